What follows belongs to an exercise in optimizing a design on an open flow for small area, a short achievable clock period and few clock cycles; a production flow would make more cautious choices.
At most, simulation tests tie the RTL to the original design; equivalence was not proved.
Order is by start time. A run may have started before the one above it ended, and the first run may already hold edits.
Some runs may be left out. An edit can pass the tests and still lose a function that they never use.
No functional check of the RTL was part of runs 3 to 6.
Power figures rest on the tool's default switching activity, not on a simulated workload.

## flow/constraint.sdc

```tcl
create_clock -name core_clock -period 11.0 [get_ports {clk}]
set_input_delay 2.2000 -clock core_clock [delete_from_list [all_inputs] [get_ports {clk}]]
set_output_delay 2.2000 -clock core_clock [all_outputs]
set_load 0.01 [all_outputs]
```

## flow/run.sh

```bash
#!/bin/bash
# synth_recipe.tcl (not shown) runs the flow's synth.tcl, then flattens the netlist and writes it again
# the make line also repeats each setting of config.mk as NAME=value (left out here)
make -C /OpenROAD-flow-scripts/flow DESIGN_CONFIG=/design/flow/config.mk WORK_HOME=/design/flow/orfs CLKGATE_MAP_FILE= SYNTH_SCRIPT=/design/flow/synth_recipe.tcl finish
```

## flow/config.mk

```make
export PLATFORM = sky130hd
export DESIGN_NAME = qsim_top
export DESIGN_NICKNAME = qsim_top
export VERILOG_FILES = /design/flow/design.v
export SDC_FILE = /design/flow/constraint.sdc
export NUM_CORES = 4
export LEC_CHECK = 0
export CAP_MARGIN = 20
export CORE_MARGIN = 2
export CORE_UTILIZATION = 40
export SLEW_MARGIN = 20
```

## flow/design.v

```verilog
`timescale 1ns/1ps
module qsim_ctrl (
  input  logic clk,
  input  logic reset_n,
  input  logic dut_valid,
  output logic dut_ready,
  output logic load_go,
  output logic apply_go,
  output logic store_go,
  input  logic load_done,
  input  logic apply_done,
  input  logic store_done
);
  localparam logic [2:0] IDLE   = 3'd0;
  localparam logic [2:0] HEADER = 3'd1;
  localparam logic [2:0] LOAD   = 3'd2;
  localparam logic [2:0] APPLY  = 3'd3;
  localparam logic [2:0] STORE  = 3'd4;
  logic [2:0]  state;
  logic [2:0]  state_nxt;
  logic        hdr_wait;   
  always_comb begin
    state_nxt = state;
    case (state)
      IDLE: begin
        if (dut_valid && dut_ready) state_nxt = HEADER;
      end
      HEADER: begin
        if (hdr_wait) state_nxt = LOAD;   
      end
      LOAD: begin
        if (load_done) state_nxt = APPLY;
      end
      APPLY: begin
        if (apply_done) state_nxt = STORE;
      end
      STORE: begin
        if (store_done) state_nxt = IDLE;   
      end
      default: state_nxt = IDLE;
    endcase
  end
  always_ff @(posedge clk) begin
    if (!reset_n) begin
      state     <= IDLE;
      hdr_wait  <= 1'b0;
      dut_ready <= 1'b1;
    end else begin
      state     <= state_nxt;
      hdr_wait  <= (state == HEADER) && !hdr_wait;
      dut_ready <= (state_nxt == IDLE);
    end
  end
  assign load_go  = (state == HEADER) || (state == LOAD);
  assign apply_go = (state == APPLY);
  assign store_go = (state == STORE);
endmodule
`timescale 1ns/1ps
module qsim_loader #(
  parameter int MAX_QUBITS = 2,
  parameter int MAX_GATES  = 4
) (
  input  logic                          clk,
  input  logic                          reset_n,
  input  logic                          load_go,
  output logic [7:0]                    state_in_addr,
  input  logic [31:0]                   state_in_data,   
  output logic [$clog2(MAX_QUBITS+1)-1:0] num_qubits,
  output logic [$clog2(MAX_GATES+1)-1:0]  num_gates,
  output logic                          load_we,
  output logic [MAX_QUBITS-1:0]         load_idx,
  output logic [31:0]                   load_data,
  output logic                          load_done
);
  localparam int ADDR_W = 8;
  localparam int QB_W  = $clog2(MAX_QUBITS + 1);
  localparam int GW    = $clog2(MAX_GATES + 1);
  localparam int IDX_W = MAX_QUBITS;
  localparam int CNT_W = MAX_QUBITS + 2;   
  logic [CNT_W-1:0] cnt;     
  logic [CNT_W-1:0] n_amp;   
  assign n_amp = CNT_W'(1) << num_qubits;
  assign state_in_addr = ADDR_W'((cnt == '0) ? cnt : cnt - 1'b1);
  assign load_we   = load_go && (cnt >= CNT_W'(3)) && (cnt <= n_amp + CNT_W'(2));
  assign load_idx  = IDX_W'(cnt - CNT_W'(3));
  assign load_data = state_in_data;
  always_ff @(posedge clk) begin
    if (!reset_n) begin
      cnt        <= '0;
      num_qubits <= '0;
      num_gates  <= '0;
      load_done  <= 1'b0;
    end else begin
      cnt       <= load_go ? cnt + 1'b1 : '0;
      load_done <= load_go && (cnt == n_amp + CNT_W'(2));
      if (load_go && (cnt == CNT_W'(1))) begin   
        num_qubits <= state_in_data[16 +: QB_W];
        num_gates  <= state_in_data[0 +: GW];
      end
    end
  end
endmodule
`timescale 1ns/1ps
module qsim_state_bank #(
  parameter int MAX_QUBITS = 2
) (
  input  logic                            clk,
  input  logic                            reset_n,
  input  logic                            load_we,
  input  logic [MAX_QUBITS-1:0]           load_idx,
  input  logic [31:0]                     load_data,
  input  logic [MAX_QUBITS-1:0]           rd_idx,
  output logic [31:0]                     rd_data,
  input  logic                            row_we,
  input  logic [MAX_QUBITS-1:0]           row_idx,
  input  logic [31:0]                     row_data,
  input  logic                            bank_swap,
  input  logic                            store_go,
  input  logic [$clog2(MAX_QUBITS+1)-1:0] num_qubits,
  output logic                            state_out_en,
  output logic [7:0]                      state_out_addr,
  output logic [31:0]                     state_out_data,
  output logic                            store_done
);
  localparam int ADDR_W  = 8;
  localparam int IDX_W   = MAX_QUBITS;
  localparam int NUM_AMP = 1 << MAX_QUBITS;
  logic [31:0]      mem [2][NUM_AMP];   
  logic             front;              
  logic             back;               
  logic [IDX_W:0]   st_cnt;
  logic [IDX_W:0]   n_amp;
  assign n_amp   = (IDX_W + 1)'(1) << num_qubits;
  assign back    = ~front;
  assign rd_data = mem[front][rd_idx];
  always_ff @(posedge clk) begin
    if (load_we) mem[front][load_idx] <= load_data;   
    if (row_we) mem[back][row_idx]  <= row_data;     
  end
  always_ff @(posedge clk) begin
    if (!reset_n) front <= 1'b0;
    else          front <= front ^ bank_swap;
  end
  always_ff @(posedge clk) begin
    if (!reset_n) begin
      st_cnt       <= '0;
      state_out_en   <= 1'b0;
      state_out_addr <= '0;
      state_out_data <= '0;
      store_done   <= 1'b0;
    end else begin
      state_out_en    <= 1'b0;
      store_done      <= 1'b0;
      if (!store_go) begin
        st_cnt <= '0;
      end else if (st_cnt < n_amp) begin
        state_out_en      <= 1'b1;
        state_out_addr    <= ADDR_W'(st_cnt);
        state_out_data    <= mem[front][st_cnt[IDX_W-1:0]];
        st_cnt            <= st_cnt + 1'b1;
        store_done        <= (st_cnt == n_amp - 1'b1);   
      end
    end
  end
endmodule
`timescale 1ns/1ps
module qsim_gate_engine #(
  parameter int MAX_QUBITS = 2,
  parameter int MAX_GATES  = 4
) (
  input  logic clk,
  input  logic reset_n,
  input  logic apply_go,
  input  logic [$clog2(MAX_QUBITS+1)-1:0] num_qubits,
  input  logic [$clog2(MAX_GATES+1)-1:0]  num_gates,
  output logic [7:0]            gate_addr,
  input  logic [31:0]           gate_data,   
  output logic [MAX_QUBITS-1:0] rd_idx,
  input  logic [31:0]           rd_data,
  output logic                  row_we,
  output logic [MAX_QUBITS-1:0] row_idx,
  output logic [31:0]           row_data,
  output logic                  bank_swap,
  output logic                  apply_done
);
  localparam int DATA_W = 16;     
  localparam int FRAC_W = 13;     
  localparam int ACC_W  = 40;     
  localparam int ADDR_W = 8;
  localparam int GW     = $clog2(MAX_GATES + 1);
  localparam int IDX_W  = MAX_QUBITS;
  localparam int PROD_W = 2 * DATA_W;
  logic [GW-1:0] g;
  logic [IDX_W-1:0] i, j, n_last, s1_row, s2_row;
  logic started, issue, col_end, row_end, last_gate;
  logic s1_vld, s1_first, s1_col_end, s1_row_end, s2_we, s2_swap;
  logic [31:0] amp_q;   
  logic signed [PROD_W-1:0] p_rr, p_ii, p_ri, p_ir;
  logic signed [PROD_W:0]   sum_re, sum_im;
  logic signed [ACC_W-1:0]  term_re, term_im, acc_re, acc_im;
  assign n_last    = IDX_W'((1 << num_qubits) - 1);
  assign col_end   = (j == n_last);
  assign row_end   = (i == n_last);
  assign last_gate = (g == num_gates - GW'(1));
  assign gate_addr = (ADDR_W'(g) << (2 * num_qubits)) + (ADDR_W'(i) << num_qubits) + ADDR_W'(j);
  assign rd_idx    = j;
  assign p_rr    = PROD_W'($signed(gate_data[31:16])) * PROD_W'($signed(amp_q[31:16]));
  assign p_ii    = PROD_W'($signed(gate_data[15:0])) * PROD_W'($signed(amp_q[15:0]));
  assign p_ri    = PROD_W'($signed(gate_data[31:16])) * PROD_W'($signed(amp_q[15:0]));
  assign p_ir    = PROD_W'($signed(gate_data[15:0])) * PROD_W'($signed(amp_q[31:16]));
  assign sum_re  = (PROD_W + 1)'(p_rr) - (PROD_W + 1)'(p_ii);
  assign sum_im  = (PROD_W + 1)'(p_ri) + (PROD_W + 1)'(p_ir);
  assign term_re = ACC_W'(sum_re >>> FRAC_W);
  assign term_im = ACC_W'(sum_im >>> FRAC_W);
  always_ff @(posedge clk) begin
    if (!reset_n) begin
      {started, issue, s1_vld, s2_we, s2_swap} <= '0;
      g <= '0;
      i <= '0;
      j <= '0;
    end else begin
      s1_vld  <= issue;
      s2_we   <= s1_vld && s1_col_end;
      s2_swap <= s1_vld && s1_col_end && s1_row_end;   
      if (!apply_go) begin
        started <= 1'b0;
        issue   <= 1'b0;
      end else if (!started) begin
        {started, issue} <= {1'b1, num_gates != '0};
        {g, i, j}        <= '0;
      end else if (issue) begin
        j <= col_end ? '0 : j + 1'b1;
        if (col_end) i <= row_end ? '0 : i + 1'b1;
        if (col_end && row_end) issue <= 1'b0;   
      end else if (bank_swap && !last_gate) begin
        g     <= g + 1'b1;
        issue <= 1'b1;
      end
    end
  end
  always_ff @(posedge clk) begin
    amp_q <= rd_data;
    {s1_first, s1_col_end, s1_row_end} <= {j == '0, col_end, row_end};
    {s1_row, s2_row} <= {i, s1_row};
    if (s1_vld) begin
      acc_re <= s1_first ? term_re : acc_re + term_re;
      acc_im <= s1_first ? term_im : acc_im + term_im;
    end
  end
  assign row_we      = s2_we;
  assign row_idx     = s2_row;
  assign row_data[31:16] = acc_re[DATA_W-1:0];   
  assign row_data[15:0]  = acc_im[DATA_W-1:0];
  assign bank_swap   = s2_swap;
  assign apply_done  = (s2_swap && last_gate) || (apply_go && (num_gates == '0));
endmodule
`timescale 1ns/1ps
module qsim_top #(
  parameter int MAX_QUBITS = 3,
  parameter int MAX_GATES  = 4
) (
  input  logic              clk,
  input  logic              reset_n,
  input  logic              dut_valid,
  output logic              dut_ready,
  output logic [7:0]        state_in_addr,
  input  logic [31:0]       state_in_data,    
  output logic [7:0]        gate_addr,
  input  logic [31:0]       gate_data,        
  output logic              state_out_en,
  output logic [7:0]        state_out_addr,
  output logic [31:0]       state_out_data    
);
  localparam int QB_W  = $clog2(MAX_QUBITS + 1);
  localparam int GW    = $clog2(MAX_GATES + 1);
  localparam int IDX_W = MAX_QUBITS;
  logic             load_go, apply_go, store_go;
  logic             load_done, apply_done, store_done;
  logic [QB_W-1:0]  num_qubits;
  logic [GW-1:0]    num_gates;
  logic             load_we;   
  logic [IDX_W-1:0] load_idx;
  logic [31:0]      load_data;
  logic [IDX_W-1:0] rd_idx;    
  logic [31:0]      rd_data;
  logic             row_we;    
  logic [IDX_W-1:0] row_idx;
  logic [31:0]      row_data;
  logic             bank_swap;
  qsim_ctrl u_ctrl (
    .clk(clk), .reset_n(reset_n),
    .dut_valid(dut_valid), .dut_ready(dut_ready),
    .load_go(load_go), .apply_go(apply_go), .store_go(store_go),
    .load_done(load_done), .apply_done(apply_done), .store_done(store_done)
  );
  qsim_loader #(.MAX_QUBITS(MAX_QUBITS), .MAX_GATES(MAX_GATES)) u_loader (
    .clk(clk), .reset_n(reset_n), .load_go(load_go),
    .state_in_addr(state_in_addr), .state_in_data(state_in_data),
    .num_qubits(num_qubits), .num_gates(num_gates),
    .load_we(load_we), .load_idx(load_idx), .load_data(load_data),
    .load_done(load_done)
  );
  qsim_state_bank #(.MAX_QUBITS(MAX_QUBITS)) u_bank (
    .clk(clk), .reset_n(reset_n),
    .load_we(load_we), .load_idx(load_idx), .load_data(load_data),
    .rd_idx(rd_idx), .rd_data(rd_data),
    .row_we(row_we), .row_idx(row_idx), .row_data(row_data),
    .bank_swap(bank_swap), .store_go(store_go), .num_qubits(num_qubits),
    .state_out_en(state_out_en), .state_out_addr(state_out_addr),
    .state_out_data(state_out_data), .store_done(store_done)
  );
  qsim_gate_engine #(.MAX_QUBITS(MAX_QUBITS), .MAX_GATES(MAX_GATES)) u_engine (
    .clk(clk), .reset_n(reset_n), .apply_go(apply_go),
    .num_qubits(num_qubits), .num_gates(num_gates),
    .gate_addr(gate_addr), .gate_data(gate_data),
    .rd_idx(rd_idx), .rd_data(rd_data),
    .row_we(row_we), .row_idx(row_idx), .row_data(row_data),
    .bank_swap(bank_swap), .apply_done(apply_done)
  );
endmodule
```

==> summary.txt, run 1 <==
Synth Warn # 4; routability cong. 0.9045; mux share of post-synthesis cell area 18.16%; count of flip-flops with a built-in enable after synthesis 544; Total Nets Final 7987; detailed-routing iteration count for the pre-antenna-repair pass 5; antenna violations before repair 14; floorplan die width 431.3 um; most used cell along the critical path sky130_fd_sc_hd__fa_1; total routing usage reported by global routing 23.41%; total number of vias 47870; time the worst path needs with I/O delays and setup around 11 ns; adder-cell share of the synthesized area 34.83%; clock latency at the later pin of the worst-skew pair around 0.66 ns; family with the most delay on the worst path adder cells; Max H-tree Level 3; slew margin rel. 24.02%; maximum clock path buffer count 3; required time of the critical path ~11 ns; crit path max-delay cell type sky130_fd_sc_hd__fa_1; clock buffer count from CTS 68; setup violators final 0; remaining routing DRC violations 0; achievable frequency 93.13 MHz; type of the worst setup path primary input to register; flip-flop and latch count after synthesis 658; leading cell types by total area after synthesis sky130_fd_sc_hd__fa_1 (29%), sky130_fd_sc_hd__edfxtp_1 (22%), sky130_fd_sc_hd__mux4_2 (9.9%), sky130_fd_sc_hd__mux2_2 (8.1%), sky130_fd_sc_hd__inv_1 (6.3%); Total Routed Length 214700 um; antenna viol nets, final 0; hold path start u_engine.s1_row[0]$_DFF_P_; layout cell share with drive strength beyond 1 a little under a quarter; synthesized netlist cell count 6295; CTS tree done; area share of and/or/nand/nor cells after synthesis 9.224%; area of the die 0.1860 mm^2; setup_tns 0 ns; sequential share of the synthesized area 25.49%; average wire per standard cell 23.99 um; worst slack after detailed placement -1.018 ns; Initial Utilization between 40% and 50%; number of endpoints with negative hold slack in the final report 0; Worst Hold Class register to register; Critical R2R Launch u_engine.amp_q[25]$_DFF_P_; largest incremental delay on the critical path 0.60 ns; Die Y-Extent approximately 430 um; Mapped Avg Cell Area roughly 12 um^2; CTS clock-pin slew for the worst setup and hold paths around 0.070 ns; end-of-flow core utilization 45.47%; Worst R2R Setup Slack about 1.2 ns; share of the synthesized area in compound gates (AO/OA/AOI/OAI) 1.941%; worst slew pin tran 1.138 ns; number of distinct library cells after synthesis around 70; destination of the worst hold path u_engine.s2_row[0]$_DFF_P_; ports placed on the boundary 125; worst flop-to-flop path endpoint u_engine.acc_im[15]$_DFFE_PP_; critical-path maximum fanout 7; Reg2Reg Depth 33; core region area 0.1811 mm^2; result of the run no timing/DRC/antenna violations; vias per std cell 5.350; number of design-rule violations left by the first detailed-router iteration 3735; Final Skew 0.03311 ns; CTS root buf sky130_fd_sc_hd__clkbuf_16; via count of the first global-routing pass 52540; clock sink count 658; Final Max Tran Viols 0; input/output buffers 120; Commonest cells post-synth sky130_fd_sc_hd__inv_1 (1225), sky130_fd_sc_hd__fa_1 (1052), sky130_fd_sc_hd__nand2_1 (569); top-area cell type share of the netlist area 28.83%; combinational family with the most area after synthesis adder cells; # Max-Cap Violations 0; grt total ovfl 0; global-route wire length before repair between 300000 and 400000 um; fraction of registers with async set/reset 0%; maximum number of pins on one net before global-route repair 105; number of rows created at floorplan 156; Netlist Area Pre-Place ~0.073 mm^2; xor/xnor share of the synthesized area 1.882%; ratio of final minimum period to clock period between 90% and 100%; library cell occupying the most area in the post-synthesis netlist sky130_fd_sc_hd__fa_1; most frequently used flop master after synthesis sky130_fd_sc_hd__edfxtp_1; Detailed Place HPWL between 150000 and 200000 um; Area growth syn-to-layout 12.76%; hold path depth 0; data arrival at the endpoint of the critical path roughly 11 ns; Critical Path Start Type primary input; kind of end point of the critical path register; Worst Slack Setup Final 0.2625 ns; most used standard cell by instance count after synthesis sky130_fd_sc_hd__inv_1; WP buf/inv 7
-- how the worst max path moves through the flow --
stage	cells after the start	startpoint	to	slack [ns]
floorplan	34	gate_data[9]	u_engine.acc_im[15]$_DFFE_PP_	0.02
global placement	34	gate_data[25]	u_engine.acc_im[15]$_DFFE_PP_	-0.99
detailed placement	34	gate_data[25]	u_engine.acc_im[15]$_DFFE_PP_	-1.02
global route	35	gate_data[4]	u_engine.acc_im[15]$_DFFE_PP_	-0.02
CTS	34	gate_data[25]	u_engine.acc_re[15]$_DFFE_PP_	0.004
finish	35	gate_data[4]	u_engine.acc_im[15]$_DFFE_PP_	0.26
-- what timing repair did --
action                                 CTS  global route
endpoints found under the hold margin    0             0
cloned                                   0             4
pin swaps                                7            38
setup endpoints to repair                4            11
gates resized for setup                 10            69
setup buffers                            2            10
hold buffers                             0             0
-- logic make-up (layout without fill, tap and decap cells) --
kind of cell,Yosys count,count (layout)
and+or+nand+nor,1351,1351
buffers and inverters,1642,1917
AOI/OAI and AO/OA,225,225
xor gates and xnor gates,157,157
muxes,859,859
DFF,658,658
adders and majority gates,1402,1402
other,1,10
-- registers in the layout (all words and copies together), names as in the netlist, 4 cells and up --
name and flops:
u_bank.mem 512, u_bank.st_cnt 4, u_bank.state_out_addr 4, u_bank.state_out_data 32, u_engine.acc_im 16, u_engine.acc_re 16, u_engine.amp_q 32, u_loader.cnt 5
-- layout make-up --
cell class,instances,area [um^2]
inverters,1227,4606
diodes,6,15.01
fillers,16680,98770
well taps,2370,2965
repair buffers,565,5077
multi-input cells,3998,48750
clock inverters,31,357.8
flip-flops and latches,658,18650
clock buffers,94,1943
-- routing by layer --
metal  global-route usage, %  wire length, um  share of wire (%)
met3                   2.985            13380                6.2
met2                   40.89           108500                 51
met5                       0               56              0.026
met1                   29.78            83820                 39
met4                   8.397             9003                4.2
-- placed cells by master (no fill, tap or decap), types with 102 or more instances in the layout --
| cell | synthesis | routed |
|---|---|---|
| sky130_fd_sc_hd__mux2_2 | 527 | 527 |
| sky130_fd_sc_hd__clkdlybuf4s50_1 | 0 | 102 |
| sky130_fd_sc_hd__inv_1 | 1225 | 1225 |
| sky130_fd_sc_hd__edfxtp_1 | 544 | 544 |
| sky130_fd_sc_hd__fa_1 | 1052 | 1046 |
| sky130_fd_sc_hd__ha_1 | 350 | 348 |
| sky130_fd_sc_hd__xnor2_1 | 123 | 123 |
| sky130_fd_sc_hd__buf_4 | 6 | 400 |
| sky130_fd_sc_hd__dfxtp_1 | 114 | 102 |
| sky130_fd_sc_hd__nand2_1 | 569 | 568 |
| sky130_fd_sc_hd__and2_1 | 517 | 517 |
| sky130_fd_sc_hd__nor2_1 | 113 | 102 |
| sky130_fd_sc_hd__mux4_2 | 320 | 320 |
-- stage by stage --
stage / hold WS (ns) / std cells / area, um^2
after global routing: 0.3377 / 8946 / 82360
final: 0.3246 / 8949 / 82360
after floorplan: 0.3096 / 6298 / 73060
after global placement: 0.3120 / 8802 / 79580
after CTS: 0.3248 / 8928 / 81930
after detailed placement: 0.3121 / 8802 / 79580
Testbench counts, summed over its fixed seeds: cycles 53,966.
Power of run 1 is not shown: default switching activity piles up to over one toggle a cycle in this logic, so the estimate is an artifact.
==> run 2: changes to the inputs <==
==> flow/design.v (replaced) <==
`timescale 1ns/1ps
`timescale 1ns/1ps
`timescale 1ns/1ps
module qsim_state_bank (
  input  logic        clk,
  input  logic [1:0]  q,
  input  logic        we,
  input  logic [31:0] wdata,
  input  logic        big,
  output logic [31:0] head,
  output logic [31:0] tap
);
  logic [31:0] r [8];
  logic [31:0] tail;
  assign tail = we ? wdata : r[0];
  assign head = r[0];
  assign tap  = big ? r[2] : r[0];
  always_ff @(posedge clk) begin
    r[7] <= tail;
    r[6] <= r[7];
    r[5] <= r[6];
    r[4] <= r[5];
    r[3] <= (q == 2'd2) ? tail : r[4];
    r[2] <= r[3];
    r[1] <= (q == 2'd1) ? tail : r[2];
    r[0] <= (q == 2'd0) ? tail : r[1];
  end
endmodule
`timescale 1ns/1ps
module qsim_gate_engine (
  input  logic        clk,
  input  logic [31:0] gate_data,
  input  logic [31:0] state_in_data,
  input  logic        op_mem,     
  input  logic        op_st,      
  input  logic        cap_tap,    
  input  logic [31:0] tap,
  input  logic        cap_sum,    
  input  logic [31:0] head_r,     
  input  logic [31:0] head_s,
  input  logic        sel_r,      
  input  logic        sel_s,      
  output logic [31:0] sum,
  output logic [31:0] op
);
  logic [7:0] one_a, two_a, neg_a, one_b, two_b, neg_b;
  logic [31:0] st;
  function automatic logic [23:0] booth(input logic [15:0] x);
    logic [16:0] xe;
    logic [7:0]  one, two, neg;
    xe = {x, 1'b0};
    for (int k = 0; k < 8; k++) begin
      one[k] = xe[2*k+1] ^ xe[2*k];
      two[k] = (xe[2*k+2] & ~xe[2*k+1] & ~xe[2*k]) | (~xe[2*k+2] & xe[2*k+1] & xe[2*k]);
      neg[k] = xe[2*k+2];
    end
    booth = {one, two, neg};
  endfunction
  always_ff @(posedge clk) begin
    {one_a, two_a, neg_a} <= booth(gate_data[31:16]);
    {one_b, two_b, neg_b} <= booth(gate_data[15:0]);
    if (op_mem)     op <= state_in_data;
    else if (op_st) op <= st;
    if (cap_sum)      st <= sum;
    else if (cap_tap) st <= tap;
  end
  logic [28:0] rs_re, rc_re, rs_im, rc_im;
  qsim_mac_tree u_re (
    .one_a(one_a), .two_a(two_a), .neg_a(neg_a),
    .one_b(one_b), .two_b(two_b), .neg_b(neg_b),
    .x1(op[31:16]), .x2(op[15:0]), .negb(1'b1),
    .rs(rs_re), .rc(rc_re)
  );
  qsim_mac_tree u_im (
    .one_a(one_a), .two_a(two_a), .neg_a(neg_a),
    .one_b(one_b), .two_b(two_b), .neg_b(neg_b),
    .x1(op[15:0]), .x2(op[31:16]), .negb(1'b0),
    .rs(rs_im), .rc(rc_im)
  );
  logic [28:0] s_re, c_re, s_im, c_im;
  always_ff @(posedge clk) begin
    s_re <= rs_re;
    c_re <= rc_re;
    s_im <= rs_im;
    c_im <= rc_im;
  end
  function automatic logic [15:0] acc_add(input logic [15:0] acc, input logic [28:0] s,
                                          input logic [28:0] c);
    logic [13:0] lo;
    logic [15:0] t, u;
    logic [16:0] r;
    lo = {1'b0, s[12:0]} + {1'b0, c[12:0]};
    t  = acc ^ s[28:13] ^ c[28:13];
    u  = (acc & s[28:13]) | (acc & c[28:13]) | (s[28:13] & c[28:13]);
    r  = {t, 1'b1} + {u[14:0], 1'b0, lo[13]};
    acc_add = r[16:1];
  endfunction
  logic [31:0] acc_in;
  assign acc_in = ({32{sel_r}} & head_r) | ({32{sel_s}} & head_s);
  assign sum[31:16] = acc_add(acc_in[31:16], s_re, c_re);
  assign sum[15:0]  = acc_add(acc_in[15:0], s_im, c_im);
endmodule
module qsim_mac_tree (
  input  logic [7:0]  one_a,
  input  logic [7:0]  two_a,
  input  logic [7:0]  neg_a,
  input  logic [7:0]  one_b,
  input  logic [7:0]  two_b,
  input  logic [7:0]  neg_b,
  input  logic [15:0] x1,
  input  logic [15:0] x2,
  input  logic        negb,
  output logic [28:0] rs,
  output logic [28:0] rc
);
  logic neg1;
  logic pp2;
  logic pp3;
  logic pp4;
  logic pp5;
  logic pp6;
  logic pp7;
  logic pp8;
  logic pp9;
  logic pp10;
  logic pp11;
  logic pp12;
  logic pp13;
  logic pp14;
  logic pp15;
  logic pp16;
  logic pp17;
  logic pp18;
  logic ns19;
  logic neg20;
  logic pp21;
  logic pp22;
  logic pp23;
  logic pp24;
  logic pp25;
  logic pp26;
  logic pp27;
  logic pp28;
  logic pp29;
  logic pp30;
  logic pp31;
  logic pp32;
  logic pp33;
  logic pp34;
  logic pp35;
  logic pp36;
  logic pp37;
  logic ns38;
  logic neg39;
  logic pp40;
  logic pp41;
  logic pp42;
  logic pp43;
  logic pp44;
  logic pp45;
  logic pp46;
  logic pp47;
  logic pp48;
  logic pp49;
  logic pp50;
  logic pp51;
  logic pp52;
  logic pp53;
  logic pp54;
  logic pp55;
  logic pp56;
  logic ns57;
  logic neg58;
  logic pp59;
  logic pp60;
  logic pp61;
  logic pp62;
  logic pp63;
  logic pp64;
  logic pp65;
  logic pp66;
  logic pp67;
  logic pp68;
  logic pp69;
  logic pp70;
  logic pp71;
  logic pp72;
  logic pp73;
  logic pp74;
  logic pp75;
  logic ns76;
  logic neg77;
  logic pp78;
  logic pp79;
  logic pp80;
  logic pp81;
  logic pp82;
  logic pp83;
  logic pp84;
  logic pp85;
  logic pp86;
  logic pp87;
  logic pp88;
  logic pp89;
  logic pp90;
  logic pp91;
  logic pp92;
  logic pp93;
  logic pp94;
  logic ns95;
  logic neg96;
  logic pp97;
  logic pp98;
  logic pp99;
  logic pp100;
  logic pp101;
  logic pp102;
  logic pp103;
  logic pp104;
  logic pp105;
  logic pp106;
  logic pp107;
  logic pp108;
  logic pp109;
  logic pp110;
  logic pp111;
  logic pp112;
  logic pp113;
  logic ns114;
  logic neg115;
  logic pp116;
  logic pp117;
  logic pp118;
  logic pp119;
  logic pp120;
  logic pp121;
  logic pp122;
  logic pp123;
  logic pp124;
  logic pp125;
  logic pp126;
  logic pp127;
  logic pp128;
  logic pp129;
  logic pp130;
  logic pp131;
  logic pp132;
  logic neg133;
  logic pp134;
  logic pp135;
  logic pp136;
  logic pp137;
  logic pp138;
  logic pp139;
  logic pp140;
  logic pp141;
  logic pp142;
  logic pp143;
  logic pp144;
  logic pp145;
  logic pp146;
  logic pp147;
  logic pp148;
  logic pp149;
  logic pp150;
  logic neg151;
  logic pp152;
  logic pp153;
  logic pp154;
  logic pp155;
  logic pp156;
  logic pp157;
  logic pp158;
  logic pp159;
  logic pp160;
  logic pp161;
  logic pp162;
  logic pp163;
  logic pp164;
  logic pp165;
  logic pp166;
  logic pp167;
  logic pp168;
  logic ns169;
  logic neg170;
  logic pp171;
  logic pp172;
  logic pp173;
  logic pp174;
  logic pp175;
  logic pp176;
  logic pp177;
  logic pp178;
  logic pp179;
  logic pp180;
  logic pp181;
  logic pp182;
  logic pp183;
  logic pp184;
  logic pp185;
  logic pp186;
  logic pp187;
  logic ns188;
  logic neg189;
  logic pp190;
  logic pp191;
  logic pp192;
  logic pp193;
  logic pp194;
  logic pp195;
  logic pp196;
  logic pp197;
  logic pp198;
  logic pp199;
  logic pp200;
  logic pp201;
  logic pp202;
  logic pp203;
  logic pp204;
  logic pp205;
  logic pp206;
  logic ns207;
  logic neg208;
  logic pp209;
  logic pp210;
  logic pp211;
  logic pp212;
  logic pp213;
  logic pp214;
  logic pp215;
  logic pp216;
  logic pp217;
  logic pp218;
  logic pp219;
  logic pp220;
  logic pp221;
  logic pp222;
  logic pp223;
  logic pp224;
  logic pp225;
  logic ns226;
  logic neg227;
  logic pp228;
  logic pp229;
  logic pp230;
  logic pp231;
  logic pp232;
  logic pp233;
  logic pp234;
  logic pp235;
  logic pp236;
  logic pp237;
  logic pp238;
  logic pp239;
  logic pp240;
  logic pp241;
  logic pp242;
  logic pp243;
  logic pp244;
  logic ns245;
  logic neg246;
  logic pp247;
  logic pp248;
  logic pp249;
  logic pp250;
  logic pp251;
  logic pp252;
  logic pp253;
  logic pp254;
  logic pp255;
  logic pp256;
  logic pp257;
  logic pp258;
  logic pp259;
  logic pp260;
  logic pp261;
  logic pp262;
  logic pp263;
  logic ns264;
  logic neg265;
  logic pp266;
  logic pp267;
  logic pp268;
  logic pp269;
  logic pp270;
  logic pp271;
  logic pp272;
  logic pp273;
  logic pp274;
  logic pp275;
  logic pp276;
  logic pp277;
  logic pp278;
  logic pp279;
  logic pp280;
  logic pp281;
  logic pp282;
  logic neg283;
  logic pp284;
  logic pp285;
  logic pp286;
  logic pp287;
  logic pp288;
  logic pp289;
  logic pp290;
  logic pp291;
  logic pp292;
  logic pp293;
  logic pp294;
  logic pp295;
  logic pp296;
  logic pp297;
  logic pp298;
  logic pp299;
  logic pp300;
  logic s301;
  logic c302;
  logic s303;
  logic c304;
  logic s305;
  logic c306;
  logic s307;
  logic c308;
  logic s309;
  logic c310;
  logic s311;
  logic c312;
  logic s313;
  logic c314;
  logic s315;
  logic c316;
  logic s317;
  logic c318;
  logic s319;
  logic c320;
  logic s321;
  logic c322;
  logic s323;
  logic c324;
  logic s325;
  logic c326;
  logic s327;
  logic c328;
  logic s329;
  logic c330;
  logic s331;
  logic c332;
  logic s333;
  logic c334;
  logic s335;
  logic c336;
  logic s337;
  logic c338;
  logic s339;
  logic c340;
  logic s341;
  logic c342;
  logic s343;
  logic c344;
  logic s345;
  logic c346;
  logic s347;
  logic c348;
  logic s349;
  logic c350;
  logic s351;
  logic c352;
  logic s353;
  logic c354;
  logic s355;
  logic c356;
  logic s357;
  logic c358;
  logic s359;
  logic c360;
  logic s361;
  logic c362;
  logic s363;
  logic c364;
  logic s365;
  logic c366;
  logic s367;
  logic c368;
  logic s369;
  logic c370;
  logic s371;
  logic c372;
  logic s373;
  logic c374;
  logic s375;
  logic c376;
  logic s377;
  logic c378;
  logic s379;
  logic c380;
  logic s381;
  logic c382;
  logic s383;
  logic c384;
  logic s385;
  logic c386;
  logic s387;
  logic c388;
  logic s389;
  logic c390;
  logic s391;
  logic c392;
  logic s393;
  logic c394;
  logic s395;
  logic c396;
  logic s397;
  logic c398;
  logic s399;
  logic c400;
  logic s401;
  logic c402;
  logic s403;
  logic c404;
  logic s405;
  logic c406;
  logic s407;
  logic c408;
  logic s409;
  logic c410;
  logic s411;
  logic c412;
  logic s413;
  logic c414;
  logic s415;
  logic c416;
  logic s417;
  logic c418;
  logic s419;
  logic c420;
  logic s421;
  logic c422;
  logic s423;
  logic c424;
  logic s425;
  logic c426;
  logic s427;
  logic c428;
  logic s429;
  logic c430;
  logic s431;
  logic c432;
  logic s433;
  logic c434;
  logic s435;
  logic c436;
  logic s437;
  logic c438;
  logic s439;
  logic c440;
  logic s441;
  logic c442;
  logic s443;
  logic c444;
  logic s445;
  logic c446;
  logic s447;
  logic c448;
  logic s449;
  logic c450;
  logic s451;
  logic c452;
  logic s453;
  logic c454;
  logic s455;
  logic c456;
  logic s457;
  logic c458;
  logic s459;
  logic c460;
  logic s461;
  logic c462;
  logic s463;
  logic c464;
  logic s465;
  logic c466;
  logic s467;
  logic c468;
  logic s469;
  logic c470;
  logic s471;
  logic c472;
  logic s473;
  logic c474;
  logic s475;
  logic c476;
  logic s477;
  logic c478;
  logic s479;
  logic c480;
  logic s481;
  logic c482;
  logic s483;
  logic c484;
  logic s485;
  logic c486;
  logic s487;
  logic c488;
  logic s489;
  logic c490;
  logic s491;
  logic c492;
  logic s493;
  logic c494;
  logic s495;
  logic c496;
  logic s497;
  logic c498;
  logic s499;
  logic c500;
  logic s501;
  logic c502;
  logic s503;
  logic c504;
  logic s505;
  logic c506;
  logic s507;
  logic c508;
  logic s509;
  logic c510;
  logic s511;
  logic c512;
  logic s513;
  logic c514;
  logic s515;
  logic c516;
  logic s517;
  logic c518;
  logic s519;
  logic c520;
  logic s521;
  logic c522;
  logic s523;
  logic c524;
  logic s525;
  logic c526;
  logic s527;
  logic c528;
  logic s529;
  logic c530;
  logic s531;
  logic c532;
  logic s533;
  logic c534;
  logic s535;
  logic c536;
  logic s537;
  logic c538;
  logic s539;
  logic c540;
  logic s541;
  logic c542;
  logic s543;
  logic c544;
  logic s545;
  logic c546;
  logic s547;
  logic c548;
  logic s549;
  logic c550;
  logic s551;
  logic c552;
  logic s553;
  logic c554;
  logic s555;
  logic c556;
  logic s557;
  logic c558;
  logic s559;
  logic c560;
  logic s561;
  logic c562;
  logic s563;
  logic c564;
  logic s565;
  logic c566;
  logic s567;
  logic c568;
  logic s569;
  logic c570;
  logic s571;
  logic c572;
  logic s573;
  logic c574;
  logic s575;
  logic c576;
  logic s577;
  logic c578;
  logic s579;
  logic c580;
  logic s581;
  logic c582;
  logic s583;
  logic c584;
  logic s585;
  logic c586;
  logic s587;
  logic c588;
  logic s589;
  logic c590;
  logic s591;
  logic c592;
  logic s593;
  logic c594;
  logic s595;
  logic c596;
  logic s597;
  logic c598;
  logic s599;
  logic c600;
  logic s601;
  logic c602;
  logic s603;
  logic c604;
  logic s605;
  logic c606;
  logic s607;
  logic c608;
  logic s609;
  logic c610;
  logic s611;
  logic c612;
  logic s613;
  logic c614;
  logic s615;
  logic c616;
  logic s617;
  logic c618;
  logic s619;
  logic c620;
  logic s621;
  logic c622;
  logic s623;
  logic c624;
  logic s625;
  logic c626;
  logic s627;
  logic c628;
  logic s629;
  logic c630;
  logic s631;
  logic c632;
  logic s633;
  logic c634;
  logic s635;
  logic c636;
  logic s637;
  logic c638;
  logic s639;
  logic c640;
  logic s641;
  logic c642;
  logic s643;
  logic c644;
  logic s645;
  logic c646;
  logic s647;
  logic c648;
  logic s649;
  logic c650;
  logic s651;
  logic c652;
  logic s653;
  logic c654;
  logic s655;
  logic c656;
  logic s657;
  logic c658;
  logic s659;
  logic c660;
  logic s661;
  logic c662;
  logic s663;
  logic c664;
  logic s665;
  logic c666;
  logic s667;
  logic c668;
  logic s669;
  logic c670;
  logic s671;
  logic c672;
  logic s673;
  logic c674;
  logic s675;
  logic c676;
  logic s677;
  logic c678;
  logic s679;
  logic c680;
  logic s681;
  logic c682;
  logic s683;
  logic c684;
  logic s685;
  logic c686;
  logic s687;
  logic c688;
  logic s689;
  logic c690;
  logic s691;
  logic c692;
  logic s693;
  logic c694;
  logic s695;
  logic c696;
  logic s697;
  logic c698;
  logic s699;
  logic c700;
  logic s701;
  logic c702;
  logic s703;
  logic c704;
  logic s705;
  logic c706;
  logic s707;
  logic c708;
  logic s709;
  logic c710;
  logic s711;
  logic c712;
  logic s713;
  logic c714;
  logic s715;
  logic c716;
  logic s717;
  logic c718;
  logic s719;
  logic c720;
  logic s721;
  logic c722;
  logic s723;
  logic c724;
  logic s725;
  logic c726;
  logic s727;
  logic c728;
  logic s729;
  logic c730;
  logic s731;
  logic c732;
  logic s733;
  logic c734;
  logic s735;
  logic c736;
  logic s737;
  logic c738;
  logic s739;
  logic c740;
  logic s741;
  logic c742;
  logic s743;
  logic c744;
  logic s745;
  logic c746;
  logic s747;
  logic c748;
  logic s749;
  logic c750;
  logic s751;
  logic c752;
  logic s753;
  logic c754;
  logic s755;
  logic c756;
  logic s757;
  logic c758;
  logic s759;
  logic c760;
  logic s761;
  logic c762;
  logic s763;
  logic c764;
  logic s765;
  logic c766;
  logic s767;
  logic c768;
  logic s769;
  logic c770;
  logic s771;
  logic c772;
  logic s773;
  logic c774;
  logic s775;
  logic c776;
  logic s777;
  logic c778;
  logic s779;
  logic c780;
  logic s781;
  logic c782;
  logic s783;
  logic c784;
  logic s785;
  logic c786;
  logic s787;
  logic c788;
  logic s789;
  logic c790;
  logic s791;
  logic c792;
  logic s793;
  logic c794;
  logic s795;
  logic c796;
  logic s797;
  logic c798;
  logic s799;
  logic c800;
  logic s801;
  logic c802;
  logic s803;
  logic c804;
  logic s805;
  logic c806;
  logic s807;
  logic c808;
  logic s809;
  logic c810;
  logic s811;
  logic c812;
  logic s813;
  logic c814;
  logic s815;
  logic c816;
  logic s817;
  logic c818;
  logic s819;
  logic c820;
  logic s821;
  logic c822;
  logic s823;
  logic c824;
  logic s825;
  logic c826;
  assign neg1 = neg_a[0];
  assign pp2 = ((one_a[0] & x1[0]) | (two_a[0] & 1'b0)) ^ neg1;
  assign pp3 = ((one_a[0] & x1[1]) | (two_a[0] & x1[0])) ^ neg1;
  assign pp4 = ((one_a[0] & x1[2]) | (two_a[0] & x1[1])) ^ neg1;
  assign pp5 = ((one_a[0] & x1[3]) | (two_a[0] & x1[2])) ^ neg1;
  assign pp6 = ((one_a[0] & x1[4]) | (two_a[0] & x1[3])) ^ neg1;
  assign pp7 = ((one_a[0] & x1[5]) | (two_a[0] & x1[4])) ^ neg1;
  assign pp8 = ((one_a[0] & x1[6]) | (two_a[0] & x1[5])) ^ neg1;
  assign pp9 = ((one_a[0] & x1[7]) | (two_a[0] & x1[6])) ^ neg1;
  assign pp10 = ((one_a[0] & x1[8]) | (two_a[0] & x1[7])) ^ neg1;
  assign pp11 = ((one_a[0] & x1[9]) | (two_a[0] & x1[8])) ^ neg1;
  assign pp12 = ((one_a[0] & x1[10]) | (two_a[0] & x1[9])) ^ neg1;
  assign pp13 = ((one_a[0] & x1[11]) | (two_a[0] & x1[10])) ^ neg1;
  assign pp14 = ((one_a[0] & x1[12]) | (two_a[0] & x1[11])) ^ neg1;
  assign pp15 = ((one_a[0] & x1[13]) | (two_a[0] & x1[12])) ^ neg1;
  assign pp16 = ((one_a[0] & x1[14]) | (two_a[0] & x1[13])) ^ neg1;
  assign pp17 = ((one_a[0] & x1[15]) | (two_a[0] & x1[14])) ^ neg1;
  assign pp18 = ((one_a[0] & x1[15]) | (two_a[0] & x1[15])) ^ neg1;
  assign ns19 = ~pp18;
  assign neg20 = neg_a[1];
  assign pp21 = ((one_a[1] & x1[0]) | (two_a[1] & 1'b0)) ^ neg20;
  assign pp22 = ((one_a[1] & x1[1]) | (two_a[1] & x1[0])) ^ neg20;
  assign pp23 = ((one_a[1] & x1[2]) | (two_a[1] & x1[1])) ^ neg20;
  assign pp24 = ((one_a[1] & x1[3]) | (two_a[1] & x1[2])) ^ neg20;
  assign pp25 = ((one_a[1] & x1[4]) | (two_a[1] & x1[3])) ^ neg20;
  assign pp26 = ((one_a[1] & x1[5]) | (two_a[1] & x1[4])) ^ neg20;
  assign pp27 = ((one_a[1] & x1[6]) | (two_a[1] & x1[5])) ^ neg20;
  assign pp28 = ((one_a[1] & x1[7]) | (two_a[1] & x1[6])) ^ neg20;
  assign pp29 = ((one_a[1] & x1[8]) | (two_a[1] & x1[7])) ^ neg20;
  assign pp30 = ((one_a[1] & x1[9]) | (two_a[1] & x1[8])) ^ neg20;
  assign pp31 = ((one_a[1] & x1[10]) | (two_a[1] & x1[9])) ^ neg20;
  assign pp32 = ((one_a[1] & x1[11]) | (two_a[1] & x1[10])) ^ neg20;
  assign pp33 = ((one_a[1] & x1[12]) | (two_a[1] & x1[11])) ^ neg20;
  assign pp34 = ((one_a[1] & x1[13]) | (two_a[1] & x1[12])) ^ neg20;
  assign pp35 = ((one_a[1] & x1[14]) | (two_a[1] & x1[13])) ^ neg20;
  assign pp36 = ((one_a[1] & x1[15]) | (two_a[1] & x1[14])) ^ neg20;
  assign pp37 = ((one_a[1] & x1[15]) | (two_a[1] & x1[15])) ^ neg20;
  assign ns38 = ~pp37;
  assign neg39 = neg_a[2];
  assign pp40 = ((one_a[2] & x1[0]) | (two_a[2] & 1'b0)) ^ neg39;
  assign pp41 = ((one_a[2] & x1[1]) | (two_a[2] & x1[0])) ^ neg39;
  assign pp42 = ((one_a[2] & x1[2]) | (two_a[2] & x1[1])) ^ neg39;
  assign pp43 = ((one_a[2] & x1[3]) | (two_a[2] & x1[2])) ^ neg39;
  assign pp44 = ((one_a[2] & x1[4]) | (two_a[2] & x1[3])) ^ neg39;
  assign pp45 = ((one_a[2] & x1[5]) | (two_a[2] & x1[4])) ^ neg39;
  assign pp46 = ((one_a[2] & x1[6]) | (two_a[2] & x1[5])) ^ neg39;
  assign pp47 = ((one_a[2] & x1[7]) | (two_a[2] & x1[6])) ^ neg39;
  assign pp48 = ((one_a[2] & x1[8]) | (two_a[2] & x1[7])) ^ neg39;
  assign pp49 = ((one_a[2] & x1[9]) | (two_a[2] & x1[8])) ^ neg39;
  assign pp50 = ((one_a[2] & x1[10]) | (two_a[2] & x1[9])) ^ neg39;
  assign pp51 = ((one_a[2] & x1[11]) | (two_a[2] & x1[10])) ^ neg39;
  assign pp52 = ((one_a[2] & x1[12]) | (two_a[2] & x1[11])) ^ neg39;
  assign pp53 = ((one_a[2] & x1[13]) | (two_a[2] & x1[12])) ^ neg39;
  assign pp54 = ((one_a[2] & x1[14]) | (two_a[2] & x1[13])) ^ neg39;
  assign pp55 = ((one_a[2] & x1[15]) | (two_a[2] & x1[14])) ^ neg39;
  assign pp56 = ((one_a[2] & x1[15]) | (two_a[2] & x1[15])) ^ neg39;
  assign ns57 = ~pp56;
  assign neg58 = neg_a[3];
  assign pp59 = ((one_a[3] & x1[0]) | (two_a[3] & 1'b0)) ^ neg58;
  assign pp60 = ((one_a[3] & x1[1]) | (two_a[3] & x1[0])) ^ neg58;
  assign pp61 = ((one_a[3] & x1[2]) | (two_a[3] & x1[1])) ^ neg58;
  assign pp62 = ((one_a[3] & x1[3]) | (two_a[3] & x1[2])) ^ neg58;
  assign pp63 = ((one_a[3] & x1[4]) | (two_a[3] & x1[3])) ^ neg58;
  assign pp64 = ((one_a[3] & x1[5]) | (two_a[3] & x1[4])) ^ neg58;
  assign pp65 = ((one_a[3] & x1[6]) | (two_a[3] & x1[5])) ^ neg58;
  assign pp66 = ((one_a[3] & x1[7]) | (two_a[3] & x1[6])) ^ neg58;
  assign pp67 = ((one_a[3] & x1[8]) | (two_a[3] & x1[7])) ^ neg58;
  assign pp68 = ((one_a[3] & x1[9]) | (two_a[3] & x1[8])) ^ neg58;
  assign pp69 = ((one_a[3] & x1[10]) | (two_a[3] & x1[9])) ^ neg58;
  assign pp70 = ((one_a[3] & x1[11]) | (two_a[3] & x1[10])) ^ neg58;
  assign pp71 = ((one_a[3] & x1[12]) | (two_a[3] & x1[11])) ^ neg58;
  assign pp72 = ((one_a[3] & x1[13]) | (two_a[3] & x1[12])) ^ neg58;
  assign pp73 = ((one_a[3] & x1[14]) | (two_a[3] & x1[13])) ^ neg58;
  assign pp74 = ((one_a[3] & x1[15]) | (two_a[3] & x1[14])) ^ neg58;
  assign pp75 = ((one_a[3] & x1[15]) | (two_a[3] & x1[15])) ^ neg58;
  assign ns76 = ~pp75;
  assign neg77 = neg_a[4];
  assign pp78 = ((one_a[4] & x1[0]) | (two_a[4] & 1'b0)) ^ neg77;
  assign pp79 = ((one_a[4] & x1[1]) | (two_a[4] & x1[0])) ^ neg77;
  assign pp80 = ((one_a[4] & x1[2]) | (two_a[4] & x1[1])) ^ neg77;
  assign pp81 = ((one_a[4] & x1[3]) | (two_a[4] & x1[2])) ^ neg77;
  assign pp82 = ((one_a[4] & x1[4]) | (two_a[4] & x1[3])) ^ neg77;
  assign pp83 = ((one_a[4] & x1[5]) | (two_a[4] & x1[4])) ^ neg77;
  assign pp84 = ((one_a[4] & x1[6]) | (two_a[4] & x1[5])) ^ neg77;
  assign pp85 = ((one_a[4] & x1[7]) | (two_a[4] & x1[6])) ^ neg77;
  assign pp86 = ((one_a[4] & x1[8]) | (two_a[4] & x1[7])) ^ neg77;
  assign pp87 = ((one_a[4] & x1[9]) | (two_a[4] & x1[8])) ^ neg77;
  assign pp88 = ((one_a[4] & x1[10]) | (two_a[4] & x1[9])) ^ neg77;
  assign pp89 = ((one_a[4] & x1[11]) | (two_a[4] & x1[10])) ^ neg77;
  assign pp90 = ((one_a[4] & x1[12]) | (two_a[4] & x1[11])) ^ neg77;
  assign pp91 = ((one_a[4] & x1[13]) | (two_a[4] & x1[12])) ^ neg77;
  assign pp92 = ((one_a[4] & x1[14]) | (two_a[4] & x1[13])) ^ neg77;
  assign pp93 = ((one_a[4] & x1[15]) | (two_a[4] & x1[14])) ^ neg77;
  assign pp94 = ((one_a[4] & x1[15]) | (two_a[4] & x1[15])) ^ neg77;
  assign ns95 = ~pp94;
  assign neg96 = neg_a[5];
  assign pp97 = ((one_a[5] & x1[0]) | (two_a[5] & 1'b0)) ^ neg96;
  assign pp98 = ((one_a[5] & x1[1]) | (two_a[5] & x1[0])) ^ neg96;
  assign pp99 = ((one_a[5] & x1[2]) | (two_a[5] & x1[1])) ^ neg96;
  assign pp100 = ((one_a[5] & x1[3]) | (two_a[5] & x1[2])) ^ neg96;
  assign pp101 = ((one_a[5] & x1[4]) | (two_a[5] & x1[3])) ^ neg96;
  assign pp102 = ((one_a[5] & x1[5]) | (two_a[5] & x1[4])) ^ neg96;
  assign pp103 = ((one_a[5] & x1[6]) | (two_a[5] & x1[5])) ^ neg96;
  assign pp104 = ((one_a[5] & x1[7]) | (two_a[5] & x1[6])) ^ neg96;
  assign pp105 = ((one_a[5] & x1[8]) | (two_a[5] & x1[7])) ^ neg96;
  assign pp106 = ((one_a[5] & x1[9]) | (two_a[5] & x1[8])) ^ neg96;
  assign pp107 = ((one_a[5] & x1[10]) | (two_a[5] & x1[9])) ^ neg96;
  assign pp108 = ((one_a[5] & x1[11]) | (two_a[5] & x1[10])) ^ neg96;
  assign pp109 = ((one_a[5] & x1[12]) | (two_a[5] & x1[11])) ^ neg96;
  assign pp110 = ((one_a[5] & x1[13]) | (two_a[5] & x1[12])) ^ neg96;
  assign pp111 = ((one_a[5] & x1[14]) | (two_a[5] & x1[13])) ^ neg96;
  assign pp112 = ((one_a[5] & x1[15]) | (two_a[5] & x1[14])) ^ neg96;
  assign pp113 = ((one_a[5] & x1[15]) | (two_a[5] & x1[15])) ^ neg96;
  assign ns114 = ~pp113;
  assign neg115 = neg_a[6];
  assign pp116 = ((one_a[6] & x1[0]) | (two_a[6] & 1'b0)) ^ neg115;
  assign pp117 = ((one_a[6] & x1[1]) | (two_a[6] & x1[0])) ^ neg115;
  assign pp118 = ((one_a[6] & x1[2]) | (two_a[6] & x1[1])) ^ neg115;
  assign pp119 = ((one_a[6] & x1[3]) | (two_a[6] & x1[2])) ^ neg115;
  assign pp120 = ((one_a[6] & x1[4]) | (two_a[6] & x1[3])) ^ neg115;
  assign pp121 = ((one_a[6] & x1[5]) | (two_a[6] & x1[4])) ^ neg115;
  assign pp122 = ((one_a[6] & x1[6]) | (two_a[6] & x1[5])) ^ neg115;
  assign pp123 = ((one_a[6] & x1[7]) | (two_a[6] & x1[6])) ^ neg115;
  assign pp124 = ((one_a[6] & x1[8]) | (two_a[6] & x1[7])) ^ neg115;
  assign pp125 = ((one_a[6] & x1[9]) | (two_a[6] & x1[8])) ^ neg115;
  assign pp126 = ((one_a[6] & x1[10]) | (two_a[6] & x1[9])) ^ neg115;
  assign pp127 = ((one_a[6] & x1[11]) | (two_a[6] & x1[10])) ^ neg115;
  assign pp128 = ((one_a[6] & x1[12]) | (two_a[6] & x1[11])) ^ neg115;
  assign pp129 = ((one_a[6] & x1[13]) | (two_a[6] & x1[12])) ^ neg115;
  assign pp130 = ((one_a[6] & x1[14]) | (two_a[6] & x1[13])) ^ neg115;
  assign pp131 = ((one_a[6] & x1[15]) | (two_a[6] & x1[14])) ^ neg115;
  assign pp132 = ((one_a[6] & x1[15]) | (two_a[6] & x1[15])) ^ neg115;
  assign neg133 = neg_a[7];
  assign pp134 = ((one_a[7] & x1[0]) | (two_a[7] & 1'b0)) ^ neg133;
  assign pp135 = ((one_a[7] & x1[1]) | (two_a[7] & x1[0])) ^ neg133;
  assign pp136 = ((one_a[7] & x1[2]) | (two_a[7] & x1[1])) ^ neg133;
  assign pp137 = ((one_a[7] & x1[3]) | (two_a[7] & x1[2])) ^ neg133;
  assign pp138 = ((one_a[7] & x1[4]) | (two_a[7] & x1[3])) ^ neg133;
  assign pp139 = ((one_a[7] & x1[5]) | (two_a[7] & x1[4])) ^ neg133;
  assign pp140 = ((one_a[7] & x1[6]) | (two_a[7] & x1[5])) ^ neg133;
  assign pp141 = ((one_a[7] & x1[7]) | (two_a[7] & x1[6])) ^ neg133;
  assign pp142 = ((one_a[7] & x1[8]) | (two_a[7] & x1[7])) ^ neg133;
  assign pp143 = ((one_a[7] & x1[9]) | (two_a[7] & x1[8])) ^ neg133;
  assign pp144 = ((one_a[7] & x1[10]) | (two_a[7] & x1[9])) ^ neg133;
  assign pp145 = ((one_a[7] & x1[11]) | (two_a[7] & x1[10])) ^ neg133;
  assign pp146 = ((one_a[7] & x1[12]) | (two_a[7] & x1[11])) ^ neg133;
  assign pp147 = ((one_a[7] & x1[13]) | (two_a[7] & x1[12])) ^ neg133;
  assign pp148 = ((one_a[7] & x1[14]) | (two_a[7] & x1[13])) ^ neg133;
  assign pp149 = ((one_a[7] & x1[15]) | (two_a[7] & x1[14])) ^ neg133;
  assign pp150 = ((one_a[7] & x1[15]) | (two_a[7] & x1[15])) ^ neg133;
  assign neg151 = neg_b[0] ^ negb;
  assign pp152 = ((one_b[0] & x2[0]) | (two_b[0] & 1'b0)) ^ neg151;
  assign pp153 = ((one_b[0] & x2[1]) | (two_b[0] & x2[0])) ^ neg151;
  assign pp154 = ((one_b[0] & x2[2]) | (two_b[0] & x2[1])) ^ neg151;
  assign pp155 = ((one_b[0] & x2[3]) | (two_b[0] & x2[2])) ^ neg151;
  assign pp156 = ((one_b[0] & x2[4]) | (two_b[0] & x2[3])) ^ neg151;
  assign pp157 = ((one_b[0] & x2[5]) | (two_b[0] & x2[4])) ^ neg151;
  assign pp158 = ((one_b[0] & x2[6]) | (two_b[0] & x2[5])) ^ neg151;
  assign pp159 = ((one_b[0] & x2[7]) | (two_b[0] & x2[6])) ^ neg151;
  assign pp160 = ((one_b[0] & x2[8]) | (two_b[0] & x2[7])) ^ neg151;
  assign pp161 = ((one_b[0] & x2[9]) | (two_b[0] & x2[8])) ^ neg151;
  assign pp162 = ((one_b[0] & x2[10]) | (two_b[0] & x2[9])) ^ neg151;
  assign pp163 = ((one_b[0] & x2[11]) | (two_b[0] & x2[10])) ^ neg151;
  assign pp164 = ((one_b[0] & x2[12]) | (two_b[0] & x2[11])) ^ neg151;
  assign pp165 = ((one_b[0] & x2[13]) | (two_b[0] & x2[12])) ^ neg151;
  assign pp166 = ((one_b[0] & x2[14]) | (two_b[0] & x2[13])) ^ neg151;
  assign pp167 = ((one_b[0] & x2[15]) | (two_b[0] & x2[14])) ^ neg151;
  assign pp168 = ((one_b[0] & x2[15]) | (two_b[0] & x2[15])) ^ neg151;
  assign ns169 = ~pp168;
  assign neg170 = neg_b[1] ^ negb;
  assign pp171 = ((one_b[1] & x2[0]) | (two_b[1] & 1'b0)) ^ neg170;
  assign pp172 = ((one_b[1] & x2[1]) | (two_b[1] & x2[0])) ^ neg170;
  assign pp173 = ((one_b[1] & x2[2]) | (two_b[1] & x2[1])) ^ neg170;
  assign pp174 = ((one_b[1] & x2[3]) | (two_b[1] & x2[2])) ^ neg170;
  assign pp175 = ((one_b[1] & x2[4]) | (two_b[1] & x2[3])) ^ neg170;
  assign pp176 = ((one_b[1] & x2[5]) | (two_b[1] & x2[4])) ^ neg170;
  assign pp177 = ((one_b[1] & x2[6]) | (two_b[1] & x2[5])) ^ neg170;
  assign pp178 = ((one_b[1] & x2[7]) | (two_b[1] & x2[6])) ^ neg170;
  assign pp179 = ((one_b[1] & x2[8]) | (two_b[1] & x2[7])) ^ neg170;
  assign pp180 = ((one_b[1] & x2[9]) | (two_b[1] & x2[8])) ^ neg170;
  assign pp181 = ((one_b[1] & x2[10]) | (two_b[1] & x2[9])) ^ neg170;
  assign pp182 = ((one_b[1] & x2[11]) | (two_b[1] & x2[10])) ^ neg170;
  assign pp183 = ((one_b[1] & x2[12]) | (two_b[1] & x2[11])) ^ neg170;
  assign pp184 = ((one_b[1] & x2[13]) | (two_b[1] & x2[12])) ^ neg170;
  assign pp185 = ((one_b[1] & x2[14]) | (two_b[1] & x2[13])) ^ neg170;
  assign pp186 = ((one_b[1] & x2[15]) | (two_b[1] & x2[14])) ^ neg170;
  assign pp187 = ((one_b[1] & x2[15]) | (two_b[1] & x2[15])) ^ neg170;
  assign ns188 = ~pp187;
  assign neg189 = neg_b[2] ^ negb;
  assign pp190 = ((one_b[2] & x2[0]) | (two_b[2] & 1'b0)) ^ neg189;
  assign pp191 = ((one_b[2] & x2[1]) | (two_b[2] & x2[0])) ^ neg189;
  assign pp192 = ((one_b[2] & x2[2]) | (two_b[2] & x2[1])) ^ neg189;
  assign pp193 = ((one_b[2] & x2[3]) | (two_b[2] & x2[2])) ^ neg189;
  assign pp194 = ((one_b[2] & x2[4]) | (two_b[2] & x2[3])) ^ neg189;
  assign pp195 = ((one_b[2] & x2[5]) | (two_b[2] & x2[4])) ^ neg189;
  assign pp196 = ((one_b[2] & x2[6]) | (two_b[2] & x2[5])) ^ neg189;
  assign pp197 = ((one_b[2] & x2[7]) | (two_b[2] & x2[6])) ^ neg189;
  assign pp198 = ((one_b[2] & x2[8]) | (two_b[2] & x2[7])) ^ neg189;
  assign pp199 = ((one_b[2] & x2[9]) | (two_b[2] & x2[8])) ^ neg189;
  assign pp200 = ((one_b[2] & x2[10]) | (two_b[2] & x2[9])) ^ neg189;
  assign pp201 = ((one_b[2] & x2[11]) | (two_b[2] & x2[10])) ^ neg189;
  assign pp202 = ((one_b[2] & x2[12]) | (two_b[2] & x2[11])) ^ neg189;
  assign pp203 = ((one_b[2] & x2[13]) | (two_b[2] & x2[12])) ^ neg189;
  assign pp204 = ((one_b[2] & x2[14]) | (two_b[2] & x2[13])) ^ neg189;
  assign pp205 = ((one_b[2] & x2[15]) | (two_b[2] & x2[14])) ^ neg189;
  assign pp206 = ((one_b[2] & x2[15]) | (two_b[2] & x2[15])) ^ neg189;
  assign ns207 = ~pp206;
  assign neg208 = neg_b[3] ^ negb;
  assign pp209 = ((one_b[3] & x2[0]) | (two_b[3] & 1'b0)) ^ neg208;
  assign pp210 = ((one_b[3] & x2[1]) | (two_b[3] & x2[0])) ^ neg208;
  assign pp211 = ((one_b[3] & x2[2]) | (two_b[3] & x2[1])) ^ neg208;
  assign pp212 = ((one_b[3] & x2[3]) | (two_b[3] & x2[2])) ^ neg208;
  assign pp213 = ((one_b[3] & x2[4]) | (two_b[3] & x2[3])) ^ neg208;
  assign pp214 = ((one_b[3] & x2[5]) | (two_b[3] & x2[4])) ^ neg208;
  assign pp215 = ((one_b[3] & x2[6]) | (two_b[3] & x2[5])) ^ neg208;
  assign pp216 = ((one_b[3] & x2[7]) | (two_b[3] & x2[6])) ^ neg208;
  assign pp217 = ((one_b[3] & x2[8]) | (two_b[3] & x2[7])) ^ neg208;
  assign pp218 = ((one_b[3] & x2[9]) | (two_b[3] & x2[8])) ^ neg208;
  assign pp219 = ((one_b[3] & x2[10]) | (two_b[3] & x2[9])) ^ neg208;
  assign pp220 = ((one_b[3] & x2[11]) | (two_b[3] & x2[10])) ^ neg208;
  assign pp221 = ((one_b[3] & x2[12]) | (two_b[3] & x2[11])) ^ neg208;
  assign pp222 = ((one_b[3] & x2[13]) | (two_b[3] & x2[12])) ^ neg208;
  assign pp223 = ((one_b[3] & x2[14]) | (two_b[3] & x2[13])) ^ neg208;
  assign pp224 = ((one_b[3] & x2[15]) | (two_b[3] & x2[14])) ^ neg208;
  assign pp225 = ((one_b[3] & x2[15]) | (two_b[3] & x2[15])) ^ neg208;
  assign ns226 = ~pp225;
  assign neg227 = neg_b[4] ^ negb;
  assign pp228 = ((one_b[4] & x2[0]) | (two_b[4] & 1'b0)) ^ neg227;
  assign pp229 = ((one_b[4] & x2[1]) | (two_b[4] & x2[0])) ^ neg227;
  assign pp230 = ((one_b[4] & x2[2]) | (two_b[4] & x2[1])) ^ neg227;
  assign pp231 = ((one_b[4] & x2[3]) | (two_b[4] & x2[2])) ^ neg227;
  assign pp232 = ((one_b[4] & x2[4]) | (two_b[4] & x2[3])) ^ neg227;
  assign pp233 = ((one_b[4] & x2[5]) | (two_b[4] & x2[4])) ^ neg227;
  assign pp234 = ((one_b[4] & x2[6]) | (two_b[4] & x2[5])) ^ neg227;
  assign pp235 = ((one_b[4] & x2[7]) | (two_b[4] & x2[6])) ^ neg227;
  assign pp236 = ((one_b[4] & x2[8]) | (two_b[4] & x2[7])) ^ neg227;
  assign pp237 = ((one_b[4] & x2[9]) | (two_b[4] & x2[8])) ^ neg227;
  assign pp238 = ((one_b[4] & x2[10]) | (two_b[4] & x2[9])) ^ neg227;
  assign pp239 = ((one_b[4] & x2[11]) | (two_b[4] & x2[10])) ^ neg227;
  assign pp240 = ((one_b[4] & x2[12]) | (two_b[4] & x2[11])) ^ neg227;
  assign pp241 = ((one_b[4] & x2[13]) | (two_b[4] & x2[12])) ^ neg227;
  assign pp242 = ((one_b[4] & x2[14]) | (two_b[4] & x2[13])) ^ neg227;
  assign pp243 = ((one_b[4] & x2[15]) | (two_b[4] & x2[14])) ^ neg227;
  assign pp244 = ((one_b[4] & x2[15]) | (two_b[4] & x2[15])) ^ neg227;
  assign ns245 = ~pp244;
  assign neg246 = neg_b[5] ^ negb;
  assign pp247 = ((one_b[5] & x2[0]) | (two_b[5] & 1'b0)) ^ neg246;
  assign pp248 = ((one_b[5] & x2[1]) | (two_b[5] & x2[0])) ^ neg246;
  assign pp249 = ((one_b[5] & x2[2]) | (two_b[5] & x2[1])) ^ neg246;
  assign pp250 = ((one_b[5] & x2[3]) | (two_b[5] & x2[2])) ^ neg246;
  assign pp251 = ((one_b[5] & x2[4]) | (two_b[5] & x2[3])) ^ neg246;
  assign pp252 = ((one_b[5] & x2[5]) | (two_b[5] & x2[4])) ^ neg246;
  assign pp253 = ((one_b[5] & x2[6]) | (two_b[5] & x2[5])) ^ neg246;
  assign pp254 = ((one_b[5] & x2[7]) | (two_b[5] & x2[6])) ^ neg246;
  assign pp255 = ((one_b[5] & x2[8]) | (two_b[5] & x2[7])) ^ neg246;
  assign pp256 = ((one_b[5] & x2[9]) | (two_b[5] & x2[8])) ^ neg246;
  assign pp257 = ((one_b[5] & x2[10]) | (two_b[5] & x2[9])) ^ neg246;
  assign pp258 = ((one_b[5] & x2[11]) | (two_b[5] & x2[10])) ^ neg246;
  assign pp259 = ((one_b[5] & x2[12]) | (two_b[5] & x2[11])) ^ neg246;
  assign pp260 = ((one_b[5] & x2[13]) | (two_b[5] & x2[12])) ^ neg246;
  assign pp261 = ((one_b[5] & x2[14]) | (two_b[5] & x2[13])) ^ neg246;
  assign pp262 = ((one_b[5] & x2[15]) | (two_b[5] & x2[14])) ^ neg246;
  assign pp263 = ((one_b[5] & x2[15]) | (two_b[5] & x2[15])) ^ neg246;
  assign ns264 = ~pp263;
  assign neg265 = neg_b[6] ^ negb;
  assign pp266 = ((one_b[6] & x2[0]) | (two_b[6] & 1'b0)) ^ neg265;
  assign pp267 = ((one_b[6] & x2[1]) | (two_b[6] & x2[0])) ^ neg265;
  assign pp268 = ((one_b[6] & x2[2]) | (two_b[6] & x2[1])) ^ neg265;
  assign pp269 = ((one_b[6] & x2[3]) | (two_b[6] & x2[2])) ^ neg265;
  assign pp270 = ((one_b[6] & x2[4]) | (two_b[6] & x2[3])) ^ neg265;
  assign pp271 = ((one_b[6] & x2[5]) | (two_b[6] & x2[4])) ^ neg265;
  assign pp272 = ((one_b[6] & x2[6]) | (two_b[6] & x2[5])) ^ neg265;
  assign pp273 = ((one_b[6] & x2[7]) | (two_b[6] & x2[6])) ^ neg265;
  assign pp274 = ((one_b[6] & x2[8]) | (two_b[6] & x2[7])) ^ neg265;
  assign pp275 = ((one_b[6] & x2[9]) | (two_b[6] & x2[8])) ^ neg265;
  assign pp276 = ((one_b[6] & x2[10]) | (two_b[6] & x2[9])) ^ neg265;
  assign pp277 = ((one_b[6] & x2[11]) | (two_b[6] & x2[10])) ^ neg265;
  assign pp278 = ((one_b[6] & x2[12]) | (two_b[6] & x2[11])) ^ neg265;
  assign pp279 = ((one_b[6] & x2[13]) | (two_b[6] & x2[12])) ^ neg265;
  assign pp280 = ((one_b[6] & x2[14]) | (two_b[6] & x2[13])) ^ neg265;
  assign pp281 = ((one_b[6] & x2[15]) | (two_b[6] & x2[14])) ^ neg265;
  assign pp282 = ((one_b[6] & x2[15]) | (two_b[6] & x2[15])) ^ neg265;
  assign neg283 = neg_b[7] ^ negb;
  assign pp284 = ((one_b[7] & x2[0]) | (two_b[7] & 1'b0)) ^ neg283;
  assign pp285 = ((one_b[7] & x2[1]) | (two_b[7] & x2[0])) ^ neg283;
  assign pp286 = ((one_b[7] & x2[2]) | (two_b[7] & x2[1])) ^ neg283;
  assign pp287 = ((one_b[7] & x2[3]) | (two_b[7] & x2[2])) ^ neg283;
  assign pp288 = ((one_b[7] & x2[4]) | (two_b[7] & x2[3])) ^ neg283;
  assign pp289 = ((one_b[7] & x2[5]) | (two_b[7] & x2[4])) ^ neg283;
  assign pp290 = ((one_b[7] & x2[6]) | (two_b[7] & x2[5])) ^ neg283;
  assign pp291 = ((one_b[7] & x2[7]) | (two_b[7] & x2[6])) ^ neg283;
  assign pp292 = ((one_b[7] & x2[8]) | (two_b[7] & x2[7])) ^ neg283;
  assign pp293 = ((one_b[7] & x2[9]) | (two_b[7] & x2[8])) ^ neg283;
  assign pp294 = ((one_b[7] & x2[10]) | (two_b[7] & x2[9])) ^ neg283;
  assign pp295 = ((one_b[7] & x2[11]) | (two_b[7] & x2[10])) ^ neg283;
  assign pp296 = ((one_b[7] & x2[12]) | (two_b[7] & x2[11])) ^ neg283;
  assign pp297 = ((one_b[7] & x2[13]) | (two_b[7] & x2[12])) ^ neg283;
  assign pp298 = ((one_b[7] & x2[14]) | (two_b[7] & x2[13])) ^ neg283;
  assign pp299 = ((one_b[7] & x2[15]) | (two_b[7] & x2[14])) ^ neg283;
  assign pp300 = ((one_b[7] & x2[15]) | (two_b[7] & x2[15])) ^ neg283;
  assign s301 = pp12 ^ pp29;
  assign c302 = pp12 & pp29;
  assign s303 = pp14 ^ pp31 ^ pp48;
  assign c304 = (pp14 & pp31) | (pp14 & pp48) | (pp31 & pp48);
  assign s305 = pp65 ^ pp82;
  assign c306 = pp65 & pp82;
  assign s307 = pp15 ^ pp32 ^ pp49;
  assign c308 = (pp15 & pp32) | (pp15 & pp49) | (pp32 & pp49);
  assign s309 = pp66 ^ pp83;
  assign c310 = pp66 & pp83;
  assign s311 = pp16 ^ pp33 ^ pp50;
  assign c312 = (pp16 & pp33) | (pp16 & pp50) | (pp33 & pp50);
  assign s313 = pp67 ^ pp84 ^ pp101;
  assign c314 = (pp67 & pp84) | (pp67 & pp101) | (pp84 & pp101);
  assign s315 = pp118 ^ pp134 ^ neg133;
  assign c316 = (pp118 & pp134) | (pp118 & neg133) | (pp134 & neg133);
  assign s317 = pp166 ^ pp183;
  assign c318 = pp166 & pp183;
  assign s319 = pp17 ^ pp34 ^ pp51;
  assign c320 = (pp17 & pp34) | (pp17 & pp51) | (pp34 & pp51);
  assign s321 = pp68 ^ pp85 ^ pp102;
  assign c322 = (pp68 & pp85) | (pp68 & pp102) | (pp85 & pp102);
  assign s323 = pp119 ^ pp135 ^ pp167;
  assign c324 = (pp119 & pp135) | (pp119 & pp167) | (pp135 & pp167);
  assign s325 = pp184 ^ pp201;
  assign c326 = pp184 & pp201;
  assign s327 = pp18 ^ pp35 ^ pp52;
  assign c328 = (pp18 & pp35) | (pp18 & pp52) | (pp35 & pp52);
  assign s329 = pp69 ^ pp86 ^ pp103;
  assign c330 = (pp69 & pp86) | (pp69 & pp103) | (pp86 & pp103);
  assign s331 = pp120 ^ pp136 ^ pp168;
  assign c332 = (pp120 & pp136) | (pp120 & pp168) | (pp136 & pp168);
  assign s333 = pp185 ^ pp202;
  assign c334 = pp185 & pp202;
  assign s335 = ns19 ^ pp36 ^ pp53;
  assign c336 = (ns19 & pp36) | (ns19 & pp53) | (pp36 & pp53);
  assign s337 = pp70 ^ pp87 ^ pp104;
  assign c338 = (pp70 & pp87) | (pp70 & pp104) | (pp87 & pp104);
  assign s339 = pp121 ^ pp137 ^ ns169;
  assign c340 = (pp121 & pp137) | (pp121 & ns169) | (pp137 & ns169);
  assign s341 = pp186 ^ pp203;
  assign c342 = pp186 & pp203;
  assign s343 = pp37 ^ pp54 ^ pp71;
  assign c344 = (pp37 & pp54) | (pp37 & pp71) | (pp54 & pp71);
  assign s345 = pp88 ^ pp105 ^ pp122;
  assign c346 = (pp88 & pp105) | (pp88 & pp122) | (pp105 & pp122);
  assign s347 = pp138 ^ pp187 ^ pp204;
  assign c348 = (pp138 & pp187) | (pp138 & pp204) | (pp187 & pp204);
  assign s349 = ns38 ^ pp55 ^ pp72;
  assign c350 = (ns38 & pp55) | (ns38 & pp72) | (pp55 & pp72);
  assign s351 = pp89 ^ pp106 ^ pp123;
  assign c352 = (pp89 & pp106) | (pp89 & pp123) | (pp106 & pp123);
  assign s353 = pp139 ^ ns188;
  assign c354 = pp139 & ns188;
  assign s355 = pp56 ^ pp73 ^ pp90;
  assign c356 = (pp56 & pp73) | (pp56 & pp90) | (pp73 & pp90);
  assign s357 = ns57 ^ pp74;
  assign c358 = ns57 & pp74;
  assign s359 = pp8 ^ pp25;
  assign c360 = pp8 & pp25;
  assign s361 = pp10 ^ pp27 ^ pp44;
  assign c362 = (pp10 & pp27) | (pp10 & pp44) | (pp27 & pp44);
  assign s363 = pp61 ^ pp78;
  assign c364 = pp61 & pp78;
  assign s365 = pp11 ^ pp28 ^ pp45;
  assign c366 = (pp11 & pp28) | (pp11 & pp45) | (pp28 & pp45);
  assign s367 = pp62 ^ pp79;
  assign c368 = pp62 & pp79;
  assign s369 = s301 ^ pp46 ^ pp63;
  assign c370 = (s301 & pp46) | (s301 & pp63) | (pp46 & pp63);
  assign s371 = pp80 ^ pp97 ^ neg96;
  assign c372 = (pp80 & pp97) | (pp80 & neg96) | (pp97 & neg96);
  assign s373 = pp162 ^ pp179 ^ pp196;
  assign c374 = (pp162 & pp179) | (pp162 & pp196) | (pp179 & pp196);
  assign s375 = c302 ^ pp13 ^ pp30;
  assign c376 = (c302 & pp13) | (c302 & pp30) | (pp13 & pp30);
  assign s377 = pp47 ^ pp64 ^ pp81;
  assign c378 = (pp47 & pp64) | (pp47 & pp81) | (pp64 & pp81);
  assign s379 = pp98 ^ pp163 ^ pp180;
  assign c380 = (pp98 & pp163) | (pp98 & pp180) | (pp163 & pp180);
  assign s381 = pp197 ^ pp214;
  assign c382 = pp197 & pp214;
  assign s383 = s303 ^ s305 ^ pp99;
  assign c384 = (s303 & s305) | (s303 & pp99) | (s305 & pp99);
  assign s385 = pp116 ^ neg115 ^ pp164;
  assign c386 = (pp116 & neg115) | (pp116 & pp164) | (neg115 & pp164);
  assign s387 = pp181 ^ pp198 ^ pp215;
  assign c388 = (pp181 & pp198) | (pp181 & pp215) | (pp198 & pp215);
  assign s389 = pp232 ^ pp249 ^ pp266;
  assign c390 = (pp232 & pp249) | (pp232 & pp266) | (pp249 & pp266);
  assign s391 = c304 ^ c306 ^ s307;
  assign c392 = (c304 & c306) | (c304 & s307) | (c306 & s307);
  assign s393 = s309 ^ pp100 ^ pp117;
  assign c394 = (s309 & pp100) | (s309 & pp117) | (pp100 & pp117);
  assign s395 = pp165 ^ pp182 ^ pp199;
  assign c396 = (pp165 & pp182) | (pp165 & pp199) | (pp182 & pp199);
  assign s397 = pp216 ^ pp233 ^ pp250;
  assign c398 = (pp216 & pp233) | (pp216 & pp250) | (pp233 & pp250);
  assign s399 = c308 ^ c310 ^ s311;
  assign c400 = (c308 & c310) | (c308 & s311) | (c310 & s311);
  assign s401 = s313 ^ s315 ^ s317;
  assign c402 = (s313 & s315) | (s313 & s317) | (s315 & s317);
  assign s403 = pp200 ^ pp217 ^ pp234;
  assign c404 = (pp200 & pp217) | (pp200 & pp234) | (pp217 & pp234);
  assign s405 = pp251 ^ pp268 ^ pp284;
  assign c406 = (pp251 & pp268) | (pp251 & pp284) | (pp268 & pp284);
  assign s407 = c312 ^ c314 ^ c316;
  assign c408 = (c312 & c314) | (c312 & c316) | (c314 & c316);
  assign s409 = c318 ^ s319 ^ s321;
  assign c410 = (c318 & s319) | (c318 & s321) | (s319 & s321);
  assign s411 = s323 ^ s325 ^ pp218;
  assign c412 = (s323 & s325) | (s323 & pp218) | (s325 & pp218);
  assign s413 = pp235 ^ pp252 ^ pp269;
  assign c414 = (pp235 & pp252) | (pp235 & pp269) | (pp252 & pp269);
  assign s415 = c320 ^ c322 ^ c324;
  assign c416 = (c320 & c322) | (c320 & c324) | (c322 & c324);
  assign s417 = c326 ^ s327 ^ s329;
  assign c418 = (c326 & s327) | (c326 & s329) | (s327 & s329);
  assign s419 = s331 ^ s333 ^ pp219;
  assign c420 = (s331 & s333) | (s331 & pp219) | (s333 & pp219);
  assign s421 = pp236 ^ pp253 ^ pp270;
  assign c422 = (pp236 & pp253) | (pp236 & pp270) | (pp253 & pp270);
  assign s423 = c328 ^ c330 ^ c332;
  assign c424 = (c328 & c330) | (c328 & c332) | (c330 & c332);
  assign s425 = c334 ^ s335 ^ s337;
  assign c426 = (c334 & s335) | (c334 & s337) | (s335 & s337);
  assign s427 = s339 ^ s341 ^ pp220;
  assign c428 = (s339 & s341) | (s339 & pp220) | (s341 & pp220);
  assign s429 = pp237 ^ pp254 ^ pp271;
  assign c430 = (pp237 & pp254) | (pp237 & pp271) | (pp254 & pp271);
  assign s431 = c336 ^ c338 ^ c340;
  assign c432 = (c336 & c338) | (c336 & c340) | (c338 & c340);
  assign s433 = c342 ^ s343 ^ s345;
  assign c434 = (c342 & s343) | (c342 & s345) | (s343 & s345);
  assign s435 = s347 ^ pp221 ^ pp238;
  assign c436 = (s347 & pp221) | (s347 & pp238) | (pp221 & pp238);
  assign s437 = pp255 ^ pp272 ^ pp288;
  assign c438 = (pp255 & pp272) | (pp255 & pp288) | (pp272 & pp288);
  assign s439 = c344 ^ c346 ^ c348;
  assign c440 = (c344 & c346) | (c344 & c348) | (c346 & c348);
  assign s441 = s349 ^ s351 ^ s353;
  assign c442 = (s349 & s351) | (s349 & s353) | (s351 & s353);
  assign s443 = pp205 ^ pp222 ^ pp239;
  assign c444 = (pp205 & pp222) | (pp205 & pp239) | (pp222 & pp239);
  assign s445 = pp256 ^ pp273 ^ pp289;
  assign c446 = (pp256 & pp273) | (pp256 & pp289) | (pp273 & pp289);
  assign s447 = c350 ^ c352 ^ c354;
  assign c448 = (c350 & c352) | (c350 & c354) | (c352 & c354);
  assign s449 = s355 ^ pp107 ^ pp124;
  assign c450 = (s355 & pp107) | (s355 & pp124) | (pp107 & pp124);
  assign s451 = pp140 ^ pp206 ^ pp223;
  assign c452 = (pp140 & pp206) | (pp140 & pp223) | (pp206 & pp223);
  assign s453 = pp240 ^ pp257 ^ pp274;
  assign c454 = (pp240 & pp257) | (pp240 & pp274) | (pp257 & pp274);
  assign s455 = c356 ^ s357 ^ pp91;
  assign c456 = (c356 & s357) | (c356 & pp91) | (s357 & pp91);
  assign s457 = pp108 ^ pp125 ^ pp141;
  assign c458 = (pp108 & pp125) | (pp108 & pp141) | (pp125 & pp141);
  assign s459 = ns207 ^ pp224 ^ pp241;
  assign c460 = (ns207 & pp224) | (ns207 & pp241) | (pp224 & pp241);
  assign s461 = pp258 ^ pp275 ^ pp291;
  assign c462 = (pp258 & pp275) | (pp258 & pp291) | (pp275 & pp291);
  assign s463 = c358 ^ pp75 ^ pp92;
  assign c464 = (c358 & pp75) | (c358 & pp92) | (pp75 & pp92);
  assign s465 = pp109 ^ pp126 ^ pp142;
  assign c466 = (pp109 & pp126) | (pp109 & pp142) | (pp126 & pp142);
  assign s467 = pp225 ^ pp242 ^ pp259;
  assign c468 = (pp225 & pp242) | (pp225 & pp259) | (pp242 & pp259);
  assign s469 = ns76 ^ pp93 ^ pp110;
  assign c470 = (ns76 & pp93) | (ns76 & pp110) | (pp93 & pp110);
  assign s471 = pp127 ^ pp143 ^ ns226;
  assign c472 = (pp127 & pp143) | (pp127 & ns226) | (pp143 & ns226);
  assign s473 = pp243 ^ pp260;
  assign c474 = pp243 & pp260;
  assign s475 = pp94 ^ pp111 ^ pp128;
  assign c476 = (pp94 & pp111) | (pp94 & pp128) | (pp111 & pp128);
  assign s477 = ns95 ^ pp112;
  assign c478 = ns95 & pp112;
  assign s479 = pp6 ^ pp23 ^ pp40;
  assign c480 = (pp6 & pp23) | (pp6 & pp40) | (pp23 & pp40);
  assign s481 = pp7 ^ pp24;
  assign c482 = pp7 & pp24;
  assign s483 = s359 ^ pp42 ^ pp59;
  assign c484 = (s359 & pp42) | (s359 & pp59) | (pp42 & pp59);
  assign s485 = neg58 ^ pp158 ^ pp175;
  assign c486 = (neg58 & pp158) | (neg58 & pp175) | (pp158 & pp175);
  assign s487 = c360 ^ pp9 ^ pp26;
  assign c488 = (c360 & pp9) | (c360 & pp26) | (pp9 & pp26);
  assign s489 = pp43 ^ pp60 ^ pp159;
  assign c490 = (pp43 & pp60) | (pp43 & pp159) | (pp60 & pp159);
  assign s491 = pp176 ^ pp193;
  assign c492 = pp176 & pp193;
  assign s493 = s361 ^ s363 ^ neg77;
  assign c494 = (s361 & s363) | (s361 & neg77) | (s363 & neg77);
  assign s495 = pp160 ^ pp177 ^ pp194;
  assign c496 = (pp160 & pp177) | (pp160 & pp194) | (pp177 & pp194);
  assign s497 = pp211 ^ pp228 ^ neg227;
  assign c498 = (pp211 & pp228) | (pp211 & neg227) | (pp228 & neg227);
  assign s499 = c362 ^ c364 ^ s365;
  assign c500 = (c362 & c364) | (c362 & s365) | (c364 & s365);
  assign s501 = s367 ^ pp161 ^ pp178;
  assign c502 = (s367 & pp161) | (s367 & pp178) | (pp161 & pp178);
  assign s503 = pp195 ^ pp212 ^ pp229;
  assign c504 = (pp195 & pp212) | (pp195 & pp229) | (pp212 & pp229);
  assign s505 = c366 ^ c368 ^ s369;
  assign c506 = (c366 & c368) | (c366 & s369) | (c368 & s369);
  assign s507 = s371 ^ s373 ^ pp213;
  assign c508 = (s371 & s373) | (s371 & pp213) | (s373 & pp213);
  assign s509 = pp230 ^ pp247 ^ neg246;
  assign c510 = (pp230 & pp247) | (pp230 & neg246) | (pp247 & neg246);
  assign s511 = c370 ^ c372 ^ c374;
  assign c512 = (c370 & c372) | (c370 & c374) | (c372 & c374);
  assign s513 = s375 ^ s377 ^ s379;
  assign c514 = (s375 & s377) | (s375 & s379) | (s377 & s379);
  assign s515 = s381 ^ pp231 ^ pp248;
  assign c516 = (s381 & pp231) | (s381 & pp248) | (pp231 & pp248);
  assign s517 = c376 ^ c378 ^ c380;
  assign c518 = (c376 & c378) | (c376 & c380) | (c378 & c380);
  assign s519 = c382 ^ s383 ^ s385;
  assign c520 = (c382 & s383) | (c382 & s385) | (s383 & s385);
  assign s521 = s387 ^ s389 ^ neg265;
  assign c522 = (s387 & s389) | (s387 & neg265) | (s389 & neg265);
  assign s523 = c384 ^ c386 ^ c388;
  assign c524 = (c384 & c386) | (c384 & c388) | (c386 & c388);
  assign s525 = c390 ^ s391 ^ s393;
  assign c526 = (c390 & s391) | (c390 & s393) | (s391 & s393);
  assign s527 = s395 ^ s397 ^ pp267;
  assign c528 = (s395 & s397) | (s395 & pp267) | (s397 & pp267);
  assign s529 = c392 ^ c394 ^ c396;
  assign c530 = (c392 & c394) | (c392 & c396) | (c394 & c396);
  assign s531 = c398 ^ s399 ^ s401;
  assign c532 = (c398 & s399) | (c398 & s401) | (s399 & s401);
  assign s533 = s403 ^ s405 ^ neg283;
  assign c534 = (s403 & s405) | (s403 & neg283) | (s405 & neg283);
  assign s535 = c400 ^ c402 ^ c404;
  assign c536 = (c400 & c402) | (c400 & c404) | (c402 & c404);
  assign s537 = c406 ^ s407 ^ s409;
  assign c538 = (c406 & s407) | (c406 & s409) | (s407 & s409);
  assign s539 = s411 ^ s413 ^ pp285;
  assign c540 = (s411 & s413) | (s411 & pp285) | (s413 & pp285);
  assign s541 = c408 ^ c410 ^ c412;
  assign c542 = (c408 & c410) | (c408 & c412) | (c410 & c412);
  assign s543 = c414 ^ s415 ^ s417;
  assign c544 = (c414 & s415) | (c414 & s417) | (s415 & s417);
  assign s545 = s419 ^ s421 ^ pp286;
  assign c546 = (s419 & s421) | (s419 & pp286) | (s421 & pp286);
  assign s547 = c416 ^ c418 ^ c420;
  assign c548 = (c416 & c418) | (c416 & c420) | (c418 & c420);
  assign s549 = c422 ^ s423 ^ s425;
  assign c550 = (c422 & s423) | (c422 & s425) | (s423 & s425);
  assign s551 = s427 ^ s429 ^ pp287;
  assign c552 = (s427 & s429) | (s427 & pp287) | (s429 & pp287);
  assign s553 = c424 ^ c426 ^ c428;
  assign c554 = (c424 & c426) | (c424 & c428) | (c426 & c428);
  assign s555 = c430 ^ s431 ^ s433;
  assign c556 = (c430 & s431) | (c430 & s433) | (s431 & s433);
  assign s557 = s435 ^ s437 ^ 1'b1;
  assign c558 = (s435 & s437) | (s435 & 1'b1) | (s437 & 1'b1);
  assign s559 = c432 ^ c434 ^ c436;
  assign c560 = (c432 & c434) | (c432 & c436) | (c434 & c436);
  assign s561 = c438 ^ s439 ^ s441;
  assign c562 = (c438 & s439) | (c438 & s441) | (s439 & s441);
  assign s563 = s443 ^ s445 ^ 1'b1;
  assign c564 = (s443 & s445) | (s443 & 1'b1) | (s445 & 1'b1);
  assign s565 = c440 ^ c442 ^ c444;
  assign c566 = (c440 & c442) | (c440 & c444) | (c442 & c444);
  assign s567 = c446 ^ s447 ^ s449;
  assign c568 = (c446 & s447) | (c446 & s449) | (s447 & s449);
  assign s569 = s451 ^ s453 ^ pp290;
  assign c570 = (s451 & s453) | (s451 & pp290) | (s453 & pp290);
  assign s571 = c448 ^ c450 ^ c452;
  assign c572 = (c448 & c450) | (c448 & c452) | (c450 & c452);
  assign s573 = c454 ^ s455 ^ s457;
  assign c574 = (c454 & s455) | (c454 & s457) | (s455 & s457);
  assign s575 = s459 ^ s461 ^ 1'b1;
  assign c576 = (s459 & s461) | (s459 & 1'b1) | (s461 & 1'b1);
  assign s577 = c456 ^ c458 ^ c460;
  assign c578 = (c456 & c458) | (c456 & c460) | (c458 & c460);
  assign s579 = c462 ^ s463 ^ s465;
  assign c580 = (c462 & s463) | (c462 & s465) | (s463 & s465);
  assign s581 = s467 ^ pp276 ^ pp292;
  assign c582 = (s467 & pp276) | (s467 & pp292) | (pp276 & pp292);
  assign s583 = c464 ^ c466 ^ c468;
  assign c584 = (c464 & c466) | (c464 & c468) | (c466 & c468);
  assign s585 = s469 ^ s471 ^ s473;
  assign c586 = (s469 & s471) | (s469 & s473) | (s471 & s473);
  assign s587 = pp277 ^ pp293 ^ 1'b1;
  assign c588 = (pp277 & pp293) | (pp277 & 1'b1) | (pp293 & 1'b1);
  assign s589 = c470 ^ c472 ^ c474;
  assign c590 = (c470 & c472) | (c470 & c474) | (c472 & c474);
  assign s591 = s475 ^ pp144 ^ pp244;
  assign c592 = (s475 & pp144) | (s475 & pp244) | (pp144 & pp244);
  assign s593 = pp261 ^ pp278 ^ pp294;
  assign c594 = (pp261 & pp278) | (pp261 & pp294) | (pp278 & pp294);
  assign s595 = c476 ^ s477 ^ pp129;
  assign c596 = (c476 & s477) | (c476 & pp129) | (s477 & pp129);
  assign s597 = pp145 ^ ns245 ^ pp262;
  assign c598 = (pp145 & ns245) | (pp145 & pp262) | (ns245 & pp262);
  assign s599 = pp279 ^ pp295 ^ 1'b1;
  assign c600 = (pp279 & pp295) | (pp279 & 1'b1) | (pp295 & 1'b1);
  assign s601 = c478 ^ pp113 ^ pp130;
  assign c602 = (c478 & pp113) | (c478 & pp130) | (pp113 & pp130);
  assign s603 = pp146 ^ pp263 ^ pp280;
  assign c604 = (pp146 & pp263) | (pp146 & pp280) | (pp263 & pp280);
  assign s605 = ns114 ^ pp131 ^ pp147;
  assign c606 = (ns114 & pp131) | (ns114 & pp147) | (pp131 & pp147);
  assign s607 = ns264 ^ pp281;
  assign c608 = ns264 & pp281;
  assign s609 = pp4 ^ pp21 ^ neg20;
  assign c610 = (pp4 & pp21) | (pp4 & neg20) | (pp21 & neg20);
  assign s611 = pp5 ^ pp22;
  assign c612 = pp5 & pp22;
  assign s613 = s479 ^ neg39 ^ pp156;
  assign c614 = (s479 & neg39) | (s479 & pp156) | (neg39 & pp156);
  assign s615 = pp173 ^ pp190;
  assign c616 = pp173 & pp190;
  assign s617 = c480 ^ s481 ^ pp41;
  assign c618 = (c480 & s481) | (c480 & pp41) | (s481 & pp41);
  assign s619 = pp157 ^ pp174 ^ pp191;
  assign c620 = (pp157 & pp174) | (pp157 & pp191) | (pp174 & pp191);
  assign s621 = c482 ^ s483 ^ s485;
  assign c622 = (c482 & s483) | (c482 & s485) | (s483 & s485);
  assign s623 = pp192 ^ pp209 ^ neg208;
  assign c624 = (pp192 & pp209) | (pp192 & neg208) | (pp209 & neg208);
  assign s625 = c484 ^ c486 ^ s487;
  assign c626 = (c484 & c486) | (c484 & s487) | (c486 & s487);
  assign s627 = s489 ^ s491 ^ pp210;
  assign c628 = (s489 & s491) | (s489 & pp210) | (s491 & pp210);
  assign s629 = c488 ^ c490 ^ c492;
  assign c630 = (c488 & c490) | (c488 & c492) | (c490 & c492);
  assign s631 = s493 ^ s495 ^ s497;
  assign c632 = (s493 & s495) | (s493 & s497) | (s495 & s497);
  assign s633 = c494 ^ c496 ^ c498;
  assign c634 = (c494 & c496) | (c494 & c498) | (c496 & c498);
  assign s635 = s499 ^ s501 ^ s503;
  assign c636 = (s499 & s501) | (s499 & s503) | (s501 & s503);
  assign s637 = c500 ^ c502 ^ c504;
  assign c638 = (c500 & c502) | (c500 & c504) | (c502 & c504);
  assign s639 = s505 ^ s507 ^ s509;
  assign c640 = (s505 & s507) | (s505 & s509) | (s507 & s509);
  assign s641 = c506 ^ c508 ^ c510;
  assign c642 = (c506 & c508) | (c506 & c510) | (c508 & c510);
  assign s643 = s511 ^ s513 ^ s515;
  assign c644 = (s511 & s513) | (s511 & s515) | (s513 & s515);
  assign s645 = c512 ^ c514 ^ c516;
  assign c646 = (c512 & c514) | (c512 & c516) | (c514 & c516);
  assign s647 = s517 ^ s519 ^ s521;
  assign c648 = (s517 & s519) | (s517 & s521) | (s519 & s521);
  assign s649 = c518 ^ c520 ^ c522;
  assign c650 = (c518 & c520) | (c518 & c522) | (c520 & c522);
  assign s651 = s523 ^ s525 ^ s527;
  assign c652 = (s523 & s525) | (s523 & s527) | (s525 & s527);
  assign s653 = c524 ^ c526 ^ c528;
  assign c654 = (c524 & c526) | (c524 & c528) | (c526 & c528);
  assign s655 = s529 ^ s531 ^ s533;
  assign c656 = (s529 & s531) | (s529 & s533) | (s531 & s533);
  assign s657 = c530 ^ c532 ^ c534;
  assign c658 = (c530 & c532) | (c530 & c534) | (c532 & c534);
  assign s659 = s535 ^ s537 ^ s539;
  assign c660 = (s535 & s537) | (s535 & s539) | (s537 & s539);
  assign s661 = c536 ^ c538 ^ c540;
  assign c662 = (c536 & c538) | (c536 & c540) | (c538 & c540);
  assign s663 = s541 ^ s543 ^ s545;
  assign c664 = (s541 & s543) | (s541 & s545) | (s543 & s545);
  assign s665 = c542 ^ c544 ^ c546;
  assign c666 = (c542 & c544) | (c542 & c546) | (c544 & c546);
  assign s667 = s547 ^ s549 ^ s551;
  assign c668 = (s547 & s549) | (s547 & s551) | (s549 & s551);
  assign s669 = c548 ^ c550 ^ c552;
  assign c670 = (c548 & c550) | (c548 & c552) | (c550 & c552);
  assign s671 = s553 ^ s555 ^ s557;
  assign c672 = (s553 & s555) | (s553 & s557) | (s555 & s557);
  assign s673 = c554 ^ c556 ^ c558;
  assign c674 = (c554 & c556) | (c554 & c558) | (c556 & c558);
  assign s675 = s559 ^ s561 ^ s563;
  assign c676 = (s559 & s561) | (s559 & s563) | (s561 & s563);
  assign s677 = c560 ^ c562 ^ c564;
  assign c678 = (c560 & c562) | (c560 & c564) | (c562 & c564);
  assign s679 = s565 ^ s567 ^ s569;
  assign c680 = (s565 & s567) | (s565 & s569) | (s567 & s569);
  assign s681 = c566 ^ c568 ^ c570;
  assign c682 = (c566 & c568) | (c566 & c570) | (c568 & c570);
  assign s683 = s571 ^ s573 ^ s575;
  assign c684 = (s571 & s573) | (s571 & s575) | (s573 & s575);
  assign s685 = c572 ^ c574 ^ c576;
  assign c686 = (c572 & c574) | (c572 & c576) | (c574 & c576);
  assign s687 = s577 ^ s579 ^ s581;
  assign c688 = (s577 & s579) | (s577 & s581) | (s579 & s581);
  assign s689 = c578 ^ c580 ^ c582;
  assign c690 = (c578 & c580) | (c578 & c582) | (c580 & c582);
  assign s691 = s583 ^ s585 ^ s587;
  assign c692 = (s583 & s585) | (s583 & s587) | (s585 & s587);
  assign s693 = c584 ^ c586 ^ c588;
  assign c694 = (c584 & c586) | (c584 & c588) | (c586 & c588);
  assign s695 = s589 ^ s591 ^ s593;
  assign c696 = (s589 & s591) | (s589 & s593) | (s591 & s593);
  assign s697 = c590 ^ c592 ^ c594;
  assign c698 = (c590 & c592) | (c590 & c594) | (c592 & c594);
  assign s699 = s595 ^ s597 ^ s599;
  assign c700 = (s595 & s597) | (s595 & s599) | (s597 & s599);
  assign s701 = c596 ^ c598 ^ c600;
  assign c702 = (c596 & c598) | (c596 & c600) | (c598 & c600);
  assign s703 = s601 ^ s603 ^ pp296;
  assign c704 = (s601 & s603) | (s601 & pp296) | (s603 & pp296);
  assign s705 = c602 ^ c604 ^ s605;
  assign c706 = (c602 & c604) | (c602 & s605) | (c604 & s605);
  assign s707 = s607 ^ pp297 ^ 1'b1;
  assign c708 = (s607 & pp297) | (s607 & 1'b1) | (pp297 & 1'b1);
  assign s709 = c606 ^ c608 ^ pp132;
  assign c710 = (c606 & c608) | (c606 & pp132) | (c608 & pp132);
  assign s711 = pp148 ^ pp282 ^ pp298;
  assign c712 = (pp148 & pp282) | (pp148 & pp298) | (pp282 & pp298);
  assign s713 = pp2 ^ neg1;
  assign c714 = pp2 & neg1;
  assign s715 = s609 ^ pp154;
  assign c716 = s609 & pp154;
  assign s717 = c610 ^ s611 ^ pp155;
  assign c718 = (c610 & s611) | (c610 & pp155) | (s611 & pp155);
  assign s719 = c612 ^ s613 ^ s615;
  assign c720 = (c612 & s613) | (c612 & s615) | (s613 & s615);
  assign s721 = c614 ^ c616 ^ s617;
  assign c722 = (c614 & c616) | (c614 & s617) | (c616 & s617);
  assign s723 = c618 ^ c620 ^ s621;
  assign c724 = (c618 & c620) | (c618 & s621) | (c620 & s621);
  assign s725 = c622 ^ c624 ^ s625;
  assign c726 = (c622 & c624) | (c622 & s625) | (c624 & s625);
  assign s727 = c626 ^ c628 ^ s629;
  assign c728 = (c626 & c628) | (c626 & s629) | (c628 & s629);
  assign s729 = c630 ^ c632 ^ s633;
  assign c730 = (c630 & c632) | (c630 & s633) | (c632 & s633);
  assign s731 = c634 ^ c636 ^ s637;
  assign c732 = (c634 & c636) | (c634 & s637) | (c636 & s637);
  assign s733 = c638 ^ c640 ^ s641;
  assign c734 = (c638 & c640) | (c638 & s641) | (c640 & s641);
  assign s735 = c642 ^ c644 ^ s645;
  assign c736 = (c642 & c644) | (c642 & s645) | (c644 & s645);
  assign s737 = c646 ^ c648 ^ s649;
  assign c738 = (c646 & c648) | (c646 & s649) | (c648 & s649);
  assign s739 = c650 ^ c652 ^ s653;
  assign c740 = (c650 & c652) | (c650 & s653) | (c652 & s653);
  assign s741 = c654 ^ c656 ^ s657;
  assign c742 = (c654 & c656) | (c654 & s657) | (c656 & s657);
  assign s743 = c658 ^ c660 ^ s661;
  assign c744 = (c658 & c660) | (c658 & s661) | (c660 & s661);
  assign s745 = c662 ^ c664 ^ s665;
  assign c746 = (c662 & c664) | (c662 & s665) | (c664 & s665);
  assign s747 = c666 ^ c668 ^ s669;
  assign c748 = (c666 & c668) | (c666 & s669) | (c668 & s669);
  assign s749 = c670 ^ c672 ^ s673;
  assign c750 = (c670 & c672) | (c670 & s673) | (c672 & s673);
  assign s751 = c674 ^ c676 ^ s677;
  assign c752 = (c674 & c676) | (c674 & s677) | (c676 & s677);
  assign s753 = c678 ^ c680 ^ s681;
  assign c754 = (c678 & c680) | (c678 & s681) | (c680 & s681);
  assign s755 = c682 ^ c684 ^ s685;
  assign c756 = (c682 & c684) | (c682 & s685) | (c684 & s685);
  assign s757 = c686 ^ c688 ^ s689;
  assign c758 = (c686 & c688) | (c686 & s689) | (c688 & s689);
  assign s759 = c690 ^ c692 ^ s693;
  assign c760 = (c690 & c692) | (c690 & s693) | (c692 & s693);
  assign s761 = c694 ^ c696 ^ s697;
  assign c762 = (c694 & c696) | (c694 & s697) | (c696 & s697);
  assign s763 = c698 ^ c700 ^ s701;
  assign c764 = (c698 & c700) | (c698 & s701) | (c700 & s701);
  assign s765 = c702 ^ c704 ^ s705;
  assign c766 = (c702 & c704) | (c702 & s705) | (c704 & s705);
  assign s767 = c706 ^ c708 ^ s709;
  assign c768 = (c706 & c708) | (c706 & s709) | (c708 & s709);
  assign s769 = s713 ^ pp152;
  assign c770 = s713 & pp152;
  assign s771 = c714 ^ pp3 ^ pp153;
  assign c772 = (c714 & pp3) | (c714 & pp153) | (pp3 & pp153);
  assign s773 = s715 ^ pp171 ^ neg170;
  assign c774 = (s715 & pp171) | (s715 & neg170) | (pp171 & neg170);
  assign s775 = c716 ^ s717 ^ pp172;
  assign c776 = (c716 & s717) | (c716 & pp172) | (s717 & pp172);
  assign s777 = c718 ^ s719 ^ neg189;
  assign c778 = (c718 & s719) | (c718 & neg189) | (s719 & neg189);
  assign s779 = c720 ^ s721 ^ s619;
  assign c780 = (c720 & s721) | (c720 & s619) | (s721 & s619);
  assign s781 = c722 ^ s723 ^ s623;
  assign c782 = (c722 & s723) | (c722 & s623) | (s723 & s623);
  assign s783 = c724 ^ s725 ^ s627;
  assign c784 = (c724 & s725) | (c724 & s627) | (s725 & s627);
  assign s785 = c726 ^ s727 ^ s631;
  assign c786 = (c726 & s727) | (c726 & s631) | (s727 & s631);
  assign s787 = c728 ^ s729 ^ s635;
  assign c788 = (c728 & s729) | (c728 & s635) | (s729 & s635);
  assign s789 = c730 ^ s731 ^ s639;
  assign c790 = (c730 & s731) | (c730 & s639) | (s731 & s639);
  assign s791 = c732 ^ s733 ^ s643;
  assign c792 = (c732 & s733) | (c732 & s643) | (s733 & s643);
  assign s793 = c734 ^ s735 ^ s647;
  assign c794 = (c734 & s735) | (c734 & s647) | (s735 & s647);
  assign s795 = c736 ^ s737 ^ s651;
  assign c796 = (c736 & s737) | (c736 & s651) | (s737 & s651);
  assign s797 = c738 ^ s739 ^ s655;
  assign c798 = (c738 & s739) | (c738 & s655) | (s739 & s655);
  assign s799 = c740 ^ s741 ^ s659;
  assign c800 = (c740 & s741) | (c740 & s659) | (s741 & s659);
  assign s801 = c742 ^ s743 ^ s663;
  assign c802 = (c742 & s743) | (c742 & s663) | (s743 & s663);
  assign s803 = c744 ^ s745 ^ s667;
  assign c804 = (c744 & s745) | (c744 & s667) | (s745 & s667);
  assign s805 = c746 ^ s747 ^ s671;
  assign c806 = (c746 & s747) | (c746 & s671) | (s747 & s671);
  assign s807 = c748 ^ s749 ^ s675;
  assign c808 = (c748 & s749) | (c748 & s675) | (s749 & s675);
  assign s809 = c750 ^ s751 ^ s679;
  assign c810 = (c750 & s751) | (c750 & s679) | (s751 & s679);
  assign s811 = c752 ^ s753 ^ s683;
  assign c812 = (c752 & s753) | (c752 & s683) | (s753 & s683);
  assign s813 = c754 ^ s755 ^ s687;
  assign c814 = (c754 & s755) | (c754 & s687) | (s755 & s687);
  assign s815 = c756 ^ s757 ^ s691;
  assign c816 = (c756 & s757) | (c756 & s691) | (s757 & s691);
  assign s817 = c758 ^ s759 ^ s695;
  assign c818 = (c758 & s759) | (c758 & s695) | (s759 & s695);
  assign s819 = c760 ^ s761 ^ s699;
  assign c820 = (c760 & s761) | (c760 & s699) | (s761 & s699);
  assign s821 = c762 ^ s763 ^ s703;
  assign c822 = (c762 & s763) | (c762 & s703) | (s763 & s703);
  assign s823 = c764 ^ s765 ^ s707;
  assign c824 = (c764 & s765) | (c764 & s707) | (s765 & s707);
  assign s825 = c766 ^ s767 ^ s711;
  assign c826 = (c766 & s767) | (c766 & s711) | (s767 & s711);
  assign rs[0] = s769;
  assign rc[0] = neg151;
  assign rs[1] = c770;
  assign rc[1] = s771;
  assign rs[2] = c772;
  assign rc[2] = s773;
  assign rs[3] = c774;
  assign rc[3] = s775;
  assign rs[4] = c776;
  assign rc[4] = s777;
  assign rs[5] = c778;
  assign rc[5] = s779;
  assign rs[6] = c780;
  assign rc[6] = s781;
  assign rs[7] = c782;
  assign rc[7] = s783;
  assign rs[8] = c784;
  assign rc[8] = s785;
  assign rs[9] = c786;
  assign rc[9] = s787;
  assign rs[10] = c788;
  assign rc[10] = s789;
  assign rs[11] = c790;
  assign rc[11] = s791;
  assign rs[12] = c792;
  assign rc[12] = s793;
  assign rs[13] = c794;
  assign rc[13] = s795;
  assign rs[14] = c796;
  assign rc[14] = s797;
  assign rs[15] = c798;
  assign rc[15] = s799;
  assign rs[16] = c800;
  assign rc[16] = s801;
  assign rs[17] = c802;
  assign rc[17] = s803;
  assign rs[18] = c804;
  assign rc[18] = s805;
  assign rs[19] = c806;
  assign rc[19] = s807;
  assign rs[20] = c808;
  assign rc[20] = s809;
  assign rs[21] = c810;
  assign rc[21] = s811;
  assign rs[22] = c812;
  assign rc[22] = s813;
  assign rs[23] = c814;
  assign rc[23] = s815;
  assign rs[24] = c816;
  assign rc[24] = s817;
  assign rs[25] = c818;
  assign rc[25] = s819;
  assign rs[26] = c820;
  assign rc[26] = s821;
  assign rs[27] = c822;
  assign rc[27] = s823;
  assign rs[28] = c824;
  assign rc[28] = s825;
endmodule
`timescale 1ns/1ps
module qsim_top #(
  parameter int MAX_QUBITS = 3,
  parameter int MAX_GATES  = 4
) (
  input  logic              clk,
  input  logic              reset_n,
  input  logic              dut_valid,
  output logic              dut_ready,
  output logic [7:0]        state_in_addr,
  input  logic [31:0]       state_in_data,    
  output logic [7:0]        gate_addr,
  input  logic [31:0]       gate_data,        
  output logic              state_out_en,
  output logic [7:0]        state_out_addr,
  output logic [31:0]       state_out_data    
);
  logic       hdr;           
  logic       act;           
  logic       dum;           
  logic [1:0] dcnt;          
  logic       copy;          
  logic [1:0] q_r;
  logic [2:0] m_r;
  logic [2:0] i, j;
  logic [1:0] g;
  logic [1:0] h_q;           
  logic [2:0] h_m;
  logic       h_copy;
  logic [2:0] mask;
  logic       last_i, last_j, last_g;
  logic [1:0] dgap;          
  assign h_q    = state_in_data[17:16];
  assign h_m    = state_in_data[2:0];
  assign h_copy = (h_m == 3'd0);
  assign mask   = 3'((4'd1 << q_r) - 4'd1);
  assign last_i = (i == mask);
  assign last_j = (j == mask);
  assign last_g = ({1'b0, g} == m_r - 3'd1);
  assign dgap   = (q_r == 2'd0) ? 2'd2 : (q_r == 2'd1) ? 2'd1 : 2'd0;
  logic       n_act, n_dum;
  logic [1:0] n_dcnt, n_g;
  logic [2:0] n_i, n_j;
  always_comb begin
    n_act  = act;
    n_dum  = dum;
    n_dcnt = dcnt;
    n_i    = i;
    n_j    = j;
    n_g    = g;
    if (act) begin
      if (copy) begin
        if (last_i) n_act = 1'b0;
        else        n_i   = i + 3'd1;
      end else if (dum) begin
        if (last_i) begin
          n_i    = '0;
          n_dcnt = dcnt - 2'd1;
          if (dcnt == 2'd1) n_dum = 1'b0;
        end else begin
          n_i = i + 3'd1;
        end
      end else if (!last_i) begin
        n_i = i + 3'd1;
      end else begin
        n_i = '0;
        if (!last_j) begin
          n_j = j + 3'd1;
        end else begin
          n_j = '0;
          if (last_g) begin
            n_act = 1'b0;
          end else begin
            n_g = g + 2'd1;
            if (dgap != 2'd0) begin
              n_dum  = 1'b1;
              n_dcnt = dgap;
            end
          end
        end
      end
    end
  end
  logic iss_v, iss_mem, iss_opst, iss_cap, iss_first, iss_sumcap, iss_out, iss_last, iss_copy;
  logic h_n1, h_m1;
  assign h_n1 = (h_q == 2'd0);
  assign h_m1 = (h_m == 3'd1);
  always_comb begin
    iss_v     = act && !dum;
    iss_first = (j == 3'd0);
    if (hdr) begin
      iss_copy   = h_copy;
      iss_mem    = 1'b1;
      iss_opst   = 1'b0;
      iss_cap    = 1'b0;
      iss_sumcap = !h_copy && h_n1 && !h_m1;
      iss_out    = h_copy || (h_n1 && h_m1);
      iss_last   = h_n1 && (h_copy || h_m1);
    end else begin
      iss_copy   = copy;
      iss_mem    = copy || (g == 2'd0);
      iss_opst   = !copy && (g != 2'd0) && (i == 3'd0);
      iss_cap    = !copy && (g != 2'd0) && !last_j && (i == j);
      iss_sumcap = !copy && (i == 3'd0) && last_j && !last_g;
      iss_out    = copy || (last_j && last_g);
      iss_last   = last_i && (copy || (last_j && last_g));
    end
  end
  logic accept;
  assign accept = dut_ready && dut_valid;
  logic [7:0] ga_n;
  assign ga_n = (8'(n_g) << (2 * q_r)) | (8'(n_i) << q_r) | 8'(n_j);
  always_ff @(posedge clk) begin
    if (!reset_n) begin
      hdr  <= 1'b0;
      act  <= 1'b0;
      dum  <= 1'b0;
      dcnt <= '0;
      copy <= 1'b0;
      q_r  <= '0;
      m_r  <= '0;
      i    <= '0;
      j    <= '0;
      g    <= '0;
      gate_addr     <= '0;
      state_in_addr <= '0;
    end else begin
      hdr <= accept;
      if (hdr) begin
        q_r  <= h_q;
        m_r  <= h_m;
        copy <= h_copy;
      end
      if (accept) begin
        act  <= 1'b1;
        dum  <= 1'b0;
        dcnt <= '0;
        i    <= '0;
        j    <= '0;
        g    <= '0;
        gate_addr     <= 8'd0;
        state_in_addr <= 8'd1;
      end else if (hdr) begin
        act  <= !(h_n1 && (h_copy || h_m1));
        dum  <= h_n1 && !h_copy && !h_m1;
        dcnt <= 2'd2;
        i    <= h_n1 ? 3'd0 : 3'd1;
        j    <= '0;
        g    <= (h_n1 && !h_copy && !h_m1) ? 2'd1 : 2'd0;
        gate_addr     <= 8'd1 << h_q;
        state_in_addr <= h_copy ? 8'd2 : 8'd1;
      end else begin
        act  <= n_act;
        dum  <= n_dum;
        dcnt <= n_dcnt;
        i    <= n_i;
        j    <= n_j;
        g    <= n_g;
        if (n_act) begin
          gate_addr     <= ga_n;
          state_in_addr <= 8'(copy ? n_i : n_j) + 8'd1;
        end else begin
          gate_addr     <= 8'd0;
          state_in_addr <= 8'd0;   
        end
      end
    end
  end
  logic       v1, mem1, opst1, cap1, first1, sumcap1, out1, last1, copy1, role1;
  logic [2:0] i1;
  logic       v2, cap2, first2, sumcap2, out2, last2, copy2, role2;
  logic [2:0] i2;
  logic       v3, sumcap3, out3, last3, role3, sel_r3, sel_s3;
  logic [2:0] i3;
  always_ff @(posedge clk) begin
    if (!reset_n) begin
      v1 <= 1'b0;
      v2 <= 1'b0;
      v3 <= 1'b0;
    end else begin
      v1 <= iss_v;
      v2 <= v1;
      v3 <= v2 && !copy2;
    end
  end
  always_ff @(posedge clk) begin
    {mem1, opst1, cap1, first1, sumcap1, out1, last1, copy1, role1} <=
      {iss_mem, iss_opst, iss_cap, iss_first, iss_sumcap, iss_out, iss_last, iss_copy, g[0]};
    i1 <= i;
    {cap2, first2, sumcap2, out2, last2, copy2, role2} <=
      {cap1, first1, sumcap1, out1, last1, copy1, role1};
    i2 <= i1;
    {sumcap3, out3, last3, role3} <= {sumcap2, out2, last2, role2};
    sel_r3 <= !role2 && !first2;
    sel_s3 <= role2 && !first2;
    i3 <= i2;
  end
  logic [31:0] tap_r, tap_s, head_r, head_s, sum;
  logic        we_r, we_s;
  logic [31:0] op;
  assign we_r     = v3 && !role3;
  assign we_s     = v3 && role3;
  qsim_gate_engine u_engine (
    .clk(clk),
    .gate_data(gate_data),
    .state_in_data(state_in_data),
    .op_mem(v1 && mem1), .op_st(v1 && opst1),
    .cap_tap(v2 && cap2), .tap(role2 ? tap_r : tap_s),
    .cap_sum(v3 && sumcap3),
    .head_r(head_r), .head_s(head_s), .sel_r(sel_r3), .sel_s(sel_s3),
    .sum(sum), .op(op)
  );
  qsim_state_bank u_ring_r (
    .clk(clk), .q(q_r), .we(we_r), .wdata(sum), .big(q_r[1]),
    .head(head_r), .tap(tap_r)
  );
  qsim_state_bank u_ring_s (
    .clk(clk), .q(q_r), .we(we_s), .wdata(sum), .big(q_r[1]),
    .head(head_s), .tap(tap_s)
  );
  logic fin;
  always_ff @(posedge clk) begin
    if (!reset_n) begin
      state_out_en <= 1'b0;
      fin          <= 1'b0;
      dut_ready    <= 1'b1;
    end else begin
      state_out_en <= (v3 && out3) || (v2 && copy2);
      fin          <= (v3 && last3) || (v2 && copy2 && last2);
      if (accept)   dut_ready <= 1'b0;
      else if (fin) dut_ready <= 1'b1;
    end
  end
  logic [2:0] out_idx;
  always_ff @(posedge clk) begin
    out_idx        <= copy2 ? i2 : i3;
    state_out_data <= copy2 ? op : sum;
  end
  assign state_out_addr = {5'd0, out_idx};
endmodule
==> flow/flow/run.sh (new file) <==
#!/bin/bash
set -euo pipefail
bash standard.sh SETUP_SLACK_MARGIN=6.5 finish > flow_make.log 2>&1
==> flow/standard.sh (new file) <==
#!/bin/bash
# synth_recipe.tcl (not shown) runs the flow's synth.tcl, then flattens the netlist and writes it again
# the make line also repeats each setting of config.mk as NAME=value (left out here)
make -C /OpenROAD-flow-scripts/flow DESIGN_CONFIG=/design/flow/config.mk WORK_HOME=/design/flow/orfs CLKGATE_MAP_FILE= SYNTH_SCRIPT=/design/flow/synth_recipe.tcl "${@:-finish}"
--- a/flow/config.mk
+++ b/flow/config.mk
@@ -5,6 +5,7 @@
 export SDC_FILE = /design/flow/constraint.sdc
 export NUM_CORES = 4
 export LEC_CHECK = 0
+export ABC_AREA = 1
 export CAP_MARGIN = 20
 export CORE_MARGIN = 2
 export CORE_UTILIZATION = 40
removed: flow/run.sh
==> summary.txt, run 2 <==
number of design-rule violations left by the first detailed-router iteration 3928 (+5.2%); type of the worst setup path register to register; core region area 0.1217 mm^2 (-33%); maximum clock path buffer count 3 (unchanged); Critical Path Start Type register; Worst Hold Class register to register; grt total ovfl 0 (unchanged); largest incremental delay on the critical path 0.55 ns (-0.05 ns); Initial Utilization 40.26% (-0.065 points); sequential cell area 0.01755 mm^2 (-5.9%); flip-flop and latch count after synthesis 843 (+28%); number of endpoints with negative hold slack in the final report 0 (unchanged); antenna viol nets, final 0 (unchanged); area used by multi-input combinational logic 0.02698 mm^2 (-45%); total routing usage reported by global routing 25.46% (+2.1 points); Total Nets Final 6075 (-24%); launching element of the worst setup path u_engine.neg_b[6]$_DFF_P_; ratio of final minimum period to clock period 40.88% (-57 points); slew margin rel. 15.08% (-8.9 points); Area growth syn-to-layout 14.35%; required time of the critical path 11.56 ns (+0.16 ns); Fill cells 11730 (-30%); number of rows created at floorplan 128 (-18%); count of flip-flops with a built-in enable after synthesis 64 (-88%); worst voltage drop across the vdd grid 0.0001947 V; Total Routed Length 163200 um (-24%); Sw Pwr 0.007723 W; average wire per standard cell 22.90 um (-4.5%); switching portion of total power 43.95%; number of distinct library cells after synthesis 46 (-33%); clock buffer count from CTS 89 (+31%); hold bufs inserted after CTS 0 (unchanged); crit path max-delay cell type sky130_fd_sc_hd__fa_1; via count of the first global-routing pass 39120 (-26%); critical-path cell list buf_4 > inv_2 > xor2_1 > inv_1 > fa_1 > fa_1 > inv_1 > fa_1 > fa_1 > inv_1 > fa_1; Critical R2R Launch u_engine.neg_b[6]$_DFF_P_; Netlist Area Pre-Place 0.04900 mm^2 (-33%); CTS tree done; time the worst path needs with I/O delays and setup 4.497 ns (-6.240 ns); top-area cell type share of the netlist area 31.82% (+3.0 points); relative contribution of the clock network to total power 18.4%; end-of-flow core utilization 46.04% (+0.57 points); Detailed Place HPWL 108000 um (-31%); result of the run no timing/DRC/antenna violations; critical-path maximum fanout 19 (+12); count of placed standard cells in the final layout, fillers left out 7126 (-20%); most frequently used flop master after synthesis sky130_fd_sc_hd__dfxtp_1; most frequent standard cell in the layout excluding fill and tap cells sky130_fd_sc_hd__inv_1; sequential group share of total power between 20% and 30%; CTS root buf sky130_fd_sc_hd__clkbuf_16; area of the die 0.1253 mm^2 (-33%); Final Skew 0.02555 ns (-0.007556 ns); ports placed on the boundary 125 (unchanged); global-route wire length before repair 242100 um (-26%); clock latency at the later pin of the worst-skew pair 0.70 ns (+0.04 ns); worst slew pin tran 1.261 ns (+0.1223 ns); most used standard cell by instance count after synthesis sky130_fd_sc_hd__inv_1; commonest cells after routing, fill and taps aside sky130_fd_sc_hd__inv_1 (850), sky130_fd_sc_hd__nand2_1 (781), sky130_fd_sc_hd__dfxtp_1 (764); maximum number of pins on one net before global-route repair 73 (-30%); most used cell along the critical path sky130_fd_sc_hd__fa_1; Cell Int Power between 0.009 and 0.01 W; Synth Warn # 4 (unchanged); Die Y-Extent 354.0 um (-18%); routability cong. 0.9312 (+3.0%); library cell occupying the most area in the post-synthesis netlist sky130_fd_sc_hd__dfxtp_1; clock sink count 843 (+28%); achievable frequency 222.4 MHz (+140%); data arrival at the endpoint of the critical path 5.06 ns (-6.08 ns); total number of vias 38730 (-19%); PnR Total Power about 0.018 W; combinational group share of total power a little over half; leading cell types by total area after synthesis sky130_fd_sc_hd__dfxtp_1 (32%), sky130_fd_sc_hd__fa_1 (19%), sky130_fd_sc_hd__xor2_1 (10%), sky130_fd_sc_hd__inv_1 (6.8%), sky130_fd_sc_hd__o22ai_1 (6.5%); total power density per cell area between 300 and 400 mW/mm^2; Final Max Tran Viols 0 (unchanged); fraction of registers with async set/reset 0% (unchanged); hold path start u_ring_s.r[7][31]$_DFF_P_; vias per std cell 5.434 (+1.6%); unrepaired setup endpoints after global routing true; detailed-routing iteration count for the pre-antenna-repair pass 6 (+1); remaining routing DRC violations 0 (unchanged); floorplan die width 354.0 um (-18%); setup violators final 0 (unchanged); CTS clock-pin slew for the worst setup and hold paths 0.07 ns (about the same); Commonest cells post-synth sky130_fd_sc_hd__inv_1 (883), sky130_fd_sc_hd__nand2_1 (785), sky130_fd_sc_hd__dfxtp_1 (779); antenna violations before repair 6 (-8); Max H-tree Level 3 (unchanged); kind of end point of the critical path register; setup_tns 0 ns (unchanged); input/output buffers 115 (-4.2%); sequential share of the synthesized area 35.75% (+10 points); synthesized netlist cell count 5407 (-14%); layout cell share with drive strength beyond 1 8.406% (-14 points); leakage power figure 25.64 nW; Mapped Avg Cell Area 9.063 um^2 (-22%); # Max-Cap Violations 0 (unchanged); Placed Instances 6908 (-22%); leading registers by flop count u_ring_r.r: 256 flops, u_ring_s.r: 256 flops
-- run 2: changes by cell type after synthesis, moves of 320 or more --
cell and change:
sky130_fd_sc_hd__mux4_2 -320, sky130_fd_sc_hd__fa_1 -588, sky130_fd_sc_hd__edfxtp_1 -480, sky130_fd_sc_hd__inv_1 -342
sky130_fd_sc_hd__and2_1 -499, sky130_fd_sc_hd__mux2_2 -480, sky130_fd_sc_hd__xor2_1 +529, sky130_fd_sc_hd__o22ai_1 +498
sky130_fd_sc_hd__dfxtp_1 +665
-- run 2: final timing paths --
path,endpoint,slack [ns],cells past startpoint
worst max register to register,u_engine.c_re[14]$_DFF_P_,6.50,11
worst min-delay path,u_ring_s.r[6][31]$_DFF_P_,0.32,0
worst max-delay path,u_engine.c_re[14]$_DFF_P_,6.50,11
worst min register to register,u_ring_s.r[6][31]$_DFF_P_,0.32,0
-- run 2: cell families after synthesis --
family / after synthesis / share of synthesized area (%)
buffers and inverters: 1260 / 9.751
AND/OR/NAND/NOR: 1095 / 9.026
AO/OA/AOI/OAI: 976 / 11.59
flip-flops: 843 / 35.75
XOR/XNOR: 598 / 10.70
adder cells (fa/ha/maj): 587 / 22.10
multiplexers: 47 / 1.080
other: 1 / 0.007652
-- run 2: area by class of cell --
type	count	share of cell area, %
inverter	915	6.308
antenna	5	0.02233
clock inverter	50	1.112
timing repair inverter	1	0.008931
timing repair buffer	259	4.861
multi-input combinational	3312	48.15
clock buffer	116	4.595
tap	1625	3.628
sequential	843	31.31
-- run 2: timing repair --
item                                    4_1_cts  5_1_grt
gates resized for setup                      58      153
setup buffers                                18       21
cloned                                        1        7
pin swaps                                     0        7
endpoints found under the setup margin       69       67
-- run 2: metal layers --
layer / wire, um / track usage [%] / vias up
met1: 64430 / 33.08 / 18630
met2: 71580 / 39.27 / 2364
li1: - / - / 17100
met3: 17910 / 6.412 / 622
met5: 23 / 0 / -
met4: 9254 / 13.02 / 4
-- run 2: metrics by stage --
step	worst slack [ns]	instance area, um^2	hold slack [ns]
after floorplan	6.514	49040	0.3096
after detailed placement	5.844	51650	0.3121
after global placement	5.856	51650	0.3097
after CTS	6.500	55190	0.3244
final	6.503	56040	0.3171
after global routing	6.397	56030	0.3246
-- run 2: critical path, delay by kind of cell (launching register included) --
family | cells | cell delay [ns]
adders and majority gates | 5 | 2.35
buffers and inverters | 5 | 1.19
xor gates and xnor gates | 1 | 0.49
DFF | 1 | 0.31
-- run 2: power groups by stage --
stage / clock network [W] / registers, W / logic (W)
global route: 0.00342 / 0.00491 / 0.0110
floorplan: 0 / 0.00476 / 0.00631
finish: 0.00324 / 0.00481 / 0.00952
CTS: 0.00330 / 0.00482 / 0.00948
global placement: 0 / 0.00484 / 0.00915
detailed placement: 0 / 0.00486 / 0.00934
Testbench counts for the RTL of run 2, summed over its fixed seeds: cycles 46,660.
==> run 3: changes to the inputs <==
--- a/flow/design.v
+++ b/flow/design.v
@@ -7,13 +7,13 @@
   input  logic        we,
   input  logic [31:0] wdata,
   input  logic        big,
-  output logic [31:0] head,
+  output logic [31:0] next,
   output logic [31:0] tap
 );
   logic [31:0] r [8];
   logic [31:0] tail;
   assign tail = we ? wdata : r[0];
-  assign head = r[0];
+  assign next = r[1];
   assign tap  = big ? r[2] : r[0];
   always_ff @(posedge clk) begin
     r[7] <= tail;
@@ -36,8 +36,8 @@
   input  logic        cap_tap,    
   input  logic [31:0] tap,
   input  logic        cap_sum,    
-  input  logic [31:0] head_r,     
-  input  logic [31:0] head_s,
+  input  logic [31:0] next_r,     
+  input  logic [31:0] next_s,
   input  logic        sel_r,      
   input  logic        sel_s,      
   output logic [31:0] sum,
@@ -78,7 +78,9 @@
     .rs(rs_im), .rc(rc_im)
   );
   logic [28:0] s_re, c_re, s_im, c_im;
+  logic [31:0] acc_in;   
   always_ff @(posedge clk) begin
+    acc_in <= ({32{sel_r}} & next_r) | ({32{sel_s}} & next_s);
     s_re <= rs_re;
     c_re <= rc_re;
     s_im <= rs_im;
@@ -95,8 +97,6 @@
     r  = {t, 1'b1} + {u[14:0], 1'b0, lo[13]};
     acc_add = r[16:1];
   endfunction
-  logic [31:0] acc_in;
-  assign acc_in = ({32{sel_r}} & head_r) | ({32{sel_s}} & head_s);
   assign sum[31:16] = acc_add(acc_in[31:16], s_re, c_re);
   assign sum[15:0]  = acc_add(acc_in[15:0], s_im, c_im);
 endmodule
@@ -1996,7 +1996,8 @@
   logic [2:0] i1;
   logic       v2, cap2, first2, sumcap2, out2, last2, copy2, role2;
   logic [2:0] i2;
-  logic       v3, sumcap3, out3, last3, role3, sel_r3, sel_s3;
+  logic       v3, sumcap3, out3, last3, role3, we_r3, we_s3;
+  logic       sel_r2, sel_s2;
   logic [2:0] i3;
   always_ff @(posedge clk) begin
     if (!reset_n) begin
@@ -2008,6 +2009,8 @@
       v2 <= v1;
       v3 <= v2 && !copy2;
     end
+    we_r3 <= v2 && !copy2 && !role2;
+    we_s3 <= v2 && !copy2 && role2;
   end
   always_ff @(posedge clk) begin
     {mem1, opst1, cap1, first1, sumcap1, out1, last1, copy1, role1} <=
@@ -2017,15 +2020,15 @@
       {cap1, first1, sumcap1, out1, last1, copy1, role1};
     i2 <= i1;
     {sumcap3, out3, last3, role3} <= {sumcap2, out2, last2, role2};
-    sel_r3 <= !role2 && !first2;
-    sel_s3 <= role2 && !first2;
     i3 <= i2;
   end
-  logic [31:0] tap_r, tap_s, head_r, head_s, sum;
+  logic [31:0] tap_r, tap_s, next_r, next_s, sum;
   logic        we_r, we_s;
   logic [31:0] op;
-  assign we_r     = v3 && !role3;
-  assign we_s     = v3 && role3;
+  assign we_r     = we_r3;
+  assign we_s     = we_s3;
+  assign sel_r2   = !role2 && !first2;
+  assign sel_s2   = role2 && !first2;
   qsim_gate_engine u_engine (
     .clk(clk),
     .gate_data(gate_data),
@@ -2033,16 +2036,16 @@
     .op_mem(v1 && mem1), .op_st(v1 && opst1),
     .cap_tap(v2 && cap2), .tap(role2 ? tap_r : tap_s),
     .cap_sum(v3 && sumcap3),
-    .head_r(head_r), .head_s(head_s), .sel_r(sel_r3), .sel_s(sel_s3),
+    .next_r(next_r), .next_s(next_s), .sel_r(sel_r2), .sel_s(sel_s2),
     .sum(sum), .op(op)
   );
   qsim_state_bank u_ring_r (
     .clk(clk), .q(q_r), .we(we_r), .wdata(sum), .big(q_r[1]),
-    .head(head_r), .tap(tap_r)
+    .next(next_r), .tap(tap_r)
   );
   qsim_state_bank u_ring_s (
     .clk(clk), .q(q_r), .we(we_s), .wdata(sum), .big(q_r[1]),
-    .head(head_s), .tap(tap_s)
+    .next(next_s), .tap(tap_s)
   );
   logic fin;
   always_ff @(posedge clk) begin
==> flow/flow/run.sh (replaced) <==
#!/bin/bash
# The standard layout with two changes to how it is made (the SDC, the
# standard synthesis and its registers are unchanged):
#  - after synthesis, fapol.py removes inverters between full adders by
#    flipping adders (a full adder is self-dual) and swapping xor/xnor;
#  - repair_timing aims at a setup margin below the design's period.
set -euo pipefail
R=orfs/results/sky130hd/qsim_top/base
bash standard.sh synth > flow_synth.log 2>&1
python3 flow/fapol.py $R/1_2_yosys.v $R/1_2_yosys.fapol.v > flow_fapol.log 2>&1
cp $R/1_2_yosys.v $R/1_2_yosys.orig.v
cp $R/1_2_yosys.fapol.v $R/1_2_yosys.v
rm -f $R/1_synth.odb $R/1_synth.sdc
bash standard.sh SETUP_SLACK_MARGIN=7 finish > flow_make.log 2>&1
==> flow/flow/fapol.py (new file) <==
#!/usr/bin/env python3
"""Remove inverters around full adders in a mapped sky130hd netlist.

A full adder is self-dual: complementing its three inputs complements both
outputs. Each fa cell (and each xor2/xnor2, by swapping the two) may be
flipped; the pass chooses flips that need the fewest inverters, then
rewrites the netlist with one inverter per signal whose complement is
still used. Registers, ports and every other cell are left as they are.
usage: fapol.py in.v out.v"""
import re, sys, random

src = open(sys.argv[1]).read()
cell_re = re.compile(r'^  (sky130_fd_sc_hd__\w+) (\S+)\s+\((.*?)\n  \);\n', re.S | re.M)
pin_re = re.compile(r'\.(\w+)\(([^()]*)\)')

cells = []
for m in cell_re.finditer(src):
    typ, name, body = m.group(1), m.group(2), m.group(3)
    pins = [(p, n.strip()) for p, n in pin_re.findall(body)]
    cells.append({'typ': typ, 'name': name, 'pins': pins, 'span': m.span()})

OUTPINS = {'X', 'Y', 'Q', 'Q_N', 'COUT', 'SUM', 'HI', 'LO'}
def is_inv(c): return re.match(r'sky130_fd_sc_hd__(clk)?inv_\d+$', c['typ'])
def is_fa(c): return c['typ'].startswith('sky130_fd_sc_hd__fa_')
def is_xor(c): return re.match(r'sky130_fd_sc_hd__x(n)?or2_\d+$', c['typ'])

# module ports
hdr = src[:src.index(');') + 2]
portnames = set()
for m in re.finditer(r'^\s*(input|output|inout)\s+(\[[^\]]*\]\s*)?(\S+?);', src, re.M):
    portnames.add(m.group(3))
def is_port(net):
    base = net.split('[')[0].strip()
    return base in portnames or net in portnames

driver = {}
for c in cells:
    for p, n in c['pins']:
        if p in OUTPINS:
            driver[n] = (c, p)

# inverters that may be collapsed: output not a port
inv_of = {}
for c in cells:
    if is_inv(c):
        d = dict(c['pins'])
        if not is_port(d['Y']) and d['A'] and not d['A'].startswith("1'"):
            inv_of[d['Y']] = d['A']

def base(net):
    p = 0
    seen = 0
    while net in inv_of and seen < 50:
        net = inv_of[net]; p ^= 1; seen += 1
    return net, p

flip_cells = [c for c in cells if is_fa(c) or is_xor(c)]
for c in flip_cells: c['f'] = 0
# driver cell of each base net that can flip
def drv_flip(b):
    d = driver.get(b)
    if d and 'f' in d[0]:
        return d[0]
    return None

# loads: list of (cell, pin, base, pol); skip collapsed inverters
loads = {}
kept = [c for c in cells if not (is_inv(c) and dict(c['pins'])['Y'] in inv_of)]
for c in kept:
    for p, n in c['pins']:
        if p in OUTPINS: continue
        if not n or n.startswith("1'") : continue
        b, pol = base(n)
        loads.setdefault(b, []).append((c, p, pol))
# ports driven by nets (output ports are loads too): handled via inverters kept.
# also nets that are output ports directly and driven by a collapsed inverter can't occur.

def need(b, c, pin, pol):
    """1 if this load needs the complement of b's physical value."""
    if is_xor(c):
        return 0
    d = drv_flip(b)
    fd = d['f'] if d else 0
    g = c['f'] if (is_fa(c) and 'f' in c) else 0
    return fd ^ pol ^ g

def cost_of(b):
    for c, pin, pol in loads.get(b, []):
        if need(b, c, pin, pol):
            return 1
    return 0

# bases touched by a flip of cell c
def touched(c):
    s = set()
    for p, n in c['pins']:
        if p in OUTPINS:
            s.add(n)
        elif is_fa(c) and n and not n.startswith("1'"):
            s.add(base(n)[0])
    return s

allb = set(loads)
total = sum(cost_of(b) for b in allb)
pass
improved = True
rounds = 0
while improved and rounds < 30:
    improved = False
    rounds += 1
    order = list(flip_cells)
    random.Random(rounds).shuffle(order)
    for c in order:
        t = touched(c)
        before = sum(cost_of(b) for b in t)
        c['f'] ^= 1
        after = sum(cost_of(b) for b in t)
        if after < before:
            total += after - before
            improved = True
        else:
            c['f'] ^= 1
pass

# rewrite
newinv = {}
def comp(b):
    if b not in newinv:
        newinv[b] = f"_fapol_{len(newinv)}_"
    return newinv[b]

out_cells = {}
for c in kept:
    typ = c['typ']
    if is_xor(c):
        par = c['f']
        for p, n in c['pins']:
            if p in OUTPINS or not n or n.startswith("1'"):
                continue
            b, pol = base(n)
            d = drv_flip(b)
            par ^= pol ^ (d['f'] if d else 0)
        if par:
            typ = typ.replace('xnor2', 'XOR2').replace('xor2', 'xnor2').replace('XOR2', 'xor2')
    pins = []
    for p, n in c['pins']:
        if p in OUTPINS or not n or n.startswith("1'"):
            pins.append((p, n)); continue
        b, pol = base(n)
        pins.append((p, comp(b) if need(b, c, p, pol) else b))
    if typ != c['typ']:
        ren = {'X': 'Y'} if 'xnor2' in typ else {'Y': 'X'}
        pins = [(ren.get(p, p), n) for p, n in pins]
    out_cells[id(c)] = (typ, pins)

def fmt(typ, name, pins):
    s = f"  {typ} {name}{' ' if name.startswith(chr(92)) else ''} (\n"
    s += ",\n".join(f"    .{p}({n}{' ' if n.startswith(chr(92)) else ''})" for p, n in pins)
    return s + "\n  );\n"

parts = []
pos = 0
for c in cells:
    a, e = c['span']
    parts.append(src[pos:a])
    if id(c) in out_cells:
        typ, pins = out_cells[id(c)]
        parts.append(fmt(typ, c['name'], pins))
    pos = e
tail = src[pos:]
body = "".join(parts)
# declare new wires and add inverters before endmodule
decl = "".join(f"  wire {w};\n" for w in newinv.values())
invs = "".join(fmt("sky130_fd_sc_hd__inv_1", f"_fapolinv_{i}_", [("A", b), ("Y", w)]) for i, (b, w) in enumerate(newinv.items()))
i = body.index(");\n") + 3   # after module header
body = body[:i] + decl + body[i:]
tail = tail.replace("endmodule", invs + "endmodule", 1)
open(sys.argv[2], "w").write(body + tail)
print("inverters after:", sum(1 for c in kept if is_inv(c)) + len(newinv), file=sys.stderr)
bad = [c['name'] for c in flip_cells if any(p in OUTPINS and is_port(n) for p, n in c['pins'])]
print("flippable driving ports:", bad[:5], file=sys.stderr)
nl = [c for c in cells if not any(p in OUTPINS for p,_ in c['pins'])]
print("cells without outputs:", len(nl), set(c['typ'] for c in nl), file=sys.stderr)
==> summary.txt, run 3 <==
result of the run no timing/DRC/antenna violations; Die Y-Extent 351.6 um (-0.68%); total power density per cell area 330.1 mW/mm^2 (+5.3%); core region area 0.1200 mm^2 (-1.4%); time the worst path needs with I/O delays and setup 4.391 ns (-0.1062 ns); kind of end point of the critical path register; data arrival at the endpoint of the critical path 4.97 ns (-0.09 ns); number of design-rule violations left by the first detailed-router iteration 4869 (+24%); slew margin rel. 36.26% (+21 points); clock buffer count from CTS 93 (+4.5%); Synth Warn # 4 (unchanged); maximum clock path buffer count 3 (unchanged); Detailed Place HPWL 104300 um (-3.4%); gr busiest metal met2; count of placed standard cells in the final layout, fillers left out 7007 (-1.7%); number of rows created at floorplan 127 (-0.78%); remaining routing DRC violations 0 (unchanged); maximum number of pins on one net before global-route repair 71 (-2.7%); total routing usage reported by global routing 28.62% (+3.2 points); critical-path maximum fanout 8 (-11); antenna viol nets, final 0 (unchanged); end-of-flow core utilization 49.66% (+3.6 points); setup violators final 0 (unchanged); required time of the critical path 11.58 ns (+0.02 ns); most frequent standard cell in the layout excluding fill and tap cells sky130_fd_sc_hd__dfxtp_1; Area growth syn-to-layout 23.27%; CTS root buf sky130_fd_sc_hd__clkbuf_16; ports placed on the boundary 125 (unchanged); # Max-Cap Violations 0 (unchanged); total number of vias 39700 (+2.5%); Final Skew 0.03347 ns (+0.007920 ns); input/output buffers 115 (unchanged); Max H-tree Level 3 (unchanged); Total Routed Length 180700 um (+11%); floorplan die width 351.6 um (-0.68%); met2 Use GR 42.42% (+3.1 points); detailed-routing iteration count for the pre-antenna-repair pass 7 (+1); vias per std cell 5.665 (+4.3%); WP buf/inv 3 (-2); area used by multi-input combinational logic 0.02826 mm^2 (+4.8%); layout cell share with drive strength beyond 1 18.59% (+10 points); met1 Resource Use GR 34.73% (+1.7 points); setup_tns 0 ns (unchanged); CTS clock-pin slew for the worst setup and hold paths 0.07 ns (about the same); commonest cells after routing, fill and taps aside sky130_fd_sc_hd__dfxtp_1 (786), sky130_fd_sc_hd__nand2_1 (734), sky130_fd_sc_hd__inv_1 (447); largest incremental delay on the critical path 0.53 ns (-0.02 ns); routability cong. 0.9542 (+2.5%); number of endpoints with negative hold slack in the final report 0 (unchanged); achievable frequency 227.7 MHz (+2.4%); global-route wire length before repair 259300 um (+7.1%); Final Max Tran Viols 0 (unchanged); via count of the first global-routing pass 39170 (+0.13%); area of the die 0.1236 mm^2 (-1.4%); CTS tree done; worst voltage drop across the vdd grid 0.0002396 V (+23%); synthesized netlist cell count 5081 (-6.0%); type of the worst setup path register to register; leakage power figure 25.31 nW (-1.3%); Critical Path Start Type register; Worst Hold Class register to register; Total Nets Final 5968 (-1.8%); global routing met3 resource utilization 9.488% (+3.1 points); Initial Utilization 40.29% (about the same); Mapped Avg Cell Area 9.512 um^2 (+5.0%); family with the most delay on the worst path adder cells; ratio of final minimum period to clock period 39.92% (-0.97 points); critical-path cell list clkinvlp_4 > buf_12 > o22ai_2 > xor2_1 > ha_1 > xor2_2 > fa_1 > fa_2 > fa_1 > fa_2 > fa_1 > inv_1; crit path max-delay cell type sky130_fd_sc_hd__fa_1; most used cell along the critical path sky130_fd_sc_hd__fa_1; leading registers by flop count u_ring_r.r: 256 flops, u_ring_s.r: 256 flops; Netlist Area Pre-Place 0.04833 mm^2 (-1.4%); unrepaired setup endpoints after global routing true; antenna violations before repair 9 (+3); average wire per standard cell 25.79 um (+13%); Fill cells 10750 (-8.3%); Placed Instances 6561 (-5.0%); sequential cell area 0.01818 mm^2 (+3.6%); grt total ovfl 0 (unchanged); worst slew pin tran 0.9529 ns (-0.3077 ns); clock latency at the later pin of the worst-skew pair 0.71 ns (about the same); clock sink count 874 (+3.7%)
==> run 3: changes by cell type in the layout (fill, tap and decap cells not counted), sizes merged, moves of 28 or more <==
cell	previous run	this run
buf	135	326
nand2	785	740
xor2	564	444
xnor2	34	152
nor2	138	166
inv	896	511
dfxtp	779	810
nand3	134	174
==> run 3: metrics by stage <==
stage	setup slack (ns)	power, W	area (um^2)	hold slack [ns]
final	6.609	0.01967	59580	0.3178
after global placement	6.161	0.01515	51100	0.3095
after global routing	6.569	0.02127	59580	0.3235
after detailed placement	6.124	0.01536	51100	0.3121
after CTS	6.691	0.01929	58360	0.3087
after floorplan	6.950	0.01197	49060	0.3096
==> run 3: layout make-up <==
type / count / share of cell area [%]
Timing Repair Buffer: 469 / 8.965
Sequential cell: 874 / 30.52
Inverter: 532 / 3.946
Clock inverter: 47 / 1.073
Clock buffer: 125 / 4.467
Timing Repair inverter: 12 / 0.1869
Tap cell: 1612 / 3.385
Antenna cell: 4 / 0.01680
Multi-Input combinational cell: 3332 / 47.44
==> run 3: timing repair <==
item | in CTS | in global routing
setup buffers | 174 | 53
cloned | 38 | 5
gates resized for setup | 439 | 156
pin swaps | 125 | 107
hold buffers | 0 | 0
endpoints found under the setup margin | 79 | 99
==> run 3: worst paths after layout <==
| kind | from | endpoint | slack [ns] | cells after the start |
|---|---|---|---|---|
| worst max-delay path | u_engine.op[20]$_DFFE_PP_ | u_engine.c_re[17]$_DFF_P_ | 6.61 | 12 |
| worst min-delay path | u_ring_r.r[7][14]$_DFF_P_ | u_ring_r.r[6][14]$_DFF_P_ | 0.32 | 0 |
| worst max register to register | u_engine.op[20]$_DFFE_PP_ | u_engine.c_re[17]$_DFF_P_ | 6.61 | 12 |
| worst min register to register | u_ring_r.r[7][14]$_DFF_P_ | u_ring_r.r[6][14]$_DFF_P_ | 0.32 | 0 |
==> run 3: report_power, final <==
part	switching, W	total [W]	leakage [nW]	internal [W]
Sequential	0.000489	0.00511	7.32	0.00462
Clock	0.00140	0.00332	1.60	0.00192
Combinational	0.00664	0.0112	16.4	0.00460
Total	0.00853	0.0197	25.3	0.0111
==> run 3: layer usage <==
layer / share of wire (%) / up-vias
met5: 0.068 / -
met4: 9.0 / 8
met1: 36 / 19140
met2: 42 / 2698
met3: 12 / 910
li1: - / 16950
==> run 4: changes to the inputs <==
--- a/flow/design.v
+++ b/flow/design.v
@@ -64,41 +64,39 @@
     if (cap_sum)      st <= sum;
     else if (cap_tap) st <= tap;
   end
-  logic [28:0] rs_re, rc_re, rs_im, rc_im;
+  logic [31:0] acc;
+  logic [28:0] a0_re, a1_re, a2_re, a0_im, a1_im, a2_im;
+  assign acc = ({32{sel_r}} & next_r) | ({32{sel_s}} & next_s);
   qsim_mac_tree u_re (
     .one_a(one_a), .two_a(two_a), .neg_a(neg_a),
     .one_b(one_b), .two_b(two_b), .neg_b(neg_b),
-    .x1(op[31:16]), .x2(op[15:0]), .negb(1'b1),
-    .rs(rs_re), .rc(rc_re)
+    .x1(op[31:16]), .x2(op[15:0]), .negb(1'b1), .acc(acc[31:16]),
+    .r0(a0_re), .r1(a1_re), .r2(a2_re)
   );
   qsim_mac_tree u_im (
     .one_a(one_a), .two_a(two_a), .neg_a(neg_a),
     .one_b(one_b), .two_b(two_b), .neg_b(neg_b),
-    .x1(op[15:0]), .x2(op[31:16]), .negb(1'b0),
-    .rs(rs_im), .rc(rc_im)
+    .x1(op[15:0]), .x2(op[31:16]), .negb(1'b0), .acc(acc[15:0]),
+    .r0(a0_im), .r1(a1_im), .r2(a2_im)
   );
-  logic [28:0] s_re, c_re, s_im, c_im;
-  logic [31:0] acc_in;   
+  logic [28:0] q0_re, q1_re, q2_re, q0_im, q1_im, q2_im;
   always_ff @(posedge clk) begin
-    acc_in <= ({32{sel_r}} & next_r) | ({32{sel_s}} & next_s);
-    s_re <= rs_re;
-    c_re <= rc_re;
-    s_im <= rs_im;
-    c_im <= rc_im;
+    {q0_re, q1_re, q2_re} <= {a0_re, a1_re, a2_re};
+    {q0_im, q1_im, q2_im} <= {a0_im, a1_im, a2_im};
   end
-  function automatic logic [15:0] acc_add(input logic [15:0] acc, input logic [28:0] s,
-                                          input logic [28:0] c);
+  function automatic logic [15:0] resolve(input logic [28:0] x, input logic [28:0] y,
+                                          input logic [28:0] z);
+    logic [28:0] t, u;
     logic [13:0] lo;
-    logic [15:0] t, u;
     logic [16:0] r;
-    lo = {1'b0, s[12:0]} + {1'b0, c[12:0]};
-    t  = acc ^ s[28:13] ^ c[28:13];
-    u  = (acc & s[28:13]) | (acc & c[28:13]) | (s[28:13] & c[28:13]);
-    r  = {t, 1'b1} + {u[14:0], 1'b0, lo[13]};
-    acc_add = r[16:1];
+    t  = x ^ y ^ z;
+    u  = (x & y) | (x & z) | (y & z);    
+    lo = {1'b0, t[12:0]} + {1'b0, u[11:0], 1'b0};
+    r  = {t[28:13], 1'b1} + {u[27:12], lo[13]};
+    resolve = r[16:1];
   endfunction
-  assign sum[31:16] = acc_add(acc_in[31:16], s_re, c_re);
-  assign sum[15:0]  = acc_add(acc_in[15:0], s_im, c_im);
+  assign sum[31:16] = resolve(q0_re, q1_re, q2_re);
+  assign sum[15:0]  = resolve(q0_im, q1_im, q2_im);
 endmodule
 module qsim_mac_tree (
   input  logic [7:0]  one_a,
@@ -110,8 +108,10 @@
   input  logic [15:0] x1,
   input  logic [15:0] x2,
   input  logic        negb,
-  output logic [28:0] rs,
-  output logic [28:0] rc
+  input  logic [15:0] acc,
+  output logic [28:0] r0,
+  output logic [28:0] r1,
+  output logic [28:0] r2
 );
   logic neg1;
   logic pp2;
@@ -903,42 +903,6 @@
   logic c788;
   logic s789;
   logic c790;
-  logic s791;
-  logic c792;
-  logic s793;
-  logic c794;
-  logic s795;
-  logic c796;
-  logic s797;
-  logic c798;
-  logic s799;
-  logic c800;
-  logic s801;
-  logic c802;
-  logic s803;
-  logic c804;
-  logic s805;
-  logic c806;
-  logic s807;
-  logic c808;
-  logic s809;
-  logic c810;
-  logic s811;
-  logic c812;
-  logic s813;
-  logic c814;
-  logic s815;
-  logic c816;
-  logic s817;
-  logic c818;
-  logic s819;
-  logic c820;
-  logic s821;
-  logic c822;
-  logic s823;
-  logic c824;
-  logic s825;
-  logic c826;
   assign neg1 = neg_a[0];
   assign pp2 = ((one_a[0] & x1[0]) | (two_a[0] & 1'b0)) ^ neg1;
   assign pp3 = ((one_a[0] & x1[1]) | (two_a[0] & x1[0])) ^ neg1;
@@ -1247,582 +1211,575 @@
   assign c306 = pp65 & pp82;
   assign s307 = pp15 ^ pp32 ^ pp49;
   assign c308 = (pp15 & pp32) | (pp15 & pp49) | (pp32 & pp49);
-  assign s309 = pp66 ^ pp83;
-  assign c310 = pp66 & pp83;
+  assign s309 = pp66 ^ pp83 ^ pp100;
+  assign c310 = (pp66 & pp83) | (pp66 & pp100) | (pp83 & pp100);
   assign s311 = pp16 ^ pp33 ^ pp50;
   assign c312 = (pp16 & pp33) | (pp16 & pp50) | (pp33 & pp50);
   assign s313 = pp67 ^ pp84 ^ pp101;
   assign c314 = (pp67 & pp84) | (pp67 & pp101) | (pp84 & pp101);
   assign s315 = pp118 ^ pp134 ^ neg133;
   assign c316 = (pp118 & pp134) | (pp118 & neg133) | (pp134 & neg133);
-  assign s317 = pp166 ^ pp183;
-  assign c318 = pp166 & pp183;
+  assign s317 = pp166 ^ pp183 ^ pp200;
+  assign c318 = (pp166 & pp183) | (pp166 & pp200) | (pp183 & pp200);
   assign s319 = pp17 ^ pp34 ^ pp51;
   assign c320 = (pp17 & pp34) | (pp17 & pp51) | (pp34 & pp51);
   assign s321 = pp68 ^ pp85 ^ pp102;
   assign c322 = (pp68 & pp85) | (pp68 & pp102) | (pp85 & pp102);
   assign s323 = pp119 ^ pp135 ^ pp167;
   assign c324 = (pp119 & pp135) | (pp119 & pp167) | (pp135 & pp167);
-  assign s325 = pp184 ^ pp201;
-  assign c326 = pp184 & pp201;
+  assign s325 = pp184 ^ pp201 ^ pp218;
+  assign c326 = (pp184 & pp201) | (pp184 & pp218) | (pp201 & pp218);
   assign s327 = pp18 ^ pp35 ^ pp52;
   assign c328 = (pp18 & pp35) | (pp18 & pp52) | (pp35 & pp52);
   assign s329 = pp69 ^ pp86 ^ pp103;
   assign c330 = (pp69 & pp86) | (pp69 & pp103) | (pp86 & pp103);
   assign s331 = pp120 ^ pp136 ^ pp168;
   assign c332 = (pp120 & pp136) | (pp120 & pp168) | (pp136 & pp168);
-  assign s333 = pp185 ^ pp202;
-  assign c334 = pp185 & pp202;
+  assign s333 = pp185 ^ pp202 ^ pp219;
+  assign c334 = (pp185 & pp202) | (pp185 & pp219) | (pp202 & pp219);
   assign s335 = ns19 ^ pp36 ^ pp53;
   assign c336 = (ns19 & pp36) | (ns19 & pp53) | (pp36 & pp53);
   assign s337 = pp70 ^ pp87 ^ pp104;
   assign c338 = (pp70 & pp87) | (pp70 & pp104) | (pp87 & pp104);
   assign s339 = pp121 ^ pp137 ^ ns169;
   assign c340 = (pp121 & pp137) | (pp121 & ns169) | (pp137 & ns169);
-  assign s341 = pp186 ^ pp203;
-  assign c342 = pp186 & pp203;
+  assign s341 = pp186 ^ pp203 ^ pp220;
+  assign c342 = (pp186 & pp203) | (pp186 & pp220) | (pp203 & pp220);
   assign s343 = pp37 ^ pp54 ^ pp71;
   assign c344 = (pp37 & pp54) | (pp37 & pp71) | (pp54 & pp71);
   assign s345 = pp88 ^ pp105 ^ pp122;
   assign c346 = (pp88 & pp105) | (pp88 & pp122) | (pp105 & pp122);
   assign s347 = pp138 ^ pp187 ^ pp204;
   assign c348 = (pp138 & pp187) | (pp138 & pp204) | (pp187 & pp204);
-  assign s349 = ns38 ^ pp55 ^ pp72;
-  assign c350 = (ns38 & pp55) | (ns38 & pp72) | (pp55 & pp72);
-  assign s351 = pp89 ^ pp106 ^ pp123;
-  assign c352 = (pp89 & pp106) | (pp89 & pp123) | (pp106 & pp123);
-  assign s353 = pp139 ^ ns188;
-  assign c354 = pp139 & ns188;
-  assign s355 = pp56 ^ pp73 ^ pp90;
-  assign c356 = (pp56 & pp73) | (pp56 & pp90) | (pp73 & pp90);
-  assign s357 = ns57 ^ pp74;
-  assign c358 = ns57 & pp74;
-  assign s359 = pp8 ^ pp25;
-  assign c360 = pp8 & pp25;
-  assign s361 = pp10 ^ pp27 ^ pp44;
-  assign c362 = (pp10 & pp27) | (pp10 & pp44) | (pp27 & pp44);
-  assign s363 = pp61 ^ pp78;
-  assign c364 = pp61 & pp78;
-  assign s365 = pp11 ^ pp28 ^ pp45;
-  assign c366 = (pp11 & pp28) | (pp11 & pp45) | (pp28 & pp45);
-  assign s367 = pp62 ^ pp79;
-  assign c368 = pp62 & pp79;
-  assign s369 = s301 ^ pp46 ^ pp63;
-  assign c370 = (s301 & pp46) | (s301 & pp63) | (pp46 & pp63);
-  assign s371 = pp80 ^ pp97 ^ neg96;
-  assign c372 = (pp80 & pp97) | (pp80 & neg96) | (pp97 & neg96);
-  assign s373 = pp162 ^ pp179 ^ pp196;
-  assign c374 = (pp162 & pp179) | (pp162 & pp196) | (pp179 & pp196);
-  assign s375 = c302 ^ pp13 ^ pp30;
-  assign c376 = (c302 & pp13) | (c302 & pp30) | (pp13 & pp30);
-  assign s377 = pp47 ^ pp64 ^ pp81;
-  assign c378 = (pp47 & pp64) | (pp47 & pp81) | (pp64 & pp81);
-  assign s379 = pp98 ^ pp163 ^ pp180;
-  assign c380 = (pp98 & pp163) | (pp98 & pp180) | (pp163 & pp180);
-  assign s381 = pp197 ^ pp214;
-  assign c382 = pp197 & pp214;
-  assign s383 = s303 ^ s305 ^ pp99;
-  assign c384 = (s303 & s305) | (s303 & pp99) | (s305 & pp99);
-  assign s385 = pp116 ^ neg115 ^ pp164;
-  assign c386 = (pp116 & neg115) | (pp116 & pp164) | (neg115 & pp164);
-  assign s387 = pp181 ^ pp198 ^ pp215;
-  assign c388 = (pp181 & pp198) | (pp181 & pp215) | (pp198 & pp215);
-  assign s389 = pp232 ^ pp249 ^ pp266;
-  assign c390 = (pp232 & pp249) | (pp232 & pp266) | (pp249 & pp266);
-  assign s391 = c304 ^ c306 ^ s307;
-  assign c392 = (c304 & c306) | (c304 & s307) | (c306 & s307);
-  assign s393 = s309 ^ pp100 ^ pp117;
-  assign c394 = (s309 & pp100) | (s309 & pp117) | (pp100 & pp117);
-  assign s395 = pp165 ^ pp182 ^ pp199;
-  assign c396 = (pp165 & pp182) | (pp165 & pp199) | (pp182 & pp199);
-  assign s397 = pp216 ^ pp233 ^ pp250;
-  assign c398 = (pp216 & pp233) | (pp216 & pp250) | (pp233 & pp250);
-  assign s399 = c308 ^ c310 ^ s311;
-  assign c400 = (c308 & c310) | (c308 & s311) | (c310 & s311);
-  assign s401 = s313 ^ s315 ^ s317;
-  assign c402 = (s313 & s315) | (s313 & s317) | (s315 & s317);
-  assign s403 = pp200 ^ pp217 ^ pp234;
-  assign c404 = (pp200 & pp217) | (pp200 & pp234) | (pp217 & pp234);
-  assign s405 = pp251 ^ pp268 ^ pp284;
-  assign c406 = (pp251 & pp268) | (pp251 & pp284) | (pp268 & pp284);
-  assign s407 = c312 ^ c314 ^ c316;
-  assign c408 = (c312 & c314) | (c312 & c316) | (c314 & c316);
-  assign s409 = c318 ^ s319 ^ s321;
-  assign c410 = (c318 & s319) | (c318 & s321) | (s319 & s321);
-  assign s411 = s323 ^ s325 ^ pp218;
-  assign c412 = (s323 & s325) | (s323 & pp218) | (s325 & pp218);
-  assign s413 = pp235 ^ pp252 ^ pp269;
-  assign c414 = (pp235 & pp252) | (pp235 & pp269) | (pp252 & pp269);
-  assign s415 = c320 ^ c322 ^ c324;
-  assign c416 = (c320 & c322) | (c320 & c324) | (c322 & c324);
-  assign s417 = c326 ^ s327 ^ s329;
-  assign c418 = (c326 & s327) | (c326 & s329) | (s327 & s329);
-  assign s419 = s331 ^ s333 ^ pp219;
-  assign c420 = (s331 & s333) | (s331 & pp219) | (s333 & pp219);
-  assign s421 = pp236 ^ pp253 ^ pp270;
-  assign c422 = (pp236 & pp253) | (pp236 & pp270) | (pp253 & pp270);
-  assign s423 = c328 ^ c330 ^ c332;
-  assign c424 = (c328 & c330) | (c328 & c332) | (c330 & c332);
-  assign s425 = c334 ^ s335 ^ s337;
-  assign c426 = (c334 & s335) | (c334 & s337) | (s335 & s337);
-  assign s427 = s339 ^ s341 ^ pp220;
-  assign c428 = (s339 & s341) | (s339 & pp220) | (s341 & pp220);
-  assign s429 = pp237 ^ pp254 ^ pp271;
-  assign c430 = (pp237 & pp254) | (pp237 & pp271) | (pp254 & pp271);
-  assign s431 = c336 ^ c338 ^ c340;
-  assign c432 = (c336 & c338) | (c336 & c340) | (c338 & c340);
-  assign s433 = c342 ^ s343 ^ s345;
-  assign c434 = (c342 & s343) | (c342 & s345) | (s343 & s345);
-  assign s435 = s347 ^ pp221 ^ pp238;
-  assign c436 = (s347 & pp221) | (s347 & pp238) | (pp221 & pp238);
-  assign s437 = pp255 ^ pp272 ^ pp288;
-  assign c438 = (pp255 & pp272) | (pp255 & pp288) | (pp272 & pp288);
-  assign s439 = c344 ^ c346 ^ c348;
-  assign c440 = (c344 & c346) | (c344 & c348) | (c346 & c348);
-  assign s441 = s349 ^ s351 ^ s353;
-  assign c442 = (s349 & s351) | (s349 & s353) | (s351 & s353);
-  assign s443 = pp205 ^ pp222 ^ pp239;
-  assign c444 = (pp205 & pp222) | (pp205 & pp239) | (pp222 & pp239);
-  assign s445 = pp256 ^ pp273 ^ pp289;
-  assign c446 = (pp256 & pp273) | (pp256 & pp289) | (pp273 & pp289);
-  assign s447 = c350 ^ c352 ^ c354;
-  assign c448 = (c350 & c352) | (c350 & c354) | (c352 & c354);
-  assign s449 = s355 ^ pp107 ^ pp124;
-  assign c450 = (s355 & pp107) | (s355 & pp124) | (pp107 & pp124);
-  assign s451 = pp140 ^ pp206 ^ pp223;
-  assign c452 = (pp140 & pp206) | (pp140 & pp223) | (pp206 & pp223);
-  assign s453 = pp240 ^ pp257 ^ pp274;
-  assign c454 = (pp240 & pp257) | (pp240 & pp274) | (pp257 & pp274);
-  assign s455 = c356 ^ s357 ^ pp91;
-  assign c456 = (c356 & s357) | (c356 & pp91) | (s357 & pp91);
-  assign s457 = pp108 ^ pp125 ^ pp141;
-  assign c458 = (pp108 & pp125) | (pp108 & pp141) | (pp125 & pp141);
-  assign s459 = ns207 ^ pp224 ^ pp241;
-  assign c460 = (ns207 & pp224) | (ns207 & pp241) | (pp224 & pp241);
-  assign s461 = pp258 ^ pp275 ^ pp291;
-  assign c462 = (pp258 & pp275) | (pp258 & pp291) | (pp275 & pp291);
-  assign s463 = c358 ^ pp75 ^ pp92;
-  assign c464 = (c358 & pp75) | (c358 & pp92) | (pp75 & pp92);
-  assign s465 = pp109 ^ pp126 ^ pp142;
-  assign c466 = (pp109 & pp126) | (pp109 & pp142) | (pp126 & pp142);
-  assign s467 = pp225 ^ pp242 ^ pp259;
-  assign c468 = (pp225 & pp242) | (pp225 & pp259) | (pp242 & pp259);
-  assign s469 = ns76 ^ pp93 ^ pp110;
-  assign c470 = (ns76 & pp93) | (ns76 & pp110) | (pp93 & pp110);
-  assign s471 = pp127 ^ pp143 ^ ns226;
-  assign c472 = (pp127 & pp143) | (pp127 & ns226) | (pp143 & ns226);
-  assign s473 = pp243 ^ pp260;
-  assign c474 = pp243 & pp260;
-  assign s475 = pp94 ^ pp111 ^ pp128;
-  assign c476 = (pp94 & pp111) | (pp94 & pp128) | (pp111 & pp128);
-  assign s477 = ns95 ^ pp112;
-  assign c478 = ns95 & pp112;
-  assign s479 = pp6 ^ pp23 ^ pp40;
-  assign c480 = (pp6 & pp23) | (pp6 & pp40) | (pp23 & pp40);
-  assign s481 = pp7 ^ pp24;
-  assign c482 = pp7 & pp24;
-  assign s483 = s359 ^ pp42 ^ pp59;
-  assign c484 = (s359 & pp42) | (s359 & pp59) | (pp42 & pp59);
-  assign s485 = neg58 ^ pp158 ^ pp175;
-  assign c486 = (neg58 & pp158) | (neg58 & pp175) | (pp158 & pp175);
-  assign s487 = c360 ^ pp9 ^ pp26;
-  assign c488 = (c360 & pp9) | (c360 & pp26) | (pp9 & pp26);
-  assign s489 = pp43 ^ pp60 ^ pp159;
-  assign c490 = (pp43 & pp60) | (pp43 & pp159) | (pp60 & pp159);
-  assign s491 = pp176 ^ pp193;
-  assign c492 = pp176 & pp193;
-  assign s493 = s361 ^ s363 ^ neg77;
-  assign c494 = (s361 & s363) | (s361 & neg77) | (s363 & neg77);
-  assign s495 = pp160 ^ pp177 ^ pp194;
-  assign c496 = (pp160 & pp177) | (pp160 & pp194) | (pp177 & pp194);
-  assign s497 = pp211 ^ pp228 ^ neg227;
-  assign c498 = (pp211 & pp228) | (pp211 & neg227) | (pp228 & neg227);
-  assign s499 = c362 ^ c364 ^ s365;
-  assign c500 = (c362 & c364) | (c362 & s365) | (c364 & s365);
-  assign s501 = s367 ^ pp161 ^ pp178;
-  assign c502 = (s367 & pp161) | (s367 & pp178) | (pp161 & pp178);
-  assign s503 = pp195 ^ pp212 ^ pp229;
-  assign c504 = (pp195 & pp212) | (pp195 & pp229) | (pp212 & pp229);
-  assign s505 = c366 ^ c368 ^ s369;
-  assign c506 = (c366 & c368) | (c366 & s369) | (c368 & s369);
-  assign s507 = s371 ^ s373 ^ pp213;
-  assign c508 = (s371 & s373) | (s371 & pp213) | (s373 & pp213);
-  assign s509 = pp230 ^ pp247 ^ neg246;
-  assign c510 = (pp230 & pp247) | (pp230 & neg246) | (pp247 & neg246);
-  assign s511 = c370 ^ c372 ^ c374;
-  assign c512 = (c370 & c372) | (c370 & c374) | (c372 & c374);
-  assign s513 = s375 ^ s377 ^ s379;
-  assign c514 = (s375 & s377) | (s375 & s379) | (s377 & s379);
-  assign s515 = s381 ^ pp231 ^ pp248;
-  assign c516 = (s381 & pp231) | (s381 & pp248) | (pp231 & pp248);
-  assign s517 = c376 ^ c378 ^ c380;
-  assign c518 = (c376 & c378) | (c376 & c380) | (c378 & c380);
-  assign s519 = c382 ^ s383 ^ s385;
-  assign c520 = (c382 & s383) | (c382 & s385) | (s383 & s385);
-  assign s521 = s387 ^ s389 ^ neg265;
-  assign c522 = (s387 & s389) | (s387 & neg265) | (s389 & neg265);
-  assign s523 = c384 ^ c386 ^ c388;
-  assign c524 = (c384 & c386) | (c384 & c388) | (c386 & c388);
-  assign s525 = c390 ^ s391 ^ s393;
-  assign c526 = (c390 & s391) | (c390 & s393) | (s391 & s393);
-  assign s527 = s395 ^ s397 ^ pp267;
-  assign c528 = (s395 & s397) | (s395 & pp267) | (s397 & pp267);
-  assign s529 = c392 ^ c394 ^ c396;
-  assign c530 = (c392 & c394) | (c392 & c396) | (c394 & c396);
-  assign s531 = c398 ^ s399 ^ s401;
-  assign c532 = (c398 & s399) | (c398 & s401) | (s399 & s401);
-  assign s533 = s403 ^ s405 ^ neg283;
-  assign c534 = (s403 & s405) | (s403 & neg283) | (s405 & neg283);
-  assign s535 = c400 ^ c402 ^ c404;
-  assign c536 = (c400 & c402) | (c400 & c404) | (c402 & c404);
-  assign s537 = c406 ^ s407 ^ s409;
-  assign c538 = (c406 & s407) | (c406 & s409) | (s407 & s409);
-  assign s539 = s411 ^ s413 ^ pp285;
-  assign c540 = (s411 & s413) | (s411 & pp285) | (s413 & pp285);
-  assign s541 = c408 ^ c410 ^ c412;
-  assign c542 = (c408 & c410) | (c408 & c412) | (c410 & c412);
-  assign s543 = c414 ^ s415 ^ s417;
-  assign c544 = (c414 & s415) | (c414 & s417) | (s415 & s417);
-  assign s545 = s419 ^ s421 ^ pp286;
-  assign c546 = (s419 & s421) | (s419 & pp286) | (s421 & pp286);
-  assign s547 = c416 ^ c418 ^ c420;
-  assign c548 = (c416 & c418) | (c416 & c420) | (c418 & c420);
-  assign s549 = c422 ^ s423 ^ s425;
-  assign c550 = (c422 & s423) | (c422 & s425) | (s423 & s425);
-  assign s551 = s427 ^ s429 ^ pp287;
-  assign c552 = (s427 & s429) | (s427 & pp287) | (s429 & pp287);
-  assign s553 = c424 ^ c426 ^ c428;
-  assign c554 = (c424 & c426) | (c424 & c428) | (c426 & c428);
-  assign s555 = c430 ^ s431 ^ s433;
-  assign c556 = (c430 & s431) | (c430 & s433) | (s431 & s433);
-  assign s557 = s435 ^ s437 ^ 1'b1;
-  assign c558 = (s435 & s437) | (s435 & 1'b1) | (s437 & 1'b1);
-  assign s559 = c432 ^ c434 ^ c436;
-  assign c560 = (c432 & c434) | (c432 & c436) | (c434 & c436);
-  assign s561 = c438 ^ s439 ^ s441;
-  assign c562 = (c438 & s439) | (c438 & s441) | (s439 & s441);
-  assign s563 = s443 ^ s445 ^ 1'b1;
-  assign c564 = (s443 & s445) | (s443 & 1'b1) | (s445 & 1'b1);
-  assign s565 = c440 ^ c442 ^ c444;
-  assign c566 = (c440 & c442) | (c440 & c444) | (c442 & c444);
-  assign s567 = c446 ^ s447 ^ s449;
-  assign c568 = (c446 & s447) | (c446 & s449) | (s447 & s449);
-  assign s569 = s451 ^ s453 ^ pp290;
-  assign c570 = (s451 & s453) | (s451 & pp290) | (s453 & pp290);
-  assign s571 = c448 ^ c450 ^ c452;
-  assign c572 = (c448 & c450) | (c448 & c452) | (c450 & c452);
-  assign s573 = c454 ^ s455 ^ s457;
-  assign c574 = (c454 & s455) | (c454 & s457) | (s455 & s457);
-  assign s575 = s459 ^ s461 ^ 1'b1;
-  assign c576 = (s459 & s461) | (s459 & 1'b1) | (s461 & 1'b1);
-  assign s577 = c456 ^ c458 ^ c460;
-  assign c578 = (c456 & c458) | (c456 & c460) | (c458 & c460);
-  assign s579 = c462 ^ s463 ^ s465;
-  assign c580 = (c462 & s463) | (c462 & s465) | (s463 & s465);
-  assign s581 = s467 ^ pp276 ^ pp292;
-  assign c582 = (s467 & pp276) | (s467 & pp292) | (pp276 & pp292);
-  assign s583 = c464 ^ c466 ^ c468;
-  assign c584 = (c464 & c466) | (c464 & c468) | (c466 & c468);
-  assign s585 = s469 ^ s471 ^ s473;
-  assign c586 = (s469 & s471) | (s469 & s473) | (s471 & s473);
-  assign s587 = pp277 ^ pp293 ^ 1'b1;
-  assign c588 = (pp277 & pp293) | (pp277 & 1'b1) | (pp293 & 1'b1);
-  assign s589 = c470 ^ c472 ^ c474;
-  assign c590 = (c470 & c472) | (c470 & c474) | (c472 & c474);
-  assign s591 = s475 ^ pp144 ^ pp244;
-  assign c592 = (s475 & pp144) | (s475 & pp244) | (pp144 & pp244);
-  assign s593 = pp261 ^ pp278 ^ pp294;
-  assign c594 = (pp261 & pp278) | (pp261 & pp294) | (pp278 & pp294);
-  assign s595 = c476 ^ s477 ^ pp129;
-  assign c596 = (c476 & s477) | (c476 & pp129) | (s477 & pp129);
-  assign s597 = pp145 ^ ns245 ^ pp262;
-  assign c598 = (pp145 & ns245) | (pp145 & pp262) | (ns245 & pp262);
-  assign s599 = pp279 ^ pp295 ^ 1'b1;
-  assign c600 = (pp279 & pp295) | (pp279 & 1'b1) | (pp295 & 1'b1);
-  assign s601 = c478 ^ pp113 ^ pp130;
-  assign c602 = (c478 & pp113) | (c478 & pp130) | (pp113 & pp130);
-  assign s603 = pp146 ^ pp263 ^ pp280;
-  assign c604 = (pp146 & pp263) | (pp146 & pp280) | (pp263 & pp280);
-  assign s605 = ns114 ^ pp131 ^ pp147;
-  assign c606 = (ns114 & pp131) | (ns114 & pp147) | (pp131 & pp147);
-  assign s607 = ns264 ^ pp281;
-  assign c608 = ns264 & pp281;
-  assign s609 = pp4 ^ pp21 ^ neg20;
-  assign c610 = (pp4 & pp21) | (pp4 & neg20) | (pp21 & neg20);
-  assign s611 = pp5 ^ pp22;
-  assign c612 = pp5 & pp22;
-  assign s613 = s479 ^ neg39 ^ pp156;
-  assign c614 = (s479 & neg39) | (s479 & pp156) | (neg39 & pp156);
-  assign s615 = pp173 ^ pp190;
-  assign c616 = pp173 & pp190;
-  assign s617 = c480 ^ s481 ^ pp41;
-  assign c618 = (c480 & s481) | (c480 & pp41) | (s481 & pp41);
-  assign s619 = pp157 ^ pp174 ^ pp191;
-  assign c620 = (pp157 & pp174) | (pp157 & pp191) | (pp174 & pp191);
-  assign s621 = c482 ^ s483 ^ s485;
-  assign c622 = (c482 & s483) | (c482 & s485) | (s483 & s485);
-  assign s623 = pp192 ^ pp209 ^ neg208;
-  assign c624 = (pp192 & pp209) | (pp192 & neg208) | (pp209 & neg208);
-  assign s625 = c484 ^ c486 ^ s487;
-  assign c626 = (c484 & c486) | (c484 & s487) | (c486 & s487);
-  assign s627 = s489 ^ s491 ^ pp210;
-  assign c628 = (s489 & s491) | (s489 & pp210) | (s491 & pp210);
-  assign s629 = c488 ^ c490 ^ c492;
-  assign c630 = (c488 & c490) | (c488 & c492) | (c490 & c492);
-  assign s631 = s493 ^ s495 ^ s497;
-  assign c632 = (s493 & s495) | (s493 & s497) | (s495 & s497);
-  assign s633 = c494 ^ c496 ^ c498;
-  assign c634 = (c494 & c496) | (c494 & c498) | (c496 & c498);
-  assign s635 = s499 ^ s501 ^ s503;
-  assign c636 = (s499 & s501) | (s499 & s503) | (s501 & s503);
-  assign s637 = c500 ^ c502 ^ c504;
-  assign c638 = (c500 & c502) | (c500 & c504) | (c502 & c504);
-  assign s639 = s505 ^ s507 ^ s509;
-  assign c640 = (s505 & s507) | (s505 & s509) | (s507 & s509);
-  assign s641 = c506 ^ c508 ^ c510;
-  assign c642 = (c506 & c508) | (c506 & c510) | (c508 & c510);
-  assign s643 = s511 ^ s513 ^ s515;
-  assign c644 = (s511 & s513) | (s511 & s515) | (s513 & s515);
-  assign s645 = c512 ^ c514 ^ c516;
-  assign c646 = (c512 & c514) | (c512 & c516) | (c514 & c516);
-  assign s647 = s517 ^ s519 ^ s521;
-  assign c648 = (s517 & s519) | (s517 & s521) | (s519 & s521);
-  assign s649 = c518 ^ c520 ^ c522;
-  assign c650 = (c518 & c520) | (c518 & c522) | (c520 & c522);
-  assign s651 = s523 ^ s525 ^ s527;
-  assign c652 = (s523 & s525) | (s523 & s527) | (s525 & s527);
-  assign s653 = c524 ^ c526 ^ c528;
-  assign c654 = (c524 & c526) | (c524 & c528) | (c526 & c528);
-  assign s655 = s529 ^ s531 ^ s533;
-  assign c656 = (s529 & s531) | (s529 & s533) | (s531 & s533);
-  assign s657 = c530 ^ c532 ^ c534;
-  assign c658 = (c530 & c532) | (c530 & c534) | (c532 & c534);
-  assign s659 = s535 ^ s537 ^ s539;
-  assign c660 = (s535 & s537) | (s535 & s539) | (s537 & s539);
-  assign s661 = c536 ^ c538 ^ c540;
-  assign c662 = (c536 & c538) | (c536 & c540) | (c538 & c540);
-  assign s663 = s541 ^ s543 ^ s545;
-  assign c664 = (s541 & s543) | (s541 & s545) | (s543 & s545);
-  assign s665 = c542 ^ c544 ^ c546;
-  assign c666 = (c542 & c544) | (c542 & c546) | (c544 & c546);
-  assign s667 = s547 ^ s549 ^ s551;
-  assign c668 = (s547 & s549) | (s547 & s551) | (s549 & s551);
-  assign s669 = c548 ^ c550 ^ c552;
-  assign c670 = (c548 & c550) | (c548 & c552) | (c550 & c552);
-  assign s671 = s553 ^ s555 ^ s557;
-  assign c672 = (s553 & s555) | (s553 & s557) | (s555 & s557);
-  assign s673 = c554 ^ c556 ^ c558;
-  assign c674 = (c554 & c556) | (c554 & c558) | (c556 & c558);
-  assign s675 = s559 ^ s561 ^ s563;
-  assign c676 = (s559 & s561) | (s559 & s563) | (s561 & s563);
-  assign s677 = c560 ^ c562 ^ c564;
-  assign c678 = (c560 & c562) | (c560 & c564) | (c562 & c564);
-  assign s679 = s565 ^ s567 ^ s569;
-  assign c680 = (s565 & s567) | (s565 & s569) | (s567 & s569);
-  assign s681 = c566 ^ c568 ^ c570;
-  assign c682 = (c566 & c568) | (c566 & c570) | (c568 & c570);
-  assign s683 = s571 ^ s573 ^ s575;
-  assign c684 = (s571 & s573) | (s571 & s575) | (s573 & s575);
-  assign s685 = c572 ^ c574 ^ c576;
-  assign c686 = (c572 & c574) | (c572 & c576) | (c574 & c576);
-  assign s687 = s577 ^ s579 ^ s581;
-  assign c688 = (s577 & s579) | (s577 & s581) | (s579 & s581);
-  assign s689 = c578 ^ c580 ^ c582;
-  assign c690 = (c578 & c580) | (c578 & c582) | (c580 & c582);
-  assign s691 = s583 ^ s585 ^ s587;
-  assign c692 = (s583 & s585) | (s583 & s587) | (s585 & s587);
-  assign s693 = c584 ^ c586 ^ c588;
-  assign c694 = (c584 & c586) | (c584 & c588) | (c586 & c588);
-  assign s695 = s589 ^ s591 ^ s593;
-  assign c696 = (s589 & s591) | (s589 & s593) | (s591 & s593);
-  assign s697 = c590 ^ c592 ^ c594;
-  assign c698 = (c590 & c592) | (c590 & c594) | (c592 & c594);
-  assign s699 = s595 ^ s597 ^ s599;
-  assign c700 = (s595 & s597) | (s595 & s599) | (s597 & s599);
-  assign s701 = c596 ^ c598 ^ c600;
-  assign c702 = (c596 & c598) | (c596 & c600) | (c598 & c600);
-  assign s703 = s601 ^ s603 ^ pp296;
-  assign c704 = (s601 & s603) | (s601 & pp296) | (s603 & pp296);
-  assign s705 = c602 ^ c604 ^ s605;
-  assign c706 = (c602 & c604) | (c602 & s605) | (c604 & s605);
-  assign s707 = s607 ^ pp297 ^ 1'b1;
-  assign c708 = (s607 & pp297) | (s607 & 1'b1) | (pp297 & 1'b1);
-  assign s709 = c606 ^ c608 ^ pp132;
-  assign c710 = (c606 & c608) | (c606 & pp132) | (c608 & pp132);
-  assign s711 = pp148 ^ pp282 ^ pp298;
-  assign c712 = (pp148 & pp282) | (pp148 & pp298) | (pp282 & pp298);
-  assign s713 = pp2 ^ neg1;
-  assign c714 = pp2 & neg1;
-  assign s715 = s609 ^ pp154;
-  assign c716 = s609 & pp154;
-  assign s717 = c610 ^ s611 ^ pp155;
-  assign c718 = (c610 & s611) | (c610 & pp155) | (s611 & pp155);
-  assign s719 = c612 ^ s613 ^ s615;
-  assign c720 = (c612 & s613) | (c612 & s615) | (s613 & s615);
-  assign s721 = c614 ^ c616 ^ s617;
-  assign c722 = (c614 & c616) | (c614 & s617) | (c616 & s617);
-  assign s723 = c618 ^ c620 ^ s621;
-  assign c724 = (c618 & c620) | (c618 & s621) | (c620 & s621);
-  assign s725 = c622 ^ c624 ^ s625;
-  assign c726 = (c622 & c624) | (c622 & s625) | (c624 & s625);
-  assign s727 = c626 ^ c628 ^ s629;
-  assign c728 = (c626 & c628) | (c626 & s629) | (c628 & s629);
-  assign s729 = c630 ^ c632 ^ s633;
-  assign c730 = (c630 & c632) | (c630 & s633) | (c632 & s633);
-  assign s731 = c634 ^ c636 ^ s637;
-  assign c732 = (c634 & c636) | (c634 & s637) | (c636 & s637);
-  assign s733 = c638 ^ c640 ^ s641;
-  assign c734 = (c638 & c640) | (c638 & s641) | (c640 & s641);
-  assign s735 = c642 ^ c644 ^ s645;
-  assign c736 = (c642 & c644) | (c642 & s645) | (c644 & s645);
-  assign s737 = c646 ^ c648 ^ s649;
-  assign c738 = (c646 & c648) | (c646 & s649) | (c648 & s649);
-  assign s739 = c650 ^ c652 ^ s653;
-  assign c740 = (c650 & c652) | (c650 & s653) | (c652 & s653);
-  assign s741 = c654 ^ c656 ^ s657;
-  assign c742 = (c654 & c656) | (c654 & s657) | (c656 & s657);
-  assign s743 = c658 ^ c660 ^ s661;
-  assign c744 = (c658 & c660) | (c658 & s661) | (c660 & s661);
-  assign s745 = c662 ^ c664 ^ s665;
-  assign c746 = (c662 & c664) | (c662 & s665) | (c664 & s665);
-  assign s747 = c666 ^ c668 ^ s669;
-  assign c748 = (c666 & c668) | (c666 & s669) | (c668 & s669);
-  assign s749 = c670 ^ c672 ^ s673;
-  assign c750 = (c670 & c672) | (c670 & s673) | (c672 & s673);
-  assign s751 = c674 ^ c676 ^ s677;
-  assign c752 = (c674 & c676) | (c674 & s677) | (c676 & s677);
-  assign s753 = c678 ^ c680 ^ s681;
-  assign c754 = (c678 & c680) | (c678 & s681) | (c680 & s681);
-  assign s755 = c682 ^ c684 ^ s685;
-  assign c756 = (c682 & c684) | (c682 & s685) | (c684 & s685);
-  assign s757 = c686 ^ c688 ^ s689;
-  assign c758 = (c686 & c688) | (c686 & s689) | (c688 & s689);
-  assign s759 = c690 ^ c692 ^ s693;
-  assign c760 = (c690 & c692) | (c690 & s693) | (c692 & s693);
-  assign s761 = c694 ^ c696 ^ s697;
-  assign c762 = (c694 & c696) | (c694 & s697) | (c696 & s697);
-  assign s763 = c698 ^ c700 ^ s701;
-  assign c764 = (c698 & c700) | (c698 & s701) | (c700 & s701);
-  assign s765 = c702 ^ c704 ^ s705;
-  assign c766 = (c702 & c704) | (c702 & s705) | (c704 & s705);
-  assign s767 = c706 ^ c708 ^ s709;
-  assign c768 = (c706 & c708) | (c706 & s709) | (c708 & s709);
-  assign s769 = s713 ^ pp152;
-  assign c770 = s713 & pp152;
-  assign s771 = c714 ^ pp3 ^ pp153;
-  assign c772 = (c714 & pp3) | (c714 & pp153) | (pp3 & pp153);
-  assign s773 = s715 ^ pp171 ^ neg170;
-  assign c774 = (s715 & pp171) | (s715 & neg170) | (pp171 & neg170);
-  assign s775 = c716 ^ s717 ^ pp172;
-  assign c776 = (c716 & s717) | (c716 & pp172) | (s717 & pp172);
-  assign s777 = c718 ^ s719 ^ neg189;
-  assign c778 = (c718 & s719) | (c718 & neg189) | (s719 & neg189);
-  assign s779 = c720 ^ s721 ^ s619;
-  assign c780 = (c720 & s721) | (c720 & s619) | (s721 & s619);
-  assign s781 = c722 ^ s723 ^ s623;
-  assign c782 = (c722 & s723) | (c722 & s623) | (s723 & s623);
-  assign s783 = c724 ^ s725 ^ s627;
-  assign c784 = (c724 & s725) | (c724 & s627) | (s725 & s627);
-  assign s785 = c726 ^ s727 ^ s631;
-  assign c786 = (c726 & s727) | (c726 & s631) | (s727 & s631);
-  assign s787 = c728 ^ s729 ^ s635;
-  assign c788 = (c728 & s729) | (c728 & s635) | (s729 & s635);
-  assign s789 = c730 ^ s731 ^ s639;
-  assign c790 = (c730 & s731) | (c730 & s639) | (s731 & s639);
-  assign s791 = c732 ^ s733 ^ s643;
-  assign c792 = (c732 & s733) | (c732 & s643) | (s733 & s643);
-  assign s793 = c734 ^ s735 ^ s647;
-  assign c794 = (c734 & s735) | (c734 & s647) | (s735 & s647);
-  assign s795 = c736 ^ s737 ^ s651;
-  assign c796 = (c736 & s737) | (c736 & s651) | (s737 & s651);
-  assign s797 = c738 ^ s739 ^ s655;
-  assign c798 = (c738 & s739) | (c738 & s655) | (s739 & s655);
-  assign s799 = c740 ^ s741 ^ s659;
-  assign c800 = (c740 & s741) | (c740 & s659) | (s741 & s659);
-  assign s801 = c742 ^ s743 ^ s663;
-  assign c802 = (c742 & s743) | (c742 & s663) | (s743 & s663);
-  assign s803 = c744 ^ s745 ^ s667;
-  assign c804 = (c744 & s745) | (c744 & s667) | (s745 & s667);
-  assign s805 = c746 ^ s747 ^ s671;
-  assign c806 = (c746 & s747) | (c746 & s671) | (s747 & s671);
-  assign s807 = c748 ^ s749 ^ s675;
-  assign c808 = (c748 & s749) | (c748 & s675) | (s749 & s675);
-  assign s809 = c750 ^ s751 ^ s679;
-  assign c810 = (c750 & s751) | (c750 & s679) | (s751 & s679);
-  assign s811 = c752 ^ s753 ^ s683;
-  assign c812 = (c752 & s753) | (c752 & s683) | (s753 & s683);
-  assign s813 = c754 ^ s755 ^ s687;
-  assign c814 = (c754 & s755) | (c754 & s687) | (s755 & s687);
-  assign s815 = c756 ^ s757 ^ s691;
-  assign c816 = (c756 & s757) | (c756 & s691) | (s757 & s691);
-  assign s817 = c758 ^ s759 ^ s695;
-  assign c818 = (c758 & s759) | (c758 & s695) | (s759 & s695);
-  assign s819 = c760 ^ s761 ^ s699;
-  assign c820 = (c760 & s761) | (c760 & s699) | (s761 & s699);
-  assign s821 = c762 ^ s763 ^ s703;
-  assign c822 = (c762 & s763) | (c762 & s703) | (s763 & s703);
-  assign s823 = c764 ^ s765 ^ s707;
-  assign c824 = (c764 & s765) | (c764 & s707) | (s765 & s707);
-  assign s825 = c766 ^ s767 ^ s711;
-  assign c826 = (c766 & s767) | (c766 & s711) | (s767 & s711);
-  assign rs[0] = s769;
-  assign rc[0] = neg151;
-  assign rs[1] = c770;
-  assign rc[1] = s771;
-  assign rs[2] = c772;
-  assign rc[2] = s773;
-  assign rs[3] = c774;
-  assign rc[3] = s775;
-  assign rs[4] = c776;
-  assign rc[4] = s777;
-  assign rs[5] = c778;
-  assign rc[5] = s779;
-  assign rs[6] = c780;
-  assign rc[6] = s781;
-  assign rs[7] = c782;
-  assign rc[7] = s783;
-  assign rs[8] = c784;
-  assign rc[8] = s785;
-  assign rs[9] = c786;
-  assign rc[9] = s787;
-  assign rs[10] = c788;
-  assign rc[10] = s789;
-  assign rs[11] = c790;
-  assign rc[11] = s791;
-  assign rs[12] = c792;
-  assign rc[12] = s793;
-  assign rs[13] = c794;
-  assign rc[13] = s795;
-  assign rs[14] = c796;
-  assign rc[14] = s797;
-  assign rs[15] = c798;
-  assign rc[15] = s799;
-  assign rs[16] = c800;
-  assign rc[16] = s801;
-  assign rs[17] = c802;
-  assign rc[17] = s803;
-  assign rs[18] = c804;
-  assign rc[18] = s805;
-  assign rs[19] = c806;
-  assign rc[19] = s807;
-  assign rs[20] = c808;
-  assign rc[20] = s809;
-  assign rs[21] = c810;
-  assign rc[21] = s811;
-  assign rs[22] = c812;
-  assign rc[22] = s813;
-  assign rs[23] = c814;
-  assign rc[23] = s815;
-  assign rs[24] = c816;
-  assign rc[24] = s817;
-  assign rs[25] = c818;
-  assign rc[25] = s819;
-  assign rs[26] = c820;
-  assign rc[26] = s821;
-  assign rs[27] = c822;
-  assign rc[27] = s823;
-  assign rs[28] = c824;
-  assign rc[28] = s825;
+  assign s349 = pp221 ^ pp238;
+  assign c350 = pp221 & pp238;
+  assign s351 = ns38 ^ pp55 ^ pp72;
+  assign c352 = (ns38 & pp55) | (ns38 & pp72) | (pp55 & pp72);
+  assign s353 = pp89 ^ pp106 ^ pp123;
+  assign c354 = (pp89 & pp106) | (pp89 & pp123) | (pp106 & pp123);
+  assign s355 = pp139 ^ ns188 ^ pp205;
+  assign c356 = (pp139 & ns188) | (pp139 & pp205) | (ns188 & pp205);
+  assign s357 = pp222 ^ pp239;
+  assign c358 = pp222 & pp239;
+  assign s359 = pp56 ^ pp73 ^ pp90;
+  assign c360 = (pp56 & pp73) | (pp56 & pp90) | (pp73 & pp90);
+  assign s361 = pp107 ^ pp124 ^ pp140;
+  assign c362 = (pp107 & pp124) | (pp107 & pp140) | (pp124 & pp140);
+  assign s363 = ns57 ^ pp74 ^ pp91;
+  assign c364 = (ns57 & pp74) | (ns57 & pp91) | (pp74 & pp91);
+  assign s365 = pp108 ^ pp125;
+  assign c366 = pp108 & pp125;
+  assign s367 = pp8 ^ pp25;
+  assign c368 = pp8 & pp25;
+  assign s369 = pp10 ^ pp27 ^ pp44;
+  assign c370 = (pp10 & pp27) | (pp10 & pp44) | (pp27 & pp44);
+  assign s371 = pp61 ^ pp78;
+  assign c372 = pp61 & pp78;
+  assign s373 = pp11 ^ pp28 ^ pp45;
+  assign c374 = (pp11 & pp28) | (pp11 & pp45) | (pp28 & pp45);
+  assign s375 = pp62 ^ pp79;
+  assign c376 = pp62 & pp79;
+  assign s377 = s301 ^ pp46 ^ pp63;
+  assign c378 = (s301 & pp46) | (s301 & pp63) | (pp46 & pp63);
+  assign s379 = pp80 ^ pp97 ^ neg96;
+  assign c380 = (pp80 & pp97) | (pp80 & neg96) | (pp97 & neg96);
+  assign s381 = pp162 ^ pp179 ^ pp196;
+  assign c382 = (pp162 & pp179) | (pp162 & pp196) | (pp179 & pp196);
+  assign s383 = c302 ^ pp13 ^ pp30;
+  assign c384 = (c302 & pp13) | (c302 & pp30) | (pp13 & pp30);
+  assign s385 = pp47 ^ pp64 ^ pp81;
+  assign c386 = (pp47 & pp64) | (pp47 & pp81) | (pp64 & pp81);
+  assign s387 = pp98 ^ pp163 ^ pp180;
+  assign c388 = (pp98 & pp163) | (pp98 & pp180) | (pp163 & pp180);
+  assign s389 = pp197 ^ pp214;
+  assign c390 = pp197 & pp214;
+  assign s391 = s303 ^ s305 ^ pp99;
+  assign c392 = (s303 & s305) | (s303 & pp99) | (s305 & pp99);
+  assign s393 = pp116 ^ neg115 ^ pp164;
+  assign c394 = (pp116 & neg115) | (pp116 & pp164) | (neg115 & pp164);
+  assign s395 = pp181 ^ pp198 ^ pp215;
+  assign c396 = (pp181 & pp198) | (pp181 & pp215) | (pp198 & pp215);
+  assign s397 = pp232 ^ pp249 ^ pp266;
+  assign c398 = (pp232 & pp249) | (pp232 & pp266) | (pp249 & pp266);
+  assign s399 = c304 ^ c306 ^ s307;
+  assign c400 = (c304 & c306) | (c304 & s307) | (c306 & s307);
+  assign s401 = s309 ^ pp117 ^ pp165;
+  assign c402 = (s309 & pp117) | (s309 & pp165) | (pp117 & pp165);
+  assign s403 = pp182 ^ pp199 ^ pp216;
+  assign c404 = (pp182 & pp199) | (pp182 & pp216) | (pp199 & pp216);
+  assign s405 = pp233 ^ pp250 ^ pp267;
+  assign c406 = (pp233 & pp250) | (pp233 & pp267) | (pp250 & pp267);
+  assign s407 = c308 ^ c310 ^ s311;
+  assign c408 = (c308 & c310) | (c308 & s311) | (c310 & s311);
+  assign s409 = s313 ^ s315 ^ s317;
+  assign c410 = (s313 & s315) | (s313 & s317) | (s315 & s317);
+  assign s411 = pp217 ^ pp234 ^ pp251;
+  assign c412 = (pp217 & pp234) | (pp217 & pp251) | (pp234 & pp251);
+  assign s413 = pp268 ^ pp284 ^ neg283;
+  assign c414 = (pp268 & pp284) | (pp268 & neg283) | (pp284 & neg283);
+  assign s415 = c312 ^ c314 ^ c316;
+  assign c416 = (c312 & c314) | (c312 & c316) | (c314 & c316);
+  assign s417 = c318 ^ s319 ^ s321;
+  assign c418 = (c318 & s319) | (c318 & s321) | (s319 & s321);
+  assign s419 = s323 ^ s325 ^ pp235;
+  assign c420 = (s323 & s325) | (s323 & pp235) | (s325 & pp235);
+  assign s421 = pp252 ^ pp269 ^ pp285;
+  assign c422 = (pp252 & pp269) | (pp252 & pp285) | (pp269 & pp285);
+  assign s423 = c320 ^ c322 ^ c324;
+  assign c424 = (c320 & c322) | (c320 & c324) | (c322 & c324);
+  assign s425 = c326 ^ s327 ^ s329;
+  assign c426 = (c326 & s327) | (c326 & s329) | (s327 & s329);
+  assign s427 = s331 ^ s333 ^ pp236;
+  assign c428 = (s331 & s333) | (s331 & pp236) | (s333 & pp236);
+  assign s429 = pp253 ^ pp270 ^ pp286;
+  assign c430 = (pp253 & pp270) | (pp253 & pp286) | (pp270 & pp286);
+  assign s431 = c328 ^ c330 ^ c332;
+  assign c432 = (c328 & c330) | (c328 & c332) | (c330 & c332);
+  assign s433 = c334 ^ s335 ^ s337;
+  assign c434 = (c334 & s335) | (c334 & s337) | (s335 & s337);
+  assign s435 = s339 ^ s341 ^ pp237;
+  assign c436 = (s339 & s341) | (s339 & pp237) | (s341 & pp237);
+  assign s437 = pp254 ^ pp271 ^ pp287;
+  assign c438 = (pp254 & pp271) | (pp254 & pp287) | (pp271 & pp287);
+  assign s439 = c336 ^ c338 ^ c340;
+  assign c440 = (c336 & c338) | (c336 & c340) | (c338 & c340);
+  assign s441 = c342 ^ s343 ^ s345;
+  assign c442 = (c342 & s343) | (c342 & s345) | (s343 & s345);
+  assign s443 = s347 ^ s349 ^ pp255;
+  assign c444 = (s347 & s349) | (s347 & pp255) | (s349 & pp255);
+  assign s445 = pp272 ^ pp288 ^ acc[5];
+  assign c446 = (pp272 & pp288) | (pp272 & acc[5]) | (pp288 & acc[5]);
+  assign s447 = c344 ^ c346 ^ c348;
+  assign c448 = (c344 & c346) | (c344 & c348) | (c346 & c348);
+  assign s449 = c350 ^ s351 ^ s353;
+  assign c450 = (c350 & s351) | (c350 & s353) | (s351 & s353);
+  assign s451 = s355 ^ s357 ^ pp256;
+  assign c452 = (s355 & s357) | (s355 & pp256) | (s357 & pp256);
+  assign s453 = pp273 ^ pp289 ^ acc[6];
+  assign c454 = (pp273 & pp289) | (pp273 & acc[6]) | (pp289 & acc[6]);
+  assign s455 = c352 ^ c354 ^ c356;
+  assign c456 = (c352 & c354) | (c352 & c356) | (c354 & c356);
+  assign s457 = c358 ^ s359 ^ s361;
+  assign c458 = (c358 & s359) | (c358 & s361) | (s359 & s361);
+  assign s459 = pp206 ^ pp223 ^ pp240;
+  assign c460 = (pp206 & pp223) | (pp206 & pp240) | (pp223 & pp240);
+  assign s461 = pp257 ^ pp274 ^ pp290;
+  assign c462 = (pp257 & pp274) | (pp257 & pp290) | (pp274 & pp290);
+  assign s463 = c360 ^ c362 ^ s363;
+  assign c464 = (c360 & c362) | (c360 & s363) | (c362 & s363);
+  assign s465 = s365 ^ pp141 ^ ns207;
+  assign c466 = (s365 & pp141) | (s365 & ns207) | (pp141 & ns207);
+  assign s467 = pp224 ^ pp241 ^ pp258;
+  assign c468 = (pp224 & pp241) | (pp224 & pp258) | (pp241 & pp258);
+  assign s469 = pp275 ^ pp291 ^ acc[8];
+  assign c470 = (pp275 & pp291) | (pp275 & acc[8]) | (pp291 & acc[8]);
+  assign s471 = c364 ^ c366 ^ pp75;
+  assign c472 = (c364 & c366) | (c364 & pp75) | (c366 & pp75);
+  assign s473 = pp92 ^ pp109 ^ pp126;
+  assign c474 = (pp92 & pp109) | (pp92 & pp126) | (pp109 & pp126);
+  assign s475 = pp142 ^ pp225 ^ pp242;
+  assign c476 = (pp142 & pp225) | (pp142 & pp242) | (pp225 & pp242);
+  assign s477 = pp259 ^ pp276 ^ pp292;
+  assign c478 = (pp259 & pp276) | (pp259 & pp292) | (pp276 & pp292);
+  assign s479 = ns76 ^ pp93 ^ pp110;
+  assign c480 = (ns76 & pp93) | (ns76 & pp110) | (pp93 & pp110);
+  assign s481 = pp127 ^ pp143 ^ ns226;
+  assign c482 = (pp127 & pp143) | (pp127 & ns226) | (pp143 & ns226);
+  assign s483 = pp243 ^ pp260 ^ pp277;
+  assign c484 = (pp243 & pp260) | (pp243 & pp277) | (pp260 & pp277);
+  assign s485 = pp293 ^ acc[10];
+  assign c486 = pp293 & acc[10];
+  assign s487 = pp94 ^ pp111 ^ pp128;
+  assign c488 = (pp94 & pp111) | (pp94 & pp128) | (pp111 & pp128);
+  assign s489 = pp144 ^ pp244 ^ pp261;
+  assign c490 = (pp144 & pp244) | (pp144 & pp261) | (pp244 & pp261);
+  assign s491 = ns95 ^ pp112 ^ pp129;
+  assign c492 = (ns95 & pp112) | (ns95 & pp129) | (pp112 & pp129);
+  assign s493 = pp145 ^ ns245;
+  assign c494 = pp145 & ns245;
+  assign s495 = pp6 ^ pp23 ^ pp40;
+  assign c496 = (pp6 & pp23) | (pp6 & pp40) | (pp23 & pp40);
+  assign s497 = pp7 ^ pp24;
+  assign c498 = pp7 & pp24;
+  assign s499 = s367 ^ pp42 ^ pp59;
+  assign c500 = (s367 & pp42) | (s367 & pp59) | (pp42 & pp59);
+  assign s501 = neg58 ^ pp158 ^ pp175;
+  assign c502 = (neg58 & pp158) | (neg58 & pp175) | (pp158 & pp175);
+  assign s503 = c368 ^ pp9 ^ pp26;
+  assign c504 = (c368 & pp9) | (c368 & pp26) | (pp9 & pp26);
+  assign s505 = pp43 ^ pp60 ^ pp159;
+  assign c506 = (pp43 & pp60) | (pp43 & pp159) | (pp60 & pp159);
+  assign s507 = pp176 ^ pp193;
+  assign c508 = pp176 & pp193;
+  assign s509 = s369 ^ s371 ^ neg77;
+  assign c510 = (s369 & s371) | (s369 & neg77) | (s371 & neg77);
+  assign s511 = pp160 ^ pp177 ^ pp194;
+  assign c512 = (pp160 & pp177) | (pp160 & pp194) | (pp177 & pp194);
+  assign s513 = pp211 ^ pp228 ^ neg227;
+  assign c514 = (pp211 & pp228) | (pp211 & neg227) | (pp228 & neg227);
+  assign s515 = c370 ^ c372 ^ s373;
+  assign c516 = (c370 & c372) | (c370 & s373) | (c372 & s373);
+  assign s517 = s375 ^ pp161 ^ pp178;
+  assign c518 = (s375 & pp161) | (s375 & pp178) | (pp161 & pp178);
+  assign s519 = pp195 ^ pp212 ^ pp229;
+  assign c520 = (pp195 & pp212) | (pp195 & pp229) | (pp212 & pp229);
+  assign s521 = c374 ^ c376 ^ s377;
+  assign c522 = (c374 & c376) | (c374 & s377) | (c376 & s377);
+  assign s523 = s379 ^ s381 ^ pp213;
+  assign c524 = (s379 & s381) | (s379 & pp213) | (s381 & pp213);
+  assign s525 = pp230 ^ pp247 ^ neg246;
+  assign c526 = (pp230 & pp247) | (pp230 & neg246) | (pp247 & neg246);
+  assign s527 = c378 ^ c380 ^ c382;
+  assign c528 = (c378 & c380) | (c378 & c382) | (c380 & c382);
+  assign s529 = s383 ^ s385 ^ s387;
+  assign c530 = (s383 & s385) | (s383 & s387) | (s385 & s387);
+  assign s531 = s389 ^ pp231 ^ pp248;
+  assign c532 = (s389 & pp231) | (s389 & pp248) | (pp231 & pp248);
+  assign s533 = c384 ^ c386 ^ c388;
+  assign c534 = (c384 & c386) | (c384 & c388) | (c386 & c388);
+  assign s535 = c390 ^ s391 ^ s393;
+  assign c536 = (c390 & s391) | (c390 & s393) | (s391 & s393);
+  assign s537 = s395 ^ s397 ^ neg265;
+  assign c538 = (s395 & s397) | (s395 & neg265) | (s397 & neg265);
+  assign s539 = c392 ^ c394 ^ c396;
+  assign c540 = (c392 & c394) | (c392 & c396) | (c394 & c396);
+  assign s541 = c398 ^ s399 ^ s401;
+  assign c542 = (c398 & s399) | (c398 & s401) | (s399 & s401);
+  assign s543 = s403 ^ s405 ^ acc[0];
+  assign c544 = (s403 & s405) | (s403 & acc[0]) | (s405 & acc[0]);
+  assign s545 = c400 ^ c402 ^ c404;
+  assign c546 = (c400 & c402) | (c400 & c404) | (c402 & c404);
+  assign s547 = c406 ^ s407 ^ s409;
+  assign c548 = (c406 & s407) | (c406 & s409) | (s407 & s409);
+  assign s549 = s411 ^ s413 ^ acc[1];
+  assign c550 = (s411 & s413) | (s411 & acc[1]) | (s413 & acc[1]);
+  assign s551 = c408 ^ c410 ^ c412;
+  assign c552 = (c408 & c410) | (c408 & c412) | (c410 & c412);
+  assign s553 = c414 ^ s415 ^ s417;
+  assign c554 = (c414 & s415) | (c414 & s417) | (s415 & s417);
+  assign s555 = s419 ^ s421 ^ acc[2];
+  assign c556 = (s419 & s421) | (s419 & acc[2]) | (s421 & acc[2]);
+  assign s557 = c416 ^ c418 ^ c420;
+  assign c558 = (c416 & c418) | (c416 & c420) | (c418 & c420);
+  assign s559 = c422 ^ s423 ^ s425;
+  assign c560 = (c422 & s423) | (c422 & s425) | (s423 & s425);
+  assign s561 = s427 ^ s429 ^ acc[3];
+  assign c562 = (s427 & s429) | (s427 & acc[3]) | (s429 & acc[3]);
+  assign s563 = c424 ^ c426 ^ c428;
+  assign c564 = (c424 & c426) | (c424 & c428) | (c426 & c428);
+  assign s565 = c430 ^ s431 ^ s433;
+  assign c566 = (c430 & s431) | (c430 & s433) | (s431 & s433);
+  assign s567 = s435 ^ s437 ^ acc[4];
+  assign c568 = (s435 & s437) | (s435 & acc[4]) | (s437 & acc[4]);
+  assign s569 = c432 ^ c434 ^ c436;
+  assign c570 = (c432 & c434) | (c432 & c436) | (c434 & c436);
+  assign s571 = c438 ^ s439 ^ s441;
+  assign c572 = (c438 & s439) | (c438 & s441) | (s439 & s441);
+  assign s573 = s443 ^ s445 ^ 1'b1;
+  assign c574 = (s443 & s445) | (s443 & 1'b1) | (s445 & 1'b1);
+  assign s575 = c440 ^ c442 ^ c444;
+  assign c576 = (c440 & c442) | (c440 & c444) | (c442 & c444);
+  assign s577 = c446 ^ s447 ^ s449;
+  assign c578 = (c446 & s447) | (c446 & s449) | (s447 & s449);
+  assign s579 = s451 ^ s453 ^ 1'b1;
+  assign c580 = (s451 & s453) | (s451 & 1'b1) | (s453 & 1'b1);
+  assign s581 = c448 ^ c450 ^ c452;
+  assign c582 = (c448 & c450) | (c448 & c452) | (c450 & c452);
+  assign s583 = c454 ^ s455 ^ s457;
+  assign c584 = (c454 & s455) | (c454 & s457) | (s455 & s457);
+  assign s585 = s459 ^ s461 ^ acc[7];
+  assign c586 = (s459 & s461) | (s459 & acc[7]) | (s461 & acc[7]);
+  assign s587 = c456 ^ c458 ^ c460;
+  assign c588 = (c456 & c458) | (c456 & c460) | (c458 & c460);
+  assign s589 = c462 ^ s463 ^ s465;
+  assign c590 = (c462 & s463) | (c462 & s465) | (s463 & s465);
+  assign s591 = s467 ^ s469 ^ 1'b1;
+  assign c592 = (s467 & s469) | (s467 & 1'b1) | (s469 & 1'b1);
+  assign s593 = c464 ^ c466 ^ c468;
+  assign c594 = (c464 & c466) | (c464 & c468) | (c466 & c468);
+  assign s595 = c470 ^ s471 ^ s473;
+  assign c596 = (c470 & s471) | (c470 & s473) | (s471 & s473);
+  assign s597 = s475 ^ s477 ^ acc[9];
+  assign c598 = (s475 & s477) | (s475 & acc[9]) | (s477 & acc[9]);
+  assign s599 = c472 ^ c474 ^ c476;
+  assign c600 = (c472 & c474) | (c472 & c476) | (c474 & c476);
+  assign s601 = c478 ^ s479 ^ s481;
+  assign c602 = (c478 & s479) | (c478 & s481) | (s479 & s481);
+  assign s603 = s483 ^ s485 ^ 1'b1;
+  assign c604 = (s483 & s485) | (s483 & 1'b1) | (s485 & 1'b1);
+  assign s605 = c480 ^ c482 ^ c484;
+  assign c606 = (c480 & c482) | (c480 & c484) | (c482 & c484);
+  assign s607 = c486 ^ s487 ^ s489;
+  assign c608 = (c486 & s487) | (c486 & s489) | (s487 & s489);
+  assign s609 = pp278 ^ pp294 ^ acc[11];
+  assign c610 = (pp278 & pp294) | (pp278 & acc[11]) | (pp294 & acc[11]);
+  assign s611 = c488 ^ c490 ^ s491;
+  assign c612 = (c488 & c490) | (c488 & s491) | (c490 & s491);
+  assign s613 = s493 ^ pp262 ^ pp279;
+  assign c614 = (s493 & pp262) | (s493 & pp279) | (pp262 & pp279);
+  assign s615 = pp295 ^ acc[12] ^ 1'b1;
+  assign c616 = (pp295 & acc[12]) | (pp295 & 1'b1) | (acc[12] & 1'b1);
+  assign s617 = c492 ^ c494 ^ pp113;
+  assign c618 = (c492 & c494) | (c492 & pp113) | (c494 & pp113);
+  assign s619 = pp130 ^ pp146 ^ pp263;
+  assign c620 = (pp130 & pp146) | (pp130 & pp263) | (pp146 & pp263);
+  assign s621 = pp280 ^ pp296 ^ acc[13];
+  assign c622 = (pp280 & pp296) | (pp280 & acc[13]) | (pp296 & acc[13]);
+  assign s623 = ns114 ^ pp131 ^ pp147;
+  assign c624 = (ns114 & pp131) | (ns114 & pp147) | (pp131 & pp147);
+  assign s625 = ns264 ^ pp281 ^ pp297;
+  assign c626 = (ns264 & pp281) | (ns264 & pp297) | (pp281 & pp297);
+  assign s627 = acc[14] ^ 1'b1;
+  assign c628 = acc[14] & 1'b1;
+  assign s629 = pp132 ^ pp148 ^ pp282;
+  assign c630 = (pp132 & pp148) | (pp132 & pp282) | (pp148 & pp282);
+  assign s631 = pp4 ^ pp21 ^ neg20;
+  assign c632 = (pp4 & pp21) | (pp4 & neg20) | (pp21 & neg20);
+  assign s633 = pp5 ^ pp22;
+  assign c634 = pp5 & pp22;
+  assign s635 = s495 ^ neg39 ^ pp156;
+  assign c636 = (s495 & neg39) | (s495 & pp156) | (neg39 & pp156);
+  assign s637 = pp173 ^ pp190;
+  assign c638 = pp173 & pp190;
+  assign s639 = c496 ^ s497 ^ pp41;
+  assign c640 = (c496 & s497) | (c496 & pp41) | (s497 & pp41);
+  assign s641 = pp157 ^ pp174 ^ pp191;
+  assign c642 = (pp157 & pp174) | (pp157 & pp191) | (pp174 & pp191);
+  assign s643 = c498 ^ s499 ^ s501;
+  assign c644 = (c498 & s499) | (c498 & s501) | (s499 & s501);
+  assign s645 = pp192 ^ pp209 ^ neg208;
+  assign c646 = (pp192 & pp209) | (pp192 & neg208) | (pp209 & neg208);
+  assign s647 = c500 ^ c502 ^ s503;
+  assign c648 = (c500 & c502) | (c500 & s503) | (c502 & s503);
+  assign s649 = s505 ^ s507 ^ pp210;
+  assign c650 = (s505 & s507) | (s505 & pp210) | (s507 & pp210);
+  assign s651 = c504 ^ c506 ^ c508;
+  assign c652 = (c504 & c506) | (c504 & c508) | (c506 & c508);
+  assign s653 = s509 ^ s511 ^ s513;
+  assign c654 = (s509 & s511) | (s509 & s513) | (s511 & s513);
+  assign s655 = c510 ^ c512 ^ c514;
+  assign c656 = (c510 & c512) | (c510 & c514) | (c512 & c514);
+  assign s657 = s515 ^ s517 ^ s519;
+  assign c658 = (s515 & s517) | (s515 & s519) | (s517 & s519);
+  assign s659 = c516 ^ c518 ^ c520;
+  assign c660 = (c516 & c518) | (c516 & c520) | (c518 & c520);
+  assign s661 = s521 ^ s523 ^ s525;
+  assign c662 = (s521 & s523) | (s521 & s525) | (s523 & s525);
+  assign s663 = c522 ^ c524 ^ c526;
+  assign c664 = (c522 & c524) | (c522 & c526) | (c524 & c526);
+  assign s665 = s527 ^ s529 ^ s531;
+  assign c666 = (s527 & s529) | (s527 & s531) | (s529 & s531);
+  assign s667 = c528 ^ c530 ^ c532;
+  assign c668 = (c528 & c530) | (c528 & c532) | (c530 & c532);
+  assign s669 = s533 ^ s535 ^ s537;
+  assign c670 = (s533 & s535) | (s533 & s537) | (s535 & s537);
+  assign s671 = c534 ^ c536 ^ c538;
+  assign c672 = (c534 & c536) | (c534 & c538) | (c536 & c538);
+  assign s673 = s539 ^ s541 ^ s543;
+  assign c674 = (s539 & s541) | (s539 & s543) | (s541 & s543);
+  assign s675 = c540 ^ c542 ^ c544;
+  assign c676 = (c540 & c542) | (c540 & c544) | (c542 & c544);
+  assign s677 = s545 ^ s547 ^ s549;
+  assign c678 = (s545 & s547) | (s545 & s549) | (s547 & s549);
+  assign s679 = c546 ^ c548 ^ c550;
+  assign c680 = (c546 & c548) | (c546 & c550) | (c548 & c550);
+  assign s681 = s551 ^ s553 ^ s555;
+  assign c682 = (s551 & s553) | (s551 & s555) | (s553 & s555);
+  assign s683 = c552 ^ c554 ^ c556;
+  assign c684 = (c552 & c554) | (c552 & c556) | (c554 & c556);
+  assign s685 = s557 ^ s559 ^ s561;
+  assign c686 = (s557 & s559) | (s557 & s561) | (s559 & s561);
+  assign s687 = c558 ^ c560 ^ c562;
+  assign c688 = (c558 & c560) | (c558 & c562) | (c560 & c562);
+  assign s689 = s563 ^ s565 ^ s567;
+  assign c690 = (s563 & s565) | (s563 & s567) | (s565 & s567);
+  assign s691 = c564 ^ c566 ^ c568;
+  assign c692 = (c564 & c566) | (c564 & c568) | (c566 & c568);
+  assign s693 = s569 ^ s571 ^ s573;
+  assign c694 = (s569 & s571) | (s569 & s573) | (s571 & s573);
+  assign s695 = c570 ^ c572 ^ c574;
+  assign c696 = (c570 & c572) | (c570 & c574) | (c572 & c574);
+  assign s697 = s575 ^ s577 ^ s579;
+  assign c698 = (s575 & s577) | (s575 & s579) | (s577 & s579);
+  assign s699 = c576 ^ c578 ^ c580;
+  assign c700 = (c576 & c578) | (c576 & c580) | (c578 & c580);
+  assign s701 = s581 ^ s583 ^ s585;
+  assign c702 = (s581 & s583) | (s581 & s585) | (s583 & s585);
+  assign s703 = c582 ^ c584 ^ c586;
+  assign c704 = (c582 & c584) | (c582 & c586) | (c584 & c586);
+  assign s705 = s587 ^ s589 ^ s591;
+  assign c706 = (s587 & s589) | (s587 & s591) | (s589 & s591);
+  assign s707 = c588 ^ c590 ^ c592;
+  assign c708 = (c588 & c590) | (c588 & c592) | (c590 & c592);
+  assign s709 = s593 ^ s595 ^ s597;
+  assign c710 = (s593 & s595) | (s593 & s597) | (s595 & s597);
+  assign s711 = c594 ^ c596 ^ c598;
+  assign c712 = (c594 & c596) | (c594 & c598) | (c596 & c598);
+  assign s713 = s599 ^ s601 ^ s603;
+  assign c714 = (s599 & s601) | (s599 & s603) | (s601 & s603);
+  assign s715 = c600 ^ c602 ^ c604;
+  assign c716 = (c600 & c602) | (c600 & c604) | (c602 & c604);
+  assign s717 = s605 ^ s607 ^ s609;
+  assign c718 = (s605 & s607) | (s605 & s609) | (s607 & s609);
+  assign s719 = c606 ^ c608 ^ c610;
+  assign c720 = (c606 & c608) | (c606 & c610) | (c608 & c610);
+  assign s721 = s611 ^ s613 ^ s615;
+  assign c722 = (s611 & s613) | (s611 & s615) | (s613 & s615);
+  assign s723 = c612 ^ c614 ^ c616;
+  assign c724 = (c612 & c614) | (c612 & c616) | (c614 & c616);
+  assign s725 = s617 ^ s619 ^ s621;
+  assign c726 = (s617 & s619) | (s617 & s621) | (s619 & s621);
+  assign s727 = c618 ^ c620 ^ c622;
+  assign c728 = (c618 & c620) | (c618 & c622) | (c620 & c622);
+  assign s729 = s623 ^ s625 ^ s627;
+  assign c730 = (s623 & s625) | (s623 & s627) | (s625 & s627);
+  assign s731 = c624 ^ c626 ^ c628;
+  assign c732 = (c624 & c626) | (c624 & c628) | (c626 & c628);
+  assign s733 = s629 ^ pp298 ^ acc[15];
+  assign c734 = (s629 & pp298) | (s629 & acc[15]) | (pp298 & acc[15]);
+  assign s735 = pp2 ^ neg1;
+  assign c736 = pp2 & neg1;
+  assign s737 = s631 ^ pp154;
+  assign c738 = s631 & pp154;
+  assign s739 = c632 ^ s633 ^ pp155;
+  assign c740 = (c632 & s633) | (c632 & pp155) | (s633 & pp155);
+  assign s741 = c634 ^ s635 ^ s637;
+  assign c742 = (c634 & s635) | (c634 & s637) | (s635 & s637);
+  assign s743 = c636 ^ c638 ^ s639;
+  assign c744 = (c636 & c638) | (c636 & s639) | (c638 & s639);
+  assign s745 = c640 ^ c642 ^ s643;
+  assign c746 = (c640 & c642) | (c640 & s643) | (c642 & s643);
+  assign s747 = c644 ^ c646 ^ s647;
+  assign c748 = (c644 & c646) | (c644 & s647) | (c646 & s647);
+  assign s749 = c648 ^ c650 ^ s651;
+  assign c750 = (c648 & c650) | (c648 & s651) | (c650 & s651);
+  assign s751 = c652 ^ c654 ^ s655;
+  assign c752 = (c652 & c654) | (c652 & s655) | (c654 & s655);
+  assign s753 = c656 ^ c658 ^ s659;
+  assign c754 = (c656 & c658) | (c656 & s659) | (c658 & s659);
+  assign s755 = c660 ^ c662 ^ s663;
+  assign c756 = (c660 & c662) | (c660 & s663) | (c662 & s663);
+  assign s757 = c664 ^ c666 ^ s667;
+  assign c758 = (c664 & c666) | (c664 & s667) | (c666 & s667);
+  assign s759 = c668 ^ c670 ^ s671;
+  assign c760 = (c668 & c670) | (c668 & s671) | (c670 & s671);
+  assign s761 = c672 ^ c674 ^ s675;
+  assign c762 = (c672 & c674) | (c672 & s675) | (c674 & s675);
+  assign s763 = c676 ^ c678 ^ s679;
+  assign c764 = (c676 & c678) | (c676 & s679) | (c678 & s679);
+  assign s765 = c680 ^ c682 ^ s683;
+  assign c766 = (c680 & c682) | (c680 & s683) | (c682 & s683);
+  assign s767 = c684 ^ c686 ^ s687;
+  assign c768 = (c684 & c686) | (c684 & s687) | (c686 & s687);
+  assign s769 = c688 ^ c690 ^ s691;
+  assign c770 = (c688 & c690) | (c688 & s691) | (c690 & s691);
+  assign s771 = c692 ^ c694 ^ s695;
+  assign c772 = (c692 & c694) | (c692 & s695) | (c694 & s695);
+  assign s773 = c696 ^ c698 ^ s699;
+  assign c774 = (c696 & c698) | (c696 & s699) | (c698 & s699);
+  assign s775 = c700 ^ c702 ^ s703;
+  assign c776 = (c700 & c702) | (c700 & s703) | (c702 & s703);
+  assign s777 = c704 ^ c706 ^ s707;
+  assign c778 = (c704 & c706) | (c704 & s707) | (c706 & s707);
+  assign s779 = c708 ^ c710 ^ s711;
+  assign c780 = (c708 & c710) | (c708 & s711) | (c710 & s711);
+  assign s781 = c712 ^ c714 ^ s715;
+  assign c782 = (c712 & c714) | (c712 & s715) | (c714 & s715);
+  assign s783 = c716 ^ c718 ^ s719;
+  assign c784 = (c716 & c718) | (c716 & s719) | (c718 & s719);
+  assign s785 = c720 ^ c722 ^ s723;
+  assign c786 = (c720 & c722) | (c720 & s723) | (c722 & s723);
+  assign s787 = c724 ^ c726 ^ s727;
+  assign c788 = (c724 & c726) | (c724 & s727) | (c726 & s727);
+  assign s789 = c728 ^ c730 ^ s731;
+  assign c790 = (c728 & c730) | (c728 & s731) | (c730 & s731);
+  assign r0[0] = s735;
+  assign r1[0] = pp152;
+  assign r2[0] = neg151;
+  assign r0[1] = c736;
+  assign r1[1] = pp3;
+  assign r2[1] = pp153;
+  assign r0[2] = s737;
+  assign r1[2] = pp171;
+  assign r2[2] = neg170;
+  assign r0[3] = c738;
+  assign r1[3] = s739;
+  assign r2[3] = pp172;
+  assign r0[4] = c740;
+  assign r1[4] = s741;
+  assign r2[4] = neg189;
+  assign r0[5] = c742;
+  assign r1[5] = s743;
+  assign r2[5] = s641;
+  assign r0[6] = c744;
+  assign r1[6] = s745;
+  assign r2[6] = s645;
+  assign r0[7] = c746;
+  assign r1[7] = s747;
+  assign r2[7] = s649;
+  assign r0[8] = c748;
+  assign r1[8] = s749;
+  assign r2[8] = s653;
+  assign r0[9] = c750;
+  assign r1[9] = s751;
+  assign r2[9] = s657;
+  assign r0[10] = c752;
+  assign r1[10] = s753;
+  assign r2[10] = s661;
+  assign r0[11] = c754;
+  assign r1[11] = s755;
+  assign r2[11] = s665;
+  assign r0[12] = c756;
+  assign r1[12] = s757;
+  assign r2[12] = s669;
+  assign r0[13] = c758;
+  assign r1[13] = s759;
+  assign r2[13] = s673;
+  assign r0[14] = c760;
+  assign r1[14] = s761;
+  assign r2[14] = s677;
+  assign r0[15] = c762;
+  assign r1[15] = s763;
+  assign r2[15] = s681;
+  assign r0[16] = c764;
+  assign r1[16] = s765;
+  assign r2[16] = s685;
+  assign r0[17] = c766;
+  assign r1[17] = s767;
+  assign r2[17] = s689;
+  assign r0[18] = c768;
+  assign r1[18] = s769;
+  assign r2[18] = s693;
+  assign r0[19] = c770;
+  assign r1[19] = s771;
+  assign r2[19] = s697;
+  assign r0[20] = c772;
+  assign r1[20] = s773;
+  assign r2[20] = s701;
+  assign r0[21] = c774;
+  assign r1[21] = s775;
+  assign r2[21] = s705;
+  assign r0[22] = c776;
+  assign r1[22] = s777;
+  assign r2[22] = s709;
+  assign r0[23] = c778;
+  assign r1[23] = s779;
+  assign r2[23] = s713;
+  assign r0[24] = c780;
+  assign r1[24] = s781;
+  assign r2[24] = s717;
+  assign r0[25] = c782;
+  assign r1[25] = s783;
+  assign r2[25] = s721;
+  assign r0[26] = c784;
+  assign r1[26] = s785;
+  assign r2[26] = s725;
+  assign r0[27] = c786;
+  assign r1[27] = s787;
+  assign r2[27] = s729;
+  assign r0[28] = c788;
+  assign r1[28] = s789;
+  assign r2[28] = s733;
 endmodule
 `timescale 1ns/1ps
 module qsim_top #(
==> summary.txt, run 4 <==
result of the run no timing/DRC/antenna violations; maximum clock path buffer count 3 (unchanged); via count of the first global-routing pass 37100 (-5.3%); commonest cells after routing, fill and taps aside sky130_fd_sc_hd__dfxtp_1 (816), sky130_fd_sc_hd__nand2_1 (659), sky130_fd_sc_hd__o22ai_1 (492); hold bufs inserted after CTS 0 (unchanged); CTS root buf sky130_fd_sc_hd__clkbuf_16; leakage power figure 23.42 nW (-7.5%); remaining routing DRC violations 0 (unchanged); time the worst path needs with I/O delays and setup 4.045 ns (-0.3458 ns); clock sink count 900 (+3.0%); worst slew pin tran 1.231 ns (+0.2781 ns); data arrival at the endpoint of the critical path 4.60 ns (-0.37 ns); setup_tns 0 ns (unchanged); Final Max Tran Viols 0 (unchanged); Netlist Area Pre-Place 0.04827 mm^2 (-0.12%); achievable frequency 247.2 MHz (+8.5%); routability cong. 0.9478 (-0.67%); Total Routed Length 161100 um (-11%); kind of end point of the critical path register; leading registers by flop count u_ring_r.r: 256 flops, u_ring_s.r: 256 flops; total routing usage reported by global routing 25.71% (-2.9 points); Synth Warn # 4 (unchanged); maximum number of pins on one net before global-route repair 85 (+20%); critical-path cell list buf_4 > inv_1 > xor2_1 > fa_1 > fa_1 > fa_1 > fa_1; area used by multi-input combinational logic 0.02677 mm^2 (-5.3%); most used cell along the critical path sky130_fd_sc_hd__fa_1; # Max-Cap Violations 0 (unchanged); Worst Hold Class register to register; type of the worst setup path register to register; ratio of final minimum period to clock period 36.77% (-3.1 points); clock latency at the later pin of the worst-skew pair 0.69 ns (-0.02 ns); total number of vias 37200 (-6.3%); Total Nets Final 5645 (-5.4%); total power density per cell area 333.7 mW/mm^2 (+1.1%); Detailed Place HPWL 104700 um (+0.31%); floorplan die width 351.4 um (about the same); area of the die 0.1235 mm^2 (-0.13%); Initial Utilization 40.29% (about the same); number of endpoints with negative hold slack in the final report 0 (unchanged); layout cell share with drive strength beyond 1 9.949% (-8.6 points); Fill cells 11280 (+4.9%); detailed-routing iteration count for the pre-antenna-repair pass 8 (+1); Critical Path Start Type register; ports placed on the boundary 125 (unchanged); Mapped Avg Cell Area 9.736 um^2 (+2.4%); average wire per standard cell 24.07 um (-6.7%); vias per std cell 5.559 (-1.9%); number of rows created at floorplan 127 (unchanged); worst voltage drop across the vdd grid 0.0003516 V (+47%); clock buffer count from CTS 93 (unchanged); input/output buffers 115 (unchanged); count of placed standard cells in the final layout, fillers left out 6692 (-4.5%); required time of the critical path 11.55 ns (-0.03 ns); largest incremental delay on the critical path 0.69 ns (+0.16 ns); Placed Instances 6443 (-1.8%); Die Y-Extent 351.4 um (about the same); sequential cell area 0.01869 mm^2 (+2.8%); CTS clock-pin slew for the worst setup and hold paths 0.06 ns (about the same); most frequent standard cell in the layout excluding fill and tap cells sky130_fd_sc_hd__dfxtp_1; Area growth syn-to-layout 15.25%; antenna viol nets, final 0 (unchanged); global-route wire length before repair 236800 um (-8.7%); number of design-rule violations left by the first detailed-router iteration 3911 (-20%); Max H-tree Level 3 (unchanged); grt total ovfl 0 (unchanged); synthesized netlist cell count 4958 (-2.4%); crit path max-delay cell type sky130_fd_sc_hd__inv_1; core region area 0.1198 mm^2 (-0.13%); slew margin rel. 17.35% (-19 points); CTS tree done; PnR Total Power 0.01856 W (-5.6%); setup violators final 0 (unchanged); Final Skew 0.02528 ns (-0.008194 ns); unrepaired setup endpoints after global routing true; worst hold slack after final layout 0.3206 ns (+0.002837 ns); antenna violations before repair 5 (-4); critical-path maximum fanout 24 (+16)
run 4: final cells by class:
class / instances / share of cell area (%)
Tap cell: 1612 / 3.625
Sequential cell: 900 / 33.59
Clock inverter: 38 / 0.9715
Antenna cell: 4 / 0.01799
Multi-Input combinational cell: 3233 / 48.12
Inverter: 478 / 3.382
Clock buffer: 136 / 5.044
Timing Repair Buffer: 291 / 5.242
run 4: power by group:
part	total (W)	internal, W	switching [W]
combinational	0.0100	0.00367	0.00635
clock	0.00337	0.00196	0.00141
sequential	0.00517	0.00470	0.000469
total	0.0186	0.0103	0.00823
run 4: final timing paths:
path	from	to	slack [ns]	cells after the start
worst max-delay path	u_engine.neg_b[5]$_DFF_P_	u_engine.q1_re[22]$_DFF_P_	6.95	7
worst min-delay path	u_ring_r.r[3][31]$_DFF_P_	u_ring_r.r[2][31]$_DFF_P_	0.32	0
worst max register to register	u_engine.neg_b[5]$_DFF_P_	u_engine.q1_re[22]$_DFF_P_	6.95	7
worst min register to register	u_ring_r.r[3][31]$_DFF_P_	u_ring_r.r[2][31]$_DFF_P_	0.32	0
run 4: critical path, delay by kind of cell, from the launching register on:
family	cells	cell delay, ns
flip-flops	1	0.31
XOR/XNOR	1	0.36
buffers and inverters	2	1.22
adder cells (fa/ha/maj)	4	2.00
run 4: repair_timing:
item | CTS | global route
endpoints found under the setup margin | 129 | 115
setup buffers | 45 | 22
gates cloned | 0 | 4
gates resized for setup | 67 | 126
pin swaps | 1 | 18
run 4: per-layer routing:
| layer | track usage (%) | part of all wire (%) | wire [um] | up-vias |
|---|---|---|---|---|
| met3 | 6.329 | 11 | 17370 | 590 |
| li1 | - | - | - | 16220 |
| met4 | 14.92 | 6.8 | 10940 | 2 |
| met1 | 33.70 | 40 | 63800 | 18140 |
| met2 | 38.61 | 43 | 68940 | 2247 |
| met5 | 0 | 0.0087 | 14 | - |
run 4: per-stage QoR:
step | utilization [%] | worst slack [ns] | area [um^2]
after global routing | 46.43 | 6.902 | 55630
after CTS | 45.82 | 7.001 | 54900
after detailed placement | 42.50 | 6.461 | 50920
after floorplan | - | 7.026 | 48310
after global placement | 42.50 | 6.528 | 50920
final | 46.44 | 6.955 | 55640
==> run 5: changes to the inputs <==
--- a/flow/design.v
+++ b/flow/design.v
@@ -23,7 +23,7 @@
     r[3] <= (q == 2'd2) ? tail : r[4];
     r[2] <= r[3];
     r[1] <= (q == 2'd1) ? tail : r[2];
-    r[0] <= (q == 2'd0) ? tail : r[1];
+    r[0] <= r[1];   
   end
 endmodule
 `timescale 1ns/1ps
--- a/flow/config.mk
+++ b/flow/config.mk
@@ -9,4 +9,6 @@
 export CAP_MARGIN = 20
 export CORE_MARGIN = 2
 export CORE_UTILIZATION = 40
+export CTS_BUF_LIST = sky130_fd_sc_hd__clkbuf_8
+export CTS_CLUSTER_SIZE = 30
 export SLEW_MARGIN = 20
==> summary.txt, run 5 <==
leading registers by flop count u_ring_r.r: 256 flops, u_ring_s.r: 256 flops; antenna violations before repair 3 (-2); met2 Use GR 37.29% (-1.3 points); Total Routed Length 151500 um (-5.9%); ports placed on the boundary 125 (unchanged); destination of the worst hold path u_ring_r.r[5][21]$_DFF_P_; synthesized netlist cell count 4779 (-3.6%); required time of the critical path 11.72 ns (+0.17 ns); worst slew pin tran 1.064 ns (-0.1669 ns); detailed-routing iteration count for the pre-antenna-repair pass 6 (-2); hold bufs inserted after CTS 0 (unchanged); Die Y-Extent 348.9 um (-0.70%); layout cell share with drive strength beyond 1 10.82% (+0.87 points); hold path depth 0 (unchanged); Final Max Tran Viols 0 (unchanged); result of the run no timing/DRC/antenna violations; input/output buffers 115 (unchanged); unrepaired setup endpoints after global routing true; slew margin rel. 28.55% (+11 points); core region area 0.1181 mm^2 (-1.4%); worst voltage drop across the vdd grid 0.0003301 V (-6.1%); # Max-Cap Violations 0 (unchanged); average wire per standard cell 23.20 um (-3.6%); commonest cells after routing, fill and taps aside sky130_fd_sc_hd__dfxtp_1 (817), sky130_fd_sc_hd__nand2_1 (600), sky130_fd_sc_hd__o22ai_1 (488); Critical Path Start Type register; number of design-rule violations left by the first detailed-router iteration 4306 (+10%); via count of the first global-routing pass 36550 (-1.5%); Critical R2R Launch u_engine.neg_a[4]$_DFF_P_; kind of end point of the critical path register; count of placed standard cells in the final layout, fillers left out 6530 (-2.4%); Placed Instances 6194 (-3.9%); antenna viol nets, final 0 (unchanged); Initial Utilization 40.30% (about the same); Total Nets Final 5521 (-2.2%); setup violators final 0 (unchanged); Netlist Area Pre-Place 0.04759 mm^2 (-1.4%); number of rows created at floorplan 126 (-0.79%); most frequent standard cell in the layout excluding fill and tap cells sky130_fd_sc_hd__dfxtp_1; Detailed Place HPWL 100100 um (-4.3%); routability cong. 0.9558 (+0.84%); vias per std cell 5.545 (-0.24%); total routing usage reported by global routing 24.88% (-0.82 points); CTS tree done; time the worst path needs with I/O delays and setup 3.956 ns (-0.08896 ns); Worst R2R Setup Slack 7.04 ns (+0.09 ns); maximum number of pins on one net before global-route repair 77 (-9.4%); Final Skew 0.06335 ns (+0.03807 ns); remaining routing DRC violations 0 (unchanged); clock buffer count from CTS 146 (+57%); Worst Hold Class register to register; ratio of final minimum period to clock period 35.96% (-0.81 points); area of the die 0.1218 mm^2 (-1.4%); Fill cells 11120 (-1.5%); PnR Total Power 0.01721 W (-7.3%); Reg2Reg Depth 9 (+2); Mapped Avg Cell Area 9.959 um^2 (+2.3%); Max H-tree Level 4 (+1); CTS clock-pin slew for the worst setup and hold paths 0.06 ns (about the same); clock latency at the later pin of the worst-skew pair 0.87 ns (+0.18 ns); global-route wire length before repair 227900 um (-3.7%); data arrival at the endpoint of the critical path 4.67 ns (+0.07 ns); type of the worst setup path register to register; setup_tns 0 ns (unchanged); hold path start u_ring_r.r[6][21]$_DFF_P_; met1 Resource Use GR 33.27% (-0.43 points); leakage power figure 23.15 nW (-1.2%); clock sink count 900 (unchanged); floorplan die width 348.9 um (-0.70%); Synth Warn # 4 (unchanged); achievable frequency 252.8 MHz (+2.2%); Area growth syn-to-layout 14.09%; number of endpoints with negative hold slack in the final report 0 (unchanged); worst flop-to-flop path endpoint u_engine.q1_re[26]$_DFF_P_; critical-path maximum fanout 17 (-29%); total number of vias 36210 (-2.7%); maximum clock path buffer count 3 (unchanged); CTS root buf sky130_fd_sc_hd__clkbuf_8; gr busiest metal met2; grt total ovfl 0 (unchanged); global routing met3 resource utilization 6.754% (+0.43 points); total power density per cell area 316.9 mW/mm^2 (-5.0%)
==> run 5: timing repair <==
action,CTS,global route
pin swaps,0,2
endpoints found under the setup margin,119,107
gates resized for setup,59,88
cloned,3,0
setup buffers,47,16
==> run 5: per-layer routing <==
metal | share of wire (%) | routed length [um]
met1 | 41 | 61980
met2 | 43 | 65790
met3 | 10 | 15340
met4 | 5.5 | 8278
met5 | 0.086 | 131
==> run 5: area by class of cell <==
cell class | instances | area, um^2 | area share, %
Antenna cell | 3 | 7.507 | 0.01383
Multi-Input combinational cell | 3106 | 26150 | 48.16
Tap cell | 1536 | 1922 | 3.539
Sequential cell | 900 | 18690 | 34.42
Timing Repair Buffer | 276 | 2596 | 4.781
Clock inverter | 87 | 691.9 | 1.274
Inverter | 440 | 1760 | 3.242
Clock buffer | 179 | 2464 | 4.537
Timing Repair inverter | 3 | 17.52 | 0.03226
==> run 5: power breakdown <==
| part | switching [W] | internal [W] |
|---|---|---|
| clock network | 0.00143 | 0.00165 |
| registers | 0.000410 | 0.00448 |
| logic | 0.00586 | 0.00338 |
==> run 5: how the worst max path moves through the flow <==
stage                                      end                  startpoint  slack [ns]  cells after the start
floorplan           u_engine.q1_im[21]$_DFF_P_   u_engine.neg_a[2]$_DFF_P_        7.03                      9
global placement    u_engine.q1_re[19]$_DFF_P_   u_engine.neg_a[1]$_DFF_P_        6.41                     10
detailed placement  u_engine.q1_re[19]$_DFF_P_   u_engine.neg_a[1]$_DFF_P_        6.26                     10
CTS                         state_out_data[18]  state_out_data[18]$_DFF_P_        7.00                      1
global route        u_engine.q1_im[18]$_DFF_P_   u_engine.two_a[1]$_DFF_P_        6.95                      9
finish              u_engine.q1_re[26]$_DFF_P_   u_engine.neg_a[4]$_DFF_P_        7.04                      9
==> run 5: critical path, stage by stage (launching register included) <==
cell and delay (ns):
sky130_fd_sc_hd__dfxtp_1 0.32, sky130_fd_sc_hd__buf_6 0.30, sky130_fd_sc_hd__clkinvlp_4 0.21, sky130_fd_sc_hd__buf_4 0.25
sky130_fd_sc_hd__xor2_1 0.68, sky130_fd_sc_hd__fa_1 0.54, sky130_fd_sc_hd__fa_1 0.43, sky130_fd_sc_hd__fa_1 0.54
sky130_fd_sc_hd__inv_1 0.05, sky130_fd_sc_hd__fa_1 0.44
==> run 5: per-stage QoR <==
step / cell area [um^2] / utilization [%] / setup WS (ns) / hold WS (ns)
6_report: 54300 / 45.98 / 7.044 / 0.2837
5_1_grt: 54300 / 45.98 / 6.950 / 0.2826
4_1_cts: 53810 / 45.57 / 7.004 / 0.2772
3_5_place_dp: 50110 / 42.44 / 6.259 / 0.3121
3_3_place_gp: 50110 / 42.44 / 6.414 / 0.3096
2_1_floorplan: 47630 / - / 7.026 / 0.3096
==> run 6: changes to the inputs <==
--- a/flow/design.v
+++ b/flow/design.v
@@ -1893,60 +1893,53 @@
   assign accept = dut_ready && dut_valid;
   logic [7:0] ga_n;
   assign ga_n = (8'(n_g) << (2 * q_r)) | (8'(n_i) << q_r) | 8'(n_j);
+  logic [7:0] sa_n;
+  always_comb begin
+    if (accept)      sa_n = 8'd1;
+    else if (hdr)    sa_n = h_copy ? 8'd2 : 8'd1;
+    else if (n_act)  sa_n = 8'(copy ? n_i : n_j) + 8'd1;
+    else             sa_n = 8'd0;   
+  end
   always_ff @(posedge clk) begin
     if (!reset_n) begin
-      hdr  <= 1'b0;
-      act  <= 1'b0;
+      hdr           <= 1'b0;
+      act           <= 1'b0;
+      state_in_addr <= '0;
+    end else begin
+      hdr           <= accept;
+      state_in_addr <= sa_n;
+      if (accept)   act <= 1'b1;
+      else if (hdr) act <= !(h_n1 && (h_copy || h_m1));
+      else          act <= n_act;
+    end
+  end
+  always_ff @(posedge clk) begin
+    if (hdr) begin
+      q_r  <= h_q;
+      m_r  <= h_m;
+      copy <= h_copy;
+    end
+    if (accept) begin
       dum  <= 1'b0;
       dcnt <= '0;
-      copy <= 1'b0;
-      q_r  <= '0;
-      m_r  <= '0;
       i    <= '0;
       j    <= '0;
       g    <= '0;
-      gate_addr     <= '0;
-      state_in_addr <= '0;
+      gate_addr <= 8'd0;
+    end else if (hdr) begin
+      dum  <= h_n1 && !h_copy && !h_m1;
+      dcnt <= 2'd2;
+      i    <= h_n1 ? 3'd0 : 3'd1;
+      j    <= '0;
+      g    <= (h_n1 && !h_copy && !h_m1) ? 2'd1 : 2'd0;
+      gate_addr <= 8'd1 << h_q;
     end else begin
-      hdr <= accept;
-      if (hdr) begin
-        q_r  <= h_q;
-        m_r  <= h_m;
-        copy <= h_copy;
-      end
-      if (accept) begin
-        act  <= 1'b1;
-        dum  <= 1'b0;
-        dcnt <= '0;
-        i    <= '0;
-        j    <= '0;
-        g    <= '0;
-        gate_addr     <= 8'd0;
-        state_in_addr <= 8'd1;
-      end else if (hdr) begin
-        act  <= !(h_n1 && (h_copy || h_m1));
-        dum  <= h_n1 && !h_copy && !h_m1;
-        dcnt <= 2'd2;
-        i    <= h_n1 ? 3'd0 : 3'd1;
-        j    <= '0;
-        g    <= (h_n1 && !h_copy && !h_m1) ? 2'd1 : 2'd0;
-        gate_addr     <= 8'd1 << h_q;
-        state_in_addr <= h_copy ? 8'd2 : 8'd1;
-      end else begin
-        act  <= n_act;
-        dum  <= n_dum;
-        dcnt <= n_dcnt;
-        i    <= n_i;
-        j    <= n_j;
-        g    <= n_g;
-        if (n_act) begin
-          gate_addr     <= ga_n;
-          state_in_addr <= 8'(copy ? n_i : n_j) + 8'd1;
-        end else begin
-          gate_addr     <= 8'd0;
-          state_in_addr <= 8'd0;   
-        end
-      end
+      dum  <= n_dum;
+      dcnt <= n_dcnt;
+      i    <= n_i;
+      j    <= n_j;
+      g    <= n_g;
+      gate_addr <= ga_n;
     end
   end
   logic       v1, mem1, opst1, cap1, first1, sumcap1, out1, last1, copy1, role1;
--- a/flow/config.mk
+++ b/flow/config.mk
@@ -8,7 +8,5 @@
 export ABC_AREA = 1
 export CAP_MARGIN = 20
 export CORE_MARGIN = 2
-export CORE_UTILIZATION = 40
-export CTS_BUF_LIST = sky130_fd_sc_hd__clkbuf_8
-export CTS_CLUSTER_SIZE = 30
+export CORE_UTILIZATION = 55
 export SLEW_MARGIN = 20
==> summary.txt, run 6 <==
Synth Warn # 4 (unchanged); input/output buffers 115 (unchanged); placed cell area 0.04972 mm^2 (-0.78%); unrepaired setup endpoints after global routing true; Critical R2R Launch u_engine.neg_a[3]$_DFF_P_; hold bufs inserted after CTS 0 (unchanged); leakage power figure 23.05 nW (-0.42%); commonest cells after routing, fill and taps aside sky130_fd_sc_hd__dfxtp_1 (813), sky130_fd_sc_hd__nand2_1 (585), sky130_fd_sc_hd__o22ai_1 (486); CTS clock-pin slew for the worst setup and hold paths 0.06 ns (about the same); Die Y-Extent 298.2 um (-15%); remaining routing DRC violations 0 (unchanged); time the worst path needs with I/O delays and setup 3.978 ns (+0.02147 ns); Placed Instances 5804 (-6.3%); Total Routed Length 151600 um (about the same); Mapped Avg Cell Area 9.979 um^2 (+0.21%); clock latency at the later pin of the worst-skew pair 0.70 ns (-0.17 ns); routability cong. 0.9598 (+0.42%); maximum clock path buffer count 3 (unchanged); vias per std cell 5.918 (+6.7%); total number of vias 35770 (-1.2%); worst voltage drop across the vdd grid 0.0003700 V (+12%); Final Max Tran Viols 0 (unchanged); via count of the first global-routing pass 35720 (-2.3%); kind of end point of the critical path register; achievable frequency 251.4 MHz (-0.54%); Final Skew 0.03352 ns (-0.02983 ns); Area growth syn-to-layout 13.56%; slew margin rel. 27.59% (-0.96 points); number of rows created at floorplan 107 (-15%); CTS tree done; setup_tns 0 ns (unchanged); result of the run no timing/DRC/antenna violations; floorplan die width 298.2 um (-15%); setup violators final 0 (unchanged); layout cell share with drive strength beyond 1 10.25% (-0.57 points); ports placed on the boundary 125 (unchanged); clock sink count 899 (-0.11%); antenna violations before repair 3 (unchanged); Detailed Place HPWL 101000 um (+0.84%); # Max-Cap Violations 0 (unchanged); global-route wire length before repair 227900 um (about the same); Post-Layout Inst Area 0.05406 mm^2 (-0.45%); number of endpoints with negative hold slack in the final report 0 (unchanged); launching element of the worst setup path u_engine.neg_a[3]$_DFF_P_; core region area 0.08541 mm^2 (-28%); number of design-rule violations left by the first detailed-router iteration 3432 (-20%); synthesized netlist cell count 4770 (-0.19%); Worst Slack Setup Final 7.022 ns (-0.02147 ns); count of placed standard cells in the final layout, fillers left out 6044 (-7.4%); clock buffer count from CTS 91 (-38%); maximum number of pins on one net before global-route repair 80 (+3.9%); average wire per standard cell 25.08 um (+8.1%); critical-path maximum fanout 27 (+10); Max H-tree Level 3 (-1); grt total ovfl 0 (unchanged); worst slack after detailed placement 6.423 ns (+0.1639 ns); required time of the critical path 11.55 ns (-0.17 ns); Total Nets Final 5470 (-0.92%); antenna viol nets, final 0 (unchanged); area of the die 0.08892 mm^2 (-27%); ratio of final minimum period to clock period 36.16% (+0.20 points); worst hold slack after final layout 0.3095 ns (+0.02582 ns); data arrival at the endpoint of the critical path 4.53 ns (-0.14 ns); Netlist Area Pre-Place 0.04760 mm^2 (about the same); Critical Path Start Type register; leading registers by flop count u_ring_r.r: 256 flops, u_ring_s.r: 256 flops; CTS root buf sky130_fd_sc_hd__clkbuf_16; most frequent standard cell in the layout excluding fill and tap cells sky130_fd_sc_hd__dfxtp_1; Worst Hold Class register to register; detailed-routing iteration count for the pre-antenna-repair pass 7 (+1); total power density per cell area 315.6 mW/mm^2 (-0.41%); type of the worst setup path register to register; Initial Utilization 55.73% (+15 points); total routing usage reported by global routing 34.36% (+9.5 points); worst slew pin tran 1.085 ns (+0.02091 ns); Fill cells 7104 (-36%); hold path start u_ring_s.r[7][9]$_DFF_P_
==> run 6: worst paths after layout <==
| path | endpoint | slack [ns] | depth (start not counted) |
|---|---|---|---|
| max | u_engine.q1_im[24]$_DFF_P_ | 7.02 | 10 |
| min | u_ring_s.r[6][9]$_DFF_P_ | 0.31 | 0 |
| max reg2reg | u_engine.q1_im[24]$_DFF_P_ | 7.02 | 10 |
| min reg2reg | u_ring_s.r[6][9]$_DFF_P_ | 0.31 | 0 |
==> run 6: timing repair <==
action                                  4_1_cts  5_1_grt
resized for setup                            55       96
gates cloned                                  1        0
endpoints found under the setup margin       90       90
setup buffers                                44       24
pin swaps                                     0        6
==> run 6: metal layers <==
metal  wire, um  part of all wire (%)  vias to the layer above  global-route usage (%)
met5         91                 0.060                        -                       0
met4      10410                   6.9                        6                   19.18
met3      16120                    11                      616                   9.517
met2      64680                    43                     2094                   51.29
met1      60310                    40                    17400                   45.19
li1           -                     -                    15660                       -
==> run 6: critical path, stage by stage, from the launching register on <==
cell                         delay (ns)
sky130_fd_sc_hd__dfxtp_1           0.32
sky130_fd_sc_hd__buf_6             0.41
sky130_fd_sc_hd__clkinvlp_4        0.19
sky130_fd_sc_hd__buf_4             0.22
sky130_fd_sc_hd__buf_4             0.19
sky130_fd_sc_hd__xor2_1            0.52
sky130_fd_sc_hd__fa_1              0.51
sky130_fd_sc_hd__inv_1             0.11
sky130_fd_sc_hd__fa_1              0.45
sky130_fd_sc_hd__fa_1              0.43
sky130_fd_sc_hd__fa_1              0.45
==> run 6: power by group <==
group	switching [W]	internal [W]	leakage (nW)
combinational	0.00578	0.00333	14.0
sequential	0.000373	0.00432	7.52
clock	0.00137	0.00189	1.58
total	0.00752	0.00954	23.0
==> run 6: metrics by stage <==
stage	util (%)	total power (W)
floorplan	-	0.01016
global placement	58.21	0.01331
detailed placement	58.21	0.01342
CTS	62.66	0.01687
global route	63.28	0.01836
finish	63.29	0.01706
==> run 6: cell type report <==
type                            instances  area [um^2]  share of cell area, %
Inverter                              458         1846                  3.414
Sequential cell                       899        18730                  34.64
Multi-Input combinational cell       3081        26090                  48.26
Timing Repair Buffer                  290         2715                  5.023
Timing Repair inverter                  1        7.507                0.01389
Tap cell                             1144         1431                  2.648
Clock inverter                         53        670.6                  1.241
Antenna cell                            1        2.502               0.004629
Clock buffer                          117         2569                  4.752
==> run 7: changes to the inputs <==
--- a/flow/design.v
+++ b/flow/design.v
@@ -43,8 +43,9 @@
   output logic [31:0] sum,
   output logic [31:0] op
 );
-  logic [7:0] one_a, two_a, neg_a, one_b, two_b, neg_b;
-  logic [31:0] st;
+  logic [7:0] one_na, two_na, neg_a, one_nb, two_nb, neg_b;
+  logic [7:0] one_a, two_a, one_b, two_b;
+  logic [31:0] st_n, op_n;
   function automatic logic [23:0] booth(input logic [15:0] x);
     logic [16:0] xe;
     logic [7:0]  one, two, neg;
@@ -57,13 +58,18 @@
     booth = {one, two, neg};
   endfunction
   always_ff @(posedge clk) begin
-    {one_a, two_a, neg_a} <= booth(gate_data[31:16]);
-    {one_b, two_b, neg_b} <= booth(gate_data[15:0]);
-    if (op_mem)     op <= state_in_data;
-    else if (op_st) op <= st;
-    if (cap_sum)      st <= sum;
-    else if (cap_tap) st <= tap;
+    {one_na, two_na, neg_a} <= booth(gate_data[31:16]) ^ {16'hffff, 8'h00};
+    {one_nb, two_nb, neg_b} <= booth(gate_data[15:0]) ^ {16'hffff, 8'h00};
+    if (op_mem)     op_n <= ~state_in_data;
+    else if (op_st) op_n <= st_n;
+    if (cap_sum)      st_n <= ~sum;
+    else if (cap_tap) st_n <= ~tap;
   end
+  assign one_a = ~one_na;
+  assign two_a = ~two_na;
+  assign one_b = ~one_nb;
+  assign two_b = ~two_nb;
+  assign op    = ~op_n;
   logic [31:0] acc;
   logic [28:0] a0_re, a1_re, a2_re, a0_im, a1_im, a2_im;
   assign acc = ({32{sel_r}} & next_r) | ({32{sel_s}} & next_s);
--- a/flow/config.mk
+++ b/flow/config.mk
@@ -8,5 +8,8 @@
 export ABC_AREA = 1
 export CAP_MARGIN = 20
 export CORE_MARGIN = 2
-export CORE_UTILIZATION = 55
+export CORE_UTILIZATION = 40
+export CTS_BUF_LIST = sky130_fd_sc_hd__clkbuf_16
+export CTS_CLUSTER_DIAMETER = 100
+export CTS_CLUSTER_SIZE = 25
 export SLEW_MARGIN = 20
==> summary.txt, run 7 <==
detailed-routing iteration count for the pre-antenna-repair pass 7 (unchanged); setup_tns 0 ns (unchanged); Area growth syn-to-layout 9.653%; Die Y-Extent 349.0 um (+17%); ports placed on the boundary 125 (unchanged); clock sink count 899 (unchanged); CTS root buf sky130_fd_sc_hd__clkbuf_16; critical-path cell list buf_4 > o22ai_1 > xor2_1 > fa_1 > fa_1 > inv_1 > fa_1 > fa_1 > fa_1; slew margin rel. 24.68% (-2.9 points); leakage power figure 21.98 nW (-4.6%); Final Max Tran Viols 0 (unchanged); worst flop-to-flop path endpoint u_engine.q1_im[14]$_DFF_P_; global-route wire length before repair 226900 um (-0.45%); remaining routing DRC violations 0 (unchanged); ratio of final minimum period to clock period 35.80% (-0.36 points); achievable frequency 253.9 MHz (+1.0%); maximum clock path buffer count 3 (unchanged); total power density per cell area 313.7 mW/mm^2 (-0.61%); Netlist Area Pre-Place 0.04760 mm^2 (about the same); Initial Utilization 40.31% (-15 points); clock buffer count from CTS 48 (-47%); clock latency at the later pin of the worst-skew pair 0.69 ns (about the same); number of endpoints with negative hold slack in the final report 0 (unchanged); hold bufs inserted after CTS 0 (unchanged); floorplan die width 349.0 um (+17%); via count of the first global-routing pass 35910 (+0.55%); CTS clock-pin slew for the worst setup and hold paths 0.10 ns (+0.04 ns); total routing usage reported by global routing 24.68% (-9.7 points); antenna violations before repair 8 (+5); synthesized netlist cell count 4830 (+1.3%); layout cell share with drive strength beyond 1 6.050% (-4.2 points); input/output buffers 115 (unchanged); data arrival at the endpoint of the critical path 4.48 ns (-0.05 ns); Synth Warn # 4 (unchanged); worst slew pin tran 1.130 ns (+0.04484 ns); Total Routed Length 150000 um (-1.0%); setup violators final 0 (unchanged); Setup crit end u_engine.q1_im[14]$_DFF_P_; result of the run no timing/DRC/antenna violations; number of design-rule violations left by the first detailed-router iteration 3762 (+9.6%); routability cong. 0.9102 (-5.2%); critical-path maximum fanout 33 (+22%); core region area 0.1181 mm^2 (+38%); Detailed Place HPWL 96160 um (-4.8%); Final Skew 0.03877 ns (+0.005247 ns); most used cell along the critical path sky130_fd_sc_hd__fa_1; vias per std cell 5.575 (-5.8%); Critical R2R Launch u_engine.op_n[10]$_DFFE_PP_; number of rows created at floorplan 126 (+18%); average wire per standard cell 23.75 um (-5.3%); Total Nets Final 5386 (-1.5%); area of the die 0.1218 mm^2 (+37%); most frequent standard cell in the layout excluding fill and tap cells sky130_fd_sc_hd__dfxtp_1; total number of vias 35220 (-1.5%); CTS tree done; antenna viol nets, final 0 (unchanged); Worst Hold Class register to register; launching element of the worst setup path u_engine.op_n[10]$_DFFE_PP_; commonest cells after routing, fill and taps aside sky130_fd_sc_hd__dfxtp_1 (816), sky130_fd_sc_hd__nand2_1 (671), sky130_fd_sc_hd__o22ai_1 (478); crit path max-delay cell type sky130_fd_sc_hd__fa_1; leading registers by flop count u_ring_r.r: 256 flops, u_ring_s.r: 256 flops; required time of the critical path 11.54 ns (about the same); largest incremental delay on the critical path 0.53 ns (about the same); type of the worst setup path register to register; Mapped Avg Cell Area 9.854 um^2 (-1.3%); Critical Path Start Type register; worst voltage drop across the vdd grid 0.0002677 V (-28%); Reg2Reg Depth 9 (-1); kind of end point of the critical path register; unrepaired setup endpoints after global routing true; grt total ovfl 0 (unchanged); PnR Total Power 0.01637 W (-4.0%); time the worst path needs with I/O delays and setup 3.938 ns (-0.03943 ns); Max H-tree Level 2 (-1); Worst R2R Setup Slack 7.06 ns (+0.04 ns); # Max-Cap Violations 0 (unchanged); maximum number of pins on one net before global-route repair 78 (-2.5%)
run 7: changes by cell type in the layout (fill, tap and decap cells not counted), sizes merged, moves of 17 or more:
cell      before  now
mux2          52    0
buf          170  123
o21ai        259  241
clkinv        33    9
clkbuf       122   49
clkinvlp      36   11
nand2        594  684
a21oi         89  120
a31oi         25    8
run 7: how the worst min path moves through the flow:
stage / cells after the start / to / start
floorplan: 0 / cap2$_DFF_P_ / cap1$_SDFF_PP0_
global placement: 0 / u_ring_r.r[6][4]$_DFF_P_ / u_ring_r.r[7][4]$_DFF_P_
detailed placement: 0 / last2$_DFF_P_ / last1$_DFF_P_
CTS: 0 / u_ring_s.r[2][3]$_DFF_P_ / u_ring_s.r[3][3]$_DFF_P_
global route: 0 / u_ring_s.r[4][3]$_DFF_P_ / u_ring_s.r[5][3]$_DFF_P_
finish: 0 / u_ring_s.r[2][3]$_DFF_P_ / u_ring_s.r[3][3]$_DFF_P_
run 7: per-layer routing:
metal	up-vias	GRT usage, %	routed length [um]
li1	15480	-	-
met2	1915	38.63	67230
met3	458	5.828	15020
met5	-	0	26
met4	4	11.41	7640
met1	17360	32.34	60140
run 7: report_power, final:
| part | switching (W) | internal, W |
|---|---|---|
| Sequential | 0.000380 | 0.00429 |
| Clock | 0.00119 | 0.000849 |
| Combinational | 0.00616 | 0.00350 |
run 7: layout make-up:
| class | instances | area (um^2) |
|---|---|---|
| inverters | 400 | 1539 |
| flip-flops and latches | 899 | 18720 |
| clock buffers | 48 | 1201 |
| diodes | 5 | 12.51 |
| well taps | 1536 | 1922 |
| clock inverters | 39 | 372.9 |
| fillers | 11240 | 65890 |
| multi-input cells | 3152 | 26160 |
| repair buffers | 239 | 2271 |
run 7: worst max-delay path: cells and delay by family, from the launching register on:
kind | cells | cell delay, ns
adder cells (fa/ha/maj) | 5 | 2.39
buffers and inverters | 2 | 0.55
flip-flops | 1 | 0.34
XOR/XNOR | 1 | 0.28
AO/OA/AOI/OAI | 1 | 0.19
run 7: stage by stage:
stage	hold WS (ns)	worst slack (ns)	cells	util, %	cell area [um^2]
floorplan	0.3096	7.009	4838	-	47630
global placement	0.3097	6.798	6200	42.31	49960
detailed placement	0.3121	6.698	6200	42.31	49960
CTS	0.3233	7.000	6307	43.86	51790
global route	0.3234	6.996	6318	44.20	52190
finish	0.3194	7.062	6318	44.20	52190
run 7: repair_timing:
action | CTS | global route
endpoints found under the hold margin | 0 | 0
resized for setup | 26 | 86
setup endpoints to repair | 82 | 119
setup buffers | 20 | 6
pin swaps | 0 | 4
Testbench counts for the RTL of run 7, summed over its fixed seeds: cycles 46,660.
==> run 8: changes to the inputs <==
--- a/flow/config.mk
+++ b/flow/config.mk
@@ -10,6 +10,6 @@
 export CORE_MARGIN = 2
 export CORE_UTILIZATION = 40
 export CTS_BUF_LIST = sky130_fd_sc_hd__clkbuf_16
-export CTS_CLUSTER_DIAMETER = 100
-export CTS_CLUSTER_SIZE = 25
+export CTS_CLUSTER_DIAMETER = 70
+export CTS_CLUSTER_SIZE = 30
 export SLEW_MARGIN = 20
==> summary.txt, run 8 <==
data arrival at the endpoint of the critical path 1.72 ns (-2.76 ns); antenna violations before repair 8 (unchanged); hold bufs inserted after CTS 0 (unchanged); core region area 0.1181 mm^2 (unchanged); Mapped Avg Cell Area 9.854 um^2 (unchanged); average wire per standard cell 23.69 um (-0.26%); worst voltage drop across the vdd grid 0.0002648 V (-1.1%); area of the die 0.1218 mm^2 (unchanged); setup_tns 0 ns (unchanged); type of the worst setup path register to output pin; synthesized netlist cell count 4830 (unchanged); total number of vias 35240 (+0.051%); CTS clock-pin slew for the worst setup and hold paths 0.11 ns (about the same); leading registers by flop count u_ring_r.r: 256 flops, u_ring_s.r: 256 flops; Total Nets Final 5396 (+0.19%); global-route wire length before repair 227300 um (+0.16%); kind of end point of the critical path output pin; Fill cells 11150 (-0.77%); achievable frequency 255.0 MHz (+0.43%); critical-path cell list clkdlybuf4s50_1; Critical Path Start Type register; Final Skew 0.05452 ns (+0.01575 ns); Synth Warn # 4 (unchanged); total power density per cell area 318.9 mW/mm^2 (+1.7%); CTS root buf sky130_fd_sc_hd__clkbuf_16; clock buffer count from CTS 57 (+19%); sequential cell area 0.01872 mm^2 (unchanged); clock latency at the later pin of the worst-skew pair 0.71 ns (+0.02 ns); ratio of final minimum period to clock period 35.65% (-0.15 points); clock sink count 899 (unchanged); slew margin rel. 19.48% (-5.2 points); Detailed Place HPWL 96160 um (unchanged); ports placed on the boundary 125 (unchanged); Worst Hold Class register to register; most frequent standard cell in the layout excluding fill and tap cells sky130_fd_sc_hd__dfxtp_1; worst slew pin tran 1.208 ns (+0.07799 ns); result of the run no timing/DRC/antenna violations; total routing usage reported by global routing 24.67% (about the same); Die Y-Extent 349.0 um (unchanged); Area growth syn-to-layout 11.05%; WP buf/inv 1 (-1); commonest cells after routing, fill and taps aside sky130_fd_sc_hd__dfxtp_1 (816), sky130_fd_sc_hd__nand2_1 (671), sky130_fd_sc_hd__o22ai_1 (478); area used by multi-input combinational logic 0.02617 mm^2 (about the same); required time of the critical path 8.80 ns (-2.74 ns); input/output buffers 115 (unchanged); crit path max-delay cell type sky130_fd_sc_hd__clkdlybuf4s50_1; via count of the first global-routing pass 36010 (+0.28%); leakage power figure 22.23 nW (+1.2%); largest incremental delay on the critical path 0.57 ns (+0.04 ns); time the worst path needs with I/O delays and setup 3.921 ns (-0.01671 ns); Total Routed Length 150200 um (about the same); vias per std cell 5.559 (-0.30%); remaining routing DRC violations 0 (unchanged); critical-path maximum fanout 1 (-97%); detailed-routing iteration count for the pre-antenna-repair pass 8 (+1); Initial Utilization 40.31% (unchanged); routability cong. 0.9102 (unchanged); unrepaired setup endpoints after global routing true; Max H-tree Level 2 (unchanged); CTS tree done; antenna viol nets, final 0 (unchanged); layout cell share with drive strength beyond 1 6.793% (+0.74 points); PnR Total Power 0.01686 W (+3.0%); # Max-Cap Violations 0 (unchanged); Netlist Area Pre-Place 0.04760 mm^2 (unchanged); number of rows created at floorplan 126 (unchanged); maximum clock path buffer count 3 (unchanged); floorplan die width 349.0 um (unchanged); family with the most delay on the worst path buffers and inverters; Final Max Tran Viols 0 (unchanged); maximum number of pins on one net before global-route repair 78 (unchanged); number of endpoints with negative hold slack in the final report 0 (unchanged); number of design-rule violations left by the first detailed-router iteration 3725 (-0.98%); setup violators final 0 (unchanged); grt total ovfl 0 (unchanged)
run 8: cell type report:
class                      count  share of cell area [%]
tap                         1536                   3.636
clock buffer                  61                   2.888
antenna                        5                 0.02367
multi-input combinational   3152                   49.51
clock inverter                47                   1.276
inverter                     400                   2.912
timing repair buffer         240                   4.346
sequential                   899                   35.41
run 8: path summary, 6_finish.rpt:
path | from | end | slack, ns | cells after the start
max | state_out_data[9]$_DFF_P_ | state_out_data[9] | 7.08 | 1
max reg2reg | u_engine.neg_b[6]$_DFF_P_ | u_engine.q1_re[20]$_DFF_P_ | 7.09 | 7
min reg2reg | u_ring_s.r[5][18]$_DFF_P_ | u_ring_s.r[4][18]$_DFF_P_ | 0.30 | 0
min | u_ring_s.r[5][18]$_DFF_P_ | u_ring_s.r[4][18]$_DFF_P_ | 0.30 | 0
run 8: timing repair:
action | CTS | global route
setup endpoints to repair | 82 | 115
pin swaps | 0 | 4
cloned | 0 | 0
setup buffers | 20 | 7
resized for setup | 26 | 94
run 8: layer usage:
layer | share of wire (%) | vias to the layer above | routed length, um | GRT usage [%]
met5 | 0.017 | - | 25 | 0
met3 | 10 | 450 | 15120 | 5.706
li1 | - | 15530 | - | -
met1 | 40 | 17350 | 60040 | 32.20
met2 | 45 | 1911 | 67380 | 38.67
met4 | 5.1 | 4 | 7606 | 11.77
run 8: metrics by stage:
stage	worst slack, ns	util, %	cells	instance area (um^2)	hold WS, ns
5_1_grt	6.963	44.76	6340	52860	0.3108
3_3_place_gp	6.798	42.31	6200	49960	0.3097
3_5_place_dp	6.698	42.31	6200	49960	0.3121
6_report	7.079	44.76	6340	52860	0.3040
2_1_floorplan	7.009	-	4838	47630	0.3096
4_1_cts	7.002	44.39	6328	52420	0.2996
run 8: power by group:
group	switching (W)	total, W	leakage [nW]	internal, W
Combinational	0.00619	0.00970	13.7	0.00351
Sequential	0.000377	0.00467	7.48	0.00429
Clock	0.00135	0.00249	1.07	0.00114
Total	0.00791	0.0169	22.2	0.00894
==> run 9: changes to the inputs <==
--- a/flow/flow/run.sh
+++ b/flow/flow/run.sh
@@ -11,4 +11,4 @@
 cp $R/1_2_yosys.v $R/1_2_yosys.orig.v
 cp $R/1_2_yosys.fapol.v $R/1_2_yosys.v
 rm -f $R/1_synth.odb $R/1_synth.sdc
-bash standard.sh SETUP_SLACK_MARGIN=7 finish > flow_make.log 2>&1
+bash standard.sh SETUP_SLACK_MARGIN=7.3 finish > flow_make.log 2>&1
==> summary.txt, run 9 <==
result of the run no timing/DRC/antenna violations; area used by multi-input combinational logic 0.02719 mm^2 (+3.9%); vias per std cell 5.677 (+2.1%); unrepaired setup endpoints after global routing true; number of design-rule violations left by the first detailed-router iteration 4632 (+24%); slew margin rel. 22.27% (+2.8 points); Synth Warn # 4 (unchanged); maximum clock path buffer count 3 (unchanged); CTS root buf sky130_fd_sc_hd__clkbuf_16; # Max-Cap Violations 0 (unchanged); achievable frequency 267.6 MHz (+5.0%); clock buffer count from CTS 56 (-1.8%); Final Skew 0.06491 ns (+0.01039 ns); Total Routed Length 164600 um (+9.6%); setup_tns 0 ns (unchanged); critical-path cell list buf_12 > clkinvlp_4 > nand2_4 > xor2_4 > fa_1 > fa_1 > inv_1 > fa_2 > fa_2 > fa_1; leading registers by flop count u_ring_r.r: 256 flops, u_ring_s.r: 256 flops; area of the die 0.1218 mm^2 (unchanged); required time of the critical path 11.58 ns (+2.78 ns); clock latency at the later pin of the worst-skew pair 0.73 ns (+0.02 ns); ratio of final minimum period to clock period 33.97% (-1.7 points); type of the worst setup path register to register; Detailed Place HPWL 96230 um (about the same); data arrival at the endpoint of the critical path 4.31 ns (+2.59 ns); Die Y-Extent 349.0 um (unchanged); number of endpoints with negative hold slack in the final report 0 (unchanged); number of rows created at floorplan 126 (unchanged); floorplan die width 349.0 um (unchanged); sequential cell area 0.01874 mm^2 (+0.11%); most frequent standard cell in the layout excluding fill and tap cells sky130_fd_sc_hd__dfxtp_1; switching portion of total power 47.26% (+0.31 points); total routing usage reported by global routing 25.45% (+0.77 points); setup violators final 0 (unchanged); remaining routing DRC violations 0 (unchanged); Final Max Tran Viols 0 (unchanged); routability cong. 0.9138 (+0.40%); core region area 0.1181 mm^2 (unchanged); global-route wire length before repair 232800 um (+2.4%); Post-Layout Inst Area 0.05601 mm^2 (+6.0%); Max H-tree Level 2 (unchanged); input/output buffers 115 (unchanged); layout cell share with drive strength beyond 1 13.24% (+6.4 points); Sw Pwr 0.008460 W (+6.9%); average wire per standard cell 25.51 um (+7.7%); leakage power figure 23.57 nW (+6.0%); Initial Utilization 40.31% (unchanged); Cell Int Power 0.009440 W (+5.6%); most used cell along the critical path sky130_fd_sc_hd__fa_1; clock sink count 899 (unchanged); worst voltage drop across the vdd grid 0.0002400 V (-9.4%); via count of the first global-routing pass 35960 (-0.13%); antenna violations before repair 5 (-3); kind of end point of the critical path register; time the worst path needs with I/O delays and setup 3.736 ns (-0.1850 ns); detailed-routing iteration count for the pre-antenna-repair pass 9 (+1); Critical Path Start Type register; Worst Hold Class register to register; worst slew pin tran 1.166 ns (-0.04183 ns); CTS tree done; commonest cells after routing, fill and taps aside sky130_fd_sc_hd__dfxtp_1 (806), sky130_fd_sc_hd__nand2_1 (656), sky130_fd_sc_hd__o22ai_1 (434); Area growth syn-to-layout 17.68%; Netlist Area Pre-Place 0.04760 mm^2 (unchanged); Mapped Avg Cell Area 9.854 um^2 (unchanged); total number of vias 36640 (+4.0%); placed cell area 0.04999 mm^2 (about the same); ports placed on the boundary 125 (unchanged); Fill cells 10740 (-3.7%); sequential group share of total power 26.1% (-1.6 points); synthesized netlist cell count 4830 (unchanged); hold bufs inserted after CTS 0 (unchanged); CTS clock-pin slew for the worst setup and hold paths 0.11 ns (about the same); grt total ovfl 0 (unchanged); antenna viol nets, final 0 (unchanged); maximum number of pins on one net before global-route repair 71 (-9.0%); relative contribution of the clock network to total power 14.0% (-0.7 points); total power density per cell area 319.6 mW/mm^2 (+0.21%); crit path max-delay cell type sky130_fd_sc_hd__fa_1; Total Nets Final 5515 (+2.2%); critical-path maximum fanout 7 (+6); largest incremental delay on the critical path 0.54 ns (-0.03 ns); combinational group share of total power 59.9% (+2.3 points)
==> run 9: timing repair <==
item	4_1_cts	5_1_grt
pin swaps	31	95
setup endpoints to repair	182	141
cloned	9	23
gates resized for setup	266	288
setup buffers	63	49
==> run 9: final cells by class <==
class                           count  share of cell area, %
Antenna cell                        3                0.01340
Clock buffer                       57                  2.546
Clock inverter                     48                  1.412
Inverter                          400                  2.779
Multi-Input combinational cell   3152                  48.53
Sequential cell                   899                  33.45
Tap cell                         1536                  3.431
Timing Repair Buffer              360                  7.834
==> run 9: power groups by stage <==
stage | Clock (W) | Sequential (W) | Combinational, W
after CTS | 0.00257 | 0.00467 | 0.00965
after global routing | 0.00269 | 0.00476 | 0.0117
final | 0.00251 | 0.00467 | 0.0107
after global placement | 0 | 0.00471 | 0.00917
after detailed placement | 0 | 0.00473 | 0.00926
after floorplan | 0 | 0.00465 | 0.00587
==> run 9: through the flow <==
step | total power, W | setup WS (ns) | std cells | hold WS, ns | utilization [%]
3_5_place_dp | 0.01399 | 6.675 | 6203 | 0.3121 | 42.33
3_3_place_gp | 0.01388 | 6.741 | 6203 | 0.3098 | 42.33
4_1_cts | 0.01689 | 7.270 | 6380 | 0.3256 | 45.61
2_1_floorplan | 0.01052 | 7.300 | 4838 | 0.3096 | -
5_1_grt | 0.01914 | 7.176 | 6454 | 0.3265 | 47.43
6_report | 0.01790 | 7.264 | 6455 | 0.3176 | 47.44
==> run 9: final timing paths <==
path / start / endpoint / slack, ns / cells past startpoint
worst min register to register: u_ring_r.r[3][3]$_DFF_P_ / u_ring_r.r[2][3]$_DFF_P_ / 0.32 / 0
worst min-delay path: u_ring_r.r[3][3]$_DFF_P_ / u_ring_r.r[2][3]$_DFF_P_ / 0.32 / 0
worst max register to register: u_engine.op_n[31]$_DFFE_PP_ / u_engine.q1_im[17]$_DFF_P_ / 7.26 / 10
worst max-delay path: u_engine.op_n[31]$_DFFE_PP_ / u_engine.q1_im[17]$_DFF_P_ / 7.26 / 10
==> run 9: critical path: cells and delay by family (launching register included) <==
| family | cells | cell delay (ns) |
|---|---|---|
| adders and majority gates | 5 | 2.37 |
| buffers and inverters | 3 | 0.44 |
| xor gates and xnor gates | 1 | 0.21 |
| DFF | 1 | 0.44 |
| and+or+nand+nor | 1 | 0.13 |
==> run 9: per-layer routing <==
metal,global-route usage [%],share of wire [%]
met1,33.33,39
met2,40.03,44
met3,5.780,12
met4,11.67,6.2
met5,0,0.0061
==> run 10: changes to the inputs <==
--- a/flow/flow/run.sh
+++ b/flow/flow/run.sh
@@ -11,4 +11,4 @@
 cp $R/1_2_yosys.v $R/1_2_yosys.orig.v
 cp $R/1_2_yosys.fapol.v $R/1_2_yosys.v
 rm -f $R/1_synth.odb $R/1_synth.sdc
-bash standard.sh SETUP_SLACK_MARGIN=7.3 finish > flow_make.log 2>&1
+bash standard.sh SETUP_SLACK_MARGIN=7 finish > flow_make.log 2>&1
--- a/flow/config.mk
+++ b/flow/config.mk
@@ -6,10 +6,10 @@
 export NUM_CORES = 4
 export LEC_CHECK = 0
 export ABC_AREA = 1
-export CAP_MARGIN = 20
+export CAP_MARGIN = 5
 export CORE_MARGIN = 2
 export CORE_UTILIZATION = 40
 export CTS_BUF_LIST = sky130_fd_sc_hd__clkbuf_16
 export CTS_CLUSTER_DIAMETER = 70
 export CTS_CLUSTER_SIZE = 30
-export SLEW_MARGIN = 20
+export SLEW_MARGIN = 5
==> summary.txt, run 10 <==
Final Skew 0.05594 ns (-0.008969 ns); type of the worst setup path register to register; average wire per standard cell 23.68 um (-7.1%); largest incremental delay on the critical path 1.04 ns (+0.50 ns); via count of the first global-routing pass 36020 (+0.15%); required time of the critical path 11.43 ns (-0.15 ns); total number of vias 35170 (-4.0%); number of rows created at floorplan 126 (unchanged); Critical Path Start Type register; leakage power figure 22.23 nW (-5.7%); CTS root buf sky130_fd_sc_hd__clkbuf_16; Mapped Avg Cell Area 9.854 um^2 (unchanged); routability cong. 0.9102 (-0.39%); Fill cells 11150 (+3.8%); critical-path maximum fanout 5 (-2); area of the die 0.1218 mm^2 (unchanged); clock sink count 899 (unchanged); crit path max-delay cell type sky130_fd_sc_hd__a2111oi_0; vias per std cell 5.548 (-2.3%); WL met1 59960 um (-5.6%); number of design-rule violations left by the first detailed-router iteration 3767 (-19%); unrepaired setup endpoints after global routing true; total routing usage reported by global routing 24.67% (-0.78 points); setup_tns 0 ns (unchanged); # Max-Cap Violations 0 (unchanged); hold bufs inserted after CTS 0 (unchanged); clock latency at the later pin of the worst-skew pair 0.72 ns (about the same); clock buffer count from CTS 57 (+1.8%); met2 routed wirelength 67620 um (-5.6%); Netlist Area Pre-Place 0.04760 mm^2 (unchanged); CTS tree done; grt total ovfl 0 (unchanged); Area growth syn-to-layout 11.05%; end-of-flow core utilization 44.76% (-2.7 points); CTS clock-pin slew for the worst setup and hold paths 0.11 ns (about the same); setup violators final 0 (unchanged); Max H-tree Level 2 (unchanged); Detailed Place HPWL 96160 um (about the same); total power density per cell area 318.8 mW/mm^2 (-0.23%); worst hold slack after final layout 0.3054 ns (-0.01220 ns); Initial Utilization 40.31% (unchanged); achievable frequency 252.8 MHz (-5.6%); antenna viol nets, final 0 (unchanged); critical-path cell list fa_1 > ha_1 > a21oi_1 > nor2_1 > nor2_1 > nor2_1 > a2111oi_0 > nand3_1 > nand2_1 > o21ai_0; kind of end point of the critical path register; number of endpoints with negative hold slack in the final report 0 (unchanged); remaining routing DRC violations 0 (unchanged); Worst Hold Class register to register; leading registers by flop count u_ring_r.r: 256 flops, u_ring_s.r: 256 flops; data arrival at the endpoint of the critical path 4.39 ns (+0.08 ns); Total Nets Final 5396 (-2.2%); global-route wire length before repair 227200 um (-2.4%); worst slew pin tran 1.339 ns (+0.1730 ns); most used cell along the critical path sky130_fd_sc_hd__nor2_1; worst voltage drop across the vdd grid 0.0002626 V (+9.4%); commonest cells after routing, fill and taps aside sky130_fd_sc_hd__dfxtp_1 (816), sky130_fd_sc_hd__nand2_1 (671), sky130_fd_sc_hd__o22ai_1 (478); sequential cell area 0.01872 mm^2 (-0.11%); slew margin rel. 8.425% (-14 points); ratio of final minimum period to clock period 35.97% (+2.0 points); antenna violations before repair 8 (+3); synthesized netlist cell count 4830 (unchanged); floorplan die width 349.0 um (unchanged); maximum number of pins on one net before global-route repair 78 (+9.9%); highest metal used met5; maximum clock path buffer count 3 (unchanged); met3 wire len 14970 um (-22%); Synth Warn # 4 (unchanged); Die Y-Extent 349.0 um (unchanged); Final Max Tran Viols 0 (unchanged); ports placed on the boundary 125 (unchanged); Total Routed Length 150200 um (-8.8%); time the worst path needs with I/O delays and setup 3.956 ns (+0.2199 ns); detailed-routing iteration count for the pre-antenna-repair pass 7 (-2); area used by multi-input combinational logic 0.02617 mm^2 (-3.7%); layout cell share with drive strength beyond 1 6.772% (-6.5 points); most frequent standard cell in the layout excluding fill and tap cells sky130_fd_sc_hd__dfxtp_1; input/output buffers 115 (unchanged); core region area 0.1181 mm^2 (unchanged); result of the run no timing/DRC/antenna violations
run 10: cell count changes in the layout (fill, tap and decap cells not counted), moves of 15 or more:
cell,delta
sky130_fd_sc_hd__o22ai_2,-36
sky130_fd_sc_hd__o22ai_1,+44
sky130_fd_sc_hd__buf_12,-53
sky130_fd_sc_hd__xor2_1,+15
sky130_fd_sc_hd__fa_1,+71
sky130_fd_sc_hd__fa_2,-71
sky130_fd_sc_hd__dlygate4sd2_1,-49
sky130_fd_sc_hd__nand2_1,+15
sky130_fd_sc_hd__clkbuf_16,-19
sky130_fd_sc_hd__a21oi_1,+15
sky130_fd_sc_hd__buf_4,-52
sky130_fd_sc_hd__buf_6,+20
sky130_fd_sc_hd__clkdlybuf4s50_1,+49
run 10: through the flow:
| step | total power, W | instances | setup slack (ns) | area (um^2) |
|---|---|---|---|---|
| 6_report | 0.01685 | 6340 | 7.044 | 52860 |
| 5_1_grt | 0.01820 | 6340 | 6.963 | 52860 |
| 4_1_cts | 0.01662 | 6328 | 7.002 | 52420 |
| 3_5_place_dp | 0.01397 | 6200 | 6.698 | 49960 |
| 3_3_place_gp | 0.01383 | 6200 | 6.798 | 49960 |
| 2_1_floorplan | 0.01052 | 4838 | 7.009 | 47630 |
run 10: worst max-delay path, delay by kind of cell, from the launching register on:
| family | cells | cell delay [ns] |
|---|---|---|
| compound gates | 3 | 1.49 |
| simple gates | 5 | 0.99 |
| fa+ha+maj | 2 | 0.88 |
| flops | 1 | 0.33 |
run 10: worst paths after layout:
| kind | depth (start not counted) | to | from | slack [ns] |
|---|---|---|---|---|
| worst min-delay path | 0 | u_ring_s.r[4][18]$_DFF_P_ | u_ring_s.r[5][18]$_DFF_P_ | 0.31 |
| worst max register to register | 10 | u_engine.st_n[14]$_DFFE_PP_ | u_engine.q2_im[20]$_DFF_P_ | 7.04 |
| worst min register to register | 0 | u_ring_s.r[4][18]$_DFF_P_ | u_ring_s.r[5][18]$_DFF_P_ | 0.31 |
| worst max-delay path | 10 | u_engine.st_n[14]$_DFFE_PP_ | u_engine.q2_im[20]$_DFF_P_ | 7.04 |
run 10: routing by layer:
layer | up-vias | global-route usage, %
met5 | - | 0
met4 | 4 | 11.77
met3 | 448 | 5.706
met2 | 1861 | 38.67
met1 | 17350 | 32.20
li1 | 15520 | -
run 10: power by group:
group | internal, W | switching [W] | total (W)
Sequential | 0.00429 | 0.000377 | 0.00467
Clock | 0.00114 | 0.00135 | 0.00249
Combinational | 0.00351 | 0.00619 | 0.00970
run 10: area by class of cell:
cell class / count / share of cell area (%)
diodes: 5 / 0.02367
inverters: 400 / 2.912
clock buffers: 61 / 2.888
flip-flops and latches: 899 / 35.41
repair buffers: 240 / 4.346
well taps: 1536 / 3.636
multi-input cells: 3152 / 49.51
clock inverters: 47 / 1.276
run 10: repair_timing:
item,4_1_cts,5_1_grt
setup buffers,20,7
endpoints found under the setup margin,82,115
pin swaps,0,4
resized for setup,26,94
==> run 11: changes to the inputs <==
--- a/flow/flow/run.sh
+++ b/flow/flow/run.sh
@@ -2,7 +2,8 @@
 # The standard layout with two changes to how it is made (the SDC, the
 # standard synthesis and its registers are unchanged):
 #  - after synthesis, fapol.py removes inverters between full adders by
-#    flipping adders (a full adder is self-dual) and swapping xor/xnor;
+#    flipping adders (a full adder is self-dual) and swapping xor/xnor,
+#    chosen by a greedy pass and then simulated annealing;
 #  - repair_timing aims at a setup margin below the design's period.
 set -euo pipefail
 R=orfs/results/sky130hd/qsim_top/base
--- a/flow/flow/fapol.py
+++ b/flow/flow/fapol.py
@@ -120,6 +120,31 @@
             improved = True
         else:
             c['f'] ^= 1
+pass
+# simulated annealing from the greedy result; keep the best assignment seen
+import math
+rng = random.Random(12345)
+best = total
+best_f = [c['f'] for c in flip_cells]
+T0, T1, steps = 1.5, 0.05, 300000
+tcache = {id(c): touched(c) for c in flip_cells}
+for k in range(steps):
+    T = T0 * (T1 / T0) ** (k / steps)
+    c = flip_cells[rng.randrange(len(flip_cells))]
+    t = tcache[id(c)]
+    before = sum(cost_of(b) for b in t)
+    c['f'] ^= 1
+    after = sum(cost_of(b) for b in t)
+    dlt = after - before
+    if dlt <= 0 or rng.random() < math.exp(-dlt / T):
+        total += dlt
+        if total < best:
+            best = total
+            best_f = [x['f'] for x in flip_cells]
+    else:
+        c['f'] ^= 1
+for x, f in zip(flip_cells, best_f):
+    x['f'] = f
 pass
 
 # rewrite
--- a/flow/config.mk
+++ b/flow/config.mk
@@ -6,10 +6,10 @@
 export NUM_CORES = 4
 export LEC_CHECK = 0
 export ABC_AREA = 1
-export CAP_MARGIN = 5
+export CAP_MARGIN = 20
 export CORE_MARGIN = 2
 export CORE_UTILIZATION = 40
 export CTS_BUF_LIST = sky130_fd_sc_hd__clkbuf_16
 export CTS_CLUSTER_DIAMETER = 70
 export CTS_CLUSTER_SIZE = 30
-export SLEW_MARGIN = 5
+export SLEW_MARGIN = 20
==> summary.txt, run 11 <==
global-route wire length before repair 216100 um (-4.9%); antenna viol nets, final 0 (unchanged); commonest cells after routing, fill and taps aside sky130_fd_sc_hd__dfxtp_1 (817), sky130_fd_sc_hd__nand2_1 (673), sky130_fd_sc_hd__o22ai_1 (478); layout cell share with drive strength beyond 1 6.816% (+0.044 points); Synth Warn # 4 (unchanged); Max H-tree Level 2 (unchanged); most frequent standard cell in the layout excluding fill and tap cells sky130_fd_sc_hd__dfxtp_1; clock sink count 899 (unchanged); CTS root buf sky130_fd_sc_hd__clkbuf_16; worst hold slack after final layout 0.2978 ns (-0.007584 ns); met2 routed wirelength 62740 um (-7.2%); input/output buffers 115 (unchanged); highest metal used met4; Die Y-Extent 346.7 um (-0.64%); synthesized netlist cell count 4665 (-3.4%); Final Max Tran Viols 0 (unchanged); total power density per cell area 312.5 mW/mm^2 (-2.0%); kind of end point of the critical path register; antenna violations before repair 1 (-7); largest incremental delay on the critical path 0.63 ns (-0.41 ns); Final Skew 0.08417 ns (+0.02823 ns); Initial Utilization 40.37% (+0.063 points); total number of vias 34210 (-2.7%); ports placed on the boundary 125 (unchanged); most used cell along the critical path sky130_fd_sc_hd__fa_1; ratio of final minimum period to clock period 36.02% (+0.048 points); Total Nets Final 5236 (-3.0%); time the worst path needs with I/O delays and setup 3.962 ns (+0.005330 ns); grt total ovfl 0 (unchanged); area of the die 0.1202 mm^2 (-1.3%); setup violators final 0 (unchanged); Detailed Place HPWL 91560 um (-4.8%); floorplan die width 346.7 um (-0.64%); routability cong. 0.9222 (+1.3%); WP buf/inv 2 (+2); achievable frequency 252.4 MHz (-0.13%); # Max-Cap Violations 0 (unchanged); Mapped Avg Cell Area 10.07 um^2 (+2.2%); CTS tree done; Netlist Area Pre-Place 0.04698 mm^2 (-1.3%); clock buffer count from CTS 56 (-1.8%); leakage power figure 21.04 nW (-5.4%); crit path max-delay cell type sky130_fd_sc_hd__inv_1; remaining routing DRC violations 0 (unchanged); WL met1 59520 um (-0.73%); maximum clock path buffer count 3 (unchanged); required time of the critical path 11.55 ns (+0.12 ns); critical-path cell list buf_4 > inv_1 > xor2_1 > fa_1 > fa_1 > fa_1 > fa_1; Worst Hold Class register to register; Fill cells 10950 (-1.8%); slew margin rel. 17.96% (+9.5 points); maximum number of pins on one net before global-route repair 81 (+3.8%); hold bufs inserted after CTS 0 (unchanged); setup_tns 0 ns (unchanged); result of the run no timing/DRC/antenna violations; vias per std cell 5.549 (about the same); critical-path maximum fanout 25 (+20); average wire per standard cell 23.06 um (-2.6%); worst slew pin tran 1.226 ns (-0.1125 ns); Area growth syn-to-layout 10.78%; total routing usage reported by global routing 23.48% (-1.2 points); worst voltage drop across the vdd grid 0.0003134 V (+19%); family with the most delay on the worst path adder cells; detailed-routing iteration count for the pre-antenna-repair pass 6 (-1); Critical Path Start Type register; number of design-rule violations left by the first detailed-router iteration 3616 (-4.0%); core region area 0.1164 mm^2 (-1.5%); via count of the first global-routing pass 34460 (-4.3%); type of the worst setup path register to register; number of endpoints with negative hold slack in the final report 0 (unchanged); CTS clock-pin slew for the worst setup and hold paths 0.11 ns (about the same); leading registers by flop count u_ring_r.r: 256 flops, u_ring_s.r: 256 flops; met3 wire len 14430 um (-3.6%); clock latency at the later pin of the worst-skew pair 0.73 ns (about the same); unrepaired setup endpoints after global routing true; Total Routed Length 142200 um (-5.3%); data arrival at the endpoint of the critical path 4.51 ns (+0.12 ns); number of rows created at floorplan 125 (-0.79%)
==> run 11: cell type report <==
type / count / area (um^2) / share of cell area (%)
clock inverter: 47 / 758.2 / 1.457
clock buffer: 57 / 1426 / 2.741
multi-input combinational: 3152 / 26080 / 50.12
antenna: 4 / 10.01 / 0.01923
tap: 1524 / 1907 / 3.664
timing repair buffer: 246 / 2207 / 4.241
inverter: 235 / 929.6 / 1.786
sequential: 899 / 18720 / 35.97
==> run 11: metrics by stage <==
step / worst slack [ns] / power (W) / instances / area (um^2) / util [%]
after floorplan: 7.043 / 0.01044 / 4673 / 47010 / -
after global placement: 6.552 / 0.01350 / 6020 / 49300 / 42.37
after CTS: 7.028 / 0.01619 / 6154 / 51790 / 44.51
after detailed placement: 6.491 / 0.01364 / 6020 / 49300 / 42.37
after global routing: 6.956 / 0.01762 / 6161 / 52030 / 44.72
final: 7.038 / 0.01626 / 6164 / 52040 / 44.72
==> run 11: worst paths after layout <==
| kind | endpoint | cells after the start | from | slack [ns] |
|---|---|---|---|---|
| worst max-delay path | u_engine.q1_re[17]$_DFF_P_ | 7 | u_engine.neg_b[5]$_DFF_P_ | 7.04 |
| worst min register to register | u_ring_s.r[4][21]$_DFF_P_ | 0 | u_ring_s.r[5][21]$_DFF_P_ | 0.30 |
| worst max register to register | u_engine.q1_re[17]$_DFF_P_ | 7 | u_engine.neg_b[5]$_DFF_P_ | 7.04 |
| worst min-delay path | u_ring_s.r[4][21]$_DFF_P_ | 0 | u_ring_s.r[5][21]$_DFF_P_ | 0.30 |
==> run 11: where the power goes <==
| group | switching (W) | internal, W | leakage, nW |
|---|---|---|---|
| sequential | 0.000366 | 0.00429 | 7.48 |
| clock | 0.00138 | 0.00110 | 1.04 |
| combinational | 0.00574 | 0.00340 | 12.5 |
| total | 0.00748 | 0.00878 | 21.0 |
==> run 11: what timing repair did <==
action / in CTS / in global routing
pin swaps: 0 / 4
setup endpoints to repair: 86 / 101
hold endpoints to repair: 0 / 0
resized for setup: 19 / 42
setup buffers: 30 / 6
==> run 11: worst reg2reg max path, stage by stage (launching register included) <==
cell                      delay [ns]
sky130_fd_sc_hd__dfxtp_1        0.32
sky130_fd_sc_hd__buf_4          0.50
sky130_fd_sc_hd__inv_1          0.66
sky130_fd_sc_hd__xor2_1         0.36
sky130_fd_sc_hd__fa_1           0.63
sky130_fd_sc_hd__fa_1           0.45
sky130_fd_sc_hd__fa_1           0.40
sky130_fd_sc_hd__fa_1           0.46
==> run 11: layer usage <==
layer  vias to the layer above  global-route usage (%)
met3                       327                   5.106
met5                         -                       0
met4                         0                   8.784
li1                      15200                       -
met1                     16890                   32.60
met2                      1796                   35.87
==> run 12: changes to the inputs <==
--- a/flow/flow/run.sh
+++ b/flow/flow/run.sh
@@ -12,4 +12,4 @@
 cp $R/1_2_yosys.v $R/1_2_yosys.orig.v
 cp $R/1_2_yosys.fapol.v $R/1_2_yosys.v
 rm -f $R/1_synth.odb $R/1_synth.sdc
-bash standard.sh SETUP_SLACK_MARGIN=7 finish > flow_make.log 2>&1
+bash standard.sh SETUP_SLACK_MARGIN=7.15 finish > flow_make.log 2>&1
==> summary.txt, run 12 <==
result of the run no timing/DRC/antenna violations; clock latency at the later pin of the worst-skew pair 0.75 ns (+0.02 ns); Post-Layout Inst Area 0.05282 mm^2 (+1.5%); number of rows created at floorplan 125 (unchanged); Netlist Area Pre-Place 0.04698 mm^2 (unchanged); antenna violations before repair 5 (+4); count of placed standard cells in the final layout, fillers left out 6184 (+0.32%); input/output buffers 115 (unchanged); Detailed Place HPWL 92070 um (+0.56%); Critical R2R Launch u_engine.neg_a[0]$_DFF_P_; Critical Path Start Type register; total routing usage reported by global routing 23.70% (+0.22 points); total number of vias 34590 (+1.1%); leading registers by flop count u_ring_r.r: 256 flops, u_ring_s.r: 256 flops; met2 Use GR 36.17% (+0.31 points); Total Nets Final 5253 (+0.32%); CTS tree done; detailed-routing iteration count for the pre-antenna-repair pass 8 (+2); most frequent standard cell in the layout excluding fill and tap cells sky130_fd_sc_hd__dfxtp_1; Final Max Tran Viols 0 (unchanged); commonest cells after routing, fill and taps aside sky130_fd_sc_hd__dfxtp_1 (814), sky130_fd_sc_hd__nand2_1 (664), sky130_fd_sc_hd__o22ai_1 (476); setup_tns 0 ns (unchanged); core region area 0.1164 mm^2 (unchanged); ports placed on the boundary 125 (unchanged); family with the most delay on the worst path buffers and inverters; Placed Instances 6021 (+0.017%); Die Y-Extent 346.7 um (unchanged); required time of the critical path 8.80 ns (-2.75 ns); type of the worst setup path register to output pin; vias per std cell 5.594 (+0.80%); clock sink count 899 (unchanged); Synth Warn # 4 (unchanged); CTS root buf sky130_fd_sc_hd__clkbuf_16; gr busiest metal met2; Max H-tree Level 2 (unchanged); met1 Resource Use GR 32.25% (-0.35 points); floorplan die width 346.7 um (unchanged); antenna viol nets, final 0 (unchanged); synthesized netlist cell count 4665 (unchanged); # Max-Cap Violations 0 (unchanged); largest incremental delay on the critical path 0.53 ns (-0.10 ns); critical-path cell list clkdlybuf4s50_1; maximum clock path buffer count 3 (unchanged); setup violators final 0 (unchanged); Initial Utilization 40.37% (unchanged); Mapped Avg Cell Area 10.07 um^2 (unchanged); time the worst path needs with I/O delays and setup 3.807 ns (-0.1545 ns); unrepaired setup endpoints after global routing true; grt total ovfl 0 (unchanged); launching element of the worst setup path gate_addr[4]$_SDFF_PP0_; kind of end point of the critical path output pin; average wire per standard cell 23.28 um (+0.92%); global-route wire length before repair 217700 um (+0.74%); crit path max-delay cell type sky130_fd_sc_hd__clkdlybuf4s50_1; hold path start u_ring_s.r[5][9]$_DFF_P_; worst slew pin tran 1.134 ns (-0.09214 ns); via count of the first global-routing pass 34990 (+1.5%); achievable frequency 262.7 MHz (+4.1%); placed cell area 0.04931 mm^2 (about the same); leakage power figure 21.42 nW (+1.8%); routability cong. 0.9287 (+0.70%); number of endpoints with negative hold slack in the final report 0 (unchanged); Worst Hold Class register to register; critical-path maximum fanout 1 (-96%); Final Skew 0.06621 ns (-0.01795 ns); ratio of final minimum period to clock period 34.61% (-1.4 points); data arrival at the endpoint of the critical path 1.61 ns (-2.90 ns); slew margin rel. 23.83% (+5.9 points); Total Routed Length 143900 um (+1.3%); worst voltage drop across the vdd grid 0.0003440 V (+9.8%); remaining routing DRC violations 0 (unchanged); global routing met3 resource utilization 5.641% (+0.54 points); CTS clock-pin slew for the worst setup and hold paths 0.11 ns (about the same); clock buffer count from CTS 60 (+7.1%); layout cell share with drive strength beyond 1 8.221% (+1.4 points); total power density per cell area 317.5 mW/mm^2 (+1.6%); area of the die 0.1202 mm^2 (unchanged); WP buf/inv 1 (-1); Area growth syn-to-layout 12.45%; number of design-rule violations left by the first detailed-router iteration 3801 (+5.1%); maximum number of pins on one net before global-route repair 67 (-17%)
run 12: metrics by stage:
stage / setup slack [ns] / utilization [%] / hold WS, ns / total power, W
2_1_floorplan: 7.166 / - / 0.3096 / 0.01044
6_report: 7.193 / 45.40 / 0.2969 / 0.01677
3_5_place_dp: 6.355 / 42.37 / 0.3121 / 0.01371
4_1_cts: 7.106 / 44.82 / 0.2997 / 0.01648
5_1_grt: 7.127 / 45.40 / 0.3097 / 0.01817
3_3_place_gp: 6.469 / 42.37 / 0.3096 / 0.01354
run 12: power breakdown:
| part | leakage (nW) | internal (W) | switching [W] | total [W] |
|---|---|---|---|---|
| Combinational | 12.8 | 0.00357 | 0.00591 | 0.00948 |
| Clock | 1.14 | 0.00117 | 0.00146 | 0.00263 |
| Sequential | 7.48 | 0.00429 | 0.000379 | 0.00467 |
run 12: layout make-up:
class                   instances  area [um^2]
fillers                     10990        63540
multi-input cells            3152        26320
flip-flops and latches        899        18730
repair buffers                258         2575
well taps                    1524         1907
clock buffers                  60         1501
inverters                     235        930.9
clock inverters                54        853.3
repair inverters                1        7.507
diodes                          1        2.502
run 12: worst paths after layout:
kind                           endpoint  slack [ns]  cells past startpoint
max                        gate_addr[4]        7.19                      1
min            u_ring_s.r[4][9]$_DFF_P_        0.30                      0
max reg2reg  u_engine.q1_re[13]$_DFF_P_        7.22                      9
min reg2reg    u_ring_s.r[4][9]$_DFF_P_        0.30                      0
run 12: metal layers:
metal | vias up | part of all wire [%]
met3 | 399 | 10
met4 | 2 | 4.6
li1 | 15250 | -
met5 | - | 0.0090
met1 | 17010 | 41
met2 | 1941 | 44
run 12: what timing repair did:
item                       4_1_cts  5_1_grt
setup endpoints to repair      142      122
setup buffers                   34       11
hold buffers                     0        0
gates cloned                     1        2
gates resized for setup         66      141
pin swaps                        1       14
==> run 13: changes to the inputs <==
--- a/flow/design.v
+++ b/flow/design.v
@@ -44,6 +44,7 @@
   output logic [31:0] op
 );
   logic [7:0] one_na, two_na, neg_a, one_nb, two_nb, neg_b;
+  logic [7:0] negr_b;   
   logic [7:0] one_a, two_a, one_b, two_b;
   logic [31:0] st_n, op_n;
   function automatic logic [23:0] booth(input logic [15:0] x);
@@ -60,6 +61,7 @@
   always_ff @(posedge clk) begin
     {one_na, two_na, neg_a} <= booth(gate_data[31:16]) ^ {16'hffff, 8'h00};
     {one_nb, two_nb, neg_b} <= booth(gate_data[15:0]) ^ {16'hffff, 8'h00};
+    negr_b <= ~booth(gate_data[15:0]);
     if (op_mem)     op_n <= ~state_in_data;
     else if (op_st) op_n <= st_n;
     if (cap_sum)      st_n <= ~sum;
@@ -75,8 +77,8 @@
   assign acc = ({32{sel_r}} & next_r) | ({32{sel_s}} & next_s);
   qsim_mac_tree u_re (
     .one_a(one_a), .two_a(two_a), .neg_a(neg_a),
-    .one_b(one_b), .two_b(two_b), .neg_b(neg_b),
-    .x1(op[31:16]), .x2(op[15:0]), .negb(1'b1), .acc(acc[31:16]),
+    .one_b(one_b), .two_b(two_b), .neg_b(negr_b),
+    .x1(op[31:16]), .x2(op[15:0]), .negb(1'b0), .acc(acc[31:16]),
     .r0(a0_re), .r1(a1_re), .r2(a2_re)
   );
   qsim_mac_tree u_im (
--- a/flow/flow/run.sh
+++ b/flow/flow/run.sh
@@ -12,4 +12,4 @@
 cp $R/1_2_yosys.v $R/1_2_yosys.orig.v
 cp $R/1_2_yosys.fapol.v $R/1_2_yosys.v
 rm -f $R/1_synth.odb $R/1_synth.sdc
-bash standard.sh SETUP_SLACK_MARGIN=7.15 finish > flow_make.log 2>&1
+bash standard.sh SETUP_SLACK_MARGIN=7 finish > flow_make.log 2>&1
==> summary.txt, run 13 <==
number of rows created at floorplan 125 (unchanged); layout cell share with drive strength beyond 1 6.760% (-1.5 points); Final Max Tran Viols 0 (unchanged); leading registers by flop count u_ring_r.r: 256 flops, u_ring_s.r: 256 flops; worst hold slack after final layout 0.2674 ns (-0.02949 ns); setup_tns 0 ns (unchanged); clock buffer count from CTS 66 (+10%); result of the run no timing/DRC/antenna violations; maximum clock path buffer count 3 (unchanged); vias per std cell 5.596 (about the same); time the worst path needs with I/O delays and setup 3.936 ns (+0.1283 ns); # Max-Cap Violations 0 (unchanged); Fill cells 11030 (+0.33%); Synth Warn # 4 (unchanged); Die Y-Extent 346.6 um (about the same); total number of vias 34530 (-0.19%); critical-path maximum fanout 32 (+31); required time of the critical path 11.53 ns (+2.73 ns); Critical Path Start Type register; clock sink count 907 (+0.89%); CTS clock-pin slew for the worst setup and hold paths 0.11 ns (about the same); synthesized netlist cell count 4653 (-0.26%); CTS tree done; average wire per standard cell 23.33 um (+0.25%); Total Nets Final 5239 (-0.27%); remaining routing DRC violations 0 (unchanged); Placed Instances 6023 (+0.033%); unrepaired setup endpoints after global routing false; floorplan die width 346.6 um (about the same); maximum number of pins on one net before global-route repair 75 (+12%); worst voltage drop across the vdd grid 0.0003149 V (-8.5%); count of placed standard cells in the final layout, fillers left out 6170 (-0.23%); grt total ovfl 0 (unchanged); data arrival at the endpoint of the critical path 4.46 ns (+2.85 ns); core region area 0.1164 mm^2 (unchanged); Detailed Place HPWL 92600 um (+0.57%); kind of end point of the critical path register; type of the worst setup path register to register; global-route wire length before repair 218400 um (+0.34%); number of design-rule violations left by the first detailed-router iteration 4056 (+6.7%); slew margin rel. 18.54% (-5.3 points); total routing usage reported by global routing 23.89% (+0.18 points); antenna violations before repair 3 (-2); total power density per cell area 316.3 mW/mm^2 (-0.37%); end-of-flow core utilization 45.12% (-0.28 points); clock latency at the later pin of the worst-skew pair 0.71 ns (-0.04 ns); Total Routed Length 144000 um (about the same); CTS root buf sky130_fd_sc_hd__clkbuf_16; antenna viol nets, final 0 (unchanged); Area growth syn-to-layout 11.81%; setup violators final 0 (unchanged); worst slack after detailed placement 6.390 ns (+0.03536 ns); sequential cell area 0.01888 mm^2 (+0.80%); Mapped Avg Cell Area 10.09 um^2 (+0.21%); Netlist Area Pre-Place 0.04696 mm^2 (about the same); commonest cells after routing, fill and taps aside sky130_fd_sc_hd__dfxtp_1 (826), sky130_fd_sc_hd__nand2_1 (688), sky130_fd_sc_hd__o22ai_1 (480); routability cong. 0.9192 (-1.0%); Worst Slack Setup Final 7.064 ns (-0.1283 ns); worst slew pin tran 1.220 ns (+0.08595 ns); ratio of final minimum period to clock period 35.78% (+1.2 points); input/output buffers 115 (unchanged); Worst Hold Class register to register; leakage power figure 21.46 nW (+0.19%); Max H-tree Level 3 (+1); area used by multi-input combinational logic 0.02594 mm^2 (-1.4%); Final Skew 0.07869 ns (+0.01248 ns); area of the die 0.1201 mm^2 (about the same); most frequent standard cell in the layout excluding fill and tap cells sky130_fd_sc_hd__dfxtp_1; ports placed on the boundary 125 (unchanged); number of endpoints with negative hold slack in the final report 0 (unchanged); via count of the first global-routing pass 34760 (-0.66%); Initial Utilization 40.35% (about the same); achievable frequency 254.1 MHz (-3.3%); detailed-routing iteration count for the pre-antenna-repair pass 8 (unchanged)
==> run 13: routing by layer <==
metal | GRT usage, % | vias up | part of all wire, %
met2 | 35.98 | 1969 | 44
met4 | 9.911 | 0 | 4.6
li1 | - | 15190 | -
met5 | 0.1601 | - | 0
met1 | 32.52 | 16970 | 41
met3 | 6.322 | 399 | 11
==> run 13: stage by stage <==
stage | total power [W] | area, um^2
after CTS | 0.01652 | 52160
final | 0.01661 | 52500
after global placement | 0.01345 | 49350
after detailed placement | 0.01359 | 49370
after floorplan | 0.01050 | 47000
after global routing | 0.01806 | 52500
==> run 13: timing repair <==
action                                  in CTS  in global routing
endpoints found under the setup margin      83                111
gates resized for setup                     16                 57
setup buffers                               16                  9
hold buffers                                 0                  0
pin swaps                                    0                  3
==> run 13: path summary, 6_finish.rpt <==
check | from | endpoint | slack [ns] | depth (start not counted)
worst min register to register | u_ring_r.r[6][12]$_DFF_P_ | u_ring_r.r[5][12]$_DFF_P_ | 0.27 | 0
worst max-delay path | u_engine.op_n[24]$_DFFE_PP_ | u_engine.q1_re[15]$_DFF_P_ | 7.06 | 8
worst min-delay path | u_ring_r.r[6][12]$_DFF_P_ | u_ring_r.r[5][12]$_DFF_P_ | 0.27 | 0
worst max register to register | u_engine.op_n[24]$_DFFE_PP_ | u_engine.q1_re[15]$_DFF_P_ | 7.06 | 8
==> run 13: power by group <==
part / internal (W) / total [W] / switching [W]
clock network: 0.00130 / 0.00280 / 0.00151
logic: 0.00346 / 0.00905 / 0.00560
registers: 0.00436 / 0.00475 / 0.000388
==> run 13: critical path, cell delays in order (launching register included) <==
cell,delay (ns)
sky130_fd_sc_hd__edfxtp_1,0.38
sky130_fd_sc_hd__buf_4,0.47
sky130_fd_sc_hd__o22ai_1,0.17
sky130_fd_sc_hd__xor2_1,0.20
sky130_fd_sc_hd__fa_1,0.54
sky130_fd_sc_hd__fa_1,0.62
sky130_fd_sc_hd__fa_1,0.46
sky130_fd_sc_hd__fa_1,0.43
sky130_fd_sc_hd__fa_1,0.47
==> run 13: area by class of cell <==
type,count,area share [%]
Clock inverter,53,1.740
Antenna cell,1,0.004766
Multi-Input combinational cell,3133,49.40
Tap cell,1524,3.632
Clock buffer,68,3.241
Inverter,244,1.804
Timing Repair Buffer,240,4.211
Sequential cell,907,35.96
Testbench counts for the RTL of run 13, summed over its fixed seeds: cycles 46,660.
==> run 14: changes to the inputs <==
==> flow/flow/run.sh (replaced) <==
#!/bin/bash
# The standard layout with three changes to how it is made (the SDC, the
# standard synthesis and its registers are unchanged):
#  - after synthesis, fapol.py removes inverters between full adders by
#    flipping adders (a full adder is self-dual) and swapping xor/xnor,
#    chosen by a greedy pass and then simulated annealing;
#  - repair_timing aims at a setup margin below the design's period;
#  - every port still gets its buffer, but a plain buf_4 instead of the
#    delay cell buffer_ports picks by default.
set -euo pipefail
R=orfs/results/sky130hd/qsim_top/base
bash standard.sh synth > flow_synth.log 2>&1
python3 flow/fapol.py $R/1_2_yosys.v $R/1_2_yosys.fapol.v > flow_fapol.log 2>&1
cp $R/1_2_yosys.v $R/1_2_yosys.orig.v
cp $R/1_2_yosys.fapol.v $R/1_2_yosys.v
rm -f $R/1_synth.odb $R/1_synth.sdc
bash standard.sh SETUP_SLACK_MARGIN=7.35 "BUFFER_PORTS_ARGS=-buffer_cell sky130_fd_sc_hd__buf_4" finish > flow_make.log 2>&1
==> summary.txt, run 14 <==
type of the worst setup path register to register; maximum clock path buffer count 3 (unchanged); CTS tree done; Netlist Area Pre-Place 0.04696 mm^2 (unchanged); CTS clock-pin slew for the worst setup and hold paths 0.12 ns (about the same); ratio of final minimum period to clock period 33.93% (-1.8 points); clock sink count 907 (unchanged); Synth Warn # 4 (unchanged); worst voltage drop across the vdd grid 0.0003205 V (+1.8%); Final Max Tran Viols 0 (unchanged); Total Nets Final 5310 (+1.4%); Initial Utilization 40.35% (unchanged); number of design-rule violations left by the first detailed-router iteration 4266 (+5.2%); hold path depth 0 (unchanged); global-route wire length before repair 218400 um (about the same); CTS root buf sky130_fd_sc_hd__clkbuf_16; # Max-Cap Violations 0 (unchanged); clock latency at the later pin of the worst-skew pair 0.74 ns (+0.03 ns); ports placed on the boundary 125 (unchanged); total power density per cell area 307.5 mW/mm^2 (-2.8%); commonest cells after routing, fill and taps aside sky130_fd_sc_hd__dfxtp_1 (815), sky130_fd_sc_hd__nand2_1 (673), sky130_fd_sc_hd__o22ai_1 (431); largest incremental delay on the critical path 0.54 ns (-0.08 ns); layout cell share with drive strength beyond 1 14.74% (+8.0 points); Die Y-Extent 346.6 um (unchanged); most frequent standard cell in the layout excluding fill and tap cells sky130_fd_sc_hd__dfxtp_1; critical-path cell list buf_12 > clkinvlp_4 > nand2_1 > xor2_2 > fa_1 > fa_1 > fa_1 > fa_1 > fa_1; setup violators final 0 (unchanged); synthesized netlist cell count 4653 (unchanged); Mapped Avg Cell Area 10.09 um^2 (unchanged); number of endpoints with negative hold slack in the final report 0 (unchanged); setup_tns 0 ns (unchanged); average wire per standard cell 23.53 um (+0.83%); family with the most delay on the worst path adder cells; remaining routing DRC violations 0 (unchanged); via count of the first global-routing pass 35070 (+0.89%); Detailed Place HPWL 93850 um (+1.3%); number of rows created at floorplan 125 (unchanged); floorplan die width 346.6 um (unchanged); leading registers by flop count u_ring_r.r: 256 flops, u_ring_s.r: 256 flops; clock buffer count from CTS 55 (-17%); unrepaired setup endpoints after global routing true; result of the run no timing/DRC/antenna violations; Placed Instances 6027 (+0.066%); vias per std cell 5.629 (+0.59%); antenna viol nets, final 0 (unchanged); Max H-tree Level 2 (-1); Worst Slack Setup Final 7.267 ns (+0.2027 ns); routability cong. 0.9072 (-1.3%); depth of the critical timing path with buffers and inverters included 9 (+1); area of the die 0.1201 mm^2 (unchanged); grt total ovfl 0 (unchanged); Final Skew 0.07701 ns (-0.001684 ns); WP buf/inv 2 (+1); critical-path maximum fanout 12 (-63%); input/output buffers 115 (unchanged); antenna violations before repair 2 (-1); total number of vias 35090 (+1.6%); slew margin rel. 28.51% (+10 points); Worst Hold Class register to register; hold bufs inserted after CTS 0 (unchanged); worst slew pin tran 1.072 ns (-0.1479 ns); Reg2Reg Depth 9 (+1); Area growth syn-to-layout 15.52%; Total Routed Length 146600 um (+1.9%); achievable frequency 267.9 MHz (+5.4%); total routing usage reported by global routing 23.78% (-0.10 points); time the worst path needs with I/O delays and setup 3.733 ns (-0.2027 ns); core region area 0.1164 mm^2 (unchanged); kind of end point of the critical path register; detailed-routing iteration count for the pre-antenna-repair pass 6 (-2); Critical Path Start Type register; maximum number of pins on one net before global-route repair 72 (-4.0%); worst slack after detailed placement 6.661 ns (+0.2710 ns); crit path max-delay cell type sky130_fd_sc_hd__fa_1; data arrival at the endpoint of the critical path 4.31 ns (-0.15 ns); required time of the critical path 11.57 ns (+0.04 ns); count of placed standard cells in the final layout, fillers left out 6233 (+1.0%); most used cell along the critical path sky130_fd_sc_hd__fa_1; leakage power figure 22.31 nW (+3.9%)
## run 14: layout make-up
class                      instances  area (um^2)
clock buffer                      55         1376
timing repair buffer             322         3458
antenna                            2        5.005
tap                             1524         1907
multi-input combinational       3133        26890
fill                           10850        62120
inverter                         244        950.9
clock inverter                    46        753.2
sequential                       907        18900
## run 14: power by group
| group | internal (W) | total, W | switching, W |
|---|---|---|---|
| logic | 0.00375 | 0.00949 | 0.00574 |
| registers | 0.00436 | 0.00475 | 0.000391 |
| clock network | 0.00105 | 0.00243 | 0.00138 |
| total | 0.00916 | 0.0167 | 0.00752 |
## run 14: worst reg2reg max path, stage by stage, from the launching register on
cell                         delay [ns]
sky130_fd_sc_hd__edfxtp_1          0.42
sky130_fd_sc_hd__buf_12            0.19
sky130_fd_sc_hd__clkinvlp_4        0.18
sky130_fd_sc_hd__nand2_1           0.14
sky130_fd_sc_hd__xor2_2            0.23
sky130_fd_sc_hd__fa_1              0.51
sky130_fd_sc_hd__fa_1              0.54
sky130_fd_sc_hd__fa_1              0.45
sky130_fd_sc_hd__fa_1              0.50
sky130_fd_sc_hd__fa_1              0.41
## run 14: per-stage QoR
stage | hold WS (ns) | cell area (um^2) | utilization [%] | power (W)
after floorplan | 0.3096 | 47040 | - | 0.01050
after global placement | 0.3097 | 49100 | 42.20 | 0.01336
after detailed placement | 0.3121 | 49100 | 42.20 | 0.01349
after CTS | 0.3155 | 52540 | 45.15 | 0.01628
after global routing | 0.3166 | 54240 | 46.61 | 0.01814
final | 0.3089 | 54240 | 46.61 | 0.01668
## run 14: metal layers
metal	GRT usage, %	share of wire, %	vias to the layer above	routed length, um
li1	-	-	15310	-
met1	32.94	41	17240	59570
met2	35.69	43	2120	63290
met3	5.539	11	416	16490
met4	10.00	5.0	2	7287
met5	0	0.0048	-	7
## run 14: path summary, 6_finish.rpt
kind | startpoint | endpoint | slack (ns)
hold reg to reg | u_ring_r.r[6][12]$_DFF_P_ | u_ring_r.r[5][12]$_DFF_P_ | 0.31
hold / removal | u_ring_r.r[6][12]$_DFF_P_ | u_ring_r.r[5][12]$_DFF_P_ | 0.31
setup / recovery | u_engine.op_n[15]$_DFFE_PP_ | u_engine.q1_re[18]$_DFF_P_ | 7.27
setup reg to reg | u_engine.op_n[15]$_DFFE_PP_ | u_engine.q1_re[18]$_DFF_P_ | 7.27
## run 14: timing repair
action / in CTS / in global routing
pin swaps: 37 / 97
endpoints found under the setup margin: 178 / 148
gates cloned: 10 / 9
gates resized for setup: 159 / 260
setup buffers: 46 / 38
==> run 15: changes to the inputs <==
--- a/flow/flow/run.sh
+++ b/flow/flow/run.sh
@@ -14,4 +14,4 @@
 cp $R/1_2_yosys.v $R/1_2_yosys.orig.v
 cp $R/1_2_yosys.fapol.v $R/1_2_yosys.v
 rm -f $R/1_synth.odb $R/1_synth.sdc
-bash standard.sh SETUP_SLACK_MARGIN=7.35 "BUFFER_PORTS_ARGS=-buffer_cell sky130_fd_sc_hd__buf_4" finish > flow_make.log 2>&1
+bash standard.sh SETUP_SLACK_MARGIN=7.15 "BUFFER_PORTS_ARGS=-buffer_cell sky130_fd_sc_hd__buf_4" finish > flow_make.log 2>&1
==> summary.txt, run 15 <==
clock latency at the later pin of the worst-skew pair 0.73 ns (about the same); Worst Hold Class register to register; Total Nets Final 5241 (-1.3%); Placed Instances 6030 (+0.050%); total routing usage reported by global routing 23.59% (-0.20 points); number of rows created at floorplan 125 (unchanged); n_diodes 0 (-2); ports placed on the boundary 125 (unchanged); average wire per standard cell 23.13 um (-1.7%); maximum clock path buffer count 3 (unchanged); Area growth syn-to-layout 10.93%; data arrival at the endpoint of the critical path 4.40 ns (+0.09 ns); CTS root buf sky130_fd_sc_hd__clkbuf_16; worst flop-to-flop path endpoint u_engine.q1_im[25]$_DFF_P_; met1 Resource Use GR 32.64% (-0.31 points); Die Y-Extent 346.6 um (unchanged); remaining routing DRC violations 0 (unchanged); Critical R2R Launch u_engine.neg_b[4]$_DFF_P_; Reg2Reg Depth 6 (-3); Final Skew 0.06953 ns (-0.007473 ns); number of design-rule violations left by the first detailed-router iteration 3838 (-10%); antenna viol nets, final 0 (unchanged); slew margin rel. 25.65% (-2.9 points); # Max-Cap Violations 0 (unchanged); clock sink count 907 (unchanged); destination of the worst hold path role2$_DFF_P_; worst slew pin tran 1.115 ns (+0.04288 ns); antenna violations before repair 2 (unchanged); core region area 0.1164 mm^2 (unchanged); via count of the first global-routing pass 34700 (-1.1%); worst hold slack after final layout 0.3177 ns (+0.008738 ns); worst voltage drop across the vdd grid 0.0002861 V (-11%); crit path max-delay cell type sky130_fd_sc_hd__dfxtp_1; family with the most delay on the worst path adder cells; global routing met3 resource utilization 4.956% (-0.58 points); worst slack after detailed placement 6.461 ns (-0.2005 ns); total number of vias 34350 (-2.1%); ratio of final minimum period to clock period 34.45% (+0.52 points); setup_tns 0 ns (unchanged); unrepaired setup endpoints after global routing false; clock buffer count from CTS 59 (+7.3%); critical-path cell list inv_1 > xnor2_1 > fa_1 > fa_1 > fa_1 > fa_1; floorplan die width 346.6 um (unchanged); hold path start role1$_DFF_P_; Mapped Avg Cell Area 10.09 um^2 (unchanged); synthesized netlist cell count 4653 (unchanged); input/output buffers 115 (unchanged); hold bufs inserted after CTS 0 (unchanged); sequential cell area 0.01888 mm^2 (-0.13%); leading registers by flop count u_ring_r.r: 256 flops, u_ring_s.r: 256 flops; area used by multi-input combinational logic 0.02598 mm^2 (-3.4%); Max H-tree Level 2 (unchanged); gr busiest metal met2; result of the run no timing/DRC/antenna violations; count of placed standard cells in the final layout, fillers left out 6168 (-1.0%); detailed-routing iteration count for the pre-antenna-repair pass 6 (unchanged); Worst R2R Setup Slack 7.21 ns (-0.06 ns); number of endpoints with negative hold slack in the final report 0 (unchanged); setup violators final 0 (unchanged); Critical Path Start Type register; Synth Warn # 4 (unchanged); hold path depth 0 (unchanged); depth of the critical timing path with buffers and inverters included 6 (-3); Final Max Tran Viols 0 (unchanged); global-route wire length before repair 216800 um (-0.70%); total power density per cell area 314.9 mW/mm^2 (+2.4%); kind of end point of the critical path register; routability cong. 0.8759 (-3.5%); Worst Slack Setup Final 7.210 ns (-0.05695 ns); most frequent standard cell in the layout excluding fill and tap cells sky130_fd_sc_hd__dfxtp_1; area of the die 0.1201 mm^2 (unchanged); Fill cells 11100 (+2.3%); met2 Use GR 36.08% (+0.39 points); Initial Utilization 40.35% (unchanged); Netlist Area Pre-Place 0.04696 mm^2 (unchanged); required time of the critical path 11.61 ns (+0.04 ns); vias per std cell 5.570 (-1.1%); PnR Total Power 0.01640 W (-1.7%); Detailed Place HPWL 93650 um (-0.21%); CTS tree done; Total Routed Length 142700 um (-2.7%); WP buf/inv 1 (-1); leakage power figure 21.55 nW (-3.4%); maximum number of pins on one net before global-route repair 74 (+2.8%); time the worst path needs with I/O delays and setup 3.790 ns (+0.05695 ns); commonest cells after routing, fill and taps aside sky130_fd_sc_hd__dfxtp_1 (828), sky130_fd_sc_hd__nand2_1 (687), sky130_fd_sc_hd__o22ai_1 (479); critical-path maximum fanout 10 (-2); most used cell along the critical path sky130_fd_sc_hd__fa_1; CTS clock-pin slew for the worst setup and hold paths 0.10 ns (-0.02 ns); type of the worst setup path register to register; grt total ovfl 0 (unchanged); layout cell share with drive strength beyond 1 9.281% (-5.5 points); largest incremental delay on the critical path 0.80 ns (+0.26 ns); achievable frequency 263.9 MHz (-1.5%)
## run 15: layout make-up
cell class,count,share of cell area [%]
repair buffers,249,4.033
flip-flops and latches,907,36.25
clock inverters,51,1.492
multi-input cells,3133,49.88
well taps,1524,3.661
inverters,244,1.804
clock buffers,60,2.883
## run 15: per-stage QoR
stage,instance area [um^2],utilization (%)
after floorplan,47000,-
after global placement,49120,42.21
after detailed placement,49120,42.21
after CTS,51680,44.41
after global routing,52090,44.76
final,52090,44.76
## run 15: per-layer routing
layer | wire length (um) | vias up
li1 | - | 15170
met1 | 59380 | 16940
met2 | 62740 | 1886
met3 | 14230 | 356
met4 | 6299 | 2
met5 | 13 | -
## run 15: timing repair
| action | 4_1_cts | 5_1_grt |
|---|---|---|
| setup buffers | 20 | 7 |
| gates resized for setup | 32 | 91 |
| pin swaps | 1 | 5 |
| endpoints found under the setup margin | 158 | 132 |
| gates cloned | 0 | 0 |
## run 15: worst max path at each step
| stage | start | to | slack [ns] |
|---|---|---|---|
| global placement | u_engine.neg_a[5]$_DFF_P_ | u_engine.q1_im[21]$_DFF_P_ | 6.53 |
| global route | u_engine.op_n[31]$_DFFE_PP_ | u_engine.q1_re[18]$_DFF_P_ | 7.13 |
| floorplan | u_engine.neg_a[3]$_DFF_P_ | u_engine.q1_im[14]$_DFF_P_ | 7.16 |
| CTS | u_engine.two_na[1]$_DFF_P_ | u_engine.q1_im[20]$_DFF_P_ | 7.15 |
| finish | u_engine.neg_b[4]$_DFF_P_ | u_engine.q1_im[25]$_DFF_P_ | 7.21 |
| detailed placement | u_engine.neg_a[5]$_DFF_P_ | u_engine.q1_im[21]$_DFF_P_ | 6.46 |
## run 15: where the power goes
group          internal [W]  switching [W]
clock network       0.00113        0.00144
registers           0.00436       0.000376
logic               0.00345        0.00565
total               0.00894        0.00746
==> run 16: changes to the inputs <==
--- a/flow/config.mk
+++ b/flow/config.mk
@@ -8,7 +8,7 @@
 export ABC_AREA = 1
 export CAP_MARGIN = 20
 export CORE_MARGIN = 2
-export CORE_UTILIZATION = 40
+export CORE_UTILIZATION = 45
 export CTS_BUF_LIST = sky130_fd_sc_hd__clkbuf_16
 export CTS_CLUSTER_DIAMETER = 70
 export CTS_CLUSTER_SIZE = 30
==> summary.txt, run 16 <==
result of the run no timing/DRC/antenna violations; leakage power figure 21.46 nW (-0.39%); critical-path maximum fanout 19 (+9); Initial Utilization 45.37% (+5.0 points); kind of end point of the critical path register; Final Max Tran Viols 0 (unchanged); commonest cells after routing, fill and taps aside sky130_fd_sc_hd__dfxtp_1 (825), sky130_fd_sc_hd__nand2_1 (686), sky130_fd_sc_hd__o22ai_1 (480); gr busiest metal met2; synthesized netlist cell count 4653 (unchanged); global-route wire length before repair 215300 um (-0.71%); area of the die 0.1069 mm^2 (-11%); largest incremental delay on the critical path 0.58 ns (-0.22 ns); WP buf/inv 3 (+2); total power density per cell area 313.5 mW/mm^2 (-0.43%); area used by multi-input combinational logic 0.02603 mm^2 (+0.20%); Max H-tree Level 2 (unchanged); Total Routed Length 143500 um (+0.57%); maximum number of pins on one net before global-route repair 75 (+1.4%); unrepaired setup endpoints after global routing true; Final Skew 0.03871 ns (-0.03082 ns); placed cell area 0.04891 mm^2 (-0.42%); Die Y-Extent 327.0 um (-5.7%); average wire per standard cell 23.83 um (+3.0%); vias per std cell 5.719 (+2.7%); type of the worst setup path register to register; data arrival at the endpoint of the critical path 4.37 ns (-0.03 ns); antenna violations before repair 5 (+3); floorplan die width 327.0 um (-5.7%); remaining routing DRC violations 0 (unchanged); clock buffer count from CTS 51 (-14%); Detailed Place HPWL 93400 um (-0.27%); most frequent standard cell in the layout excluding fill and tap cells sky130_fd_sc_hd__dfxtp_1; input/output buffers 115 (unchanged); antenna viol nets, final 0 (unchanged); Critical Path Start Type register; leading registers by flop count u_ring_r.r: 256 flops, u_ring_s.r: 256 flops; Post-Layout Inst Area 0.05181 mm^2 (-0.52%); setup_tns 0 ns (unchanged); met2 Use GR 40.79% (+4.7 points); Fill cells 9406 (-15%); number of rows created at floorplan 118 (-5.6%); detailed-routing iteration count for the pre-antenna-repair pass 6 (unchanged); routability cong. 0.9028 (+3.1%); hold bufs inserted after CTS 0 (unchanged); clock latency at the later pin of the worst-skew pair 0.70 ns (-0.03 ns); worst voltage drop across the vdd grid 0.0002954 V (+3.2%); CTS clock-pin slew for the worst setup and hold paths 0.11 ns (about the same); layout cell share with drive strength beyond 1 9.597% (+0.32 points); critical-path cell list buf_6 > inv_1 > buf_4 > xnor2_1 > fa_1 > fa_1 > fa_1 > fa_1 > fa_1; setup violators final 0 (unchanged); achievable frequency 262.9 MHz (-0.35%); ratio of final minimum period to clock period 34.57% (+0.12 points); global routing met3 resource utilization 6.055% (+1.1 points); Worst Hold Class register to register; worst slew pin tran 1.107 ns (-0.008269 ns); Area growth syn-to-layout 10.34%; slew margin rel. 25.42% (-0.23 points); maximum clock path buffer count 3 (unchanged); Mapped Avg Cell Area 10.09 um^2 (unchanged); grt total ovfl 0 (unchanged); CTS root buf sky130_fd_sc_hd__clkbuf_16; crit path max-delay cell type sky130_fd_sc_hd__fa_1; time the worst path needs with I/O delays and setup 3.803 ns (+0.01326 ns); family with the most delay on the worst path adder cells; Total Nets Final 5242 (+0.019%); Synth Warn # 4 (unchanged); met1 Resource Use GR 36.64% (+4.0 points); clock sink count 907 (unchanged); total number of vias 34430 (+0.22%); most used cell along the critical path sky130_fd_sc_hd__fa_1; # Max-Cap Violations 0 (unchanged); ports placed on the boundary 125 (unchanged); core region area 0.1035 mm^2 (-11%); Netlist Area Pre-Place 0.04696 mm^2 (unchanged); sequential cell area 0.01889 mm^2 (about the same); via count of the first global-routing pass 34210 (-1.4%); number of endpoints with negative hold slack in the final report 0 (unchanged); required time of the critical path 11.57 ns (-0.04 ns); total routing usage reported by global routing 26.48% (+2.9 points); CTS tree done; number of design-rule violations left by the first detailed-router iteration 3894 (+1.5%)
run 16: timing repair:
| item | in CTS | in global routing |
|---|---|---|
| setup endpoints to repair | 116 | 143 |
| setup buffers | 20 | 15 |
| pin swaps | 0 | 10 |
| gates resized for setup | 41 | 107 |
| cloned | 0 | 5 |
run 16: per-layer routing:
| layer | routed length (um) | share of wire (%) | vias to the layer above |
|---|---|---|---|
| li1 | - | - | 15180 |
| met1 | 59520 | 41 | 17040 |
| met2 | 64100 | 45 | 1869 |
| met3 | 14250 | 9.9 | 332 |
| met4 | 5578 | 3.9 | 2 |
| met5 | 20 | 0.014 | - |
run 16: through the flow:
step / power [W] / hold WS (ns) / setup WS [ns] / cells / utilization [%]
6_report: 0.01624 / 0.3176 / 7.197 / 6020 / 50.06
2_1_floorplan: 0.01050 / 0.3096 / 7.162 / 4661 / -
5_1_grt: 0.01766 / 0.3213 / 7.118 / 6017 / 50.05
4_1_cts: 0.01607 / 0.3235 / 7.106 / 5997 / 49.42
3_5_place_dp: 0.01366 / 0.3121 / 6.512 / 5882 / 47.26
3_3_place_gp: 0.01352 / 0.3096 / 6.594 / 5882 / 47.26
run 16: report_power, final:
group          leakage, nW  internal [W]  switching [W]
sequential            7.55       0.00436       0.000397
combinational         13.0       0.00345        0.00572
clock                0.952      0.000995        0.00132
run 16: path summary, 6_finish.rpt:
kind,endpoint,slack (ns),depth (start not counted),from
hold / removal,out3$_DFF_P_,0.32,0,out2$_DFF_P_
setup / recovery,u_engine.q1_im[20]$_DFF_P_,7.20,9,u_engine.neg_a[4]$_DFF_P_
setup reg to reg,u_engine.q1_im[20]$_DFF_P_,7.20,9,u_engine.neg_a[4]$_DFF_P_
hold reg to reg,out3$_DFF_P_,0.32,0,out2$_DFF_P_
run 16: cell type report:
| type | instances | share of cell area, % |
|---|---|---|
| antenna | 3 | 0.01449 |
| tap | 1380 | 3.333 |
| clock inverter | 41 | 1.113 |
| sequential | 907 | 36.45 |
| clock buffer | 54 | 2.608 |
| timing repair buffer | 258 | 4.397 |
| inverter | 244 | 1.840 |
| multi-input combinational | 3133 | 50.24 |
==> run 17: changes to the inputs <==
--- a/flow/flow/run.sh
+++ b/flow/flow/run.sh
@@ -5,7 +5,7 @@
 #    flipping adders (a full adder is self-dual) and swapping xor/xnor,
 #    chosen by a greedy pass and then simulated annealing;
 #  - repair_timing aims at a setup margin below the design's period;
-#  - every port still gets its buffer, but a plain buf_4 instead of the
+#  - every port still gets its buffer, but a plain buf_2 instead of the
 #    delay cell buffer_ports picks by default.
 set -euo pipefail
 R=orfs/results/sky130hd/qsim_top/base
@@ -14,4 +14,4 @@
 cp $R/1_2_yosys.v $R/1_2_yosys.orig.v
 cp $R/1_2_yosys.fapol.v $R/1_2_yosys.v
 rm -f $R/1_synth.odb $R/1_synth.sdc
-bash standard.sh SETUP_SLACK_MARGIN=7.15 "BUFFER_PORTS_ARGS=-buffer_cell sky130_fd_sc_hd__buf_4" finish > flow_make.log 2>&1
+bash standard.sh SETUP_SLACK_MARGIN=7.15 "BUFFER_PORTS_ARGS=-buffer_cell sky130_fd_sc_hd__buf_2" finish > flow_make.log 2>&1
--- a/flow/config.mk
+++ b/flow/config.mk
@@ -8,7 +8,7 @@
 export ABC_AREA = 1
 export CAP_MARGIN = 20
 export CORE_MARGIN = 2
-export CORE_UTILIZATION = 45
+export CORE_UTILIZATION = 40
 export CTS_BUF_LIST = sky130_fd_sc_hd__clkbuf_16
 export CTS_CLUSTER_DIAMETER = 70
 export CTS_CLUSTER_SIZE = 30
==> summary.txt, run 17 <==
n_diodes 0 (-3); time the worst path needs with I/O delays and setup 3.820 ns (+0.01702 ns); total power density per cell area 315.3 mW/mm^2 (+0.55%); Final Skew 0.07815 ns (+0.03943 ns); Worst R2R Setup Slack 7.18 ns (-0.02 ns); Die Y-Extent 346.6 um (+6.0%); Post-Layout Inst Area 0.05184 mm^2 (about the same); Critical R2R Launch u_engine.one_na[6]$_DFF_P_; clock buffer count from CTS 57 (+12%); result of the run no timing/DRC/antenna violations; Total Nets Final 5234 (-0.15%); worst voltage drop across the vdd grid 0.0002949 V (-0.19%); grt total ovfl 0 (unchanged); antenna viol nets, final 0 (unchanged); # Max-Cap Violations 0 (unchanged); layout cell share with drive strength beyond 1 9.279% (-0.32 points); setup_tns 0 ns (unchanged); most frequent standard cell in the layout excluding fill and tap cells sky130_fd_sc_hd__dfxtp_1; commonest cells after routing, fill and taps aside sky130_fd_sc_hd__dfxtp_1 (827), sky130_fd_sc_hd__nand2_1 (686), sky130_fd_sc_hd__o22ai_1 (479); crit path max-delay cell type sky130_fd_sc_hd__fa_1; met1 Resource Use GR 32.03% (-4.6 points); remaining routing DRC violations 0 (unchanged); number of endpoints with negative hold slack in the final report 0 (unchanged); Worst Hold Class register to register; Area growth syn-to-layout 10.40% (about the same); most used cell along the critical path sky130_fd_sc_hd__fa_1; placed cell area 0.04881 mm^2 (-0.21%); worst slack after detailed placement 6.396 ns (-0.1158 ns); maximum number of pins on one net before global-route repair 74 (-1.3%); worst hold slack after final layout 0.3105 ns (-0.007053 ns); setup violators final 0 (unchanged); number of design-rule violations left by the first detailed-router iteration 3686 (-5.3%); Detailed Place HPWL 93280 um (-0.14%); maximum clock path buffer count 3 (unchanged); Total Routed Length 141000 um (-1.7%); hold path depth 0 (unchanged); largest incremental delay on the critical path 0.55 ns (-0.03 ns); routability cong. 0.8920 (-1.2%); ratio of final minimum period to clock period 34.73% (+0.15 points); Reg2Reg Depth 8 (-1); leakage power figure 21.43 nW (-0.16%); floorplan die width 346.6 um (+6.0%); total number of vias 34290 (-0.39%); Fill cells 11130 (+18%); family with the most delay on the worst path adder cells; kind of end point of the critical path register; hold bufs inserted after CTS 0 (unchanged); detailed-routing iteration count for the pre-antenna-repair pass 6 (unchanged); Mapped Avg Cell Area 10.09 um^2 (unchanged); global routing met3 resource utilization 5.170% (-0.89 points); number of rows created at floorplan 125 (+5.9%); CTS clock-pin slew for the worst setup and hold paths 0.12 ns (about the same); worst slew pin tran 1.146 ns (+0.03872 ns); Netlist Area Pre-Place 0.04696 mm^2 (unchanged); CTS tree done; area used by multi-input combinational logic 0.02599 mm^2 (-0.15%); Worst Slack Setup Final 7.180 ns (-0.01702 ns); type of the worst setup path register to register; clock latency at the later pin of the worst-skew pair 0.74 ns (+0.04 ns); unrepaired setup endpoints after global routing true; vias per std cell 5.569 (-2.6%); count of placed standard cells in the final layout, fillers left out 6158 (+2.3%); ports placed on the boundary 125 (unchanged); Synth Warn # 4 (unchanged); area of the die 0.1201 mm^2 (+12%); input/output buffers 115 (unchanged); clock sink count 907 (unchanged); synthesized netlist cell count 4653 (unchanged); gr busiest metal met2; global-route wire length before repair 215000 um (-0.13%); critical-path cell list buf_4 > o22ai_1 > xor2_1 > fa_1 > fa_1 > fa_1 > fa_1 > fa_1; average wire per standard cell 22.90 um (-3.9%); Initial Utilization 40.35% (-5.0 points); required time of the critical path 11.59 ns (+0.02 ns); CTS root buf sky130_fd_sc_hd__clkbuf_16; sequential cell area 0.01888 mm^2 (about the same); Final Max Tran Viols 0 (unchanged); destination of the worst hold path u_ring_r.r[4][17]$_DFF_P_; total routing usage reported by global routing 23.37% (-3.1 points); hold path start u_ring_r.r[5][17]$_DFF_P_; met2 Use GR 35.77% (-5.0 points); Placed Instances 6027 (+2.5%); critical-path maximum fanout 33 (+14); antenna violations before repair 5 (unchanged); Critical Path Start Type register; via count of the first global-routing pass 34810 (+1.8%); core region area 0.1164 mm^2 (+12%); slew margin rel. 23.52% (-1.9 points); leading registers by flop count u_ring_r.r: 256 flops, u_ring_s.r: 256 flops; achievable frequency 261.8 MHz (-0.45%); worst flop-to-flop path endpoint u_engine.q1_re[16]$_DFF_P_; data arrival at the endpoint of the critical path 4.41 ns (+0.04 ns); Max H-tree Level 2 (unchanged); WP buf/inv 1 (-2)
-- run 17: changes by cell type in the layout (fill, tap and decap cells not counted), moves of 4 or more --
cell	change
sky130_fd_sc_hd__fa_1	+4
sky130_fd_sc_hd__clkinvlp_4	-5
sky130_fd_sc_hd__clkinv_16	+10
sky130_fd_sc_hd__inv_12	+5
sky130_fd_sc_hd__fa_2	-4
sky130_fd_sc_hd__xnor2_2	-4
sky130_fd_sc_hd__buf_2	+115
sky130_fd_sc_hd__buf_4	-124
sky130_fd_sc_hd__xnor2_1	+4
-- run 17: report_power, final --
| part | internal [W] | total, W | switching [W] | leakage [nW] |
|---|---|---|---|---|
| registers | 0.00436 | 0.00474 | 0.000378 | 7.55 |
| clock network | 0.00111 | 0.00257 | 0.00146 | 1.10 |
| logic | 0.00342 | 0.00904 | 0.00562 | 12.8 |
| total | 0.00888 | 0.0163 | 0.00746 | 21.4 |
-- run 17: worst max-delay path by stage --
stage                                      end  depth (start not counted)  slack (ns)                        start
floorplan           u_engine.q1_im[14]$_DFF_P_                          8        7.16    u_engine.neg_a[3]$_DFF_P_
detailed placement  u_engine.q1_im[23]$_DFF_P_                          8        6.40    u_engine.neg_a[5]$_DFF_P_
global placement    u_engine.q1_im[21]$_DFF_P_                          8        6.51    u_engine.neg_a[5]$_DFF_P_
finish              u_engine.q1_re[16]$_DFF_P_                          8        7.18   u_engine.one_na[6]$_DFF_P_
global route        u_engine.q1_im[20]$_DFF_P_                          9        7.09  u_engine.op_n[15]$_DFFE_PP_
CTS                 u_engine.q1_im[21]$_DFF_P_                         10        7.15   u_engine.one_nb[1]$_DFF_P_
-- run 17: routing by layer --
| metal | part of all wire [%] | wire [um] |
|---|---|---|
| met5 | 0.039 | 55 |
| met4 | 4.7 | 6565 |
| met3 | 9.5 | 13400 |
| met2 | 44 | 62070 |
| met1 | 42 | 58900 |
-- run 17: stage by stage --
| stage | utilization [%] | total power (W) |
|---|---|---|
| after floorplan | - | 0.01050 |
| after global placement | 41.95 | 0.01336 |
| after detailed placement | 41.95 | 0.01353 |
| after CTS | 44.17 | 0.01625 |
| after global routing | 44.55 | 0.01778 |
| final | 44.55 | 0.01634 |
-- run 17: area by class of cell --
cell class	count	share of cell area, %
sequential	907	36.42
multi-input combinational	3133	50.14
clock buffer	57	2.752
inverter	244	1.830
timing repair buffer	244	3.444
tap	1524	3.678
clock inverter	49	1.735
-- run 17: worst register-to-register path, stage by stage (launching register included) --
cell	delay, ns
sky130_fd_sc_hd__dfxtp_1	0.33
sky130_fd_sc_hd__buf_4	0.44
sky130_fd_sc_hd__o22ai_1	0.20
sky130_fd_sc_hd__xor2_1	0.19
sky130_fd_sc_hd__fa_1	0.55
sky130_fd_sc_hd__fa_1	0.55
sky130_fd_sc_hd__fa_1	0.53
sky130_fd_sc_hd__fa_1	0.42
sky130_fd_sc_hd__fa_1	0.47
-- run 17: timing repair --
item / CTS / global route
setup buffers: 19 / 6
endpoints found under the setup margin: 132 / 131
resized for setup: 27 / 102
pin swaps: 0 / 6
==> run 18: changes to the inputs <==
--- a/flow/config.mk
+++ b/flow/config.mk
@@ -8,7 +8,7 @@
 export ABC_AREA = 1
 export CAP_MARGIN = 20
 export CORE_MARGIN = 2
-export CORE_UTILIZATION = 40
+export CORE_UTILIZATION = 45
 export CTS_BUF_LIST = sky130_fd_sc_hd__clkbuf_16
 export CTS_CLUSTER_DIAMETER = 70
 export CTS_CLUSTER_SIZE = 30
==> summary.txt, run 18 <==
clock sink count 907 (unchanged); leakage power figure 21.67 nW (+1.1%); Initial Utilization 45.37% (+5.0 points); number of endpoints with negative hold slack in the final report 0 (unchanged); Detailed Place HPWL 92890 um (-0.41%); Final Max Tran Viols 0 (unchanged); time the worst path needs with I/O delays and setup 3.802 ns (-0.01787 ns); setup_tns 0 ns (unchanged); critical-path maximum fanout 34 (+3.0%); input/output buffers 115 (unchanged); CTS tree done; global-route wire length before repair 214800 um (about the same); most frequent standard cell in the layout excluding fill and tap cells sky130_fd_sc_hd__dfxtp_1; n_diodes 0 (unchanged); slew margin rel. 23.20% (-0.32 points); Mapped Avg Cell Area 10.09 um^2 (unchanged); synthesized netlist cell count 4653 (unchanged); ports placed on the boundary 125 (unchanged); result of the run no timing/DRC/antenna violations; achievable frequency 263.0 MHz (+0.47%); layout cell share with drive strength beyond 1 10.42% (+1.1 points); CTS clock-pin slew for the worst setup and hold paths 0.10 ns (-0.02 ns); detailed-routing iteration count for the pre-antenna-repair pass 8 (+2); leading registers by flop count u_ring_r.r: 256 flops, u_ring_s.r: 256 flops; ratio of final minimum period to clock period 34.57% (-0.16 points); data arrival at the endpoint of the critical path 4.42 ns (about the same); Max H-tree Level 2 (unchanged); unrepaired setup endpoints after global routing true; core region area 0.1035 mm^2 (-11%); maximum clock path buffer count 3 (unchanged); average wire per standard cell 23.53 um (+2.8%); number of rows created at floorplan 118 (-5.6%); required time of the critical path 11.61 ns (+0.02 ns); worst slew pin tran 1.152 ns (+0.006321 ns); # Max-Cap Violations 0 (unchanged); via count of the first global-routing pass 34280 (-1.5%); Worst Slack Setup Final 7.198 ns (+0.01787 ns); vias per std cell 5.702 (+2.4%); Final Skew 0.07752 ns (-0.0006227 ns); antenna viol nets, final 0 (unchanged); floorplan die width 327.0 um (-5.7%); kind of end point of the critical path register; Worst Hold Class register to register; Die Y-Extent 327.0 um (-5.7%); commonest cells after routing, fill and taps aside sky130_fd_sc_hd__dfxtp_1 (825), sky130_fd_sc_hd__nand2_1 (685), sky130_fd_sc_hd__o22ai_1 (478); number of design-rule violations left by the first detailed-router iteration 4128 (+12%); maximum number of pins on one net before global-route repair 97 (+31%); type of the worst setup path register to register; CTS root buf sky130_fd_sc_hd__clkbuf_16; Netlist Area Pre-Place 0.04696 mm^2 (unchanged); area used by multi-input combinational logic 0.02610 mm^2 (+0.40%); Area growth syn-to-layout 11.17%; total power density per cell area 321.4 mW/mm^2 (+1.9%); remaining routing DRC violations 0 (unchanged); grt total ovfl 0 (unchanged); setup violators final 0 (unchanged); Worst R2R Setup Slack 7.20 ns (+0.02 ns); worst voltage drop across the vdd grid 0.0003191 V (+8.2%); Critical Path Start Type register; clock latency at the later pin of the worst-skew pair 0.74 ns (about the same); Fill cells 9372 (-16%); hold bufs inserted after CTS 0 (unchanged); area of the die 0.1069 mm^2 (-11%); end-of-flow core utilization 50.44% (+5.9 points); total number of vias 34470 (+0.52%); antenna violations before repair 3 (-2); worst hold slack after final layout 0.3217 ns (+0.01124 ns); worst slack after detailed placement 6.459 ns (+0.06310 ns); total routing usage reported by global routing 26.44% (+3.1 points); Total Routed Length 142200 um (+0.88%); Synth Warn # 4 (unchanged); Total Nets Final 5261 (+0.52%); routability cong. 0.9108 (+2.1%); sequential cell area 0.01888 mm^2 (about the same); clock buffer count from CTS 59 (+3.5%)
## run 18: cell count changes in the layout (fill, tap and decap cells not counted), sizes merged
cell and delta:
clkbuf +7, bufinv +4, inv +1, clkinv -8, buf +22, clkinvlp +5
## run 18: metal layers
metal / track usage [%] / wire length [um] / vias to the layer above
met2: 40.26 / 62730 / 1896
met5: 0 / 27 / -
met3: 6.068 / 14390 / 369
li1: - / - / 15240
met1: 36.50 / 58980 / 16960
met4: 10.53 / 6099 / 4
## run 18: where the power goes
part	internal (W)	switching [W]
Clock	0.00124	0.00145
Sequential	0.00436	0.000392
Combinational	0.00353	0.00580
Total	0.00913	0.00764
## run 18: layout make-up
type                    instances  area share (%)
multi-input cells            3133           50.00
flip-flops and latches        907           36.18
repair buffers                269           4.084
well taps                    1380           3.308
clock buffers                  61           2.924
inverters                     244           1.843
clock inverters                51           1.668
## run 18: path summary, 6_finish.rpt
| kind | startpoint | to | depth (start not counted) |
|---|---|---|---|
| setup / recovery | u_engine.one_na[2]$_DFF_P_ | u_engine.q1_re[22]$_DFF_P_ | 9 |
| hold / removal | u_ring_r.r[3][12]$_DFF_P_ | u_ring_r.r[2][12]$_DFF_P_ | 0 |
| setup reg to reg | u_engine.one_na[2]$_DFF_P_ | u_engine.q1_re[22]$_DFF_P_ | 9 |
| hold reg to reg | u_ring_r.r[3][12]$_DFF_P_ | u_ring_r.r[2][12]$_DFF_P_ | 0 |
## run 18: repair_timing
item,CTS,global route
pin swaps,1,22
resized for setup,41,130
setup buffers,22,27
gates cloned,0,4
endpoints found under the setup margin,128,136
## run 18: critical path, cell delays in order, from the launching register on
cell and delay [ns]:
sky130_fd_sc_hd__dfxtp_1 0.33, sky130_fd_sc_hd__buf_6 0.33, sky130_fd_sc_hd__a21oi_1 0.17, sky130_fd_sc_hd__xnor2_2 0.31
sky130_fd_sc_hd__inv_1 0.11, sky130_fd_sc_hd__fa_1 0.58, sky130_fd_sc_hd__fa_1 0.45, sky130_fd_sc_hd__fa_1 0.49
sky130_fd_sc_hd__fa_1 0.44, sky130_fd_sc_hd__fa_1 0.45
## run 18: stage by stage
stage                     cells  area [um^2]  power, W
final                      6045        52200   0.01678
after CTS                  6014        51370   0.01650
after global placement     5880        48610   0.01346
after global routing       6045        52200   0.01820
after floorplan            4661        47000   0.01050
after detailed placement   5880        48610   0.01360

## port drivers added, routing unchanged
The flow's constraints put no driver on any port. The routed layouts listed below were extracted and timed again, unchanged, in two steps.
Step 1: set_driving_cell puts a clkbuf_16 on clk and a buf_2 on each other input, an assumption about the parent block.
Step 2 adds t to the input delays and takes it off the output delays; t is the mean of the earliest and latest rising clock arrival at the registers after step 1. Input paths then give back, and output paths get back, about the clock's delay inside the block.
a / b / c = no drivers / after step 1 / after step 2; a / b = the first two.
run	shift t [ns]	setup WS [ns]	cell pins on the clock port's net
run 1	0.714	0.263 / 0.294 / -0.419	1
run 2	0.762	6.503 / 6.503 / 6.503	1
run 3	0.772	6.609 / 6.609 / 6.530	1
run 4	0.748	6.955 / 6.955 / 6.771	1
run 5	0.908	7.044 / 7.015 / 6.815	1
run 6	0.750	7.022 / 7.016 / 6.719	1
run 7	0.752	7.062 / 7.016 / 6.916	1
run 8	0.763	7.079 / 7.001 / 6.947	1
run 9	0.772	7.264 / 7.264 / 6.838	1
run 10	0.765	7.044 / 7.001 / 6.923	1
run 11	0.758	7.038 / 7.036 / 6.926	1
run 12	0.795	7.193 / 7.117 / 6.855	1
run 13	0.748	7.064 / 7.064 / 6.808	1
run 14	0.775	7.267 / 7.267 / 6.872	1
run 15	0.764	7.210 / 7.210 / 6.920	1
run 16	0.754	7.197 / 7.197 / 6.914	1
run 17	0.778	7.180 / 7.180 / 6.973	1
run 18	0.770	7.198 / 7.198 / 6.867	1
Met with ideal ports but missed after step 2: setup timing in run 1. For run 1, which loses most, drivers alone change the setup slack by +0.031 ns; drivers and shift together by -0.682 ns.
